What follows belongs to an exercise in optimizing a design on an open flow for small area, a short achievable clock period and few clock cycles; a production flow would make more cautious choices. Where RTL was checked, it was by simulation tests only, not by an equivalence proof against the original. The runs stand in the order in which they began. Some may have run side by side, so a run need not build on the results above it, and the first need not be the original design. Not every run is shown, and edits may drop behaviour that the tests do not exercise. For runs 2 to 6, 12, 19, 20, 25, 26, 34 to 36, 40, 43 and 44, only the layout was checked, not whether the RTL still works. Power figures rest on the tool's default switching activity, not on a simulated workload.

==> flow/design.v <==
package txdma_pkg;
    typedef logic [31:0] desc_t;         
    typedef logic [31:0] addr_t;         
    typedef logic [31:0] data_t;         
    typedef logic [7:0]  byte_t;         
    typedef logic [6:0]  bd_index_t;     
    typedef logic [15:0] frame_len_t;    
    typedef logic [13:0] word_cnt_t;     
    typedef logic [1:0]  last_byte_t;    
    typedef logic [8:0]  tx_status_t;    
    typedef logic [4:0]  fifo_cnt_t;     
    localparam int BIT_LEN_H  = 31;      
    localparam int BIT_LEN_L  = 16;
    localparam int BIT_READY  = 15;      
    localparam int BIT_IRQ    = 14;      
    localparam int BIT_WRAP   = 13;      
    localparam int BIT_PAD    = 12;
    localparam int BIT_CRC    = 11;
    localparam int BIT_STAT_H = 8;       
    localparam int BIT_STAT_L = 0;
    localparam tx_status_t STAT_ERR_MASK = 9'h10F;
    localparam int FIFO_DEPTH = 16;      
    localparam int FIFO_AW    = 4;
    typedef enum logic [2:0] {
        RING_IDLE,
        RING_BD_READ,                    
        RING_DMA,                        
        RING_STATUS,                     
        RING_BD_WRITE                    
    } ring_state_t;
    typedef enum logic {
        SER_IDLE,
        SER_SEND
    } ser_state_t;
endpackage
module bd_ring_ctrl (
    input  logic                  clk,
    input  logic                  reset,
    input  logic                  tx_en,
    input  txdma_pkg::bd_index_t  max_tx_bd,
    input  logic                  bd_wait,
    input  txdma_pkg::desc_t      bd_desc,
    input  txdma_pkg::addr_t      bd_ptr,
    input  txdma_pkg::tx_status_t tx_stat,
    input  logic                  tx_stat_valid,
    output logic                  bd_read,
    output logic                  bd_write,
    output txdma_pkg::bd_index_t  bd_index,
    output txdma_pkg::desc_t      bd_writedata,
    output logic                  tx_stat_ack,
    output logic                  per_packet_pad,
    output logic                  per_packet_crc,
    output logic                  txb_irq,
    output logic                  txe_irq,
    output logic                  job_start,
    output txdma_pkg::addr_t      job_base,
    output txdma_pkg::word_cnt_t  job_words,
    output txdma_pkg::last_byte_t job_last_byte,
    input  logic                  job_done
);
    txdma_pkg::ring_state_t state;
    txdma_pkg::desc_t       desc;                   
    txdma_pkg::addr_t       ptr;                    
    txdma_pkg::tx_status_t  stat;                   
    txdma_pkg::frame_len_t  desc_len;
    logic [16:0] len_round;              
    logic        bd_rd_ok;               
    logic        bd_wr_ok;
    logic        stat_err;
    assign desc_len  = desc[txdma_pkg::BIT_LEN_H:txdma_pkg::BIT_LEN_L];
    assign len_round = {1'b0, desc_len} + 17'd3;
    assign bd_read     = (state == txdma_pkg::RING_BD_READ);
    assign bd_write    = (state == txdma_pkg::RING_BD_WRITE);
    assign bd_rd_ok    = bd_read & ~bd_wait & bd_desc[txdma_pkg::BIT_READY];
    assign bd_wr_ok    = bd_write & ~bd_wait;
    assign tx_stat_ack = (state == txdma_pkg::RING_STATUS) & tx_stat_valid;    
    assign stat_err    = |(stat & txdma_pkg::STAT_ERR_MASK);
    assign job_base      = {ptr[31:2], 2'b00};        
    assign job_words     = len_round[15:2];           
    assign job_last_byte = desc_len[1:0] - 2'd1;      
    assign per_packet_pad = desc[txdma_pkg::BIT_PAD];
    assign per_packet_crc = desc[txdma_pkg::BIT_CRC];
    always_comb begin
        bd_writedata                        = desc;
        bd_writedata[txdma_pkg::BIT_READY]             = 1'b0;   
        bd_writedata[txdma_pkg::BIT_STAT_H:txdma_pkg::BIT_STAT_L] = stat;
    end
    always_ff @(posedge clk or posedge reset) begin
        if (reset) begin
            state <= txdma_pkg::RING_IDLE;
        end else begin
            unique case (state)
                txdma_pkg::RING_IDLE: begin
                    if (tx_en) begin
                        state <= txdma_pkg::RING_BD_READ;
                    end
                end
                txdma_pkg::RING_BD_READ: begin
                    if (bd_rd_ok) begin
                        state <= txdma_pkg::RING_DMA;    
                    end
                end
                txdma_pkg::RING_DMA: begin
                    if (job_done) begin
                        state <= txdma_pkg::RING_STATUS;
                    end
                end
                txdma_pkg::RING_STATUS: begin
                    if (tx_stat_valid) begin
                        state <= txdma_pkg::RING_BD_WRITE;
                    end
                end
                txdma_pkg::RING_BD_WRITE: begin
                    if (~bd_wait) begin
                        state <= txdma_pkg::RING_IDLE;
                    end
                end
                default: state <= txdma_pkg::RING_IDLE;
            endcase
        end
    end
    always_ff @(posedge clk or posedge reset) begin
        if (reset) begin
            bd_index  <= '0;
            job_start <= 1'b0;
            txb_irq   <= 1'b0;
            txe_irq   <= 1'b0;
        end else begin
            job_start <= bd_rd_ok;                    
            txb_irq   <= bd_wr_ok & desc[txdma_pkg::BIT_IRQ] & ~stat_err;
            txe_irq   <= bd_wr_ok & desc[txdma_pkg::BIT_IRQ] & stat_err;
            if (state == txdma_pkg::RING_IDLE && !tx_en) begin
                bd_index <= '0;                       
            end else if (bd_wr_ok) begin
                if (desc[txdma_pkg::BIT_WRAP] || bd_index == max_tx_bd) begin
                    bd_index <= '0;
                end else begin
                    bd_index <= bd_index + 7'd1;
                end
            end
        end
    end
    always_ff @(posedge clk) begin
        if (bd_rd_ok) begin
            desc <= bd_desc;
            ptr  <= bd_ptr;
        end
        if (tx_stat_ack) begin
            stat <= tx_stat;
        end
    end
endmodule
module buffer_reader (
    input  logic                 clk,
    input  logic                 reset,
    input  logic                 av_waitrequest,
    input  txdma_pkg::data_t     av_readdata,
    input  logic                 av_readdatavalid,
    input  txdma_pkg::fifo_cnt_t free_words,
    output logic                 av_read,
    output txdma_pkg::addr_t     av_address,
    input  logic                   job_start,
    input  txdma_pkg::addr_t       job_base,
    input  txdma_pkg::word_cnt_t   job_words,
    input  txdma_pkg::last_byte_t  job_last_byte,
    output logic                   job_done,
    output txdma_pkg::data_t       wout_data,
    output txdma_pkg::last_byte_t  wout_last_byte,
    output logic                   wout_sof,
    output logic                   wout_eof,
    output logic                   wout_valid,
    input  logic                   wout_ready
);
    logic       active;                  
    txdma_pkg::addr_t      addr;                    
    txdma_pkg::word_cnt_t  words;
    txdma_pkg::word_cnt_t  issued;                  
    txdma_pkg::word_cnt_t  returned;                
    txdma_pkg::last_byte_t job_last;
    txdma_pkg::fifo_cnt_t  in_flight;               
    logic       credit_ok;
    logic       rd_ok;
    logic       wr_ok;
    logic       ret_last;
    assign credit_ok = ({1'b0, in_flight} + 6'd1) <= {1'b0, free_words};
    assign av_read    = active & (issued != words) & credit_ok;
    assign av_address = addr;
    assign rd_ok      = av_read & ~av_waitrequest;
    assign wr_ok      = wout_valid & wout_ready;
    assign ret_last   = (returned == words - 14'd1);
    always_ff @(posedge clk or posedge reset) begin
        if (reset) begin
            active     <= 1'b0;
            issued     <= '0;
            returned   <= '0;
            in_flight  <= '0;
            wout_valid <= 1'b0;
            job_done   <= 1'b0;
        end else begin
            wout_valid <= av_readdatavalid;          
            job_done   <= wr_ok & wout_eof;
            if (job_start) begin
                active   <= 1'b1;
                issued   <= '0;
                returned <= '0;
            end else begin
                if (wr_ok && wout_eof) begin
                    active <= 1'b0;
                end
                if (rd_ok) begin
                    issued <= issued + 14'd1;
                end
                if (av_readdatavalid) begin
                    returned <= returned + 14'd1;
                end
            end
            case ({rd_ok, wr_ok})
                2'b10:   in_flight <= in_flight + 5'd1;
                2'b01:   in_flight <= in_flight - 5'd1;
                default: in_flight <= in_flight;     
            endcase
        end
    end
    always_ff @(posedge clk) begin
        if (job_start) begin
            words    <= job_words;
            job_last <= job_last_byte;
            addr     <= job_base;
        end else if (rd_ok) begin
            addr <= addr + 32'd4;
        end
        if (av_readdatavalid) begin
            wout_data      <= av_readdata;
            wout_sof       <= (returned == '0);
            wout_eof       <= ret_last;
            wout_last_byte <= ret_last ? job_last : 2'd3;    
        end
    end
endmodule
module word_fifo (
    input  logic                 clk,
    input  logic                 reset,
    output txdma_pkg::fifo_cnt_t free_words,
    input  txdma_pkg::data_t      win_data,
    input  txdma_pkg::last_byte_t win_last_byte,
    input  logic                  win_sof,
    input  logic                  win_eof,
    input  logic                  win_valid,
    output logic                  win_ready,
    output txdma_pkg::data_t      wout_data,
    output txdma_pkg::last_byte_t wout_last_byte,
    output logic                  wout_sof,
    output logic                  wout_eof,
    output logic                  wout_valid,
    input  logic                  wout_ready
);
    txdma_pkg::data_t              data_mem [txdma_pkg::FIFO_DEPTH];
    logic [3:0]         tag_mem  [txdma_pkg::FIFO_DEPTH];    
    logic [txdma_pkg::FIFO_AW-1:0] wr_ptr;
    logic [txdma_pkg::FIFO_AW-1:0] rd_ptr;
    txdma_pkg::fifo_cnt_t          count;
    logic               push;
    logic               pop;
    assign win_ready  = (count != txdma_pkg::fifo_cnt_t'(txdma_pkg::FIFO_DEPTH));
    assign wout_valid = (count != '0);
    assign push       = win_valid & win_ready;
    assign pop        = wout_valid & wout_ready;
    assign free_words = txdma_pkg::fifo_cnt_t'(txdma_pkg::FIFO_DEPTH) - count;
    assign wout_data = data_mem[rd_ptr];
    assign {wout_sof, wout_eof, wout_last_byte} = tag_mem[rd_ptr];
    always_ff @(posedge clk or posedge reset) begin
        if (reset) begin
            wr_ptr <= '0;
            rd_ptr <= '0;
            count  <= '0;
        end else begin
            if (push) begin
                wr_ptr <= wr_ptr + 1'b1;             
            end
            if (pop) begin
                rd_ptr <= rd_ptr + 1'b1;
            end
            case ({push, pop})
                2'b10:   count <= count + 5'd1;
                2'b01:   count <= count - 5'd1;
                default: count <= count;
            endcase
        end
    end
    always_ff @(posedge clk) begin
        if (push) begin
            data_mem[wr_ptr] <= win_data;
            tag_mem[wr_ptr]  <= {win_sof, win_eof, win_last_byte};
        end
    end
endmodule
module byte_serializer (
    input  logic             clk,
    input  logic             reset,
    input  logic             tx_ack,
    output txdma_pkg::byte_t tx_data,
    output logic             tx_dv,
    output logic             tx_sop,
    output logic             tx_eop,
    input  txdma_pkg::data_t      win_data,
    input  txdma_pkg::last_byte_t win_last_byte,
    input  logic                  win_sof,
    input  logic                  win_eof,
    input  logic                  win_valid,
    output logic                  win_ready
);
    txdma_pkg::ser_state_t state;
    txdma_pkg::last_byte_t byte_idx;                
    logic       last_in_word;
    logic       xfer;
    assign tx_dv        = (state == txdma_pkg::SER_SEND) & win_valid;    
    assign tx_data      = win_data[{byte_idx, 3'b000} +: 8];
    assign last_in_word = (byte_idx == win_last_byte);
    assign xfer         = tx_dv & tx_ack;
    assign tx_sop       = tx_dv & (byte_idx == 2'd0) & win_sof;
    assign tx_eop       = tx_dv & last_in_word & win_eof;
    assign win_ready    = xfer & last_in_word;                
    always_ff @(posedge clk or posedge reset) begin
        if (reset) begin
            state    <= txdma_pkg::SER_IDLE;
            byte_idx <= '0;
        end else begin
            unique case (state)
                txdma_pkg::SER_IDLE: begin
                    byte_idx <= '0;
                    if (win_valid) begin
                        state <= txdma_pkg::SER_SEND;
                    end
                end
                txdma_pkg::SER_SEND: begin
                    if (xfer) begin
                        if (last_in_word) begin
                            byte_idx <= '0;
                            if (win_eof) begin
                                state <= txdma_pkg::SER_IDLE;    
                            end
                        end else begin
                            byte_idx <= byte_idx + 2'd1;
                        end
                    end
                end
                default: state <= txdma_pkg::SER_IDLE;
            endcase
        end
    end
endmodule
module eth_txdma (
    input  logic                  clk,
    input  logic                  reset,
    input  logic                  tx_en,
    input  txdma_pkg::bd_index_t  max_tx_bd,
    input  logic                  bd_wait,
    input  txdma_pkg::desc_t      bd_desc,
    input  txdma_pkg::addr_t      bd_ptr,
    input  txdma_pkg::tx_status_t tx_stat,
    input  logic                  tx_stat_valid,
    output logic                  bd_read,
    output logic                  bd_write,
    output txdma_pkg::bd_index_t  bd_index,
    output txdma_pkg::desc_t      bd_writedata,
    output logic                  tx_stat_ack,
    output logic                  per_packet_pad,
    output logic                  per_packet_crc,
    output logic                  txb_irq,
    output logic                  txe_irq,
    input  logic                  av_waitrequest,
    input  txdma_pkg::data_t      av_readdata,
    input  logic                  av_readdatavalid,
    output logic                  av_read,
    output txdma_pkg::addr_t      av_address,
    input  logic                  tx_ack,
    output txdma_pkg::byte_t      tx_data,
    output logic                  tx_dv,
    output logic                  tx_sop,
    output logic                  tx_eop
);
    txdma_pkg::fifo_cnt_t free_words;               
    logic       job_start;               
    txdma_pkg::addr_t      job_base;                
    txdma_pkg::word_cnt_t  job_words;
    txdma_pkg::last_byte_t job_last_byte;
    logic       job_done;                
    txdma_pkg::data_t      rd_data;
    txdma_pkg::last_byte_t rd_last_byte;
    logic       rd_sof;
    logic       rd_eof;
    logic       rd_valid;
    logic       rd_ready;
    txdma_pkg::data_t      ff_data;
    txdma_pkg::last_byte_t ff_last_byte;
    logic       ff_sof;
    logic       ff_eof;
    logic       ff_valid;
    logic       ff_ready;
    bd_ring_ctrl bd_ring_ctrl_inst (
        .clk            (clk),
        .reset          (reset),
        .tx_en          (tx_en),
        .max_tx_bd      (max_tx_bd),
        .bd_wait        (bd_wait),
        .bd_desc        (bd_desc),
        .bd_ptr         (bd_ptr),
        .tx_stat        (tx_stat),
        .tx_stat_valid  (tx_stat_valid),
        .bd_read        (bd_read),
        .bd_write       (bd_write),
        .bd_index       (bd_index),
        .bd_writedata   (bd_writedata),
        .tx_stat_ack    (tx_stat_ack),
        .per_packet_pad (per_packet_pad),
        .per_packet_crc (per_packet_crc),
        .txb_irq        (txb_irq),
        .txe_irq        (txe_irq),
        .job_start      (job_start),
        .job_base       (job_base),
        .job_words      (job_words),
        .job_last_byte  (job_last_byte),
        .job_done       (job_done)
    );
    buffer_reader buffer_reader_inst (
        .clk              (clk),
        .reset            (reset),
        .av_waitrequest   (av_waitrequest),
        .av_readdata      (av_readdata),
        .av_readdatavalid (av_readdatavalid),
        .free_words       (free_words),
        .av_read          (av_read),
        .av_address       (av_address),
        .job_start        (job_start),
        .job_base         (job_base),
        .job_words        (job_words),
        .job_last_byte    (job_last_byte),
        .job_done         (job_done),
        .wout_data        (rd_data),
        .wout_last_byte   (rd_last_byte),
        .wout_sof         (rd_sof),
        .wout_eof         (rd_eof),
        .wout_valid       (rd_valid),
        .wout_ready       (rd_ready)
    );
    word_fifo word_fifo_inst (
        .clk            (clk),
        .reset          (reset),
        .free_words     (free_words),
        .win_data       (rd_data),
        .win_last_byte  (rd_last_byte),
        .win_sof        (rd_sof),
        .win_eof        (rd_eof),
        .win_valid      (rd_valid),
        .win_ready      (rd_ready),
        .wout_data      (ff_data),
        .wout_last_byte (ff_last_byte),
        .wout_sof       (ff_sof),
        .wout_eof       (ff_eof),
        .wout_valid     (ff_valid),
        .wout_ready     (ff_ready)
    );
    byte_serializer byte_serializer_inst (
        .clk           (clk),
        .reset         (reset),
        .tx_ack        (tx_ack),
        .tx_data       (tx_data),
        .tx_dv         (tx_dv),
        .tx_sop        (tx_sop),
        .tx_eop        (tx_eop),
        .win_data      (ff_data),
        .win_last_byte (ff_last_byte),
        .win_sof       (ff_sof),
        .win_eof       (ff_eof),
        .win_valid     (ff_valid),
        .win_ready     (ff_ready)
    );
endmodule
==> flow/run.sh <==
#!/bin/bash
# synth_recipe.tcl (not shown) runs the flow's synth.tcl, then flattens the netlist and writes it again
# the make line also repeats each setting of config.mk as NAME=value (left out here)
make -C /OpenROAD-flow-scripts/flow DESIGN_CONFIG=/design/flow/config.mk WORK_HOME=/design/flow/orfs CLKGATE_MAP_FILE= SYNTH_SCRIPT=/design/flow/synth_recipe.tcl finish
==> flow/config.mk <==
export PLATFORM = sky130hd
export DESIGN_NAME = eth_txdma
export DESIGN_NICKNAME = eth_txdma
export VERILOG_FILES = /design/flow/design.v
export SDC_FILE = /design/flow/constraint.sdc
export NUM_CORES = 4
export LEC_CHECK = 0
export CAP_MARGIN = 20
export CORE_MARGIN = 2
export CORE_UTILIZATION = 45
export SLEW_MARGIN = 20
==> flow/constraint.sdc <==
create_clock -name core_clock -period 5.0 [get_ports {clk}]
set_input_delay 1.0000 -clock core_clock [delete_from_list [all_inputs] [get_ports {clk}]]
set_output_delay 1.0000 -clock core_clock [all_outputs]
set_load 0.01 [all_outputs]
==> impl_metrics.py, run 1 <==
metrics = {
    "synth": {
        "yosys.area_share.simple_pct": 5.62,
        "synth_commonest_cells": "edfxtp_1 (719), mux4_2 (134), nand2_1 (98)",
        "synth_compound_area_share_pct": 3.83,
        "synth.distinct_cells": 62,
        "yosys_register_bits": 784,
        "synth_area_leaders": "edfxtp_1 (68%), mux4_2 (9.5%), dfrtp_1 (5.1%)",
        "synthMuxAreaShare_pct": 11.5,
        "synth_most_common_cell": "edfxtp_1",
        "netlist_area_mm2": 0.0318,
        "synthCells": 1804,
        "synth-main-ff-cell": "edfxtp_1",
        "synthAdderAreaFrac_pct": 1.30,
        "synth_top_area_cell": "edfxtp_1",
        "synth_top_area_share_pct": 67.8,
        "synth_edf_count": 719,
        "synth_warnings": 4,
        "synthArstFlopShare_pct": 8.29,
        "synth-xor-area-share_pct": 3.22,
        "synth_area_per_cell_um2": 17.6,
        "synth_comb_area_leader": "multiplexers",
        "ys_seq_area_share_pct": 72.9,
    },
    "sta": {
        "slew-limit-headroom_pct": 29.0,
        "clock_skew_ns": 0.0253,
        "finalSetupViolCount": 0,
        "tns_ns": 0,
        "slew_violations": 0,
        "max_freq_mhz": 217,
        "tightestPinTransition_ns": 1.06,
        "final.period_utilization_pct": 92.3,
        "rsz0062_at_grt": "false",
        "fin_crit_ns": 4.62,
        "hold_viol_final": 0,
    },
    "cts": {
        "cts.clk_slew.worst_paths_ns": 0.06,
        "clockBufferDepth": 3,
        "clock_latency_ns": 0.63,
        "cts_setup_buffers": 0,
        "htreeDepth": 3,
        "cts_tree": "built",
        "clk_root_buffer_cell": "clkbuf_16",
        "clkSinkCount": 784,
        "postCtsHoldBufs": 0,
        "cts_buffers": 82,
        "cts_resized": 0,
    },
    "drt": {
        "postRouteAntennaNets": 0,
        "vias": 17000,
        "finalWirelength_um": 71100,
        "viasPerCell": 5.54,
        "drc": 0,
        "wl_per_cell_um": 23.3,
        "first_iter_violations": 1225,
        "drt_pass1_iterations": 5,
    },
    "die": {
        "core-area_mm2": 0.0700,
        "design.die.area_mm2": 0.0729,
        "start_util_pct": 45.5,
        "fp.dieH_um": 270,
        "rows": 97,
        "fp.dieW_um": 270,
        "ios": 210,
    },
    "grt": {
        "grt_pass1_wl_um": 108000,
        "antenna_found_initial": 1,
        "grt_usage_pct": 19.6,
        "grt_pass1_vias": 17600,
        "grt-ovfl-total": 0,
        "grt_max_degree": 87,
    },
    "min_path": {
        "hold_start": "bd_ring_ctrl_inst.stat[1]",
        "hold_end": "bd_ring_ctrl_inst.txb_irq",
        "holdCritPathClass": "reg2reg",
        "hold_path_depth": 1,
    },
    "placed_design": {
        "gp_congestion": 0.786,
        "dpl_cell_area_mm2": 0.0352,
        "port_buffers": 195,
        "hpwl_um": 41900,
    },
    "critical_path": {
        "r2r_cells": 16,
        "critPathCaptureType": "primary output",
        "worstSetupPathType": "reg2out",
        "reg2reg_to": "buffer_reader_inst.in_flight[4]",
        "crit_arrival_ns": 3.62,
        "worst-r2r-setup-slack_ns": 0.87,
        "r2r-start": "word_fifo_inst.count[0]",
        "critical_path_required_ns": 4.00,
        "critPathLaunchType": "flip-flop",
        "crit_fanout": 24,
    },
    "pwr": {
        "p_leak_nw": 12.5,
        "vdd_drop_max_mv": 0.526,
        "p_per_area_mw_per_mm2": 555,
    },
    "finish": {
        "utilization_pct": 54.2,
        "drive_above_1_share_pct": 16.4,
        "finalNetCount": 2204,
        "seq_area_mm2": 0.0232,
        "syn2layout_area_growth_pct": 19.2,
        "fill_cells": 5474,
        "stdcell_area_mm2": 0.0379,
        "multi_input_area_mm2": 0.00822,
        "num_antenna_cells": 0,
    },
    "job": {
        "cap_violations": 0,
    },
    "outcome": {
        "status": "finished clean",
    },
}
## state kept, by name, indices dropped and copies added (netlist names), 2 cells and up
signal and flops:
word_fifo_inst.data_mem 512, word_fifo_inst.tag_mem 64, buffer_reader_inst.wout_data 32, bd_ring_ctrl_inst.ptr 30, buffer_reader_inst.addr 30, bd_ring_ctrl_inst.desc 22
buffer_reader_inst.issued 14, buffer_reader_inst.returned 14, buffer_reader_inst.words 14, bd_ring_ctrl_inst.stat 9, bd_ring_ctrl_inst.bd_index 7, buffer_reader_inst.in_flight 5
word_fifo_inst.count 5, word_fifo_inst.rd_ptr 4, word_fifo_inst.wr_ptr 4, bd_ring_ctrl_inst.state 3, buffer_reader_inst.job_last 2, buffer_reader_inst.wout_last_byte 2
byte_serializer_inst.byte_idx 2
## critical path, stage by stage (launching register included)
cell and delay [ns]:
dfrtp_4 0.60, buf_12 0.27, mux4_2 0.54, mux4_2 0.55
a21oi_1 0.29, o22ai_1 0.18, clkdlybuf4s50_1 0.53
## layout make-up
type / count / share of cell area, %
clock inverter: 54 / 1.56
inverter: 29 / 0.287
tap: 940 / 3.10
sequential: 784 / 61.2
multi-input combinational: 908 / 21.7
timing repair buffer: 247 / 6.49
clock buffer: 96 / 5.69
## stage by stage
stage                     power, mW  worst slack, ns  cells  hold WS [ns]
final                          21.0            0.383   3058         0.471
after global routing           22.1            0.192   3058         0.506
after CTS                      21.3            0.282   3058         0.468
after detailed placement       15.0            0.857   2908         0.456
after global placement         14.9            0.855   2908         0.447
after floorplan                12.7            0.452   1806         0.443
## worst max path at each step
| stage | cells after the start | startpoint | slack [ns] | to |
|---|---|---|---|---|
| 2_1_floorplan | 8 | word_fifo_inst.count[0] | 0.45 | word_fifo_inst.data_mem[0][0] |
| 3_3_place_gp | 16 | word_fifo_inst.count[0] | 0.85 | buffer_reader_inst.in_flight[4] |
| 3_5_place_dp | 16 | word_fifo_inst.count[0] | 0.86 | buffer_reader_inst.in_flight[4] |
| 4_1_cts | 8 | word_fifo_inst.rd_ptr[0] | 0.28 | tx_data[3] |
| 5_1_grt | 6 | word_fifo_inst.rd_ptr[0] | 0.19 | tx_data[5] |
| 6_report | 6 | word_fifo_inst.rd_ptr[0] | 0.38 | tx_data[5] |
## placed cells by master (no fill, tap or decap), types with 19 or more instances in the layout
| master | n |
|---|---|
| a211oi_1 | 23 |
| a21oi_1 | 38 |
| buf_4 | 42 |
| clkbuf_16 | 84 |
| clkdlybuf4s50_1 | 194 |
| dfrtp_1 | 61 |
| edfxtp_1 | 719 |
| ha_1 | 30 |
| inv_1 | 25 |
| mux2i_1 | 55 |
| mux4_2 | 134 |
| nand2_1 | 98 |
| nand3_1 | 27 |
| nor2_1 | 77 |
| nor3_1 | 42 |
| o21ai_0 | 67 |
| o221ai_1 | 19 |
| o22ai_1 | 19 |
| xnor2_1 | 61 |
| xor2_1 | 56 |
## metal layers
| layer | vias up | part of all wire (%) | track usage (%) |
|---|---|---|---|
| met4 | 2 | 1.5 | 4.87 |
| met5 | - | 0.018 | 0 |
| met2 | 445 | 48 | 31.6 |
| met3 | 79 | 6.2 | 4.26 |
| met1 | 8806 | 44 | 27.4 |
| li1 | 7624 | - | - |
## power breakdown
part | internal [mW] | switching, mW
clock network | 3.67 | 2.54
logic | 2.79 | 3.20
registers | 8.17 | 0.666
total | 14.6 | 6.41
## logic make-up after synthesis
group / after synthesis
AOI/OAI and AO/OA: 194
xor gates and xnor gates: 117
adders and majority gates: 32
buffers and inverters: 114
DFF: 784
muxes: 196
other: 1
and+or+nand+nor: 366
Testbench counts, summed over its fixed seeds: cycles 198,776.
==> run 2: changes to the inputs <==
==> flow/design.v (replaced) <==
package txdma_pkg;
    typedef logic [31:0] desc_t;         
    typedef logic [31:0] addr_t;         
    typedef logic [31:0] data_t;         
    typedef logic [7:0]  byte_t;         
    typedef logic [6:0]  bd_index_t;     
    typedef logic [8:0]  tx_status_t;    
    localparam int BIT_READY  = 15;      
    localparam int BIT_IRQ    = 14;      
    localparam int BIT_WRAP   = 13;      
    localparam int BIT_PAD    = 12;
    localparam int BIT_CRC    = 11;
    localparam tx_status_t STAT_ERR_MASK = 9'h10F;
endpackage
module eth_txdma #(
    parameter int DEPTH = 8                       
) (
    input  logic                  clk,
    input  logic                  reset,
    input  logic                  tx_en,
    input  txdma_pkg::bd_index_t  max_tx_bd,
    input  logic                  bd_wait,
    input  txdma_pkg::desc_t      bd_desc,
    input  txdma_pkg::addr_t      bd_ptr,
    input  txdma_pkg::tx_status_t tx_stat,
    input  logic                  tx_stat_valid,
    output logic                  bd_read,
    output logic                  bd_write,
    output txdma_pkg::bd_index_t  bd_index,
    output txdma_pkg::desc_t      bd_writedata,
    output logic                  tx_stat_ack,
    output logic                  per_packet_pad,
    output logic                  per_packet_crc,
    output logic                  txb_irq,
    output logic                  txe_irq,
    input  logic                  av_waitrequest,
    input  txdma_pkg::data_t      av_readdata,
    input  logic                  av_readdatavalid,
    output logic                  av_read,
    output txdma_pkg::addr_t      av_address,
    input  logic                  tx_ack,
    output txdma_pkg::byte_t      tx_data,
    output logic                  tx_dv,
    output logic                  tx_sop,
    output logic                  tx_eop
);
    localparam int FIFO_AW = $clog2(DEPTH);
    logic        st_rd;                  
    logic        st_dma;                 
    logic        st_wr;                  
    logic [15:0] len;                    
    logic [5:0]  flags;                  
    txdma_pkg::tx_status_t stat;
    logic        take;
    logic        wr_ok;
    logic        stat_err;
    assign bd_read     = st_rd;
    assign bd_write    = st_wr;
    assign take        = st_rd & ~bd_wait & bd_desc[txdma_pkg::BIT_READY];
    assign wr_ok       = st_wr & ~bd_wait;
    assign stat_err    = |(stat & txdma_pkg::STAT_ERR_MASK);
    assign bd_writedata   = {len, 1'b0, flags, stat};
    assign per_packet_pad = flags[txdma_pkg::BIT_PAD - 9];
    assign per_packet_crc = flags[txdma_pkg::BIT_CRC - 9];
    always_ff @(posedge clk or posedge reset) begin
        if (reset) begin
            st_rd       <= 1'b0;
            st_dma      <= 1'b0;
            st_wr       <= 1'b0;
            tx_stat_ack <= 1'b0;
            txb_irq     <= 1'b0;
            txe_irq     <= 1'b0;
            bd_index    <= '0;
        end else begin
            tx_stat_ack <= st_dma & tx_stat_valid & ~tx_stat_ack;
            txb_irq     <= wr_ok & flags[txdma_pkg::BIT_IRQ - 9] & ~stat_err;
            txe_irq     <= wr_ok & flags[txdma_pkg::BIT_IRQ - 9] & stat_err;
            if (tx_en & ~st_rd & ~st_dma & ~st_wr) begin
                st_rd <= 1'b1;
            end
            if (take) begin
                st_rd  <= 1'b0;
                st_dma <= 1'b1;
            end
            if (tx_stat_ack) begin
                st_dma <= 1'b0;
                st_wr  <= 1'b1;
            end
            if (wr_ok) begin
                st_wr <= 1'b0;
                st_rd <= 1'b1;
                if (flags[txdma_pkg::BIT_WRAP - 9] || bd_index == max_tx_bd) begin
                    bd_index <= '0;
                end else begin
                    bd_index <= bd_index + 7'd1;
                end
            end
        end
    end
    always_ff @(posedge clk) begin
        if (take) begin
            len   <= bd_desc[31:16];
            flags <= bd_desc[14:9];
        end
        if (tx_stat_ack) begin
            stat <= tx_stat;
        end
    end
    logic [29:0]        addr;            
    logic [13:0]        icnt;            
    logic               itail;           
    logic [FIFO_AW:0]   occ;             
    logic               rd_ok;
    logic               pop;
    assign av_read    = st_dma & ((|icnt) | itail) & (occ != DEPTH[FIFO_AW:0]);
    assign av_address = {addr, 2'b00};
    assign rd_ok      = av_read & ~av_waitrequest;
    always_ff @(posedge clk or posedge reset) begin
        if (reset) begin
            occ <= '0;
        end else if (rd_ok & ~pop) begin
            occ <= occ + 1'b1;
        end else if (pop & ~rd_ok) begin
            occ <= occ - 1'b1;
        end
    end
    always_ff @(posedge clk) begin
        if (take) begin
            addr  <= bd_ptr[31:2];
            icnt  <= bd_desc[31:18];
            itail <= |bd_desc[17:16];
        end else if (rd_ok) begin
            addr <= addr + 30'd1;
            if (|icnt) icnt <= icnt - 14'd1;
            else       itail <= 1'b0;
        end
    end
    txdma_pkg::data_t  mem [DEPTH];
    logic [FIFO_AW-1:0] wptr;
    logic [FIFO_AW-1:0] rptr;
    logic               wlap;            
    logic               rlap;
    logic               empty;
    txdma_pkg::data_t   head;
    assign empty = (wptr == rptr) & (wlap == rlap);
    assign head  = mem[rptr];
    always_ff @(posedge clk or posedge reset) begin
        if (reset) begin
            wptr <= '0;
            rptr <= '0;
            wlap <= 1'b0;
            rlap <= 1'b0;
        end else begin
            if (av_readdatavalid) begin
                if (wptr == FIFO_AW'(DEPTH - 1)) begin
                    wptr <= '0;
                    wlap <= ~wlap;
                end else begin
                    wptr <= wptr + 1'b1;
                end
            end
            if (pop) begin
                if (rptr == FIFO_AW'(DEPTH - 1)) begin
                    rptr <= '0;
                    rlap <= ~rlap;
                end else begin
                    rptr <= rptr + 1'b1;
                end
            end
        end
    end
    always_ff @(posedge clk) begin
        if (av_readdatavalid) mem[wptr] <= av_readdata;
    end
    logic [15:0] rem;                    
    logic [1:0]  lane;
    logic        first;
    logic        avail;
    logic        load;
    assign lane  = len[1:0] - rem[1:0];
    assign avail = st_dma & ~empty & (|rem);
    assign load  = avail & (~tx_dv | tx_ack);
    assign pop   = load & ((lane == 2'd3) | (rem == 16'd1));
    always_ff @(posedge clk or posedge reset) begin
        if (reset) begin
            tx_dv <= 1'b0;
        end else if (~tx_dv | tx_ack) begin
            tx_dv <= avail;
        end
    end
    always_ff @(posedge clk) begin
        if (take) begin
            rem   <= bd_desc[31:16];
            first <= 1'b1;
        end else if (load) begin
            rem   <= rem - 16'd1;
            first <= 1'b0;
        end
        if (load) begin
            tx_data <= head[{lane, 3'b000} +: 8];
            tx_sop  <= first;
            tx_eop  <= (rem == 16'd1);
        end
    end
endmodule
==> run 2 against run 1 <==
Worst setup slack gained 0.81 ns. Clock power fell by 56%. Synthesized cell count fell by 47%. Register-to-register slack improved by 0.87 ns. Hold slack got worse by 0.042 ns. Cell area shrank 48%. Highest routed layer unchanged. Count of clock-buffer cells in the layout decreased by 47. Non-clock buffer count down 31. Area after synthesis down 50%. Still clean.
==> impl_metrics.py, run 2 <==
metrics = {
    "critical_path": {
        "critPathLaunchType": "flip-flop",
        "reg2reg_to": "occ[3]",
        "critical_path_required_ns": 4.00,
        "r2r_cells": 11,
        "crit_fanout": 5,
        "crit_arrival_ns": 2.81,
        "worstSetupPathType": "reg2out",
        "worst-r2r-setup-slack_ns": 1.74,
        "r2r-start": "rem[0]",
        "critPathCaptureType": "primary output",
    },
    "die": {
        "rows": 69,
        "fp.dieH_um": 193,
        "core-area_mm2": 0.0354,
        "start_util_pct": 45.4,
        "fp.dieW_um": 193,
        "ios": 210,
        "design.die.area_mm2": 0.0372,
    },
    "drt": {
        "postRouteAntennaNets": 0,
        "finalWirelength_um": 34300,
        "wl_per_cell_um": 20.7,
        "drt_pass1_iterations": 5,
        "first_iter_violations": 614,
        "vias": 8942,
        "drc": 0,
        "viasPerCell": 5.38,
    },
    "finish": {
        "stdcell_area_mm2": 0.0198,
        "drive_above_1_share_pct": 15.8,
        "syn2layout_area_growth_pct": 23.4,
        "layout_common_cells": "edfxtp_1 (358), clkdlybuf4s50_1 (195), nand2_1 (67)",
        "finalNetCount": 1309,
        "top_register": "mem",
        "top_regs": "mem: 256 flops, addr: 30 flops",
        "layout_commonest_cell": "edfxtp_1",
        "largest_reg_flops": 256,
    },
    "synth": {
        "synth-main-ff-cell": "edfxtp_1",
        "synth_most_common_cell": "edfxtp_1",
        "synth_top_area_share_pct": 66.9,
        "netlist_area_mm2": 0.0161,
        "synthArstFlopShare_pct": 6.75,
        "synth_area_leaders": "edfxtp_1 (67%), mux4_2 (9.0%), dfrtp_1 (4.0%)",
        "synthCells": 952,
        "synth_edf_count": 358,
        "synth_warnings": 1,
        "synth_commonest_cells": "edfxtp_1 (358), nand2_1 (67), mux4_2 (64)",
        "synth_top_area_cell": "edfxtp_1",
        "synth.distinct_cells": 56,
        "yosys_register_bits": 385,
        "ys_seq_area_share_pct": 71.1,
        "synth_area_per_cell_um2": 16.9,
    },
    "cts": {
        "clock_latency_ns": 0.54,
        "cts.clk_slew.worst_paths_ns": 0.06,
        "cts_setup_buffers": 0,
        "clkSinkCount": 385,
        "cts_tree": "built",
        "clk_root_buffer_cell": "clkbuf_16",
        "postCtsHoldBufs": 0,
        "htreeDepth": 2,
        "cts_buffers": 41,
        "clockBufferDepth": 3,
        "cts_resized": 0,
    },
    "min_path": {
        "holdCritPathClass": "reg2reg",
        "hold_path_depth": 0,
        "hold_start": "first",
        "hold_end": "tx_sop",
    },
    "pwr": {
        "combPwrFrac_pct": 29.6,
        "p_per_area_mw_per_mm2": 545,
        "vdd_drop_max_mv": 0.382,
        "p_clk_share_pct": 25.4,
        "finalPower_mw": 10.8,
        "p_switching_mw": 3.31,
        "swShare_pct": 30.6,
        "p_leak_nw": 6.53,
        "intPower_mw": 7.51,
        "p_seq_share_pct": 45.0,
    },
    "outcome": {
        "status": "finished clean",
    },
    "sta": {
        "tns_ns": 0,
        "hold_viol_final": 0,
        "finalSetupViolCount": 0,
        "tightestPinTransition_ns": 1.01,
        "fin_crit_ns": 3.81,
        "slew_violations": 0,
        "final.period_utilization_pct": 76.2,
        "max_freq_mhz": 262,
        "clock_skew_ns": 0.00811,
        "rsz0062_at_grt": "false",
        "slew-limit-headroom_pct": 32.8,
    },
    "placed_design": {
        "gp_congestion": 0.774,
        "hpwl_um": 21400,
        "port_buffers": 195,
        "dpl_cell_area_mm2": 0.0186,
    },
    "grt": {
        "grt-ovfl-total": 0,
        "grt_usage_pct": 18.7,
        "grt_max_degree": 67,
        "antenna_found_initial": 3,
        "grt_pass1_wl_um": 52300,
        "grt_pass1_vias": 9008,
    },
    "job": {
        "cap_violations": 0,
    },
}
[run 2: cell types whose count changed after synthesis, moves of 19 or more]
cell / delta
nand2_1: -31
edfxtp_1: -361
mux4_2: -70
nor2_1: -38
xor2_1: -31
clkbuf_1: -26
o21ai_0: -32
nor3_1: -33
o221ai_1: -19
dfrtp_1: -39
mux2i_1: -46
[run 2: how the worst max path moves through the flow]
stage	from	to
3_5_place_dp	tx_ack	occ[3]
2_1_floorplan	av_waitrequest	addr[0]
4_1_cts	icnt[4]	av_read
6_report	icnt[4]	av_read
3_3_place_gp	tx_ack	occ[3]
5_1_grt	icnt[4]	av_read
[run 2: cell families (layout without fill, tap and decap cells)]
family	count (synthesis)	in the layout	share of synthesized area [%]
flip-flops	385	385	71.1
buffers and inverters	54	299	1.53
AND/OR/NAND/NOR	222	222	7.13
other	1	4	0.0233
AO/OA/AOI/OAI	109	109	4.02
XOR/XNOR	71	71	3.95
adder cells (fa/ha/maj)	15	15	1.21
multiplexers	95	95	11.1
[run 2: final cells by class]
cell class	count	area [um2]
diodes	1	2.50
clock buffers	49	1070
clock inverters	19	119
fillers	2875	15600
inverters	15	56.3
multi-input cells	515	4480
flip-flops and latches	385	11400
well taps	461	577
repair buffers	216	2110
[run 2: layer usage]
metal  up-vias  share of wire, %  global-route usage, %
li1       4171                 -                      -
met1      4467                44                   25.6
met2       235                47                   30.6
met3        65               6.1                   3.51
met4         4               2.4                   5.59
met5         -             0.064                      0
[run 2: critical path, cell delays in order (launching register included)]
cell and delay (ns):
edfxtp_1 0.46, nor4_1 0.54, nand4b_1 0.20, nor4_1 0.47, nor2_1 0.10, clkdlybuf4s50_1 0.51
[run 2: power by group through the flow]
| stage | clock [mW] | combinational [mW] | sequential (mW) |
|---|---|---|---|
| 2_1_floorplan | 0 | 2.07 | 4.85 |
| 3_5_place_dp | 0 | 3.26 | 4.94 |
| 4_1_cts | 2.82 | 3.27 | 4.88 |
| 5_1_grt | 2.94 | 3.50 | 4.96 |
| 6_report | 2.75 | 3.20 | 4.87 |
| 3_3_place_gp | 0 | 3.22 | 4.93 |
[run 2: through the flow]
stage	util (%)	hold WS [ns]	std cells	setup WS, ns
4_1_cts	56.0	0.433	1660	1.20
6_report	56.1	0.429	1661	1.19
3_5_place_dp	52.7	0.419	1592	1.43
2_1_floorplan	-	0.408	954	1.07
3_3_place_gp	52.7	0.421	1592	1.42
5_1_grt	56.1	0.442	1661	0.953
==> run 3: changes to the inputs <==
--- a/flow/design.v
+++ b/flow/design.v
@@ -112,14 +112,30 @@
     logic [FIFO_AW:0]   occ;             
+    logic               more;            
+    logic               more_nx;         
+    logic               credit_nx;       
     logic               rd_ok;
     logic               pop;
-    assign av_read    = st_dma & ((|icnt) | itail) & (occ != DEPTH[FIFO_AW:0]);
     assign av_address = {addr, 2'b00};
     assign rd_ok      = av_read & ~av_waitrequest;
-    always_ff @(posedge clk or posedge reset) begin
-        if (reset) begin
-            occ <= '0;
-        end else if (rd_ok & ~pop) begin
-            occ <= occ + 1'b1;
-        end else if (pop & ~rd_ok) begin
-            occ <= occ - 1'b1;
+    assign more       = (|icnt) | itail;
+    assign more_nx    = (|icnt[13:1]) | (icnt[0] & itail) | (more & ~rd_ok);
+    always_comb begin
+        credit_nx = 1'b1;
+        if (occ == (FIFO_AW+1)'(DEPTH)) begin
+            credit_nx = pop;
+        end else if (occ == (FIFO_AW+1)'(DEPTH - 1)) begin
+            credit_nx = ~rd_ok | pop;
+        end
+    end
+    always_ff @(posedge clk or posedge reset) begin
+        if (reset) begin
+            occ     <= '0;
+            av_read <= 1'b0;
+        end else begin
+            av_read <= take | (st_dma & more_nx & credit_nx);
+            if (rd_ok & ~pop) begin
+                occ <= occ + 1'b1;
+            end else if (pop & ~rd_ok) begin
+                occ <= occ - 1'b1;
+            end
         end
@@ -137,3 +153,3 @@
     end
-    txdma_pkg::data_t  mem [DEPTH];
+    txdma_pkg::data_t   mem [DEPTH];
     logic [FIFO_AW-1:0] wptr;
@@ -174,11 +190,11 @@
     end
-    logic [15:0] rem;                    
-    logic [1:0]  lane;
+    logic [1:0]  lane;                   
     logic        first;
+    logic        last;                   
     logic        avail;
     logic        load;
-    assign lane  = len[1:0] - rem[1:0];
-    assign avail = st_dma & ~empty & (|rem);
+    assign last  = ~more & (occ == (FIFO_AW+1)'(1)) & (lane == len[1:0] - 2'd1);
+    assign avail = st_dma & ~empty;
     assign load  = avail & (~tx_dv | tx_ack);
-    assign pop   = load & ((lane == 2'd3) | (rem == 16'd1));
+    assign pop   = load & ((lane == 2'd3) | last);
     always_ff @(posedge clk or posedge reset) begin
@@ -192,6 +208,6 @@
         if (take) begin
-            rem   <= bd_desc[31:16];
+            lane  <= 2'd0;
             first <= 1'b1;
         end else if (load) begin
-            rem   <= rem - 16'd1;
+            lane  <= lane + 2'd1;
             first <= 1'b0;
@@ -201,3 +217,3 @@
             tx_sop  <= first;
-            tx_eop  <= (rem == 16'd1);
+            tx_eop  <= last;
         end
==> run 3 against run 2 <==
Still clean. First-iteration DRC count decreased by 10%. Non-clock buffer count decreased by 4. Critical path depth increased by 4. Critical path type is now reg2reg. Largest power group unchanged. Highest routed layer is now met4.
==> impl_metrics.py, run 3 <==
metrics = {
    "drt": {
        "finalWirelength_um": 32000,
        "vias": 8196,
        "drt_pass1_iterations": 5,
        "viasPerCell": 5.29,
        "first_iter_violations": 552,
        "wl_per_cell_um": 20.7,
        "postRouteAntennaNets": 0,
        "drc": 0,
    },
    "finish": {
        "top_register": "mem",
        "largest_reg_flops": 256,
        "drive_above_1_share_pct": 16.6,
        "top_regs": "mem: 256 flops, addr: 30 flops, len: 16 flops",
        "instances_no_fill": 1549,
        "finalNetCount": 1203,
        "fill_cells": 2644,
        "layout_commonest_cell": "edfxtp_1",
        "syn2layout_area_growth_pct": 24.6,
        "layout_common_cells": "edfxtp_1 (342), clkdlybuf4s50_1 (195), mux4_2 (80)",
    },
    "min_path": {
        "holdCritPathClass": "reg2reg",
    },
    "synth": {
        "synth_warnings": 1,
        "synth-main-ff-cell": "edfxtp_1",
        "synthCells": 850,
        "synth_top_area_share_pct": 67.5,
        "synth_most_common_cell": "edfxtp_1",
        "synth.distinct_cells": 49,
        "synth_top_area_cell": "edfxtp_1",
        "synthArstFlopShare_pct": 7.26,
        "synth_area_per_cell_um2": 17.9,
        "netlist_area_mm2": 0.0152,
        "yosys_register_bits": 372,
        "synth_area_leaders": "edfxtp_1 (67%), mux4_2 (12%), dfrtp_1 (4.4%)",
        "synth_commonest_cells": "edfxtp_1 (342), mux4_2 (80), nand2_1 (73)",
        "synth_edf_count": 342,
        "ys_seq_area_share_pct": 72.3,
    },
    "critical_path": {
        "critPathCaptureType": "flip-flop",
        "crit_chain": "nor4_1 > nand4_1 > nor3_1 > o21a_1 > inv_1 > ha_1 > or4_1 > a21oi_1 > xor2_1",
        "worstSetupPathType": "reg2reg",
        "crit_fanout": 5,
        "cpPeakStageDelay_ns": 0.60,
        "critPathLaunchType": "flip-flop",
        "crit_slowest_cell": "nor4_1",
        "crit_arrival_ns": 3.54,
        "critical_path_required_ns": 5.45,
    },
    "grt": {
        "grt-ovfl-total": 0,
        "grt_pass1_wl_um": 49900,
        "grt_pass1_vias": 8463,
        "grt_usage_pct": 18.5,
        "grt_max_degree": 67,
        "antenna_found_initial": 1,
    },
    "sta": {
        "max_freq_mhz": 324,
        "holdWs_ns": 0.435,
        "rsz0062_at_grt": "false",
        "slew_violations": 0,
        "slew-limit-headroom_pct": 32.2,
        "tns_ns": 0,
        "hold_viol_final": 0,
        "finalSetupViolCount": 0,
        "timing.final.ws_setup_ns": 1.91,
        "final.period_utilization_pct": 61.8,
        "tightestPinTransition_ns": 1.01,
        "clock_skew_ns": 0.0149,
        "fin_crit_ns": 3.09,
    },
    "pwr": {
        "p_per_area_mw_per_mm2": 524,
        "finalPower_mw": 9.94,
        "p_leak_nw": 6.25,
        "vdd_drop_max_mv": 0.324,
    },
    "placed_design": {
        "dp_slack_ns": 1.61,
        "port_buffers": 195,
        "gp_congestion": 0.786,
        "hpwl_um": 19900,
        "dpl.cell_count": 1475,
    },
    "cts": {
        "htreeDepth": 2,
        "clock_latency_ns": 0.54,
        "clk_root_buffer_cell": "clkbuf_16",
        "cts_setup_buffers": 0,
        "cts_buffers": 41,
        "cts_resized": 0,
        "cts_tree": "built",
        "clockBufferDepth": 3,
        "postCtsHoldBufs": 0,
        "clkSinkCount": 372,
        "cts.clk_slew.worst_paths_ns": 0.06,
    },
    "die": {
        "core-area_mm2": 0.0334,
        "rows": 67,
        "start_util_pct": 45.5,
        "fp.dieH_um": 188,
        "design.die.area_mm2": 0.0353,
        "fp.dieW_um": 188,
        "ios": 210,
    },
    "job": {
        "cap_violations": 0,
    },
    "outcome": {
        "status": "finished clean",
    },
}
[run 3: changes by cell type after synthesis, moves of 10 or more]
cell,before,now
xnor2_1,45,20
nor2_1,51,28
mux4_2,64,80
a211oi_1,14,0
xor2_1,25,38
o21ai_0,35,48
a21oi_1,27,11
edfxtp_1,358,342
nor2b_1,16,6
[run 3: critical path: cells and delay by family, from the launching register on]
family | cells | cell delay, ns
AOI/OAI and AO/OA | 2 | 0.44
xor gates and xnor gates | 1 | 0.17
adders and majority gates | 1 | 0.26
buffers and inverters | 1 | 0.06
DFF | 1 | 0.45
and+or+nand+nor | 4 | 1.63
[run 3: cells by family after synthesis]
| group | share of synthesized area (%) |
|---|---|
| AOI/OAI and AO/OA | 2.66 |
| other | 0.0246 |
| xor gates and xnor gates | 3.34 |
| and+or+nand+nor | 5.89 |
| muxes | 13.1 |
| DFF | 72.3 |
| adders and majority gates | 1.07 |
| buffers and inverters | 1.64 |
[run 3: power by group]
part	switching, mW	internal, mW	leakage (nW)
clock	1.17	1.54	0.592
sequential	0.397	4.09	3.51
combinational	1.30	1.43	2.15
total	2.87	7.07	6.25
[run 3: metal layers]
metal	routed length (um)	global-route usage [%]	vias to the layer above	part of all wire, %
li1	-	-	3784	-
met1	14000	25.1	4114	44
met2	15400	30.5	243	48
met3	1820	3.56	55	5.7
met4	800	5.78	0	2.5
met5	0	0	-	0
[run 3: final timing paths]
kind | startpoint | to | slack, ns | cells past startpoint
max in group asynchronous | reset | rptr[0] | 3.83 | 3
hold reg to reg | first | tx_sop | 0.44 | 0
setup reg to reg | icnt[6] | occ[3] | 1.91 | 9
min in group asynchronous | reset | tx_dv | 0.86 | 3
setup / recovery | icnt[6] | occ[3] | 1.91 | 9
hold / removal | first | tx_sop | 0.44 | 0
[run 3: cell type report]
| type | count | area, um2 | area share (%) |
|---|---|---|---|
| Clock inverter | 21 | 125 | 0.660 |
| Sequential cell | 372 | 11000 | 58.1 |
| Inverter | 15 | 56.3 | 0.297 |
| Clock buffer | 52 | 1090 | 5.73 |
| Antenna cell | 1 | 2.50 | 0.0132 |
| Timing Repair Buffer | 212 | 2090 | 11.0 |
| Multi-Input combinational cell | 428 | 4030 | 21.3 |
| Tap cell | 448 | 561 | 2.96 |
[run 3: metrics by stage]
| stage | utilization [%] | instance area (um2) |
|---|---|---|
| after floorplan | - | 15200 |
| after global routing | 56.7 | 19000 |
| after CTS | 56.7 | 19000 |
| after global placement | 53.1 | 17800 |
| final | 56.7 | 19000 |
| after detailed placement | 53.1 | 17800 |
==> run 4: changes to the inputs <==
--- a/flow/config.mk
+++ b/flow/config.mk
@@ -7,2 +7,3 @@
 export LEC_CHECK = 0
+export ABC_CLOCK_PERIOD_IN_PS = 2200
 export CAP_MARGIN = 20
@@ -10,2 +11,3 @@
 export CORE_UTILIZATION = 45
+export SETUP_SLACK_MARGIN = 2.8
 export SLEW_MARGIN = 20
==> run 4 against run 3 <==
Still clean. Sequential share of layout area is 3.7 points lower. Cell area up 6.9%. Register-to-register slack improved by 0.61 ns. Fmax increased by 25%. Non-clock buffer count up 94. Global-route usage is 1.3 points higher. Sequential power is 1% lower. First-iteration DRC count is 16% higher. Hold slack worse by 0.0044 ns. Clock skew rose by 0.0010 ns. Critical endpoint unchanged.
==> impl_metrics.py, run 4 <==
metrics = {
    "synth": {
        "synth-main-ff-cell": "edfxtp_1",
        "synth_most_common_cell": "edfxtp_1",
        "synth_warnings": 1,
        "yosys_register_bits": 372,
        "synth_edf_count": 342,
        "ys_seq_area_share_pct": 72.3,
        "synth_top_area_cell": "edfxtp_1",
        "synth_area_per_cell_um2": 17.9,
        "synth_commonest_cells": "edfxtp_1 (342), mux4_2 (80), nand2_1 (73)",
        "synthCells": 850,
        "synth_area_leaders": "edfxtp_1 (67%), mux4_2 (12%), dfrtp_1 (4.4%)",
        "synth.distinct_cells": 49,
        "synthArstFlopShare_pct": 7.26,
        "netlist_area_mm2": 0.0152,
        "synth_top_area_share_pct": 67.5,
    },
    "finish": {
        "drive_above_1_share_pct": 30.7,
        "top_register": "mem",
        "layout_commonest_cell": "edfxtp_1",
        "largest_reg_flops": 256,
        "seq_area_mm2": 0.0110,
        "num_antenna_cells": 0,
        "finalNetCount": 1298,
        "fill_cells": 2478,
        "top_regs": "mem: 256 flops, addr: 30 flops, len: 16 flops",
        "syn2layout_area_growth_pct": 33.2,
        "layout_common_cells": "edfxtp_1 (342), clkdlybuf4s50_1 (106), buf_4 (86)",
        "instances_no_fill": 1643,
        "multi_input_area_mm2": 0.00427,
    },
    "drt": {
        "viasPerCell": 5.30,
        "drt_pass1_iterations": 4,
        "first_iter_violations": 641,
        "vias": 8703,
        "wl_per_cell_um": 21.0,
        "drc": 0,
        "postRouteAntennaNets": 0,
        "finalWirelength_um": 34500,
    },
    "sta": {
        "rsz0062_at_grt": "true",
        "final.period_utilization_pct": 49.6,
        "finalSetupViolCount": 0,
        "tightestPinTransition_ns": 0.720,
        "tns_ns": 0,
        "timing.final.ws_setup_ns": 2.52,
        "fin_crit_ns": 2.48,
        "clock_skew_ns": 0.0160,
        "slew_violations": 0,
        "max_freq_mhz": 403,
        "hold_viol_final": 0,
        "slew-limit-headroom_pct": 51.9,
    },
    "cts": {
        "postCtsHoldBufs": 0,
        "htreeDepth": 2,
        "cts.clk_slew.worst_paths_ns": 0.06,
        "clk_root_buffer_cell": "clkbuf_16",
        "cts_tree": "built",
        "cts_buffers": 40,
        "clkSinkCount": 372,
        "clockBufferDepth": 3,
        "clock_latency_ns": 0.53,
    },
    "pwr": {
        "p_per_area_mw_per_mm2": 553,
        "p_clk_share_pct": 29.4,
        "swShare_pct": 28.3,
        "vdd_drop_max_mv": 0.372,
        "p_switching_mw": 3.18,
        "intPower_mw": 8.03,
        "combPwrFrac_pct": 31.1,
        "p_leak_nw": 7.07,
        "finalPower_mw": 11.2,
        "p_seq_share_pct": 39.5,
    },
    "critical_path": {
        "worstSetupPathType": "reg2reg",
        "critPathLaunchType": "flip-flop",
        "cpPeakStageDelay_ns": 0.48,
        "critPathCaptureType": "flip-flop",
        "crit_arrival_ns": 2.92,
        "crit_slowest_cell": "or4b_4",
        "worst-path-buf-inv": 2,
        "crit_fanout": 4,
        "critical_path_required_ns": 5.44,
        "path_delay_family": "simple AND/OR/NAND/NOR gates",
        "crit_chain": "inv_2 > ha_4 > or4b_4 > nor3_4 > o21a_2 > inv_2 > ha_4 > or4_4 > a21oi_2 > xor2_1",
    },
    "die": {
        "fp.dieW_um": 188,
        "ios": 210,
        "start_util_pct": 45.5,
        "fp.dieH_um": 188,
        "core-area_mm2": 0.0334,
        "design.die.area_mm2": 0.0353,
        "rows": 67,
    },
    "grt": {
        "grt-ovfl-total": 0,
        "grt_pass1_vias": 8914,
        "grt_usage_pct": 19.8,
        "grt_pass1_wl_um": 53000,
        "grt_max_degree": 67,
        "antenna_found_initial": 1,
    },
    "placed_design": {
        "gp_congestion": 0.773,
        "dpl.cell_count": 1477,
        "hpwl_um": 19700,
        "dp_slack_ns": 1.38,
        "port_buffers": 195,
    },
    "job": {
        "cap_violations": 0,
    },
    "outcome": {
        "status": "finished clean",
    },
    "min_path": {
        "holdCritPathClass": "reg2reg",
    },
}
==> run 4: cell counts after synthesis <==
No cell type changed its count.
==> run 4: timing repair <==
action                     4_1_cts  5_1_grt
pin swaps                       13        8
setup buffers                   74       12
resized for setup              263       54
setup endpoints to repair      436       93
gates cloned                     8        0
==> run 4: layer usage <==
metal | up-vias | part of all wire, % | track usage, %
li1 | 3987 | - | -
met1 | 4410 | 44 | 27.6
met2 | 256 | 48 | 32.3
met3 | 48 | 6.0 | 3.87
met4 | 2 | 1.8 | 4.97
met5 | - | 0.032 | 0
==> run 4: power by group through the flow <==
stage / sequential (mW) / clock, mW / combinational [mW]
after floorplan: 4.50 / 0 / 1.86
after global placement: 4.63 / 0 / 2.73
after detailed placement: 4.65 / 0 / 2.75
after CTS: 4.43 / 3.36 / 3.49
after global routing: 4.49 / 3.49 / 3.75
final: 4.43 / 3.29 / 3.48
==> run 4: layout make-up <==
cell class,count,share of cell area [%]
clock buffers,45,5.03
clock inverters,27,2.27
inverters,15,0.420
multi-input cells,430,21.1
flip-flops and latches,372,54.4
well taps,448,2.76
repair buffers,306,14.1
==> run 4: cells by family (layout without fill, tap and decap cells) <==
logic type	after synthesis	in the layout	synth area share, %
flip-flops	372	372	72.3
multiplexers	97	97	13.1
buffers and inverters	52	393	1.64
other	1	3	0.0246
adder cells (fa/ha/maj)	13	13	1.07
AO/OA/AOI/OAI	73	73	2.66
AND/OR/NAND/NOR	184	186	5.89
XOR/XNOR	58	58	3.34
==> run 4: worst reg2reg max path: cells and delay by family (launching register included) <==
kind / cells / cell delay, ns
AND/OR/NAND/NOR: 3 / 1.10
flip-flops: 1 / 0.41
AO/OA/AOI/OAI: 2 / 0.32
adder cells (fa/ha/maj): 2 / 0.28
XOR/XNOR: 1 / 0.16
buffers and inverters: 2 / 0.13
==> run 4: worst paths after layout <==
kind | startpoint | to | slack [ns] | cells past startpoint
worst max-delay path | occ[1] | occ[3] | 2.52 | 10
worst min-delay path | first | tx_sop | 0.43 | 0
worst max register to register | occ[1] | occ[3] | 2.52 | 10
worst min register to register | first | tx_sop | 0.43 | 0
max in group asynchronous | reset | wptr[1] | 3.85 | 3
min in group asynchronous | reset | rptr[1] | 0.85 | 3
==> run 4: metrics by stage <==
step                hold slack (ns)  instance area (um2)  util [%]
finish                        0.431                20300      60.6
global route                  0.450                20300      60.6
CTS                           0.431                20200      60.5
detailed placement            0.416                17900      53.5
global placement              0.412                17900      53.5
floorplan                     0.408                15500         -
==> run 5: changes to the inputs <==
--- a/flow/design.v
+++ b/flow/design.v
@@ -15,3 +15,3 @@
 module eth_txdma #(
-    parameter int DEPTH = 8                       
+    parameter int DEPTH = 7                       
 ) (
@@ -111,6 +111,6 @@
     logic               itail;           
-    logic [FIFO_AW:0]   occ;             
     logic               more;            
     logic               more_nx;         
-    logic               credit_nx;       
+    logic [DEPTH-1:0]   occ;             
+    logic               full_nx;         
     logic               rd_ok;
@@ -119,12 +119,4 @@
     assign rd_ok      = av_read & ~av_waitrequest;
-    assign more       = (|icnt) | itail;
     assign more_nx    = (|icnt[13:1]) | (icnt[0] & itail) | (more & ~rd_ok);
-    always_comb begin
-        credit_nx = 1'b1;
-        if (occ == (FIFO_AW+1)'(DEPTH)) begin
-            credit_nx = pop;
-        end else if (occ == (FIFO_AW+1)'(DEPTH - 1)) begin
-            credit_nx = ~rd_ok | pop;
-        end
-    end
+    assign full_nx    = (occ[DEPTH-1] & ~(pop & ~rd_ok)) | (occ[DEPTH-2] & rd_ok & ~pop);
     always_ff @(posedge clk or posedge reset) begin
@@ -133,8 +125,10 @@
             av_read <= 1'b0;
+            more    <= 1'b0;
         end else begin
-            av_read <= take | (st_dma & more_nx & credit_nx);
+            av_read <= take | (st_dma & more_nx & ~full_nx);
+            more    <= take | more_nx;
             if (rd_ok & ~pop) begin
-                occ <= occ + 1'b1;
+                occ <= {occ[DEPTH-2:0], 1'b1};
             end else if (pop & ~rd_ok) begin
-                occ <= occ - 1'b1;
+                occ <= {1'b0, occ[DEPTH-1:1]};
             end
@@ -159,5 +153,3 @@
     logic               empty;
-    txdma_pkg::data_t   head;
     assign empty = (wptr == rptr) & (wlap == rlap);
-    assign head  = mem[rptr];
     always_ff @(posedge clk or posedge reset) begin
@@ -190,11 +182,12 @@
     end
+    logic [31:0] cw;                     
     logic [1:0]  lane;                   
-    logic        first;
-    logic        last;                   
-    logic        avail;
-    logic        load;
-    assign last  = ~more & (occ == (FIFO_AW+1)'(1)) & (lane == len[1:0] - 2'd1);
-    assign avail = st_dma & ~empty;
-    assign load  = avail & (~tx_dv | tx_ack);
-    assign pop   = load & ((lane == 2'd3) | last);
+    logic        cw_final;               
+    logic        first;                  
+    logic        final_w;                
+    logic        shift;
+    assign tx_data = cw[7:0];
+    assign final_w = ~more & occ[0] & ~occ[1];
+    assign shift   = tx_dv & tx_ack & ~tx_eop & (lane != 2'd3);
+    assign pop     = st_dma & ~empty & (~tx_dv | (tx_ack & (lane == 2'd3)));
     always_ff @(posedge clk or posedge reset) begin
@@ -202,4 +195,6 @@
             tx_dv <= 1'b0;
-        end else if (~tx_dv | tx_ack) begin
-            tx_dv <= avail;
+        end else if (pop) begin
+            tx_dv <= 1'b1;
+        end else if (tx_ack & (tx_eop | (lane == 2'd3))) begin
+            tx_dv <= 1'b0;
         end
@@ -208,12 +203,17 @@
         if (take) begin
-            lane  <= 2'd0;
             first <= 1'b1;
-        end else if (load) begin
-            lane  <= lane + 2'd1;
+        end else if (pop) begin
             first <= 1'b0;
         end
-        if (load) begin
-            tx_data <= head[{lane, 3'b000} +: 8];
-            tx_sop  <= first;
-            tx_eop  <= last;
+        if (pop) begin
+            cw       <= mem[rptr];
+            lane     <= 2'd0;
+            cw_final <= final_w;
+            tx_sop   <= first;
+            tx_eop   <= final_w & (len[1:0] == 2'd1);
+        end else if (shift) begin
+            cw[23:0] <= cw[31:8];
+            lane     <= lane + 2'd1;
+            tx_sop   <= 1'b0;
+            tx_eop   <= cw_final & (lane == len[1:0] - 2'd2);
         end
==> run 5 against run 4 <==
Global-route usage about the same. Critical endpoint is now addr[24]. Still clean on timing, DRC and antenna. Register-to-register slack better by 0.33 ns. Largest power group unchanged. Cell area down 3.4%.
==> impl_metrics.py, run 5 <==
metrics = {
    "pwr": {
        "vdd_drop_max_mv": 0.340,
        "p_per_area_mw_per_mm2": 545,
        "p_leak_nw": 6.91,
    },
    "die": {
        "design.die.area_mm2": 0.0351,
        "ios": 210,
        "fp.dieW_um": 187,
        "core-area_mm2": 0.0334,
        "fp.dieH_um": 187,
        "start_util_pct": 45.4,
        "rows": 67,
    },
    "cts": {
        "clockBufferDepth": 3,
        "clock_latency_ns": 0.53,
        "htreeDepth": 2,
        "cts_resized": 214,
        "cts.clk_slew.worst_paths_ns": 0.06,
        "clk_root_buffer_cell": "clkbuf_16",
        "cts_buffers": 40,
        "cts_tree": "built",
        "postCtsHoldBufs": 0,
        "cts_setup_buffers": 63,
        "clkSinkCount": 369,
    },
    "critical_path": {
        "worstSetupPathType": "in2reg",
        "path_delay_family": "buffers and inverters",
        "crit_chain": "clkdlybuf4s50_1 > nand2_1 > or2_4 > buf_4 > nand2_8",
        "crit_arrival_ns": 2.37,
        "worst-path-buf-inv": 2,
        "worstSetupPathDepth": 5,
        "critical_path_required_ns": 5.19,
        "crit_slowest_cell": "clkdlybuf4s50_1",
        "critPathLaunchType": "input port",
        "cpPeakStageDelay_ns": 0.45,
        "r2r_cells": 7,
        "crit_fanout": 30,
        "critPathCaptureType": "flip-flop",
    },
    "synth": {
        "netlist_area_mm2": 0.0151,
        "synthCells": 996,
        "yosys_register_bits": 369,
        "synth_warnings": 1,
        "synth.distinct_cells": 44,
        "synthArstFlopShare_pct": 8.40,
        "synth_area_leaders": "edfxtp_1 (66%), dfrtp_1 (5.1%), mux4_2 (4.8%)",
        "synth_top_area_share_pct": 66.4,
        "synth_top_area_cell": "edfxtp_1",
        "synth_edf_count": 335,
        "synth_area_per_cell_um2": 15.2,
        "ys_seq_area_share_pct": 72.0,
        "synth_commonest_cells": "edfxtp_1 (335), nand2_1 (109), o21ai_0 (86)",
        "synth-main-ff-cell": "edfxtp_1",
        "synth_most_common_cell": "edfxtp_1",
    },
    "sta": {
        "rsz0062_at_grt": "true",
        "hold_viol_final": 0,
        "slew-limit-headroom_pct": 50.7,
        "fin_crit_ns": 2.17,
        "final.period_utilization_pct": 43.5,
        "tightestPinTransition_ns": 0.739,
        "slew_violations": 0,
        "finalSetupViolCount": 0,
        "tns_ns": 0,
        "timing.final.ws_setup_ns": 2.83,
        "clock_skew_ns": 0.0205,
        "max_freq_mhz": 460,
    },
    "placed_design": {
        "hpwl_um": 19200,
        "dp_slack_ns": 1.69,
        "gp_congestion": 0.775,
        "port_buffers": 195,
    },
    "min_path": {
        "hold_path_depth": 1,
        "holdCritPathClass": "reg2reg",
    },
    "drt": {
        "wl_per_cell_um": 20.1,
        "first_iter_violations": 580,
        "finalWirelength_um": 35200,
        "viasPerCell": 5.20,
        "drt_pass1_iterations": 7,
        "drc": 0,
        "vias": 9095,
        "postRouteAntennaNets": 0,
    },
    "finish": {
        "layout_common_cells": "edfxtp_1 (335), nand2_1 (105), clkdlybuf4s50_1 (105)",
        "finalNetCount": 1397,
        "multi_input_area_mm2": 0.00414,
        "syn2layout_area_growth_pct": 29.3,
        "top_regs": "mem: 224 flops, cw: 32 flops, addr: 30 flops",
        "drive_above_1_share_pct": 21.3,
        "layout_commonest_cell": "edfxtp_1",
        "largest_reg_flops": 224,
        "seq_area_mm2": 0.0109,
        "top_register": "mem",
        "fill_cells": 2635,
    },
    "grt": {
        "grt_usage_pct": 19.8,
        "grt_pass1_wl_um": 53200,
        "grt_pass1_vias": 9037,
        "grt_max_degree": 67,
        "antenna_found_initial": 3,
        "grt-ovfl-total": 0,
    },
    "outcome": {
        "status": "finished clean",
    },
    "job": {
        "cap_violations": 0,
    },
}
run 5: cell count changes in the layout (fill, tap and decap cells not counted), moves of 12 or more:
| cell | before | now |
|---|---|---|
| mux2i_1 | 2 | 63 |
| mux4_2 | 80 | 32 |
| nand2_1 | 70 | 105 |
| o21ai_0 | 48 | 79 |
| nor2_1 | 21 | 51 |
| a21oi_1 | 9 | 38 |
| buf_2 | 31 | 11 |
| buf_4 | 86 | 73 |
| xor2_1 | 38 | 25 |
| clkdlybuf4s15_1 | 33 | 45 |
run 5: where the power goes:
group          switching [mW]  leakage [nW]  internal (mW)  total (mW)
clock network            1.18         0.614           1.59        2.77
logic                    1.85          2.80           1.55        3.40
registers               0.293          3.50           4.20        4.50
total                    3.33          6.91           7.34        10.7
run 5: through the flow:
| stage | utilization, % | area (um2) | power [mW] | cells | hold WS, ns |
|---|---|---|---|---|---|
| 3_5_place_dp | 52.9 | 17600 | 7.52 | 1597 | 0.468 |
| 5_1_grt | 58.7 | 19600 | 11.2 | 1749 | 0.490 |
| 4_1_cts | 58.6 | 19600 | 10.7 | 1740 | 0.477 |
| 3_3_place_gp | 52.9 | 17600 | 7.46 | 1597 | 0.462 |
| 6_report | 58.7 | 19600 | 10.7 | 1750 | 0.466 |
| 2_1_floorplan | - | 15400 | 6.49 | 998 | 0.451 |
run 5: cell type report:
type                       count  area share, %
sequential                   369           55.8
multi-input combinational    562           21.2
timing repair buffer         284           13.6
clock buffer                  47           5.25
tap                          448           2.86
clock inverter                26           1.05
inverter                      13          0.332
antenna                        1         0.0128
run 5: worst paths after layout:
kind / slack, ns / start / end
worst max-delay path: 2.83 / bd_desc[15] / addr[24]
max in group asynchronous: 3.80 / reset / rptr[1]
worst min register to register: 0.47 / stat[1] / txb_irq
worst max register to register: 2.85 / wptr[1] / av_read
worst min-delay path: 0.47 / stat[1] / txb_irq
min in group asynchronous: 0.86 / reset / txb_irq
run 5: logic make-up (layout without fill, tap and decap cells):
| kind of cell | count (synthesis) | count (layout) | synth area share [%] |
|---|---|---|---|
| DFF | 369 | 369 | 72.0 |
| buffers and inverters | 72 | 370 | 2.22 |
| AOI/OAI and AO/OA | 136 | 136 | 4.73 |
| adders and majority gates | 7 | 7 | 0.578 |
| muxes | 107 | 107 | 9.82 |
| other | 1 | 4 | 0.0248 |
| and+or+nand+nor | 250 | 255 | 7.54 |
| xor gates and xnor gates | 54 | 54 | 3.12 |
run 5: layer usage:
layer	share of wire, %	GRT usage, %
met1	44	26.5
met2	48	33.5
met3	5.9	3.85
met4	1.8	5.06
met5	0.060	0
==> run 6: changes to the inputs <==
--- a/flow/design.v
+++ b/flow/design.v
@@ -15,3 +15,3 @@
 module eth_txdma #(
-    parameter int DEPTH = 7                       
+    parameter int DEPTH = 8                       
 ) (
==> run 6 against run 5 <==
Critical path depth grew 1. Clock power increased by 7.2%. Sequential power increased by 7.8%. Synthesized cell count fell by 3.0%. Die area increased by 7.8%. Fmax decreased by 1.0%. First-iteration DRC count increased by 9.7%. Critical endpoint is now icnt[7].
==> impl_metrics.py, run 6 <==
metrics = {
    "finish": {
        "top_register": "mem",
        "top_regs": "mem: 256 flops, cw: 32 flops, addr: 30 flops",
        "num_antenna_cells": 0,
        "drive_above_1_share_pct": 25.9,
        "syn2layout_area_growth_pct": 27.6,
        "layout_common_cells": "edfxtp_1 (367), clkdlybuf4s50_1 (106), nand2_1 (76)",
        "largest_reg_flops": 256,
        "layout_commonest_cell": "edfxtp_1",
        "finalNetCount": 1380,
    },
    "synth": {
        "synth_edf_count": 367,
        "netlist_area_mm2": 0.0164,
        "synth-main-ff-cell": "edfxtp_1",
        "synth_commonest_cells": "edfxtp_1 (367), nand2_1 (80), mux4_2 (64)",
        "synth_area_per_cell_um2": 16.9,
        "synthArstFlopShare_pct": 7.96,
        "synthCells": 966,
        "synth_most_common_cell": "edfxtp_1",
        "yosys_register_bits": 402,
        "synth_top_area_cell": "edfxtp_1",
        "synth_top_area_share_pct": 67.4,
        "synth_area_leaders": "edfxtp_1 (67%), mux4_2 (8.8%), dfrtp_1 (4.9%)",
        "synth_warnings": 1,
        "synth.distinct_cells": 51,
        "ys_seq_area_share_pct": 72.7,
    },
    "die": {
        "fp.dieW_um": 195,
        "rows": 69,
        "fp.dieH_um": 195,
        "ios": 210,
        "core-area_mm2": 0.0357,
        "design.die.area_mm2": 0.0379,
        "start_util_pct": 45.9,
    },
    "placed_design": {
        "dp_slack_ns": 1.66,
        "gp_congestion": 0.780,
        "hpwl_um": 20300,
        "port_buffers": 195,
    },
    "sta": {
        "hold_viol_final": 0,
        "slew_violations": 0,
        "timing.final.ws_setup_ns": 2.80,
        "finalSetupViolCount": 0,
        "final.period_utilization_pct": 43.9,
        "tightestPinTransition_ns": 0.895,
        "clock_skew_ns": 0.0129,
        "slew-limit-headroom_pct": 40.4,
        "fin_crit_ns": 2.20,
        "tns_ns": 0,
        "rsz0062_at_grt": "true",
        "max_freq_mhz": 455,
    },
    "drt": {
        "viasPerCell": 5.37,
        "first_iter_violations": 636,
        "drc": 0,
        "vias": 9363,
        "postRouteAntennaNets": 0,
        "drt_pass1_iterations": 5,
        "finalWirelength_um": 37400,
        "wl_per_cell_um": 21.5,
    },
    "critical_path": {
        "crit_fanout": 24,
        "critPathCaptureType": "flip-flop",
        "cpPeakStageDelay_ns": 0.60,
        "worstSetupPathType": "in2reg",
        "crit_chain": "clkdlybuf4s50_1 > or2_4 > clkinv_2 > clkbuf_16 > nand2_1 > o21ai_0",
        "critPathLaunchType": "input port",
        "crit_arrival_ns": 2.47,
        "critical_path_required_ns": 5.28,
        "worst-path-buf-inv": 3,
        "path_delay_family": "buffers and inverters",
        "crit_slowest_cell": "clkdlybuf4s50_1",
    },
    "pwr": {
        "vdd_drop_max_mv": 0.348,
        "p_leak_nw": 7.20,
        "p_per_area_mw_per_mm2": 551,
    },
    "job": {
        "cap_violations": 0,
    },
    "cts": {
        "cts.clk_slew.worst_paths_ns": 0.06,
        "clk_root_buffer_cell": "clkbuf_16",
        "clkSinkCount": 402,
        "cts_buffers": 43,
        "postCtsHoldBufs": 0,
        "clockBufferDepth": 3,
        "htreeDepth": 2,
        "cts_tree": "built",
        "clock_latency_ns": 0.54,
    },
    "outcome": {
        "status": "finished clean",
    },
    "grt": {
        "grt-ovfl-total": 0,
        "grt_usage_pct": 19.7,
        "grt_pass1_vias": 9474,
        "grt_pass1_wl_um": 56700,
        "antenna_found_initial": 3,
        "grt_max_degree": 59,
    },
    "min_path": {
        "holdCritPathClass": "reg2reg",
    },
}
## run 6: cell types whose count changed after synthesis, moves of 5 or more
cell,before,now
o21ai_0,86,53
edfxtp_1,335,367
mux4_2,32,64
mux2i_1,63,33
nand2_1,109,80
xor2_1,25,13
xnor2_1,29,40
a21oi_1,40,31
nand4_1,14,5
clkbuf_1,28,21
and3_1,7,2
nor2b_1,7,2
nor4_1,4,9
## run 6: layer usage
layer | share of wire, % | global-route usage [%] | vias up
li1 | - | - | 4289
met1 | 43 | 27.0 | 4718
met2 | 48 | 32.2 | 296
met3 | 6.8 | 4.69 | 56
met4 | 1.7 | 4.25 | 4
met5 | 0.080 | 0 | -
## run 6: cell type report
type / instances / area, um2
fill: 2799 / 14800
sequential: 402 / 11900
multi-input combinational: 501 / 4370
timing repair buffer: 285 / 2630
clock buffer: 49 / 1120
tap: 461 / 577
clock inverter: 29 / 201
inverter: 16 / 61.3
## run 6: stage by stage
stage	util, %	power (mW)	cell area, um2	hold slack (ns)	instances
finish	58.5	11.5	20900	0.474	1743
global route	58.5	12.1	20900	0.497	1743
CTS	58.5	11.6	20900	0.479	1732
detailed placement	53.0	8.22	18900	0.462	1587
global placement	53.0	8.18	18900	0.447	1587
floorplan	-	7.12	16600	0.451	968
## run 6: cells by family after synthesis
| family | count (synthesis) | synth area share [%] |
|---|---|---|
| compound gates | 102 | 3.44 |
| xor+xnor | 53 | 2.84 |
| fa+ha+maj | 11 | 0.842 |
| buf+inv | 69 | 2.00 |
| flops | 402 | 72.7 |
| mux | 113 | 11.9 |
| other cells | 1 | 0.0229 |
| simple gates | 215 | 6.27 |
## run 6: path summary, 6_finish.rpt
path / start / endpoint / slack (ns) / cells after the start
min: first / first / 0.47 / 2
max reg2reg: wptr[0] / tx_eop / 2.88 / 5
min reg2reg: first / first / 0.47 / 2
max: bd_wait / icnt[7] / 2.80 / 6
min in group asynchronous: reset / occ[3] / 0.86 / 3
max in group asynchronous: reset / rptr[0] / 3.79 / 3
## run 6: timing repair
action,CTS,global route
setup buffers,60,8
pin swaps,9,1
setup endpoints to repair,501,201
resized for setup,250,50
gates cloned,7,3
## run 6: tightest hold or removal path, stage by stage, from the launching register on
cell and delay, ns:
dfxtp_1 0.30, inv_1 0.05, o21ai_0 0.07
## run 6: report_power, final
| part | internal (mW) | switching, mW |
|---|---|---|
| Combinational | 1.74 | 1.95 |
| Sequential | 4.57 | 0.283 |
| Clock | 1.71 | 1.26 |
| Total | 8.01 | 3.49 |
==> run 7: changes to the inputs <==
--- a/flow/design.v
+++ b/flow/design.v
@@ -15,3 +15,3 @@
 module eth_txdma #(
-    parameter int DEPTH = 8                       
+    parameter int DEPTH = 7                       
 ) (
@@ -46,3 +46,3 @@
 );
-    localparam int FIFO_AW = $clog2(DEPTH);
+    localparam int FIFO_AW = 3;                  
     logic        st_rd;                  
==> run 7 against run 6 <==
Non-clock buffer count fell by 1. Core utilization rose by 0.17 points. Hold slack got worse by 0.0078 ns. Clock skew rose by 0.0077 ns. Synthesized cell count rose by 3.1%. Area after synthesis fell by 7.4%. Count of clock-buffer cells in the layout fell by 2. Combinational power fell by 7.6%. Via count fell by 2.9%. Die area fell by 7.3%. Largest power group unchanged.
==> impl_metrics.py, run 7 <==
metrics = {
    "synth": {
        "yosys_register_bits": 369,
        "synth-xor-area-share_pct": 3.12,
        "yosys.area_share.simple_pct": 7.54,
        "synthMuxAreaShare_pct": 9.82,
        "synth_commonest_cells": "edfxtp_1 (335), nand2_1 (109), o21ai_0 (86)",
        "synthAdderAreaFrac_pct": 0.578,
        "synthCells": 996,
        "synth_comb_area_leader": "multiplexers",
        "synth_compound_area_share_pct": 4.73,
        "ys_seq_area_share_pct": 72.0,
        "synth.distinct_cells": 44,
        "synth_edf_count": 335,
        "synth_area_per_cell_um2": 15.2,
        "synth-main-ff-cell": "edfxtp_1",
        "synthArstFlopShare_pct": 8.40,
        "synth_top_area_cell": "edfxtp_1",
        "synth_area_leaders": "edfxtp_1 (66%), dfrtp_1 (5.1%), mux4_2 (4.8%)",
        "synth_most_common_cell": "edfxtp_1",
        "netlist_area_mm2": 0.0151,
        "synth_warnings": 1,
        "synth_top_area_share_pct": 66.4,
    },
    "pwr": {
        "p_per_area_mw_per_mm2": 545,
        "vdd_drop_max_mv": 0.340,
        "p_leak_nw": 6.91,
    },
    "finish": {
        "fill_cells": 2635,
        "top_regs": "mem: 224 flops, cw: 32 flops, addr: 30 flops",
        "multi_input_area_mm2": 0.00414,
        "seq_area_mm2": 0.0109,
        "layout_commonest_cell": "edfxtp_1",
        "finalNetCount": 1397,
        "layout_common_cells": "edfxtp_1 (335), nand2_1 (105), clkdlybuf4s50_1 (105)",
        "top_register": "mem",
        "stdcell_area_mm2": 0.0196,
        "drive_above_1_share_pct": 21.3,
        "syn2layout_area_growth_pct": 29.3,
        "largest_reg_flops": 224,
        "utilization_pct": 58.7,
    },
    "placed_design": {
        "dp_slack_ns": 1.69,
        "port_buffers": 195,
        "dpl_cell_area_mm2": 0.0176,
        "hpwl_um": 19200,
        "gp_congestion": 0.775,
    },
    "cts": {
        "cts.clk_slew.worst_paths_ns": 0.06,
        "clock_latency_ns": 0.53,
        "cts_tree": "built",
        "clk_root_buffer_cell": "clkbuf_16",
        "htreeDepth": 2,
        "clockBufferDepth": 3,
        "cts_buffers": 40,
        "clkSinkCount": 369,
    },
    "critical_path": {
        "critical_path_required_ns": 5.19,
        "crit_fanout": 30,
        "r2r-start": "wptr[1]",
        "r2r_cells": 7,
        "reg2reg_to": "av_read",
        "critPathCaptureType": "flip-flop",
        "critPathLaunchType": "input port",
        "worstSetupPathType": "in2reg",
        "crit_arrival_ns": 2.37,
        "worst-r2r-setup-slack_ns": 2.85,
    },
    "die": {
        "design.die.area_mm2": 0.0351,
        "fp.dieH_um": 187,
        "core-area_mm2": 0.0334,
        "fp.dieW_um": 187,
        "rows": 67,
        "start_util_pct": 45.4,
        "ios": 210,
    },
    "grt": {
        "grt_pass1_wl_um": 53200,
        "grt_max_degree": 67,
        "antenna_found_initial": 3,
        "grt_usage_pct": 19.8,
        "grt_pass1_vias": 9037,
        "grt-ovfl-total": 0,
    },
    "min_path": {
        "hold_path_depth": 1,
        "hold_end": "txb_irq",
        "holdCritPathClass": "reg2reg",
        "hold_start": "stat[1]",
    },
    "sta": {
        "timing.final.ws_setup_ns": 2.83,
        "hold_viol_final": 0,
        "finalSetupViolCount": 0,
        "clock_skew_ns": 0.0205,
        "max_freq_mhz": 460,
        "final.period_utilization_pct": 43.5,
        "slew-limit-headroom_pct": 50.7,
        "tightestPinTransition_ns": 0.739,
        "slew_violations": 0,
        "fin_crit_ns": 2.17,
        "tns_ns": 0,
        "rsz0062_at_grt": "true",
    },
    "drt": {
        "wl_per_cell_um": 20.1,
        "vias": 9095,
        "viasPerCell": 5.20,
        "finalWirelength_um": 35200,
        "drc": 0,
        "postRouteAntennaNets": 0,
        "first_iter_violations": 580,
        "drt_pass1_iterations": 7,
    },
    "outcome": {
        "status": "finished clean",
    },
    "job": {
        "cap_violations": 0,
    },
}
==> run 7: cell types whose count changed after synthesis, sizes merged, moves of 5 or more <==
cell	previous run	this run
nor2b	2	7
nand2	80	109
xor2	13	25
xnor2	40	29
nor4	11	5
clkbuf	21	28
and3	2	7
mux2i	33	63
nand4	7	14
mux4	64	32
o21ai	56	87
a21oi	31	40
edfxtp	367	335
==> run 7: how the worst max path moves through the flow <==
| stage | from | end | cells after the start |
|---|---|---|---|
| floorplan | av_readdatavalid | mem[0][0] | 2 |
| global placement | tx_ack | occ[3] | 8 |
| detailed placement | tx_ack | occ[1] | 8 |
| CTS | tx_stat_ack | tx_stat_ack | 1 |
| global route | icnt[8] | icnt[13] | 5 |
| finish | bd_desc[15] | addr[24] | 5 |
==> run 7: what timing repair did <==
item | 4_1_cts | 5_1_grt
cloned | 7 | 1
setup buffers | 63 | 8
hold buffers | 0 | 0
setup endpoints to repair | 444 | 122
resized for setup | 214 | 49
pin swaps | 6 | 4
==> run 7: critical path, stage by stage <==
cell,delay [ns]
clkdlybuf4s50_1,0.45
nand2_1,0.11
or2_4,0.33
buf_4,0.22
nand2_8,0.23
==> run 7: kinds of logic (layout without fill, tap and decap cells) <==
group                      after synthesis  in the layout
buffers and inverters                   72            370
other                                    1              4
muxes                                  107            107
adders and majority gates                7              7
and+or+nand+nor                        250            255
xor gates and xnor gates                54             54
DFF                                    369            369
AOI/OAI and AO/OA                      136            136
==> run 7: where the power goes <==
part	switching [mW]	leakage (nW)	internal, mW
Sequential	0.293	3.50	4.20
Combinational	1.85	2.80	1.55
Clock	1.18	0.614	1.59
Total	3.33	6.91	7.34
==> run 7: final cells by class <==
class	count	share of cell area [%]
clock buffer	47	5.25
clock inverter	26	1.05
inverter	13	0.332
multi-input combinational	562	21.2
sequential	369	55.8
timing repair buffer	284	13.6
antenna	1	0.0128
tap	448	2.86
==> run 7: through the flow <==
step	hold WS [ns]	total power [mW]	instances
6_report	0.466	10.7	1750
3_3_place_gp	0.462	7.46	1597
2_1_floorplan	0.451	6.49	998
3_5_place_dp	0.468	7.52	1597
5_1_grt	0.490	11.2	1749
4_1_cts	0.477	10.7	1740
==> run 7: metal layers <==
| layer | vias up | share of wire (%) | GRT usage [%] |
|---|---|---|---|
| li1 | 4300 | - | - |
| met1 | 4490 | 44 | 26.5 |
| met2 | 256 | 48 | 33.5 |
| met3 | 45 | 5.9 | 3.85 |
| met4 | 4 | 1.8 | 5.06 |
| met5 | - | 0.060 | 0 |
Testbench counts for the RTL of run 7, summed over its fixed seeds: cycles 204,684.
==> run 8: changes to the inputs <==
==> flow/flow/run.sh (new file) <==
#!/bin/bash
# Standard layout, with plain buffers (not delay cells) on the ports.
set -euo pipefail
export BUFFER_PORTS_ARGS="-buffer_cell sky130_fd_sc_hd__buf_1"
bash standard.sh finish > standard.log 2>&1
==> flow/standard.sh (new file) <==
#!/bin/bash
# synth_recipe.tcl (not shown) runs the flow's synth.tcl, then flattens the netlist and writes it again
# the make line also repeats each setting of config.mk as NAME=value (left out here)
make -C /OpenROAD-flow-scripts/flow DESIGN_CONFIG=/design/flow/config.mk WORK_HOME=/design/flow/orfs CLKGATE_MAP_FILE= SYNTH_SCRIPT=/design/flow/synth_recipe.tcl "${@:-finish}"
removed: flow/run.sh
==> run 8 against run 7 <==
Still clean on timing, DRC and antenna. Sequential share of layout area rose by 4.5 points. Via count down 3.8%. Core utilization decreased by 4.4 points. First-iteration DRC count is 5.5% lower. Power is 2.9% lower. Fmax down 0.31%. Worst setup slack worse by 0.0069 ns. Register-to-register slack got worse by 0.03 ns. Critical path depth is 2 higher.
==> impl_metrics.py, run 8 <==
metrics = {
    "grt": {
        "grt-ovfl-total": 0,
        "grt_usage_pct": 17.9,
        "grt_pass1_vias": 8583,
        "grt_pass1_wl_um": 48800,
        "grt_max_degree": 80,
        "antenna_found_initial": 1,
    },
    "sta": {
        "slew-limit-headroom_pct": 57.8,
        "finalSetupViolCount": 0,
        "rsz0062_at_grt": "true",
        "timing.final.ws_setup_ns": 2.82,
        "tightestPinTransition_ns": 0.631,
        "clock_skew_ns": 0.0270,
        "tns_ns": 0,
        "slew_violations": 0,
        "holdWs_ns": 0.469,
        "fin_crit_ns": 2.18,
        "max_freq_mhz": 459,
        "hold_viol_final": 0,
        "final.period_utilization_pct": 43.6,
    },
    "pwr": {
        "finalPower_mw": 10.4,
        "p_per_area_mw_per_mm2": 572,
        "p_leak_nw": 6.04,
        "vdd_drop_max_mv": 0.327,
    },
    "placed_design": {
        "dpl_cell_area_mm2": 0.0164,
        "port_buffers": 195,
        "dp_slack_ns": 1.75,
        "dpl.cell_count": 1595,
        "gp_congestion": 0.809,
        "hpwl_um": 18400,
    },
    "drt": {
        "finalWirelength_um": 31800,
        "vias": 8750,
        "postRouteAntennaNets": 0,
        "first_iter_violations": 548,
        "viasPerCell": 5.17,
        "wl_per_cell_um": 18.7,
        "drc": 0,
        "drt_pass1_iterations": 4,
    },
    "job": {
        "cap_violations": 0,
    },
    "finish": {
        "top_register": "mem",
        "layout_common_cells": "edfxtp_1 (335), buf_1 (195), nand2_1 (105)",
        "syn2layout_area_growth_pct": 19.6,
        "instances_no_fill": 1694,
        "stdcell_area_mm2": 0.0181,
        "top_regs": "mem: 224 flops, cw: 32 flops, addr: 30 flops",
        "utilization_pct": 54.3,
        "drive_above_1_share_pct": 14.1,
        "layout_commonest_cell": "edfxtp_1",
        "finalNetCount": 1346,
        "largest_reg_flops": 224,
    },
    "critical_path": {
        "critical_path_required_ns": 5.26,
        "critPathLaunchType": "flip-flop",
        "critPathCaptureType": "flip-flop",
        "crit_fanout": 4,
        "worstSetupPathType": "reg2reg",
        "crit_arrival_ns": 2.44,
    },
    "synth": {
        "synth_commonest_cells": "edfxtp_1 (335), nand2_1 (109), o21ai_0 (86)",
        "synth_top_area_cell": "edfxtp_1",
        "synthCells": 996,
        "synth_area_per_cell_um2": 15.2,
        "synth-main-ff-cell": "edfxtp_1",
        "yosys_register_bits": 369,
        "synth_top_area_share_pct": 66.4,
        "synth_most_common_cell": "edfxtp_1",
        "synth.distinct_cells": 44,
        "ys_seq_area_share_pct": 72.0,
        "synth_area_leaders": "edfxtp_1 (66%), dfrtp_1 (5.1%), mux4_2 (4.8%)",
        "synth_edf_count": 335,
        "netlist_area_mm2": 0.0151,
        "synthArstFlopShare_pct": 8.40,
        "synth_warnings": 1,
    },
    "cts": {
        "clk_root_buffer_cell": "clkbuf_16",
        "clockBufferDepth": 3,
        "clkSinkCount": 369,
        "cts.clk_slew.worst_paths_ns": 0.06,
        "cts_tree": "built",
        "cts_buffers": 39,
        "clock_latency_ns": 0.54,
        "htreeDepth": 2,
    },
    "outcome": {
        "status": "finished clean",
    },
    "die": {
        "design.die.area_mm2": 0.0351,
        "rows": 67,
        "fp.dieH_um": 187,
        "fp.dieW_um": 187,
        "core-area_mm2": 0.0334,
        "ios": 210,
        "start_util_pct": 45.4,
    },
    "min_path": {
        "holdCritPathClass": "reg2reg",
    },
}
[run 8: cell counts after synthesis]
Identical to the previous run, type by type.
[run 8: final timing paths]
| check | start | end | slack [ns] | depth (start not counted) |
|---|---|---|---|---|
| min in group asynchronous | reset | st_dma | 0.53 | 3 |
| max reg2reg | addr[0] | addr[12] | 2.82 | 7 |
| min | stat[1] | txb_irq | 0.47 | 1 |
| max in group asynchronous | reset | rptr[2] | 4.13 | 3 |
| min reg2reg | stat[1] | txb_irq | 0.47 | 1 |
| max | addr[0] | addr[12] | 2.82 | 7 |
[run 8: cell type report]
class	count	area [um2]
Timing Repair Buffer	239	1170
Tap cell	448	561
Multi-Input combinational cell	557	4080
Clock inverter	18	258
Clock buffer	49	1070
Inverter	13	60.1
Fill cell	2741	15300
Sequential cell	369	10900
Antenna cell	1	2.50
[run 8: power by group]
part           internal, mW  total [mW]  switching, mW
sequential             4.21        4.59          0.380
combinational          1.18        2.79           1.61
clock                  1.82        2.99           1.16
total                  7.22        10.4           3.15
[run 8: critical path, stage by stage, from the launching register on]
cell and delay (ns):
edfxtp_1 0.42, buf_4 0.14, ha_1 0.17, nand3_1 0.18, nor3_1 0.52, and3_1 0.26, xnor2_1 0.13, o21ai_0 0.09
[run 8: routing by layer]
metal  part of all wire, %  vias up  GRT usage [%]
met5                     0        -              0
met2                    48      224           29.9
li1                      -     4175              -
met1                    44     4309           23.9
met4                   1.6        0           4.51
met3                   6.3       42           3.98
[run 8: timing repair]
| action | 4_1_cts | 5_1_grt |
|---|---|---|
| hold buffers | 0 | 0 |
| endpoints found under the setup margin | 217 | 68 |
| gates resized for setup | 20 | 10 |
| pin swaps | 5 | 1 |
| setup buffers | 11 | 19 |
| cloned | 1 | 0 |
[run 8: logic make-up (layout without fill, tap and decap cells)]
kind of cell / after synthesis / in the layout / share of synthesized area [%]
xor gates and xnor gates: 54 / 54 / 3.12
muxes: 107 / 107 / 9.82
and+or+nand+nor: 250 / 250 / 7.54
AOI/OAI and AO/OA: 136 / 136 / 4.73
buffers and inverters: 72 / 319 / 2.22
DFF: 369 / 369 / 72.0
other: 1 / 4 / 0.0248
adders and majority gates: 7 / 7 / 0.578
==> run 9: changes to the inputs <==
==> flow/flow/run.sh (replaced) <==
#!/bin/bash
# Standard layout, with plain buffers (not delay cells) on the ports.
set -euo pipefail
export BUFFER_PORTS_ARGS="-buffer_cell sky130_fd_sc_hd__buf_2"
bash standard.sh finish > standard.log 2>&1
==> run 9 against run 8 <==
Still clean. First-iteration DRC count decreased by 11%. Global-route usage decreased by 0.26 points. Clock power decreased by 8.4%. Sequential power about the same. Largest power group unchanged.
==> impl_metrics.py, run 9 <==
metrics = {
    "outcome": {
        "status": "finished clean",
    },
    "grt": {
        "use_met2_pct": 30.4,
        "grt-busiest-layer": "met2",
        "grt_usage_pct": 17.6,
        "grt_pass1_wl_um": 48300,
        "grt_max_degree": 89,
        "antenna_found_initial": 3,
        "grt.met3_usage_pct": 3.51,
        "grt_use_met1_pct": 23.1,
        "grt_pass1_vias": 8625,
        "grt-ovfl-total": 0,
    },
    "pwr": {
        "p_clk_share_pct": 27.1,
        "p_switching_mw": 3.09,
        "p_per_area_mw_per_mm2": 555,
        "intPower_mw": 7.02,
        "p_leak_nw": 6.55,
        "p_seq_share_pct": 45.2,
        "combPwrFrac_pct": 27.7,
        "swShare_pct": 30.6,
        "vdd_drop_max_mv": 0.331,
    },
    "finish": {
        "layout_common_cells": "edfxtp_1 (335), buf_2 (195), nand2_1 (105)",
        "top_register": "mem",
        "largest_reg_flops": 224,
        "fill_cells": 2767,
        "stdcell_area_mm2": 0.0182,
        "top_regs": "mem: 224 flops, cw: 32 flops, addr: 30 flops",
        "finalNetCount": 1349,
        "layout_commonest_cell": "edfxtp_1",
        "syn2layout_area_growth_pct": 20.4,
        "drive_above_1_share_pct": 29.9,
    },
    "critical_path": {
        "path_delay_family": "flip-flops",
        "reg2reg_to": "icnt[13]",
        "r2r-start": "icnt[6]",
        "critPathCaptureType": "primary output",
        "crit_chain": "buf_2",
        "critPathLaunchType": "flip-flop",
        "worst-r2r-setup-slack_ns": 2.84,
        "cpPeakStageDelay_ns": 0.46,
        "crit_slowest_cell": "edfxtp_1",
        "worstSetupPathDepth": 1,
        "crit_arrival_ns": 1.17,
        "crit_fanout": 3,
        "r2r_cells": 5,
        "critical_path_required_ns": 4.00,
        "worst-path-buf-inv": 1,
        "worstSetupPathType": "reg2out",
        "setup.worst_path.start": "len[0]",
        "crit_end": "bd_writedata[16]",
    },
    "placed_design": {
        "dpl_cell_area_mm2": 0.0166,
        "port_buffers": 195,
        "gp_congestion": 0.784,
        "dp_slack_ns": 2.11,
        "hpwl_um": 18500,
    },
    "synth": {
        "synth_most_common_cell": "edfxtp_1",
        "synth_area_leaders": "edfxtp_1 (66%), dfrtp_1 (5.1%), mux4_2 (4.8%)",
        "synth_compound_area_share_pct": 4.73,
        "synth_top_area_cell": "edfxtp_1",
        "synth_area_per_cell_um2": 15.2,
        "ys_seq_area_share_pct": 72.0,
        "yosys.area_share.simple_pct": 7.54,
        "synthArstFlopShare_pct": 8.40,
        "synthMuxAreaShare_pct": 9.82,
        "synth_commonest_cells": "edfxtp_1 (335), nand2_1 (109), o21ai_0 (86)",
        "synthAdderAreaFrac_pct": 0.578,
        "synth_top_area_share_pct": 66.4,
        "synthCells": 996,
        "synth-xor-area-share_pct": 3.12,
        "synth_warnings": 1,
        "synth.distinct_cells": 44,
        "synth-main-ff-cell": "edfxtp_1",
        "synth_comb_area_leader": "multiplexers",
        "synth_edf_count": 335,
        "netlist_area_mm2": 0.0151,
        "yosys_register_bits": 369,
    },
    "sta": {
        "fin_crit_ns": 2.17,
        "final.period_utilization_pct": 43.3,
        "tightestPinTransition_ns": 0.706,
        "rsz0062_at_grt": "true",
        "clock_skew_ns": 0.0151,
        "slew_violations": 0,
        "slew-limit-headroom_pct": 53.0,
        "max_freq_mhz": 462,
        "timing.final.ws_setup_ns": 2.83,
        "tns_ns": 0,
        "finalSetupViolCount": 0,
        "hold_viol_final": 0,
    },
    "cts": {
        "clockBufferDepth": 3,
        "htreeDepth": 2,
        "cts_tree": "built",
        "clk_root_buffer_cell": "clkbuf_16",
        "clkSinkCount": 369,
        "cts.clk_slew.worst_paths_ns": 0.06,
        "clock_latency_ns": 0.52,
        "cts_buffers": 39,
        "postCtsHoldBufs": 0,
    },
    "drt": {
        "viasPerCell": 5.18,
        "vias": 8808,
        "finalWirelength_um": 31200,
        "postRouteAntennaNets": 0,
        "wl_per_cell_um": 18.3,
        "first_iter_violations": 487,
        "drc": 0,
        "drt_pass1_iterations": 5,
    },
    "die": {
        "rows": 67,
        "start_util_pct": 45.4,
        "ios": 210,
        "fp.dieH_um": 187,
        "design.die.area_mm2": 0.0351,
        "fp.dieW_um": 187,
        "core-area_mm2": 0.0334,
    },
    "job": {
        "cap_violations": 0,
    },
    "min_path": {
        "holdCritPathClass": "reg2reg",
    },
}
## run 9: logic make-up after synthesis
kind of cell | Yosys count
simple gates | 250
other cells | 1
fa+ha+maj | 7
xor+xnor | 54
buf+inv | 72
compound gates | 136
flops | 369
mux | 107
## run 9: how the worst min path moves through the flow
stage	startpoint	end	slack, ns	depth (start not counted)
after floorplan	first	first	0.45	2
after global placement	stat[1]	txb_irq	0.45	1
after detailed placement	stat[1]	txb_irq	0.46	1
after CTS	stat[1]	txb_irq	0.47	1
after global routing	stat[1]	txb_irq	0.50	1
final	stat[1]	txb_irq	0.47	1
## run 9: routing by layer
| metal | share of wire, % | vias up |
|---|---|---|
| met2 | 50 | 230 |
| met4 | 1.7 | 2 |
| li1 | - | 4192 |
| met5 | 0.022 | - |
| met1 | 43 | 4340 |
| met3 | 5.6 | 44 |
## run 9: through the flow
stage	instances	power [mW]	utilization, %	hold WS [ns]
6_report	1700	10.1	54.7	0.470
4_1_cts	1670	10.1	53.9	0.470
3_3_place_gp	1596	7.22	49.9	0.449
2_1_floorplan	998	6.49	-	0.451
5_1_grt	1698	10.7	54.6	0.502
3_5_place_dp	1596	7.26	49.9	0.464
## run 9: what timing repair did
item / CTS / global route
endpoints found under the setup margin: 122 / 45
setup buffers: 5 / 28
resized for setup: 16 / 9
hold endpoints to repair: 0 / 0
pin swaps: 1 / 2
## run 9: area by class of cell
type                            instances  area, um2  area share [%]
Inverter                               13       55.1           0.302
Clock buffer                           53       1070            5.87
Antenna cell                            2       5.00          0.0274
Multi-Input combinational cell        557       4080            22.4
Clock inverter                         16        145           0.796
Timing Repair Buffer                  242       1410            7.75
Tap cell                              448        561            3.07
Sequential cell                       369      10900            59.8
## run 9: power groups by stage
stage / sequential, mW / combinational [mW] / clock, mW
floorplan: 4.57 / 1.92 / 0
global placement: 4.70 / 2.52 / 0
detailed placement: 4.71 / 2.55 / 0
CTS: 4.61 / 2.72 / 2.80
global route: 4.64 / 3.10 / 2.93
finish: 4.57 / 2.80 / 2.74
==> run 10: changes to the inputs <==
--- a/flow/design.v
+++ b/flow/design.v
@@ -109,4 +109,3 @@
     logic [29:0]        addr;            
-    logic [13:0]        icnt;            
-    logic               itail;           
+    logic [13:0]        wcnt;            
     logic               more;            
@@ -119,3 +118,3 @@
     assign rd_ok      = av_read & ~av_waitrequest;
-    assign more_nx    = (|icnt[13:1]) | (icnt[0] & itail) | (more & ~rd_ok);
+    assign more_nx    = more & ((|wcnt[13:1]) | (wcnt[0] & (|len[1:0])) | ~rd_ok);
     assign full_nx    = (occ[DEPTH-1] & ~(pop & ~rd_ok)) | (occ[DEPTH-2] & rd_ok & ~pop);
@@ -138,9 +137,7 @@
         if (take) begin
-            addr  <= bd_ptr[31:2];
-            icnt  <= bd_desc[31:18];
-            itail <= |bd_desc[17:16];
+            addr <= bd_ptr[31:2];
+            wcnt <= bd_desc[31:18];
         end else if (rd_ok) begin
             addr <= addr + 30'd1;
-            if (|icnt) icnt <= icnt - 14'd1;
-            else       itail <= 1'b0;
+            wcnt <= wcnt - 14'd1;
         end
@@ -150,28 +147,19 @@
     logic [FIFO_AW-1:0] rptr;
-    logic               wlap;            
-    logic               rlap;
-    logic               empty;
-    assign empty = (wptr == rptr) & (wlap == rlap);
-    always_ff @(posedge clk or posedge reset) begin
-        if (reset) begin
-            wptr <= '0;
-            rptr <= '0;
-            wlap <= 1'b0;
-            rlap <= 1'b0;
+    logic [DEPTH-1:0]   stored;          
+    always_ff @(posedge clk or posedge reset) begin
+        if (reset) begin
+            wptr   <= '0;
+            rptr   <= '0;
+            stored <= '0;
         end else begin
             if (av_readdatavalid) begin
-                if (wptr == FIFO_AW'(DEPTH - 1)) begin
-                    wptr <= '0;
-                    wlap <= ~wlap;
-                end else begin
-                    wptr <= wptr + 1'b1;
-                end
+                wptr <= (wptr == FIFO_AW'(DEPTH - 1)) ? '0 : wptr + 1'b1;
             end
             if (pop) begin
-                if (rptr == FIFO_AW'(DEPTH - 1)) begin
-                    rptr <= '0;
-                    rlap <= ~rlap;
-                end else begin
-                    rptr <= rptr + 1'b1;
-                end
+                rptr <= (rptr == FIFO_AW'(DEPTH - 1)) ? '0 : rptr + 1'b1;
+            end
+            if (av_readdatavalid & ~pop) begin
+                stored <= {stored[DEPTH-2:0], 1'b1};
+            end else if (pop & ~av_readdatavalid) begin
+                stored <= {1'b0, stored[DEPTH-1:1]};
             end
@@ -191,3 +179,3 @@
     assign shift   = tx_dv & tx_ack & ~tx_eop & (lane != 2'd3);
-    assign pop     = st_dma & ~empty & (~tx_dv | (tx_ack & (lane == 2'd3)));
+    assign pop     = stored[0] & (~tx_dv | (tx_ack & (lane == 2'd3)));
     always_ff @(posedge clk or posedge reset) begin
==> run 10 against run 9 <==
Still clean on timing, DRC and antenna. Critical path depth stayed put. Area after synthesis is 0.99% higher. Via count is 1.7% higher. Register-to-register slack better by 0.06 ns. Critical path type unchanged. Highest routed layer unchanged.
==> impl_metrics.py, run 10 <==
metrics = {
    "outcome": {
        "status": "finished clean",
    },
    "critical_path": {
        "path_delay_family": "flip-flops",
        "cpPeakStageDelay_ns": 0.46,
        "critPathLaunchType": "flip-flop",
        "worstSetupPathType": "reg2out",
        "crit_slowest_cell": "edfxtp_1",
        "critical_path_required_ns": 4.00,
        "critPathCaptureType": "primary output",
        "crit_chain": "buf_2",
        "crit_arrival_ns": 1.17,
        "crit_fanout": 4,
        "worst-path-buf-inv": 1,
    },
    "sta": {
        "fin_crit_ns": 2.17,
        "slew-limit-headroom_pct": 58.9,
        "finalSetupViolCount": 0,
        "tns_ns": 0,
        "rsz0062_at_grt": "true",
        "tightestPinTransition_ns": 0.616,
        "clock_skew_ns": 0.0181,
        "timing.final.ws_setup_ns": 2.83,
        "slew_violations": 0,
        "holdWs_ns": 0.444,
        "max_freq_mhz": 461,
        "final.period_utilization_pct": 43.4,
        "hold_viol_final": 0,
    },
    "cts": {
        "cts_tree": "built",
        "postCtsHoldBufs": 0,
        "htreeDepth": 2,
        "clk_root_buffer_cell": "clkbuf_16",
        "clock_latency_ns": 0.54,
        "cts_buffers": 39,
        "clkSinkCount": 373,
        "cts.clk_slew.worst_paths_ns": 0.06,
        "clockBufferDepth": 3,
    },
    "finish": {
        "instances_no_fill": 1710,
        "largest_reg_flops": 224,
        "top_register": "mem",
        "seq_area_mm2": 0.0110,
        "finalNetCount": 1360,
        "fill_cells": 2751,
        "syn2layout_area_growth_pct": 20.0,
        "multi_input_area_mm2": 0.00414,
        "layout_common_cells": "edfxtp_1 (334), buf_2 (195), nand2_1 (136)",
        "utilization_pct": 54.7,
        "layout_commonest_cell": "edfxtp_1",
        "drive_above_1_share_pct": 29.6,
        "top_regs": "mem: 224 flops, cw: 32 flops, addr: 30 flops",
    },
    "placed_design": {
        "dpl.cell_count": 1604,
        "dp_slack_ns": 1.95,
        "hpwl_um": 18800,
        "port_buffers": 195,
        "gp_congestion": 0.773,
    },
    "grt": {
        "grt_usage_pct": 18.1,
        "grt-ovfl-total": 0,
        "antenna_found_initial": 5,
        "grt_max_degree": 57,
        "grt_pass1_vias": 8699,
        "grt_pass1_wl_um": 49700,
    },
    "drt": {
        "wl_per_cell_um": 18.9,
        "finalWirelength_um": 32300,
        "drc": 0,
        "postRouteAntennaNets": 0,
        "drt_pass1_iterations": 5,
        "viasPerCell": 5.24,
        "first_iter_violations": 553,
        "vias": 8957,
    },
    "synth": {
        "synth_area_per_cell_um2": 15.2,
        "synth.distinct_cells": 52,
        "synthArstFlopShare_pct": 9.65,
        "synth-main-ff-cell": "edfxtp_1",
        "synth_area_leaders": "edfxtp_1 (66%), dfrtp_1 (5.9%), mux4_2 (4.7%)",
        "synth_most_common_cell": "edfxtp_1",
        "yosys_register_bits": 373,
        "synth_top_area_cell": "edfxtp_1",
        "synth_commonest_cells": "edfxtp_1 (334), nand2_1 (138), o21ai_0 (114)",
        "netlist_area_mm2": 0.0153,
        "synth_edf_count": 334,
        "synthCells": 1006,
        "ys_seq_area_share_pct": 71.9,
        "synth_top_area_share_pct": 65.6,
        "synth_warnings": 1,
    },
    "pwr": {
        "p_per_area_mw_per_mm2": 547,
        "vdd_drop_max_mv": 0.272,
        "p_leak_nw": 6.65,
    },
    "die": {
        "fp.dieH_um": 188,
        "fp.dieW_um": 188,
        "ios": 210,
        "rows": 67,
        "design.die.area_mm2": 0.0355,
        "start_util_pct": 45.6,
        "core-area_mm2": 0.0335,
    },
    "min_path": {
        "holdCritPathClass": "reg2reg",
    },
    "job": {
        "cap_violations": 0,
    },
}
## run 10: changes by cell type in the layout (fill, tap and decap cells not counted), moves of 7 or more
| cell | change |
|---|---|
| nand2_1 | +31 |
| nor2_1 | -29 |
| a21oi_1 | -27 |
| o21ai_0 | +21 |
| o21ai_1 | +11 |
| nand4_1 | -7 |
| xnor2_1 | -7 |
## run 10: per-layer routing
layer / GRT usage [%] / up-vias / part of all wire, %
met4: 5.26 / 6 / 2.0
met2: 28.9 / 246 / 47
met3: 3.35 / 58 / 5.7
met1: 25.6 / 4409 / 45
li1: - / 4238 / -
met5: 0 / - / 0.11
## run 10: where the power goes
group | internal (mW) | switching (mW)
registers | 4.23 | 0.394
logic | 1.19 | 1.53
clock network | 1.54 | 1.16
total | 6.95 | 3.08
## run 10: worst paths after layout
check                              from            end  slack [ns]  cells past startpoint
worst max register to register  wptr[2]     mem[4][21]        2.90                      3
worst max-delay path            addr[4]  av_address[6]        2.83                      1
min in group asynchronous         reset    bd_index[0]        0.56                      3
worst min register to register    first          first        0.44                      2
worst min-delay path              first          first        0.44                      2
max in group asynchronous         reset        rptr[2]        4.06                      3
## run 10: layout make-up
class                           count  share of cell area, %
Sequential cell                   373                   60.0
Multi-Input combinational cell    563                   22.5
Timing Repair Buffer              244                   7.63
Clock buffer                       53                   5.72
Tap cell                          448                   3.06
Clock inverter                     15                  0.723
Inverter                           12                  0.300
Antenna cell                        2                 0.0273
## run 10: kinds of logic after synthesis
family	Yosys count	synth area share, %
buffers and inverters	73	2.18
other	1	0.0245
AO/OA/AOI/OAI	148	5.20
XOR/XNOR	49	2.81
flip-flops	373	71.9
adder cells (fa/ha/maj)	7	0.573
AND/OR/NAND/NOR	246	7.50
multiplexers	109	9.84
## run 10: timing repair
action | in CTS | in global routing
gates cloned | 1 | 0
resized for setup | 5 | 11
setup endpoints to repair | 132 | 61
setup buffers | 10 | 25
pin swaps | 3 | 0
endpoints found under the hold margin | 0 | 0
## run 10: stage by stage
step	cell area (um2)	power [mW]
2_1_floorplan	15500	6.45
3_3_place_gp	16800	7.17
3_5_place_dp	16800	7.22
4_1_cts	18100	10.1
5_1_grt	18300	10.6
6_report	18300	10.0
Testbench counts for the RTL of run 10, summed over its fixed seeds: cycles 204,684.
==> run 11: changes to the inputs <==
--- a/flow/config.mk
+++ b/flow/config.mk
@@ -7,3 +7,3 @@
 export LEC_CHECK = 0
-export ABC_CLOCK_PERIOD_IN_PS = 2200
+export ABC_CLOCK_PERIOD_IN_PS = 1500
 export CAP_MARGIN = 20
@@ -11,3 +11,3 @@
 export CORE_UTILIZATION = 45
-export SETUP_SLACK_MARGIN = 2.8
+export SETUP_SLACK_MARGIN = 3.0
 export SLEW_MARGIN = 20
==> run 11 against run 10 <==
Non-clock buffer count grew 39. First-iteration DRC count increased by 17%. Critical path depth unchanged. Sequential power hardly changed. Via count grew 2.9%. Sequential share of layout area decreased by 2.0 points. Area after synthesis stayed put. Core utilization grew 1.9 points. Fmax increased by 2.1%. Clock power rose by 6%. Hold slack improved by 0.0059 ns. Sequential cell count stayed put. Critical endpoint is now av_address[4].
==> impl_metrics.py, run 11 <==
metrics = {
    "outcome": {
        "status": "finished clean",
    },
    "synth": {
        "synthArstFlopShare_pct": 9.65,
        "synth_most_common_cell": "edfxtp_1",
        "synthCells": 1006,
        "synth_top_area_cell": "edfxtp_1",
        "synth_area_leaders": "edfxtp_1 (66%), dfrtp_1 (5.9%), mux4_2 (4.7%)",
        "ys_seq_area_share_pct": 71.9,
        "synth_edf_count": 334,
        "synth.distinct_cells": 52,
        "synth-main-ff-cell": "edfxtp_1",
        "synth_warnings": 1,
        "synth_area_per_cell_um2": 15.2,
        "synth_top_area_share_pct": 65.6,
        "netlist_area_mm2": 0.0153,
        "synth_commonest_cells": "edfxtp_1 (334), nand2_1 (138), o21ai_0 (114)",
        "yosys_register_bits": 373,
    },
    "critical_path": {
        "crit_chain": "buf_2",
        "worst-path-buf-inv": 1,
        "critical_path_required_ns": 4.00,
        "crit_slowest_cell": "edfxtp_1",
        "crit_arrival_ns": 1.12,
        "critPathCaptureType": "primary output",
        "path_delay_family": "flip-flops",
        "crit_fanout": 2,
        "critPathLaunchType": "flip-flop",
        "worstSetupPathType": "reg2out",
        "cpPeakStageDelay_ns": 0.43,
    },
    "cts": {
        "htreeDepth": 2,
        "clk_root_buffer_cell": "clkbuf_16",
        "cts_buffers": 40,
        "cts_tree": "built",
        "cts.clk_slew.worst_paths_ns": 0.06,
        "clock_latency_ns": 0.54,
        "clkSinkCount": 373,
        "clockBufferDepth": 3,
    },
    "pwr": {
        "p_seq_share_pct": 43.6,
        "vdd_drop_max_mv": 0.262,
        "swShare_pct": 30.8,
        "intPower_mw": 7.29,
        "p_leak_nw": 6.95,
        "p_per_area_mw_per_mm2": 555,
        "combPwrFrac_pct": 29.1,
        "p_switching_mw": 3.25,
        "p_clk_share_pct": 27.3,
        "finalPower_mw": 10.5,
    },
    "grt": {
        "grt_usage_pct": 18.7,
        "use_met2_pct": 30.1,
        "grt-ovfl-total": 0,
        "grt_use_met1_pct": 26.7,
        "grt_max_degree": 56,
        "grt_pass1_vias": 8896,
        "grt.met3_usage_pct": 3.11,
        "antenna_found_initial": 3,
        "grt_pass1_wl_um": 51100,
        "grt-busiest-layer": "met2",
    },
    "sta": {
        "tightestPinTransition_ns": 0.919,
        "fin_crit_ns": 2.12,
        "max_freq_mhz": 471,
        "tns_ns": 0,
        "clock_skew_ns": 0.0177,
        "final.period_utilization_pct": 42.5,
        "rsz0062_at_grt": "true",
        "hold_viol_final": 0,
        "slew_violations": 0,
        "slew-limit-headroom_pct": 38.7,
        "timing.final.ws_setup_ns": 2.88,
        "finalSetupViolCount": 0,
        "holdWs_ns": 0.450,
    },
    "drt": {
        "drt_pass1_iterations": 5,
        "vias": 9215,
        "postRouteAntennaNets": 0,
        "first_iter_violations": 648,
        "wl_per_cell_um": 19.3,
        "drc": 0,
        "finalWirelength_um": 33800,
        "viasPerCell": 5.24,
    },
    "finish": {
        "syn2layout_area_growth_pct": 24.1,
        "drive_above_1_share_pct": 33.0,
        "layout_commonest_cell": "edfxtp_1",
        "multi_input_area_mm2": 0.00424,
        "layout_common_cells": "edfxtp_1 (334), buf_2 (185), nand2_1 (135)",
        "seq_area_mm2": 0.0110,
        "top_register": "mem",
        "stdcell_area_mm2": 0.0190,
        "fill_cells": 2692,
        "largest_reg_flops": 224,
        "finalNetCount": 1404,
        "instances_no_fill": 1757,
        "utilization_pct": 56.6,
        "top_regs": "mem: 224 flops, cw: 32 flops, addr: 30 flops",
    },
    "placed_design": {
        "dp_slack_ns": 1.88,
        "hpwl_um": 18800,
        "port_buffers": 195,
        "dpl_cell_area_mm2": 0.0168,
        "dpl.cell_count": 1604,
        "gp_congestion": 0.783,
    },
    "die": {
        "fp.dieH_um": 188,
        "start_util_pct": 45.6,
        "fp.dieW_um": 188,
        "ios": 210,
        "design.die.area_mm2": 0.0355,
        "rows": 67,
        "core-area_mm2": 0.0335,
    },
    "min_path": {
        "holdCritPathClass": "reg2reg",
    },
    "job": {
        "cap_violations": 0,
    },
}
==> run 11: cell count changes in the layout (fill, tap and decap cells not counted), sizes merged <==
| cell | before | now |
|---|---|---|
| clkinvlp | 0 | 3 |
| buf | 244 | 283 |
| clkbuf | 53 | 52 |
| or2 | 2 | 3 |
| and2 | 3 | 4 |
| diode | 2 | 3 |
| inv | 13 | 15 |
| clkinv | 13 | 11 |
| and3 | 8 | 9 |
| bufinv | 1 | 3 |
==> run 11: cell families after synthesis <==
kind of cell | synth area share, %
adder cells (fa/ha/maj) | 0.573
AND/OR/NAND/NOR | 7.50
AO/OA/AOI/OAI | 5.20
flip-flops | 71.9
multiplexers | 9.84
other | 0.0245
XOR/XNOR | 2.81
buffers and inverters | 2.18
==> run 11: layer usage <==
| metal | up-vias | routed length [um] |
|---|---|---|
| li1 | 4333 | - |
| met4 | 0 | 702 |
| met1 | 4574 | 15100 |
| met3 | 52 | 1880 |
| met2 | 256 | 16200 |
| met5 | - | 0 |
==> run 11: final timing paths <==
| path | start | slack (ns) | endpoint | depth (start not counted) |
|---|---|---|---|---|
| worst max register to register | wptr[2] | 3.05 | mem[6][25] | 3 |
| worst min register to register | first | 0.45 | first | 2 |
| worst min-delay path | first | 0.45 | first | 2 |
| worst max-delay path | addr[2] | 2.88 | av_address[4] | 1 |
| min in group asynchronous | reset | 0.67 | bd_index[3] | 2 |
| max in group asynchronous | reset | 3.57 | tx_stat_ack | 3 |
==> run 11: timing repair <==
action | in CTS | in global routing
endpoints found under the setup margin | 282 | 173
hold buffers | 0 | 0
resized for setup | 30 | 16
pin swaps | 3 | 3
cloned | 4 | 1
setup buffers | 55 | 19
==> run 11: layout make-up <==
cell class / count / area share, %
Sequential cell: 373 / 58.0
Multi-Input combinational cell: 566 / 22.3
Timing Repair Buffer: 283 / 9.44
Clock buffer: 52 / 5.68
Tap cell: 448 / 2.95
Clock inverter: 19 / 1.05
Inverter: 12 / 0.422
Timing Repair inverter: 1 / 0.0462
Antenna cell: 3 / 0.0396
==> run 11: power by group through the flow <==
stage | Clock [mW] | Sequential, mW | Combinational [mW]
3_3_place_gp | 0 | 4.84 | 2.38
6_report | 2.87 | 4.60 | 3.07
2_1_floorplan | 0 | 4.61 | 1.91
4_1_cts | 2.93 | 4.61 | 2.99
3_5_place_dp | 0 | 4.85 | 2.41
5_1_grt | 3.04 | 4.66 | 3.35
==> run 12: changes to the inputs <==
--- a/flow/design.v
+++ b/flow/design.v
@@ -100,3 +100,3 @@
     always_ff @(posedge clk) begin
-        if (take) begin
+        if (st_rd) begin
             len   <= bd_desc[31:16];
@@ -136,3 +136,3 @@
     always_ff @(posedge clk) begin
-        if (take) begin
+        if (st_rd) begin
             addr <= bd_ptr[31:2];
@@ -145,3 +145,3 @@
     txdma_pkg::data_t   mem [DEPTH];
-    logic [FIFO_AW-1:0] wptr;
+    logic [DEPTH-1:0]   wsel;            
     logic [FIFO_AW-1:0] rptr;
@@ -150,3 +150,3 @@
         if (reset) begin
-            wptr   <= '0;
+            wsel   <= DEPTH'(1);
             rptr   <= '0;
@@ -155,3 +155,3 @@
             if (av_readdatavalid) begin
-                wptr <= (wptr == FIFO_AW'(DEPTH - 1)) ? '0 : wptr + 1'b1;
+                wsel <= {wsel[DEPTH-2:0], wsel[DEPTH-1]};
             end
@@ -168,3 +168,5 @@
     always_ff @(posedge clk) begin
-        if (av_readdatavalid) mem[wptr] <= av_readdata;
+        for (int i = 0; i < DEPTH; i++) begin
+            if (av_readdatavalid & wsel[i]) mem[i] <= av_readdata;
+        end
     end
--- a/flow/config.mk
+++ b/flow/config.mk
@@ -7,3 +7,3 @@
 export LEC_CHECK = 0
-export ABC_CLOCK_PERIOD_IN_PS = 1500
+export ABC_CLOCK_PERIOD_IN_PS = 2200
 export CAP_MARGIN = 20
@@ -11,3 +11,3 @@
 export CORE_UTILIZATION = 45
-export SETUP_SLACK_MARGIN = 3.0
+export SETUP_SLACK_MARGIN = 2.8
 export SLEW_MARGIN = 20
==> run 12 against run 11 <==
Worst setup slack got worse by 0.054 ns. Fmax fell by 2.5%. Clock skew fell by 0.0087 ns. Core utilization fell by 0.86 points. Critical path depth did not move. Critical endpoint is now bd_read. Hold slack got worse by 0.016 ns. Critical path type unchanged. Non-clock buffer count fell by 31. Global-route usage rose by 1.8 points. Largest power group unchanged. Still clean on timing, DRC and antenna. First-iteration DRC count rose by 0.31%. Clock power rose by 5%.
==> impl_metrics.py, run 12 <==
metrics = {
    "outcome": {
        "status": "finished clean",
    },
    "critical_path": {
        "worstSetupPathDepth": 1,
        "critPathLaunchType": "flip-flop",
        "path_delay_family": "flip-flops",
        "worst-path-buf-inv": 1,
        "cpPeakStageDelay_ns": 0.51,
        "crit_chain": "buf_6",
        "critPathCaptureType": "primary output",
        "worstSetupPathType": "reg2out",
        "crit_slowest_cell": "dfrtp_4",
        "critical_path_required_ns": 4.00,
        "crit_arrival_ns": 1.18,
        "crit_fanout": 2,
        "r2r_cells": 6,
    },
    "finish": {
        "num_antenna_cells": 0,
        "layout_common_cells": "edfxtp_1 (334), buf_2 (193), nand2_1 (126)",
        "multi_input_area_mm2": 0.00408,
        "layout_commonest_cell": "edfxtp_1",
        "syn2layout_area_growth_pct": 21.7,
        "seq_area_mm2": 0.0111,
        "drive_above_1_share_pct": 28.3,
        "top_register": "mem",
        "top_regs": "mem: 224 flops, cw: 32 flops, addr: 30 flops",
        "fill_cells": 2809,
        "largest_reg_flops": 224,
        "finalNetCount": 1458,
    },
    "die": {
        "design.die.area_mm2": 0.0357,
        "fp.dieH_um": 189,
        "core-area_mm2": 0.0336,
        "ios": 210,
        "fp.dieW_um": 189,
        "rows": 67,
        "start_util_pct": 45.8,
    },
    "sta": {
        "rsz0062_at_grt": "true",
        "final.period_utilization_pct": 43.6,
        "finalSetupViolCount": 0,
        "tns_ns": 0,
        "fin_crit_ns": 2.18,
        "clock_skew_ns": 0.00897,
        "max_freq_mhz": 459,
        "timing.final.ws_setup_ns": 2.82,
        "slew_violations": 0,
        "tightestPinTransition_ns": 1.07,
        "slew-limit-headroom_pct": 28.7,
        "hold_viol_final": 0,
    },
    "cts": {
        "postCtsHoldBufs": 0,
        "htreeDepth": 2,
        "cts_tree": "built",
        "clock_latency_ns": 0.55,
        "clockBufferDepth": 3,
        "clkSinkCount": 377,
        "cts.clk_slew.worst_paths_ns": 0.06,
        "clk_root_buffer_cell": "clkbuf_16",
        "cts_buffers": 41,
    },
    "drt": {
        "vias": 9964,
        "drt_pass1_iterations": 5,
        "viasPerCell": 5.50,
        "drc": 0,
        "wl_per_cell_um": 20.7,
        "first_iter_violations": 650,
        "finalWirelength_um": 37500,
        "postRouteAntennaNets": 0,
    },
    "grt": {
        "grt_pass1_wl_um": 56400,
        "grt_max_degree": 63,
        "grt-ovfl-total": 0,
        "antenna_found_initial": 2,
        "grt_usage_pct": 20.5,
        "grt_pass1_vias": 9760,
    },
    "synth": {
        "synthAdderAreaFrac_pct": 0.650,
        "yosys_register_bits": 377,
        "synth-xor-area-share_pct": 2.73,
        "synth_area_per_cell_um2": 14.0,
        "netlist_area_mm2": 0.0154,
        "ys_seq_area_share_pct": 72.0,
        "synth_commonest_cells": "edfxtp_1 (334), nand2_1 (126), o21ai_0 (119)",
        "synth_comb_area_leader": "compound AO/OA/AOI/OAI gates",
        "yosys.area_share.simple_pct": 9.12,
        "synthArstFlopShare_pct": 10.6,
        "synth-main-ff-cell": "edfxtp_1",
        "synth_compound_area_share_pct": 10.5,
        "synthMuxAreaShare_pct": 2.35,
        "synth.distinct_cells": 56,
        "synth_warnings": 2,
        "synth_edf_count": 334,
        "synth_area_leaders": "edfxtp_1 (65%), dfrtp_1 (6.3%), o21ai_0 (3.9%)",
        "synth_top_area_cell": "edfxtp_1",
        "synthCells": 1096,
        "synth_most_common_cell": "edfxtp_1",
        "synth_top_area_share_pct": 65.1,
    },
    "pwr": {
        "swShare_pct": 34.0,
        "p_seq_share_pct": 40.3,
        "p_per_area_mw_per_mm2": 597,
        "p_clk_share_pct": 26.9,
        "vdd_drop_max_mv": 0.310,
        "intPower_mw": 7.39,
        "p_leak_nw": 6.86,
        "p_switching_mw": 3.80,
        "combPwrFrac_pct": 32.9,
    },
    "placed_design": {
        "gp_congestion": 0.790,
        "port_buffers": 195,
        "dp_slack_ns": 2.08,
        "hpwl_um": 20300,
    },
    "min_path": {
        "hold_path_depth": 2,
        "holdCritPathClass": "reg2reg",
    },
    "job": {
        "cap_violations": 0,
    },
}
run 12: changes by cell type in the layout (fill, tap and decap cells not counted), moves of 7 or more:
cell | before | now
mux2i_1 | 67 | 17
a221oi_1 | 0 | 42
o21ai_0 | 73 | 109
mux4_2 | 32 | 0
nor2_1 | 22 | 53
buf_4 | 77 | 47
o21ai_1 | 45 | 15
a22o_1 | 3 | 24
nor3_1 | 8 | 29
a21oi_1 | 13 | 25
buf_6 | 14 | 3
nand2_1 | 135 | 126
buf_2 | 185 | 193
mux2_2 | 10 | 17
run 12: per-layer routing:
layer	up-vias	part of all wire, %	track usage [%]
met5	-	0.056	0
met4	4	2.4	6.82
met3	68	7.0	3.60
met2	360	48	33.3
met1	4906	43	28.2
li1	4626	-	-
run 12: power groups by stage:
| stage | clock [mW] | combinational (mW) | sequential, mW |
|---|---|---|---|
| global route | 3.19 | 4.03 | 4.56 |
| floorplan | 0 | 1.99 | 4.66 |
| detailed placement | 0 | 2.98 | 4.69 |
| finish | 3.01 | 3.68 | 4.51 |
| global placement | 0 | 2.94 | 4.69 |
| CTS | 3.07 | 3.48 | 4.53 |
run 12: what timing repair did:
action                     CTS  global route
pin swaps                    0             0
setup buffers               27            16
setup endpoints to repair   50            94
resized for setup           18            21
gates cloned                 6             2
run 12: kinds of logic after synthesis:
group	after synthesis
adder cells (fa/ha/maj)	8
buffers and inverters	81
flip-flops	377
other	1
multiplexers	34
XOR/XNOR	48
AND/OR/NAND/NOR	296
AO/OA/AOI/OAI	251
run 12: final cells by class:
class                   count  share of cell area (%)
clock buffers              46                    5.63
flip-flops and latches    377                    59.3
clock inverters            29                    1.57
well taps                 448                    2.99
repair buffers            252                    8.38
multi-input cells         644                    21.8
repair inverters            1                  0.0401
inverters                  13                   0.294
run 12: worst paths after layout:
| path | startpoint | slack (ns) | end |
|---|---|---|---|
| worst min-delay path | first | 0.43 | first |
| worst max-delay path | st_rd | 2.82 | bd_read |
| max in group asynchronous | reset | 4.00 | rptr[0] |
| min in group asynchronous | reset | 0.58 | txe_irq |
| worst min register to register | first | 0.43 | first |
| worst max register to register | addr[5] | 2.89 | addr[21] |
run 12: metrics by stage:
step                      util (%)  power (mW)  hold WS (ns)  area, um2  std cells
after floorplan                  -        6.65         0.415      15500       1098
after global placement        49.9        7.63         0.426      16800       1684
after detailed placement      49.9        7.68         0.430      16800       1684
after CTS                     55.0        11.1         0.440      18500       1792
after global routing          55.7        11.8         0.481      18700       1810
final                         55.7        11.2         0.434      18700       1810
==> run 13: changes to the inputs <==
--- a/flow/design.v
+++ b/flow/design.v
@@ -100,3 +100,3 @@
     always_ff @(posedge clk) begin
-        if (st_rd) begin
+        if (take) begin
             len   <= bd_desc[31:16];
@@ -136,3 +136,3 @@
     always_ff @(posedge clk) begin
-        if (st_rd) begin
+        if (take) begin
             addr <= bd_ptr[31:2];
@@ -145,3 +145,3 @@
     txdma_pkg::data_t   mem [DEPTH];
-    logic [DEPTH-1:0]   wsel;            
+    logic [FIFO_AW-1:0] wptr;
     logic [FIFO_AW-1:0] rptr;
@@ -150,3 +150,3 @@
         if (reset) begin
-            wsel   <= DEPTH'(1);
+            wptr   <= '0;
             rptr   <= '0;
@@ -155,3 +155,3 @@
             if (av_readdatavalid) begin
-                wsel <= {wsel[DEPTH-2:0], wsel[DEPTH-1]};
+                wptr <= (wptr == FIFO_AW'(DEPTH - 1)) ? '0 : wptr + 1'b1;
             end
@@ -168,5 +168,3 @@
     always_ff @(posedge clk) begin
-        for (int i = 0; i < DEPTH; i++) begin
-            if (av_readdatavalid & wsel[i]) mem[i] <= av_readdata;
-        end
+        if (av_readdatavalid) mem[wptr] <= av_readdata;
     end
--- a/flow/config.mk
+++ b/flow/config.mk
@@ -11,2 +11,4 @@
 export CORE_UTILIZATION = 45
+export CTS_CLUSTER_DIAMETER = 100
+export CTS_CLUSTER_SIZE = 24
 export SETUP_SLACK_MARGIN = 2.8
==> run 13 against run 12 <==
Cell count is 7.5% lower. Power down 20%. Clock power fell by 45%. Core utilization is 2.9 points lower. Synthesized cell count shrank 8.2%. Critical path depth stayed put. Combinational power decreased by 26%. Worst setup slack better by 0.021 ns. Clock skew increased by 0.0047 ns. Die area is 0.69% lower. Hold slack better by 0.011 ns. Via count down 12%. Critical path type unchanged.
==> impl_metrics.py, run 13 <==
metrics = {
    "synth": {
        "synth_area_per_cell_um2": 15.2,
        "synth_area_leaders": "edfxtp_1 (66%), dfrtp_1 (5.9%), mux4_2 (4.7%)",
        "yosys_register_bits": 373,
        "synth_commonest_cells": "edfxtp_1 (334), nand2_1 (138), o21ai_0 (114)",
        "synth_top_area_share_pct": 65.6,
        "synth_most_common_cell": "edfxtp_1",
        "netlist_area_mm2": 0.0153,
        "synth_warnings": 1,
        "synthCells": 1006,
        "synth.distinct_cells": 52,
        "synth_edf_count": 334,
        "synthArstFlopShare_pct": 9.65,
        "ys_seq_area_share_pct": 71.9,
        "synth_top_area_cell": "edfxtp_1",
        "synth-main-ff-cell": "edfxtp_1",
    },
    "finish": {
        "stdcell_area_mm2": 0.0177,
        "top_regs": "mem: 224 flops, cw: 32 flops, addr: 30 flops",
        "largest_reg_flops": 224,
        "top_register": "mem",
        "layout_commonest_cell": "edfxtp_1",
        "syn2layout_area_growth_pct": 15.8,
        "drive_above_1_share_pct": 28.1,
        "utilization_pct": 52.8,
        "finalNetCount": 1339,
        "layout_common_cells": "edfxtp_1 (334), buf_2 (195), nand2_1 (136)",
        "instances_no_fill": 1674,
        "fill_cells": 2788,
    },
    "die": {
        "start_util_pct": 45.6,
        "fp.dieW_um": 188,
        "rows": 67,
        "core-area_mm2": 0.0335,
        "design.die.area_mm2": 0.0355,
        "ios": 210,
        "fp.dieH_um": 188,
    },
    "placed_design": {
        "dpl.cell_count": 1604,
        "dpl_cell_area_mm2": 0.0168,
        "dp_slack_ns": 1.95,
        "gp_congestion": 0.773,
        "hpwl_um": 18800,
        "port_buffers": 195,
    },
    "critical_path": {
        "path_delay_family": "flip-flops",
        "worst-r2r-setup-slack_ns": 2.96,
        "r2r-start": "addr[4]",
        "crit_chain": "buf_2",
        "reg2reg_to": "addr[19]",
        "worstSetupPathType": "reg2out",
        "critical_path_required_ns": 4.00,
        "worstSetupPathDepth": 1,
        "crit_slowest_cell": "edfxtp_1",
        "worst-path-buf-inv": 1,
        "critPathCaptureType": "primary output",
        "crit_arrival_ns": 1.16,
        "r2r_cells": 6,
        "critPathLaunchType": "flip-flop",
        "setup.worst_path.start": "addr[16]",
        "crit_fanout": 4,
        "cpPeakStageDelay_ns": 0.46,
    },
    "cts": {
        "clk_root_buffer_cell": "clkbuf_16",
        "htreeDepth": 1,
        "clock_latency_ns": 0.52,
        "cts_buffers": 19,
        "cts.clk_slew.worst_paths_ns": 0.09,
        "clkSinkCount": 373,
        "cts_tree": "built",
        "clockBufferDepth": 3,
    },
    "job": {
        "cap_violations": 0,
    },
    "min_path": {
        "holdCritPathClass": "reg2reg",
        "hold_start": "first",
        "hold_path_depth": 2,
        "hold_end": "first",
    },
    "pwr": {
        "p_per_area_mw_per_mm2": 508,
        "vdd_drop_max_mv": 0.245,
        "p_leak_nw": 6.33,
        "finalPower_mw": 9.00,
    },
    "grt": {
        "grt_pass1_vias": 8437,
        "grt_usage_pct": 17.6,
        "grt_pass1_wl_um": 48800,
        "grt_max_degree": 57,
        "antenna_found_initial": 6,
        "grt-ovfl-total": 0,
    },
    "sta": {
        "slew_violations": 0,
        "holdWs_ns": 0.446,
        "tightestPinTransition_ns": 0.601,
        "max_freq_mhz": 463,
        "rsz0062_at_grt": "true",
        "timing.final.ws_setup_ns": 2.84,
        "tns_ns": 0,
        "finalSetupViolCount": 0,
        "final.period_utilization_pct": 43.2,
        "slew-limit-headroom_pct": 59.9,
        "hold_viol_final": 0,
        "fin_crit_ns": 2.16,
        "clock_skew_ns": 0.0137,
    },
    "drt": {
        "drt_pass1_iterations": 4,
        "first_iter_violations": 619,
        "vias": 8813,
        "postRouteAntennaNets": 0,
        "finalWirelength_um": 31700,
        "wl_per_cell_um": 19.0,
        "drc": 0,
        "viasPerCell": 5.26,
    },
    "outcome": {
        "status": "finished clean",
    },
}
-- run 13: cell count changes after synthesis, moves of 7 or more --
| cell | before | now |
|---|---|---|
| mux2i_1 | 17 | 67 |
| a221oi_1 | 43 | 0 |
| mux4_2 | 0 | 32 |
| nor2_1 | 57 | 26 |
| a22o_1 | 24 | 3 |
| nor3_1 | 29 | 11 |
| a21oi_1 | 25 | 13 |
| nand2_1 | 126 | 138 |
| buf_2 | 20 | 9 |
| nor2b_1 | 13 | 5 |
| and2_1 | 10 | 3 |
| mux2_2 | 17 | 10 |
-- run 13: cell type report --
cell class | count | area, um2 | area share (%)
flip-flops and latches | 373 | 11000 | 62.2
multi-input cells | 563 | 4140 | 23.4
repair buffers | 243 | 1390 | 7.86
well taps | 448 | 561 | 3.17
clock buffers | 31 | 531 | 3.00
inverters | 12 | 55.1 | 0.311
clock inverters | 3 | 22.5 | 0.127
diodes | 1 | 2.50 | 0.0141
-- run 13: how the worst max path moves through the flow --
stage,to
floorplan,mem[3][0]
global placement,addr[15]
detailed placement,addr[17]
CTS,mem[1][4]
global route,av_address[18]
finish,av_address[18]
-- run 13: logic make-up after synthesis --
kind of cell             share of synthesized area, %
AO/OA/AOI/OAI                                    5.20
XOR/XNOR                                         2.81
adder cells (fa/ha/maj)                         0.573
buffers and inverters                            2.18
flip-flops                                       71.9
multiplexers                                     9.84
other                                          0.0245
AND/OR/NAND/NOR                                  7.50
-- run 13: power breakdown --
group	leakage [nW]	switching (mW)	internal [mW]
clock	0.267	0.931	0.743
sequential	3.56	0.389	4.22
combinational	2.50	1.53	1.19
total	6.33	2.85	6.15
-- run 13: metal layers --
layer	track usage, %	vias up	wire length [um]
li1	-	4163	-
met4	3.40	10	456
met3	3.04	36	1750
met1	25.6	4394	14500
met2	28.4	210	15000
met5	0	-	48
-- run 13: repair_timing --
item | in CTS | in global routing
endpoints found under the hold margin | 0 | 0
setup buffers | 12 | 22
endpoints found under the setup margin | 138 | 97
pin swaps | 3 | 0
cloned | 1 | 0
hold buffers | 0 | 0
resized for setup | 4 | 12
Testbench counts for the RTL of run 13, summed over its fixed seeds: cycles 204,684.
==> run 14: changes to the inputs <==
--- a/flow/config.mk
+++ b/flow/config.mk
@@ -11,4 +11,3 @@
 export CORE_UTILIZATION = 45
-export CTS_CLUSTER_DIAMETER = 100
-export CTS_CLUSTER_SIZE = 24
+export CTS_BUF_LIST = sky130_fd_sc_hd__clkbuf_8
 export SETUP_SLACK_MARGIN = 2.8
==> run 14 against run 13 <==
Cell count grew 6.9%. Hold slack worse by 0.0026 ns. Via count increased by 4.6%. Critical endpoint unchanged.
==> impl_metrics.py, run 14 <==
metrics = {
    "critical_path": {
        "critPathLaunchType": "flip-flop",
        "worstSetupPathDepth": 1,
        "critical_path_required_ns": 4.00,
        "crit_chain": "buf_2",
        "crit_arrival_ns": 1.25,
        "worstSetupPathType": "reg2out",
        "crit_slowest_cell": "edfxtp_1",
        "cpPeakStageDelay_ns": 0.45,
        "path_delay_family": "flip-flops",
        "crit_fanout": 4,
        "critPathCaptureType": "primary output",
        "r2r_cells": 3,
        "worst-path-buf-inv": 1,
    },
    "pwr": {
        "p_leak_nw": 6.91,
        "p_per_area_mw_per_mm2": 533,
        "finalPower_mw": 9.90,
        "vdd_drop_max_mv": 0.248,
    },
    "finish": {
        "layout_commonest_cell": "edfxtp_1",
        "finalNetCount": 1416,
        "top_register": "mem",
        "seq_area_mm2": 0.0110,
        "layout_common_cells": "edfxtp_1 (334), buf_2 (189), nand2_1 (136)",
        "largest_reg_flops": 224,
        "fill_cells": 2779,
        "syn2layout_area_growth_pct": 21.5,
        "top_regs": "mem: 224 flops, cw: 32 flops, addr: 30 flops",
        "drive_above_1_share_pct": 32.3,
        "multi_input_area_mm2": 0.00414,
    },
    "die": {
        "fp.dieH_um": 188,
        "fp.dieW_um": 188,
        "start_util_pct": 45.6,
        "rows": 67,
        "ios": 210,
        "design.die.area_mm2": 0.0355,
        "core-area_mm2": 0.0335,
    },
    "cts": {
        "clock_latency_ns": 0.62,
        "htreeDepth": 2,
        "clockBufferDepth": 3,
        "cts.clk_slew.worst_paths_ns": 0.06,
        "postCtsHoldBufs": 0,
        "clk_root_buffer_cell": "clkbuf_8",
        "cts_buffers": 59,
        "clkSinkCount": 373,
        "cts_tree": "built",
    },
    "sta": {
        "final.period_utilization_pct": 44.9,
        "clock_skew_ns": 0.0183,
        "tightestPinTransition_ns": 0.665,
        "finalSetupViolCount": 0,
        "rsz0062_at_grt": "true",
        "slew_violations": 0,
        "hold_viol_final": 0,
        "timing.final.ws_setup_ns": 2.75,
        "max_freq_mhz": 445,
        "slew-limit-headroom_pct": 55.7,
        "tns_ns": 0,
        "fin_crit_ns": 2.25,
    },
    "placed_design": {
        "hpwl_um": 18800,
        "dp_slack_ns": 1.95,
        "port_buffers": 195,
        "gp_congestion": 0.773,
    },
    "grt": {
        "antenna_found_initial": 6,
        "grt_pass1_vias": 9089,
        "grt_pass1_wl_um": 50500,
        "grt-ovfl-total": 0,
        "grt_usage_pct": 18.4,
        "grt_max_degree": 57,
    },
    "synth": {
        "synth_area_leaders": "edfxtp_1 (66%), dfrtp_1 (5.9%), mux4_2 (4.7%)",
        "synth_top_area_cell": "edfxtp_1",
        "synth-main-ff-cell": "edfxtp_1",
        "synth_commonest_cells": "edfxtp_1 (334), nand2_1 (138), o21ai_0 (114)",
        "ys_seq_area_share_pct": 71.9,
        "synth_most_common_cell": "edfxtp_1",
        "synthArstFlopShare_pct": 9.65,
        "netlist_area_mm2": 0.0153,
        "synthCells": 1006,
        "synth.distinct_cells": 52,
        "synth_edf_count": 334,
        "synth_top_area_share_pct": 65.6,
        "synth_area_per_cell_um2": 15.2,
        "synth_warnings": 1,
        "yosys_register_bits": 373,
    },
    "drt": {
        "drt_pass1_iterations": 5,
        "postRouteAntennaNets": 0,
        "finalWirelength_um": 32900,
        "first_iter_violations": 522,
        "wl_per_cell_um": 18.4,
        "viasPerCell": 5.15,
        "drc": 0,
        "vias": 9217,
    },
    "min_path": {
        "hold_path_depth": 2,
        "holdCritPathClass": "reg2reg",
    },
    "job": {
        "cap_violations": 0,
    },
    "outcome": {
        "status": "finished clean",
    },
}
run 14: cell counts after synthesis:
No cell type changed its count.
run 14: cell families (layout without fill, tap and decap cells):
kind of cell	count (synthesis)	in the layout	synth area share, %
AO/OA/AOI/OAI	148	148	5.20
XOR/XNOR	49	49	2.81
adder cells (fa/ha/maj)	7	7	0.573
buffers and inverters	73	404	2.18
flip-flops	373	373	71.9
multiplexers	109	109	9.84
other	1	5	0.0245
AND/OR/NAND/NOR	246	247	7.50
run 14: per-stage QoR:
step           cells  instance area [um2]  util, %  hold WS, ns
2_1_floorplan   1008                15500        -        0.415
3_3_place_gp    1604                16800     50.1        0.426
3_5_place_dp    1604                16800     50.1        0.436
4_1_cts         1760                18300     54.6        0.446
5_1_grt         1790                18600     55.4        0.467
6_report        1790                18600     55.4        0.443
run 14: worst register-to-register path, cell delays in order, from the launching register on:
cell	delay (ns)
dfrtp_1	0.77
nand2b_1	0.27
nor2_4	0.26
buf_4	0.48
run 14: worst paths after layout:
check / from / end / slack (ns)
setup reg to reg: wptr[2] / mem[4][19] / 2.87
setup / recovery: addr[16] / av_address[18] / 2.75
hold reg to reg: first / first / 0.44
min in group asynchronous: reset / bd_index[0] / 0.49
max in group asynchronous: reset / rptr[1] / 4.13
hold / removal: first / first / 0.44
run 14: per-layer routing:
layer	wire, um	vias to the layer above	global-route usage [%]
met2	15400	264	28.9
li1	-	4366	-
met1	14800	4513	25.4
met3	1880	66	4.08
met4	780	8	6.85
met5	54	-	0
run 14: where the power goes:
part           leakage [nW]  total, mW  internal [mW]  switching, mW
Clock                 0.651       2.42           1.23           1.18
Sequential             3.56       4.58           4.23          0.356
Combinational          2.69       2.89           1.29           1.60
Total                  6.91       9.90           6.75           3.14
run 14: timing repair:
item,4_1_cts,5_1_grt
pin swaps,1,3
setup buffers,43,28
setup endpoints to repair,115,126
cloned,1,0
resized for setup,10,10
run 14: cell type report:
| class | instances | share of cell area (%) |
|---|---|---|
| Tap cell | 448 | 3.02 |
| Timing Repair Buffer | 280 | 9.16 |
| Clock inverter | 48 | 1.26 |
| Sequential cell | 373 | 59.2 |
| Antenna cell | 2 | 0.0269 |
| Inverter | 12 | 0.296 |
| Multi-Input combinational cell | 563 | 22.3 |
| Clock buffer | 64 | 4.74 |
==> run 15: changes to the inputs <==
--- a/flow/config.mk
+++ b/flow/config.mk
@@ -11,4 +11,5 @@
 export CORE_UTILIZATION = 45
-export CTS_BUF_LIST = sky130_fd_sc_hd__clkbuf_8
-export SETUP_SLACK_MARGIN = 2.8
+export CTS_CLUSTER_DIAMETER = 100
+export CTS_CLUSTER_SIZE = 24
+export SETUP_SLACK_MARGIN = 3.1
 export SLEW_MARGIN = 20
==> run 15 against run 14 <==
Clock skew hardly changed. Sequential share of layout area is 0.11 points lower. Register-to-register slack better by 0.17 ns. Via count is 0.82% lower. Largest power group unchanged. Largest cell class unchanged. Cell area is 0.20% higher. Hold slack better by 0.0022 ns. Count of clock-buffer cells in the layout is 32 lower. Critical path depth stayed put. Sequential power hardly changed. Critical path type unchanged. Global-route usage is 0.18 points higher. Core utilization is 0.11 points higher. Routed wire length is 4.6% higher. Still clean on timing, DRC and antenna.
==> impl_metrics.py, run 15 <==
metrics = {
    "grt": {
        "grt_pass1_wl_um": 50800,
        "grt_pass1_vias": 8651,
        "grt_max_degree": 45,
        "antenna_found_initial": 6,
        "grt_usage_pct": 18.6,
        "grt-ovfl-total": 0,
    },
    "finish": {
        "fill_cells": 2765,
        "top_register": "mem",
        "drive_above_1_share_pct": 34.4,
        "layout_commonest_cell": "edfxtp_1",
        "seq_area_mm2": 0.0110,
        "instances_no_fill": 1736,
        "finalNetCount": 1400,
        "syn2layout_area_growth_pct": 21.8,
        "multi_input_area_mm2": 0.00435,
        "layout_common_cells": "edfxtp_1 (334), buf_2 (183), nand2_1 (127)",
        "top_regs": "mem: 224 flops, cw: 32 flops, addr: 30 flops",
        "largest_reg_flops": 224,
    },
    "critical_path": {
        "crit_fanout": 4,
        "critPathLaunchType": "flip-flop",
        "crit_chain": "buf_6",
        "crit_arrival_ns": 1.20,
        "critPathCaptureType": "primary output",
        "cpPeakStageDelay_ns": 0.50,
        "critical_path_required_ns": 4.00,
        "worst-path-buf-inv": 1,
        "worstSetupPathType": "reg2out",
        "crit_slowest_cell": "edfxtp_1",
        "path_delay_family": "flip-flops",
    },
    "cts": {
        "clk_root_buffer_cell": "clkbuf_16",
        "clockBufferDepth": 3,
        "cts_buffers": 19,
        "htreeDepth": 1,
        "cts.clk_slew.worst_paths_ns": 0.10,
        "clock_latency_ns": 0.53,
        "clkSinkCount": 373,
        "cts_tree": "built",
        "postCtsHoldBufs": 0,
    },
    "synth": {
        "synthCells": 1006,
        "synth_area_leaders": "edfxtp_1 (66%), dfrtp_1 (5.9%), mux4_2 (4.7%)",
        "netlist_area_mm2": 0.0153,
        "synth_edf_count": 334,
        "synth-main-ff-cell": "edfxtp_1",
        "synth_most_common_cell": "edfxtp_1",
        "synth_top_area_share_pct": 65.6,
        "synth.distinct_cells": 52,
        "yosys_register_bits": 373,
        "ys_seq_area_share_pct": 71.9,
        "synth_warnings": 1,
        "synth_top_area_cell": "edfxtp_1",
        "synth_area_per_cell_um2": 15.2,
        "synthArstFlopShare_pct": 9.65,
        "synth_commonest_cells": "edfxtp_1 (334), nand2_1 (138), o21ai_0 (114)",
    },
    "sta": {
        "clock_skew_ns": 0.0182,
        "fin_crit_ns": 2.20,
        "holdWs_ns": 0.445,
        "finalSetupViolCount": 0,
        "tightestPinTransition_ns": 0.702,
        "slew_violations": 0,
        "hold_viol_final": 0,
        "slew-limit-headroom_pct": 53.2,
        "final.period_utilization_pct": 43.9,
        "max_freq_mhz": 455,
        "rsz0062_at_grt": "true",
        "tns_ns": 0,
    },
    "pwr": {
        "finalPower_mw": 9.56,
        "p_leak_nw": 6.78,
        "vdd_drop_max_mv": 0.288,
        "p_per_area_mw_per_mm2": 513,
    },
    "die": {
        "core-area_mm2": 0.0335,
        "fp.dieH_um": 188,
        "design.die.area_mm2": 0.0355,
        "ios": 210,
        "start_util_pct": 45.6,
        "fp.dieW_um": 188,
        "rows": 67,
    },
    "placed_design": {
        "hpwl_um": 18500,
        "gp_congestion": 0.760,
        "dpl.cell_count": 1603,
        "port_buffers": 195,
    },
    "drt": {
        "viasPerCell": 5.27,
        "drc": 0,
        "first_iter_violations": 582,
        "wl_per_cell_um": 19.8,
        "finalWirelength_um": 34400,
        "drt_pass1_iterations": 5,
        "vias": 9141,
        "postRouteAntennaNets": 0,
    },
    "min_path": {
        "holdCritPathClass": "reg2reg",
    },
    "outcome": {
        "status": "finished clean",
    },
    "job": {
        "cap_violations": 0,
    },
}
## run 15: cell counts after synthesis
No cell type changed its count.
## run 15: worst paths after layout
path / slack (ns) / cells past startpoint / start / to
max in group asynchronous: 4.03 / 3 / reset / rptr[0]
worst min register to register: 0.45 / 2 / first / first
worst max register to register: 3.04 / 7 / addr[15] / addr[29]
worst max-delay path: 2.80 / 1 / len[0] / bd_writedata[16]
min in group asynchronous: 0.59 / 3 / reset / bd_index[4]
worst min-delay path: 0.45 / 2 / first / first
## run 15: power breakdown
group          internal [mW]  switching, mW
registers               4.22          0.340
clock network          0.789          0.947
logic                   1.49           1.78
total                   6.49           3.07
## run 15: kinds of logic after synthesis
family	count (synthesis)	share of synthesized area, %
compound gates	148	5.20
fa+ha+maj	7	0.573
other cells	1	0.0245
mux	109	9.84
simple gates	246	7.50
flops	373	71.9
buf+inv	73	2.18
xor+xnor	49	2.81
## run 15: area by class of cell
type                    count  area share, %
flip-flops and latches    373           59.1
well taps                 448           3.01
clock buffers              32           3.04
repair inverters            3          0.141
multi-input cells         566           23.4
repair buffers            298           10.8
clock inverters             2         0.0739
inverters                  12          0.430
diodes                      2         0.0269
## run 15: metrics by stage
| stage | setup slack [ns] | util [%] | instance area (um2) |
|---|---|---|---|
| floorplan | 2.63 | - | 15700 |
| global placement | 1.88 | 50.3 | 16900 |
| detailed placement | 1.88 | 50.3 | 16900 |
| CTS | 2.79 | 54.2 | 18200 |
| global route | 2.78 | 55.5 | 18600 |
| finish | 2.80 | 55.5 | 18600 |
## run 15: per-layer routing
layer	routed length (um)	share of wire [%]	track usage, %
met2	16600	48	31.2
met3	1980	5.7	3.32
met5	44	0.13	0
met4	517	1.5	3.58
met1	15300	45	25.8
## run 15: repair_timing
action / in CTS / in global routing
pin swaps: 8 / 20
gates cloned: 5 / 3
resized for setup: 39 / 45
hold endpoints to repair: 0 / 0
setup buffers: 62 / 27
endpoints found under the setup margin: 323 / 206
==> run 16: changes to the inputs <==
--- a/flow/config.mk
+++ b/flow/config.mk
@@ -12,4 +12,4 @@
 export CTS_CLUSTER_DIAMETER = 100
-export CTS_CLUSTER_SIZE = 24
-export SETUP_SLACK_MARGIN = 3.1
+export CTS_CLUSTER_SIZE = 30
+export SETUP_SLACK_MARGIN = 2.8
 export SLEW_MARGIN = 20
==> run 16 against run 15 <==
Still clean on timing, DRC and antenna. Die area is the same. Fmax rose by 1.6%. Critical path depth did not move. Clock power is 11% lower. Critical path type unchanged. Largest cell class unchanged.
==> impl_metrics.py, run 16 <==
metrics = {
    "drt": {
        "first_iter_violations": 585,
        "drt_pass1_iterations": 5,
        "wl_per_cell_um": 19.0,
        "drc": 0,
        "viasPerCell": 5.30,
        "finalWirelength_um": 31600,
        "vias": 8836,
        "postRouteAntennaNets": 0,
    },
    "cts": {
        "cts.clk_slew.worst_paths_ns": 0.11,
        "postCtsHoldBufs": 0,
        "clk_root_buffer_cell": "clkbuf_16",
        "clkSinkCount": 373,
        "clock_latency_ns": 0.52,
        "cts_tree": "built",
        "htreeDepth": 1,
        "cts_buffers": 16,
        "clockBufferDepth": 3,
    },
    "critical_path": {
        "crit_arrival_ns": 1.16,
        "worst-r2r-setup-slack_ns": 2.88,
        "path_delay_family": "flip-flops",
        "r2r-start": "wptr[2]",
        "crit_slowest_cell": "edfxtp_1",
        "reg2reg_to": "mem[4][21]",
        "critPathLaunchType": "flip-flop",
        "critPathCaptureType": "primary output",
        "critical_path_required_ns": 4.00,
        "cpPeakStageDelay_ns": 0.47,
        "r2r_cells": 3,
        "worst-path-buf-inv": 1,
        "crit_chain": "buf_2",
        "worstSetupPathType": "reg2out",
        "crit_fanout": 4,
    },
    "finish": {
        "finalNetCount": 1338,
        "largest_reg_flops": 224,
        "drive_above_1_share_pct": 28.2,
        "syn2layout_area_growth_pct": 15.4,
        "top_register": "mem",
        "top_regs": "mem: 224 flops, cw: 32 flops, addr: 30 flops",
        "layout_commonest_cell": "edfxtp_1",
        "layout_common_cells": "edfxtp_1 (334), buf_2 (195), nand2_1 (136)",
    },
    "sta": {
        "max_freq_mhz": 463,
        "tns_ns": 0,
        "final.period_utilization_pct": 43.2,
        "slew-limit-headroom_pct": 57.5,
        "finalSetupViolCount": 0,
        "tightestPinTransition_ns": 0.637,
        "clock_skew_ns": 0.0192,
        "slew_violations": 0,
        "rsz0062_at_grt": "true",
        "fin_crit_ns": 2.16,
        "hold_viol_final": 0,
    },
    "die": {
        "design.die.area_mm2": 0.0355,
        "core-area_mm2": 0.0335,
        "fp.dieH_um": 188,
        "ios": 210,
        "start_util_pct": 45.6,
        "rows": 67,
        "fp.dieW_um": 188,
    },
    "outcome": {
        "status": "finished clean",
    },
    "synth": {
        "synth-main-ff-cell": "edfxtp_1",
        "synth_most_common_cell": "edfxtp_1",
        "synth.distinct_cells": 52,
        "netlist_area_mm2": 0.0153,
        "synthArstFlopShare_pct": 9.65,
        "synth_top_area_share_pct": 65.6,
        "synthAdderAreaFrac_pct": 0.573,
        "synth-xor-area-share_pct": 2.81,
        "synth_commonest_cells": "edfxtp_1 (334), nand2_1 (138), o21ai_0 (114)",
        "synthMuxAreaShare_pct": 9.84,
        "synth_area_per_cell_um2": 15.2,
        "synth_edf_count": 334,
        "synthCells": 1006,
        "yosys_register_bits": 373,
        "synth_area_leaders": "edfxtp_1 (66%), dfrtp_1 (5.9%), mux4_2 (4.7%)",
        "synth_compound_area_share_pct": 5.20,
        "synth_comb_area_leader": "multiplexers",
        "synth_warnings": 1,
        "synth_top_area_cell": "edfxtp_1",
        "yosys.area_share.simple_pct": 7.50,
        "ys_seq_area_share_pct": 71.9,
    },
    "placed_design": {
        "gp_congestion": 0.773,
        "port_buffers": 195,
        "hpwl_um": 18800,
    },
    "job": {
        "cap_violations": 0,
    },
    "pwr": {
        "p_per_area_mw_per_mm2": 503,
        "p_seq_share_pct": 51.9,
        "combPwrFrac_pct": 30.6,
        "swShare_pct": 31.7,
        "vdd_drop_max_mv": 0.290,
        "p_leak_nw": 6.31,
        "finalPower_mw": 8.88,
        "p_clk_share_pct": 17.5,
        "p_switching_mw": 2.81,
        "intPower_mw": 6.06,
    },
    "min_path": {
        "hold_start": "first",
        "hold_end": "first",
        "holdCritPathClass": "reg2reg",
        "hold_path_depth": 2,
    },
    "grt": {
        "grt_pass1_wl_um": 48600,
        "antenna_found_initial": 7,
        "grt_max_degree": 57,
        "grt-ovfl-total": 0,
        "grt_pass1_vias": 8433,
        "grt_usage_pct": 17.5,
    },
}
-- run 16: kinds of logic (layout without fill, tap and decap cells) --
kind of cell / after synthesis / count (layout)
other: 1 / 5
multiplexers: 109 / 109
AO/OA/AOI/OAI: 148 / 148
buffers and inverters: 73 / 280
XOR/XNOR: 49 / 49
flip-flops: 373 / 373
adder cells (fa/ha/maj): 7 / 7
AND/OR/NAND/NOR: 246 / 247
-- run 16: what timing repair did --
action / CTS / global route
cloned: 1 / 0
endpoints found under the hold margin: 0 / 0
resized for setup: 4 / 12
setup endpoints to repair: 143 / 92
setup buffers: 15 / 21
pin swaps: 3 / 0
-- run 16: final cells by class --
class / instances / area, um2
antenna: 2 / 5.00
multi-input combinational: 563 / 4140
fill: 2791 / 15900
tap: 448 / 561
inverter: 12 / 55.1
sequential: 373 / 11000
clock inverter: 4 / 38.8
clock buffer: 19 / 433
timing repair buffer: 245 / 1410
-- run 16: worst max-delay path by stage --
| stage | start | end | slack (ns) | cells past startpoint |
|---|---|---|---|---|
| floorplan | av_readdatavalid | mem[3][0] | 2.62 | 2 |
| global placement | bd_wait | addr[15] | 2.01 | 6 |
| detailed placement | bd_wait | addr[17] | 1.95 | 6 |
| CTS | av_readdatavalid | mem[5][23] | 2.77 | 4 |
| global route | addr[0] | av_address[2] | 2.78 | 1 |
| finish | addr[27] | av_address[29] | 2.84 | 1 |
-- run 16: per-stage QoR --
stage / util, % / area (um2) / worst slack (ns) / cells / hold WS, ns
after floorplan: - / 15500 / 2.62 / 1008 / 0.415
after global placement: 50.1 / 16800 / 2.01 / 1604 / 0.426
after detailed placement: 50.1 / 16800 / 1.95 / 1604 / 0.436
after CTS: 52.1 / 17500 / 2.77 / 1643 / 0.454
after global routing: 52.6 / 17600 / 2.78 / 1666 / 0.476
final: 52.6 / 17600 / 2.84 / 1666 / 0.452
-- run 16: layer usage --
layer / vias up / share of wire (%) / routed length [um] / track usage [%]
met5: - / 0.19 / 61 / 0
met4: 10 / 1.4 / 439 / 3.52
met3: 43 / 5.3 / 1670 / 2.91
met2: 209 / 48 / 15100 / 28.7
met1: 4408 / 45 / 14400 / 25.0
li1: 4166 / - / - / -
-- run 16: power by group through the flow --
stage | clock network [mW] | registers, mW | logic, mW
2_1_floorplan | 0 | 4.61 | 1.84
3_3_place_gp | 0 | 4.80 | 2.37
3_5_place_dp | 0 | 4.82 | 2.40
4_1_cts | 1.60 | 4.65 | 2.64
5_1_grt | 1.72 | 4.68 | 3.01
6_report | 1.55 | 4.61 | 2.72
==> run 17: changes to the inputs <==
==> flow/flow/run.sh (replaced) <==
#!/bin/bash
# Standard layout, with plain buffers on the ports and custom clock tree options.
set -euo pipefail
export BUFFER_PORTS_ARGS="-buffer_cell sky130_fd_sc_hd__buf_2"
export CTS_ARGS="-sink_clustering_enable -repair_clock_nets -sink_clustering_size 30 -sink_clustering_max_diameter 100 -num_static_layers 1"
bash standard.sh finish > standard.log 2>&1
==> run 17 against run 16 <==
Fmax about the same. Via count decreased by 0.24%. Hold slack about the same. Critical path type unchanged. Highest routed layer unchanged.
==> impl_metrics.py, run 17 <==
metrics = {
    "sta": {
        "tns_ns": 0,
        "tightestPinTransition_ns": 0.598,
        "slew-limit-headroom_pct": 60.1,
        "max_freq_mhz": 463,
        "finalSetupViolCount": 0,
        "timing.final.ws_setup_ns": 2.84,
        "fin_crit_ns": 2.16,
        "rsz0062_at_grt": "true",
        "slew_violations": 0,
        "hold_viol_final": 0,
        "clock_skew_ns": 0.0177,
        "final.period_utilization_pct": 43.2,
    },
    "synth": {
        "synth_area_per_cell_um2": 15.2,
        "synth_compound_area_share_pct": 5.20,
        "netlist_area_mm2": 0.0153,
        "synth-main-ff-cell": "edfxtp_1",
        "ys_seq_area_share_pct": 71.9,
        "synthCells": 1006,
        "synthAdderAreaFrac_pct": 0.573,
        "synthMuxAreaShare_pct": 9.84,
        "synth_area_leaders": "edfxtp_1 (66%), dfrtp_1 (5.9%), mux4_2 (4.7%)",
        "yosys_register_bits": 373,
        "yosys.area_share.simple_pct": 7.50,
        "synth_warnings": 1,
        "synth_top_area_cell": "edfxtp_1",
        "synth_commonest_cells": "edfxtp_1 (334), nand2_1 (138), o21ai_0 (114)",
        "synth-xor-area-share_pct": 2.81,
        "synth.distinct_cells": 52,
        "synth_top_area_share_pct": 65.6,
        "synth_edf_count": 334,
        "synth_most_common_cell": "edfxtp_1",
        "synth_comb_area_leader": "multiplexers",
        "synthArstFlopShare_pct": 9.65,
    },
    "grt": {
        "grt_pass1_vias": 8432,
        "grt_pass1_wl_um": 48500,
        "antenna_found_initial": 7,
        "grt_max_degree": 57,
        "grt-ovfl-total": 0,
        "grt_usage_pct": 17.5,
    },
    "die": {
        "design.die.area_mm2": 0.0355,
        "ios": 210,
        "start_util_pct": 45.6,
        "core-area_mm2": 0.0335,
        "fp.dieW_um": 188,
        "fp.dieH_um": 188,
        "rows": 67,
    },
    "critical_path": {
        "worst-path-buf-inv": 1,
        "crit_fanout": 4,
        "path_delay_family": "flip-flops",
        "crit_slowest_cell": "edfxtp_1",
        "worstSetupPathType": "reg2out",
        "critPathLaunchType": "flip-flop",
        "cpPeakStageDelay_ns": 0.47,
        "crit_chain": "buf_2",
        "critical_path_required_ns": 4.00,
        "worst-r2r-setup-slack_ns": 2.95,
        "crit_arrival_ns": 1.16,
        "critPathCaptureType": "primary output",
    },
    "finish": {
        "syn2layout_area_growth_pct": 15.4,
        "multi_input_area_mm2": 0.00414,
        "fill_cells": 2791,
        "layout_commonest_cell": "edfxtp_1",
        "top_register": "mem",
        "drive_above_1_share_pct": 28.3,
        "utilization_pct": 52.6,
        "finalNetCount": 1339,
        "seq_area_mm2": 0.0110,
        "top_regs": "mem: 224 flops, cw: 32 flops, addr: 30 flops",
        "layout_common_cells": "edfxtp_1 (334), buf_2 (195), nand2_1 (136)",
        "largest_reg_flops": 224,
        "stdcell_area_mm2": 0.0177,
    },
    "cts": {
        "clkSinkCount": 373,
        "clock_latency_ns": 0.52,
        "cts.clk_slew.worst_paths_ns": 0.11,
        "clockBufferDepth": 3,
        "cts_tree": "built",
        "clk_root_buffer_cell": "clkbuf_16",
        "cts_buffers": 16,
        "htreeDepth": 1,
        "postCtsHoldBufs": 0,
    },
    "drt": {
        "postRouteAntennaNets": 0,
        "viasPerCell": 5.29,
        "drc": 0,
        "vias": 8815,
        "drt_pass1_iterations": 4,
        "finalWirelength_um": 31600,
        "first_iter_violations": 605,
        "wl_per_cell_um": 19.0,
    },
    "pwr": {
        "p_leak_nw": 6.31,
        "finalPower_mw": 8.89,
        "vdd_drop_max_mv": 0.290,
        "p_per_area_mw_per_mm2": 503,
    },
    "outcome": {
        "status": "finished clean",
    },
    "placed_design": {
        "dp_slack_ns": 1.95,
        "gp_congestion": 0.773,
        "dpl_cell_area_mm2": 0.0168,
        "hpwl_um": 18800,
        "port_buffers": 195,
    },
    "job": {
        "cap_violations": 0,
    },
    "min_path": {
        "holdCritPathClass": "reg2reg",
    },
}
==> run 17: per-layer routing <==
layer / vias up / GRT usage, % / share of wire, %
li1: 4164 / - / -
met1: 4396 / 25.0 / 46
met2: 203 / 28.7 / 47
met3: 42 / 2.94 / 5.5
met4: 10 / 3.43 / 1.4
met5: - / 0 / 0.19
==> run 17: cells by family after synthesis <==
family | count (synthesis)
adder cells (fa/ha/maj) | 7
other | 1
buffers and inverters | 73
flip-flops | 373
multiplexers | 109
XOR/XNOR | 49
AND/OR/NAND/NOR | 246
AO/OA/AOI/OAI | 148
==> run 17: path summary, 6_finish.rpt <==
| path | from | to | depth (start not counted) |
|---|---|---|---|
| max | addr[27] | av_address[29] | 1 |
| min | first | first | 2 |
| max reg2reg | rptr[1] | cw[20] | 4 |
| min reg2reg | first | first | 2 |
| max in group asynchronous | reset | rptr[0] | 3 |
| min in group asynchronous | reset | bd_index[0] | 3 |
==> run 17: stage by stage <==
stage | instances | hold WS [ns]
finish | 1667 | 0.452
global route | 1667 | 0.476
CTS | 1642 | 0.454
detailed placement | 1604 | 0.436
global placement | 1604 | 0.426
floorplan | 1008 | 0.415
==> run 17: power breakdown <==
group / switching, mW / internal [mW]
clock: 0.901 / 0.657
combinational: 1.53 / 1.19
sequential: 0.389 / 4.22
==> run 17: timing repair <==
| item | in CTS | in global routing |
|---|---|---|
| setup endpoints to repair | 139 | 94 |
| resized for setup | 4 | 13 |
| endpoints found under the hold margin | 0 | 0 |
| pin swaps | 3 | 0 |
| gates cloned | 1 | 0 |
| setup buffers | 14 | 23 |
==> run 17: final cells by class <==
type                            instances  share of cell area [%]
Timing Repair Buffer                  246                    8.01
Sequential cell                       373                    62.4
Clock inverter                          4                   0.220
Inverter                               12                   0.312
Tap cell                              448                    3.18
Antenna cell                            2                  0.0284
Multi-Input combinational cell        563                    23.4
Clock buffer                           19                    2.45
==> run 18: changes to the inputs <==
==> flow/flow/run.sh (replaced) <==
#!/bin/bash
# Standard layout, with plain buffers on the ports and custom clock tree options.
set -euo pipefail
export BUFFER_PORTS_ARGS="-buffer_cell sky130_fd_sc_hd__buf_2"
export CTS_ARGS="-sink_clustering_enable -repair_clock_nets -sink_clustering_size 30 -sink_clustering_max_diameter 100 -sink_clustering_levels 1"
bash standard.sh finish > standard.log 2>&1
==> run 18 against run 17 <==
Power barely moved. Combinational power about the same. Via count rose by 0.24%. Register-to-register slack lost 0.07 ns. Fmax barely moved. Clock power is essentially flat. Critical path depth stayed put. Largest power group unchanged. Synthesized cell count unchanged.
==> impl_metrics.py, run 18 <==
metrics = {
    "placed_design": {
        "port_buffers": 195,
        "gp_congestion": 0.773,
        "hpwl_um": 18800,
        "dpl_cell_area_mm2": 0.0168,
    },
    "pwr": {
        "p_per_area_mw_per_mm2": 503,
        "combPwrFrac_pct": 30.6,
        "swShare_pct": 31.7,
        "finalPower_mw": 8.88,
        "p_clk_share_pct": 17.5,
        "p_seq_share_pct": 51.9,
        "intPower_mw": 6.06,
        "vdd_drop_max_mv": 0.290,
        "p_leak_nw": 6.31,
        "p_switching_mw": 2.81,
    },
    "critical_path": {
        "critPathLaunchType": "flip-flop",
        "crit_fanout": 4,
        "reg2reg_to": "mem[4][21]",
        "r2r_cells": 3,
        "crit_chain": "buf_2",
        "path_delay_family": "flip-flops",
        "cpPeakStageDelay_ns": 0.47,
        "r2r-start": "wptr[2]",
        "crit_slowest_cell": "edfxtp_1",
        "crit_arrival_ns": 1.16,
        "worst-path-buf-inv": 1,
        "critPathCaptureType": "primary output",
        "critical_path_required_ns": 4.00,
        "worst-r2r-setup-slack_ns": 2.88,
        "worstSetupPathType": "reg2out",
    },
    "die": {
        "core-area_mm2": 0.0335,
        "design.die.area_mm2": 0.0355,
        "ios": 210,
        "rows": 67,
        "fp.dieH_um": 188,
        "fp.dieW_um": 188,
        "start_util_pct": 45.6,
    },
    "sta": {
        "fin_crit_ns": 2.16,
        "max_freq_mhz": 463,
        "finalSetupViolCount": 0,
        "hold_viol_final": 0,
        "final.period_utilization_pct": 43.2,
        "slew_violations": 0,
        "rsz0062_at_grt": "true",
        "holdWs_ns": 0.452,
        "slew-limit-headroom_pct": 57.5,
        "tns_ns": 0,
        "tightestPinTransition_ns": 0.637,
        "clock_skew_ns": 0.0192,
    },
    "cts": {
        "clock_latency_ns": 0.52,
        "clk_root_buffer_cell": "clkbuf_16",
        "clkSinkCount": 373,
        "cts.clk_slew.worst_paths_ns": 0.11,
        "cts_buffers": 16,
        "cts_tree": "built",
        "clockBufferDepth": 3,
        "postCtsHoldBufs": 0,
        "htreeDepth": 1,
    },
    "finish": {
        "largest_reg_flops": 224,
        "layout_commonest_cell": "edfxtp_1",
        "top_register": "mem",
        "layout_common_cells": "edfxtp_1 (334), buf_2 (195), nand2_1 (136)",
        "fill_cells": 2791,
        "drive_above_1_share_pct": 28.2,
        "top_regs": "mem: 224 flops, cw: 32 flops, addr: 30 flops",
        "syn2layout_area_growth_pct": 15.4,
        "finalNetCount": 1338,
        "stdcell_area_mm2": 0.0176,
        "utilization_pct": 52.6,
    },
    "synth": {
        "synth_area_per_cell_um2": 15.2,
        "synth_most_common_cell": "edfxtp_1",
        "synth_warnings": 1,
        "ys_seq_area_share_pct": 71.9,
        "synth_top_area_cell": "edfxtp_1",
        "synth.distinct_cells": 52,
        "synthArstFlopShare_pct": 9.65,
        "yosys_register_bits": 373,
        "synth_top_area_share_pct": 65.6,
        "synth_edf_count": 334,
        "synthCells": 1006,
        "synth-main-ff-cell": "edfxtp_1",
        "netlist_area_mm2": 0.0153,
        "synth_area_leaders": "edfxtp_1 (66%), dfrtp_1 (5.9%), mux4_2 (4.7%)",
        "synth_commonest_cells": "edfxtp_1 (334), nand2_1 (138), o21ai_0 (114)",
    },
    "drt": {
        "wl_met2_um": 15100,
        "viasPerCell": 5.30,
        "postRouteAntennaNets": 0,
        "wl_met1_um": 14400,
        "drc": 0,
        "wl_per_cell_um": 19.0,
        "first_iter_violations": 585,
        "highest-signal-layer": "met5",
        "vias": 8836,
        "dr_wl_met3_um": 1670,
        "drt_pass1_iterations": 5,
        "finalWirelength_um": 31600,
    },
    "grt": {
        "grt_usage_pct": 17.5,
        "grt_pass1_wl_um": 48600,
        "grt_max_degree": 57,
        "grt-ovfl-total": 0,
        "grt_pass1_vias": 8433,
        "antenna_found_initial": 7,
    },
    "min_path": {
        "hold_path_depth": 2,
        "hold_end": "first",
        "hold_start": "first",
        "holdCritPathClass": "reg2reg",
    },
    "job": {
        "cap_violations": 0,
    },
    "outcome": {
        "status": "finished clean",
    },
}
[run 18: cell count changes in the layout (fill, tap and decap cells not counted)]
cell     before  now
buf_4        46   45
dfrtp_1      26   27
dfrtp_2       8    7
[run 18: cell type report]
| cell class | instances | area [um2] | share of cell area, % |
|---|---|---|---|
| well taps | 448 | 561 | 3.18 |
| clock buffers | 19 | 433 | 2.45 |
| diodes | 2 | 5.00 | 0.0284 |
| flip-flops and latches | 373 | 11000 | 62.4 |
| inverters | 12 | 55.1 | 0.312 |
| clock inverters | 4 | 38.8 | 0.220 |
| multi-input cells | 563 | 4140 | 23.4 |
| repair buffers | 245 | 1410 | 7.97 |
[run 18: per-stage QoR]
stage / setup slack [ns] / std cells
2_1_floorplan: 2.62 / 1008
5_1_grt: 2.78 / 1666
3_5_place_dp: 1.95 / 1604
4_1_cts: 2.77 / 1643
3_3_place_gp: 2.01 / 1604
6_report: 2.84 / 1666
[run 18: worst register-to-register path, stage by stage, from the launching register on]
cell,delay (ns)
dfrtp_1,0.77
nand2b_1,0.26
nor2_4,0.26
buf_4,0.48
[run 18: how the worst max path moves through the flow]
stage / start / end / depth (start not counted)
after floorplan: av_readdatavalid / mem[3][0] / 2
after global placement: bd_wait / addr[15] / 6
after detailed placement: bd_wait / addr[17] / 6
after CTS: av_readdatavalid / mem[5][23] / 4
after global routing: addr[0] / av_address[2] / 1
final: addr[27] / av_address[29] / 1
[run 18: routing by layer]
metal,GRT usage [%],vias to the layer above
met5,0,-
met4,3.52,10
met3,2.91,43
met2,28.7,209
met1,25.0,4408
li1,-,4166
[run 18: timing repair]
action,CTS,global route
setup endpoints to repair,143,92
cloned,1,0
setup buffers,15,21
pin swaps,3,0
gates resized for setup,4,12
[run 18: kinds of logic (layout without fill, tap and decap cells)]
group           after synthesis  in the layout  synth area share (%)
xor+xnor                     49             49                  2.81
fa+ha+maj                     7              7                 0.573
compound gates              148            148                  5.20
flops                       373            373                  71.9
simple gates                246            247                  7.50
buf+inv                      73            280                  2.18
mux                         109            109                  9.84
other cells                   1              5                0.0245
[run 18: power groups by stage]
| stage | Combinational [mW] | Clock, mW | Sequential, mW |
|---|---|---|---|
| floorplan | 1.84 | 0 | 4.61 |
| global route | 3.01 | 1.72 | 4.68 |
| global placement | 2.37 | 0 | 4.80 |
| CTS | 2.64 | 1.60 | 4.65 |
| detailed placement | 2.40 | 0 | 4.82 |
| finish | 2.72 | 1.55 | 4.61 |
==> run 19: changes to the inputs <==
--- a/flow/design.v
+++ b/flow/design.v
@@ -99,9 +99,15 @@
     end
-    always_ff @(posedge clk) begin
-        if (take) begin
-            len   <= bd_desc[31:16];
-            flags <= bd_desc[14:9];
-        end
-        if (tx_stat_ack) begin
-            stat <= tx_stat;
+    always_ff @(posedge clk or posedge reset) begin
+        if (reset) begin
+            len   <= '0;
+            flags <= '0;
+            stat  <= '0;
+        end else begin
+            if (st_rd) begin
+                len   <= bd_desc[31:16];
+                flags <= bd_desc[14:9];
+            end
+            if (tx_stat_ack) begin
+                stat <= tx_stat;
+            end
         end
@@ -135,8 +141,15 @@
     end
+    always_ff @(posedge clk or posedge reset) begin
+        if (reset) begin
+            addr <= '0;
+        end else if (st_rd) begin
+            addr <= bd_ptr[31:2];
+        end else if (rd_ok) begin
+            addr <= addr + 30'd1;
+        end
+    end
     always_ff @(posedge clk) begin
-        if (take) begin
-            addr <= bd_ptr[31:2];
+        if (st_rd) begin
             wcnt <= bd_desc[31:18];
         end else if (rd_ok) begin
-            addr <= addr + 30'd1;
             wcnt <= wcnt - 14'd1;
@@ -170,3 +183,3 @@
     end
-    logic [31:0] cw;                     
+    logic [23:0] cw;                     
     logic [1:0]  lane;                   
@@ -176,3 +189,2 @@
     logic        shift;
-    assign tx_data = cw[7:0];
     assign final_w = ~more & occ[0] & ~occ[1];
@@ -189,2 +201,17 @@
     end
+    always_ff @(posedge clk or posedge reset) begin
+        if (reset) begin
+            tx_data <= '0;
+            tx_sop  <= 1'b0;
+            tx_eop  <= 1'b0;
+        end else if (pop) begin
+            tx_data <= mem[rptr][7:0];
+            tx_sop  <= first;
+            tx_eop  <= final_w & (len[1:0] == 2'd1);
+        end else if (shift) begin
+            tx_data <= cw[7:0];
+            tx_sop  <= 1'b0;
+            tx_eop  <= cw_final & (lane == len[1:0] - 2'd2);
+        end
+    end
     always_ff @(posedge clk) begin
@@ -196,12 +223,8 @@
         if (pop) begin
-            cw       <= mem[rptr];
+            cw       <= mem[rptr][31:8];
             lane     <= 2'd0;
             cw_final <= final_w;
-            tx_sop   <= first;
-            tx_eop   <= final_w & (len[1:0] == 2'd1);
         end else if (shift) begin
-            cw[23:0] <= cw[31:8];
+            cw[15:0] <= cw[23:8];
             lane     <= lane + 2'd1;
-            tx_sop   <= 1'b0;
-            tx_eop   <= cw_final & (lane == len[1:0] - 2'd2);
         end
==> flow/flow/run.sh (replaced) <==
#!/bin/bash
# Standard layout, with plain buffers (not delay cells) on the ports.
set -euo pipefail
export BUFFER_PORTS_ARGS="-buffer_cell sky130_fd_sc_hd__buf_2"
bash standard.sh finish > standard.log 2>&1
==> run 19 against run 18 <==
Clock power about the same. Die area up 1.9%. Via count up 6.1%. Clock skew down 0.010 ns. Combinational power up 29%. Synthesized cell count up 8.9%. Cell count up 5.1%. Hold slack better by 0.024 ns. Routed wire length up 6.5%.
==> impl_metrics.py, run 19 <==
metrics = {
    "outcome": {
        "status": "finished clean",
    },
    "critical_path": {
        "crit_chain": "buf_6 > buf_12 > buf_6",
        "worstSetupPathType": "reg2out",
        "crit_slowest_cell": "dfrtp_2",
        "critPathCaptureType": "primary output",
        "critPathLaunchType": "flip-flop",
        "cpPeakStageDelay_ns": 0.42,
        "worst-r2r-setup-slack_ns": 2.93,
        "reg2reg_to": "cw[10]",
        "crit_fanout": 2,
        "critical_path_required_ns": 4.00,
        "r2r_cells": 4,
        "crit_arrival_ns": 1.28,
        "r2r-start": "rptr[1]",
        "critical_path.most_common_cell": "buf_6",
    },
    "finish": {
        "fill_cells": 2952,
        "layout_common_cells": "edfxtp_1 (263), buf_2 (194), nand2_1 (125)",
        "seq_area_mm2": 0.0107,
        "largest_reg_flops": 224,
        "top_register": "mem",
        "top_regs": "mem: 224 flops, addr: 30 flops, cw: 24 flops",
        "syn2layout_area_growth_pct": 15.3,
        "finalNetCount": 1412,
        "utilization_pct": 52.3,
        "drive_above_1_share_pct": 28.0,
        "layout_commonest_cell": "edfxtp_1",
        "multi_input_area_mm2": 0.00473,
    },
    "die": {
        "fp.dieW_um": 190,
        "fp.dieH_um": 190,
        "ios": 210,
        "rows": 68,
        "start_util_pct": 45.4,
        "core-area_mm2": 0.0344,
        "design.die.area_mm2": 0.0362,
    },
    "drt": {
        "drc": 0,
        "vias": 9374,
        "postRouteAntennaNets": 0,
        "drt_pass1_iterations": 4,
        "viasPerCell": 5.35,
        "wl_per_cell_um": 19.2,
        "finalWirelength_um": 33700,
        "first_iter_violations": 732,
    },
    "sta": {
        "tns_ns": 0,
        "clock_skew_ns": 0.00873,
        "finalSetupViolCount": 0,
        "tightestPinTransition_ns": 0.681,
        "slew-limit-headroom_pct": 54.6,
        "hold_viol_final": 0,
        "slew_violations": 0,
        "fin_crit_ns": 2.28,
        "max_freq_mhz": 439,
        "final.period_utilization_pct": 45.6,
        "rsz0062_at_grt": "true",
    },
    "grt": {
        "grt_pass1_vias": 9178,
        "grt_max_degree": 57,
        "grt_pass1_wl_um": 52700,
        "antenna_found_initial": 4,
        "grt_usage_pct": 18.7,
        "grt-ovfl-total": 0,
    },
    "synth": {
        "synth_comb_area_leader": "multiplexers",
        "synthMuxAreaShare_pct": 10.5,
        "synth_warnings": 1,
        "synthCells": 1096,
        "synth_top_area_share_pct": 50.6,
        "synth_area_per_cell_um2": 14.2,
        "synthArstFlopShare_pct": 28.7,
        "synthAdderAreaFrac_pct": 0.562,
        "synth.distinct_cells": 60,
        "netlist_area_mm2": 0.0156,
        "synth-main-ff-cell": "edfxtp_1",
        "synth_most_common_cell": "edfxtp_1",
        "ys_seq_area_share_pct": 68.2,
        "synth_compound_area_share_pct": 7.21,
        "yosys.area_share.simple_pct": 9.12,
        "synth_top_area_cell": "edfxtp_1",
        "yosys_register_bits": 373,
        "synth_commonest_cells": "edfxtp_1 (263), nand2_1 (127), o21ai_0 (113)",
        "synth-xor-area-share_pct": 1.91,
        "synth_area_leaders": "edfxtp_1 (51%), dfrtp_1 (17%), mux4_2 (4.6%)",
        "synth_edf_count": 263,
    },
    "cts": {
        "clk_root_buffer_cell": "clkbuf_16",
        "clock_latency_ns": 0.52,
        "htreeDepth": 1,
        "clockBufferDepth": 3,
        "cts_tree": "built",
        "cts.clk_slew.worst_paths_ns": 0.11,
        "cts_buffers": 16,
        "postCtsHoldBufs": 0,
        "clkSinkCount": 373,
    },
    "min_path": {
        "hold_end": "txb_irq",
        "hold_start": "stat[8]",
        "holdCritPathClass": "reg2reg",
        "hold_path_depth": 1,
    },
    "pwr": {
        "p_per_area_mw_per_mm2": 549,
        "finalPower_mw": 9.88,
        "p_leak_nw": 6.70,
        "vdd_drop_max_mv": 0.313,
    },
    "placed_design": {
        "hpwl_um": 20600,
        "gp_congestion": 0.788,
        "port_buffers": 195,
    },
    "job": {
        "cap_violations": 0,
    },
}
run 19: changes by cell type after synthesis, sizes merged, moves of 8 or more:
| cell | delta |
|---|---|
| a31oi | +14 |
| dfrtp | +71 |
| o31ai | +13 |
| nand4 | +8 |
| xor2 | -8 |
| nor2 | +13 |
| nand2 | -12 |
| o211ai | +15 |
| or4 | +14 |
| mux2 | +17 |
| inv | +12 |
| edfxtp | -71 |
run 19: stage by stage:
stage	worst slack [ns]	cell area, um2	cells	hold WS (ns)
6_report	2.72	18000	1751	0.475
5_1_grt	2.69	18000	1750	0.499
4_1_cts	2.67	17900	1743	0.479
3_5_place_dp	1.66	17100	1701	0.466
3_3_place_gp	1.70	17100	1701	0.458
2_1_floorplan	2.64	15800	1098	0.439
run 19: area by class of cell:
cell class | count | share of cell area (%)
Sequential cell | 373 | 59.4
Multi-Input combinational cell | 639 | 26.3
Timing Repair Buffer | 231 | 7.86
Tap cell | 455 | 3.17
Clock buffer | 26 | 2.61
Inverter | 24 | 0.613
Clock inverter | 2 | 0.0974
Antenna cell | 1 | 0.0139
run 19: worst max-delay path: cells and delay by family (launching register included):
family   cells  cell delay (ns)
flops        1             0.42
buf+inv      3             0.34
run 19: routing by layer:
layer	vias up	global-route usage [%]	part of all wire, %
met2	202	32.0	50
li1	4492	-	-
met4	4	3.13	1.3
met1	4643	26.0	44
met3	33	2.69	4.7
met5	-	0	0.056
run 19: power breakdown:
part / switching, mW / internal (mW) / total (mW) / leakage (nW)
sequential: 0.595 / 4.19 / 4.79 / 3.70
combinational: 1.95 / 1.57 / 3.52 / 2.77
clock: 0.911 / 0.664 / 1.57 / 0.235
run 19: what timing repair did:
item	4_1_cts	5_1_grt
setup endpoints to repair	115	57
setup buffers	11	7
resized for setup	18	19
cloned	3	0
pin swaps	1	1
run 19: how the worst max path moves through the flow:
stage / startpoint / end / slack (ns)
after global routing: st_rd / bd_read / 2.69
after detailed placement: tx_ack / occ[6] / 1.66
after CTS: st_rd / wcnt[8] / 2.67
after global placement: tx_ack / occ[1] / 1.70
after floorplan: av_readdatavalid / mem[0][0] / 2.64
final: st_rd / bd_read / 2.72
run 19: logic make-up (layout without fill, tap and decap cells):
group | after synthesis | after routing
AOI/OAI and AO/OA | 195 | 195
xor gates and xnor gates | 34 | 34
adders and majority gates | 7 | 7
buffers and inverters | 86 | 283
DFF | 373 | 373
muxes | 120 | 120
other | 1 | 4
and+or+nand+nor | 280 | 280
==> run 20: changes to the inputs <==
--- a/flow/config.mk
+++ b/flow/config.mk
@@ -13,3 +13,3 @@
 export CTS_CLUSTER_SIZE = 30
-export SETUP_SLACK_MARGIN = 2.8
+export SETUP_SLACK_MARGIN = 3.1
 export SLEW_MARGIN = 20
==> run 20 against run 19 <==
Register-to-register slack better by 0.13 ns. Still clean on timing, DRC and antenna. Cell count grew 6.7%. Critical path type unchanged. Worst setup slack improved by 0.069 ns.
==> impl_metrics.py, run 20 <==
metrics = {
    "die": {
        "design.die.area_mm2": 0.0362,
        "fp.dieW_um": 190,
        "fp.dieH_um": 190,
        "ios": 210,
        "core-area_mm2": 0.0344,
        "start_util_pct": 45.4,
        "rows": 68,
    },
    "pwr": {
        "swShare_pct": 35.1,
        "combPwrFrac_pct": 43.3,
        "p_switching_mw": 3.85,
        "p_leak_nw": 7.41,
        "vdd_drop_max_mv": 0.357,
        "p_seq_share_pct": 42.4,
        "p_per_area_mw_per_mm2": 565,
        "p_clk_share_pct": 14.3,
        "finalPower_mw": 11.0,
        "intPower_mw": 7.12,
    },
    "critical_path": {
        "worstSetupPathType": "reg2out",
        "crit_arrival_ns": 1.21,
        "worst-r2r-setup-slack_ns": 3.06,
        "crit_fanout": 6,
        "critPathCaptureType": "primary output",
        "critPathLaunchType": "flip-flop",
        "critical_path_required_ns": 4.00,
    },
    "cts": {
        "cts.clk_slew.worst_paths_ns": 0.11,
        "cts_buffers": 16,
        "clockBufferDepth": 3,
        "clock_latency_ns": 0.54,
        "clk_root_buffer_cell": "clkbuf_16",
        "cts_tree": "built",
        "clkSinkCount": 373,
        "htreeDepth": 1,
    },
    "finish": {
        "top_register": "mem",
        "syn2layout_area_growth_pct": 24.5,
        "finalNetCount": 1529,
        "largest_reg_flops": 224,
        "stdcell_area_mm2": 0.0194,
        "layout_commonest_cell": "edfxtp_1",
        "top_regs": "mem: 224 flops, addr: 30 flops, cw: 24 flops",
        "drive_above_1_share_pct": 35.6,
        "layout_common_cells": "edfxtp_1 (263), buf_2 (163), nand2_1 (122)",
        "utilization_pct": 56.5,
    },
    "drt": {
        "first_iter_violations": 702,
        "drc": 0,
        "vias": 10100,
        "drt_pass1_iterations": 5,
        "postRouteAntennaNets": 0,
        "wl_per_cell_um": 20.0,
        "finalWirelength_um": 37400,
        "viasPerCell": 5.38,
    },
    "grt": {
        "antenna_found_initial": 5,
        "grt-ovfl-total": 0,
        "grt_pass1_wl_um": 55300,
        "grt_usage_pct": 19.8,
        "grt_max_degree": 108,
        "grt_pass1_vias": 9713,
    },
    "placed_design": {
        "hpwl_um": 20900,
        "port_buffers": 195,
        "dpl_cell_area_mm2": 0.0172,
        "gp_congestion": 0.788,
        "dp_slack_ns": 2.07,
    },
    "synth": {
        "yosys_register_bits": 373,
        "synth_top_area_share_pct": 50.6,
        "synth.distinct_cells": 60,
        "netlist_area_mm2": 0.0156,
        "synth-main-ff-cell": "edfxtp_1",
        "synthArstFlopShare_pct": 28.7,
        "synth_area_leaders": "edfxtp_1 (51%), dfrtp_1 (17%), mux4_2 (4.6%)",
        "synth_top_area_cell": "edfxtp_1",
        "synth_commonest_cells": "edfxtp_1 (263), nand2_1 (127), o21ai_0 (113)",
        "synth_edf_count": 263,
        "synth_area_per_cell_um2": 14.2,
        "synth_most_common_cell": "edfxtp_1",
        "synthCells": 1096,
        "synth_warnings": 1,
        "ys_seq_area_share_pct": 68.2,
    },
    "sta": {
        "finalSetupViolCount": 0,
        "rsz0062_at_grt": "true",
        "timing.final.ws_setup_ns": 2.79,
        "slew-limit-headroom_pct": 57.2,
        "max_freq_mhz": 452,
        "slew_violations": 0,
        "clock_skew_ns": 0.0250,
        "tightestPinTransition_ns": 0.638,
        "final.period_utilization_pct": 44.2,
        "fin_crit_ns": 2.21,
        "tns_ns": 0,
        "hold_viol_final": 0,
    },
    "outcome": {
        "status": "finished clean",
    },
    "job": {
        "cap_violations": 0,
    },
    "min_path": {
        "holdCritPathClass": "reg2reg",
    },
}
run 20: layout make-up:
cell class              count  area (um2)
fillers                  2800       15000
flip-flops and latches    373       10700
multi-input cells         647        4960
repair buffers            338        2580
well taps                 455         569
clock buffers              25         444
inverters                  24         136
clock inverters             3        33.8
repair inverters            2        18.8
diodes                      2        5.00
run 20: routing by layer:
metal / wire length [um] / track usage, %
met2: 18600 / 34.2
met4: 654 / 4.35
met3: 2000 / 3.03
met1: 16100 / 26.5
met5: 30 / 0
run 20: logic make-up (layout without fill, tap and decap cells):
logic type	count (synthesis)	after routing	share of synthesized area, %
other cells	1	5	0.0240
flops	373	373	68.2
fa+ha+maj	7	7	0.562
mux	120	120	10.5
compound gates	195	195	7.21
xor+xnor	34	34	1.91
buf+inv	86	392	2.49
simple gates	280	288	9.12
run 20: final timing paths:
kind | startpoint | end | cells past startpoint
worst max-delay path | st_rd | bd_read | 2
worst min-delay path | first | tx_sop | 2
worst max register to register | addr[7] | addr[22] | 7
worst min register to register | first | tx_sop | 2
max in group asynchronous | reset | rptr[0] | 3
min in group asynchronous | reset | stat[4] | 3
run 20: worst max-delay path, cell delays in order, from the launching register on:
cell and delay, ns:
dfrtp_2 0.45, buf_12 0.14, buf_6 0.11
run 20: metrics by stage:
step                      hold WS, ns  cells
after floorplan                 0.438   1098
after global routing            0.525   1867
after CTS                       0.488   1812
after detailed placement        0.470   1701
final                           0.492   1869
after global placement          0.455   1701
run 20: power by group through the flow:
stage	logic, mW	clock network, mW	registers [mW]
2_1_floorplan	2.30	0	4.77
3_3_place_gp	3.15	0	4.92
3_5_place_dp	3.20	0	4.95
4_1_cts	4.30	1.62	4.65
5_1_grt	5.15	1.72	4.73
6_report	4.75	1.57	4.65
run 20: timing repair:
action,CTS,global route
resized for setup,82,48
hold buffers,0,0
setup endpoints to repair,300,227
setup buffers,76,46
pin swaps,6,13
gates cloned,7,9
==> run 21: changes to the inputs <==
==> flow/design.v: back to that of run 10 <==
--- a/flow/config.mk
+++ b/flow/config.mk
@@ -13,3 +13,3 @@
 export CTS_CLUSTER_SIZE = 30
-export SETUP_SLACK_MARGIN = 3.1
+export SETUP_SLACK_MARGIN = 2.95
 export SLEW_MARGIN = 20
==> run 21 against run 20 <==
Clock power up 8%. Cell count down 8.5%. Largest cell class unchanged. Non-clock buffer count down 55. Area after synthesis down 1.9%. Core utilization down 2.2 points. Sequential share of layout area up 5.5 points. Still clean. Global-route usage down 2.1 points.
==> impl_metrics.py, run 21 <==
metrics = {
    "sta": {
        "slew_violations": 0,
        "slew-limit-headroom_pct": 52.4,
        "clock_skew_ns": 0.0217,
        "hold_viol_final": 0,
        "tns_ns": 0,
        "tightestPinTransition_ns": 0.713,
        "finalSetupViolCount": 0,
        "max_freq_mhz": 472,
        "rsz0062_at_grt": "true",
        "fin_crit_ns": 2.12,
        "final.period_utilization_pct": 42.4,
    },
    "cts": {
        "clkSinkCount": 373,
        "clk_root_buffer_cell": "clkbuf_16",
        "clock_latency_ns": 0.52,
        "cts_tree": "built",
        "cts.clk_slew.worst_paths_ns": 0.11,
        "clockBufferDepth": 3,
        "htreeDepth": 1,
        "cts_buffers": 17,
        "postCtsHoldBufs": 0,
    },
    "finish": {
        "stdcell_area_mm2": 0.0182,
        "top_regs": "mem: 224 flops, cw: 32 flops, addr: 30 flops",
        "finalNetCount": 1378,
        "layout_common_cells": "edfxtp_1 (334), buf_2 (181), nand2_1 (136)",
        "largest_reg_flops": 224,
        "drive_above_1_share_pct": 31.2,
        "layout_commonest_cell": "edfxtp_1",
        "top_register": "mem",
        "syn2layout_area_growth_pct": 19.1,
    },
    "placed_design": {
        "hpwl_um": 18900,
        "gp_congestion": 0.797,
        "port_buffers": 195,
        "dpl_cell_area_mm2": 0.0168,
    },
    "synth": {
        "synth.distinct_cells": 52,
        "synth_area_leaders": "edfxtp_1 (66%), dfrtp_1 (5.9%), mux4_2 (4.7%)",
        "synth_top_area_share_pct": 65.6,
        "synth_area_per_cell_um2": 15.2,
        "synth_most_common_cell": "edfxtp_1",
        "synth_edf_count": 334,
        "ys_seq_area_share_pct": 71.9,
        "synthCells": 1006,
        "synth_top_area_cell": "edfxtp_1",
        "netlist_area_mm2": 0.0153,
        "synth-main-ff-cell": "edfxtp_1",
        "synth_warnings": 1,
        "yosys_register_bits": 373,
        "synthArstFlopShare_pct": 9.65,
        "synth_commonest_cells": "edfxtp_1 (334), nand2_1 (138), o21ai_0 (114)",
    },
    "die": {
        "start_util_pct": 45.6,
        "fp.dieH_um": 188,
        "design.die.area_mm2": 0.0355,
        "rows": 67,
        "ios": 210,
        "fp.dieW_um": 188,
        "core-area_mm2": 0.0335,
    },
    "critical_path": {
        "critical_path_required_ns": 4.00,
        "crit_arrival_ns": 1.12,
        "crit_slowest_cell": "edfxtp_1",
        "r2r_cells": 7,
        "cpPeakStageDelay_ns": 0.43,
        "r2r-start": "lane[0]",
        "worst-r2r-setup-slack_ns": 3.05,
        "worst-path-buf-inv": 1,
        "crit_fanout": 2,
        "reg2reg_to": "occ[3]",
        "critPathCaptureType": "primary output",
        "path_delay_family": "flip-flops",
        "worstSetupPathType": "reg2out",
        "crit_chain": "buf_2",
        "critPathLaunchType": "flip-flop",
    },
    "drt": {
        "viasPerCell": 5.19,
        "wl_per_cell_um": 19.0,
        "drc": 0,
        "postRouteAntennaNets": 0,
        "drt_pass1_iterations": 5,
        "finalWirelength_um": 32500,
        "first_iter_violations": 578,
        "vias": 8867,
    },
    "grt": {
        "grt-ovfl-total": 0,
        "grt_pass1_vias": 8541,
        "grt_pass1_wl_um": 48800,
        "grt_max_degree": 56,
        "grt_usage_pct": 17.7,
        "antenna_found_initial": 6,
    },
    "pwr": {
        "p_per_area_mw_per_mm2": 508,
        "vdd_drop_max_mv": 0.314,
        "p_leak_nw": 6.60,
    },
    "job": {
        "cap_violations": 0,
    },
    "min_path": {
        "hold_end": "first",
        "holdCritPathClass": "reg2reg",
        "hold_start": "first",
        "hold_path_depth": 2,
    },
    "outcome": {
        "status": "finished clean",
    },
}
run 21: cell count changes in the layout (fill, tap and decap cells not counted), moves of 13 or more:
| cell | previous run | this run |
|---|---|---|
| or4_1 | 15 | 1 |
| dfrtp_1 | 84 | 27 |
| mux2_2 | 27 | 10 |
| o211ai_1 | 15 | 0 |
| dfrtp_2 | 21 | 7 |
| buf_6 | 44 | 19 |
| buf_4 | 112 | 79 |
| a31oi_1 | 15 | 2 |
| buf_2 | 163 | 181 |
| nand2_1 | 122 | 136 |
| edfxtp_1 | 263 | 334 |
run 21: logic make-up after synthesis:
logic type      synth area share (%)
buf+inv                         2.18
compound gates                  5.20
mux                             9.84
xor+xnor                        2.81
other cells                   0.0245
fa+ha+maj                      0.573
flops                           71.9
simple gates                    7.50
run 21: per-stage QoR:
stage          worst slack, ns  instances  hold WS (ns)  util, %  power (mW)
3_3_place_gp              1.86       1604         0.458     50.2        7.16
2_1_floorplan             2.63       1008         0.415        -        6.48
4_1_cts                   2.84       1692         0.474     53.6        9.25
6_report                  2.88       1710         0.465     54.3        9.25
3_5_place_dp              1.79       1604         0.455     50.2        7.22
5_1_grt                   2.83       1709         0.485     54.3        9.76
run 21: final cells by class:
class                      instances  area, um2
tap                              448        561
fill                            2756      15300
multi-input combinational        564       4220
clock inverter                     4       85.1
clock buffer                      22        465
antenna                            4       10.0
sequential                       373      11000
timing repair buffer             283       1790
inverter                          12       72.6
run 21: tightest hold or removal path, delay by kind of cell (launching register included):
| kind | cells | cell delay (ns) |
|---|---|---|
| and+or+nand+nor | 2 | 0.09 |
| DFF | 1 | 0.34 |
run 21: worst max-delay path by stage:
stage / from / end / slack, ns / cells past startpoint
2_1_floorplan: av_readdatavalid / mem[3][0] / 2.63 / 2
3_3_place_gp: bd_wait / addr[17] / 1.86 / 6
3_5_place_dp: bd_wait / addr[18] / 1.79 / 6
4_1_cts: tx_eop / tx_eop / 2.84 / 1
5_1_grt: addr[0] / av_address[2] / 2.83 / 1
6_report: addr[0] / av_address[2] / 2.88 / 1
run 21: routing by layer:
metal,share of wire (%),GRT usage (%)
met5,0.080,0
met4,2.0,4.21
met3,4.4,2.66
met2,48,29.2
met1,45,25.0
run 21: report_power, final:
| group | switching [mW] | total (mW) | internal (mW) | leakage [nW] |
|---|---|---|---|---|
| registers | 0.329 | 4.54 | 4.21 | 3.56 |
| clock network | 0.958 | 1.70 | 0.739 | 0.264 |
| logic | 1.66 | 3.01 | 1.35 | 2.77 |
run 21: timing repair:
action / CTS / global route
endpoints found under the setup margin: 310 / 151
gates cloned: 1 / 1
pin swaps: 5 / 9
resized for setup: 26 / 22
setup buffers: 61 / 13
Testbench counts for the RTL of run 21, summed over its fixed seeds: cycles 204,684.
==> run 22: changes to the inputs <==
--- a/flow/config.mk
+++ b/flow/config.mk
@@ -10,6 +10,7 @@
 export CORE_MARGIN = 2
-export CORE_UTILIZATION = 45
+export CORE_UTILIZATION = 65
 export CTS_CLUSTER_DIAMETER = 100
 export CTS_CLUSTER_SIZE = 30
-export SETUP_SLACK_MARGIN = 2.95
+export PLACE_DENSITY = 0.72
+export SETUP_SLACK_MARGIN = 2.8
 export SLEW_MARGIN = 20
==> run 22 against run 21 <==
First-iteration DRC count up 14%. Critical endpoint unchanged. Via count is 1.5% lower. Highest routed layer unchanged. Area after synthesis unchanged. Register-to-register slack worse by 0.10 ns. Worst setup slack lost 0.042 ns. Fmax is 1.9% lower. Routed wire length is 8.3% lower. Sequential power barely moved. Largest power group unchanged.
==> impl_metrics.py, run 22 <==
metrics = {
    "pwr": {
        "swShare_pct": 31.6,
        "p_clk_share_pct": 17.4,
        "finalPower_mw": 8.76,
        "vdd_drop_max_mv": 0.422,
        "p_seq_share_pct": 52.1,
        "combPwrFrac_pct": 30.5,
        "p_leak_nw": 6.25,
        "p_switching_mw": 2.77,
        "p_per_area_mw_per_mm2": 504,
        "intPower_mw": 6.00,
    },
    "synth": {
        "synth_commonest_cells": "edfxtp_1 (334), nand2_1 (138), o21ai_0 (114)",
        "synthArstFlopShare_pct": 9.65,
        "synth_top_area_share_pct": 65.6,
        "synth-main-ff-cell": "edfxtp_1",
        "synth.distinct_cells": 52,
        "synth_top_area_cell": "edfxtp_1",
        "synth_area_leaders": "edfxtp_1 (66%), dfrtp_1 (5.9%), mux4_2 (4.7%)",
        "ys_seq_area_share_pct": 71.9,
        "synth_most_common_cell": "edfxtp_1",
        "synth_edf_count": 334,
        "synth_warnings": 1,
        "synth_area_per_cell_um2": 15.2,
        "netlist_area_mm2": 0.0153,
        "synthCells": 1006,
        "yosys_register_bits": 373,
    },
    "die": {
        "start_util_pct": 65.7,
        "fp.dieH_um": 157,
        "rows": 56,
        "core-area_mm2": 0.0233,
        "fp.dieW_um": 157,
        "design.die.area_mm2": 0.0248,
        "ios": 210,
    },
    "placed_design": {
        "hpwl_um": 18000,
        "port_buffers": 195,
        "dpl_cell_area_mm2": 0.0167,
        "gp_congestion": 0.831,
    },
    "grt": {
        "grt_pass1_wl_um": 45400,
        "grt_max_degree": 56,
        "grt-ovfl-total": 0,
        "grt_pass1_vias": 8371,
        "antenna_found_initial": 2,
        "grt_usage_pct": 24.1,
    },
    "finish": {
        "top_regs": "mem: 224 flops, cw: 32 flops, addr: 30 flops",
        "finalNetCount": 1331,
        "largest_reg_flops": 224,
        "drive_above_1_share_pct": 27.6,
        "layout_common_cells": "edfxtp_1 (334), buf_2 (195), nand2_1 (136)",
        "syn2layout_area_growth_pct": 13.6,
        "top_register": "mem",
        "num_antenna_cells": 0,
        "layout_commonest_cell": "edfxtp_1",
        "stdcell_area_mm2": 0.0174,
    },
    "sta": {
        "clock_skew_ns": 0.0121,
        "slew-limit-headroom_pct": 54.0,
        "hold_viol_final": 0,
        "tightestPinTransition_ns": 0.689,
        "fin_crit_ns": 2.16,
        "tns_ns": 0,
        "max_freq_mhz": 463,
        "finalSetupViolCount": 0,
        "slew_violations": 0,
        "final.period_utilization_pct": 43.2,
        "rsz0062_at_grt": "true",
    },
    "critical_path": {
        "worst-r2r-setup-slack_ns": 2.95,
        "r2r-start": "wptr[2]",
        "critPathCaptureType": "primary output",
        "cpPeakStageDelay_ns": 0.47,
        "crit_slowest_cell": "edfxtp_1",
        "crit_arrival_ns": 1.16,
        "critical_path_required_ns": 4.00,
        "reg2reg_to": "mem[4][25]",
        "critPathLaunchType": "flip-flop",
        "crit_fanout": 5,
        "r2r_cells": 3,
        "crit_chain": "buf_2",
        "worstSetupPathType": "reg2out",
        "worst-path-buf-inv": 1,
        "path_delay_family": "flip-flops",
    },
    "min_path": {
        "holdCritPathClass": "reg2reg",
        "hold_start": "first",
        "hold_path_depth": 2,
        "hold_end": "first",
    },
    "cts": {
        "cts_buffers": 16,
        "clkSinkCount": 373,
        "clockBufferDepth": 3,
        "postCtsHoldBufs": 0,
        "htreeDepth": 1,
        "cts_tree": "built",
        "clk_root_buffer_cell": "clkbuf_16",
        "cts.clk_slew.worst_paths_ns": 0.11,
        "clock_latency_ns": 0.51,
    },
    "drt": {
        "drc": 0,
        "viasPerCell": 5.72,
        "first_iter_violations": 657,
        "postRouteAntennaNets": 0,
        "vias": 8737,
        "wl_per_cell_um": 19.5,
        "drt_pass1_iterations": 5,
        "finalWirelength_um": 29800,
    },
    "outcome": {
        "status": "finished clean",
    },
    "job": {
        "cap_violations": 0,
    },
}
## run 22: cell counts after synthesis
No cell type changed its count.
## run 22: area by class of cell
class / count / area (um2)
fillers: 1523 / 5880
inverters: 12 / 57.6
repair buffers: 238 / 1320
flip-flops and latches: 373 / 11000
well taps: 319 / 399
multi-input cells: 563 / 4140
clock buffers: 21 / 440
clock inverters: 2 / 20.0
## run 22: layer usage
layer,share of wire [%],global-route usage [%]
met4,1.5,4.50
met3,6.6,3.85
met2,49,41.7
met1,42,33.0
met5,0.091,0
## run 22: logic make-up after synthesis
family,Yosys count,share of synthesized area (%)
and+or+nand+nor,246,7.50
DFF,373,71.9
adders and majority gates,7,0.573
muxes,109,9.84
AOI/OAI and AO/OA,148,5.20
xor gates and xnor gates,49,2.81
other,1,0.0245
buffers and inverters,73,2.18
## run 22: worst max-delay path by stage
stage                                start        endpoint  slack [ns]  depth (start not counted)
after floorplan           av_readdatavalid       mem[3][0]        2.62                          2
after global placement    av_readdatavalid      mem[1][31]        1.98                          6
after detailed placement  av_readdatavalid      mem[1][20]        1.94                          6
after CTS                          addr[8]  av_address[10]        2.81                          1
after global routing               addr[0]   av_address[2]        2.78                          1
final                              addr[0]   av_address[2]        2.84                          1
## run 22: timing repair
item | 4_1_cts | 5_1_grt
setup endpoints to repair | 111 | 68
pin swaps | 2 | 0
gates cloned | 1 | 0
gates resized for setup | 6 | 9
setup buffers | 15 | 13
## run 22: through the flow
stage	hold slack [ns]	cells	setup WS [ns]	utilization, %
4_1_cts	0.452	1515	2.81	74.2
5_1_grt	0.457	1528	2.78	74.7
3_3_place_gp	0.424	1476	1.98	71.6
2_1_floorplan	0.415	1008	2.62	-
6_report	0.454	1528	2.84	74.7
3_5_place_dp	0.438	1476	1.94	71.6
## run 22: power groups by stage
stage          Combinational, mW  Sequential, mW  Clock [mW]
2_1_floorplan               1.84            4.61           0
3_3_place_gp                2.41            4.70           0
3_5_place_dp                2.47            4.72           0
4_1_cts                     2.65            4.57        1.56
5_1_grt                     2.95            4.63        1.65
6_report                    2.67            4.56        1.53
==> run 23: changes to the inputs <==
--- a/flow/design.v
+++ b/flow/design.v
@@ -146,3 +146,4 @@
     logic [FIFO_AW-1:0] wptr;
-    logic [FIFO_AW-1:0] rptr;
+    logic [DEPTH-1:0]   rsel;            
+    txdma_pkg::data_t   head;
     logic [DEPTH-1:0]   stored;          
@@ -151,3 +152,3 @@
             wptr   <= '0;
-            rptr   <= '0;
+            rsel   <= DEPTH'(1);
             stored <= '0;
@@ -158,3 +159,3 @@
             if (pop) begin
-                rptr <= (rptr == FIFO_AW'(DEPTH - 1)) ? '0 : rptr + 1'b1;
+                rsel <= {rsel[DEPTH-2:0], rsel[DEPTH-1]};
             end
@@ -169,2 +170,8 @@
         if (av_readdatavalid) mem[wptr] <= av_readdata;
+    end
+    always_comb begin
+        head = '0;
+        for (int i = 0; i < DEPTH; i++) begin
+            head = head | (mem[i] & {32{rsel[i]}});
+        end
     end
@@ -196,3 +203,3 @@
         if (pop) begin
-            cw       <= mem[rptr];
+            cw       <= head;
             lane     <= 2'd0;
==> run 23 against run 22 <==
Worst setup slack got worse by 0.011 ns. Hold slack improved by 0.015 ns. Critical path depth did not move. Routed wire length rose by 3.8%. Core utilization fell by 0.31 points. Sequential cell count rose by 4. Clock power rose by 3%. Via count rose by 1.9%. Combinational power fell by about 40%. Synthesized cell count fell by 3.7%. Non-clock buffer count fell by 4. Largest power group unchanged. First-iteration DRC count rose by 5.8%.
==> impl_metrics.py, run 23 <==
metrics = {
    "pwr": {
        "p_per_area_mw_per_mm2": 459,
        "combPwrFrac_pct": 20.8,
        "intPower_mw": 5.42,
        "swShare_pct": 29.3,
        "p_switching_mw": 2.24,
        "p_clk_share_pct": 20.4,
        "p_leak_nw": 5.89,
        "vdd_drop_max_mv": 0.322,
        "p_seq_share_pct": 58.8,
    },
    "critical_path": {
        "crit_arrival_ns": 1.17,
        "crit_slowest_cell": "edfxtp_1",
        "critical_path_required_ns": 4.00,
        "crit_chain": "buf_6",
        "cpPeakStageDelay_ns": 0.48,
        "crit_fanout": 4,
        "critPathLaunchType": "flip-flop",
        "path_delay_family": "flip-flops",
        "worst-path-buf-inv": 1,
        "worstSetupPathType": "reg2out",
        "critPathCaptureType": "primary output",
    },
    "placed_design": {
        "gp_congestion": 0.785,
        "hpwl_um": 17600,
        "port_buffers": 195,
    },
    "synth": {
        "netlist_area_mm2": 0.0147,
        "synth_top_area_cell": "edfxtp_1",
        "synth-main-ff-cell": "edfxtp_1",
        "synth_most_common_cell": "edfxtp_1",
        "synth_warnings": 1,
        "synth_area_leaders": "edfxtp_1 (68%), dfrtp_1 (6.6%), nand2_1 (2.6%)",
        "synth_top_area_share_pct": 68.2,
        "yosys_register_bits": 377,
        "synth.distinct_cells": 58,
        "synth_edf_count": 334,
        "synth_area_per_cell_um2": 15.2,
        "synth_commonest_cells": "edfxtp_1 (334), nand2_1 (101), nor2_1 (54)",
        "synthCells": 969,
        "ys_seq_area_share_pct": 75.4,
        "synthArstFlopShare_pct": 10.6,
    },
    "finish": {
        "layout_common_cells": "edfxtp_1 (334), buf_2 (194), nand2_1 (99)",
        "top_regs": "mem: 224 flops, cw: 32 flops, addr: 30 flops",
        "multi_input_area_mm2": 0.00341,
        "syn2layout_area_growth_pct": 13.5,
        "finalNetCount": 1287,
        "drive_above_1_share_pct": 24.9,
        "top_register": "mem",
        "layout_commonest_cell": "edfxtp_1",
        "seq_area_mm2": 0.0111,
        "fill_cells": 1415,
        "largest_reg_flops": 224,
    },
    "die": {
        "ios": 210,
        "rows": 55,
        "fp.dieH_um": 154,
        "start_util_pct": 65.6,
        "design.die.area_mm2": 0.0238,
        "core-area_mm2": 0.0224,
        "fp.dieW_um": 154,
    },
    "sta": {
        "tns_ns": 0,
        "clock_skew_ns": 0.0245,
        "rsz0062_at_grt": "true",
        "max_freq_mhz": 461,
        "fin_crit_ns": 2.17,
        "tightestPinTransition_ns": 0.918,
        "holdWs_ns": 0.469,
        "finalSetupViolCount": 0,
        "hold_viol_final": 0,
        "final.period_utilization_pct": 43.4,
        "slew-limit-headroom_pct": 38.8,
        "slew_violations": 0,
    },
    "drt": {
        "first_iter_violations": 695,
        "drc": 0,
        "wl_per_cell_um": 21.2,
        "vias": 8904,
        "viasPerCell": 6.11,
        "finalWirelength_um": 30900,
        "postRouteAntennaNets": 0,
        "drt_pass1_iterations": 8,
    },
    "cts": {
        "clockBufferDepth": 3,
        "cts_tree": "built",
        "cts_buffers": 16,
        "htreeDepth": 1,
        "cts.clk_slew.worst_paths_ns": 0.12,
        "clk_root_buffer_cell": "clkbuf_16",
        "clkSinkCount": 377,
        "clock_latency_ns": 0.53,
        "postCtsHoldBufs": 0,
    },
    "outcome": {
        "status": "finished clean",
    },
    "grt": {
        "grt_usage_pct": 25.4,
        "grt_pass1_wl_um": 47000,
        "grt_pass1_vias": 8480,
        "antenna_found_initial": 2,
        "grt_max_degree": 73,
        "grt-ovfl-total": 0,
    },
    "min_path": {
        "holdCritPathClass": "reg2reg",
    },
    "job": {
        "cap_violations": 0,
    },
}
## run 23: cell count changes after synthesis, moves of 5 or more
| cell | previous run | this run |
|---|---|---|
| a222oi_1 | 0 | 32 |
| mux2i_1 | 67 | 11 |
| mux4_2 | 32 | 0 |
| a221oi_1 | 0 | 24 |
| a31oi_1 | 2 | 24 |
| clkbuf_1 | 35 | 43 |
| a22oi_1 | 0 | 16 |
| mux2_2 | 10 | 1 |
| a22o_1 | 3 | 24 |
| nand2_1 | 138 | 101 |
| nand4_1 | 7 | 12 |
| nor2_1 | 26 | 54 |
| o21ai_0 | 114 | 52 |
| buf_2 | 9 | 2 |
## run 23: worst paths after layout
path                       startpoint             to  slack [ns]  cells after the start
max                           addr[0]  av_address[2]        2.83                      1
min                             first          first        0.47                      2
max reg2reg                   wptr[1]     mem[5][19]        2.92                      3
min reg2reg                     first          first        0.47                      2
max in group asynchronous       reset        rsel[6]        4.02                      3
min in group asynchronous       reset          tx_dv        0.58                      3
## run 23: through the flow
stage	std cells	util (%)	setup slack [ns]	cell area, um2	total power [mW]
after floorplan	971	-	2.64	14900	5.52
after global placement	1399	71.2	2.04	16000	6.03
after CTS	1436	73.6	2.80	16500	7.66
after detailed placement	1399	71.2	2.01	16000	6.08
after global routing	1456	74.4	2.79	16700	8.01
final	1458	74.4	2.83	16700	7.67
## run 23: layout make-up
class	instances	area share, %
diodes	3	0.0450
clock buffers	26	2.75
clock inverters	2	0.0900
inverters	12	0.300
multi-input cells	519	20.5
flip-flops and latches	377	66.5
well taps	285	2.14
repair buffers	234	7.68
## run 23: timing repair
action	in CTS	in global routing
setup buffers	8	19
pin swaps	1	2
gates resized for setup	4	9
gates cloned	1	0
setup endpoints to repair	63	72
## run 23: cells by family after synthesis
kind of cell,synth area share (%)
compound gates,10.2
other cells,0.0255
fa+ha+maj,0.595
simple gates,7.77
xor+xnor,2.86
buf+inv,2.29
flops,75.4
mux,0.825
## run 23: power groups by stage
stage	combinational, mW	clock [mW]	sequential [mW]
3_3_place_gp	1.44	0	4.59
5_1_grt	1.75	1.69	4.57
3_5_place_dp	1.47	0	4.61
2_1_floorplan	0.929	0	4.59
4_1_cts	1.55	1.59	4.51
6_report	1.60	1.57	4.51
## run 23: metal layers
metal  vias to the layer above  part of all wire, %  track usage, %
li1                       4128                    -               -
met1                      4381                   41            35.6
met2                       356                   49            43.3
met3                        37                  7.4            3.42
met4                         2                  1.7            5.73
met5                         -                0.023               0
Testbench counts for the RTL of run 23, summed over its fixed seeds: cycles 204,684.
==> run 24: changes to the inputs <==
==> flow/flow/run.sh (replaced) <==
#!/bin/bash
# Standard layout, with plain buffers (not delay cells) on the ports: the
# smallest buffer on inputs, a size-2 buffer on outputs.
set -euo pipefail
export BUFFER_PORTS_ARGS="-inputs -buffer_cell sky130_fd_sc_hd__buf_1"
export PRE_GLOBAL_PLACE_TCL="$PWD/flow/buffer_outputs.tcl"
bash standard.sh finish > standard.log 2>&1
==> flow/flow/buffer_outputs.tcl (new file) <==
# Buffer the output ports; the flow's own buffer_ports call then buffers the inputs.
buffer_ports -outputs -buffer_cell sky130_fd_sc_hd__buf_2
==> run 24 against run 23 <==
Clock skew rose by 0.00096 ns. Cell area fell by 4.4%. Clock power hardly changed. Via count is 5.4% lower. Largest cell class unchanged. Highest routed layer is now met4.
==> impl_metrics.py, run 24 <==
metrics = {
    "synth": {
        "synthCells": 969,
        "ys_seq_area_share_pct": 75.4,
        "netlist_area_mm2": 0.0147,
        "synth_area_leaders": "edfxtp_1 (68%), dfrtp_1 (6.6%), nand2_1 (2.6%)",
        "synth_area_per_cell_um2": 15.2,
        "synth_top_area_cell": "edfxtp_1",
        "synth_warnings": 1,
        "synth_edf_count": 334,
        "yosys_register_bits": 377,
        "synth_commonest_cells": "edfxtp_1 (334), nand2_1 (101), nor2_1 (54)",
        "synth-main-ff-cell": "edfxtp_1",
        "synthArstFlopShare_pct": 10.6,
        "synth_top_area_share_pct": 68.2,
        "synth_most_common_cell": "edfxtp_1",
        "synth.distinct_cells": 58,
    },
    "pwr": {
        "p_seq_share_pct": 62.9,
        "p_per_area_mw_per_mm2": 466,
        "intPower_mw": 5.24,
        "p_switching_mw": 2.19,
        "vdd_drop_max_mv": 0.396,
        "swShare_pct": 29.5,
        "combPwrFrac_pct": 16.4,
        "p_leak_nw": 5.14,
        "p_clk_share_pct": 20.7,
    },
    "finish": {
        "drive_above_1_share_pct": 6.79,
        "syn2layout_area_growth_pct": 8.49,
        "top_regs": "mem: 224 flops, cw: 32 flops, addr: 30 flops",
        "fill_cells": 1513,
        "layout_common_cells": "edfxtp_1 (334), buf_1 (108), nand2_1 (99)",
        "largest_reg_flops": 224,
        "seq_area_mm2": 0.0111,
        "layout_commonest_cell": "edfxtp_1",
        "top_register": "mem",
        "finalNetCount": 1177,
        "multi_input_area_mm2": 0.00343,
    },
    "sta": {
        "tns_ns": 0,
        "hold_viol_final": 0,
        "rsz0062_at_grt": "true",
        "finalSetupViolCount": 0,
        "tightestPinTransition_ns": 0.931,
        "max_freq_mhz": 424,
        "slew_violations": 0,
        "clock_skew_ns": 0.0255,
        "final.period_utilization_pct": 47.1,
        "holdWs_ns": 0.447,
        "fin_crit_ns": 2.36,
        "slew-limit-headroom_pct": 37.9,
    },
    "grt": {
        "grt.met3_usage_pct": 4.12,
        "grt-ovfl-total": 0,
        "antenna_found_initial": 1,
        "grt_pass1_vias": 8146,
        "grt_max_degree": 50,
        "use_met2_pct": 42.0,
        "grt_pass1_wl_um": 45300,
        "grt-busiest-layer": "met2",
        "grt_usage_pct": 24.7,
        "grt_use_met1_pct": 33.7,
    },
    "die": {
        "design.die.area_mm2": 0.0238,
        "ios": 210,
        "fp.dieH_um": 154,
        "fp.dieW_um": 154,
        "rows": 55,
        "start_util_pct": 65.6,
        "core-area_mm2": 0.0224,
    },
    "cts": {
        "cts_tree": "built",
        "clk_root_buffer_cell": "clkbuf_16",
        "cts_buffers": 16,
        "clock_latency_ns": 0.54,
        "postCtsHoldBufs": 0,
        "clockBufferDepth": 3,
        "htreeDepth": 1,
        "clkSinkCount": 377,
        "cts.clk_slew.worst_paths_ns": 0.11,
    },
    "min_path": {
        "hold_start": "first",
        "hold_path_depth": 2,
        "holdCritPathClass": "reg2reg",
    },
    "drt": {
        "drc": 0,
        "first_iter_violations": 830,
        "finalWirelength_um": 29800,
        "viasPerCell": 6.25,
        "drt_pass1_iterations": 6,
        "postRouteAntennaNets": 0,
        "vias": 8420,
        "wl_per_cell_um": 22.1,
    },
    "critical_path": {
        "critPathCaptureType": "flip-flop",
        "critical_path_required_ns": 5.23,
        "r2r-start": "wptr[1]",
        "r2r_cells": 3,
        "setup.worst_path.start": "av_readdatavalid",
        "crit_arrival_ns": 2.59,
        "crit_fanout": 22,
        "critPathLaunchType": "input port",
        "worstSetupPathType": "in2reg",
    },
    "outcome": {
        "status": "finished clean",
    },
    "placed_design": {
        "port_buffers": 195,
        "gp_congestion": 0.766,
        "hpwl_um": 17100,
    },
    "job": {
        "cap_violations": 0,
    },
}
[run 24: repair_timing]
item                                    in CTS  in global routing
gates cloned                                 1                  0
endpoints found under the setup margin     158                 43
gates resized for setup                      8                  4
hold endpoints to repair                     0                  0
setup buffers                                5                  0
pin swaps                                    5                  1
[run 24: cell families after synthesis]
logic type               Yosys count  synth area share [%]
AO/OA/AOI/OAI                    207                  10.2
other                              1                0.0255
buffers and inverters             76                  2.29
multiplexers                      12                 0.825
XOR/XNOR                          48                  2.86
AND/OR/NAND/NOR                  241                  7.77
flip-flops                       377                  75.4
adder cells (fa/ha/maj)            7                 0.595
[run 24: metrics by stage]
| stage | util (%) | instance area (um2) | total power [mW] | worst slack, ns | std cells |
|---|---|---|---|---|---|
| floorplan | - | 14900 | 5.52 | 2.64 | 971 |
| global placement | 68.6 | 15400 | 5.88 | 1.95 | 1311 |
| detailed placement | 68.6 | 15400 | 5.93 | 1.91 | 1311 |
| CTS | 71.0 | 15900 | 7.48 | 2.66 | 1345 |
| global route | 71.1 | 16000 | 7.75 | 2.58 | 1345 |
| finish | 71.1 | 16000 | 7.43 | 2.64 | 1347 |
[run 24: worst paths after layout]
check	to	slack (ns)
min reg2reg	first	0.45
max reg2reg	mem[5][5]	2.73
max	mem[5][5]	2.64
min in group asynchronous	av_read	0.56
max in group asynchronous	rsel[3]	4.06
min	first	0.45
[run 24: final cells by class]
cell class                      instances  area share [%]
Clock buffer                           26            2.81
Sequential cell                       377            69.6
Antenna cell                            2          0.0314
Clock inverter                          2           0.204
Inverter                               12           0.314
Tap cell                              285            2.23
Timing Repair Buffer                  124            3.36
Multi-Input combinational cell        519            21.5
[run 24: worst max-delay path, stage by stage]
cell and delay [ns]:
buf_1 0.39, nand2_8 0.11, nor2_4 0.70, buf_4 0.36
[run 24: per-layer routing]
metal | vias up | routed length (um) | part of all wire (%)
met4 | 0 | 592 | 2.0
li1 | 3904 | - | -
met1 | 4135 | 12100 | 41
met3 | 39 | 2270 | 7.6
met5 | - | 0 | 0
met2 | 342 | 14800 | 50
[run 24: power groups by stage]
| stage | sequential, mW | clock (mW) | combinational (mW) |
|---|---|---|---|
| floorplan | 4.59 | 0 | 0.929 |
| global placement | 4.73 | 0 | 1.15 |
| detailed placement | 4.74 | 0 | 1.19 |
| CTS | 4.68 | 1.58 | 1.23 |
| global route | 4.74 | 1.66 | 1.36 |
| finish | 4.68 | 1.54 | 1.21 |
==> run 25: changes to the inputs <==
--- a/flow/design.v
+++ b/flow/design.v
@@ -46,3 +46,2 @@
 );
-    localparam int FIFO_AW = 3;                  
     logic        st_rd;                  
@@ -145,3 +144,3 @@
     txdma_pkg::data_t   mem [DEPTH];
-    logic [FIFO_AW-1:0] wptr;
+    logic [DEPTH-1:0]   wsel;            
     logic [DEPTH-1:0]   rsel;            
@@ -151,3 +150,3 @@
         if (reset) begin
-            wptr   <= '0;
+            wsel   <= DEPTH'(1);
             rsel   <= DEPTH'(1);
@@ -156,3 +155,3 @@
             if (av_readdatavalid) begin
-                wptr <= (wptr == FIFO_AW'(DEPTH - 1)) ? '0 : wptr + 1'b1;
+                wsel <= {wsel[DEPTH-2:0], wsel[DEPTH-1]};
             end
@@ -169,3 +168,5 @@
     always_ff @(posedge clk) begin
-        if (av_readdatavalid) mem[wptr] <= av_readdata;
+        for (int i = 0; i < DEPTH; i++) begin
+            if (av_readdatavalid & wsel[i]) mem[i] <= av_readdata;
+        end
     end
==> flow/flow/run.sh (replaced) <==
#!/bin/bash
# Standard layout, with plain buffers (not delay cells) on the ports.
set -euo pipefail
export BUFFER_PORTS_ARGS="-buffer_cell sky130_fd_sc_hd__buf_2"
bash standard.sh finish > standard.log 2>&1
removed: flow/flow/buffer_outputs.tcl
==> run 25 against run 24 <==
Combinational power grew 36%. Still clean. Highest routed layer is now met5. Synthesized cell count increased by 2.6%. Core utilization rose by 3.5 points. Count of clock-buffer cells in the layout did not move.
==> impl_metrics.py, run 25 <==
metrics = {
    "outcome": {
        "status": "finished clean",
    },
    "finish": {
        "syn2layout_area_growth_pct": 12.9,
        "seq_area_mm2": 0.0112,
        "stdcell_area_mm2": 0.0169,
        "largest_reg_flops": 224,
        "layout_common_cells": "edfxtp_1 (334), buf_2 (194), nand2_1 (92)",
        "fill_cells": 1421,
        "layout_commonest_cell": "edfxtp_1",
        "finalNetCount": 1310,
        "drive_above_1_share_pct": 25.0,
        "top_register": "mem",
        "multi_input_area_mm2": 0.00350,
        "top_regs": "mem: 224 flops, cw: 32 flops, addr: 30 flops",
    },
    "grt": {
        "grt_pass1_vias": 8602,
        "grt_usage_pct": 25.4,
        "grt_max_degree": 74,
        "grt-ovfl-total": 0,
        "antenna_found_initial": 6,
        "grt_pass1_wl_um": 47300,
    },
    "die": {
        "fp.dieW_um": 156,
        "rows": 55,
        "ios": 210,
        "start_util_pct": 66.1,
        "design.die.area_mm2": 0.0242,
        "core-area_mm2": 0.0226,
        "fp.dieH_um": 156,
    },
    "sta": {
        "slew_violations": 0,
        "clock_skew_ns": 0.0113,
        "hold_viol_final": 0,
        "tightestPinTransition_ns": 1.04,
        "final.period_utilization_pct": 43.7,
        "max_freq_mhz": 458,
        "rsz0062_at_grt": "true",
        "tns_ns": 0,
        "slew-limit-headroom_pct": 30.7,
        "fin_crit_ns": 2.18,
        "finalSetupViolCount": 0,
    },
    "critical_path": {
        "crit_fanout": 5,
        "r2r-start": "lane[0]",
        "worst-r2r-setup-slack_ns": 2.92,
        "crit_chain": "buf_2",
        "crit_end": "av_address[2]",
        "setup.worst_path.start": "addr[0]",
        "r2r_cells": 5,
        "cpPeakStageDelay_ns": 0.48,
        "critical_path_required_ns": 4.00,
        "crit_slowest_cell": "edfxtp_1",
        "worstSetupPathType": "reg2out",
        "worst-path-buf-inv": 1,
        "worstSetupPathDepth": 1,
        "critPathCaptureType": "primary output",
        "reg2reg_to": "tx_eop",
        "path_delay_family": "flip-flops",
        "critPathLaunchType": "flip-flop",
        "crit_arrival_ns": 1.18,
    },
    "synth": {
        "netlist_area_mm2": 0.0150,
        "synth-main-ff-cell": "edfxtp_1",
        "synthArstFlopShare_pct": 11.5,
        "synth_top_area_share_pct": 67.1,
        "synth_most_common_cell": "edfxtp_1",
        "synth_warnings": 2,
        "synth_area_leaders": "edfxtp_1 (67%), dfrtp_1 (7.0%), nand2_1 (2.3%)",
        "synth_edf_count": 334,
        "synthCells": 994,
        "synth_area_per_cell_um2": 15.0,
        "synth_commonest_cells": "edfxtp_1 (334), nand2_1 (93), nor2_1 (56)",
        "ys_seq_area_share_pct": 74.8,
        "yosys_register_bits": 381,
        "synth.distinct_cells": 55,
        "synth_top_area_cell": "edfxtp_1",
    },
    "cts": {
        "cts_tree": "built",
        "clk_root_buffer_cell": "clkbuf_16",
        "clockBufferDepth": 3,
        "htreeDepth": 1,
        "cts_buffers": 16,
        "postCtsHoldBufs": 0,
        "clock_latency_ns": 0.53,
        "clkSinkCount": 381,
        "cts.clk_slew.worst_paths_ns": 0.11,
    },
    "drt": {
        "drt_pass1_iterations": 7,
        "postRouteAntennaNets": 0,
        "first_iter_violations": 860,
        "viasPerCell": 6.19,
        "drc": 0,
        "finalWirelength_um": 31400,
        "wl_per_cell_um": 21.2,
        "vias": 9186,
    },
    "min_path": {
        "holdCritPathClass": "reg2reg",
    },
    "job": {
        "cap_violations": 0,
    },
    "pwr": {
        "p_leak_nw": 5.93,
        "p_per_area_mw_per_mm2": 442,
        "finalPower_mw": 7.47,
        "vdd_drop_max_mv": 0.301,
    },
    "placed_design": {
        "port_buffers": 195,
        "gp_congestion": 0.795,
        "hpwl_um": 17600,
        "dpl_cell_area_mm2": 0.0161,
    },
}
-- run 25: cell count changes in the layout (fill, tap and decap cells not counted), sizes merged, moves of 4 or more --
cell   delta
a21oi     -4
a31oi    +14
and2      +6
and3      -7
buf     +110
diode     +4
mux2      +7
nand2     -8
nand3     +6
o21ai     -6
o31ai     +8
or4      +12
xor2     -11
-- run 25: metrics by stage --
| step | hold slack, ns | util, % | worst slack [ns] | cells |
|---|---|---|---|---|
| floorplan | 0.415 | - | 2.74 | 996 |
| global placement | 0.448 | 71.0 | 1.75 | 1410 |
| detailed placement | 0.447 | 71.0 | 1.67 | 1410 |
| CTS | 0.465 | 73.7 | 2.78 | 1456 |
| global route | 0.474 | 74.6 | 2.76 | 1481 |
| finish | 0.466 | 74.6 | 2.82 | 1484 |
-- run 25: timing repair --
action,4_1_cts,5_1_grt
endpoints found under the setup margin,104,45
cloned,1,1
resized for setup,8,9
setup buffers,17,21
pin swaps,1,2
-- run 25: logic make-up after synthesis --
group / after synthesis / share of synthesized area (%)
flops: 381 / 74.8
simple gates: 254 / 8.23
compound gates: 214 / 10.4
buf+inv: 81 / 2.41
xor+xnor: 35 / 2.05
mux: 21 / 1.47
fa+ha+maj: 7 / 0.586
other cells: 1 / 0.0251
-- run 25: where the power goes --
part / internal [mW] / total (mW) / switching (mW)
Combinational: 0.678 / 1.64 / 0.964
Sequential: 4.01 / 4.29 / 0.276
Clock: 0.625 / 1.54 / 0.920
-- run 25: final cells by class --
cell class | instances | area share [%]
Antenna cell | 6 | 0.0889
Clock buffer | 26 | 2.59
Clock inverter | 2 | 0.163
Inverter | 14 | 0.348
Multi-Input combinational cell | 536 | 20.7
Sequential cell | 381 | 66.4
Tap cell | 285 | 2.11
Timing Repair Buffer | 234 | 7.59
-- run 25: worst min-delay path by stage --
stage | depth (start not counted) | from | end
after floorplan | 2 | first | first
after global placement | 1 | stat[1] | txb_irq
final | 2 | first | first
after detailed placement | 2 | first | first
after CTS | 2 | first | first
after global routing | 2 | first | first
-- run 25: routing by layer --
layer  vias to the layer above  global-route usage (%)  part of all wire (%)
met1                      4481                    37.0                    42
li1                       4270                       -                     -
met3                        42                    4.11                   7.9
met4                         2                    5.85                   1.5
met5                         -                       0                 0.041
met2                       391                    41.4                    49
==> run 26: changes to the inputs <==
==> flow/flow/run.sh (replaced) <==
#!/bin/bash
# Standard layout, with plain buffers (not delay cells) on the ports: the
# smallest buffer on inputs, a size-2 buffer on outputs.
set -euo pipefail
export BUFFER_PORTS_ARGS="-inputs -buffer_cell sky130_fd_sc_hd__buf_1"
export PRE_GLOBAL_PLACE_TCL="$PWD/flow/buffer_outputs.tcl"
bash standard.sh finish > standard.log 2>&1
==> flow/flow/buffer_outputs.tcl (new file) <==
# Buffer the output ports; the flow's own buffer_ports call then buffers the inputs.
buffer_ports -outputs -buffer_cell sky130_fd_sc_hd__buf_2
==> run 26 against run 25 <==
Worst setup slack got worse by 0.20 ns. Synthesized cell count unchanged. Register-to-register slack got worse by 0.16 ns. Critical endpoint is now mem[2][31]. Sequential cell count unchanged. Clock power about the same. Highest routed layer is now met4.
==> impl_metrics.py, run 26 <==
metrics = {
    "synth": {
        "synth_commonest_cells": "edfxtp_1 (334), nand2_1 (93), nor2_1 (56)",
        "synth_top_area_cell": "edfxtp_1",
        "synth_top_area_share_pct": 67.1,
        "synth_warnings": 2,
        "synth.distinct_cells": 55,
        "yosys_register_bits": 381,
        "synthCells": 994,
        "synth_area_per_cell_um2": 15.0,
        "synth_most_common_cell": "edfxtp_1",
        "synth_area_leaders": "edfxtp_1 (67%), dfrtp_1 (7.0%), nand2_1 (2.3%)",
        "netlist_area_mm2": 0.0150,
        "synthArstFlopShare_pct": 11.5,
        "synth_edf_count": 334,
        "synth-main-ff-cell": "edfxtp_1",
        "ys_seq_area_share_pct": 74.8,
    },
    "cts": {
        "cts.clk_slew.worst_paths_ns": 0.11,
        "cts_tree": "built",
        "postCtsHoldBufs": 0,
        "cts_buffers": 16,
        "clockBufferDepth": 3,
        "clkSinkCount": 381,
        "clock_latency_ns": 0.53,
        "clk_root_buffer_cell": "clkbuf_16",
        "htreeDepth": 1,
    },
    "grt": {
        "grt-ovfl-total": 0,
        "grt_pass1_vias": 8150,
        "grt_pass1_wl_um": 46300,
        "grt_max_degree": 74,
        "grt_usage_pct": 24.8,
        "antenna_found_initial": 2,
    },
    "finish": {
        "finalNetCount": 1192,
        "utilization_pct": 71.1,
        "top_register": "mem",
        "layout_commonest_cell": "edfxtp_1",
        "layout_common_cells": "edfxtp_1 (334), buf_1 (108), nand2_1 (91)",
        "drive_above_1_share_pct": 6.88,
        "largest_reg_flops": 224,
        "top_regs": "mem: 224 flops, cw: 32 flops, addr: 30 flops",
        "syn2layout_area_growth_pct": 7.63,
    },
    "sta": {
        "rsz0062_at_grt": "true",
        "finalSetupViolCount": 0,
        "timing.final.ws_setup_ns": 2.61,
        "hold_viol_final": 0,
        "max_freq_mhz": 419,
        "tns_ns": 0,
        "clock_skew_ns": 0.0248,
        "fin_crit_ns": 2.39,
        "final.period_utilization_pct": 47.7,
        "tightestPinTransition_ns": 1.06,
        "slew_violations": 0,
        "holdWs_ns": 0.448,
        "slew-limit-headroom_pct": 29.5,
    },
    "min_path": {
        "hold_path_depth": 2,
        "holdCritPathClass": "reg2reg",
        "hold_end": "first",
        "hold_start": "first",
    },
    "die": {
        "start_util_pct": 66.1,
        "core-area_mm2": 0.0226,
        "fp.dieH_um": 156,
        "rows": 55,
        "ios": 210,
        "design.die.area_mm2": 0.0242,
        "fp.dieW_um": 156,
    },
    "outcome": {
        "status": "finished clean",
    },
    "placed_design": {
        "hpwl_um": 17000,
        "gp_congestion": 0.798,
        "port_buffers": 195,
        "dp_slack_ns": 1.66,
    },
    "pwr": {
        "finalPower_mw": 7.22,
        "vdd_drop_max_mv": 0.299,
        "p_leak_nw": 5.14,
        "p_per_area_mw_per_mm2": 448,
    },
    "drt": {
        "finalWirelength_um": 31200,
        "wl_per_cell_um": 22.9,
        "first_iter_violations": 1023,
        "drt_pass1_iterations": 9,
        "vias": 8782,
        "viasPerCell": 6.45,
        "postRouteAntennaNets": 0,
        "drc": 0,
    },
    "critical_path": {
        "critPathCaptureType": "flip-flop",
        "crit_chain": "buf_1 > and2_2",
        "worst-path-buf-inv": 1,
        "critical_path_required_ns": 5.14,
        "r2r-start": "addr[8]",
        "critPathLaunchType": "input port",
        "path_delay_family": "simple AND/OR/NAND/NOR gates",
        "crit_fanout": 32,
        "reg2reg_to": "addr[28]",
        "worstSetupPathType": "in2reg",
        "crit_arrival_ns": 2.53,
        "crit_slowest_cell": "and2_2",
        "worst-r2r-setup-slack_ns": 2.76,
        "r2r_cells": 4,
        "cpPeakStageDelay_ns": 0.99,
    },
    "job": {
        "cap_violations": 0,
    },
}
[run 26: cell count changes in the layout (fill, tap and decap cells not counted), moves of 2 or more]
cell     before  now
diode_2       6    1
or2_2         0    2
dfrtp_1      29   35
buf_1         0  108
dfrtp_2      13    7
nand3_2       0    2
buf_4        38    3
buf_2       194    0
nand3_1      27   25
[run 26: metal layers]
metal,track usage [%],wire length [um]
met5,0,0
met3,4.50,2780
met1,37.0,13100
met4,3.63,165
met2,40.1,15200
[run 26: cell families after synthesis]
family / after synthesis / share of synthesized area (%)
buffers and inverters: 81 / 2.41
adder cells (fa/ha/maj): 7 / 0.586
AO/OA/AOI/OAI: 214 / 10.4
other: 1 / 0.0251
multiplexers: 21 / 1.47
flip-flops: 381 / 74.8
AND/OR/NAND/NOR: 254 / 8.23
XOR/XNOR: 35 / 2.05
[run 26: power by group]
part | switching [mW] | leakage [nW] | internal [mW]
logic | 0.751 | 1.27 | 0.449
registers | 0.455 | 3.64 | 4.01
clock network | 0.913 | 0.226 | 0.636
[run 26: worst max path at each step]
stage | from | end | slack [ns] | cells past startpoint
2_1_floorplan | tx_ack | occ[2] | 2.74 | 8
4_1_cts | av_readdatavalid | mem[2][27] | 2.60 | 2
3_3_place_gp | bd_wait | wcnt[12] | 1.76 | 4
6_report | av_readdatavalid | mem[2][31] | 2.61 | 2
3_5_place_dp | bd_wait | wcnt[10] | 1.66 | 4
5_1_grt | av_readdatavalid | mem[3][26] | 2.49 | 2
[run 26: final cells by class]
cell class              count  area [um2]
repair buffers            112         443
flip-flops and latches    381       11200
diodes                      1        2.50
well taps                 285         357
clock inverters             2        25.0
clock buffers              26         448
fillers                  1540        6540
inverters                  14        58.8
multi-input cells         540        3560
[run 26: through the flow]
step	cells	area (um2)
after global routing	1361	16100
after global placement	1323	15500
after CTS	1355	16000
after detailed placement	1323	15500
after floorplan	996	15100
final	1361	16100
[run 26: timing repair]
item                       4_1_cts  5_1_grt
setup buffers                    1        2
gates cloned                     3        3
setup endpoints to repair      321      274
gates resized for setup          9        9
pin swaps                        2        6
==> run 27: changes to the inputs <==
--- a/flow/design.v
+++ b/flow/design.v
@@ -46,2 +46,3 @@
 );
+    localparam int FIFO_AW = 3;                  
     logic        st_rd;                  
@@ -144,3 +145,3 @@
     txdma_pkg::data_t   mem [DEPTH];
-    logic [DEPTH-1:0]   wsel;            
+    logic [FIFO_AW-1:0] wptr;
     logic [DEPTH-1:0]   rsel;            
@@ -150,3 +151,3 @@
         if (reset) begin
-            wsel   <= DEPTH'(1);
+            wptr   <= '0;
             rsel   <= DEPTH'(1);
@@ -155,3 +156,3 @@
             if (av_readdatavalid) begin
-                wsel <= {wsel[DEPTH-2:0], wsel[DEPTH-1]};
+                wptr <= (wptr == FIFO_AW'(DEPTH - 1)) ? '0 : wptr + 1'b1;
             end
@@ -168,5 +169,3 @@
     always_ff @(posedge clk) begin
-        for (int i = 0; i < DEPTH; i++) begin
-            if (av_readdatavalid & wsel[i]) mem[i] <= av_readdata;
-        end
+        if (av_readdatavalid) mem[wptr] <= av_readdata;
     end
==> flow/flow/run.sh (replaced) <==
#!/bin/bash
# Standard layout, with plain buffers (not delay cells) on the ports.
set -euo pipefail
export BUFFER_PORTS_ARGS="-buffer_cell sky130_fd_sc_hd__buf_2"
bash standard.sh finish > standard.log 2>&1
--- a/flow/config.mk
+++ b/flow/config.mk
@@ -12,3 +12,3 @@
 export CTS_CLUSTER_DIAMETER = 100
-export CTS_CLUSTER_SIZE = 30
+export CTS_CLUSTER_SIZE = 26
 export PLACE_DENSITY = 0.72
@@ -16 +16,2 @@
 export SLEW_MARGIN = 20
+export TNS_END_PERCENT = 0
removed: flow/flow/buffer_outputs.tcl
==> run 27 against run 26 <==
Sequential cell count fell by 4. Core utilization rose by 2.6 points. Sequential share of layout area fell by 2.4 points. Count of clock-buffer cells in the layout rose by 5. Register-to-register slack improved by 0.08 ns. First-iteration DRC count fell by 35%. Die area fell by 1.6%. Routed wire length fell by 4.8%. Clock power rose by 6%. Power rose by 5.6%. Critical path type unchanged.
==> impl_metrics.py, run 27 <==
metrics = {
    "finish": {
        "layout_common_cells": "edfxtp_1 (334), buf_2 (195), nand2_1 (100)",
        "fill_cells": 1452,
        "drive_above_1_share_pct": 22.6,
        "instances_no_fill": 1435,
        "finalNetCount": 1263,
        "top_register": "mem",
        "top_regs": "mem: 224 flops, cw: 32 flops, addr: 30 flops",
        "stdcell_area_mm2": 0.0165,
        "largest_reg_flops": 224,
        "layout_commonest_cell": "edfxtp_1",
        "syn2layout_area_growth_pct": 12.4,
    },
    "grt": {
        "grt_pass1_vias": 8294,
        "grt_max_degree": 64,
        "grt_use_met1_pct": 34.6,
        "grt_pass1_wl_um": 45300,
        "grt.met3_usage_pct": 3.50,
        "grt_usage_pct": 24.5,
        "use_met2_pct": 41.3,
        "grt-ovfl-total": 0,
        "antenna_found_initial": 3,
        "grt-busiest-layer": "met2",
    },
    "synth": {
        "synth_area_per_cell_um2": 15.2,
        "synth_commonest_cells": "edfxtp_1 (334), nand2_1 (101), nor2_1 (54)",
        "synthCells": 969,
        "synthArstFlopShare_pct": 10.6,
        "synth_top_area_share_pct": 68.2,
        "synth_top_area_cell": "edfxtp_1",
        "netlist_area_mm2": 0.0147,
        "yosys_register_bits": 377,
        "synth_most_common_cell": "edfxtp_1",
        "synth-main-ff-cell": "edfxtp_1",
        "ys_seq_area_share_pct": 75.4,
        "synth_area_leaders": "edfxtp_1 (68%), dfrtp_1 (6.6%), nand2_1 (2.6%)",
        "synth_warnings": 1,
        "synth.distinct_cells": 58,
        "synth_edf_count": 334,
    },
    "drt": {
        "first_iter_violations": 670,
        "postRouteAntennaNets": 0,
        "vias": 8777,
        "viasPerCell": 6.12,
        "drc": 0,
        "wl_per_cell_um": 20.7,
        "finalWirelength_um": 29700,
        "drt_pass1_iterations": 5,
    },
    "critical_path": {
        "crit_slowest_cell": "nor2_4",
        "crit_chain": "buf_2 > nand2b_1 > nor2_4 > buf_4",
        "crit_arrival_ns": 2.47,
        "worstSetupPathType": "in2reg",
        "cpPeakStageDelay_ns": 0.71,
        "critPathLaunchType": "input port",
        "worst-path-buf-inv": 2,
        "path_delay_family": "simple AND/OR/NAND/NOR gates",
        "critical_path_required_ns": 5.20,
        "crit_fanout": 22,
        "critPathCaptureType": "flip-flop",
    },
    "die": {
        "rows": 55,
        "core-area_mm2": 0.0224,
        "design.die.area_mm2": 0.0238,
        "start_util_pct": 65.6,
        "fp.dieW_um": 154,
        "ios": 210,
        "fp.dieH_um": 154,
    },
    "sta": {
        "clock_skew_ns": 0.0178,
        "tns_ns": 0,
        "max_freq_mhz": 442,
        "rsz0062_at_grt": "true",
        "slew_violations": 0,
        "finalSetupViolCount": 0,
        "hold_viol_final": 0,
        "slew-limit-headroom_pct": 37.8,
        "final.period_utilization_pct": 45.3,
        "tightestPinTransition_ns": 0.932,
        "fin_crit_ns": 2.26,
    },
    "pwr": {
        "finalPower_mw": 7.62,
        "vdd_drop_max_mv": 0.323,
        "p_leak_nw": 5.79,
        "p_per_area_mw_per_mm2": 461,
    },
    "cts": {
        "clock_latency_ns": 0.51,
        "cts_tree": "built",
        "clk_root_buffer_cell": "clkbuf_16",
        "clockBufferDepth": 3,
        "clkSinkCount": 377,
        "htreeDepth": 1,
        "cts_buffers": 18,
        "postCtsHoldBufs": 0,
        "cts.clk_slew.worst_paths_ns": 0.10,
    },
    "min_path": {
        "holdCritPathClass": "reg2reg",
    },
    "placed_design": {
        "dpl.cell_count": 1399,
        "port_buffers": 195,
        "dpl_cell_area_mm2": 0.0159,
        "hpwl_um": 17600,
        "gp_congestion": 0.798,
    },
    "job": {
        "cap_violations": 0,
    },
    "outcome": {
        "status": "finished clean",
    },
}
==> run 27: final timing paths <==
kind / slack, ns / start / end / cells after the start
max in group asynchronous: 4.03 / reset / rsel[5] / 3
min in group asynchronous: 0.59 / reset / av_read / 3
worst min register to register: 0.44 / first / first / 2
worst max-delay path: 2.74 / av_readdatavalid / mem[3][19] / 4
worst max register to register: 2.84 / wptr[2] / mem[3][19] / 3
worst min-delay path: 0.44 / first / first / 2
==> run 27: area by class of cell <==
class | count | area, um2 | area share, %
timing repair buffer | 209 | 1120 | 6.79
antenna | 2 | 5.00 | 0.0303
multi-input combinational | 518 | 3360 | 20.3
inverter | 12 | 47.5 | 0.288
clock buffer | 31 | 520 | 3.15
sequential | 377 | 11100 | 67.1
clock inverter | 1 | 16.3 | 0.0984
tap | 285 | 357 | 2.16
==> run 27: worst register-to-register path: cells and delay by family (launching register included) <==
family,cells,cell delay (ns)
buffers and inverters,1,0.37
flip-flops,1,0.43
AND/OR/NAND/NOR,2,1.04
==> run 27: where the power goes <==
group / switching (mW) / internal (mW) / total, mW
logic: 0.946 / 0.520 / 1.47
registers: 0.333 / 4.19 / 4.52
clock network: 0.909 / 0.728 / 1.64
==> run 27: cell families after synthesis <==
family | after synthesis | share of synthesized area, %
AOI/OAI and AO/OA | 207 | 10.2
xor gates and xnor gates | 48 | 2.86
DFF | 377 | 75.4
other | 1 | 0.0255
and+or+nand+nor | 241 | 7.77
muxes | 12 | 0.825
adders and majority gates | 7 | 0.595
buffers and inverters | 76 | 2.29
==> run 27: routing by layer <==
metal	part of all wire, %	up-vias
met5	0.044	-
met4	1.5	2
met3	8.6	42
met2	49	371
met1	41	4285
li1	-	4077
==> run 27: what timing repair did <==
item / CTS / global route
resized for setup: 2 / 2
pin swaps: 0 / 1
setup buffers: 0 / 1
endpoints found under the setup margin: 89 / 145
==> run 27: metrics by stage <==
step,hold slack [ns],worst slack (ns),utilization (%)
after global placement,0.425,2.05,71.1
after detailed placement,0.430,2.03,71.1
final,0.443,2.74,73.7
after CTS,0.446,2.69,73.5
after global routing,0.492,2.63,73.7
after floorplan,0.415,2.56,-
Testbench counts for the RTL of run 27, summed over its fixed seeds: cycles 204,684.
==> run 28: changes to the inputs <==
--- a/flow/config.mk
+++ b/flow/config.mk
@@ -16,2 +16 @@
 export SLEW_MARGIN = 20
-export TNS_END_PERCENT = 0
==> run 28 against run 27 <==
Still clean on timing, DRC and antenna. Non-clock buffer count grew 22. Fmax is 4.2% higher. Count of clock-buffer cells in the layout shrank 1. Via count is 1.2% higher. Register-to-register slack gained 0.10 ns. Cell count is 1.5% higher. Core utilization increased by 0.83 points. Clock skew is 0.0019 ns lower. Synthesized cell count unchanged. Largest cell class unchanged.
==> impl_metrics.py, run 28 <==
metrics = {
    "placed_design": {
        "gp_congestion": 0.785,
        "port_buffers": 195,
        "hpwl_um": 17600,
        "dpl.cell_count": 1399,
    },
    "synth": {
        "synthArstFlopShare_pct": 10.6,
        "synth_compound_area_share_pct": 10.2,
        "synth_area_leaders": "edfxtp_1 (68%), dfrtp_1 (6.6%), nand2_1 (2.6%)",
        "synth_top_area_share_pct": 68.2,
        "synth_comb_area_leader": "compound AO/OA/AOI/OAI gates",
        "ys_seq_area_share_pct": 75.4,
        "synth_area_per_cell_um2": 15.2,
        "synthCells": 969,
        "synth-xor-area-share_pct": 2.86,
        "yosys_register_bits": 377,
        "synthAdderAreaFrac_pct": 0.595,
        "synth_most_common_cell": "edfxtp_1",
        "synth_warnings": 1,
        "yosys.area_share.simple_pct": 7.77,
        "synth_commonest_cells": "edfxtp_1 (334), nand2_1 (101), nor2_1 (54)",
        "synth-main-ff-cell": "edfxtp_1",
        "netlist_area_mm2": 0.0147,
        "synthMuxAreaShare_pct": 0.825,
        "synth.distinct_cells": 58,
        "synth_top_area_cell": "edfxtp_1",
        "synth_edf_count": 334,
    },
    "drt": {
        "viasPerCell": 6.10,
        "postRouteAntennaNets": 0,
        "drt_pass1_iterations": 6,
        "drc": 0,
        "first_iter_violations": 715,
        "vias": 8882,
        "finalWirelength_um": 30600,
        "wl_per_cell_um": 21.0,
    },
    "min_path": {
        "holdCritPathClass": "reg2reg",
        "hold_end": "first",
        "hold_path_depth": 2,
        "hold_start": "first",
    },
    "pwr": {
        "p_switching_mw": 2.24,
        "p_leak_nw": 5.90,
        "p_seq_share_pct": 58.3,
        "p_per_area_mw_per_mm2": 462,
        "vdd_drop_max_mv": 0.361,
        "intPower_mw": 5.49,
        "combPwrFrac_pct": 20.4,
        "swShare_pct": 29.0,
        "p_clk_share_pct": 21.2,
    },
    "critical_path": {
        "critPathCaptureType": "primary output",
        "crit_slowest_cell": "edfxtp_1",
        "path_delay_family": "flip-flops",
        "worst-r2r-setup-slack_ns": 2.94,
        "critical_path_required_ns": 4.00,
        "critPathLaunchType": "flip-flop",
        "crit_arrival_ns": 1.17,
        "r2r-start": "lane[0]",
        "crit_chain": "buf_2",
        "reg2reg_to": "tx_eop",
        "r2r_cells": 5,
        "worstSetupPathType": "reg2out",
        "worst-path-buf-inv": 1,
        "cpPeakStageDelay_ns": 0.47,
        "crit_fanout": 5,
    },
    "sta": {
        "max_freq_mhz": 460,
        "slew-limit-headroom_pct": 38.5,
        "clock_skew_ns": 0.0159,
        "finalSetupViolCount": 0,
        "final.period_utilization_pct": 43.4,
        "tns_ns": 0,
        "rsz0062_at_grt": "false",
        "hold_viol_final": 0,
        "fin_crit_ns": 2.17,
        "slew_violations": 0,
        "tightestPinTransition_ns": 0.922,
    },
    "die": {
        "fp.dieH_um": 154,
        "core-area_mm2": 0.0224,
        "start_util_pct": 65.6,
        "rows": 55,
        "ios": 210,
        "fp.dieW_um": 154,
        "design.die.area_mm2": 0.0238,
    },
    "cts": {
        "cts_tree": "built",
        "clockBufferDepth": 3,
        "cts_buffers": 18,
        "clkSinkCount": 377,
        "cts.clk_slew.worst_paths_ns": 0.11,
        "clk_root_buffer_cell": "clkbuf_16",
        "clock_latency_ns": 0.52,
        "postCtsHoldBufs": 0,
        "htreeDepth": 1,
    },
    "grt": {
        "grt_max_degree": 73,
        "antenna_found_initial": 2,
        "grt_usage_pct": 25.1,
        "grt_pass1_vias": 8513,
        "grt-ovfl-total": 0,
        "grt_pass1_wl_um": 46600,
    },
    "finish": {
        "syn2layout_area_growth_pct": 13.7,
        "top_regs": "mem: 224 flops, cw: 32 flops, addr: 30 flops",
        "layout_common_cells": "edfxtp_1 (334), buf_2 (195), nand2_1 (99)",
        "top_register": "mem",
        "layout_commonest_cell": "edfxtp_1",
        "instances_no_fill": 1457,
        "drive_above_1_share_pct": 24.7,
        "largest_reg_flops": 224,
        "fill_cells": 1412,
        "finalNetCount": 1286,
    },
    "outcome": {
        "status": "finished clean",
    },
    "job": {
        "cap_violations": 0,
    },
}
[run 28: cell counts after synthesis]
No cell type changed its count.
[run 28: power by group through the flow]
stage	Combinational, mW	Clock [mW]	Sequential, mW
5_1_grt	1.74	1.77	4.57
6_report	1.58	1.64	4.51
3_3_place_gp	1.44	0	4.59
3_5_place_dp	1.47	0	4.61
4_1_cts	1.54	1.67	4.52
2_1_floorplan	0.929	0	4.59
[run 28: metrics by stage]
stage / power [mW] / util (%) / instance area [um2] / hold WS (ns) / worst slack, ns
floorplan: 5.52 / - / 14900 / 0.415 / 2.64
global placement: 6.03 / 71.2 / 16000 / 0.428 / 2.04
detailed placement: 6.08 / 71.2 / 16000 / 0.455 / 2.01
CTS: 7.73 / 73.8 / 16600 / 0.469 / 2.81
global route: 8.07 / 74.5 / 16700 / 0.482 / 2.79
finish: 7.72 / 74.5 / 16700 / 0.463 / 2.83
[run 28: worst max path at each step]
stage | startpoint | end | depth (start not counted)
after floorplan | av_readdatavalid | mem[0][0] | 2
after global placement | tx_ack | cw[12] | 5
after detailed placement | bd_wait | wcnt[4] | 7
after CTS | addr[16] | av_address[18] | 1
after global routing | addr[8] | av_address[10] | 1
final | addr[8] | av_address[10] | 1
[run 28: routing by layer]
layer  global-route usage [%]  routed length (um)
met1                     35.3               12600
met2                     42.5               15100
met3                     3.59                2280
met4                     6.08                 563
met5                        0                   7
[run 28: logic make-up (layout without fill, tap and decap cells)]
kind of cell / Yosys count / after routing
other: 1 / 5
DFF: 377 / 377
AOI/OAI and AO/OA: 207 / 207
xor gates and xnor gates: 48 / 48
buffers and inverters: 76 / 274
muxes: 12 / 12
adders and majority gates: 7 / 7
and+or+nand+nor: 241 / 242
[run 28: repair_timing]
| item | CTS | global route |
|---|---|---|
| setup endpoints to repair | 61 | 60 |
| setup buffers | 5 | 19 |
| pin swaps | 1 | 2 |
| resized for setup | 4 | 8 |
| gates cloned | 1 | 0 |
[run 28: cell type report]
class / instances / area, um2 / share of cell area, %
Multi-Input combinational cell: 519 / 3410 / 20.4
Antenna cell: 2 / 5.00 / 0.0299
Clock buffer: 30 / 517 / 3.09
Clock inverter: 1 / 16.3 / 0.0973
Tap cell: 285 / 357 / 2.13
Timing Repair Buffer: 231 / 1250 / 7.50
Sequential cell: 377 / 11100 / 66.4
Inverter: 12 / 50.0 / 0.299
[run 28: worst min-delay path: stages (launching register included)]
cell and delay, ns:
dfxtp_1 0.33, nand2_1 0.05, nand2_1 0.05
==> run 29: changes to the inputs <==
--- a/flow/config.mk
+++ b/flow/config.mk
@@ -8,3 +8,3 @@
 export ABC_CLOCK_PERIOD_IN_PS = 2200
-export CAP_MARGIN = 20
+export CAP_MARGIN = 5
 export CORE_MARGIN = 2
@@ -15,2 +15,2 @@
 export SETUP_SLACK_MARGIN = 2.8
-export SLEW_MARGIN = 20
+export SLEW_MARGIN = 5
==> run 29 against run 28 <==
Register-to-register slack barely moved. Via count unchanged. Sequential cell count did not move. Still clean. Critical path type unchanged. Hold slack stayed put.
==> impl_metrics.py, run 29 <==
metrics = {
    "die": {
        "fp.dieW_um": 154,
        "ios": 210,
        "core-area_mm2": 0.0224,
        "design.die.area_mm2": 0.0238,
        "rows": 55,
        "start_util_pct": 65.6,
        "fp.dieH_um": 154,
    },
    "sta": {
        "hold_viol_final": 0,
        "slew_violations": 0,
        "final.period_utilization_pct": 43.4,
        "tns_ns": 0,
        "rsz0062_at_grt": "false",
        "finalSetupViolCount": 0,
        "clock_skew_ns": 0.0159,
        "fin_crit_ns": 2.17,
        "slew-limit-headroom_pct": 38.5,
        "tightestPinTransition_ns": 0.922,
        "max_freq_mhz": 460,
    },
    "min_path": {
        "holdCritPathClass": "reg2reg",
    },
    "critical_path": {
        "worstSetupPathType": "reg2out",
        "path_delay_family": "flip-flops",
        "critical_path_required_ns": 4.00,
        "crit_fanout": 5,
        "crit_chain": "buf_2",
        "crit_slowest_cell": "edfxtp_1",
        "cpPeakStageDelay_ns": 0.47,
        "worst-path-buf-inv": 1,
        "critPathCaptureType": "primary output",
        "crit_arrival_ns": 1.17,
        "critPathLaunchType": "flip-flop",
    },
    "synth": {
        "ys_seq_area_share_pct": 75.4,
        "synth_top_area_cell": "edfxtp_1",
        "synth-main-ff-cell": "edfxtp_1",
        "synth_commonest_cells": "edfxtp_1 (334), nand2_1 (101), nor2_1 (54)",
        "synth_comb_area_leader": "compound AO/OA/AOI/OAI gates",
        "synthAdderAreaFrac_pct": 0.595,
        "synth_compound_area_share_pct": 10.2,
        "synth_top_area_share_pct": 68.2,
        "yosys_register_bits": 377,
        "synthArstFlopShare_pct": 10.6,
        "yosys.area_share.simple_pct": 7.77,
        "synth.distinct_cells": 58,
        "synth_area_leaders": "edfxtp_1 (68%), dfrtp_1 (6.6%), nand2_1 (2.6%)",
        "synthMuxAreaShare_pct": 0.825,
        "netlist_area_mm2": 0.0147,
        "synth_edf_count": 334,
        "synth_area_per_cell_um2": 15.2,
        "synth_warnings": 1,
        "synth-xor-area-share_pct": 2.86,
        "synthCells": 969,
        "synth_most_common_cell": "edfxtp_1",
    },
    "pwr": {
        "finalPower_mw": 7.72,
        "p_leak_nw": 5.90,
        "vdd_drop_max_mv": 0.361,
        "p_per_area_mw_per_mm2": 462,
    },
    "cts": {
        "cts.clk_slew.worst_paths_ns": 0.11,
        "clockBufferDepth": 3,
        "clock_latency_ns": 0.52,
        "clk_root_buffer_cell": "clkbuf_16",
        "cts_tree": "built",
        "cts_buffers": 18,
        "htreeDepth": 1,
        "clkSinkCount": 377,
    },
    "grt": {
        "grt.met3_usage_pct": 3.59,
        "grt_pass1_wl_um": 46600,
        "use_met2_pct": 42.5,
        "antenna_found_initial": 2,
        "grt-ovfl-total": 0,
        "grt-busiest-layer": "met2",
        "grt_usage_pct": 25.1,
        "grt_max_degree": 73,
        "grt_pass1_vias": 8513,
        "grt_use_met1_pct": 35.3,
    },
    "job": {
        "cap_violations": 0,
    },
    "placed_design": {
        "gp_congestion": 0.785,
        "hpwl_um": 17600,
        "port_buffers": 195,
    },
    "finish": {
        "top_register": "mem",
        "utilization_pct": 74.5,
        "top_regs": "mem: 224 flops, cw: 32 flops, addr: 30 flops",
        "layout_common_cells": "edfxtp_1 (334), buf_2 (195), nand2_1 (99)",
        "layout_commonest_cell": "edfxtp_1",
        "drive_above_1_share_pct": 24.7,
        "finalNetCount": 1286,
        "syn2layout_area_growth_pct": 13.7,
        "largest_reg_flops": 224,
    },
    "drt": {
        "vias": 8882,
        "wl_per_cell_um": 21.0,
        "finalWirelength_um": 30600,
        "viasPerCell": 6.10,
        "drc": 0,
        "postRouteAntennaNets": 0,
        "drt_pass1_iterations": 6,
        "first_iter_violations": 715,
    },
    "outcome": {
        "status": "finished clean",
    },
}
run 29: area by class of cell:
| cell class | instances | area (um2) |
|---|---|---|
| Antenna cell | 2 | 5.00 |
| Inverter | 12 | 50.0 |
| Clock inverter | 1 | 16.3 |
| Multi-Input combinational cell | 519 | 3410 |
| Sequential cell | 377 | 11100 |
| Tap cell | 285 | 357 |
| Clock buffer | 30 | 517 |
| Timing Repair Buffer | 231 | 1250 |
| Fill cell | 1412 | 5720 |
run 29: per-stage QoR:
| stage | area, um2 | worst slack [ns] | hold WS (ns) | std cells |
|---|---|---|---|---|
| after floorplan | 14900 | 2.64 | 0.415 | 971 |
| after global placement | 16000 | 2.04 | 0.428 | 1399 |
| after detailed placement | 16000 | 2.01 | 0.455 | 1399 |
| after CTS | 16600 | 2.81 | 0.469 | 1436 |
| after global routing | 16700 | 2.79 | 0.482 | 1456 |
| final | 16700 | 2.83 | 0.463 | 1457 |
run 29: path summary, 6_finish.rpt:
kind / from / slack (ns) / cells past startpoint / end
max: addr[8] / 2.83 / 1 / av_address[10]
max reg2reg: lane[0] / 2.94 / 5 / tx_eop
min: first / 0.46 / 2 / first
min reg2reg: first / 0.46 / 2 / first
max in group asynchronous: reset / 4.03 / 3 / rsel[3]
min in group asynchronous: reset / 0.58 / 3 / st_dma
run 29: logic make-up after synthesis:
kind of cell               count (synthesis)
adders and majority gates                  7
muxes                                     12
DFF                                      377
AOI/OAI and AO/OA                        207
other                                      1
xor gates and xnor gates                  48
buffers and inverters                     76
and+or+nand+nor                          241
run 29: power breakdown:
| group | total [mW] | switching [mW] | internal, mW |
|---|---|---|---|
| registers | 4.51 | 0.320 | 4.19 |
| logic | 1.58 | 1.00 | 0.575 |
| clock network | 1.64 | 0.914 | 0.725 |
run 29: layer usage:
layer	part of all wire (%)	vias up
li1	-	4127
met1	41	4352
met2	49	356
met3	7.4	45
met4	1.8	2
met5	0.023	-
run 29: timing repair:
item,CTS,global route
hold buffers,0,0
pin swaps,1,2
setup endpoints to repair,61,60
endpoints found under the hold margin,0,0
setup buffers,5,19
gates cloned,1,0
gates resized for setup,4,8
==> run 30: changes to the inputs <==
--- a/flow/config.mk
+++ b/flow/config.mk
@@ -7,4 +7,4 @@
 export LEC_CHECK = 0
-export ABC_CLOCK_PERIOD_IN_PS = 2200
-export CAP_MARGIN = 5
+export ABC_CLOCK_PERIOD_IN_PS = 3000
+export CAP_MARGIN = 20
 export CORE_MARGIN = 2
@@ -15,2 +15,2 @@
 export SETUP_SLACK_MARGIN = 2.8
-export SLEW_MARGIN = 5
+export SLEW_MARGIN = 20
==> run 30 against run 29 <==
Critical path depth stayed put. Area after synthesis stayed put. Routed wire length did not move. Die area did not move. Hold slack unchanged. Fmax unchanged. First-iteration DRC count is the same. Largest cell class unchanged. Largest power group unchanged.
==> impl_metrics.py, run 30 <==
metrics = {
    "outcome": {
        "status": "finished clean",
    },
    "die": {
        "core-area_mm2": 0.0224,
        "ios": 210,
        "start_util_pct": 65.6,
        "rows": 55,
        "fp.dieW_um": 154,
        "fp.dieH_um": 154,
        "design.die.area_mm2": 0.0238,
    },
    "synth": {
        "synth_compound_area_share_pct": 10.2,
        "synthAdderAreaFrac_pct": 0.595,
        "yosys_register_bits": 377,
        "synth_comb_area_leader": "compound AO/OA/AOI/OAI gates",
        "synth-main-ff-cell": "edfxtp_1",
        "synth_area_per_cell_um2": 15.2,
        "synth_top_area_share_pct": 68.2,
        "synth.distinct_cells": 58,
        "netlist_area_mm2": 0.0147,
        "yosys.area_share.simple_pct": 7.77,
        "synth_most_common_cell": "edfxtp_1",
        "synth_top_area_cell": "edfxtp_1",
        "synth-xor-area-share_pct": 2.86,
        "synth_edf_count": 334,
        "synthMuxAreaShare_pct": 0.825,
        "ys_seq_area_share_pct": 75.4,
        "synthArstFlopShare_pct": 10.6,
        "synth_area_leaders": "edfxtp_1 (68%), dfrtp_1 (6.6%), nand2_1 (2.6%)",
        "synthCells": 969,
        "synth_warnings": 1,
        "synth_commonest_cells": "edfxtp_1 (334), nand2_1 (101), nor2_1 (54)",
    },
    "critical_path": {
        "crit_chain": "buf_2",
        "reg2reg_to": "tx_eop",
        "worst-path-buf-inv": 1,
        "crit_end": "av_address[10]",
        "critPathLaunchType": "flip-flop",
        "r2r-start": "lane[0]",
        "setup.worst_path.start": "addr[8]",
        "cpPeakStageDelay_ns": 0.47,
        "crit_fanout": 5,
        "critical_path_required_ns": 4.00,
        "critPathCaptureType": "primary output",
        "worstSetupPathType": "reg2out",
        "worstSetupPathDepth": 1,
        "r2r_cells": 5,
        "crit_arrival_ns": 1.17,
        "worst-r2r-setup-slack_ns": 2.94,
        "crit_slowest_cell": "edfxtp_1",
        "path_delay_family": "flip-flops",
    },
    "finish": {
        "finalNetCount": 1286,
        "layout_common_cells": "edfxtp_1 (334), buf_2 (195), nand2_1 (99)",
        "syn2layout_area_growth_pct": 13.7,
        "instances_no_fill": 1457,
        "top_regs": "mem: 224 flops, cw: 32 flops, addr: 30 flops",
        "largest_reg_flops": 224,
        "fill_cells": 1412,
        "layout_commonest_cell": "edfxtp_1",
        "top_register": "mem",
        "stdcell_area_mm2": 0.0167,
        "drive_above_1_share_pct": 24.7,
    },
    "drt": {
        "wl_per_cell_um": 21.0,
        "wl_met2_um": 15100,
        "drt_pass1_iterations": 6,
        "first_iter_violations": 715,
        "viasPerCell": 6.10,
        "drc": 0,
        "wl_met1_um": 12600,
        "highest-signal-layer": "met5",
        "vias": 8882,
        "dr_wl_met3_um": 2280,
        "finalWirelength_um": 30600,
        "postRouteAntennaNets": 0,
    },
    "sta": {
        "slew-limit-headroom_pct": 38.5,
        "rsz0062_at_grt": "false",
        "clock_skew_ns": 0.0159,
        "hold_viol_final": 0,
        "holdWs_ns": 0.463,
        "timing.final.ws_setup_ns": 2.83,
        "tns_ns": 0,
        "slew_violations": 0,
        "tightestPinTransition_ns": 0.922,
        "finalSetupViolCount": 0,
        "max_freq_mhz": 460,
        "fin_crit_ns": 2.17,
        "final.period_utilization_pct": 43.4,
    },
    "pwr": {
        "vdd_drop_max_mv": 0.361,
        "combPwrFrac_pct": 20.4,
        "p_per_area_mw_per_mm2": 462,
        "p_leak_nw": 5.90,
        "p_switching_mw": 2.24,
        "p_seq_share_pct": 58.3,
        "intPower_mw": 5.49,
        "p_clk_share_pct": 21.2,
        "swShare_pct": 29.0,
    },
    "grt": {
        "grt-ovfl-total": 0,
        "antenna_found_initial": 2,
        "grt_pass1_vias": 8513,
        "grt_pass1_wl_um": 46600,
        "grt_max_degree": 73,
        "grt_usage_pct": 25.1,
    },
    "placed_design": {
        "dp_slack_ns": 2.01,
        "port_buffers": 195,
        "dpl.cell_count": 1399,
        "gp_congestion": 0.785,
        "hpwl_um": 17600,
        "dpl_cell_area_mm2": 0.0160,
    },
    "job": {
        "cap_violations": 0,
    },
    "min_path": {
        "holdCritPathClass": "reg2reg",
    },
    "cts": {
        "cts.clk_slew.worst_paths_ns": 0.11,
        "clk_root_buffer_cell": "clkbuf_16",
        "clock_latency_ns": 0.52,
        "cts_tree": "built",
        "clockBufferDepth": 3,
        "htreeDepth": 1,
        "clkSinkCount": 377,
        "cts_buffers": 18,
        "postCtsHoldBufs": 0,
    },
}
## run 30: cell counts after synthesis
No cell type changed its count.
## run 30: worst reg2reg max path, cell delays in order, from the launching register on
cell and delay (ns):
dfxtp_1 0.41, ha_1 0.21, a21boi_1 0.12, nor2b_4 0.17
buf_8 0.40, or2_4 0.44
## run 30: what timing repair did
action	in CTS	in global routing
cloned	1	0
resized for setup	4	8
setup buffers	5	19
endpoints found under the setup margin	61	60
pin swaps	1	2
## run 30: cell type report
type                            count  area (um2)  share of cell area [%]
Tap cell                          285         357                    2.13
Sequential cell                   377       11100                    66.4
Inverter                           12        50.0                   0.299
Antenna cell                        2        5.00                  0.0299
Clock inverter                      1        16.3                  0.0973
Timing Repair Buffer              231        1250                    7.50
Clock buffer                       30         517                    3.09
Multi-Input combinational cell    519        3410                    20.4
## run 30: how the worst min path moves through the flow
stage | from | endpoint | depth (start not counted)
final | first | first | 2
after global routing | first | first | 2
after CTS | first | first | 2
after detailed placement | first | first | 2
after global placement | first | first | 2
after floorplan | first | first | 2
## run 30: power by group through the flow
stage               sequential (mW)  combinational, mW  clock [mW]
finish                         4.51               1.58        1.64
detailed placement             4.61               1.47           0
floorplan                      4.59              0.929           0
CTS                            4.52               1.54        1.67
global route                   4.57               1.74        1.77
global placement               4.59               1.44           0
## run 30: stage by stage
stage | util (%) | power [mW]
after global placement | 71.2 | 6.03
after global routing | 74.5 | 8.07
after CTS | 73.8 | 7.73
after detailed placement | 71.2 | 6.08
after floorplan | - | 5.52
final | 74.5 | 7.72
## run 30: cells by family (layout without fill, tap and decap cells)
logic type | count (synthesis) | count (layout)
AOI/OAI and AO/OA | 207 | 207
xor gates and xnor gates | 48 | 48
DFF | 377 | 377
adders and majority gates | 7 | 7
muxes | 12 | 12
buffers and inverters | 76 | 274
and+or+nand+nor | 241 | 242
other | 1 | 5
## run 30: per-layer routing
layer / vias to the layer above / GRT usage [%]
met2: 356 / 42.5
met5: - / 0
li1: 4127 / -
met1: 4352 / 35.3
met3: 45 / 3.59
met4: 2 / 6.08
==> run 31: changes to the inputs <==
--- a/flow/config.mk
+++ b/flow/config.mk
@@ -7,9 +7,9 @@
 export LEC_CHECK = 0
-export ABC_CLOCK_PERIOD_IN_PS = 3000
+export ABC_CLOCK_PERIOD_IN_PS = 2200
 export CAP_MARGIN = 20
 export CORE_MARGIN = 2
-export CORE_UTILIZATION = 65
+export CORE_UTILIZATION = 78
 export CTS_CLUSTER_DIAMETER = 100
 export CTS_CLUSTER_SIZE = 26
-export PLACE_DENSITY = 0.72
+export PLACE_DENSITY = 0.85
 export SETUP_SLACK_MARGIN = 2.8
==> run 31 against run 30 <==
Still clean on timing, DRC and antenna. Global-route usage grew 9.2 points. Worst setup slack got worse by 0.024 ns. Via count increased by 8.3%. Hold slack worse by 0.0062 ns. Synthesized cell count stayed put. Cell area is 0.28% lower. Clock skew increased by 0.0075 ns. Sequential share of layout area increased by 0.15 points.
==> impl_metrics.py, run 31 <==
metrics = {
    "outcome": {
        "status": "finished clean",
    },
    "synth": {
        "synth_top_area_cell": "edfxtp_1",
        "synth_warnings": 1,
        "synth_top_area_share_pct": 68.2,
        "synthArstFlopShare_pct": 10.6,
        "ys_seq_area_share_pct": 75.4,
        "synth_area_leaders": "edfxtp_1 (68%), dfrtp_1 (6.6%), nand2_1 (2.6%)",
        "synth.distinct_cells": 58,
        "synth_area_per_cell_um2": 15.2,
        "synth-main-ff-cell": "edfxtp_1",
        "netlist_area_mm2": 0.0147,
        "yosys_register_bits": 377,
        "synth_edf_count": 334,
        "synth_commonest_cells": "edfxtp_1 (334), nand2_1 (101), nor2_1 (54)",
        "synth_most_common_cell": "edfxtp_1",
        "synthCells": 969,
    },
    "critical_path": {
        "crit_fanout": 1,
        "critical_path_required_ns": 4.00,
        "critPathLaunchType": "flip-flop",
        "crit_slowest_cell": "edfxtp_1",
        "crit_chain": "buf_2",
        "crit_arrival_ns": 1.20,
        "reg2reg_to": "addr[27]",
        "worstSetupPathType": "reg2out",
        "cpPeakStageDelay_ns": 0.48,
        "r2r_cells": 5,
        "path_delay_family": "flip-flops",
        "worst-r2r-setup-slack_ns": 2.90,
        "worst-path-buf-inv": 1,
        "r2r-start": "addr[5]",
        "worstSetupPathDepth": 1,
        "critPathCaptureType": "primary output",
    },
    "die": {
        "rows": 50,
        "fp.dieW_um": 141,
        "design.die.area_mm2": 0.0200,
        "core-area_mm2": 0.0186,
        "start_util_pct": 79.2,
        "fp.dieH_um": 141,
        "ios": 210,
    },
    "finish": {
        "instances_no_fill": 1399,
        "layout_commonest_cell": "edfxtp_1",
        "top_regs": "mem: 224 flops, cw: 32 flops, addr: 30 flops",
        "layout_common_cells": "edfxtp_1 (334), buf_2 (195), nand2_1 (99)",
        "syn2layout_area_growth_pct": 13.3,
        "drive_above_1_share_pct": 24.7,
        "largest_reg_flops": 224,
        "finalNetCount": 1285,
        "top_register": "mem",
    },
    "grt": {
        "grt_usage_pct": 34.3,
        "grt-ovfl-total": 0,
        "grt_pass1_wl_um": 51700,
        "antenna_found_initial": 1,
        "grt_max_degree": 53,
        "grt_pass1_vias": 9295,
    },
    "drt": {
        "drc": 0,
        "first_iter_violations": 1479,
        "vias": 9622,
        "finalWirelength_um": 36000,
        "viasPerCell": 6.88,
        "postRouteAntennaNets": 0,
        "wl_per_cell_um": 25.7,
        "drt_pass1_iterations": 13,
    },
    "placed_design": {
        "gp_congestion": 0.800,
        "port_buffers": 195,
        "dpl.cell_count": 1349,
        "hpwl_um": 19100,
    },
    "sta": {
        "tns_ns": 0,
        "fin_crit_ns": 2.20,
        "tightestPinTransition_ns": 0.899,
        "clock_skew_ns": 0.0234,
        "max_freq_mhz": 455,
        "rsz0062_at_grt": "true",
        "finalSetupViolCount": 0,
        "final.period_utilization_pct": 43.9,
        "slew-limit-headroom_pct": 40.0,
        "hold_viol_final": 0,
        "slew_violations": 0,
    },
    "cts": {
        "cts.clk_slew.worst_paths_ns": 0.11,
        "clockBufferDepth": 3,
        "cts_tree": "built",
        "clock_latency_ns": 0.53,
        "clk_root_buffer_cell": "clkbuf_16",
        "htreeDepth": 1,
        "clkSinkCount": 377,
        "cts_buffers": 18,
    },
    "pwr": {
        "p_per_area_mw_per_mm2": 472,
        "p_leak_nw": 5.91,
        "vdd_drop_max_mv": 0.403,
    },
    "job": {
        "cap_violations": 0,
    },
    "min_path": {
        "hold_end": "first",
        "hold_path_depth": 2,
        "hold_start": "first",
        "holdCritPathClass": "reg2reg",
    },
}
[run 31: cell counts after synthesis]
No cell type changed its count.
[run 31: where the power goes]
part           internal, mW  switching (mW)  total, mW
Clock                 0.707           0.916       1.62
Combinational         0.589            1.09       1.67
Sequential             4.19           0.380       4.57
[run 31: tightest hold or removal path, cell delays in order, from the launching register on]
cell	delay [ns]
dfxtp_1	0.32
nand2_1	0.05
nand2_1	0.05
[run 31: through the flow]
stage | power, mW | setup WS, ns | area, um2 | hold WS [ns] | utilization [%]
finish | 7.87 | 2.80 | 16700 | 0.457 | 89.7
floorplan | 5.52 | 2.64 | 14900 | 0.415 | -
global route | 8.14 | 2.77 | 16700 | 0.500 | 89.7
detailed placement | 6.09 | 2.01 | 15900 | 0.437 | 85.6
CTS | 7.74 | 2.81 | 16500 | 0.452 | 88.8
global placement | 6.00 | 2.05 | 15900 | 0.425 | 85.6
[run 31: worst max path at each step]
stage,slack [ns],endpoint,startpoint
after floorplan,2.64,mem[0][0],av_readdatavalid
after global placement,2.05,addr[27],bd_wait
after detailed placement,2.01,addr[27],bd_wait
after CTS,2.81,av_address[18],addr[16]
after global routing,2.77,tx_data[4],cw[4]
final,2.80,tx_data[4],cw[4]
[run 31: timing repair]
action	4_1_cts	5_1_grt
setup endpoints to repair	100	42
gates cloned	1	0
setup buffers	9	11
gates resized for setup	3	9
pin swaps	0	1
hold buffers	0	0
[run 31: final cells by class]
cell class / count / area, um2
Sequential cell: 377 / 11100
Multi-Input combinational cell: 519 / 3430
Fill cell: 750 / 1910
Timing Repair Buffer: 230 / 1280
Clock buffer: 25 / 498
Tap cell: 234 / 293
Inverter: 12 / 52.6
Clock inverter: 1 / 16.3
Antenna cell: 1 / 2.50
[run 31: layer usage]
layer / track usage, % / vias up / part of all wire (%)
met2: 60.6 / 803 / 52
met1: 43.8 / 4589 / 33
met5: 0 / - / 0
met3: 5.33 / 110 / 12
met4: 13.0 / 0 / 3.3
li1: - / 4120 / -
[run 31: cells by family (layout without fill, tap and decap cells)]
family                   Yosys count  after routing  share of synthesized area (%)
AND/OR/NAND/NOR                  241            242                           7.77
other                              1              4                         0.0255
multiplexers                      12             12                          0.825
flip-flops                       377            377                           75.4
adder cells (fa/ha/maj)            7              7                          0.595
AO/OA/AOI/OAI                    207            207                           10.2
XOR/XNOR                          48             48                           2.86
buffers and inverters             76            268                           2.29
==> run 32: changes to the inputs <==
--- a/flow/config.mk
+++ b/flow/config.mk
@@ -10,7 +10,7 @@
 export CORE_MARGIN = 2
-export CORE_UTILIZATION = 78
+export CORE_UTILIZATION = 65
 export CTS_CLUSTER_DIAMETER = 100
 export CTS_CLUSTER_SIZE = 26
-export PLACE_DENSITY = 0.85
-export SETUP_SLACK_MARGIN = 2.8
+export PLACE_DENSITY = 0.72
+export SETUP_SLACK_MARGIN = 2.7
 export SLEW_MARGIN = 20
==> run 32 against run 31 <==
Critical path type unchanged. Highest routed layer unchanged. Area after synthesis did not move. Fmax shrank 1.8%. Hold slack worse by 0.014 ns. Critical endpoint is now tx_stat_ack. Worst setup slack got worse by 0.041 ns. Critical path depth is the same. Still clean on timing, DRC and antenna. Count of clock-buffer cells in the layout is 3 lower. Register-to-register slack got worse by 0.05 ns. Global-route usage is 9.4 points lower. Clock skew down 0.0019 ns.
==> impl_metrics.py, run 32 <==
metrics = {
    "die": {
        "fp.dieW_um": 154,
        "design.die.area_mm2": 0.0238,
        "start_util_pct": 65.6,
        "rows": 55,
        "ios": 210,
        "fp.dieH_um": 154,
        "core-area_mm2": 0.0224,
    },
    "drt": {
        "first_iter_violations": 683,
        "drc": 0,
        "finalWirelength_um": 30600,
        "postRouteAntennaNets": 0,
        "drt_pass1_iterations": 5,
        "wl_per_cell_um": 21.5,
        "vias": 8810,
        "viasPerCell": 6.18,
    },
    "sta": {
        "slew-limit-headroom_pct": 37.6,
        "slew_violations": 0,
        "hold_viol_final": 0,
        "final.period_utilization_pct": 44.7,
        "fin_crit_ns": 2.24,
        "tns_ns": 0,
        "tightestPinTransition_ns": 0.935,
        "max_freq_mhz": 447,
        "rsz0062_at_grt": "true",
        "finalSetupViolCount": 0,
        "clock_skew_ns": 0.0215,
    },
    "grt": {
        "grt_pass1_wl_um": 46100,
        "grt_max_degree": 72,
        "grt_usage_pct": 24.9,
        "grt.met3_usage_pct": 3.53,
        "antenna_found_initial": 1,
        "grt-ovfl-total": 0,
        "grt_pass1_vias": 8267,
        "use_met2_pct": 42.0,
        "grt-busiest-layer": "met2",
        "grt_use_met1_pct": 35.5,
    },
    "pwr": {
        "p_leak_nw": 5.77,
        "vdd_drop_max_mv": 0.309,
        "p_per_area_mw_per_mm2": 461,
    },
    "min_path": {
        "hold_path_depth": 2,
        "holdCritPathClass": "reg2reg",
    },
    "synth": {
        "synthCells": 969,
        "synth_warnings": 1,
        "synth_area_per_cell_um2": 15.2,
        "ys_seq_area_share_pct": 75.4,
        "synth_top_area_cell": "edfxtp_1",
        "yosys_register_bits": 377,
        "synth_area_leaders": "edfxtp_1 (68%), dfrtp_1 (6.6%), nand2_1 (2.6%)",
        "synth_most_common_cell": "edfxtp_1",
        "synth_top_area_share_pct": 68.2,
        "synth_edf_count": 334,
        "synth_commonest_cells": "edfxtp_1 (334), nand2_1 (101), nor2_1 (54)",
        "synth.distinct_cells": 58,
        "netlist_area_mm2": 0.0147,
        "synth-main-ff-cell": "edfxtp_1",
        "synthArstFlopShare_pct": 10.6,
    },
    "critical_path": {
        "worstSetupPathType": "reg2out",
        "critPathLaunchType": "flip-flop",
        "critPathCaptureType": "primary output",
        "setup.worst_path.start": "tx_stat_ack",
        "r2r-start": "lane[0]",
        "crit_slowest_cell": "dfrtp_2",
        "crit_chain": "buf_2",
        "crit_fanout": 13,
        "cpPeakStageDelay_ns": 0.54,
        "crit_arrival_ns": 1.24,
        "crit_end": "tx_stat_ack",
        "worst-r2r-setup-slack_ns": 2.85,
        "critical_path_required_ns": 4.00,
        "worst-path-buf-inv": 1,
        "reg2reg_to": "cw[12]",
        "r2r_cells": 5,
        "worstSetupPathDepth": 1,
        "path_delay_family": "flip-flops",
    },
    "finish": {
        "instances_no_fill": 1425,
        "num_antenna_cells": 0,
        "finalNetCount": 1262,
        "largest_reg_flops": 224,
        "top_regs": "mem: 224 flops, cw: 32 flops, addr: 30 flops",
        "top_register": "mem",
        "layout_commonest_cell": "edfxtp_1",
        "syn2layout_area_growth_pct": 12.1,
        "seq_area_mm2": 0.0111,
        "multi_input_area_mm2": 0.00341,
        "fill_cells": 1473,
        "layout_common_cells": "edfxtp_1 (334), buf_2 (195), nand2_1 (99)",
        "drive_above_1_share_pct": 23.1,
    },
    "cts": {
        "cts_buffers": 18,
        "clock_latency_ns": 0.53,
        "cts.clk_slew.worst_paths_ns": 0.10,
        "clk_root_buffer_cell": "clkbuf_16",
        "clkSinkCount": 377,
        "postCtsHoldBufs": 0,
        "cts_tree": "built",
        "htreeDepth": 1,
        "clockBufferDepth": 3,
    },
    "placed_design": {
        "port_buffers": 195,
        "dpl.cell_count": 1398,
        "hpwl_um": 17700,
        "gp_congestion": 0.762,
    },
    "outcome": {
        "status": "finished clean",
    },
    "job": {
        "cap_violations": 0,
    },
}
[run 32: per-stage QoR]
step | util [%] | setup WS [ns] | total power, mW | hold WS, ns | cell area [um2]
after floorplan | - | 2.64 | 5.49 | 0.415 | 14800
after global placement | 71.1 | 1.96 | 6.02 | 0.426 | 15900
after detailed placement | 71.1 | 1.92 | 6.07 | 0.429 | 15900
after CTS | 73.4 | 2.71 | 7.62 | 0.445 | 16500
after global routing | 73.5 | 2.70 | 7.94 | 0.476 | 16500
final | 73.5 | 2.76 | 7.60 | 0.443 | 16500
[run 32: area by class of cell]
type	instances	share of cell area (%)
flip-flops and latches	377	67.3
multi-input cells	520	20.7
repair buffers	206	6.51
clock buffers	22	2.82
well taps	285	2.16
inverters	12	0.288
clock inverters	3	0.205
[run 32: worst min-delay path by stage]
stage,slack [ns],to,start
after CTS,0.44,first,first
after global routing,0.48,first,first
after detailed placement,0.43,first,first
after floorplan,0.42,first,first
final,0.44,first,first
after global placement,0.43,first,first
[run 32: timing repair]
action / in CTS / in global routing
pin swaps: 0 / 2
cloned: 0 / 2
setup endpoints to repair: 70 / 52
resized for setup: 4 / 7
setup buffers: 0 / 0
[run 32: cell families (layout without fill, tap and decap cells)]
| family | after synthesis | after routing | share of synthesized area (%) |
|---|---|---|---|
| muxes | 12 | 12 | 0.825 |
| and+or+nand+nor | 241 | 243 | 7.77 |
| adders and majority gates | 7 | 7 | 0.595 |
| xor gates and xnor gates | 48 | 48 | 2.86 |
| DFF | 377 | 377 | 75.4 |
| AOI/OAI and AO/OA | 207 | 207 | 10.2 |
| other | 1 | 3 | 0.0255 |
| buffers and inverters | 76 | 243 | 2.29 |
[run 32: power by group]
part           switching [mW]  internal (mW)  total (mW)  leakage (nW)
clock network           0.911          0.674        1.59         0.242
registers               0.347           4.19        4.53          3.61
logic                   0.969          0.515        1.48          1.92
[run 32: metal layers]
| layer | share of wire, % | up-vias |
|---|---|---|
| met5 | 0 | - |
| met1 | 42 | 4338 |
| met2 | 49 | 363 |
| met3 | 7.7 | 40 |
| met4 | 1.7 | 0 |
| li1 | - | 4069 |
==> run 33: changes to the inputs <==
--- a/flow/config.mk
+++ b/flow/config.mk
@@ -14,3 +14,3 @@
 export PLACE_DENSITY = 0.72
-export SETUP_SLACK_MARGIN = 2.7
+export SETUP_SLACK_MARGIN = 2.6
 export SLEW_MARGIN = 20
==> run 33 against run 32 <==
Still clean on timing, DRC and antenna. Sequential cell count unchanged. Fmax is 0.91% lower. Synthesized cell count did not move. Die area did not move. Critical path depth rose by 3. Clock skew up 0.011 ns. Critical path type is now in2reg. Largest power group unchanged.
==> impl_metrics.py, run 33 <==
metrics = {
    "outcome": {
        "status": "finished clean",
    },
    "die": {
        "ios": 210,
        "fp.dieH_um": 154,
        "design.die.area_mm2": 0.0238,
        "core-area_mm2": 0.0224,
        "fp.dieW_um": 154,
        "start_util_pct": 65.6,
        "rows": 55,
    },
    "synth": {
        "yosys_register_bits": 377,
        "synth.distinct_cells": 58,
        "synth_top_area_share_pct": 68.2,
        "synthArstFlopShare_pct": 10.6,
        "synth_top_area_cell": "edfxtp_1",
        "synth_comb_area_leader": "compound AO/OA/AOI/OAI gates",
        "synth_commonest_cells": "edfxtp_1 (334), nand2_1 (101), nor2_1 (54)",
        "synthAdderAreaFrac_pct": 0.595,
        "synth-xor-area-share_pct": 2.86,
        "synth_warnings": 1,
        "ys_seq_area_share_pct": 75.4,
        "netlist_area_mm2": 0.0147,
        "synth_most_common_cell": "edfxtp_1",
        "synth_area_leaders": "edfxtp_1 (68%), dfrtp_1 (6.6%), nand2_1 (2.6%)",
        "synth-main-ff-cell": "edfxtp_1",
        "synth_area_per_cell_um2": 15.2,
        "synth_edf_count": 334,
        "synthMuxAreaShare_pct": 0.825,
        "synthCells": 969,
        "synth_compound_area_share_pct": 10.2,
        "yosys.area_share.simple_pct": 7.77,
    },
    "min_path": {
        "hold_path_depth": 2,
        "hold_end": "first",
        "holdCritPathClass": "reg2reg",
        "hold_start": "first",
    },
    "cts": {
        "cts.clk_slew.worst_paths_ns": 0.10,
        "clk_root_buffer_cell": "clkbuf_16",
        "cts_setup_buffers": 0,
        "clkSinkCount": 377,
        "htreeDepth": 1,
        "postCtsHoldBufs": 0,
        "clock_latency_ns": 0.55,
        "cts_buffers": 18,
        "clockBufferDepth": 3,
        "cts_tree": "built",
    },
    "sta": {
        "slew-limit-headroom_pct": 38.0,
        "tns_ns": 0,
        "max_freq_mhz": 443,
        "clock_skew_ns": 0.0323,
        "fin_crit_ns": 2.26,
        "finalSetupViolCount": 0,
        "rsz0062_at_grt": "false",
        "slew_violations": 0,
        "tightestPinTransition_ns": 0.930,
        "final.period_utilization_pct": 45.2,
        "hold_viol_final": 0,
    },
    "finish": {
        "top_register": "mem",
        "stdcell_area_mm2": 0.0165,
        "layout_commonest_cell": "edfxtp_1",
        "top_regs": "mem: 224 flops, cw: 32 flops, addr: 30 flops",
        "drive_above_1_share_pct": 22.4,
        "finalNetCount": 1261,
        "syn2layout_area_growth_pct": 12.1,
        "layout_common_cells": "edfxtp_1 (334), buf_2 (195), nand2_1 (100)",
        "largest_reg_flops": 224,
    },
    "job": {
        "cap_violations": 0,
    },
    "critical_path": {
        "path_delay_family": "simple AND/OR/NAND/NOR gates",
        "crit_slowest_cell": "nor2_4",
        "worst-path-buf-inv": 2,
        "critPathCaptureType": "flip-flop",
        "crit_chain": "buf_2 > nand2b_1 > nor2_4 > buf_4",
        "crit_fanout": 22,
        "critical_path_required_ns": 5.23,
        "r2r_cells": 5,
        "crit_arrival_ns": 2.49,
        "reg2reg_to": "cw[14]",
        "worstSetupPathType": "in2reg",
        "critPathLaunchType": "input port",
        "r2r-start": "lane[0]",
        "cpPeakStageDelay_ns": 0.73,
        "worst-r2r-setup-slack_ns": 2.77,
    },
    "pwr": {
        "p_seq_share_pct": 59.4,
        "p_clk_share_pct": 21.6,
        "p_leak_nw": 5.77,
        "combPwrFrac_pct": 19.0,
        "intPower_mw": 5.39,
        "vdd_drop_max_mv": 0.380,
        "p_per_area_mw_per_mm2": 463,
        "p_switching_mw": 2.24,
        "swShare_pct": 29.4,
    },
    "grt": {
        "antenna_found_initial": 2,
        "grt_pass1_vias": 8456,
        "grt_usage_pct": 25.3,
        "grt_max_degree": 67,
        "grt_pass1_wl_um": 46700,
        "grt-ovfl-total": 0,
    },
    "drt": {
        "viasPerCell": 6.18,
        "drc": 0,
        "drt_pass1_iterations": 6,
        "postRouteAntennaNets": 0,
        "vias": 8848,
        "wl_per_cell_um": 21.3,
        "first_iter_violations": 741,
        "finalWirelength_um": 30500,
    },
    "placed_design": {
        "dpl_cell_area_mm2": 0.0159,
        "port_buffers": 195,
        "gp_congestion": 0.789,
        "hpwl_um": 17700,
    },
}
run 33: cell types whose count changed in the layout (fill, tap and decap cells not counted), sizes merged:
cell	before	now
diode	0	1
or2	3	2
inv	11	12
clkbuf	22	30
nor2	55	54
buf	206	207
clkinv	4	2
run 33: timing repair:
item                                    in CTS  in global routing
resized for setup                            1                  3
endpoints found under the setup margin       1                 14
pin swaps                                    0                  0
gates cloned                                 0                  0
run 33: kinds of logic after synthesis:
family / after synthesis
compound gates: 207
xor+xnor: 48
fa+ha+maj: 7
buf+inv: 76
flops: 377
mux: 12
other cells: 1
simple gates: 241
run 33: worst max-delay path by stage:
stage | start | endpoint | slack, ns | depth (start not counted)
finish | av_readdatavalid | mem[3][5] | 2.74 | 4
global route | lane[0] | cw[21] | 2.60 | 6
CTS | bd_wait | addr[27] | 2.61 | 8
detailed placement | bd_wait | addr[27] | 2.06 | 8
global placement | bd_wait | addr[27] | 2.10 | 8
floorplan | av_readdatavalid | mem[1][0] | 2.08 | 2
run 33: power by group through the flow:
stage	Clock (mW)	Combinational (mW)	Sequential [mW]
finish	1.65	1.45	4.53
global route	1.77	1.61	4.60
CTS	1.67	1.47	4.53
detailed placement	0	1.46	4.60
global placement	0	1.44	4.57
floorplan	0	0.875	4.58
run 33: cell type report:
class,count,area (um2)
multi-input combinational,518,3370
clock buffer,30,495
sequential,377,11100
inverter,12,47.5
antenna,1,2.50
timing repair buffer,207,1070
tap,285,357
fill,1489,5950
clock inverter,2,46.3
run 33: per-stage QoR:
stage | setup slack [ns] | util, % | power (mW) | std cells | hold WS [ns]
4_1_cts | 2.61 | 73.4 | 7.67 | 1431 | 0.458
3_3_place_gp | 2.10 | 71.0 | 6.01 | 1399 | 0.425
6_report | 2.74 | 73.5 | 7.63 | 1432 | 0.450
2_1_floorplan | 2.08 | - | 5.46 | 971 | 0.415
3_5_place_dp | 2.06 | 71.0 | 6.07 | 1399 | 0.443
5_1_grt | 2.60 | 73.5 | 7.98 | 1431 | 0.491
run 33: tightest hold or removal path, cell delays in order (launching register included):
cell     delay [ns]
dfxtp_1        0.32
nand2_1        0.05
nand2_1        0.05
run 33: layer usage:
| layer | global-route usage (%) | routed length [um] | vias to the layer above |
|---|---|---|---|
| met1 | 35.7 | 12800 | 4355 |
| met2 | 41.7 | 14800 | 361 |
| met4 | 7.80 | 724 | 2 |
| met5 | 0 | 13 | - |
| li1 | - | - | 4077 |
| met3 | 3.89 | 2210 | 53 |
==> run 34: changes to the inputs <==
--- a/flow/design.v
+++ b/flow/design.v
@@ -100,9 +100,5 @@
     always_ff @(posedge clk) begin
-        if (take) begin
-            len   <= bd_desc[31:16];
-            flags <= bd_desc[14:9];
-        end
-        if (tx_stat_ack) begin
-            stat <= tx_stat;
-        end
+        len   <= ({16{take}} & bd_desc[31:16]) | ({16{~take}} & len);
+        flags <= ({6{take}} & bd_desc[14:9]) | ({6{~take}} & flags);
+        stat  <= ({9{tx_stat_ack}} & tx_stat) | ({9{~tx_stat_ack}} & stat);
     end
@@ -135,8 +131,11 @@
     end
-    always_ff @(posedge clk) begin
+    logic [29:0] addr_inc;
+    logic [29:0] addr_nx;
+    assign addr_inc = addr + 30'd1;
+    assign addr_nx  = ({30{rd_ok}} & addr_inc) | ({30{~rd_ok}} & addr);
+    always_ff @(posedge clk) begin
+        addr <= ({30{take}} & bd_ptr[31:2]) | ({30{~take}} & addr_nx);
         if (take) begin
-            addr <= bd_ptr[31:2];
             wcnt <= bd_desc[31:18];
         end else if (rd_ok) begin
-            addr <= addr + 30'd1;
             wcnt <= wcnt - 14'd1;
@@ -177,3 +176,3 @@
     end
-    logic [31:0] cw;                     
+    logic [31:8] cw;                     
     logic [1:0]  lane;                   
@@ -183,3 +182,10 @@
     logic        shift;
-    assign tx_data = cw[7:0];
+    logic [7:0]  data_nx;
+    logic        sop_nx;
+    logic        eop_nx;
+    assign data_nx = ({8{pop}} & head[7:0]) | ({8{shift}} & cw[15:8]) | ({8{~pop & ~shift}} & tx_data);
+    assign sop_nx  = (pop & first) | (~pop & ~shift & tx_sop);
+    assign eop_nx  = (pop & final_w & (len[1:0] == 2'd1))
+                   | (shift & cw_final & (lane == len[1:0] - 2'd2))
+                   | (~pop & ~shift & tx_eop);
     assign final_w = ~more & occ[0] & ~occ[1];
@@ -202,13 +208,12 @@
         end
+        tx_data <= data_nx;
+        tx_sop  <= sop_nx;
+        tx_eop  <= eop_nx;
         if (pop) begin
-            cw       <= head;
+            cw       <= head[31:8];
             lane     <= 2'd0;
             cw_final <= final_w;
-            tx_sop   <= first;
-            tx_eop   <= final_w & (len[1:0] == 2'd1);
         end else if (shift) begin
-            cw[23:0] <= cw[31:8];
+            cw[23:8] <= cw[31:16];
             lane     <= lane + 2'd1;
-            tx_sop   <= 1'b0;
-            tx_eop   <= cw_final & (lane == len[1:0] - 2'd2);
         end
--- a/flow/config.mk
+++ b/flow/config.mk
@@ -14,3 +14,3 @@
 export PLACE_DENSITY = 0.72
-export SETUP_SLACK_MARGIN = 2.6
+export SETUP_SLACK_MARGIN = 2.8
 export SLEW_MARGIN = 20
==> run 34 against run 33 <==
Critical path depth down 3. Hold slack better by 0.018 ns. Power up 0.78%. Sequential cell count unchanged. Critical endpoint is now av_address[15].
==> impl_metrics.py, run 34 <==
metrics = {
    "sta": {
        "tns_ns": 0,
        "slew_violations": 0,
        "rsz0062_at_grt": "true",
        "tightestPinTransition_ns": 0.937,
        "final.period_utilization_pct": 43.4,
        "clock_skew_ns": 0.0256,
        "hold_viol_final": 0,
        "finalSetupViolCount": 0,
        "max_freq_mhz": 461,
        "slew-limit-headroom_pct": 37.5,
        "holdWs_ns": 0.469,
        "fin_crit_ns": 2.17,
    },
    "synth": {
        "ys_seq_area_share_pct": 75.0,
        "synth_area_leaders": "edfxtp_1 (66%), dfrtp_1 (6.7%), nand2_1 (2.8%)",
        "netlist_area_mm2": 0.0147,
        "synth_top_area_share_pct": 66.2,
        "synthArstFlopShare_pct": 10.6,
        "synth.distinct_cells": 55,
        "synth_commonest_cells": "edfxtp_1 (323), nand2_1 (110), o21ai_0 (49)",
        "synth_area_per_cell_um2": 15.1,
        "synthCells": 973,
        "synth_most_common_cell": "edfxtp_1",
        "synth-main-ff-cell": "edfxtp_1",
        "synth_top_area_cell": "edfxtp_1",
        "yosys_register_bits": 377,
        "synth_edf_count": 323,
        "synth_warnings": 1,
    },
    "grt": {
        "grt_pass1_vias": 8868,
        "grt-ovfl-total": 0,
        "grt_usage_pct": 26.7,
        "grt_max_degree": 44,
        "antenna_found_initial": 3,
        "grt_pass1_wl_um": 48900,
    },
    "critical_path": {
        "critPathLaunchType": "flip-flop",
        "crit_fanout": 3,
        "crit_slowest_cell": "edfxtp_1",
        "worstSetupPathType": "reg2out",
        "worst-path-buf-inv": 1,
        "cpPeakStageDelay_ns": 0.48,
        "critPathCaptureType": "primary output",
        "path_delay_family": "flip-flops",
        "crit_chain": "buf_2",
        "worst-r2r-setup-slack_ns": 2.88,
        "r2r_cells": 6,
        "critical_path_required_ns": 4.00,
        "crit_arrival_ns": 1.17,
    },
    "cts": {
        "htreeDepth": 1,
        "cts.clk_slew.worst_paths_ns": 0.10,
        "clockBufferDepth": 3,
        "postCtsHoldBufs": 0,
        "cts_buffers": 18,
        "clock_latency_ns": 0.51,
        "cts_tree": "built",
        "clk_root_buffer_cell": "clkbuf_16",
        "clkSinkCount": 377,
    },
    "die": {
        "fp.dieW_um": 154,
        "fp.dieH_um": 154,
        "core-area_mm2": 0.0220,
        "design.die.area_mm2": 0.0238,
        "ios": 210,
        "start_util_pct": 66.7,
        "rows": 54,
    },
    "drt": {
        "finalWirelength_um": 32500,
        "drc": 0,
        "vias": 9143,
        "postRouteAntennaNets": 0,
        "first_iter_violations": 774,
        "viasPerCell": 6.22,
        "drt_pass1_iterations": 7,
        "wl_per_cell_um": 22.1,
    },
    "finish": {
        "instances_no_fill": 1471,
        "finalNetCount": 1305,
        "stdcell_area_mm2": 0.0168,
        "seq_area_mm2": 0.0110,
        "multi_input_area_mm2": 0.00358,
        "drive_above_1_share_pct": 25.8,
        "fill_cells": 1358,
        "syn2layout_area_growth_pct": 14.8,
        "layout_common_cells": "edfxtp_1 (323), buf_2 (195), nand2_1 (107)",
        "layout_commonest_cell": "edfxtp_1",
    },
    "placed_design": {
        "dpl_cell_area_mm2": 0.0160,
        "dpl.cell_count": 1407,
        "gp_congestion": 0.797,
        "hpwl_um": 19000,
        "port_buffers": 195,
    },
    "pwr": {
        "p_leak_nw": 5.97,
        "p_clk_share_pct": 21.1,
        "combPwrFrac_pct": 20.7,
        "p_seq_share_pct": 58.2,
        "swShare_pct": 29.0,
        "p_switching_mw": 2.23,
        "vdd_drop_max_mv": 0.334,
        "intPower_mw": 5.46,
        "p_per_area_mw_per_mm2": 457,
    },
    "job": {
        "cap_violations": 0,
    },
    "min_path": {
        "hold_path_depth": 2,
        "holdCritPathClass": "reg2reg",
        "hold_start": "first",
        "hold_end": "first",
    },
    "outcome": {
        "status": "finished clean",
    },
}
==> run 34: timing repair <==
item	CTS	global route
setup buffers	12	17
gates cloned	1	1
gates resized for setup	6	7
pin swaps	1	3
endpoints found under the setup margin	119	89
==> run 34: worst max-delay path by stage <==
stage                           startpoint  slack, ns  cells after the start                to
after floorplan           av_readdatavalid       2.62                      2         mem[2][0]
after global placement      av_waitrequest       1.93                      5         flip-flop
after detailed placement    av_waitrequest       1.88                      5         flip-flop
after CTS                        flip-flop       2.80                      1  bd_writedata[17]
after global routing             flip-flop       2.80                      1    av_address[15]
final                            flip-flop       2.83                      1    av_address[15]
==> run 34: kinds of logic (layout without fill, tap and decap cells) <==
kind of cell | count (synthesis) | count (layout) | synth area share (%)
DFF | 377 | 377 | 75.0
and+or+nand+nor | 242 | 244 | 7.93
AOI/OAI and AO/OA | 215 | 215 | 10.7
buffers and inverters | 69 | 282 | 1.90
xor gates and xnor gates | 48 | 48 | 2.87
muxes | 14 | 14 | 0.974
adders and majority gates | 7 | 7 | 0.598
other | 1 | 4 | 0.0256
==> run 34: tightest hold or removal path, delay by kind of cell (launching register included) <==
kind	cells	cell delay [ns]
simple gates	2	0.10
flops	1	0.34
==> run 34: area by class of cell <==
class,instances,share of cell area [%]
clock inverters,1,0.0967
inverters,14,0.372
diodes,1,0.0149
clock buffers,31,3.09
repair buffers,236,7.73
well taps,280,2.08
flip-flops and latches,377,65.3
multi-input cells,531,21.3
==> run 34: power by group through the flow <==
stage / logic (mW) / registers (mW) / clock network [mW]
finish: 1.59 / 4.48 / 1.62
global route: 1.76 / 4.53 / 1.75
global placement: 1.41 / 4.55 / 0
floorplan: 0.868 / 4.55 / 0
detailed placement: 1.44 / 4.58 / 0
CTS: 1.52 / 4.49 / 1.65
==> run 34: metal layers <==
metal | GRT usage (%) | share of wire (%) | vias up
met5 | 0 | 0.040 | -
met4 | 8.14 | 2.3 | 2
met3 | 4.09 | 8.4 | 53
met2 | 45.7 | 50 | 426
met1 | 36.1 | 40 | 4465
li1 | - | - | 4197
==> run 34: metrics by stage <==
stage | utilization [%] | total power, mW | setup slack [ns]
2_1_floorplan | - | 5.42 | 2.62
3_3_place_gp | 72.9 | 5.96 | 1.93
3_5_place_dp | 72.9 | 6.02 | 1.88
4_1_cts | 75.9 | 7.66 | 2.80
5_1_grt | 76.6 | 8.04 | 2.80
6_report | 76.6 | 7.69 | 2.83
==> run 35: changes to the inputs <==
--- a/flow/design.v
+++ b/flow/design.v
@@ -52,3 +52,3 @@
     logic [5:0]  flags;                  
-    txdma_pkg::tx_status_t stat;
+    txdma_pkg::tx_status_t stat;         
     logic        take;
@@ -100,5 +100,6 @@
     always_ff @(posedge clk) begin
-        len   <= ({16{take}} & bd_desc[31:16]) | ({16{~take}} & len);
-        flags <= ({6{take}} & bd_desc[14:9]) | ({6{~take}} & flags);
-        stat  <= ({9{tx_stat_ack}} & tx_stat) | ({9{~tx_stat_ack}} & stat);
+        if (take) begin
+            len   <= bd_desc[31:16];
+            flags <= bd_desc[14:9];
+        end
     end
@@ -131,11 +132,8 @@
     end
-    logic [29:0] addr_inc;
-    logic [29:0] addr_nx;
-    assign addr_inc = addr + 30'd1;
-    assign addr_nx  = ({30{rd_ok}} & addr_inc) | ({30{~rd_ok}} & addr);
-    always_ff @(posedge clk) begin
-        addr <= ({30{take}} & bd_ptr[31:2]) | ({30{~take}} & addr_nx);
+    always_ff @(posedge clk) begin
         if (take) begin
+            addr <= bd_ptr[31:2];
             wcnt <= bd_desc[31:18];
         end else if (rd_ok) begin
+            addr <= addr + 30'd1;
             wcnt <= wcnt - 14'd1;
@@ -169,3 +167,5 @@
         if (av_readdatavalid) mem[wptr] <= av_readdata;
-    end
+        if (tx_stat_ack) mem[0][8:0] <= tx_stat;
+    end
+    assign stat = mem[0][8:0];
     always_comb begin
@@ -176,3 +176,3 @@
     end
-    logic [31:8] cw;                     
+    logic [31:0] cw;                     
     logic [1:0]  lane;                   
@@ -182,10 +182,3 @@
     logic        shift;
-    logic [7:0]  data_nx;
-    logic        sop_nx;
-    logic        eop_nx;
-    assign data_nx = ({8{pop}} & head[7:0]) | ({8{shift}} & cw[15:8]) | ({8{~pop & ~shift}} & tx_data);
-    assign sop_nx  = (pop & first) | (~pop & ~shift & tx_sop);
-    assign eop_nx  = (pop & final_w & (len[1:0] == 2'd1))
-                   | (shift & cw_final & (lane == len[1:0] - 2'd2))
-                   | (~pop & ~shift & tx_eop);
+    assign tx_data = cw[7:0];
     assign final_w = ~more & occ[0] & ~occ[1];
@@ -208,12 +201,13 @@
         end
-        tx_data <= data_nx;
-        tx_sop  <= sop_nx;
-        tx_eop  <= eop_nx;
         if (pop) begin
-            cw       <= head[31:8];
+            cw       <= head;
             lane     <= 2'd0;
             cw_final <= final_w;
+            tx_sop   <= first;
+            tx_eop   <= final_w & (len[1:0] == 2'd1);
         end else if (shift) begin
-            cw[23:8] <= cw[31:16];
+            cw[23:0] <= cw[31:8];
             lane     <= lane + 2'd1;
+            tx_sop   <= 1'b0;
+            tx_eop   <= cw_final & (lane == len[1:0] - 2'd2);
         end
==> run 35 against run 34 <==
Clock power about the same. Register-to-register slack worse by 0.11 ns. Highest routed layer is now met4. Still clean on timing, DRC and antenna. Area after synthesis is essentially flat. Global-route usage decreased by 0.17 points. Sequential cell count down 9. Synthesized cell count up 3.6%. Sequential power is 1% lower. Non-clock buffer count increased by 12.
==> impl_metrics.py, run 35 <==
metrics = {
    "outcome": {
        "status": "finished clean",
    },
    "critical_path": {
        "r2r-start": "wptr[2]",
        "r2r_cells": 2,
        "worstSetupPathType": "in2reg",
        "path_delay_family": "simple AND/OR/NAND/NOR gates",
        "cpPeakStageDelay_ns": 0.91,
        "critPathCaptureType": "flip-flop",
        "worst-path-buf-inv": 1,
        "worst-r2r-setup-slack_ns": 2.77,
        "critical_path_required_ns": 5.16,
        "crit_arrival_ns": 2.47,
        "reg2reg_to": "mem[1][28]",
        "critPathLaunchType": "input port",
        "crit_slowest_cell": "nor2_2",
        "crit_chain": "buf_2 > nand2b_1 > nor2_2",
        "crit_fanout": 10,
    },
    "finish": {
        "top_regs": "mem: 224 flops, cw: 32 flops, addr: 30 flops",
        "largest_reg_flops": 224,
        "syn2layout_area_growth_pct": 14.5,
        "utilization_pct": 76.4,
        "finalNetCount": 1334,
        "stdcell_area_mm2": 0.0168,
        "instances_no_fill": 1501,
        "drive_above_1_share_pct": 26.0,
        "layout_common_cells": "edfxtp_1 (325), buf_2 (193), nand2_1 (126)",
        "layout_commonest_cell": "edfxtp_1",
        "top_register": "mem",
    },
    "drt": {
        "postRouteAntennaNets": 0,
        "drt_pass1_iterations": 6,
        "highest-signal-layer": "met4",
        "drc": 0,
        "wl_per_cell_um": 21.8,
        "wl_met2_um": 15600,
        "viasPerCell": 6.13,
        "wl_met1_um": 13400,
        "dr_wl_met3_um": 3350,
        "finalWirelength_um": 32700,
        "vias": 9202,
        "first_iter_violations": 1027,
    },
    "grt": {
        "antenna_found_initial": 2,
        "grt_max_degree": 59,
        "grt_pass1_wl_um": 48600,
        "grt_pass1_vias": 8766,
        "grt_usage_pct": 26.6,
        "grt-ovfl-total": 0,
    },
    "synth": {
        "synth_most_common_cell": "edfxtp_1",
        "ys_seq_area_share_pct": 73.9,
        "synth_commonest_cells": "edfxtp_1 (325), nand2_1 (129), o21ai_0 (62)",
        "synth_warnings": 1,
        "synth_area_leaders": "edfxtp_1 (67%), dfrtp_1 (6.7%), nand2_1 (3.3%)",
        "synth_area_per_cell_um2": 14.5,
        "synth_edf_count": 325,
        "synth.distinct_cells": 54,
        "synthCells": 1008,
        "synth_top_area_share_pct": 66.6,
        "synth_top_area_cell": "edfxtp_1",
        "netlist_area_mm2": 0.0147,
        "synthArstFlopShare_pct": 10.9,
        "yosys_register_bits": 368,
        "synth-main-ff-cell": "edfxtp_1",
    },
    "job": {
        "cap_violations": 0,
    },
    "placed_design": {
        "dpl_cell_area_mm2": 0.0158,
        "port_buffers": 195,
        "gp_congestion": 0.766,
        "hpwl_um": 18600,
        "dpl.cell_count": 1422,
        "dp_slack_ns": 1.63,
    },
    "cts": {
        "cts_buffers": 18,
        "clock_latency_ns": 0.53,
        "cts.clk_slew.worst_paths_ns": 0.09,
        "clkSinkCount": 368,
        "clockBufferDepth": 3,
        "htreeDepth": 1,
        "clk_root_buffer_cell": "clkbuf_16",
        "cts_tree": "built",
    },
    "sta": {
        "slew_violations": 0,
        "holdWs_ns": 0.441,
        "finalSetupViolCount": 0,
        "fin_crit_ns": 2.31,
        "slew-limit-headroom_pct": 34.0,
        "tns_ns": 0,
        "max_freq_mhz": 432,
        "hold_viol_final": 0,
        "rsz0062_at_grt": "true",
        "tightestPinTransition_ns": 0.988,
        "final.period_utilization_pct": 46.3,
        "clock_skew_ns": 0.0165,
        "timing.final.ws_setup_ns": 2.69,
    },
    "die": {
        "start_util_pct": 66.7,
        "core-area_mm2": 0.0220,
        "ios": 210,
        "fp.dieW_um": 154,
        "fp.dieH_um": 154,
        "design.die.area_mm2": 0.0238,
        "rows": 54,
    },
    "pwr": {
        "vdd_drop_max_mv": 0.355,
        "p_leak_nw": 5.97,
        "p_per_area_mw_per_mm2": 466,
        "finalPower_mw": 7.83,
    },
    "min_path": {
        "hold_end": "first",
        "hold_path_depth": 2,
        "holdCritPathClass": "reg2reg",
        "hold_start": "first",
    },
}
[run 35: cell count changes after synthesis, sizes merged, moves of 6 or more]
cell	before	now
o21ai	54	75
nand2	110	129
a221oi	16	24
nand4	12	3
buf	8	32
xor2	30	24
a22o	18	24
o31ai	10	1
xnor2	18	29
a221o	8	0
dfxtp	14	3
a22oi	32	16
[run 35: how the worst max path moves through the flow]
stage / start / to / cells past startpoint
5_1_grt: av_readdatavalid / mem[1][24] / 3
3_5_place_dp: tx_ack / cw[11] / 5
4_1_cts: av_readdatavalid / mem[1][21] / 4
6_report: av_readdatavalid / mem[1][28] / 3
2_1_floorplan: av_readdatavalid / mem[3][0] / 2
3_3_place_gp: tx_ack / cw[11] / 5
[run 35: what timing repair did]
action | CTS | global route
resized for setup | 9 | 13
gates cloned | 0 | 5
setup buffers | 12 | 28
hold buffers | 0 | 0
pin swaps | 3 | 5
endpoints found under the setup margin | 174 | 120
[run 35: layout make-up]
type                    count  area [um2]
flip-flops and latches    368       10800
clock inverters             3        41.3
repair buffers            248        1400
inverters                  14        70.1
clock buffers              29         492
diodes                      2        5.00
well taps                 280         350
multi-input cells         557        3580
fillers                  1359        5180
[run 35: where the power goes]
group	internal, mW	switching (mW)
Sequential	4.11	0.328
Combinational	0.646	1.11
Clock	0.702	0.931
[run 35: cell families after synthesis]
family          synth area share [%]
simple gates                    8.40
other cells                   0.0256
mux                            0.828
flops                           73.9
xor+xnor                        3.17
buf+inv                         2.93
fa+ha+maj                      0.598
compound gates                  10.2
[run 35: worst reg2reg max path, delay by kind of cell (launching register included)]
| family | cells | cell delay [ns] |
|---|---|---|
| flops | 1 | 0.48 |
| simple gates | 2 | 1.38 |
[run 35: layer usage]
| layer | up-vias | GRT usage (%) |
|---|---|---|
| li1 | 4236 | - |
| met1 | 4462 | 39.1 |
| met2 | 473 | 43.0 |
| met3 | 31 | 4.57 |
| met4 | 0 | 5.07 |
| met5 | - | 0 |
==> run 36: changes to the inputs <==
--- a/flow/design.v
+++ b/flow/design.v
@@ -139,4 +139,7 @@
             wcnt <= wcnt - 14'd1;
-        end
-    end
+        end else if (tx_stat_ack) begin
+            wcnt[8:0] <= tx_stat;
+        end
+    end
+    assign stat = wcnt[8:0];
     txdma_pkg::data_t   mem [DEPTH];
@@ -145,3 +148,3 @@
     txdma_pkg::data_t   head;
-    logic [DEPTH-1:0]   stored;          
+    logic [2:0]         stored;          
     always_ff @(posedge clk or posedge reset) begin
@@ -159,5 +162,5 @@
             if (av_readdatavalid & ~pop) begin
-                stored <= {stored[DEPTH-2:0], 1'b1};
+                stored <= stored + 3'd1;
             end else if (pop & ~av_readdatavalid) begin
-                stored <= {1'b0, stored[DEPTH-1:1]};
+                stored <= stored - 3'd1;
             end
@@ -167,5 +170,3 @@
         if (av_readdatavalid) mem[wptr] <= av_readdata;
-        if (tx_stat_ack) mem[0][8:0] <= tx_stat;
-    end
-    assign stat = mem[0][8:0];
+    end
     always_comb begin
@@ -185,3 +186,3 @@
     assign shift   = tx_dv & tx_ack & ~tx_eop & (lane != 2'd3);
-    assign pop     = stored[0] & (~tx_dv | (tx_ack & (lane == 2'd3)));
+    assign pop     = (|stored) & (~tx_dv | (tx_ack & (lane == 2'd3)));
     always_ff @(posedge clk or posedge reset) begin
==> run 36 against run 35 <==
Fmax up 6.2%. Via count down 2.8%. Core utilization down 1.3 points. Critical endpoint is now av_address[22]. Largest cell class unchanged.
==> impl_metrics.py, run 36 <==
metrics = {
    "placed_design": {
        "dpl_cell_area_mm2": 0.0157,
        "port_buffers": 195,
        "gp_congestion": 0.817,
        "hpwl_um": 18500,
    },
    "synth": {
        "synth_edf_count": 325,
        "ys_seq_area_share_pct": 74.0,
        "synthArstFlopShare_pct": 9.89,
        "synth_warnings": 1,
        "yosys_register_bits": 364,
        "synth.distinct_cells": 57,
        "synth_top_area_share_pct": 67.3,
        "synth_area_leaders": "edfxtp_1 (67%), dfrtp_1 (6.0%), nand2_1 (2.7%)",
        "synth-main-ff-cell": "edfxtp_1",
        "synth_commonest_cells": "edfxtp_1 (325), nand2_1 (103), o21ai_0 (54)",
        "synth_most_common_cell": "edfxtp_1",
        "netlist_area_mm2": 0.0145,
        "synth_area_per_cell_um2": 14.9,
        "synthCells": 973,
        "synth_top_area_cell": "edfxtp_1",
    },
    "die": {
        "fp.dieW_um": 153,
        "start_util_pct": 66.4,
        "rows": 54,
        "design.die.area_mm2": 0.0235,
        "ios": 210,
        "fp.dieH_um": 153,
        "core-area_mm2": 0.0218,
    },
    "critical_path": {
        "worst-path-buf-inv": 1,
        "r2r_cells": 9,
        "cpPeakStageDelay_ns": 0.49,
        "critPathCaptureType": "primary output",
        "critical_path_required_ns": 4.00,
        "path_delay_family": "flip-flops",
        "crit_arrival_ns": 1.18,
        "worstSetupPathType": "reg2out",
        "crit_chain": "buf_2",
        "worstSetupPathDepth": 1,
        "crit_fanout": 6,
        "worst-r2r-setup-slack_ns": 2.92,
        "crit_slowest_cell": "edfxtp_1",
        "critPathLaunchType": "flip-flop",
    },
    "drt": {
        "wl_per_cell_um": 21.6,
        "postRouteAntennaNets": 0,
        "drt_pass1_iterations": 9,
        "finalWirelength_um": 31200,
        "vias": 8941,
        "highest-signal-layer": "met4",
        "first_iter_violations": 871,
        "viasPerCell": 6.18,
        "dr_wl_met3_um": 2690,
        "drc": 0,
        "wl_met1_um": 12600,
        "wl_met2_um": 15400,
    },
    "sta": {
        "tns_ns": 0,
        "slew_violations": 0,
        "hold_viol_final": 0,
        "fin_crit_ns": 2.18,
        "final.period_utilization_pct": 43.6,
        "clock_skew_ns": 0.0175,
        "tightestPinTransition_ns": 0.904,
        "slew-limit-headroom_pct": 39.7,
        "holdWs_ns": 0.479,
        "rsz0062_at_grt": "true",
        "max_freq_mhz": 459,
        "finalSetupViolCount": 0,
    },
    "cts": {
        "clkSinkCount": 364,
        "postCtsHoldBufs": 0,
        "cts_buffers": 17,
        "clockBufferDepth": 3,
        "cts_tree": "built",
        "htreeDepth": 1,
        "clock_latency_ns": 0.51,
        "cts.clk_slew.worst_paths_ns": 0.11,
        "clk_root_buffer_cell": "clkbuf_16",
    },
    "finish": {
        "top_register": "mem",
        "top_regs": "mem: 224 flops, cw: 32 flops, addr: 30 flops",
        "largest_reg_flops": 224,
        "layout_commonest_cell": "edfxtp_1",
        "layout_common_cells": "edfxtp_1 (325), buf_2 (195), nand2_1 (100)",
        "drive_above_1_share_pct": 25.2,
        "syn2layout_area_growth_pct": 13.1,
        "utilization_pct": 75.1,
        "finalNetCount": 1283,
        "stdcell_area_mm2": 0.0164,
    },
    "grt": {
        "grt_usage_pct": 26.1,
        "grt_max_degree": 41,
        "grt_pass1_wl_um": 48000,
        "grt-ovfl-total": 0,
        "antenna_found_initial": 3,
        "grt_pass1_vias": 8502,
    },
    "pwr": {
        "combPwrFrac_pct": 24.3,
        "p_seq_share_pct": 56.4,
        "finalPower_mw": 7.85,
        "p_per_area_mw_per_mm2": 479,
        "p_switching_mw": 2.41,
        "p_clk_share_pct": 19.3,
        "swShare_pct": 30.7,
        "p_leak_nw": 5.81,
        "intPower_mw": 5.44,
        "vdd_drop_max_mv": 0.349,
    },
    "min_path": {
        "holdCritPathClass": "reg2reg",
        "hold_path_depth": 1,
    },
    "outcome": {
        "status": "finished clean",
    },
    "job": {
        "cap_violations": 0,
    },
}
## run 36: changes by cell type after synthesis, sizes merged, moves of 4 or more
| cell | previous run | this run |
|---|---|---|
| nand4 | 3 | 9 |
| o21ai | 75 | 63 |
| dfrtp | 39 | 35 |
| xnor2 | 29 | 23 |
| nand2 | 129 | 103 |
| nor4 | 10 | 6 |
| and3 | 5 | 12 |
| clkbuf | 44 | 40 |
| a22o | 24 | 29 |
## run 36: final cells by class
| class | instances | area (um2) |
|---|---|---|
| Antenna cell | 3 | 7.51 |
| Tap cell | 280 | 350 |
| Fill cell | 1394 | 5440 |
| Inverter | 12 | 63.8 |
| Timing Repair Buffer | 230 | 1240 |
| Clock buffer | 29 | 470 |
| Multi-Input combinational cell | 529 | 3520 |
| Sequential cell | 364 | 10700 |
## run 36: layer usage
| metal | vias to the layer above | track usage [%] |
|---|---|---|
| met2 | 411 | 43.4 |
| met5 | - | 0 |
| met1 | 4386 | 37.6 |
| li1 | 4110 | - |
| met3 | 34 | 3.52 |
| met4 | 0 | 6.22 |
## run 36: final timing paths
check,startpoint,to
max,addr[20],av_address[22]
min,stored[2],stored[2]
max reg2reg,lane[0],stored[2]
min reg2reg,stored[2],stored[2]
max in group asynchronous,reset,rsel[0]
min in group asynchronous,reset,bd_index[1]
## run 36: per-stage QoR
stage	worst slack (ns)	std cells
floorplan	2.63	975
global placement	1.92	1391
detailed placement	1.89	1391
CTS	2.80	1429
global route	2.79	1447
finish	2.82	1447
## run 36: logic make-up after synthesis
group / count (synthesis) / share of synthesized area [%]
AOI/OAI and AO/OA: 209 / 10.5
xor gates and xnor gates: 50 / 3.02
adders and majority gates: 9 / 0.829
buffers and inverters: 84 / 2.81
DFF: 364 / 74.0
muxes: 11 / 0.786
other: 1 / 0.0259
and+or+nand+nor: 245 / 8.06
## run 36: power by group through the flow
stage               combinational, mW  sequential [mW]  clock, mW
floorplan                        1.14             4.51          0
global placement                 1.68             4.53          0
detailed placement               1.73             4.56          0
CTS                              1.84             4.45       1.53
global route                     2.11             4.49       1.63
finish                           1.91             4.43       1.52
## run 36: repair_timing
action                                  CTS  global route
endpoints found under the setup margin  111            54
gates resized for setup                   7             6
gates cloned                              2             0
pin swaps                                 1             0
setup buffers                             7            15
==> run 37: changes to the inputs <==
--- a/flow/design.v
+++ b/flow/design.v
@@ -109,3 +109,3 @@
     logic               more_nx;         
-    logic [DEPTH-1:0]   occ;             
+    logic [2:0]         occ;             
     logic               full_nx;         
@@ -116,3 +116,3 @@
     assign more_nx    = more & ((|wcnt[13:1]) | (wcnt[0] & (|len[1:0])) | ~rd_ok);
-    assign full_nx    = (occ[DEPTH-1] & ~(pop & ~rd_ok)) | (occ[DEPTH-2] & rd_ok & ~pop);
+    assign full_nx    = ((occ == 3'(DEPTH)) & ~(pop & ~rd_ok)) | ((occ == 3'(DEPTH - 1)) & rd_ok & ~pop);
     always_ff @(posedge clk or posedge reset) begin
@@ -126,5 +126,5 @@
             if (rd_ok & ~pop) begin
-                occ <= {occ[DEPTH-2:0], 1'b1};
+                occ <= occ + 3'd1;
             end else if (pop & ~rd_ok) begin
-                occ <= {1'b0, occ[DEPTH-1:1]};
+                occ <= occ - 3'd1;
             end
@@ -184,3 +184,3 @@
     assign tx_data = cw[7:0];
-    assign final_w = ~more & occ[0] & ~occ[1];
+    assign final_w = ~more & (occ == 3'd1);
     assign shift   = tx_dv & tx_ack & ~tx_eop & (lane != 2'd3);
==> run 37 against run 36 <==
Critical path depth unchanged. Sequential share of layout area down 0.37 points. Core utilization about the same. Largest cell class unchanged. Highest routed layer is now met5.
==> impl_metrics.py, run 37 <==
metrics = {
    "drt": {
        "drt_pass1_iterations": 6,
        "finalWirelength_um": 31500,
        "viasPerCell": 6.20,
        "first_iter_violations": 969,
        "drc": 0,
        "postRouteAntennaNets": 0,
        "vias": 8937,
        "wl_per_cell_um": 21.8,
    },
    "placed_design": {
        "hpwl_um": 18300,
        "gp_congestion": 0.803,
        "port_buffers": 195,
        "dpl.cell_count": 1378,
    },
    "critical_path": {
        "critPathCaptureType": "primary output",
        "r2r_cells": 5,
        "crit_arrival_ns": 1.17,
        "worst-r2r-setup-slack_ns": 2.93,
        "cpPeakStageDelay_ns": 0.48,
        "path_delay_family": "flip-flops",
        "worst-path-buf-inv": 1,
        "crit_chain": "buf_2",
        "crit_fanout": 5,
        "crit_slowest_cell": "edfxtp_1",
        "worstSetupPathType": "reg2out",
        "critical_path_required_ns": 4.00,
        "critPathLaunchType": "flip-flop",
        "worstSetupPathDepth": 1,
    },
    "die": {
        "design.die.area_mm2": 0.0233,
        "start_util_pct": 66.0,
        "rows": 54,
        "ios": 210,
        "core-area_mm2": 0.0218,
        "fp.dieW_um": 153,
        "fp.dieH_um": 153,
    },
    "synth": {
        "synth_most_common_cell": "edfxtp_1",
        "synth_area_per_cell_um2": 14.9,
        "synth_top_area_cell": "edfxtp_1",
        "synthArstFlopShare_pct": 8.89,
        "synthCells": 961,
        "synth-main-ff-cell": "edfxtp_1",
        "synth_area_leaders": "edfxtp_1 (68%), dfrtp_1 (5.4%), nand2_1 (2.5%)",
        "synth_edf_count": 325,
        "synth_commonest_cells": "edfxtp_1 (325), nand2_1 (97), o21ai_0 (60)",
        "synth.distinct_cells": 52,
        "ys_seq_area_share_pct": 74.0,
        "yosys_register_bits": 360,
        "synth_top_area_share_pct": 68.0,
        "netlist_area_mm2": 0.0144,
        "synth_warnings": 1,
    },
    "sta": {
        "fin_crit_ns": 2.17,
        "max_freq_mhz": 460,
        "rsz0062_at_grt": "true",
        "final.period_utilization_pct": 43.5,
        "tns_ns": 0,
        "slew-limit-headroom_pct": 33.3,
        "finalSetupViolCount": 0,
        "tightestPinTransition_ns": 0.999,
        "hold_viol_final": 0,
        "slew_violations": 0,
        "clock_skew_ns": 0.0172,
    },
    "cts": {
        "clk_root_buffer_cell": "clkbuf_16",
        "cts.clk_slew.worst_paths_ns": 0.10,
        "clockBufferDepth": 3,
        "cts_buffers": 17,
        "postCtsHoldBufs": 0,
        "clkSinkCount": 360,
        "clock_latency_ns": 0.52,
        "cts_tree": "built",
        "htreeDepth": 1,
    },
    "grt": {
        "antenna_found_initial": 1,
        "grt_max_degree": 100,
        "grt.met3_usage_pct": 3.75,
        "grt_usage_pct": 26.5,
        "grt-ovfl-total": 0,
        "grt-busiest-layer": "met2",
        "grt_pass1_wl_um": 48100,
        "grt_pass1_vias": 8491,
        "use_met2_pct": 43.8,
        "grt_use_met1_pct": 38.0,
    },
    "finish": {
        "top_regs": "mem: 224 flops, cw: 32 flops, addr: 30 flops",
        "largest_reg_flops": 224,
        "layout_commonest_cell": "edfxtp_1",
        "syn2layout_area_growth_pct": 13.7,
        "num_antenna_cells": 0,
        "drive_above_1_share_pct": 25.4,
        "layout_common_cells": "edfxtp_1 (325), buf_2 (195), nand2_1 (95)",
        "finalNetCount": 1282,
        "fill_cells": 1366,
        "top_register": "mem",
        "instances_no_fill": 1441,
    },
    "pwr": {
        "intPower_mw": 5.40,
        "p_seq_share_pct": 56.3,
        "p_switching_mw": 2.34,
        "swShare_pct": 30.3,
        "p_clk_share_pct": 19.7,
        "p_per_area_mw_per_mm2": 475,
        "p_leak_nw": 5.79,
        "vdd_drop_max_mv": 0.308,
        "combPwrFrac_pct": 24.0,
    },
    "min_path": {
        "holdCritPathClass": "reg2reg",
        "hold_path_depth": 2,
    },
    "outcome": {
        "status": "finished clean",
    },
    "job": {
        "cap_violations": 0,
    },
}
-- run 37: power groups by stage --
| stage | registers, mW | clock network, mW | logic [mW] |
|---|---|---|---|
| 2_1_floorplan | 4.45 | 0 | 1.10 |
| 3_3_place_gp | 4.47 | 0 | 1.61 |
| 3_5_place_dp | 4.49 | 0 | 1.65 |
| 4_1_cts | 4.39 | 1.56 | 1.76 |
| 5_1_grt | 4.42 | 1.66 | 2.06 |
| 6_report | 4.36 | 1.53 | 1.86 |
-- run 37: worst register-to-register path, delay by kind of cell (launching register included) --
family	cells	cell delay [ns]
compound gates	1	0.31
buf+inv	1	0.28
fa+ha+maj	1	0.21
flops	1	0.41
simple gates	2	0.52
-- run 37: final timing paths --
kind	startpoint	end
worst max-delay path	addr[22]	av_address[24]
worst min-delay path	first	first
worst max register to register	lane[0]	cw[23]
worst min register to register	first	first
max in group asynchronous	reset	rsel[0]
min in group asynchronous	reset	bd_index[1]
-- run 37: repair_timing --
action	CTS	global route
cloned	1	1
pin swaps	1	1
setup buffers	11	20
gates resized for setup	8	5
endpoints found under the setup margin	162	85
-- run 37: final cells by class --
cell class	instances	area [um2]	area share [%]
flip-flops and latches	360	10600	65.1
multi-input cells	522	3490	21.4
repair buffers	236	1300	7.99
clock buffers	28	477	2.92
well taps	280	350	2.15
inverters	13	56.3	0.345
clock inverters	2	12.5	0.0767
-- run 37: layer usage --
layer / vias to the layer above / part of all wire [%]
met1: 4371 / 40
li1: 4080 / -
met4: 2 / 2.1
met3: 50 / 8.7
met2: 434 / 49
met5: - / 0.041
-- run 37: per-stage QoR --
stage	utilization, %	setup slack, ns	instance area, um2	hold slack [ns]	total power, mW
finish	75.0	2.83	16300	0.453	7.75
global route	75.0	2.80	16300	0.478	8.14
floorplan	-	2.56	14500	0.415	5.55
detailed placement	71.4	1.71	15500	0.436	6.14
CTS	74.2	2.76	16100	0.453	7.70
global placement	71.4	1.73	15500	0.425	6.08
-- run 37: cell families (layout without fill, tap and decap cells) --
family          after synthesis  after routing  share of synthesized area, %
fa+ha+maj                    13             13                          1.17
buf+inv                      83            279                          2.75
compound gates              205            205                          10.3
xor+xnor                     52             52                          3.17
mux                           6              6                         0.445
simple gates                241            243                          8.18
flops                       360            360                          74.0
other cells                   1              3                        0.0261
Testbench counts for the RTL of run 37, summed over its fixed seeds: cycles 204,684.
==> run 38: changes to the inputs <==
--- a/flow/config.mk
+++ b/flow/config.mk
@@ -12,3 +12,3 @@
 export CTS_CLUSTER_DIAMETER = 100
-export CTS_CLUSTER_SIZE = 26
+export CTS_CLUSTER_SIZE = 22
 export PLACE_DENSITY = 0.72
==> run 38 against run 37 <==
Hold slack gained 0.0019 ns. Register-to-register slack is essentially flat. Cell count grew 0.21%. Fmax grew 0.29%. Global-route usage shrank 0.12 points. Combinational power grew 2%.
==> impl_metrics.py, run 38 <==
metrics = {
    "cts": {
        "htreeDepth": 1,
        "clockBufferDepth": 3,
        "cts_buffers": 20,
        "clkSinkCount": 360,
        "postCtsHoldBufs": 0,
        "clock_latency_ns": 0.53,
        "cts_tree": "built",
        "clk_root_buffer_cell": "clkbuf_16",
        "cts.clk_slew.worst_paths_ns": 0.10,
    },
    "grt": {
        "grt_max_degree": 100,
        "grt_pass1_wl_um": 48000,
        "grt_usage_pct": 26.4,
        "antenna_found_initial": 1,
        "grt_pass1_vias": 8541,
        "grt-ovfl-total": 0,
    },
    "critical_path": {
        "critical_path_required_ns": 4.00,
        "worst-r2r-setup-slack_ns": 2.93,
        "critPathCaptureType": "primary output",
        "path_delay_family": "flip-flops",
        "critPathLaunchType": "flip-flop",
        "worstSetupPathType": "reg2out",
        "r2r-start": "addr[0]",
        "crit_arrival_ns": 1.17,
        "cpPeakStageDelay_ns": 0.47,
        "worst-path-buf-inv": 1,
        "r2r_cells": 6,
        "crit_fanout": 4,
        "crit_slowest_cell": "edfxtp_1",
        "crit_chain": "buf_2",
        "reg2reg_to": "addr[14]",
    },
    "placed_design": {
        "port_buffers": 195,
        "gp_congestion": 0.803,
        "hpwl_um": 18300,
        "dpl.cell_count": 1378,
    },
    "finish": {
        "layout_common_cells": "edfxtp_1 (325), buf_2 (195), nand2_1 (95)",
        "drive_above_1_share_pct": 26.0,
        "top_register": "mem",
        "largest_reg_flops": 224,
        "syn2layout_area_growth_pct": 14.4,
        "fill_cells": 1364,
        "finalNetCount": 1290,
        "instances_no_fill": 1444,
        "layout_commonest_cell": "edfxtp_1",
        "seq_area_mm2": 0.0106,
        "multi_input_area_mm2": 0.00349,
        "utilization_pct": 75.5,
        "num_antenna_cells": 0,
        "top_regs": "mem: 224 flops, cw: 32 flops, addr: 30 flops",
    },
    "sta": {
        "clock_skew_ns": 0.0239,
        "fin_crit_ns": 2.17,
        "hold_viol_final": 0,
        "holdWs_ns": 0.454,
        "tightestPinTransition_ns": 0.938,
        "max_freq_mhz": 461,
        "rsz0062_at_grt": "false",
        "finalSetupViolCount": 0,
        "slew-limit-headroom_pct": 37.3,
        "slew_violations": 0,
        "tns_ns": 0,
        "final.period_utilization_pct": 43.4,
    },
    "die": {
        "core-area_mm2": 0.0218,
        "design.die.area_mm2": 0.0233,
        "fp.dieH_um": 153,
        "ios": 210,
        "rows": 54,
        "fp.dieW_um": 153,
        "start_util_pct": 66.0,
    },
    "drt": {
        "first_iter_violations": 879,
        "wl_met2_um": 15500,
        "dr_wl_met3_um": 2710,
        "highest-signal-layer": "met5",
        "postRouteAntennaNets": 0,
        "wl_met1_um": 12900,
        "vias": 8968,
        "drc": 0,
        "drt_pass1_iterations": 6,
        "viasPerCell": 6.21,
        "finalWirelength_um": 31800,
        "wl_per_cell_um": 22.0,
    },
    "pwr": {
        "vdd_drop_max_mv": 0.410,
        "p_per_area_mw_per_mm2": 482,
        "p_leak_nw": 5.85,
        "p_clk_share_pct": 20.9,
        "p_seq_share_pct": 55.1,
        "combPwrFrac_pct": 24.0,
        "finalPower_mw": 7.91,
        "swShare_pct": 30.4,
        "intPower_mw": 5.50,
        "p_switching_mw": 2.41,
    },
    "synth": {
        "synthArstFlopShare_pct": 8.89,
        "synth.distinct_cells": 52,
        "synth_area_leaders": "edfxtp_1 (68%), dfrtp_1 (5.4%), nand2_1 (2.5%)",
        "netlist_area_mm2": 0.0144,
        "synth_top_area_cell": "edfxtp_1",
        "yosys_register_bits": 360,
        "ys_seq_area_share_pct": 74.0,
        "synth_top_area_share_pct": 68.0,
        "synthCells": 961,
        "synth_edf_count": 325,
        "synth-main-ff-cell": "edfxtp_1",
        "synth_commonest_cells": "edfxtp_1 (325), nand2_1 (97), o21ai_0 (60)",
        "synth_area_per_cell_um2": 14.9,
        "synth_warnings": 1,
        "synth_most_common_cell": "edfxtp_1",
    },
    "job": {
        "cap_violations": 0,
    },
    "outcome": {
        "status": "finished clean",
    },
    "min_path": {
        "hold_path_depth": 2,
        "hold_end": "first",
        "holdCritPathClass": "reg2reg",
        "hold_start": "first",
    },
}
-- run 38: cell counts after synthesis --
Identical to the previous run, type by type.
-- run 38: per-stage QoR --
step / worst slack (ns) / cell area (um2)
after floorplan: 2.56 / 14500
after global placement: 1.73 / 15500
after detailed placement: 1.71 / 15500
after CTS: 2.76 / 16200
after global routing: 2.79 / 16400
final: 2.83 / 16400
-- run 38: how the worst max path moves through the flow --
stage,depth (start not counted),slack [ns],from,endpoint
after detailed placement,7,1.71,tx_ack,cw[23]
after global placement,5,1.73,tx_ack,cw[14]
after floorplan,8,2.56,tx_ack,stored[1]
after global routing,6,2.79,addr[0],addr[14]
final,1,2.83,addr[21],av_address[23]
after CTS,7,2.76,lane[0],cw[23]
-- run 38: kinds of logic (layout without fill, tap and decap cells) --
| logic type | count (synthesis) | in the layout | share of synthesized area [%] |
|---|---|---|---|
| mux | 6 | 6 | 0.445 |
| flops | 360 | 360 | 74.0 |
| xor+xnor | 52 | 52 | 3.17 |
| compound gates | 205 | 205 | 10.3 |
| other cells | 1 | 3 | 0.0261 |
| simple gates | 241 | 243 | 8.18 |
| buf+inv | 83 | 282 | 2.75 |
| fa+ha+maj | 13 | 13 | 1.17 |
-- run 38: timing repair --
| action | in CTS | in global routing |
|---|---|---|
| endpoints found under the setup margin | 162 | 76 |
| cloned | 1 | 1 |
| pin swaps | 1 | 1 |
| resized for setup | 8 | 6 |
| setup buffers | 11 | 25 |
-- run 38: layout make-up --
class,instances,share of cell area (%)
clock buffers,26,3.18
clock inverters,2,0.198
inverters,13,0.343
multi-input cells,522,21.3
flip-flops and latches,360,64.7
well taps,280,2.13
repair buffers,241,8.16
-- run 38: power groups by stage --
| stage | logic [mW] | registers [mW] | clock network (mW) |
|---|---|---|---|
| global route | 2.09 | 4.42 | 1.78 |
| detailed placement | 1.65 | 4.49 | 0 |
| finish | 1.90 | 4.36 | 1.65 |
| global placement | 1.61 | 4.47 | 0 |
| floorplan | 1.10 | 4.45 | 0 |
| CTS | 1.76 | 4.39 | 1.68 |
-- run 38: routing by layer --
layer	global-route usage [%]	vias to the layer above
li1	-	4088
met1	37.7	4394
met2	43.5	435
met3	3.87	49
met4	7.05	2
met5	0	-
==> run 39: changes to the inputs <==
--- a/flow/config.mk
+++ b/flow/config.mk
@@ -10,6 +10,6 @@
 export CORE_MARGIN = 2
-export CORE_UTILIZATION = 65
+export CORE_UTILIZATION = 72
 export CTS_CLUSTER_DIAMETER = 100
-export CTS_CLUSTER_SIZE = 22
-export PLACE_DENSITY = 0.72
+export CTS_CLUSTER_SIZE = 26
+export PLACE_DENSITY = 0.8
 export SETUP_SLACK_MARGIN = 2.8
==> run 39 against run 38 <==
Still clean on timing, DRC and antenna. Sequential cell count unchanged. Fmax is 0.50% lower. Core utilization is 8.5 points higher. Die area shrank 9.5%. Synthesized cell count unchanged.
==> impl_metrics.py, run 39 <==
metrics = {
    "die": {
        "ios": 210,
        "rows": 51,
        "core-area_mm2": 0.0195,
        "fp.dieH_um": 145,
        "fp.dieW_um": 145,
        "design.die.area_mm2": 0.0211,
        "start_util_pct": 73.5,
    },
    "synth": {
        "synthCells": 961,
        "synth_area_leaders": "edfxtp_1 (68%), dfrtp_1 (5.4%), nand2_1 (2.5%)",
        "netlist_area_mm2": 0.0144,
        "synth_commonest_cells": "edfxtp_1 (325), nand2_1 (97), o21ai_0 (60)",
        "synth_most_common_cell": "edfxtp_1",
        "synth.distinct_cells": 52,
        "synth_edf_count": 325,
        "synth_warnings": 1,
        "synthArstFlopShare_pct": 8.89,
        "synth_top_area_cell": "edfxtp_1",
        "yosys_register_bits": 360,
        "synth_top_area_share_pct": 68.0,
        "ys_seq_area_share_pct": 74.0,
        "synth_area_per_cell_um2": 14.9,
        "synth-main-ff-cell": "edfxtp_1",
    },
    "sta": {
        "hold_viol_final": 0,
        "rsz0062_at_grt": "false",
        "max_freq_mhz": 459,
        "finalSetupViolCount": 0,
        "clock_skew_ns": 0.0165,
        "tns_ns": 0,
        "fin_crit_ns": 2.18,
        "slew_violations": 0,
        "final.period_utilization_pct": 43.6,
        "tightestPinTransition_ns": 0.992,
        "slew-limit-headroom_pct": 33.7,
    },
    "cts": {
        "clock_latency_ns": 0.52,
        "cts.clk_slew.worst_paths_ns": 0.11,
        "postCtsHoldBufs": 0,
        "cts_tree": "built",
        "clk_root_buffer_cell": "clkbuf_16",
        "clockBufferDepth": 3,
        "clkSinkCount": 360,
        "htreeDepth": 1,
        "cts_buffers": 17,
    },
    "finish": {
        "syn2layout_area_growth_pct": 14.2,
        "multi_input_area_mm2": 0.00350,
        "drive_above_1_share_pct": 26.3,
        "top_regs": "mem: 224 flops, cw: 32 flops, addr: 30 flops",
        "top_register": "mem",
        "finalNetCount": 1292,
        "seq_area_mm2": 0.0106,
        "layout_commonest_cell": "edfxtp_1",
        "largest_reg_flops": 224,
        "layout_common_cells": "edfxtp_1 (325), buf_2 (195), nand2_1 (95)",
        "utilization_pct": 84.0,
        "fill_cells": 1003,
    },
    "critical_path": {
        "reg2reg_to": "wcnt[13]",
        "crit_slowest_cell": "edfxtp_1",
        "crit_arrival_ns": 1.18,
        "critical_path_required_ns": 4.00,
        "crit_chain": "buf_2",
        "worst-r2r-setup-slack_ns": 2.89,
        "crit_fanout": 4,
        "worst-path-buf-inv": 1,
        "r2r_cells": 6,
        "worstSetupPathType": "reg2out",
        "cpPeakStageDelay_ns": 0.49,
        "path_delay_family": "flip-flops",
        "r2r-start": "wcnt[7]",
        "setup.worst_path.start": "addr[0]",
        "critPathCaptureType": "primary output",
        "critPathLaunchType": "flip-flop",
    },
    "pwr": {
        "p_per_area_mw_per_mm2": 474,
        "vdd_drop_max_mv": 0.363,
        "p_leak_nw": 5.84,
    },
    "drt": {
        "postRouteAntennaNets": 0,
        "first_iter_violations": 926,
        "drt_pass1_iterations": 6,
        "vias": 9026,
        "drc": 0,
        "viasPerCell": 6.27,
        "wl_per_cell_um": 21.3,
        "finalWirelength_um": 30700,
    },
    "min_path": {
        "hold_path_depth": 2,
        "hold_end": "first",
        "hold_start": "first",
        "holdCritPathClass": "reg2reg",
    },
    "grt": {
        "grt_max_degree": 51,
        "grt_pass1_wl_um": 46500,
        "grt_usage_pct": 28.3,
        "grt_pass1_vias": 8565,
        "antenna_found_initial": 5,
        "grt-ovfl-total": 0,
    },
    "placed_design": {
        "hpwl_um": 18100,
        "port_buffers": 195,
        "gp_congestion": 0.815,
    },
    "job": {
        "cap_violations": 0,
    },
    "outcome": {
        "status": "finished clean",
    },
}
-- run 39: cell counts after synthesis --
Identical to the previous run, type by type.
-- run 39: where the power goes --
group | switching (mW) | total (mW) | internal [mW]
Sequential | 0.319 | 4.37 | 4.05
Clock | 0.848 | 1.50 | 0.653
Combinational | 1.18 | 1.90 | 0.722
Total | 2.34 | 7.77 | 5.42
-- run 39: timing repair --
action                                  4_1_cts  5_1_grt
setup buffers                                 9       30
gates cloned                                  1        0
resized for setup                            10        6
endpoints found under the setup margin      137       42
pin swaps                                     1        1
-- run 39: worst max-delay path by stage --
stage               slack [ns]  cells after the start          endpoint
finish                    2.82                      1     av_address[2]
CTS                       2.80                      1  bd_writedata[16]
global placement          1.76                      5            cw[10]
detailed placement        1.73                      5            cw[18]
floorplan                 2.56                      8         stored[1]
global route              2.80                      1    av_address[24]
-- run 39: logic make-up (layout without fill, tap and decap cells) --
family                     after synthesis  count (layout)  synth area share, %
AOI/OAI and AO/OA                      205             205                 10.3
xor gates and xnor gates                52              52                 3.17
adders and majority gates               13              13                 1.17
buffers and inverters                   83             290                 2.75
DFF                                    360             360                 74.0
muxes                                    6               6                0.445
other                                    1               7               0.0261
and+or+nand+nor                        241             242                 8.18
-- run 39: worst reg2reg max path, stage by stage, from the launching register on --
cell and delay (ns):
edfxtp_1 0.40, buf_4 0.16, or4_4 0.53, nor4_1 0.34
and2b_1 0.21, xnor2_1 0.11, o21ai_0 0.11
-- run 39: area by class of cell --
class	count	share of cell area, %
clock buffer	28	2.85
antenna	4	0.0610
inverter	13	0.389
tap	265	2.02
multi-input combinational	521	21.4
sequential	360	64.8
clock inverter	2	0.0839
timing repair buffer	247	8.40
-- run 39: metal layers --
layer / global-route usage (%) / part of all wire (%)
met5: 0 / 0.042
met3: 4.18 / 9.5
met1: 38.8 / 38
met4: 8.77 / 2.4
met2: 47.8 / 50
-- run 39: per-stage QoR --
stage | setup WS, ns | cell area (um2) | power [mW] | hold slack (ns) | cells
5_1_grt | 2.80 | 16400 | 8.10 | 0.474 | 1440
4_1_cts | 2.80 | 16100 | 7.67 | 0.462 | 1406
3_3_place_gp | 1.76 | 15500 | 6.07 | 0.430 | 1365
6_report | 2.82 | 16400 | 7.77 | 0.459 | 1440
3_5_place_dp | 1.73 | 15500 | 6.14 | 0.442 | 1366
2_1_floorplan | 2.56 | 14500 | 5.55 | 0.415 | 963
==> run 40: changes to the inputs <==
--- a/flow/design.v
+++ b/flow/design.v
@@ -185,2 +185,3 @@
     assign final_w = ~more & (occ == 3'd1);
+    assign cw_final = ~more & (occ == 3'd0);
     assign shift   = tx_dv & tx_ack & ~tx_eop & (lane != 2'd3);
@@ -205,3 +206,2 @@
             lane     <= 2'd0;
-            cw_final <= final_w;
             tx_sop   <= first;
--- a/flow/config.mk
+++ b/flow/config.mk
@@ -10,6 +10,6 @@
 export CORE_MARGIN = 2
-export CORE_UTILIZATION = 72
+export CORE_UTILIZATION = 65
 export CTS_CLUSTER_DIAMETER = 100
 export CTS_CLUSTER_SIZE = 26
-export PLACE_DENSITY = 0.8
+export PLACE_DENSITY = 0.72
 export SETUP_SLACK_MARGIN = 2.8
==> run 40 against run 39 <==
First-iteration DRC count fell by 17%. Clock power is essentially flat. Sequential cell count is 1 lower. Via count decreased by 1.9%. Cell count shrank 0.28%. Sequential share of layout area down 0.16 points. Synthesized cell count decreased by 1.8%. Non-clock buffer count is 2 lower. Largest power group unchanged. Area after synthesis decreased by 0.16%. Core utilization down 8.6 points. Clock skew increased by 0.013 ns. Power rose by 0.78%.
==> impl_metrics.py, run 40 <==
metrics = {
    "synth": {
        "yosys.area_share.simple_pct": 7.41,
        "ys_seq_area_share_pct": 73.9,
        "synth-xor-area-share_pct": 3.18,
        "synth_most_common_cell": "edfxtp_1",
        "synthMuxAreaShare_pct": 0.995,
        "synth_area_per_cell_um2": 15.2,
        "synth_compound_area_share_pct": 10.5,
        "synth_commonest_cells": "edfxtp_1 (324), nand2_1 (76), nor2_1 (54), o21ai_0 (54), clkbuf_1 (39)",
        "yosys_register_bits": 359,
        "synth_area_leaders": "edfxtp_1 (68%), dfrtp_1 (5.4%), a222oi_1 (2.2%)",
        "synthCells": 944,
        "synthAdderAreaFrac_pct": 1.19,
        "synth_warnings": 1,
        "synth_edf_count": 324,
        "synth_top_area_cell": "edfxtp_1",
        "netlist_area_mm2": 0.0143,
        "synth_top_area_share_pct": 67.9,
        "synth-main-ff-cell": "edfxtp_1",
        "synth.distinct_cells": 61,
        "synthArstFlopShare_pct": 8.91,
        "synth_comb_area_leader": "compound AO/OA/AOI/OAI gates",
    },
    "critical_path": {
        "worst-r2r-setup-slack_ns": 2.87,
        "r2r_cells": 3,
        "critical_path_required_ns": 4.00,
        "worstSetupPathType": "reg2out",
        "r2r-start": "wptr[2]",
        "cpPeakStageDelay_ns": 0.50,
        "worst-path-buf-inv": 1,
        "crit_arrival_ns": 1.19,
        "critPathLaunchType": "flip-flop",
        "path_delay_family": "flip-flops",
        "critPathCaptureType": "primary output",
        "crit_fanout": 3,
        "worstSetupPathDepth": 1,
        "crit_slowest_cell": "edfxtp_1",
        "reg2reg_to": "mem[6][17]",
        "crit_chain": "buf_6",
    },
    "job": {
        "cap_violations": 0,
    },
    "finish": {
        "finalNetCount": 1275,
        "layout_commonest_cell": "edfxtp_1",
        "largest_reg_flops": 224,
        "top_register": "mem",
        "utilization_pct": 75.4,
        "layout_common_cells": "edfxtp_1 (324), buf_2 (194), nand2_1 (74)",
        "fill_cells": 1384,
        "drive_above_1_share_pct": 27.7,
        "instances_no_fill": 1436,
        "top_regs": "mem: 224 flops, cw: 32 flops, addr: 30 flops",
        "syn2layout_area_growth_pct": 14.4,
    },
    "pwr": {
        "p_per_area_mw_per_mm2": 478,
        "p_leak_nw": 5.77,
        "vdd_drop_max_mv": 0.301,
    },
    "die": {
        "fp.dieH_um": 152,
        "ios": 210,
        "start_util_pct": 65.9,
        "fp.dieW_um": 152,
        "design.die.area_mm2": 0.0233,
        "core-area_mm2": 0.0218,
        "rows": 54,
    },
    "min_path": {
        "holdCritPathClass": "reg2reg",
        "hold_path_depth": 1,
        "hold_start": "stored[2]",
        "hold_end": "stored[2]",
    },
    "cts": {
        "clock_latency_ns": 0.52,
        "clkSinkCount": 359,
        "cts_buffers": 17,
        "clockBufferDepth": 3,
        "clk_root_buffer_cell": "clkbuf_16",
        "cts.clk_slew.worst_paths_ns": 0.11,
        "cts_tree": "built",
        "htreeDepth": 1,
        "postCtsHoldBufs": 0,
    },
    "grt": {
        "grt-ovfl-total": 0,
        "grt_pass1_vias": 8601,
        "grt_max_degree": 52,
        "grt_pass1_wl_um": 49100,
        "antenna_found_initial": 4,
        "grt_usage_pct": 27.1,
    },
    "placed_design": {
        "dpl.cell_count": 1362,
        "gp_congestion": 0.810,
        "dp_slack_ns": 1.91,
        "hpwl_um": 18500,
        "port_buffers": 195,
    },
    "sta": {
        "tightestPinTransition_ns": 0.909,
        "max_freq_mhz": 458,
        "fin_crit_ns": 2.19,
        "hold_viol_final": 0,
        "finalSetupViolCount": 0,
        "timing.final.ws_setup_ns": 2.81,
        "rsz0062_at_grt": "true",
        "clock_skew_ns": 0.0291,
        "tns_ns": 0,
        "slew-limit-headroom_pct": 39.4,
        "slew_violations": 0,
        "final.period_utilization_pct": 43.7,
    },
    "drt": {
        "vias": 8859,
        "drc": 0,
        "wl_per_cell_um": 22.3,
        "drt_pass1_iterations": 5,
        "viasPerCell": 6.17,
        "first_iter_violations": 766,
        "finalWirelength_um": 32000,
        "postRouteAntennaNets": 0,
    },
    "outcome": {
        "status": "finished clean",
    },
}
[run 40: cell types whose count changed after synthesis, sizes merged, moves of 4 or more]
cell / before / now
and3: 12 / 3
buf: 25 / 31
clkbuf: 45 / 39
mux2: 3 / 10
nand2: 97 / 76
nor2b: 7 / 3
xnor2: 30 / 24
xor2: 22 / 28
[run 40: cell type report]
cell class	instances	area [um2]	share of cell area, %
Tap cell	280	350	2.14
Timing Repair Buffer	245	1370	8.33
Sequential cell	359	10600	64.7
Clock buffer	28	467	2.85
Inverter	15	65.1	0.397
Antenna cell	4	10.0	0.0611
Clock inverter	1	6.26	0.0382
Multi-Input combinational cell	504	3530	21.5
[run 40: logic make-up (layout without fill, tap and decap cells)]
logic type,after synthesis,after routing
AO/OA/AOI/OAI,206,206
buffers and inverters,85,289
adder cells (fa/ha/maj),13,13
AND/OR/NAND/NOR,215,217
other,1,7
flip-flops,359,359
multiplexers,13,13
XOR/XNOR,52,52
[run 40: per-stage QoR]
step	cell area (um2)	power (mW)	hold slack, ns
after floorplan	14500	5.56	0.440
after global placement	15500	6.11	0.462
after detailed placement	15500	6.18	0.464
after CTS	16200	7.77	0.479
after global routing	16400	8.19	0.506
final	16400	7.83	0.478
[run 40: what timing repair did]
item,CTS,global route
endpoints found under the setup margin,138,113
resized for setup,6,14
setup buffers,20,19
cloned,2,0
pin swaps,2,2
hold endpoints to repair,0,0
[run 40: metal layers]
layer | GRT usage [%] | vias up | wire length [um]
li1 | - | 4059 | -
met1 | 38.0 | 4325 | 12700
met2 | 44.9 | 439 | 15800
met3 | 5.40 | 36 | 3020
met4 | 6.39 | 0 | 456
met5 | 0 | - | 0
[run 40: power by group]
group,internal (mW),total (mW),switching [mW],leakage [nW]
Clock,0.651,1.52,0.871,0.227
Sequential,4.05,4.38,0.329,3.42
Combinational,0.731,1.92,1.19,2.13
[run 40: how the worst max path moves through the flow]
stage | startpoint | to | slack [ns]
6_report | wcnt[5] | bd_writedata[5] | 2.81
3_3_place_gp | tx_ack | rsel[5] | 1.96
5_1_grt | wcnt[4] | wcnt[9] | 2.74
2_1_floorplan | av_readdatavalid | mem[3][0] | 2.62
3_5_place_dp | tx_ack | rsel[6] | 1.91
4_1_cts | wptr[2] | mem[4][15] | 2.73
==> run 41: changes to the inputs <==
--- a/flow/design.v
+++ b/flow/design.v
@@ -185,3 +185,2 @@
     assign final_w = ~more & (occ == 3'd1);
-    assign cw_final = ~more & (occ == 3'd0);
     assign shift   = tx_dv & tx_ack & ~tx_eop & (lane != 2'd3);
@@ -206,2 +205,3 @@
             lane     <= 2'd0;
+            cw_final <= final_w;
             tx_sop   <= first;
--- a/flow/config.mk
+++ b/flow/config.mk
@@ -13,2 +13,3 @@
 export CTS_CLUSTER_SIZE = 26
+export GPL_TIMING_DRIVEN = 0
 export PLACE_DENSITY = 0.72
==> run 41 against run 40 <==
Still clean. Die area rose by 0.16%. Combinational power rose by 13%. First-iteration DRC count is 19% higher. Sequential share of layout area decreased by 2.0 points. Via count increased by 5.4%. Register-to-register slack improved by 0.02 ns. Hold slack worse by 0.030 ns. Clock power hardly changed. Critical path depth is 1 higher. Power rose by 3.2%. Area after synthesis up 0.16%. Cell area up 3.4%. Critical path type unchanged. Critical endpoint is now bd_writedata[1].
==> impl_metrics.py, run 41 <==
metrics = {
    "critical_path": {
        "crit_chain": "buf_6 > buf_6",
        "r2r-start": "rsel[5]",
        "critPathLaunchType": "flip-flop",
        "reg2reg_to": "cw[31]",
        "critPathCaptureType": "primary output",
        "path_delay_family": "flip-flops",
        "critical_path_required_ns": 4.00,
        "worstSetupPathType": "reg2out",
        "setup.worst_path.start": "wcnt[1]",
        "critical_path.most_common_cell": "buf_6",
        "crit_fanout": 2,
        "worst-path-buf-inv": 2,
        "cpPeakStageDelay_ns": 0.46,
        "crit_arrival_ns": 1.22,
        "crit_slowest_cell": "edfxtp_1",
        "worst-r2r-setup-slack_ns": 2.89,
        "r2r_cells": 5,
    },
    "drt": {
        "postRouteAntennaNets": 0,
        "highest-signal-layer": "met5",
        "wl_met2_um": 16700,
        "first_iter_violations": 915,
        "wl_met1_um": 12800,
        "drt_pass1_iterations": 8,
        "wl_per_cell_um": 22.1,
        "dr_wl_met3_um": 3080,
        "drc": 0,
        "viasPerCell": 6.16,
        "vias": 9335,
        "finalWirelength_um": 33500,
    },
    "synth": {
        "synth_warnings": 1,
        "synth.distinct_cells": 52,
        "netlist_area_mm2": 0.0144,
        "synthArstFlopShare_pct": 8.89,
        "synthCells": 961,
        "synth_edf_count": 325,
        "synth_area_leaders": "edfxtp_1 (68%), dfrtp_1 (5.4%), nand2_1 (2.5%)",
        "synth-main-ff-cell": "edfxtp_1",
        "synth_area_per_cell_um2": 14.9,
        "synth_top_area_share_pct": 68.0,
        "yosys_register_bits": 360,
        "synth_most_common_cell": "edfxtp_1",
        "synth_top_area_cell": "edfxtp_1",
        "synth_commonest_cells": "edfxtp_1 (325), nand2_1 (97), o21ai_0 (60)",
        "ys_seq_area_share_pct": 74.0,
    },
    "die": {
        "fp.dieW_um": 153,
        "rows": 54,
        "design.die.area_mm2": 0.0233,
        "fp.dieH_um": 153,
        "start_util_pct": 66.0,
        "core-area_mm2": 0.0218,
        "ios": 210,
    },
    "sta": {
        "slew-limit-headroom_pct": 43.2,
        "holdWs_ns": 0.448,
        "max_freq_mhz": 450,
        "finalSetupViolCount": 0,
        "fin_crit_ns": 2.22,
        "rsz0062_at_grt": "true",
        "hold_viol_final": 0,
        "final.period_utilization_pct": 44.4,
        "tightestPinTransition_ns": 0.852,
        "tns_ns": 0,
        "slew_violations": 0,
        "clock_skew_ns": 0.0205,
    },
    "pwr": {
        "p_per_area_mw_per_mm2": 477,
        "p_clk_share_pct": 19.1,
        "p_switching_mw": 2.45,
        "vdd_drop_max_mv": 0.358,
        "swShare_pct": 30.3,
        "combPwrFrac_pct": 26.9,
        "intPower_mw": 5.64,
        "p_seq_share_pct": 54.0,
        "p_leak_nw": 6.14,
    },
    "grt": {
        "antenna_found_initial": 3,
        "grt.met3_usage_pct": 4.41,
        "grt_usage_pct": 28.4,
        "grt_pass1_wl_um": 51400,
        "use_met2_pct": 47.7,
        "grt-busiest-layer": "met2",
        "grt_use_met1_pct": 39.2,
        "grt-ovfl-total": 0,
        "grt_max_degree": 36,
        "grt_pass1_vias": 9024,
    },
    "min_path": {
        "holdCritPathClass": "reg2reg",
        "hold_start": "first",
        "hold_path_depth": 2,
        "hold_end": "first",
    },
    "finish": {
        "finalNetCount": 1357,
        "layout_commonest_cell": "edfxtp_1",
        "syn2layout_area_growth_pct": 18.1,
        "top_regs": "mem: 224 flops, cw: 32 flops, addr: 30 flops",
        "top_register": "mem",
        "layout_common_cells": "edfxtp_1 (325), buf_2 (186), nand2_1 (95)",
        "largest_reg_flops": 224,
        "drive_above_1_share_pct": 27.6,
    },
    "cts": {
        "postCtsHoldBufs": 0,
        "clockBufferDepth": 3,
        "cts_tree": "built",
        "htreeDepth": 1,
        "clock_latency_ns": 0.50,
        "cts_buffers": 17,
        "clkSinkCount": 360,
        "clk_root_buffer_cell": "clkbuf_16",
        "cts.clk_slew.worst_paths_ns": 0.10,
    },
    "job": {
        "cap_violations": 0,
    },
    "outcome": {
        "status": "finished clean",
    },
    "placed_design": {
        "gp_congestion": 0.803,
        "hpwl_um": 22500,
        "port_buffers": 195,
    },
}
==> run 41: cell types whose count changed after synthesis, sizes merged, moves of 3 or more <==
cell | previous run | this run
xor2 | 28 | 22
o21ai | 57 | 60
xnor2 | 24 | 30
nor2b | 3 | 7
nand2 | 76 | 97
or2 | 4 | 1
mux2 | 10 | 3
and3 | 3 | 12
buf | 31 | 25
a22o | 24 | 27
nor4b | 3 | 0
clkbuf | 39 | 45
==> run 41: how the worst max path moves through the flow <==
stage,to,slack [ns],depth (start not counted)
6_report,bd_writedata[1],2.78,2
5_1_grt,bd_writedata[1],2.76,2
4_1_cts,tx_data[2],2.79,2
3_5_place_dp,addr[17],2.14,8
3_3_place_gp,mem[0][10],1.61,3
2_1_floorplan,stored[1],2.56,8
==> run 41: cell families after synthesis <==
group                      after synthesis  synth area share (%)
DFF                                    360                  74.0
and+or+nand+nor                        241                  8.18
AOI/OAI and AO/OA                      205                  10.3
buffers and inverters                   83                  2.75
xor gates and xnor gates                52                  3.17
adders and majority gates               13                  1.17
muxes                                    6                 0.445
other                                    1                0.0261
==> run 41: power groups by stage <==
stage / clock network, mW / logic, mW / registers, mW
3_3_place_gp: 0 / 1.77 / 4.47
5_1_grt: 1.65 / 2.37 / 4.43
3_5_place_dp: 0 / 1.87 / 4.49
4_1_cts: 1.55 / 2.03 / 4.37
2_1_floorplan: 0 / 1.10 / 4.45
6_report: 1.54 / 2.17 / 4.37
==> run 41: stage by stage <==
step / power (mW) / utilization [%] / area [um2] / std cells / setup WS [ns]
2_1_floorplan: 5.55 / - / 14500 / 963 / 2.56
3_3_place_gp: 6.24 / 72.7 / 15800 / 1438 / 1.61
3_5_place_dp: 6.36 / 73.8 / 16100 / 1449 / 2.14
4_1_cts: 7.95 / 76.7 / 16700 / 1493 / 2.79
5_1_grt: 8.44 / 77.9 / 17000 / 1516 / 2.76
6_report: 8.08 / 77.9 / 17000 / 1516 / 2.78
==> run 41: worst reg2reg max path, stage by stage, from the launching register on <==
cell	delay [ns]
dfrtp_1	0.42
clkbuf_1	0.22
clkbuf_2	0.31
clkbuf_2	0.32
a222oi_1	0.43
nand3_1	0.13
==> run 41: repair_timing <==
| action | CTS | global route |
|---|---|---|
| endpoints found under the setup margin | 50 | 114 |
| cloned | 0 | 0 |
| gates resized for setup | 14 | 36 |
| pin swaps | 0 | 4 |
| setup buffers | 15 | 22 |
==> run 41: cell type report <==
type | count | area, um2
multi-input cells | 520 | 3470
fillers | 1362 | 4800
inverters | 13 | 48.8
plain buffers | 70 | 410
diodes | 1 | 2.50
clock buffers | 29 | 490
well taps | 280 | 350
repair buffers | 243 | 1560
flip-flops and latches | 360 | 10600
Testbench counts for the RTL of run 41, summed over its fixed seeds: cycles 204,684.
==> run 42: changes to the inputs <==
--- a/flow/config.mk
+++ b/flow/config.mk
@@ -13,3 +13,3 @@
 export CTS_CLUSTER_SIZE = 26
-export GPL_TIMING_DRIVEN = 0
+export GPL_ROUTABILITY_DRIVEN = 0
 export PLACE_DENSITY = 0.72
==> run 42 against run 41 <==
Cell count is 4.9% lower. Clock skew is 0.0033 ns lower. Worst setup slack improved by 0.046 ns. Sequential cell count stayed put. Sequential share of layout area grew 2.5 points. Hold slack better by 0.0049 ns. Cell area down 3.7%. Clock power hardly changed. Area after synthesis stayed put. Power down 4.1%.
==> impl_metrics.py, run 42 <==
metrics = {
    "cts": {
        "cts.clk_slew.worst_paths_ns": 0.10,
        "cts_tree": "built",
        "cts_buffers": 17,
        "postCtsHoldBufs": 0,
        "clockBufferDepth": 3,
        "clk_root_buffer_cell": "clkbuf_16",
        "clock_latency_ns": 0.52,
        "htreeDepth": 1,
        "clkSinkCount": 360,
    },
    "synth": {
        "yosys_register_bits": 360,
        "ys_seq_area_share_pct": 74.0,
        "synth.distinct_cells": 52,
        "synth_area_per_cell_um2": 14.9,
        "synth_area_leaders": "edfxtp_1 (68%), dfrtp_1 (5.4%), nand2_1 (2.5%)",
        "synthArstFlopShare_pct": 8.89,
        "synth-main-ff-cell": "edfxtp_1",
        "synthCells": 961,
        "synth_most_common_cell": "edfxtp_1",
        "synth_edf_count": 325,
        "synth_top_area_cell": "edfxtp_1",
        "synth_warnings": 1,
        "synth_top_area_share_pct": 68.0,
        "netlist_area_mm2": 0.0144,
        "synth_commonest_cells": "edfxtp_1 (325), nand2_1 (97), o21ai_0 (60)",
    },
    "critical_path": {
        "crit_arrival_ns": 1.17,
        "crit_chain": "buf_2",
        "cpPeakStageDelay_ns": 0.48,
        "critPathLaunchType": "flip-flop",
        "crit_slowest_cell": "edfxtp_1",
        "worstSetupPathType": "reg2out",
        "path_delay_family": "flip-flops",
        "worst-path-buf-inv": 1,
        "crit_fanout": 5,
        "critical_path_required_ns": 4.00,
        "critPathCaptureType": "primary output",
    },
    "job": {
        "cap_violations": 0,
    },
    "min_path": {
        "holdCritPathClass": "reg2reg",
    },
    "finish": {
        "largest_reg_flops": 224,
        "syn2layout_area_growth_pct": 13.7,
        "top_regs": "mem: 224 flops, cw: 32 flops, addr: 30 flops",
        "num_antenna_cells": 0,
        "multi_input_area_mm2": 0.00349,
        "drive_above_1_share_pct": 25.4,
        "seq_area_mm2": 0.0106,
        "finalNetCount": 1282,
        "instances_no_fill": 1441,
        "layout_commonest_cell": "edfxtp_1",
        "layout_common_cells": "edfxtp_1 (325), buf_2 (195), nand2_1 (95)",
        "top_register": "mem",
        "fill_cells": 1366,
    },
    "grt": {
        "grt_usage_pct": 26.5,
        "grt_pass1_wl_um": 48100,
        "grt_max_degree": 100,
        "grt-ovfl-total": 0,
        "antenna_found_initial": 1,
        "grt_pass1_vias": 8491,
    },
    "sta": {
        "rsz0062_at_grt": "true",
        "final.period_utilization_pct": 43.5,
        "tightestPinTransition_ns": 0.999,
        "slew-limit-headroom_pct": 33.3,
        "fin_crit_ns": 2.17,
        "max_freq_mhz": 460,
        "clock_skew_ns": 0.0172,
        "slew_violations": 0,
        "tns_ns": 0,
        "hold_viol_final": 0,
        "finalSetupViolCount": 0,
    },
    "drt": {
        "finalWirelength_um": 31500,
        "viasPerCell": 6.20,
        "first_iter_violations": 969,
        "drc": 0,
        "vias": 8937,
        "postRouteAntennaNets": 0,
        "drt_pass1_iterations": 6,
        "wl_per_cell_um": 21.8,
    },
    "die": {
        "start_util_pct": 66.0,
        "fp.dieH_um": 153,
        "rows": 54,
        "design.die.area_mm2": 0.0233,
        "fp.dieW_um": 153,
        "ios": 210,
        "core-area_mm2": 0.0218,
    },
    "pwr": {
        "vdd_drop_max_mv": 0.308,
        "p_leak_nw": 5.79,
        "p_per_area_mw_per_mm2": 475,
    },
    "placed_design": {
        "port_buffers": 195,
        "hpwl_um": 18300,
        "dpl.cell_count": 1378,
    },
    "outcome": {
        "status": "finished clean",
    },
}
==> run 42: power breakdown <==
group          total, mW  switching (mW)  leakage [nW]  internal (mW)
Combinational       1.86            1.17          2.14          0.686
Clock               1.53           0.864         0.235          0.666
Sequential          4.36           0.309          3.42           4.05
==> run 42: path summary, 6_finish.rpt <==
kind	start	end	slack, ns	cells past startpoint
max	addr[22]	av_address[24]	2.83	1
min	first	first	0.45	2
max reg2reg	lane[0]	cw[23]	2.93	5
min reg2reg	first	first	0.45	2
max in group asynchronous	reset	rsel[0]	4.09	3
min in group asynchronous	reset	bd_index[1]	0.56	3
==> run 42: layout make-up <==
cell class | instances | share of cell area [%]
timing repair buffer | 236 | 7.99
sequential | 360 | 65.1
multi-input combinational | 522 | 21.4
inverter | 13 | 0.345
tap | 280 | 2.15
clock buffer | 28 | 2.92
clock inverter | 2 | 0.0767
==> run 42: tightest hold or removal path: stages (launching register included) <==
cell and delay (ns):
dfxtp_1 0.32, nand2_1 0.05, nand2_1 0.05
==> run 42: stage by stage <==
stage | hold WS [ns] | power, mW | setup slack, ns | area (um2) | util, %
floorplan | 0.415 | 5.55 | 2.56 | 14500 | -
global placement | 0.425 | 6.08 | 1.73 | 15500 | 71.4
detailed placement | 0.436 | 6.14 | 1.71 | 15500 | 71.4
CTS | 0.453 | 7.70 | 2.76 | 16100 | 74.2
global route | 0.478 | 8.14 | 2.80 | 16300 | 75.0
finish | 0.453 | 7.75 | 2.83 | 16300 | 75.0
==> run 42: timing repair <==
action / in CTS / in global routing
setup endpoints to repair: 162 / 85
cloned: 1 / 1
setup buffers: 11 / 20
pin swaps: 1 / 1
gates resized for setup: 8 / 5
==> run 42: kinds of logic after synthesis <==
group | synth area share, %
DFF | 74.0
and+or+nand+nor | 8.18
AOI/OAI and AO/OA | 10.3
buffers and inverters | 2.75
xor gates and xnor gates | 3.17
adders and majority gates | 1.17
muxes | 0.445
other | 0.0261
==> run 42: per-layer routing <==
layer	share of wire, %	track usage, %	vias up
met4	2.1	6.88	2
met5	0.041	0	-
li1	-	-	4080
met1	40	38.0	4371
met2	49	43.8	434
met3	8.7	3.75	50
==> run 43: changes to the inputs <==
--- a/flow/design.v
+++ b/flow/design.v
@@ -99,4 +99,7 @@
     end
-    always_ff @(posedge clk) begin
-        if (take) begin
+    always_ff @(posedge clk or posedge reset) begin
+        if (reset) begin
+            len   <= '0;
+            flags <= '0;
+        end else if (take) begin
             len   <= bd_desc[31:16];
@@ -132,8 +135,17 @@
     end
-    always_ff @(posedge clk) begin
-        if (take) begin
+    always_ff @(posedge clk or posedge reset) begin
+        if (reset) begin
+            addr <= '0;
+        end else if (take) begin
             addr <= bd_ptr[31:2];
+        end else if (rd_ok) begin
+            addr <= addr + 30'd1;
+        end
+    end
+    always_ff @(posedge clk or posedge reset) begin
+        if (reset) begin
+            wcnt <= '0;
+        end else if (take) begin
             wcnt <= bd_desc[31:18];
         end else if (rd_ok) begin
-            addr <= addr + 30'd1;
             wcnt <= wcnt - 14'd1;
@@ -177,3 +189,3 @@
     end
-    logic [31:0] cw;                     
+    logic [31:8] cw;                     
     logic [1:0]  lane;                   
@@ -183,3 +195,2 @@
     logic        shift;
-    assign tx_data = cw[7:0];
     assign final_w = ~more & (occ == 3'd1);
@@ -203,12 +214,23 @@
         if (pop) begin
-            cw       <= head;
+            cw       <= head[31:8];
             lane     <= 2'd0;
             cw_final <= final_w;
-            tx_sop   <= first;
-            tx_eop   <= final_w & (len[1:0] == 2'd1);
         end else if (shift) begin
-            cw[23:0] <= cw[31:8];
+            cw[23:8] <= cw[31:16];
             lane     <= lane + 2'd1;
-            tx_sop   <= 1'b0;
-            tx_eop   <= cw_final & (lane == len[1:0] - 2'd2);
+        end
+    end
+    always_ff @(posedge clk or posedge reset) begin
+        if (reset) begin
+            tx_data <= '0;
+            tx_sop  <= 1'b0;
+            tx_eop  <= 1'b0;
+        end else if (pop) begin
+            tx_data <= head[7:0];
+            tx_sop  <= first;
+            tx_eop  <= final_w & (len[1:0] == 2'd1);
+        end else if (shift) begin
+            tx_data <= cw[15:8];
+            tx_sop  <= 1'b0;
+            tx_eop  <= cw_final & (lane == len[1:0] - 2'd2);
         end
--- a/flow/config.mk
+++ b/flow/config.mk
@@ -13,5 +13,4 @@
 export CTS_CLUSTER_SIZE = 26
-export GPL_ROUTABILITY_DRIVEN = 0
 export PLACE_DENSITY = 0.72
-export SETUP_SLACK_MARGIN = 2.8
+export SETUP_SLACK_MARGIN = 2.95
 export SLEW_MARGIN = 20
==> run 43 against run 42 <==
Still clean. Synthesized cell count is 12% higher. Fmax grew 3.1%. Die area increased by 0.29%. Hold slack gained 0.013 ns. Count of clock-buffer cells in the layout up 1. Sequential power is 1% lower. Cell count rose by 13%. Power is 12% higher. Clock skew is 0.0068 ns higher. Area after synthesis grew 0.30%. Routed wire length grew 7.5%. Critical path depth unchanged. Critical path type unchanged. Critical endpoint is now av_address[16].
==> impl_metrics.py, run 43 <==
metrics = {
    "min_path": {
        "hold_start": "first",
        "hold_path_depth": 2,
        "holdCritPathClass": "reg2reg",
        "hold_end": "tx_sop",
    },
    "critical_path": {
        "worst-r2r-setup-slack_ns": 2.99,
        "crit_slowest_cell": "dfrtp_1",
        "r2r-start": "lane[0]",
        "crit_chain": "buf_2",
        "worstSetupPathType": "reg2out",
        "path_delay_family": "flip-flops",
        "worstSetupPathDepth": 1,
        "critPathLaunchType": "flip-flop",
        "critical_path_required_ns": 4.00,
        "r2r_cells": 8,
        "crit_arrival_ns": 1.11,
        "cpPeakStageDelay_ns": 0.44,
        "reg2reg_to": "stored[1]",
        "crit_fanout": 4,
        "critPathCaptureType": "primary output",
        "worst-path-buf-inv": 1,
    },
    "finish": {
        "syn2layout_area_growth_pct": 20.1,
        "utilization_pct": 79.5,
        "drive_above_1_share_pct": 30.0,
        "layout_common_cells": "edfxtp_1 (249), nand2_1 (170), buf_2 (167)",
        "finalNetCount": 1465,
        "largest_reg_flops": 224,
        "top_register": "mem",
        "layout_commonest_cell": "edfxtp_1",
        "top_regs": "mem: 224 flops, addr: 30 flops, cw: 24 flops",
    },
    "sta": {
        "timing.final.ws_setup_ns": 2.89,
        "slew-limit-headroom_pct": 40.2,
        "max_freq_mhz": 474,
        "final.period_utilization_pct": 42.2,
        "slew_violations": 0,
        "finalSetupViolCount": 0,
        "hold_viol_final": 0,
        "tns_ns": 0,
        "clock_skew_ns": 0.0240,
        "tightestPinTransition_ns": 0.898,
        "fin_crit_ns": 2.11,
        "rsz0062_at_grt": "true",
    },
    "grt": {
        "grt-ovfl-total": 0,
        "antenna_found_initial": 1,
        "grt_usage_pct": 28.0,
        "grt_pass1_vias": 9416,
        "grt_max_degree": 109,
        "grt_pass1_wl_um": 51500,
    },
    "synth": {
        "synthCells": 1074,
        "synth_commonest_cells": "edfxtp_1 (249), nand2_1 (173), dfrtp_1 (107)",
        "synth_top_area_cell": "edfxtp_1",
        "synth.distinct_cells": 59,
        "netlist_area_mm2": 0.0144,
        "synthArstFlopShare_pct": 30.0,
        "synth-main-ff-cell": "edfxtp_1",
        "synth_area_per_cell_um2": 13.4,
        "synth_area_leaders": "edfxtp_1 (52%), dfrtp_1 (19%), nand2_1 (4.5%)",
        "ys_seq_area_share_pct": 71.1,
        "synth_most_common_cell": "edfxtp_1",
        "yosys_register_bits": 360,
        "synth_top_area_share_pct": 51.9,
        "synth_warnings": 1,
        "synth_edf_count": 249,
    },
    "cts": {
        "cts.clk_slew.worst_paths_ns": 0.10,
        "clkSinkCount": 360,
        "postCtsHoldBufs": 0,
        "clk_root_buffer_cell": "clkbuf_16",
        "clock_latency_ns": 0.52,
        "cts_tree": "built",
        "clockBufferDepth": 3,
        "htreeDepth": 1,
        "cts_buffers": 17,
    },
    "pwr": {
        "vdd_drop_max_mv": 0.382,
        "finalPower_mw": 8.69,
        "combPwrFrac_pct": 32.5,
        "swShare_pct": 32.1,
        "p_leak_nw": 6.73,
        "p_seq_share_pct": 49.5,
        "p_per_area_mw_per_mm2": 503,
        "p_clk_share_pct": 18.0,
        "intPower_mw": 5.90,
        "p_switching_mw": 2.79,
    },
    "die": {
        "design.die.area_mm2": 0.0234,
        "fp.dieW_um": 153,
        "ios": 210,
        "core-area_mm2": 0.0218,
        "fp.dieH_um": 153,
        "rows": 54,
        "start_util_pct": 66.2,
    },
    "drt": {
        "postRouteAntennaNets": 0,
        "viasPerCell": 6.10,
        "finalWirelength_um": 33800,
        "first_iter_violations": 851,
        "drt_pass1_iterations": 7,
        "vias": 9909,
        "drc": 0,
        "wl_per_cell_um": 20.8,
    },
    "placed_design": {
        "port_buffers": 195,
        "gp_congestion": 0.787,
        "dp_slack_ns": 1.94,
        "hpwl_um": 18700,
    },
    "outcome": {
        "status": "finished clean",
    },
    "job": {
        "cap_violations": 0,
    },
}
## run 43: cell count changes after synthesis, moves of 5 or more
cell / previous run / this run
edfxtp_1: 325 / 249
a221oi_1: 24 / 16
nand2_1: 97 / 173
a22o_1: 27 / 22
a21oi_1: 12 / 18
buf_4: 22 / 14
nand3_1: 24 / 36
clkbuf_1: 45 / 50
o21ai_0: 60 / 53
dfrtp_1: 31 / 107
a22oi_1: 16 / 32
nor2_1: 54 / 63
## run 43: metrics by stage
stage	std cells	cell area, um2	hold slack (ns)
6_report	1625	17300	0.465
5_1_grt	1625	17300	0.503
4_1_cts	1593	17000	0.455
3_5_place_dp	1491	15700	0.441
3_3_place_gp	1491	15700	0.425
2_1_floorplan	1076	14600	0.413
## run 43: routing by layer
metal | track usage (%) | wire (um) | vias up
met2 | 48.1 | 16900 | 461
met4 | 7.28 | 619 | 0
met1 | 38.8 | 13400 | 4864
li1 | - | - | 4536
met3 | 3.60 | 2870 | 48
met5 | 0 | 0 | -
## run 43: power groups by stage
stage	Combinational (mW)	Clock, mW	Sequential, mW
finish	2.82	1.57	4.30
detailed placement	1.97	0	4.51
global route	3.07	1.68	4.36
floorplan	1.23	0	4.49
global placement	1.92	0	4.49
CTS	2.61	1.58	4.29
## run 43: timing repair
item	CTS	global route
pin swaps	5	4
gates resized for setup	56	14
cloned	2	0
setup buffers	70	30
endpoints found under the setup margin	226	123
## run 43: layout make-up
class	count	area (um2)
clock inverter	1	8.76
timing repair buffer	308	2050
fill	1248	4460
inverter	13	57.6
clock buffer	29	492
antenna	1	2.50
tap	280	350
multi-input combinational	633	4050
sequential	360	10300
## run 43: kinds of logic (layout without fill, tap and decap cells)
group	Yosys count	count (layout)	synth area share, %
flops	360	360	71.1
simple gates	339	340	10.7
compound gates	221	222	11.0
buf+inv	85	351	2.59
xor+xnor	50	50	3.04
fa+ha+maj	12	12	1.09
mux	6	6	0.443
other cells	1	4	0.0260
## run 43: how the worst max path moves through the flow
| stage | startpoint | slack (ns) | to |
|---|---|---|---|
| floorplan | av_readdatavalid | 2.64 | mem[0][0] |
| global placement | tx_ack | 2.02 | stored[2] |
| detailed placement | tx_ack | 1.94 | stored[2] |
| CTS | addr[14] | 2.89 | av_address[16] |
| global route | addr[14] | 2.86 | av_address[16] |
| finish | addr[14] | 2.89 | av_address[16] |
==> run 44: changes to the inputs <==
--- a/flow/config.mk
+++ b/flow/config.mk
@@ -14,3 +14,3 @@
 export PLACE_DENSITY = 0.72
-export SETUP_SLACK_MARGIN = 2.95
+export SETUP_SLACK_MARGIN = 2.8
 export SLEW_MARGIN = 20
==> run 44 against run 43 <==
Cell count shrank 5.8%. Area after synthesis is the same. Still clean on timing, DRC and antenna. Largest power group unchanged. Die area is the same. Power shrank 7.6%. Register-to-register slack lost 0.02 ns. Highest routed layer is now met5.
==> impl_metrics.py, run 44 <==
metrics = {
    "synth": {
        "synth_area_leaders": "edfxtp_1 (52%), dfrtp_1 (19%), nand2_1 (4.5%)",
        "netlist_area_mm2": 0.0144,
        "synth_edf_count": 249,
        "synth_top_area_share_pct": 51.9,
        "synth.distinct_cells": 59,
        "synth_most_common_cell": "edfxtp_1",
        "synth-main-ff-cell": "edfxtp_1",
        "ys_seq_area_share_pct": 71.1,
        "synth_area_per_cell_um2": 13.4,
        "synthArstFlopShare_pct": 30.0,
        "synth_warnings": 1,
        "synth_commonest_cells": "edfxtp_1 (249), nand2_1 (173), dfrtp_1 (107)",
        "synthCells": 1074,
        "synth_top_area_cell": "edfxtp_1",
        "yosys_register_bits": 360,
    },
    "cts": {
        "clk_root_buffer_cell": "clkbuf_16",
        "htreeDepth": 1,
        "postCtsHoldBufs": 0,
        "clockBufferDepth": 3,
        "clock_latency_ns": 0.51,
        "cts.clk_slew.worst_paths_ns": 0.10,
        "cts_buffers": 17,
        "clkSinkCount": 360,
        "cts_tree": "built",
    },
    "finish": {
        "drive_above_1_share_pct": 23.5,
        "stdcell_area_mm2": 0.0163,
        "instances_no_fill": 1531,
        "top_regs": "mem: 224 flops, addr: 30 flops, cw: 24 flops",
        "top_register": "mem",
        "largest_reg_flops": 224,
        "utilization_pct": 75.0,
        "fill_cells": 1437,
        "layout_common_cells": "edfxtp_1 (249), buf_2 (195), nand2_1 (171)",
        "finalNetCount": 1372,
        "layout_commonest_cell": "edfxtp_1",
        "syn2layout_area_growth_pct": 13.4,
    },
    "sta": {
        "tightestPinTransition_ns": 1.13,
        "finalSetupViolCount": 0,
        "tns_ns": 0,
        "final.period_utilization_pct": 44.2,
        "fin_crit_ns": 2.21,
        "holdWs_ns": 0.444,
        "slew_violations": 0,
        "max_freq_mhz": 452,
        "timing.final.ws_setup_ns": 2.79,
        "rsz0062_at_grt": "true",
        "clock_skew_ns": 0.00727,
        "hold_viol_final": 0,
        "slew-limit-headroom_pct": 24.8,
    },
    "critical_path": {
        "worst-path-buf-inv": 1,
        "setup.worst_path.start": "st_rd",
        "path_delay_family": "flip-flops",
        "crit_slowest_cell": "dfrtp_1",
        "crit_arrival_ns": 1.21,
        "crit_fanout": 6,
        "critPathLaunchType": "flip-flop",
        "critical_path_required_ns": 4.00,
        "cpPeakStageDelay_ns": 0.50,
        "crit_chain": "buf_2",
        "worstSetupPathType": "reg2out",
        "critPathCaptureType": "primary output",
        "r2r-start": "wptr[0]",
    },
    "placed_design": {
        "dp_slack_ns": 1.90,
        "dpl.cell_count": 1492,
        "dpl_cell_area_mm2": 0.0157,
        "gp_congestion": 0.793,
        "hpwl_um": 19300,
        "port_buffers": 195,
    },
    "pwr": {
        "p_per_area_mw_per_mm2": 492,
        "p_leak_nw": 6.19,
        "vdd_drop_max_mv": 0.381,
        "combPwrFrac_pct": 25.0,
        "swShare_pct": 32.5,
        "p_seq_share_pct": 55.5,
        "finalPower_mw": 8.03,
        "p_switching_mw": 2.61,
        "intPower_mw": 5.42,
        "p_clk_share_pct": 19.4,
    },
    "drt": {
        "wl_per_cell_um": 21.1,
        "first_iter_violations": 765,
        "drt_pass1_iterations": 5,
        "vias": 9487,
        "viasPerCell": 6.20,
        "finalWirelength_um": 32200,
        "drc": 0,
        "postRouteAntennaNets": 0,
    },
    "die": {
        "ios": 210,
        "fp.dieW_um": 153,
        "rows": 54,
        "core-area_mm2": 0.0218,
        "fp.dieH_um": 153,
        "design.die.area_mm2": 0.0234,
        "start_util_pct": 66.2,
    },
    "grt": {
        "grt-ovfl-total": 0,
        "antenna_found_initial": 1,
        "grt_pass1_wl_um": 50300,
        "grt_usage_pct": 27.4,
        "grt_pass1_vias": 9187,
        "grt_max_degree": 109,
    },
    "job": {
        "cap_violations": 0,
    },
    "min_path": {
        "hold_start": "first",
        "holdCritPathClass": "reg2reg",
    },
    "outcome": {
        "status": "finished clean",
    },
}
run 44: cell counts after synthesis:
Identical to the previous run, type by type.
run 44: what timing repair did:
action / CTS / global route
setup buffers: 1 / 6
pin swaps: 1 / 2
cloned: 1 / 1
gates resized for setup: 9 / 19
setup endpoints to repair: 108 / 98
run 44: per-layer routing:
| metal | wire length [um] | global-route usage (%) | vias to the layer above |
|---|---|---|---|
| li1 | - | - | 4353 |
| met1 | 12900 | 37.8 | 4649 |
| met2 | 16000 | 45.3 | 422 |
| met3 | 2600 | 4.59 | 61 |
| met4 | 800 | 9.13 | 2 |
| met5 | 7 | 0 | - |
run 44: area by class of cell:
type | count | area (um2) | share of cell area, %
flip-flops and latches | 360 | 10300 | 62.9
multi-input cells | 633 | 3990 | 24.5
repair buffers | 215 | 1140 | 7.00
clock buffers | 27 | 463 | 2.84
well taps | 280 | 350 | 2.15
inverters | 13 | 60.1 | 0.368
clock inverters | 2 | 38.8 | 0.238
diodes | 1 | 2.50 | 0.0153
run 44: cells by family (layout without fill, tap and decap cells):
kind of cell / Yosys count / in the layout / synth area share [%]
simple gates: 339 / 341 / 10.7
flops: 360 / 360 / 71.1
buf+inv: 85 / 257 / 2.59
other cells: 1 / 4 / 0.0260
mux: 6 / 6 / 0.443
fa+ha+maj: 12 / 12 / 1.09
compound gates: 221 / 221 / 11.0
xor+xnor: 50 / 50 / 3.04
run 44: path summary, 6_finish.rpt:
| kind | end | slack (ns) | depth (start not counted) |
|---|---|---|---|
| hold reg to reg | tx_sop | 0.44 | 2 |
| hold / removal | tx_sop | 0.44 | 2 |
| min in group asynchronous | flags[4] | 0.61 | 3 |
| setup / recovery | bd_read | 2.79 | 1 |
| max in group asynchronous | addr[16] | 3.88 | 3 |
| setup reg to reg | mem[6][1] | 2.97 | 3 |
run 44: power groups by stage:
stage | sequential [mW] | combinational [mW] | clock, mW
after detailed placement | 4.51 | 1.98 | 0
after global routing | 4.54 | 2.24 | 1.68
after global placement | 4.49 | 1.92 | 0
final | 4.46 | 2.01 | 1.56
after CTS | 4.44 | 2.00 | 1.59
after floorplan | 4.50 | 1.22 | 0
==> run 45: changes to the inputs <==
--- a/flow/design.v
+++ b/flow/design.v
@@ -14,5 +14,3 @@
 endpackage
-module eth_txdma #(
-    parameter int DEPTH = 7                       
-) (
+module eth_txdma (
     input  logic                  clk,
@@ -46,2 +44,3 @@
 );
+    localparam int DEPTH   = 7;                  
     localparam int FIFO_AW = 3;                  
@@ -99,7 +98,4 @@
     end
-    always_ff @(posedge clk or posedge reset) begin
-        if (reset) begin
-            len   <= '0;
-            flags <= '0;
-        end else if (take) begin
+    always_ff @(posedge clk) begin
+        if (take) begin
             len   <= bd_desc[31:16];
@@ -135,17 +131,8 @@
     end
-    always_ff @(posedge clk or posedge reset) begin
-        if (reset) begin
-            addr <= '0;
-        end else if (take) begin
+    always_ff @(posedge clk) begin
+        if (take) begin
             addr <= bd_ptr[31:2];
+            wcnt <= bd_desc[31:18];
         end else if (rd_ok) begin
             addr <= addr + 30'd1;
-        end
-    end
-    always_ff @(posedge clk or posedge reset) begin
-        if (reset) begin
-            wcnt <= '0;
-        end else if (take) begin
-            wcnt <= bd_desc[31:18];
-        end else if (rd_ok) begin
             wcnt <= wcnt - 14'd1;
@@ -189,3 +176,3 @@
     end
-    logic [31:8] cw;                     
+    logic [31:0] cw;                     
     logic [1:0]  lane;                   
@@ -195,2 +182,3 @@
     logic        shift;
+    assign tx_data = cw[7:0];
     assign final_w = ~more & (occ == 3'd1);
@@ -214,23 +202,12 @@
         if (pop) begin
-            cw       <= head[31:8];
+            cw       <= head;
             lane     <= 2'd0;
             cw_final <= final_w;
+            tx_sop   <= first;
+            tx_eop   <= final_w & (len[1:0] == 2'd1);
         end else if (shift) begin
-            cw[23:8] <= cw[31:16];
+            cw[23:0] <= cw[31:8];
             lane     <= lane + 2'd1;
-        end
-    end
-    always_ff @(posedge clk or posedge reset) begin
-        if (reset) begin
-            tx_data <= '0;
-            tx_sop  <= 1'b0;
-            tx_eop  <= 1'b0;
-        end else if (pop) begin
-            tx_data <= head[7:0];
-            tx_sop  <= first;
-            tx_eop  <= final_w & (len[1:0] == 2'd1);
-        end else if (shift) begin
-            tx_data <= cw[15:8];
-            tx_sop  <= 1'b0;
-            tx_eop  <= cw_final & (lane == len[1:0] - 2'd2);
+            tx_sop   <= 1'b0;
+            tx_eop   <= cw_final & (lane == len[1:0] - 2'd2);
         end
==> run 45 against run 44 <==
Still clean. Worst setup slack better by 0.037 ns. Fmax up 1.7%. Sequential cell count unchanged. Critical endpoint is now av_address[24].
==> impl_metrics.py, run 45 <==
metrics = {
    "outcome": {
        "status": "finished clean",
    },
    "finish": {
        "layout_common_cells": "edfxtp_1 (325), buf_2 (195), nand2_1 (95)",
        "instances_no_fill": 1441,
        "largest_reg_flops": 224,
        "num_antenna_cells": 0,
        "top_register": "mem",
        "drive_above_1_share_pct": 25.4,
        "finalNetCount": 1282,
        "stdcell_area_mm2": 0.0163,
        "top_regs": "mem: 224 flops, cw: 32 flops, addr: 30 flops",
        "syn2layout_area_growth_pct": 13.7,
        "utilization_pct": 75.0,
        "layout_commonest_cell": "edfxtp_1",
    },
    "critical_path": {
        "worstSetupPathType": "reg2out",
        "cpPeakStageDelay_ns": 0.48,
        "crit_chain": "buf_2",
        "crit_fanout": 5,
        "critPathCaptureType": "primary output",
        "critical_path_required_ns": 4.00,
        "worst-path-buf-inv": 1,
        "crit_arrival_ns": 1.17,
        "path_delay_family": "flip-flops",
        "critPathLaunchType": "flip-flop",
        "worstSetupPathDepth": 1,
        "crit_slowest_cell": "edfxtp_1",
        "setup.worst_path.start": "addr[22]",
        "r2r_cells": 5,
        "r2r-start": "lane[0]",
    },
    "pwr": {
        "intPower_mw": 5.40,
        "vdd_drop_max_mv": 0.308,
        "swShare_pct": 30.3,
        "combPwrFrac_pct": 24.0,
        "p_switching_mw": 2.34,
        "p_seq_share_pct": 56.3,
        "p_clk_share_pct": 19.7,
        "p_per_area_mw_per_mm2": 475,
        "p_leak_nw": 5.79,
        "finalPower_mw": 7.75,
    },
    "grt": {
        "grt_usage_pct": 26.5,
        "grt_pass1_vias": 8491,
        "grt_max_degree": 100,
        "grt_pass1_wl_um": 48100,
        "antenna_found_initial": 1,
        "grt-ovfl-total": 0,
    },
    "sta": {
        "timing.final.ws_setup_ns": 2.83,
        "fin_crit_ns": 2.17,
        "final.period_utilization_pct": 43.5,
        "slew-limit-headroom_pct": 33.3,
        "tns_ns": 0,
        "holdWs_ns": 0.453,
        "slew_violations": 0,
        "tightestPinTransition_ns": 0.999,
        "finalSetupViolCount": 0,
        "hold_viol_final": 0,
        "clock_skew_ns": 0.0172,
        "max_freq_mhz": 460,
        "rsz0062_at_grt": "true",
    },
    "drt": {
        "viasPerCell": 6.20,
        "vias": 8937,
        "postRouteAntennaNets": 0,
        "first_iter_violations": 969,
        "wl_per_cell_um": 21.8,
        "finalWirelength_um": 31500,
        "drc": 0,
        "drt_pass1_iterations": 6,
    },
    "synth": {
        "synthArstFlopShare_pct": 8.89,
        "yosys.area_share.simple_pct": 8.18,
        "yosys_register_bits": 360,
        "netlist_area_mm2": 0.0144,
        "synth_edf_count": 325,
        "synth_most_common_cell": "edfxtp_1",
        "synth-xor-area-share_pct": 3.17,
        "synthAdderAreaFrac_pct": 1.17,
        "synth_top_area_share_pct": 68.0,
        "synthMuxAreaShare_pct": 0.445,
        "synth_area_leaders": "edfxtp_1 (68%), dfrtp_1 (5.4%), nand2_1 (2.5%)",
        "synth_warnings": 1,
        "synth_top_area_cell": "edfxtp_1",
        "synth_compound_area_share_pct": 10.3,
        "synth.distinct_cells": 52,
        "synth_area_per_cell_um2": 14.9,
        "synth-main-ff-cell": "edfxtp_1",
        "synthCells": 961,
        "ys_seq_area_share_pct": 74.0,
        "synth_comb_area_leader": "compound AO/OA/AOI/OAI gates",
        "synth_commonest_cells": "edfxtp_1 (325), nand2_1 (97), o21ai_0 (60)",
    },
    "cts": {
        "clock_latency_ns": 0.52,
        "cts_tree": "built",
        "clk_root_buffer_cell": "clkbuf_16",
        "cts_buffers": 17,
        "cts.clk_slew.worst_paths_ns": 0.10,
        "clkSinkCount": 360,
        "clockBufferDepth": 3,
        "htreeDepth": 1,
    },
    "placed_design": {
        "hpwl_um": 18300,
        "port_buffers": 195,
        "dpl.cell_count": 1378,
        "dp_slack_ns": 1.71,
        "dpl_cell_area_mm2": 0.0155,
        "gp_congestion": 0.803,
    },
    "min_path": {
        "hold_path_depth": 2,
        "holdCritPathClass": "reg2reg",
        "hold_start": "first",
    },
    "die": {
        "ios": 210,
        "fp.dieH_um": 153,
        "fp.dieW_um": 153,
        "design.die.area_mm2": 0.0233,
        "start_util_pct": 66.0,
        "rows": 54,
        "core-area_mm2": 0.0218,
    },
    "job": {
        "cap_violations": 0,
    },
}
[run 45: changes by cell type in the layout (fill, tap and decap cells not counted), moves of 5 or more]
cell      before  now
dfrtp_2       23    7
o21ai_0       49   60
nand2_1      171   95
a22oi_1       32   16
a21oi_1       18   12
buf_4         18   38
nand3_1       36   23
edfxtp_1     249  325
a22o_1        22   27
a221oi_1      16   24
nor2_1        54   49
dfrtp_1       84   24
o21ai_1        6    0
[run 45: layout make-up]
| cell class | count | area (um2) |
|---|---|---|
| repair buffers | 236 | 1300 |
| flip-flops and latches | 360 | 10600 |
| multi-input cells | 522 | 3490 |
| fillers | 1366 | 5430 |
| clock inverters | 2 | 12.5 |
| clock buffers | 28 | 477 |
| well taps | 280 | 350 |
| inverters | 13 | 56.3 |
[run 45: logic make-up (layout without fill, tap and decap cells)]
| family | Yosys count | count (layout) |
|---|---|---|
| adders and majority gates | 13 | 13 |
| muxes | 6 | 6 |
| AOI/OAI and AO/OA | 205 | 205 |
| buffers and inverters | 83 | 279 |
| and+or+nand+nor | 241 | 243 |
| xor gates and xnor gates | 52 | 52 |
| DFF | 360 | 360 |
| other | 1 | 3 |
[run 45: layer usage]
metal	wire, um	vias up	GRT usage (%)
li1	-	4080	-
met1	12600	4371	38.0
met2	15400	434	43.8
met3	2750	50	3.75
met4	662	2	6.88
met5	13	-	0
[run 45: power groups by stage]
stage	sequential [mW]	combinational, mW	clock [mW]
after floorplan	4.45	1.10	0
after global placement	4.47	1.61	0
after detailed placement	4.49	1.65	0
after CTS	4.39	1.76	1.56
after global routing	4.42	2.06	1.66
final	4.36	1.86	1.53
[run 45: worst paths after layout]
kind | endpoint | slack (ns)
worst max-delay path | av_address[24] | 2.83
max in group asynchronous | rsel[0] | 4.09
worst min-delay path | first | 0.45
worst min register to register | first | 0.45
min in group asynchronous | bd_index[1] | 0.56
worst max register to register | cw[23] | 2.93
[run 45: what timing repair did]
| item | CTS | global route |
|---|---|---|
| setup endpoints to repair | 162 | 85 |
| cloned | 1 | 1 |
| resized for setup | 8 | 5 |
| setup buffers | 11 | 20 |
| hold buffers | 0 | 0 |
| pin swaps | 1 | 1 |
Testbench counts for the RTL of run 45, summed over its fixed seeds: cycles 204,684.
==> run 46: changes to the inputs <==
==> flow/flow/run.sh (replaced) <==
#!/bin/bash
# Standard layout, with plain buffers (not delay cells) on the ports: a
# size-2 buffer on each input and a size-6 buffer on each output.
set -euo pipefail
export BUFFER_PORTS_ARGS="-inputs -buffer_cell sky130_fd_sc_hd__buf_2"
export PRE_GLOBAL_PLACE_TCL="$PWD/flow/buffer_outputs.tcl"
bash standard.sh finish > standard.log 2>&1
==> flow/flow/buffer_outputs.tcl (new file) <==
# Buffer the output ports; the flow's own buffer_ports call then buffers the inputs.
buffer_ports -outputs -buffer_cell sky130_fd_sc_hd__buf_6
==> run 46 against run 45 <==
Clock skew is 0.0053 ns lower. Clock power hardly changed. Non-clock buffer count is 118 lower. Sequential cell count stayed put. Fmax is 2.0% higher. Cell count is 8.5% lower. Sequential power is 5.0% higher. Still clean. Highest routed layer unchanged. Critical path depth is 3 higher. Largest power group unchanged. Power is 3.4% lower. Register-to-register slack hardly changed. Routed wire length is 4.5% lower.
==> impl_metrics.py, run 46 <==
metrics = {
    "sta": {
        "timing.final.ws_setup_ns": 2.87,
        "slew_violations": 0,
        "tightestPinTransition_ns": 0.939,
        "clock_skew_ns": 0.0118,
        "final.period_utilization_pct": 42.7,
        "hold_viol_final": 0,
        "finalSetupViolCount": 0,
        "rsz0062_at_grt": "true",
        "slew-limit-headroom_pct": 37.2,
        "fin_crit_ns": 2.13,
        "tns_ns": 0,
        "max_freq_mhz": 469,
    },
    "cts": {
        "cts_tree": "built",
        "postCtsHoldBufs": 0,
        "clkSinkCount": 360,
        "cts.clk_slew.worst_paths_ns": 0.10,
        "htreeDepth": 1,
        "clockBufferDepth": 3,
        "cts_buffers": 17,
        "clock_latency_ns": 0.52,
        "clk_root_buffer_cell": "clkbuf_16",
    },
    "die": {
        "design.die.area_mm2": 0.0233,
        "core-area_mm2": 0.0218,
        "fp.dieW_um": 153,
        "ios": 210,
        "rows": 54,
        "start_util_pct": 66.0,
        "fp.dieH_um": 153,
    },
    "synth": {
        "synth_area_per_cell_um2": 14.9,
        "synthArstFlopShare_pct": 8.89,
        "synth-main-ff-cell": "edfxtp_1",
        "netlist_area_mm2": 0.0144,
        "ys_seq_area_share_pct": 74.0,
        "synth_commonest_cells": "edfxtp_1 (325), nand2_1 (97), o21ai_0 (60)",
        "synth_most_common_cell": "edfxtp_1",
        "yosys_register_bits": 360,
        "synth_top_area_share_pct": 68.0,
        "synth_edf_count": 325,
        "synth_warnings": 1,
        "synth_area_leaders": "edfxtp_1 (68%), dfrtp_1 (5.4%), nand2_1 (2.5%)",
        "synth_top_area_cell": "edfxtp_1",
        "synth.distinct_cells": 52,
        "synthCells": 961,
    },
    "critical_path": {
        "crit_slowest_cell": "nor2_4",
        "setup.worst_path.start": "av_readdatavalid",
        "cpPeakStageDelay_ns": 0.52,
        "crit_arrival_ns": 2.34,
        "critPathCaptureType": "flip-flop",
        "critPathLaunchType": "input port",
        "worstSetupPathType": "in2reg",
        "crit_chain": "buf_2 > nand2b_2 > nor2_4 > buf_4",
        "worst-r2r-setup-slack_ns": 2.94,
        "r2r-start": "wptr[1]",
        "critical_path_required_ns": 5.21,
        "crit_fanout": 12,
    },
    "pwr": {
        "p_leak_nw": 5.29,
        "p_per_area_mw_per_mm2": 478,
        "vdd_drop_max_mv": 0.306,
    },
    "min_path": {
        "holdCritPathClass": "reg2reg",
        "hold_start": "first",
    },
    "drt": {
        "postRouteAntennaNets": 0,
        "wl_per_cell_um": 22.8,
        "finalWirelength_um": 30000,
        "drt_pass1_iterations": 6,
        "drc": 0,
        "viasPerCell": 6.34,
        "first_iter_violations": 734,
        "vias": 8361,
    },
    "placed_design": {
        "dpl.cell_count": 1291,
        "dp_slack_ns": 1.79,
        "gp_congestion": 0.777,
        "hpwl_um": 17400,
        "port_buffers": 195,
    },
    "finish": {
        "syn2layout_area_growth_pct": 9.21,
        "drive_above_1_share_pct": 17.3,
        "largest_reg_flops": 224,
        "num_antenna_cells": 0,
        "fill_cells": 1400,
        "top_regs": "mem: 224 flops, cw: 32 flops, addr: 30 flops",
        "layout_common_cells": "edfxtp_1 (325), buf_2 (108), nand2_1 (95)",
        "layout_commonest_cell": "edfxtp_1",
        "top_register": "mem",
        "finalNetCount": 1165,
        "instances_no_fill": 1318,
    },
    "grt": {
        "grt_max_degree": 58,
        "grt-ovfl-total": 0,
        "antenna_found_initial": 1,
        "grt_usage_pct": 25.6,
        "grt_pass1_wl_um": 46400,
        "grt_pass1_vias": 8116,
    },
    "outcome": {
        "status": "finished clean",
    },
    "job": {
        "cap_violations": 0,
    },
}
run 46: cell counts after synthesis:
Identical to the previous run, type by type.
run 46: what timing repair did:
action                                  CTS  global route
gates cloned                              3             0
setup buffers                             0             0
resized for setup                        10             6
pin swaps                                 2             1
endpoints found under the setup margin  178            36
run 46: layer usage:
layer | global-route usage [%] | share of wire, %
met4 | 5.69 | 1.9
met1 | 35.4 | 40
met5 | 0 | 0.043
met3 | 4.81 | 8.5
met2 | 43.4 | 50
run 46: path summary, 6_finish.rpt:
path                       cells after the start          end
setup reg to reg                               3   mem[3][10]
hold / removal                                 2        first
hold reg to reg                                2        first
setup / recovery                               4    mem[6][6]
min in group asynchronous                      3  bd_index[4]
max in group asynchronous                      3      rsel[0]
run 46: cells by family after synthesis:
group / count (synthesis) / synth area share, %
mux: 6 / 0.445
buf+inv: 83 / 2.75
other cells: 1 / 0.0261
flops: 360 / 74.0
fa+ha+maj: 13 / 1.17
xor+xnor: 52 / 3.17
simple gates: 241 / 8.18
compound gates: 205 / 10.3
run 46: through the flow:
stage / cell area (um2) / total power [mW] / util [%] / hold slack [ns]
after detailed placement: 15100 / 5.97 / 69.4 / 0.438
after CTS: 15600 / 7.52 / 71.9 / 0.454
final: 15700 / 7.49 / 72.1 / 0.448
after floorplan: 14500 / 5.55 / - / 0.415
after global placement: 15100 / 5.92 / 69.4 / 0.426
after global routing: 15700 / 7.85 / 72.1 / 0.481
run 46: area by class of cell:
class	count	area, um2	area share (%)
clock inverters	2	38.8	0.247
flip-flops and latches	360	10600	67.8
well taps	280	350	2.23
multi-input cells	522	3510	22.4
repair buffers	118	636	4.05
clock buffers	22	444	2.83
repair inverters	1	6.26	0.0399
inverters	13	58.8	0.375
run 46: worst max-delay path, delay by kind of cell:
family	cells	cell delay (ns)
and+or+nand+nor	2	0.79
buffers and inverters	2	0.55
run 46: where the power goes:
part	switching [mW]	internal [mW]	total, mW
sequential	0.519	4.06	4.58
clock	0.855	0.686	1.54
combinational	0.889	0.479	1.37
total	2.26	5.22	7.49
==> run 47: changes to the inputs <==
--- a/flow/flow/run.sh
+++ b/flow/flow/run.sh
@@ -2,3 +2,3 @@
 # Standard layout, with plain buffers (not delay cells) on the ports: a
-# size-2 buffer on each input and a size-6 buffer on each output.
+# size-2 buffer on each input and a size-4 buffer on each output.
 set -euo pipefail
==> flow/flow/buffer_outputs.tcl (replaced) <==
# Buffer the output ports; the flow's own buffer_ports call then buffers the inputs.
buffer_ports -outputs -buffer_cell sky130_fd_sc_hd__buf_4
==> run 47 against run 46 <==
Global-route usage is the same. Combinational power is essentially flat. Critical endpoint unchanged. Sequential share of layout area is the same. Critical path type unchanged. Cell count is the same. Core utilization is the same. Count of clock-buffer cells in the layout is the same. Fmax is the same. Clock power is essentially flat.
==> impl_metrics.py, run 47 <==
metrics = {
    "outcome": {
        "status": "finished clean",
    },
    "critical_path": {
        "critPathLaunchType": "input port",
        "worstSetupPathType": "in2reg",
        "critPathCaptureType": "flip-flop",
        "crit_chain": "buf_2 > nand2b_2 > nor2_4 > buf_4",
        "cpPeakStageDelay_ns": 0.52,
        "crit_arrival_ns": 2.34,
        "critical_path_required_ns": 5.21,
        "r2r-start": "wptr[1]",
        "crit_fanout": 12,
        "crit_slowest_cell": "nor2_4",
        "r2r_cells": 3,
        "setup.worst_path.start": "av_readdatavalid",
    },
    "cts": {
        "cts_buffers": 17,
        "clkSinkCount": 360,
        "cts.clk_slew.worst_paths_ns": 0.10,
        "htreeDepth": 1,
        "clk_root_buffer_cell": "clkbuf_16",
        "clock_latency_ns": 0.52,
        "clockBufferDepth": 3,
        "cts_tree": "built",
        "postCtsHoldBufs": 0,
    },
    "grt": {
        "grt_max_degree": 58,
        "grt_pass1_wl_um": 46400,
        "antenna_found_initial": 1,
        "grt-ovfl-total": 0,
        "grt_pass1_vias": 8116,
        "grt_usage_pct": 25.6,
    },
    "job": {
        "cap_violations": 0,
    },
    "finish": {
        "layout_common_cells": "edfxtp_1 (325), buf_2 (108), nand2_1 (95)",
        "fill_cells": 1400,
        "largest_reg_flops": 224,
        "top_register": "mem",
        "layout_commonest_cell": "edfxtp_1",
        "seq_area_mm2": 0.0106,
        "stdcell_area_mm2": 0.0157,
        "finalNetCount": 1165,
        "instances_no_fill": 1318,
        "top_regs": "mem: 224 flops, cw: 32 flops, addr: 30 flops",
        "multi_input_area_mm2": 0.00351,
        "syn2layout_area_growth_pct": 9.21,
        "utilization_pct": 72.1,
        "drive_above_1_share_pct": 17.3,
        "num_antenna_cells": 0,
    },
    "drt": {
        "wl_met2_um": 14900,
        "postRouteAntennaNets": 0,
        "finalWirelength_um": 30000,
        "wl_per_cell_um": 22.8,
        "wl_met1_um": 12000,
        "vias": 8361,
        "first_iter_violations": 734,
        "drt_pass1_iterations": 6,
        "highest-signal-layer": "met5",
        "drc": 0,
        "viasPerCell": 6.34,
        "dr_wl_met3_um": 2540,
    },
    "synth": {
        "synth_area_per_cell_um2": 14.9,
        "synth_warnings": 1,
        "synth_edf_count": 325,
        "synthArstFlopShare_pct": 8.89,
        "synth_top_area_share_pct": 68.0,
        "synth_area_leaders": "edfxtp_1 (68%), dfrtp_1 (5.4%), nand2_1 (2.5%)",
        "synthCells": 961,
        "netlist_area_mm2": 0.0144,
        "synth_commonest_cells": "edfxtp_1 (325), nand2_1 (97), o21ai_0 (60)",
        "synth.distinct_cells": 52,
        "synth-main-ff-cell": "edfxtp_1",
        "synth_top_area_cell": "edfxtp_1",
        "ys_seq_area_share_pct": 74.0,
        "yosys_register_bits": 360,
        "synth_most_common_cell": "edfxtp_1",
    },
    "sta": {
        "slew-limit-headroom_pct": 37.2,
        "finalSetupViolCount": 0,
        "holdWs_ns": 0.448,
        "final.period_utilization_pct": 42.7,
        "tns_ns": 0,
        "hold_viol_final": 0,
        "fin_crit_ns": 2.13,
        "rsz0062_at_grt": "true",
        "slew_violations": 0,
        "tightestPinTransition_ns": 0.939,
        "max_freq_mhz": 469,
        "timing.final.ws_setup_ns": 2.87,
        "clock_skew_ns": 0.0118,
    },
    "die": {
        "fp.dieW_um": 153,
        "rows": 54,
        "ios": 210,
        "start_util_pct": 66.0,
        "design.die.area_mm2": 0.0233,
        "core-area_mm2": 0.0218,
        "fp.dieH_um": 153,
    },
    "placed_design": {
        "dpl_cell_area_mm2": 0.0151,
        "dpl.cell_count": 1291,
        "hpwl_um": 17400,
        "dp_slack_ns": 1.79,
        "gp_congestion": 0.777,
        "port_buffers": 195,
    },
    "pwr": {
        "p_leak_nw": 5.29,
        "finalPower_mw": 7.49,
        "p_per_area_mw_per_mm2": 478,
        "vdd_drop_max_mv": 0.306,
    },
    "min_path": {
        "hold_path_depth": 2,
        "holdCritPathClass": "reg2reg",
        "hold_start": "first",
    },
}
-- run 47: cell counts in the layout (fill, tap and decap cells not counted) --
Identical to the previous run, type by type.
-- run 47: where the power goes --
part           leakage, nW  switching (mW)  internal [mW]
clock network        0.234           0.855          0.686
registers             3.42           0.519           4.06
logic                 1.63           0.889          0.479
total                 5.29            2.26           5.22
-- run 47: timing repair --
item / in CTS / in global routing
pin swaps: 2 / 1
cloned: 3 / 0
resized for setup: 10 / 6
setup buffers: 0 / 0
setup endpoints to repair: 178 / 36
-- run 47: cell type report --
cell class,count,area share [%]
Timing Repair Buffer,118,4.05
Tap cell,280,2.23
Clock buffer,22,2.83
Multi-Input combinational cell,522,22.4
Timing Repair inverter,1,0.0399
Inverter,13,0.375
Sequential cell,360,67.8
Clock inverter,2,0.247
-- run 47: final timing paths --
check / end / slack [ns]
min in group asynchronous: bd_index[4] / 0.56
max in group asynchronous: rsel[0] / 4.10
max reg2reg: mem[3][10] / 2.94
min reg2reg: first / 0.45
max: mem[6][6] / 2.87
min: first / 0.45
-- run 47: metal layers --
metal,track usage [%],vias up
li1,-,3833
met2,43.4,382
met1,35.4,4103
met4,5.69,2
met5,0,-
met3,4.81,41
-- run 47: worst max-delay path: cells and delay by family --
kind	cells	cell delay, ns
buffers and inverters	2	0.55
AND/OR/NAND/NOR	2	0.79
-- run 47: cell families after synthesis --
| family | count (synthesis) | synth area share [%] |
|---|---|---|
| DFF | 360 | 74.0 |
| xor gates and xnor gates | 52 | 3.17 |
| muxes | 6 | 0.445 |
| buffers and inverters | 83 | 2.75 |
| AOI/OAI and AO/OA | 205 | 10.3 |
| and+or+nand+nor | 241 | 8.18 |
| adders and majority gates | 13 | 1.17 |
| other | 1 | 0.0261 |
==> run 48: changes to the inputs <==
==> flow/flow/run.sh (replaced) <==
#!/bin/bash
# Standard layout, with plain buffers (not delay cells) on the ports: a
# size-4 buffer on each output (the flow's own buffer_ports call) and a
# size-2 buffer on each input (added before placement repair).
set -euo pipefail
export BUFFER_PORTS_ARGS="-outputs -buffer_cell sky130_fd_sc_hd__buf_4"
export PRE_RESIZE_TCL="$PWD/flow/buffer_inputs.tcl"
bash standard.sh finish > standard.log 2>&1
==> flow/flow/buffer_inputs.tcl (new file) <==
# Buffer the input ports; the flow's own buffer_ports call buffered the outputs.
buffer_ports -inputs -buffer_cell sky130_fd_sc_hd__buf_2
removed: flow/flow/buffer_outputs.tcl
==> run 48 against run 47 <==
Routed wire length is 5.7% higher. Highest routed layer is now met4. Global-route usage is 0.98 points higher. Critical path depth is 3 lower. Via count is 8.1% higher. Worst setup slack worse by 0.049 ns. Power is 5.9% higher. Sequential cell count stayed put. Largest cell class unchanged. Sequential power is 4.6% lower. Synthesized cell count stayed put.
==> impl_metrics.py, run 48 <==
metrics = {
    "critical_path": {
        "reg2reg_to": "addr[28]",
        "crit_arrival_ns": 1.18,
        "cpPeakStageDelay_ns": 0.48,
        "worst-r2r-setup-slack_ns": 2.89,
        "crit_chain": "buf_4",
        "crit_slowest_cell": "edfxtp_1",
        "worst-path-buf-inv": 1,
        "path_delay_family": "flip-flops",
        "worstSetupPathType": "reg2out",
        "critPathLaunchType": "flip-flop",
        "crit_fanout": 4,
        "r2r_cells": 6,
        "critPathCaptureType": "primary output",
        "critical_path_required_ns": 4.00,
        "worstSetupPathDepth": 1,
        "r2r-start": "addr[0]",
    },
    "finish": {
        "seq_area_mm2": 0.0106,
        "top_register": "mem",
        "drive_above_1_share_pct": 25.6,
        "utilization_pct": 76.2,
        "layout_commonest_cell": "edfxtp_1",
        "largest_reg_flops": 224,
        "layout_common_cells": "edfxtp_1 (325), buf_4 (131), buf_2 (108)",
        "syn2layout_area_growth_pct": 15.5,
        "num_antenna_cells": 0,
        "fill_cells": 1288,
        "finalNetCount": 1285,
        "top_regs": "mem: 224 flops, cw: 32 flops, addr: 30 flops",
        "multi_input_area_mm2": 0.00349,
    },
    "synth": {
        "synth_warnings": 1,
        "synth_commonest_cells": "edfxtp_1 (325), nand2_1 (97), o21ai_0 (60)",
        "synth_area_per_cell_um2": 14.9,
        "yosys_register_bits": 360,
        "synth.distinct_cells": 52,
        "synthCells": 961,
        "netlist_area_mm2": 0.0144,
        "synthArstFlopShare_pct": 8.89,
        "synth_area_leaders": "edfxtp_1 (68%), dfrtp_1 (5.4%), nand2_1 (2.5%)",
        "synth_most_common_cell": "edfxtp_1",
        "synth_edf_count": 325,
        "synth_top_area_cell": "edfxtp_1",
        "synth-main-ff-cell": "edfxtp_1",
        "ys_seq_area_share_pct": 74.0,
        "synth_top_area_share_pct": 68.0,
    },
    "die": {
        "start_util_pct": 66.0,
        "fp.dieW_um": 153,
        "design.die.area_mm2": 0.0233,
        "fp.dieH_um": 153,
        "rows": 54,
        "core-area_mm2": 0.0218,
        "ios": 210,
    },
    "pwr": {
        "p_per_area_mw_per_mm2": 478,
        "vdd_drop_max_mv": 0.343,
        "p_seq_share_pct": 55.2,
        "combPwrFrac_pct": 25.2,
        "intPower_mw": 5.53,
        "p_switching_mw": 2.40,
        "p_clk_share_pct": 19.6,
        "swShare_pct": 30.2,
        "p_leak_nw": 5.88,
    },
    "grt": {
        "grt_max_degree": 54,
        "grt_usage_pct": 26.6,
        "grt_pass1_vias": 8793,
        "grt-ovfl-total": 0,
        "grt_pass1_wl_um": 48700,
        "antenna_found_initial": 0,
    },
    "min_path": {
        "hold_path_depth": 2,
        "holdCritPathClass": "reg2reg",
        "hold_end": "first",
        "hold_start": "first",
    },
    "drt": {
        "wl_per_cell_um": 22.0,
        "vias": 9038,
        "drt_pass1_iterations": 7,
        "postRouteAntennaNets": 0,
        "finalWirelength_um": 31800,
        "viasPerCell": 6.26,
        "first_iter_violations": 910,
        "drc": 0,
    },
    "cts": {
        "postCtsHoldBufs": 0,
        "htreeDepth": 1,
        "clockBufferDepth": 3,
        "cts_tree": "built",
        "clock_latency_ns": 0.52,
        "clk_root_buffer_cell": "clkbuf_16",
        "cts_buffers": 17,
        "clkSinkCount": 360,
        "cts.clk_slew.worst_paths_ns": 0.10,
    },
    "sta": {
        "slew_violations": 0,
        "rsz0062_at_grt": "true",
        "slew-limit-headroom_pct": 29.6,
        "tns_ns": 0,
        "final.period_utilization_pct": 43.6,
        "max_freq_mhz": 458,
        "hold_viol_final": 0,
        "tightestPinTransition_ns": 1.05,
        "fin_crit_ns": 2.18,
        "finalSetupViolCount": 0,
        "clock_skew_ns": 0.0138,
    },
    "placed_design": {
        "hpwl_um": 18700,
        "port_buffers": 87,
        "gp_congestion": 0.802,
    },
    "outcome": {
        "status": "finished clean",
    },
    "job": {
        "cap_violations": 0,
    },
}
run 48: cells by family after synthesis:
group | count (synthesis) | synth area share, %
compound gates | 205 | 10.3
flops | 360 | 74.0
fa+ha+maj | 13 | 1.17
xor+xnor | 52 | 3.17
simple gates | 241 | 8.18
buf+inv | 83 | 2.75
other cells | 1 | 0.0261
mux | 6 | 0.445
run 48: power by group through the flow:
stage                     Combinational [mW]  Clock, mW  Sequential, mW
after floorplan                         1.10          0            4.45
after global placement                  1.63          0            4.46
after detailed placement                1.76          0            4.51
after CTS                               1.91       1.58            4.39
after global routing                    2.18       1.69            4.43
final                                   2.00       1.55            4.37
run 48: timing repair:
action / in CTS / in global routing
pin swaps: 0 / 3
gates cloned: 1 / 0
setup endpoints to repair: 149 / 51
resized for setup: 10 / 6
setup buffers: 13 / 20
run 48: through the flow:
step	worst slack (ns)	total power [mW]	hold WS [ns]	instances	cell area, um2
after floorplan	2.56	5.55	0.415	963	14500
after global placement	1.84	6.09	0.424	1272	15200
after detailed placement	1.64	6.27	0.464	1380	15800
after CTS	2.80	7.88	0.480	1424	16400
after global routing	2.79	8.31	0.480	1444	16600
final	2.82	7.93	0.477	1444	16600
run 48: how the worst max path moves through the flow:
| stage | from | to | slack [ns] |
|---|---|---|---|
| after floorplan | tx_ack | stored[1] | 2.56 |
| after CTS | addr[2] | av_address[4] | 2.80 |
| final | addr[0] | av_address[2] | 2.82 |
| after detailed placement | bd_wait | addr[13] | 1.64 |
| after global placement | bd_wait | addr[25] | 1.84 |
| after global routing | addr[0] | av_address[2] | 2.79 |
run 48: per-layer routing:
| metal | GRT usage, % | routed length, um |
|---|---|---|
| met5 | 0 | 0 |
| met4 | 6.70 | 563 |
| met3 | 3.24 | 2710 |
| met2 | 46.6 | 16300 |
| met1 | 36.1 | 12200 |
run 48: final cells by class:
type	count	share of cell area [%]
clock inverters	1	0.0528
well taps	280	2.11
repair buffers	240	9.26
inverters	13	0.438
clock buffers	29	2.97
multi-input cells	521	21.0
flip-flops and latches	360	64.1
==> run 49: changes to the inputs <==
==> flow/flow/run.sh (replaced) <==
#!/bin/bash
# Standard layout, with plain buffers (not delay cells) on the ports: a
# size-2 buffer on each output (the flow's own buffer_ports call) and a
# size-2 buffer on each input (added before placement repair).
set -euo pipefail
export BUFFER_PORTS_ARGS="-outputs -buffer_cell sky130_fd_sc_hd__buf_2"
export PRE_RESIZE_TCL="$PWD/flow/buffer_inputs.tcl"
bash standard.sh finish > standard.log 2>&1
==> run 49 against run 48 <==
Non-clock buffer count is 1 higher. First-iteration DRC count down 19%. Sequential cell count is the same.
==> impl_metrics.py, run 49 <==
metrics = {
    "critical_path": {
        "crit_slowest_cell": "edfxtp_1",
        "path_delay_family": "flip-flops",
        "worst-path-buf-inv": 1,
        "cpPeakStageDelay_ns": 0.48,
        "critPathLaunchType": "flip-flop",
        "critical_path_required_ns": 4.00,
        "crit_fanout": 4,
        "crit_chain": "buf_2",
        "critPathCaptureType": "primary output",
        "crit_arrival_ns": 1.16,
        "worstSetupPathType": "reg2out",
    },
    "pwr": {
        "p_clk_share_pct": 19.7,
        "vdd_drop_max_mv": 0.345,
        "p_seq_share_pct": 55.8,
        "p_switching_mw": 2.36,
        "combPwrFrac_pct": 24.5,
        "p_per_area_mw_per_mm2": 477,
        "intPower_mw": 5.45,
        "swShare_pct": 30.2,
        "p_leak_nw": 5.82,
    },
    "grt": {
        "grt_pass1_vias": 8627,
        "grt-ovfl-total": 0,
        "grt_max_degree": 64,
        "antenna_found_initial": 0,
        "grt_pass1_wl_um": 47100,
        "grt_usage_pct": 25.8,
    },
    "synth": {
        "yosys_register_bits": 360,
        "synth_area_per_cell_um2": 14.9,
        "synth.distinct_cells": 52,
        "synth_top_area_cell": "edfxtp_1",
        "ys_seq_area_share_pct": 74.0,
        "synth_top_area_share_pct": 68.0,
        "synth_most_common_cell": "edfxtp_1",
        "synthCells": 961,
        "synth_commonest_cells": "edfxtp_1 (325), nand2_1 (97), o21ai_0 (60)",
        "synth_warnings": 1,
        "netlist_area_mm2": 0.0144,
        "synth_area_leaders": "edfxtp_1 (68%), dfrtp_1 (5.4%), nand2_1 (2.5%)",
        "synth-main-ff-cell": "edfxtp_1",
        "synth_edf_count": 325,
        "synthArstFlopShare_pct": 8.89,
    },
    "finish": {
        "drive_above_1_share_pct": 25.9,
        "largest_reg_flops": 224,
        "num_antenna_cells": 0,
        "top_regs": "mem: 224 flops, cw: 32 flops, addr: 30 flops",
        "finalNetCount": 1287,
        "layout_common_cells": "edfxtp_1 (325), buf_2 (195), nand2_1 (95)",
        "stdcell_area_mm2": 0.0164,
        "layout_commonest_cell": "edfxtp_1",
        "top_register": "mem",
        "syn2layout_area_growth_pct": 14.2,
        "utilization_pct": 75.3,
    },
    "drt": {
        "first_iter_violations": 735,
        "drc": 0,
        "vias": 8971,
        "finalWirelength_um": 31400,
        "wl_per_cell_um": 21.8,
        "viasPerCell": 6.23,
        "drt_pass1_iterations": 8,
        "postRouteAntennaNets": 0,
    },
    "cts": {
        "postCtsHoldBufs": 0,
        "clockBufferDepth": 3,
        "cts_buffers": 17,
        "clkSinkCount": 360,
        "clk_root_buffer_cell": "clkbuf_16",
        "cts_tree": "built",
        "htreeDepth": 1,
        "clock_latency_ns": 0.51,
        "cts.clk_slew.worst_paths_ns": 0.10,
    },
    "sta": {
        "slew-limit-headroom_pct": 32.7,
        "tns_ns": 0,
        "fin_crit_ns": 2.16,
        "final.period_utilization_pct": 43.2,
        "max_freq_mhz": 463,
        "rsz0062_at_grt": "false",
        "tightestPinTransition_ns": 1.01,
        "finalSetupViolCount": 0,
        "slew_violations": 0,
        "clock_skew_ns": 0.0153,
        "hold_viol_final": 0,
    },
    "min_path": {
        "holdCritPathClass": "reg2reg",
    },
    "placed_design": {
        "gp_congestion": 0.794,
        "dpl_cell_area_mm2": 0.0155,
        "port_buffers": 87,
        "hpwl_um": 17900,
    },
    "die": {
        "start_util_pct": 66.0,
        "rows": 54,
        "ios": 210,
        "fp.dieH_um": 153,
        "design.die.area_mm2": 0.0233,
        "core-area_mm2": 0.0218,
        "fp.dieW_um": 153,
    },
    "outcome": {
        "status": "finished clean",
    },
    "job": {
        "cap_violations": 0,
    },
}
run 49: area by class of cell:
class                   instances  area, um2
repair buffers                241       1360
multi-input cells             522       3490
clock inverters                 2       38.8
well taps                     280        350
fillers                      1350       5370
clock buffers                  22        444
inverters                      13       73.8
flip-flops and latches        360      10600
run 49: layer usage:
| metal | track usage, % | up-vias | wire length, um | share of wire [%] |
|---|---|---|---|---|
| met1 | 35.6 | 4403 | 12400 | 40 |
| met2 | 43.7 | 451 | 15700 | 50 |
| met4 | 7.85 | 0 | 647 | 2.1 |
| met3 | 3.41 | 44 | 2640 | 8.4 |
| met5 | 0 | - | 0 | 0 |
| li1 | - | 4073 | - | - |
run 49: kinds of logic after synthesis:
| family | share of synthesized area, % |
|---|---|
| other cells | 0.0261 |
| buf+inv | 2.75 |
| mux | 0.445 |
| flops | 74.0 |
| xor+xnor | 3.17 |
| compound gates | 10.3 |
| simple gates | 8.18 |
| fa+ha+maj | 1.17 |
run 49: power groups by stage:
stage / Combinational [mW] / Clock [mW] / Sequential, mW
global route: 2.11 / 1.66 / 4.41
detailed placement: 1.65 / 0 / 4.49
global placement: 1.54 / 0 / 4.47
finish: 1.91 / 1.54 / 4.36
floorplan: 1.10 / 0 / 4.45
CTS: 1.78 / 1.57 / 4.38
run 49: final timing paths:
path	start	end	slack, ns	cells after the start
max	len[1]	bd_writedata[17]	2.84	1
min	first	first	0.46	2
max reg2reg	wcnt[6]	wcnt[13]	2.90	6
min reg2reg	first	first	0.46	2
max in group asynchronous	reset	rsel[0]	4.10	3
min in group asynchronous	reset	bd_index[6]	0.57	3
run 49: what timing repair did:
item | in CTS | in global routing
setup buffers | 11 | 25
cloned | 1 | 1
setup endpoints to repair | 184 | 78
pin swaps | 1 | 2
gates resized for setup | 9 | 6
run 49: per-stage QoR:
step           power [mW]  instances  setup slack (ns)  hold slack, ns
6_report             7.81       1440              2.84           0.465
5_1_grt              8.18       1440              2.79           0.505
4_1_cts              7.72       1413              2.70           0.469
3_5_place_dp         6.14       1377              1.74           0.437
3_3_place_gp         6.01       1269              1.92           0.425
2_1_floorplan        5.55        963              2.56           0.415

## port drivers added, routing unchanged
The results above use ideal ports. As a check the final layouts listed here were re-extracted and re-timed, cells and wires unchanged. Step 1, drivers: a clkbuf_16 drives clk and a buf_2 each remaining input, both assumed. Step 2 adds t to the input delays and takes it off the output delays; t is the mean of the earliest and latest rising clock arrival at the registers after step 1. Input paths then give back, and output paths get back, about the clock's delay inside the block. Three values: ideal, step 1, step 2; two values: the first two.
run	shift t [ns]	setup slack, ns	hold slack, ns	latest minus earliest clock arrival (ns)
run 1	0.681	0.383 / 0.322 / 0.873	0.471 / 0.471 / 0.471	0.029 / 0.029
run 2	0.584	1.189 / 1.137 / 1.397	0.429 / 0.429 / 0.429	0.008 / 0.008
run 3	0.581	1.910 / 1.910 / 1.580	0.435 / 0.435 / 0.435	0.017 / 0.017
run 4	0.579	2.520 / 2.520 / 2.124	0.431 / 0.431 / 0.431	0.016 / 0.016
run 5	0.575	2.827 / 2.778 / 2.274	0.466 / 0.466 / 0.466	0.023 / 0.023
run 6	0.586	2.804 / 2.767 / 2.230	0.474 / 0.474 / 0.474	0.015 / 0.014
run 7	0.575	2.827 / 2.778 / 2.274	0.466 / 0.466 / 0.466	0.023 / 0.023
run 8	0.576	2.820 / 2.799 / 2.336	0.469 / 0.469 / 0.469	0.028 / 0.027
run 9	0.569	2.834 / 2.781 / 2.377	0.470 / 0.470 / 0.470	0.016 / 0.015
run 10	0.580	2.830 / 2.782 / 2.321	0.444 / 0.444 / 0.444	0.020 / 0.020
run 11	0.580	2.875 / 2.824 / 2.355	0.450 / 0.450 / 0.450	0.021 / 0.020
run 12	0.594	2.821 / 2.769 / 2.338	0.434 / 0.434 / 0.434	0.012 / 0.012
run 13	0.565	2.841 / 2.791 / 2.321	0.446 / 0.446 / 0.446	0.016 / 0.015
run 14	0.656	2.753 / 2.708 / 2.281	0.443 / 0.443 / 0.443	0.022 / 0.022
run 15	0.571	2.803 / 2.749 / 2.570	0.445 / 0.445 / 0.445	0.020 / 0.020
run 16	0.559	2.838 / 2.788 / 2.349	0.452 / 0.452 / 0.452	0.019 / 0.020
run 17	0.558	2.839 / 2.789 / 2.346	0.452 / 0.452 / 0.452	0.018 / 0.018
run 18	0.559	2.838 / 2.788 / 2.349	0.452 / 0.452 / 0.452	0.019 / 0.020
run 19	0.562	2.721 / 2.671 / 2.312	0.475 / 0.475 / 0.475	0.010 / 0.010
run 20	0.579	2.789 / 2.736 / 2.618	0.492 / 0.492 / 0.492	0.029 / 0.028
run 21	0.561	2.882 / 2.831 / 2.503	0.465 / 0.465 / 0.465	0.031 / 0.031
run 22	0.558	2.840 / 2.789 / 2.358	0.454 / 0.454 / 0.454	0.013 / 0.013
run 23	0.568	2.829 / 2.777 / 2.308	0.469 / 0.469 / 0.469	0.025 / 0.025
run 24	0.574	2.643 / 2.615 / 2.042	0.447 / 0.447 / 0.447	0.027 / 0.027
run 25	0.568	2.816 / 2.768 / 2.422	0.466 / 0.466 / 0.466	0.015 / 0.016
run 26	0.563	2.615 / 2.637 / 2.074	0.448 / 0.448 / 0.448	0.024 / 0.024
run 27	0.554	2.736 / 2.710 / 2.166	0.443 / 0.443 / 0.443	0.023 / 0.022
run 28	0.562	2.828 / 2.780 / 2.325	0.463 / 0.463 / 0.463	0.023 / 0.023
run 29	0.562	2.828 / 2.780 / 2.325	0.463 / 0.463 / 0.463	0.023 / 0.023
run 30	0.562	2.828 / 2.780 / 2.325	0.463 / 0.463 / 0.463	0.023 / 0.023
run 31	0.561	2.804 / 2.757 / 2.376	0.457 / 0.457 / 0.457	0.024 / 0.024
run 32	0.565	2.763 / 2.714 / 2.307	0.443 / 0.443 / 0.443	0.022 / 0.022
run 33	0.579	2.742 / 2.702 / 2.150	0.450 / 0.450 / 0.450	0.038 / 0.037
run 34	0.548	2.829 / 2.780 / 2.406	0.469 / 0.469 / 0.469	0.027 / 0.027
run 35	0.572	2.686 / 2.693 / 2.121	0.441 / 0.441 / 0.441	0.021 / 0.021
run 36	0.550	2.822 / 2.773 / 2.358	0.479 / 0.479 / 0.479	0.020 / 0.020
run 37	0.556	2.825 / 2.776 / 2.322	0.453 / 0.453 / 0.453	0.018 / 0.019
run 38	0.567	2.832 / 2.784 / 2.335	0.454 / 0.454 / 0.454	0.027 / 0.027
run 39	0.552	2.821 / 2.774 / 2.397	0.459 / 0.459 / 0.459	0.018 / 0.019
run 40	0.549	2.814 / 2.769 / 2.405	0.478 / 0.478 / 0.478	0.030 / 0.031
run 41	0.542	2.780 / 2.731 / 2.337	0.448 / 0.448 / 0.448	0.021 / 0.021
run 42	0.556	2.825 / 2.776 / 2.322	0.453 / 0.453 / 0.453	0.018 / 0.019
run 43	0.560	2.891 / 2.842 / 2.394	0.465 / 0.465 / 0.465	0.025 / 0.025
run 44	0.552	2.788 / 2.742 / 2.329	0.444 / 0.444 / 0.444	0.009 / 0.009
run 45	0.556	2.825 / 2.776 / 2.322	0.453 / 0.453 / 0.453	0.018 / 0.019
run 46	0.559	2.867 / 2.853 / 2.318	0.448 / 0.448 / 0.448	0.012 / 0.012
run 47	0.559	2.867 / 2.853 / 2.318	0.448 / 0.448 / 0.448	0.012 / 0.012
run 48	0.558	2.818 / 2.771 / 2.410	0.477 / 0.477 / 0.477	0.017 / 0.017
run 49	0.552	2.838 / 2.791 / 2.384	0.465 / 0.465 / 0.465	0.018 / 0.018
After both steps setup and hold are still met in every run listed. The setup slack of run 24, which loses most, moves by -0.028 ns with the drivers and by -0.601 ns with both steps.
